Source: an optimization exercise on an open RTL-to-GDS flow (aim: small area and a short achievable clock period). Production flows keep margins and buffers that such runs may drop.
At most, simulation tests tie the RTL to the original design; equivalence was not proved.
Runs are listed by start time; runs that overlapped did not see each other's results, and the first one shown may already differ from the original design.
Not every run is shown, and edits may drop behaviour that the tests do not exercise.
Only the layout flow was run in runs 3 to 12, 26, 27, 32 and 41; the RTL was not checked for function there.
Power figures rest on the tool's default switching activity, not on a simulated workload.

### flow/design.v
module price_window
(
    input  logic   clk,
    input  logic   reset,
    input  logic [16-1:0] price,
    input  logic   price_valid,
    input  logic   eod,
    output logic   sums_valid,
    output logic [20-1:0]   gain_sum,
    output logic [20-1:0]   total_sum
);
    localparam int PERIOD = 14;
    localparam int PTR_W  = $clog2(PERIOD);
    localparam int CNT_W  = $clog2(PERIOD + 1);
    logic [20-1:0] gain_buf [PERIOD];
    logic [20-1:0] loss_buf [PERIOD];
    logic [PTR_W-1:0] wr_ptr;
    logic [CNT_W-1:0] fill_cnt;
    logic [CNT_W-1:0] fill_next;
    logic [16-1:0] prev_price;
    logic   prev_set;
    logic [20-1:0] gain_acc;
    logic [20-1:0] loss_acc;
    logic [20-1:0] new_gain;
    logic [20-1:0] new_loss;
    logic [20-1:0] old_gain;
    logic [20-1:0] old_loss;
    logic take;
    logic push;
    logic window_full;
    assign take = price_valid && !eod;
    assign push = take && prev_set;
    assign window_full = (fill_cnt == CNT_W'(PERIOD));
    always_comb begin
        if (price > prev_price) begin
            new_gain = 20'(price - prev_price);
            new_loss = '0;
        end else begin
            new_gain = '0;
            new_loss = 20'(prev_price - price);
        end
        old_gain  = window_full ? gain_buf[wr_ptr] : '0;
        old_loss  = window_full ? loss_buf[wr_ptr] : '0;
        fill_next = window_full ? fill_cnt : fill_cnt + CNT_W'(1);
    end
    always_ff @(posedge clk) begin
        if (take) begin
            prev_price <= price;
        end
        if (push) begin
            gain_buf[wr_ptr] <= new_gain;
            loss_buf[wr_ptr] <= new_loss;
        end
    end
    always_ff @(posedge clk or posedge reset) begin
        if (reset) begin
            prev_set   <= 1'b0;
            wr_ptr     <= '0;
            fill_cnt   <= '0;
            gain_acc   <= '0;
            loss_acc   <= '0;
            sums_valid <= 1'b0;
        end else if (eod) begin
            prev_set   <= 1'b0;
            wr_ptr     <= '0;
            fill_cnt   <= '0;
            gain_acc   <= '0;
            loss_acc   <= '0;
            sums_valid <= 1'b0;
        end else begin
            sums_valid <= 1'b0;
            if (take) begin
                prev_set <= 1'b1;
            end
            if (push) begin
                gain_acc   <= gain_acc - old_gain + new_gain;
                loss_acc   <= loss_acc - old_loss + new_loss;
                wr_ptr     <= (wr_ptr == PTR_W'(PERIOD - 1)) ? '0 : wr_ptr + PTR_W'(1);
                fill_cnt   <= fill_next;
                sums_valid <= (fill_next == CNT_W'(PERIOD));
            end
        end
    end
    assign gain_sum  = gain_acc;
    assign total_sum = gain_acc + loss_acc;
endmodule
module rsi_divider
(
    input  logic clk,
    input  logic reset,
    input  logic sums_valid,
    input  logic [20-1:0] gain_sum,
    input  logic [20-1:0] total_sum,
    output logic quot_valid,
    output logic [7-1:0] quotient
);
    localparam int STAGES = 7;
    localparam int SUM_W  = 20;
    localparam int DVD_W  = 27;
    localparam logic [7-1:0] NEUTRAL_RSI = 7'(50);
    logic [STAGES:0] vld;
    logic zero_q [0:STAGES];
    logic [20-1:0] rem_q  [0:STAGES];
    logic [20-1:0] dvs_q  [0:STAGES];
    logic [7-1:0] quo_q  [0:STAGES];
    logic [SUM_W:0] trial [1:STAGES];
    logic           fits  [1:STAGES];
    logic [27-1:0] dividend;
    logic      total_zero;
    assign dividend   = 27'(gain_sum) * 27'(100);
    assign total_zero = (total_sum == '0);
    always_ff @(posedge clk or posedge reset) begin
        if (reset) begin
            vld <= '0;
        end else begin
            vld <= {vld[STAGES-1:0], sums_valid};
        end
    end
    always_comb begin
        for (int k = 1; k <= STAGES; k++) begin
            trial[k] = {rem_q[k-1], quo_q[k-1][STAGES-1]};
            fits[k]  = (trial[k] >= {1'b0, dvs_q[k-1]});
        end
    end
    always_ff @(posedge clk) begin
        zero_q[0] <= total_zero;
        dvs_q[0]  <= total_sum;
        if (total_zero) begin
            rem_q[0] <= '0;
            quo_q[0] <= NEUTRAL_RSI;
        end else begin
            rem_q[0] <= dividend[DVD_W-1 -: SUM_W];
            quo_q[0] <= dividend[STAGES-1:0];
        end
        for (int k = 1; k <= STAGES; k++) begin
            zero_q[k] <= zero_q[k-1];
            dvs_q[k]  <= dvs_q[k-1];
            if (zero_q[k-1]) begin
                rem_q[k] <= rem_q[k-1];
                quo_q[k] <= quo_q[k-1];
            end else if (fits[k]) begin
                rem_q[k] <= SUM_W'(trial[k] - {1'b0, dvs_q[k-1]});
                quo_q[k] <= {quo_q[k-1][STAGES-2:0], 1'b1};
            end else begin
                rem_q[k] <= trial[k][SUM_W-1:0];
                quo_q[k] <= {quo_q[k-1][STAGES-2:0], 1'b0};
            end
        end
    end
    assign quot_valid = vld[STAGES];
    assign quotient   = quo_q[STAGES];
endmodule
module signal_decision
(
    input  logic clk,
    input  logic reset,
    input  logic quot_valid,
    input  logic [7-1:0] quotient,
    output logic rsi_valid,
    output logic [7-1:0] rsi,
    output logic buy,
    output logic sell
);
    localparam logic [7-1:0] BUY_LEVEL  = 7'(30);
    localparam logic [7-1:0] SELL_LEVEL = 7'(70);
    localparam logic [7-1:0] RSI_MAX    = 7'(100);
    always_ff @(posedge clk) begin
        if (quot_valid) begin
            rsi <= quotient;
        end
    end
    always_ff @(posedge clk or posedge reset) begin
        if (reset) begin
            rsi_valid <= 1'b0;
            buy       <= 1'b0;
            sell      <= 1'b0;
        end else begin
            rsi_valid <= quot_valid;
            buy       <= quot_valid && (quotient < BUY_LEVEL);
            sell      <= quot_valid && (quotient > SELL_LEVEL);
        end
    end
endmodule
module rsi_top
(
    input  logic   clk,
    input  logic   reset,
    input  logic [16-1:0] price,
    input  logic   price_valid,
    input  logic   eod,
    output logic   rsi_valid,
    output logic [7-1:0]   rsi,
    output logic   buy,
    output logic   sell
);
    logic sums_valid;
    logic [20-1:0] gain_sum;
    logic [20-1:0] total_sum;
    logic quot_valid;
    logic [7-1:0] quotient;
    price_window price_window_i (
        .clk         (clk),
        .reset       (reset),
        .price       (price),
        .price_valid (price_valid),
        .eod         (eod),
        .sums_valid  (sums_valid),
        .gain_sum    (gain_sum),
        .total_sum   (total_sum)
    );
    rsi_divider rsi_divider_i (
        .clk        (clk),
        .reset      (reset),
        .sums_valid (sums_valid),
        .gain_sum   (gain_sum),
        .total_sum  (total_sum),
        .quot_valid (quot_valid),
        .quotient   (quotient)
    );
    signal_decision signal_decision_i (
        .clk        (clk),
        .reset      (reset),
        .quot_valid (quot_valid),
        .quotient   (quotient),
        .rsi_valid  (rsi_valid),
        .rsi        (rsi),
        .buy        (buy),
        .sell       (sell)
    );
endmodule
### flow/run.sh
#!/bin/bash
# synth_recipe.tcl (not shown) runs the flow's synth.tcl, then flattens the netlist and writes it again
# the make line also repeats each setting of config.mk as NAME=value (left out here)
make -C /OpenROAD-flow-scripts/flow DESIGN_CONFIG=/design/flow/config.mk WORK_HOME=/design/flow/orfs CLKGATE_MAP_FILE= SYNTH_SCRIPT=/design/flow/synth_recipe.tcl finish
### flow/config.mk
export PLATFORM = sky130hd
export DESIGN_NAME = rsi_top
export DESIGN_NICKNAME = rsi_top
export VERILOG_FILES = /design/flow/design.v
export SDC_FILE = /design/flow/constraint.sdc
export NUM_CORES = 4
export LEC_CHECK = 0
export CAP_MARGIN = 20
export CORE_MARGIN = 2
export CORE_UTILIZATION = 40
export SLEW_MARGIN = 20
### flow/constraint.sdc
create_clock -name core_clock -period 6.5 [get_ports {clk}]
set_input_delay 1.3000 -clock core_clock [delete_from_list [all_inputs] [get_ports {clk}]]
set_output_delay 1.3000 -clock core_clock [all_outputs]
set_load 0.01 [all_outputs]
==> impl_summary.txt, run 1 <==
----------------------------------------------------
[Synthesis]
  Synth cell types ... 80
  Part of the Yosys area used for sequential elements ... 51.6%
  Portion of synthesized cell area occupied by the leading cell type ... 33.1%
  Largest cells by area after synthesis ... sky130_fd_sc_hd__edfxtp_1 (33%), sky130_fd_sc_hd__dfxtp_1 (15%), sky130_fd_sc_hd__ha_1 (8.3%), sky130_fd_sc_hd__mux4_2 (6.7%), sky130_fd_sc_hd__inv_1 (3.5%)
  Most common cell in the synthesized netlist ... sky130_fd_sc_hd__edfxtp_1
  Largest area contributor in the netlist ... sky130_fd_sc_hd__edfxtp_1
  Count of flip-flops with a built-in enable after synthesis ... between 400 and 500
  Synthesized instance count ... around 3,800
  Syn avg cell area ... 11.9 sq um
  Flip-flop cell with the highest count after synthesis ... sky130_fd_sc_hd__edfxtp_1
  Number of register bits inferred by synthesis ... around 900
  Most numerous cell types in the synthesized netlist ... sky130_fd_sc_hd__edfxtp_1 (499), sky130_fd_sc_hd__inv_1 (416), sky130_fd_sc_hd__dfxtp_1 (341)
  Post-synth ARST share ... between 6 and 7%
  Synth Cell Area ... 0.0452 sq mm
  Synthesized net count ... ~4,200
  Number of warnings issued by yosys ... 9

[Pwr]
  Combinational share of power ... 44.9%
  Share of power burned in registers ... 32.2%
  Switching part of the total ... 35.7%
  Share of power burned in the clock network ... between 20% and 30%
  Power Internal ... 15,700 uW
  Switching power total ... approximately 8700 uW
  Maximum ir drop on the vdd rail ... between 0.2 and 0.3 mV
  Ratio of total power to cell area ... around 470 mW/mm^2
  Leak ... ~0.021 uW

[GRT]
  GR Overflow Total ... 0
  Largest net degree at the start of global routing ... 55
  Via count of the first global-routing pass ... 28,800
  Antenna violations before repair ... 0
  Aggregate global-route resource usage ... between 10% and 20%
  Wire length of the first global-routing pass ... approximately 170,000 um

[Detailed routing]
  Count of routing violations after the opening detailed-route iteration ... ~1,900
  Post-detailed-route wirelength per cell ... 18.8 um
  DR vias/cell ... just over 5
  Detailed-route DRC error count ... 0
  Total number of vias ... between 20,000 and 30,000
  Final ANT Viol Nets ... 0
  Router iterations before antenna repair ... 5
  Detailed Route WL ... 106,000 um

[CTS]
  Number of CTS-inserted buffers ... 95
  Deepest level of the CTS H-tree ... 3
  Master cell of the clock root buffer ... sky130_fd_sc_hd__clkbuf_16
  Maximum clock insertion buffer count ... 3
  Clk pin slew, worst setup/hold paths ... 60 ps
  Number of clock sinks seen by CTS ... approximately 900
  Later-pin clock latency in the skew report ... 690 ps
  Clock tree from TritonCTS ... done

[Worst hold path]
  Type of the worst min-delay path ... flop to flop
  Startpoint of the most critical hold path ... rsi_divider_i.vld[5]

[Worst setup path]
  Launching instance or port of the critical path ... price[6]
  Crit-path slowest cell ... sky130_fd_sc_hd__clkdlybuf4s50_1
  Cells along the critical path ... clkdlybuf4s50_1 > inv_1 > ha_1 > a21o_1 > a21oi_1 > a31oi_4 > o41ai_4 > nor2_2 > o31ai_4 > buf_6 > nand2_1 > fa_1 > fa_1 > nor2b_1 > o31a_1 > o41ai_2 > buf_4 > o31ai_4 > o41ai_4 > o211a_1 > nand2b_1 > a21oi_1 > or4_1 > o311ai_0
  Type of the worst setup path ... input pin to flop
  Delay of the slowest cell on the worst path ... ~530 ps
  Required time worst endpoint ... between 7000 and 8000 ps
  Data arrival, critical path ... roughly 6700 ps
  Combined buffer and inverter count along the critical path ... 4
  Critical Path Sink Type ... flop
  Largest fanout of any net on the critical path ... 4
  Largest delay share family, worst path ... compound AO/OA/AOI/OAI gates
  Worst flop-to-flop path startpoint ... price_window_i.prev_price[1]
  Critical Path Start Type ... input pin

[Final layout]
  Fill cells ... 10,200
  Share of layout cells above drive strength 1 ... 17.5%
  Layout Area Growth over Synthesis ... 15.7%
  Post-layout instance count excluding filler cells ... roughly 5,600
  NumNets Final ... 4,429

[STA]
  Endpoints failing hold ... 0
  Final min period ... approximately 6000 ps
  Final clock skew ... about 41 ps
  Worst rel slew slack ... between 20% and 30%
  Worst hold slack ... between 300 and 400 ps
  Final Cycle Share ... 94.8%
  Setup repair after global routing missed its margin ... false
  Maximum clock rate ... 0.162 GHz
  Slew at the pin with the worst max-slew slack ... approximately 1100 ps
  Final setup fails ... 0
  Final number of max-transition violations ... 0

[Floorplan]
  Area of the core region ... 0.112 sq mm
  Starting utilization of the core area ... between 40% and 50%
  Site row count ... about 120
  Die outline height ... 340 um
  Horizontal die dimension ... around 340 um
  Num ports ... 30
  DIE AREA ... ~0.12 sq mm

[Placement]
  HPWL Detailed ... between 70,000 and 80,000 um
  RD Place Congestion ... between 0.8 and 0.9
  Number of cells after detailed placement ... ~5,400
  Number of port buffers ... 29

[Flow run]
  Max-cap viol count ... 0

[Status]
  Status ... no timing/DRC/antenna violations

----------------------------------------------------
-- worst reg2reg max path, delay by kind of cell (launching register included) --
| kind | cells | cell delay [ps] |
|---|---|---|
| flip-flops | 1 | 440 |
| adder cells (fa/ha/maj) | 3 | 1300 |
| AO/OA/AOI/OAI | 14 | 2370 |
| buffers and inverters | 3 | 440 |
| AND/OR/NAND/NOR | 6 | 980 |
-- path summary, 6_finish.rpt --
kind | endpoint | slack, ps | cells after the start
setup / recovery | price_window_i.loss_acc[16] | 330 | 24
hold / removal | rsi_divider_i.vld[6] | 350 | 0
setup reg to reg | price_window_i.loss_acc[16] | 820 | 26
hold reg to reg | rsi_divider_i.vld[6] | 350 | 0
max in group asynchronous | price_window_i.wr_ptr[1] | 4420 | 3
min in group asynchronous | signal_decision_i.buy | 1050 | 2
-- through the flow --
step	setup slack (ps)	utilization (%)	power (uW)	instance area, sq um	TNS [ps]
6_report	335	46.6	24400	52400	0
5_1_grt	22.7	46.6	26300	52400	0
4_1_cts	12.7	46.5	24500	52200	0
3_5_place_dp	-1010	43.6	18700	48900	-13040
3_3_place_gp	-871	43.6	18700	48900	-11120
2_1_floorplan	22.4	-	16000	45300	0
-- flip-flops by register name, indices dropped and copies added, names as in the netlist --
register,flops
price_window_i.prev_set,1
rsi_divider_i.vld,8
rsi_divider_i.dvs_q,140
signal_decision_i.rsi_valid,1
price_window_i.prev_price,16
rsi_divider_i.quo_q,54
rsi_divider_i.zero_q,7
price_window_i.wr_ptr,4
rsi_divider_i.rem_q,140
price_window_i.gain_acc,20
price_window_i.sums_valid,1
price_window_i.loss_acc,20
price_window_i.fill_cnt,4
price_window_i.gain_buf,238
signal_decision_i.sell,1
price_window_i.loss_buf,238
signal_decision_i.buy,1
signal_decision_i.rsi,7
-- layout by cell type (no fill, tap or decap), types with 11 or more instances in the layout --
cell | Yosys | routed
sky130_fd_sc_hd__nor3b_1 | 21 | 21
sky130_fd_sc_hd__dfxtp_1 | 341 | 341
sky130_fd_sc_hd__nand2b_1 | 38 | 38
sky130_fd_sc_hd__clkbuf_16 | 0 | 95
sky130_fd_sc_hd__o211ai_1 | 11 | 11
sky130_fd_sc_hd__mux2i_1 | 25 | 25
sky130_fd_sc_hd__a21oi_1 | 238 | 235
sky130_fd_sc_hd__o21ai_0 | 173 | 169
sky130_fd_sc_hd__or3_1 | 18 | 18
sky130_fd_sc_hd__xor2_1 | 62 | 62
sky130_fd_sc_hd__nand4_1 | 19 | 19
sky130_fd_sc_hd__ha_1 | 299 | 298
sky130_fd_sc_hd__a211oi_1 | 33 | 32
sky130_fd_sc_hd__mux4_2 | 134 | 134
sky130_fd_sc_hd__nor2_1 | 198 | 186
sky130_fd_sc_hd__a221o_1 | 14 | 14
sky130_fd_sc_hd__clkbuf_1 | 98 | 18
sky130_fd_sc_hd__and2_1 | 35 | 35
sky130_fd_sc_hd__o21a_1 | 39 | 39
sky130_fd_sc_hd__o21bai_1 | 24 | 24
sky130_fd_sc_hd__buf_4 | 0 | 235
sky130_fd_sc_hd__dfrtp_1 | 61 | 57
sky130_fd_sc_hd__edfxtp_1 | 499 | 499
sky130_fd_sc_hd__and3_1 | 14 | 14
sky130_fd_sc_hd__clkdlybuf4s50_1 | 0 | 25
sky130_fd_sc_hd__mux2_2 | 129 | 129
sky130_fd_sc_hd__nand2_1 | 231 | 230
sky130_fd_sc_hd__xnor2_1 | 114 | 114
sky130_fd_sc_hd__nor2b_1 | 81 | 79
sky130_fd_sc_hd__bufinv_16 | 0 | 12
sky130_fd_sc_hd__a211o_1 | 12 | 12
sky130_fd_sc_hd__a31oi_1 | 12 | 11
sky130_fd_sc_hd__nor3_1 | 42 | 38
sky130_fd_sc_hd__inv_1 | 416 | 415
sky130_fd_sc_hd__nand3_1 | 42 | 41
sky130_fd_sc_hd__fa_1 | 62 | 62
sky130_fd_sc_hd__a21o_1 | 84 | 83
-- what timing repair did --
item / 4_1_cts / 5_1_grt
setup endpoints to repair: 8 / 15
setup buffers: 1 / 1
pin swaps: 4 / 15
hold buffers: 0 / 0
gates cloned: 0 / 0
gates resized for setup: 7 / 26
endpoints found under the hold margin: 0 / 0
-- logic make-up after synthesis --
logic type      after synthesis  share of synthesized area, %
buf+inv                     542                          4.55
flops                       901                          51.6
xor+xnor                    176                          3.41
compound gates              739                          10.3
simple gates                795                          8.68
fa+ha+maj                   361                          11.0
mux                         289                          10.5
-- layer usage --
metal  global-route usage (%)  up-vias  routed length [um]
li1                         -    14100                   -
met1                     24.8    14100               48500
met2                     31.1      518               50800
met3                     2.38      130                4260
met4                     4.63        0                2180
met5                        0        -                   0
-- power groups by stage --
| stage | Clock (uW) | Combinational, uW | Sequential, uW |
|---|---|---|---|
| 4_1_cts | 5710 | 10900 | 7830 |
| 2_1_floorplan | 0 | 8400 | 7600 |
| 6_report | 5590 | 10900 | 7830 |
| 5_1_grt | 5940 | 12400 | 7940 |
| 3_5_place_dp | 0 | 10800 | 7940 |
| 3_3_place_gp | 0 | 10700 | 7950 |
-- area by class of cell --
class	instances	area [sq um]	area share, %
flip-flops and latches	901	23300	44.6
clock buffers	122	2560	4.89
repair buffers	273	2200	4.21
diodes	1	2.50	0.00478
well taps	1500	1880	3.58
inverters	417	1570	2.99
multi-input cells	2360	20100	38.4
clock inverters	51	704	1.35
==> inputs of run 2 (changes only) <==
==> flow/design.v (replaced) <==
module rsi_top
(
    input  logic   clk,
    input  logic   reset,
    input  logic [16-1:0] price,
    input  logic   price_valid,
    input  logic   eod,
    output logic   rsi_valid,
    output logic [7-1:0]   rsi,
    output logic   buy,
    output logic   sell
);
    localparam int PW    = 16;
    localparam int SW    = 20;
    localparam int N     = 14;
    localparam int QW    = 7;
    localparam int XW    = 27;
    logic          take;
    logic [PW-1:0] prev;
    logic          have_prev;
    logic [3:0]    cnt;           
    logic [PW:0]   diff;
    logic          up;            
    logic [PW-1:0] code;          
    logic          mv_valid;
    logic          mv_first, mv_full, mv_out;
    logic          mv_up;
    logic [PW-1:0] mv_code;
    assign take = price_valid && !eod;
    assign diff = {1'b0, price} - {1'b0, prev};
    assign up   = !diff[PW];
    assign code = diff[PW-1:0] ^ {PW{!up}};
    always_ff @(posedge clk) begin
        if (take) prev <= price;
        mv_code  <= code;
        mv_up    <= up;
        mv_first <= (cnt == 4'd0);
        mv_full  <= (cnt == 4'(N));
        mv_out   <= (cnt >= 4'(N - 1));
    end
    always_ff @(posedge clk or posedge reset) begin
        if (reset) begin
            have_prev <= 1'b0;
            cnt       <= '0;
            mv_valid  <= 1'b0;
        end else if (eod) begin
            have_prev <= 1'b0;
            cnt       <= '0;
            mv_valid  <= 1'b0;
        end else begin
            mv_valid <= take && have_prev;
            if (take) have_prev <= 1'b1;
            if (take && have_prev && cnt != 4'(N)) cnt <= cnt + 4'd1;
        end
    end
    logic [PW:0]   win [N];       
    logic [SW-1:0] tsum, gsum;
    logic          sums_valid;
    logic [PW-1:0] old_code;
    logic          old_up;
    logic [SW-1:0] t_base, g_base;
    logic [SW-1:0] t_next, g_next;
    logic [PW-1:0] g_new, g_old;
    assign old_code = mv_full ? win[N-1][PW-1:0] : '0;
    assign old_up   = mv_full ? win[N-1][PW]     : 1'b1;
    assign t_base   = mv_first ? '0 : tsum;
    assign g_base   = mv_first ? '0 : gsum;
    assign g_new    = mv_up ? mv_code : '0;
    assign g_old    = old_up ? old_code : '0;
    logic [SW-1:0] new_ext, old_ext, gn_ext, go_ext;
    assign new_ext = {{(SW-PW){1'b0}}, mv_code};
    assign old_ext = {{(SW-PW){1'b0}}, old_code};
    assign gn_ext  = {{(SW-PW){1'b0}}, g_new};
    assign go_ext  = {{(SW-PW){1'b0}}, g_old};
    assign t_next = t_base + new_ext + ~old_ext + {{(SW-1){1'b0}}, !mv_up} + {{(SW-1){1'b0}}, old_up};
    assign g_next = g_base + gn_ext - go_ext;
    always_ff @(posedge clk) begin
        if (mv_valid) begin
            win[0] <= {mv_up, mv_code};
            for (int i = 1; i < N; i++) win[i] <= win[i-1];
            tsum <= t_next;
            gsum <= g_next;
        end
    end
    always_ff @(posedge clk or posedge reset) begin
        if (reset) sums_valid <= 1'b0;
        else       sums_valid <= mv_valid && mv_out;
    end
    localparam logic [6:0] REG_AFTER = 7'b0101010;
    logic [XW-1:0] dvd;
    assign dvd = XW'(gsum) * XW'(100);
    logic [SW:0]   hi_in  [7];    
    logic [XW-1:0] lo_in  [7];    
    logic [SW-1:0] dv_in  [7];
    logic [6:0]    q_in   [7];
    logic          v_in   [7];
    logic [SW-1:0] hi_out [7];
    logic [6:0]    q_out  [7];
    logic [SW-1:0] hi_r   [7];
    logic [XW-1:0] lo_r   [7];
    logic [SW-1:0] dv_r   [7];
    logic [6:0]    q_r    [7];
    logic          v_r    [7];
    genvar j;
    generate
        for (j = 6; j >= 0; j--) begin : g_step
            logic [SW:0] trial;
            logic        fits;
            if (j == 6) begin : g_first
                assign hi_in[j] = dvd[XW-1:6];
                assign lo_in[j] = XW'(dvd[5:0]);
                assign dv_in[j] = tsum;
                assign q_in[j]  = '0;
                assign v_in[j]  = sums_valid;
            end else begin : g_next
                logic [SW-1:0] h;
                logic [XW-1:0] l;
                logic [SW-1:0] d;
                logic [6:0]    q;
                logic          v;
                if (REG_AFTER[j+1]) begin : g_reg
                    assign h = hi_r[j+1];
                    assign l = lo_r[j+1];
                    assign d = dv_r[j+1];
                    assign q = q_r[j+1];
                    assign v = v_r[j+1];
                end else begin : g_wire
                    assign h = hi_out[j+1];
                    assign l = lo_in[j+1];
                    assign d = dv_in[j+1];
                    assign q = q_out[j+1];
                    assign v = v_in[j+1];
                end
                assign hi_in[j] = {h, l[j]};
                assign lo_in[j] = l;
                assign dv_in[j] = d;
                assign q_in[j]  = q;
                assign v_in[j]  = v;
            end
            assign trial     = hi_in[j] - {1'b0, dv_in[j]};
            assign fits      = !trial[SW];
            assign hi_out[j] = fits ? trial[SW-1:0] : hi_in[j][SW-1:0];
            assign q_out[j]  = q_in[j] | (7'(fits) << j);
            if (REG_AFTER[j]) begin : g_preg
                always_ff @(posedge clk) begin
                    hi_r[j] <= hi_out[j];
                    lo_r[j] <= XW'(lo_in[j][(j > 0 ? j : 1)-1:0]);
                    dv_r[j] <= dv_in[j];
                    q_r[j]  <= q_out[j];
                end
                always_ff @(posedge clk or posedge reset) begin
                    if (reset) v_r[j] <= 1'b0;
                    else       v_r[j] <= v_in[j];
                end
            end
        end
    endgenerate
    logic [6:0] q_fin;
    logic       v_fin;
    logic [6:0] rsi_d;
    assign q_fin = q_out[0];
    assign v_fin = v_in[0];
    assign rsi_d = (q_fin == 7'd127) ? 7'd50 : q_fin;
    always_ff @(posedge clk) begin
        rsi <= rsi_d;
    end
    always_ff @(posedge clk or posedge reset) begin
        if (reset) begin
            rsi_valid <= 1'b0;
            buy       <= 1'b0;
            sell      <= 1'b0;
        end else begin
            rsi_valid <= v_fin;
            buy       <= v_fin && (rsi_d < 7'(30));
            sell      <= v_fin && (rsi_d > 7'(70));
        end
    end
endmodule
==> impl_summary.txt, run 2 <==
----------------------------------------------------
[Detailed routing]
  Router iterations before antenna repair ... 5
  Total number of vias ... 17,800
  DR vias/cell ... between 4 and 5
  Detailed-route DRC error count ... 0
  Detailed Route WL ... 55,500 um
  Final ANT Viol Nets ... 0
  Count of routing violations after the opening detailed-route iteration ... around 950
  Post-detailed-route wirelength per cell ... about 15 um

[STA]
  Final setup fails ... 21
  Worst rel slew slack ... a little under two fifths
  Final number of max-transition violations ... 0
  Final clock skew ... 47.2 ps
  Setup repair after global routing missed its margin ... true
  Endpoints failing hold ... 0
  Final min period ... roughly 7500 ps
  Final Cycle Share ... 116%
  Final Worst Setup Slack ... -1050 ps
  Maximum clock rate ... roughly 0.13 GHz
  Slew at the pin with the worst max-slew slack ... 950 ps
  Setup total negative slack ... -20,440 ps

[CTS]
  Clock tree from TritonCTS ... done
  Master cell of the clock root buffer ... sky130_fd_sc_hd__clkbuf_16
  Later-pin clock latency in the skew report ... 610 ps
  Clk pin slew, worst setup/hold paths ... 70 ps
  Number of CTS-inserted buffers ... 50
  Deepest level of the CTS H-tree ... 2
  Maximum clock insertion buffer count ... 3
  Number of clock sinks seen by CTS ... 470

[Worst setup path]
  Critical Path Sink Type ... flop
  Critical Path Start Type ... flop
  End of the worst register-to-register path ... hi_r[5][1]
  Delay of the slowest cell on the worst path ... about 510 ps
  Crit-path slowest cell ... sky130_fd_sc_hd__fa_1
  Cell occurring most often along the worst timing path ... sky130_fd_sc_hd__a21o_1
  Required time worst endpoint ... about 7000 ps
  Register-to-register setup slack ... -1050 ps
  Worst flop-to-flop path startpoint ... gsum[9]
  Total number of cells along the worst setup path ... 38
  Data arrival, critical path ... approximately 8000 ps
  Worst r2r path cells ... 38
  Largest delay share family, worst path ... compound AO/OA/AOI/OAI gates
  Type of the worst setup path ... flop to flop
  Combined buffer and inverter count along the critical path ... 6
  Largest fanout of any net on the critical path ... 6

[Synthesis]
  Largest cells by area after synthesis ... sky130_fd_sc_hd__edfxtp_1 (34%), sky130_fd_sc_hd__dfxtp_1 (13%), sky130_fd_sc_hd__ha_1 (13%), sky130_fd_sc_hd__inv_1 (4.6%), sky130_fd_sc_hd__fa_1 (4.3%)
  Most numerous cell types in the synthesized netlist ... sky130_fd_sc_hd__inv_1 (316), sky130_fd_sc_hd__edfxtp_1 (294), sky130_fd_sc_hd__ha_1 (260)
  Syn avg cell area ... 10.9 sq um
  Post-synth ARST share ... between 2 and 3%
  Synth cell types ... 74
  Portion of synthesized cell area occupied by the leading cell type ... between 30 and 40%
  Count of flip-flops with a built-in enable after synthesis ... 294
  Synthesized instance count ... 2,372
  Part of the Yosys area used for sequential elements ... 47.8%
  Flip-flop cell with the highest count after synthesis ... sky130_fd_sc_hd__edfxtp_1
  Number of warnings issued by yosys ... 14
  Number of register bits inferred by synthesis ... 470
  Largest area contributor in the netlist ... sky130_fd_sc_hd__edfxtp_1
  Synth Cell Area ... 0.0260 sq mm
  Most common cell in the synthesized netlist ... sky130_fd_sc_hd__inv_1
  Synthesized net count ... ~2,700

[Final layout]
  Post-layout instance count excluding filler cells ... 3,595
  Share of layout cells above drive strength 1 ... roughly 18%
  Layout Area Growth over Synthesis ... 22.6%
  Most common cell after layout, fill and taps aside ... sky130_fd_sc_hd__inv_1
  Number of flip-flops in the largest register ... between 200 and 250
  Fill cells ... roughly 5,700
  NumNets Final ... about 3,000
  Reg with most FFs ... win
  Total inserted antenna cells ... 0
  Leading cell types in the layout, fill and taps excluded ... sky130_fd_sc_hd__inv_1 (310), sky130_fd_sc_hd__edfxtp_1 (294), sky130_fd_sc_hd__buf_4 (250)
  Largest registers in the final layout ... win (238), dv_r (60), hi_r (60)

[Placement]
  Number of port buffers ... 29
  RD Place Congestion ... between 0.8 and 0.9
  HPWL Detailed ... about 41,000 um
  Number of cells after detailed placement ... 3,448

[Floorplan]
  Site row count ... between 90 and 100
  DIE AREA ... 0.0669 sq mm
  Num ports ... 30
  Horizontal die dimension ... between 200 and 300 um
  Starting utilization of the core area ... 40.3%
  Die outline height ... about 260 um
  Area of the core region ... 0.0643 sq mm

[GRT]
  Met1 Use GR ... between 20% and 30%
  GRT Max-Usage Layer ... met2
  GR Overflow Total ... 0
  Met3 Use GR ... between 2 and 2.5%
  GR met2 Demand/Resource ... 28.0%
  Antenna violations before repair ... 0
  Aggregate global-route resource usage ... 16.2%
  Via count of the first global-routing pass ... between 15,000 and 20,000
  Largest net degree at the start of global routing ... 155
  Wire length of the first global-routing pass ... 88,400 um

[Worst hold path]
  Type of the worst min-delay path ... flop to flop
  Worst Hold End ... q_r[3][6]
  Startpoint of the most critical hold path ... q_r[5][6]
  Hold Path Stages ... 0

[Flow run]
  Max-cap viol count ... 0

[Status]
  Checks that blocked a clean result ... setup timing
  Status ... failed layout checks

----------------------------------------------------
run 2: cell types whose count changed after synthesis, moves of 100 or more:
| cell | change |
|---|---|
| sky130_fd_sc_hd__edfxtp_1 | -205 |
| sky130_fd_sc_hd__dfxtp_1 | -178 |
| sky130_fd_sc_hd__mux4_2 | -134 |
| sky130_fd_sc_hd__a21oi_1 | -118 |
| sky130_fd_sc_hd__mux2_2 | -117 |
| sky130_fd_sc_hd__inv_1 | -100 |
run 2: kinds of logic after synthesis:
| group | synth area share (%) |
|---|---|
| AOI/OAI and AO/OA | 11.5 |
| xor gates and xnor gates | 6.07 |
| adders and majority gates | 16.9 |
| buffers and inverters | 5.20 |
| DFF | 47.8 |
| muxes | 2.16 |
| and+or+nand+nor | 10.4 |
run 2: cell type report:
class                           count  area, sq um  share of cell area, %
Timing Repair Buffer              305         2520                   7.92
Sequential cell                   470        12400                   39.0
Clock buffer                       62         1360                   4.26
Inverter                          320         1200                   3.77
Tap cell                          855         1070                   3.36
Clock inverter                     32          419                   1.32
Timing Repair inverter              1         7.51                 0.0236
Multi-Input combinational cell   1550        12800                   40.3
run 2: metal layers:
layer / part of all wire [%] / up-vias
li1: - / 8889
met1: 46 / 8574
met2: 49 / 238
met3: 2.7 / 82
met4: 2.7 / 0
met5: 0 / -
run 2: worst max-delay path by stage:
stage / slack, ps / endpoint / startpoint
floorplan: -770 / hi_r[5][19] / gsum[9]
global placement: -1000 / hi_r[5][19] / gsum[9]
detailed placement: -1200 / hi_r[5][12] / gsum[8]
CTS: -1020 / hi_r[5][19] / gsum[9]
global route: -1350 / hi_r[5][19] / gsum[9]
finish: -1050 / hi_r[5][1] / gsum[9]
run 2: repair_timing:
item / 4_1_cts / 5_1_grt
hold buffers: 0 / 0
setup buffers: 25 / 23
gates cloned: 2 / 3
resized for setup: 64 / 61
pin swaps: 61 / 35
setup endpoints to repair: 39 / 61
run 2: through the flow:
step / hold WS (ps) / cell area (sq um) / utilization, % / setup WS, ps
2_1_floorplan: 310 / 26100 / - / -766
3_3_place_gp: 313 / 29100 / 45.1 / -1000
3_5_place_dp: 312 / 29100 / 45.1 / -1200
4_1_cts: 319 / 31300 / 48.7 / -1020
5_1_grt: 324 / 31800 / 49.5 / -1350
6_report: 319 / 31800 / 49.5 / -1050
run 2: worst register-to-register path: cells and delay by family, from the launching register on:
family                     cells  cell delay, ps
xor gates and xnor gates       3             590
DFF                            1             420
and+or+nand+nor                6             630
AOI/OAI and AO/OA             17            3160
buffers and inverters          6             710
adders and majority gates      6            1950
Power of run 2 is left out: the tool's default activity adds up to more than one toggle a clock period on the data nets, which glitch-free logic cannot reach.
==> inputs of run 3 (changes only) <==
--- a/flow/design.v
+++ b/flow/design.v
@@ -87,7 +87,25 @@
         else       sums_valid <= mv_valid && mv_out;
     end
-    localparam logic [6:0] REG_AFTER = 7'b0101010;
+    localparam logic [6:0] REG_AFTER = 7'b1010100;
+    localparam bit         MUL_REG   = 1'b1;
     logic [XW-1:0] dvd;
-    assign dvd = XW'(gsum) * XW'(100);
+    logic [SW-1:0] dvs;
+    logic          dv_valid;
+    generate
+        if (MUL_REG) begin : g_mul_reg
+            always_ff @(posedge clk) begin
+                dvd <= XW'(gsum) * XW'(100);
+                dvs <= tsum;
+            end
+            always_ff @(posedge clk or posedge reset) begin
+                if (reset) dv_valid <= 1'b0;
+                else       dv_valid <= sums_valid;
+            end
+        end else begin : g_mul_wire
+            assign dvd      = XW'(gsum) * XW'(100);
+            assign dvs      = tsum;
+            assign dv_valid = sums_valid;
+        end
+    endgenerate
     logic [SW:0]   hi_in  [7];    
     logic [XW-1:0] lo_in  [7];    
@@ -110,7 +128,7 @@
                 assign hi_in[j] = dvd[XW-1:6];
                 assign lo_in[j] = XW'(dvd[5:0]);
-                assign dv_in[j] = tsum;
+                assign dv_in[j] = dvs;
                 assign q_in[j]  = '0;
-                assign v_in[j]  = sums_valid;
+                assign v_in[j]  = dv_valid;
             end else begin : g_next
                 logic [SW-1:0] h;
==> impl_summary.txt, run 3 <==
----------------------------------------------------
[Worst hold path]
  Startpoint of the most critical hold path ... g_step[4].g_next.l[3]
  Worst Hold End ... g_step[2].g_next.l[3]
  Hold Path Stages ... 0
  Type of the worst min-delay path ... flop to flop

[Synthesis]
  Number of register bits inferred by synthesis ... 515
  Most common cell in the synthesized netlist ... sky130_fd_sc_hd__inv_1
  Synthesized net count ... 2,782
  Largest cells by area after synthesis ... sky130_fd_sc_hd__edfxtp_1 (32%), sky130_fd_sc_hd__dfxtp_1 (15%), sky130_fd_sc_hd__ha_1 (12%), sky130_fd_sc_hd__inv_1 (4.4%), sky130_fd_sc_hd__fa_1 (4.1%)
  Flip-flop cell with the highest count after synthesis ... sky130_fd_sc_hd__edfxtp_1
  Adder-cell area share of the yosys netlist ... between 10% and 20%
  Xor and xnor fraction of the mapped netlist area ... about 5.8%
  Syn avg cell area ... 11.1 sq um
  Post-synth ARST share ... about 2.7%
  Synthesized instance count ... about 2,400
  Part of the Yosys area used for sequential elements ... roughly 49%
  Synth cell types ... between 70 and 80
  Number of warnings issued by yosys ... 14
  Synth Cell Area ... 0.0273 sq mm
  Portion of synthesized cell area occupied by the leading cell type ... about a third
  Largest area contributor in the netlist ... sky130_fd_sc_hd__edfxtp_1
  Main combinational cell family by area after synthesis ... adder cells
  Count of flip-flops with a built-in enable after synthesis ... 294
  Simple-gate portion of the synthesized area ... between 9 and 10%
  Fraction of the mapped netlist area in compound gates ... between 10% and 20%
  Mux cell area share after synthesis ... around 3.1%
  Most numerous cell types in the synthesized netlist ... sky130_fd_sc_hd__inv_1 (319), sky130_fd_sc_hd__edfxtp_1 (294), sky130_fd_sc_hd__ha_1 (259)

[Detailed routing]
  Final ANT Viol Nets ... 0
  Detailed Route WL ... ~52,000 um
  Router iterations before antenna repair ... 5
  Post-detailed-route wirelength per cell ... roughly 15 um
  Total number of vias ... approximately 17,000
  DR vias/cell ... 5.03
  Count of routing violations after the opening detailed-route iteration ... about 760
  Detailed-route DRC error count ... 0

[Worst setup path]
  Critical Path Start Type ... flop
  Cells along the critical path ... ha_1 > inv_1 > fa_1 > a21o_1 > a221oi_2 > o211ai_2 > o31a_4 > a41oi_4 > nor4bb_1 > nor3_4 > buf_6 > mux2_2 > ha_1 > a211oi_1 > inv_1 > o31a_1 > o221ai_1 > o21ai_0 > a31oi_4 > xnor2_4 > buf_12 > mux2_4
  Critical Path Sink Type ... flop
  Register-to-register setup slack ... between 300 and 400 ps
  Worst r2r path cells ... 22
  Delay of the slowest cell on the worst path ... 400 ps
  Worst flop-to-flop path startpoint ... dv_r[6][0]
  Crit-path slowest cell ... sky130_fd_sc_hd__fa_1
  Largest delay share family, worst path ... compound AO/OA/AOI/OAI gates
  End of the worst register-to-register path ... hi_r[4][6]
  Largest fanout of any net on the critical path ... 25
  Required time worst endpoint ... 6970 ps
  Data arrival, critical path ... 6650 ps
  Combined buffer and inverter count along the critical path ... 4
  Type of the worst setup path ... flop to flop

[CTS]
  Deepest level of the CTS H-tree ... 2
  Maximum clock insertion buffer count ... 3
  Number of clock sinks seen by CTS ... 515
  Clock tree from TritonCTS ... done
  Later-pin clock latency in the skew report ... 610 ps
  Hold-fix buffers at CTS ... 0
  Clk pin slew, worst setup/hold paths ... 60 ps
  Number of CTS-inserted buffers ... 55
  Master cell of the clock root buffer ... sky130_fd_sc_hd__clkbuf_16

[Final layout]
  Layout Area Growth over Synthesis ... 12.4%
  Total inserted antenna cells ... 0
  NumNets Final ... between 2,000 and 3,000
  Fill cells ... roughly 6,200
  Share of layout cells above drive strength 1 ... 6.82%
  Reg with most FFs ... win
  Final cell utilization of the core ... 45.5%
  Largest registers in the final layout ... win (238), dv_r (60), hi_r (60)
  Cell area after layout ... a little over 0.03 sq mm
  Number of flip-flops in the largest register ... 238
  Most common cell after layout, fill and taps aside ... sky130_fd_sc_hd__inv_1
  Leading cell types in the layout, fill and taps excluded ... sky130_fd_sc_hd__inv_1 (319), sky130_fd_sc_hd__edfxtp_1 (294), sky130_fd_sc_hd__ha_1 (259)

[Floorplan]
  Site row count ... 95
  Horizontal die dimension ... between 200 and 300 um
  Num ports ... 30
  DIE AREA ... between 0.07 and 0.08 sq mm
  Area of the core region ... between 0.06 and 0.07 sq mm
  Die outline height ... approximately 270 um
  Starting utilization of the core area ... approximately two fifths

[GRT]
  GR Overflow Total ... 0
  Antenna violations before repair ... 0
  Wire length of the first global-routing pass ... ~87,000 um
  Largest net degree at the start of global routing ... 73
  Via count of the first global-routing pass ... approximately 18,000
  Aggregate global-route resource usage ... between 10% and 20%

[Status]
  Status ... no timing/DRC/antenna violations

[Flow run]
  Max-cap viol count ... 0

[STA]
  Final clock skew ... between 30 and 40 ps
  Maximum clock rate ... 0.162 GHz
  Final Cycle Share ... a little over nine tenths
  Setup repair after global routing missed its margin ... false
  Endpoints failing hold ... 0
  Final setup fails ... 0
  Final min period ... a little over 6000 ps
  Slew at the pin with the worst max-slew slack ... roughly 1000 ps
  Worst hold slack ... between 300 and 400 ps
  Worst rel slew slack ... 32.7%
  Setup total negative slack ... 0 ps
  Final number of max-transition violations ... 0

[Placement]
  RD Place Congestion ... 0.906
  Number of port buffers ... 29
  Post-place instance area ... approximately 0.029 sq mm
  HPWL Detailed ... between 30,000 and 40,000 um

----------------------------------------------------
[run 3: cell types whose count changed in the layout (fill, tap and decap cells not counted), sizes merged, moves of 11 or more]
cell / before / now
mux2: 41 / 58
nor2b: 45 / 34
buf: 274 / 20
o21ai: 125 / 108
dfxtp: 163 / 207
o31ai: 14 / 3
a21o: 59 / 71
nand2: 148 / 117
a21oi: 123 / 154
clkbuf: 64 / 80
nand4: 4 / 18
[run 3: stage by stage]
stage | cells | setup WS, ps
6_report | 3440 | 321
3_5_place_dp | 3335 | 91.0
4_1_cts | 3438 | 87.6
3_3_place_gp | 3335 | 169
5_1_grt | 3440 | 7.62
2_1_floorplan | 2447 | 970
[run 3: worst reg2reg max path, delay by kind of cell (launching register included)]
kind | cells | cell delay (ps)
AO/OA/AOI/OAI | 10 | 2870
adder cells (fa/ha/maj) | 3 | 940
multiplexers | 2 | 700
buffers and inverters | 4 | 580
AND/OR/NAND/NOR | 2 | 460
flip-flops | 1 | 360
XOR/XNOR | 1 | 170
[run 3: layout make-up]
type                       instances  area, sq um  area share [%]
clock buffer                      80         1600            5.22
multi-input combinational       1579        12700            41.4
timing repair buffer              49          457            1.49
sequential                       515        13300            43.5
tap                              873         1090            3.56
inverter                         321         1200            3.93
clock inverter                    23          297           0.967
[run 3: per-layer routing]
metal	share of wire [%]	track usage [%]	up-vias
li1	-	-	8732
met2	50	26.7	228
met4	2.6	4.90	0
met3	3.0	2.09	90
met1	45	18.4	8250
met5	0	0	-
[run 3: worst max path at each step]
stage                          start  cells past startpoint     endpoint
6_report                  dv_r[6][0]                     22   hi_r[4][6]
5_1_grt                   dv_r[6][0]                     22  hi_r[4][14]
4_1_cts                   dv_r[6][0]                     22   hi_r[4][2]
3_5_place_dp              dv_r[6][0]                     22  hi_r[4][19]
2_1_floorplan  g_step[4].g_next.l[5]                     26  hi_r[4][10]
3_3_place_gp   g_step[4].g_next.l[5]                     23  hi_r[4][19]
[run 3: kinds of logic (layout without fill, tap and decap cells)]
logic type                 Yosys count  in the layout
DFF                                515            515
muxes                               70             70
AOI/OAI and AO/OA                  494            494
adders and majority gates          315            315
buffers and inverters              354            473
and+or+nand+nor                    519            519
xor gates and xnor gates           180            181
[run 3: what timing repair did]
item | in CTS | in global routing
setup buffers | 0 | 1
resized for setup | 0 | 2
endpoints found under the setup margin | 0 | 20
Power of run 3 is not shown: the default activity estimate is doubtful for this run.
==> inputs of run 4 (changes only) <==
--- a/flow/design.v
+++ b/flow/design.v
@@ -87,5 +87,5 @@
         else       sums_valid <= mv_valid && mv_out;
     end
-    localparam logic [6:0] REG_AFTER = 7'b1010100;
+    localparam logic [6:0] REG_AFTER = 7'b1111110;
     localparam bit         MUL_REG   = 1'b1;
     logic [XW-1:0] dvd;
==> impl_summary.txt, run 4 <==
----------------------------------------------------
[Floorplan]
  Die outline height ... around 280 um
  Site row count ... 100
  DIE AREA ... between 0.07 and 0.08 sq mm
  Starting utilization of the core area ... 40.4%
  Area of the core region ... ~0.074 sq mm
  Num ports ... 30
  Horizontal die dimension ... ~280 um

[GRT]
  Aggregate global-route resource usage ... 13.2%
  Wire length of the first global-routing pass ... about 86,000 um
  Via count of the first global-routing pass ... around 18,000
  GR Overflow Total ... 0
  Antenna violations before repair ... 0
  Largest net degree at the start of global routing ... about 180

[Final layout]
  Most common cell after layout, fill and taps aside ... sky130_fd_sc_hd__inv_1
  Share of layout cells above drive strength 1 ... roughly 6.2%
  Layout Area Growth over Synthesis ... 13.0%
  Reg with most FFs ... win
  Total inserted antenna cells ... 0
  Number of flip-flops in the largest register ... roughly 240
  Largest registers in the final layout ... win (238), dv_r (120), hi_r (120)
  Final cell utilization of the core ... 45.6%
  Leading cell types in the layout, fill and taps excluded ... sky130_fd_sc_hd__inv_1 (361), sky130_fd_sc_hd__dfxtp_1 (343), sky130_fd_sc_hd__edfxtp_1 (294)
  NumNets Final ... slightly below 3,000

[STA]
  Setup total negative slack ... 0 ps
  Slew at the pin with the worst max-slew slack ... 1050 ps
  Endpoints failing hold ... 0
  Final min period ... approximately 4400 ps
  Final number of max-transition violations ... 0
  Final Worst Setup Slack ... 2150 ps
  Final setup fails ... 0
  Setup repair after global routing missed its margin ... false
  Maximum clock rate ... between 0.2 and 0.25 GHz
  Worst hold slack ... 321 ps
  Final Cycle Share ... 66.9%
  Worst rel slew slack ... around 30%
  Final clock skew ... around 16 ps

[Pwr]
  Switching power total ... approximately 5800 uW
  Leak ... between 0.01 and 0.015 uW
  Power Internal ... around 11,000 uW
  Maximum ir drop on the vdd rail ... between 0.2 and 0.3 mV
  Ratio of total power to cell area ... a little over 500 mW/mm^2
  Share of power burned in the clock network ... a little under a quarter
  Combinational share of power ... between 40% and 50%
  Share of power burned in registers ... 33.3%
  Switching part of the total ... between 30 and 40%

[CTS]
  Deepest level of the CTS H-tree ... 3
  Maximum clock insertion buffer count ... 3
  Hold-fix buffers at CTS ... 0
  Later-pin clock latency in the skew report ... about 600 ps
  Buffers inserted by post-CTS timing repair ... 0
  Number of CTS-inserted buffers ... a little under 70
  Number of clock sinks seen by CTS ... 654
  Clock tree from TritonCTS ... done
  Clk pin slew, worst setup/hold paths ... about 60 ps
  Master cell of the clock root buffer ... sky130_fd_sc_hd__clkbuf_16
  Post-CTS Resized ... 0

[Placement]
  Number of port buffers ... 29
  Worst slack, placed ... ~1700 ps
  HPWL Detailed ... roughly 36,000 um
  RD Place Congestion ... between 0.8 and 0.9

[Worst setup path]
  Data arrival, critical path ... between 4000 and 5000 ps
  Delay of the slowest cell on the worst path ... 860 ps
  Required time worst endpoint ... 6830 ps
  Launching instance or port of the critical path ... mv_full
  Critical Path Sink Type ... flop
  Combined buffer and inverter count along the critical path ... 1
  Worst r2r path cells ... 13
  Total number of cells along the worst setup path ... 13
  Cells along the critical path ... and3_1 > fa_1 > inv_1 > ha_1 > a21o_1 > a21oi_1 > o21ai_1 > a31oi_1 > a311oi_1 > o21a_1 > o21a_1 > o41ai_1 > xor2_1
  Cell occurring most often along the worst timing path ... sky130_fd_sc_hd__o21a_1
  Largest fanout of any net on the critical path ... 33
  Crit-path slowest cell ... sky130_fd_sc_hd__dfxtp_1
  Type of the worst setup path ... flop to flop
  Critical Path Start Type ... flop
  Largest delay share family, worst path ... compound AO/OA/AOI/OAI gates
  Worst flop-to-flop path startpoint ... mv_full

[Synthesis]
  Part of the Yosys area used for sequential elements ... between 50% and 60%
  Number of warnings issued by yosys ... 14
  Synth cell types ... 70
  Number of register bits inferred by synthesis ... ~650
  Most common cell in the synthesized netlist ... sky130_fd_sc_hd__inv_1
  Synthesized net count ... ~2,900
  Synthesized instance count ... 2,554
  Largest cells by area after synthesis ... sky130_fd_sc_hd__edfxtp_1 (29%), sky130_fd_sc_hd__dfxtp_1 (23%), sky130_fd_sc_hd__ha_1 (11%), sky130_fd_sc_hd__inv_1 (4.5%), sky130_fd_sc_hd__xnor2_1 (4.1%)
  Largest area contributor in the netlist ... sky130_fd_sc_hd__edfxtp_1
  Syn avg cell area ... between 10 and 15 sq um
  Count of flip-flops with a built-in enable after synthesis ... roughly 290
  Post-synth ARST share ... between 2 and 3%
  Portion of synthesized cell area occupied by the leading cell type ... around 29%
  Synth Cell Area ... 0.0300 sq mm
  Flip-flop cell with the highest count after synthesis ... sky130_fd_sc_hd__dfxtp_1
  Most numerous cell types in the synthesized netlist ... sky130_fd_sc_hd__inv_1 (361), sky130_fd_sc_hd__dfxtp_1 (343), sky130_fd_sc_hd__edfxtp_1 (294)

[Detailed routing]
  Router iterations before antenna repair ... 5
  Detailed-route DRC error count ... 0
  DR vias/cell ... about 4.8
  Detailed Route WL ... approximately 50,000 um
  Count of routing violations after the opening detailed-route iteration ... 938
  Total number of vias ... between 15,000 and 20,000
  Post-detailed-route wirelength per cell ... approximately 14 um
  Final ANT Viol Nets ... 0

[Worst hold path]
  Hold Path Stages ... 0
  Type of the worst min-delay path ... flop to flop
  Startpoint of the most critical hold path ... q_r[3][3]

[Status]
  Status ... no timing/DRC/antenna violations

[Flow run]
  Max-cap viol count ... 0

----------------------------------------------------
-- run 4: cell families after synthesis --
kind of cell             Yosys count  share of synthesized area [%]
XOR/XNOR                         182                           5.31
adder cells (fa/ha/maj)          316                           14.6
flip-flops                       654                           53.7
AND/OR/NAND/NOR                  475                           7.83
multiplexers                     115                           4.47
AO/OA/AOI/OAI                    421                           9.10
buffers and inverters            391                           4.98
-- run 4: metal layers --
metal  part of all wire, %  vias up  global-route usage, %
li1                      -     8916                      -
met1                    44     8325                   15.7
met2                    49      232                   23.4
met3                   3.1      124                   2.27
met4                   3.8        0                   5.90
met5                     0        -                      0
-- run 4: layout make-up --
type / count / area, sq um
fill: 6774 / 40400
inverter: 365 / 1370
timing repair buffer: 39 / 378
clock buffer: 90 / 1940
clock inverter: 33 / 452
sequential: 654 / 16100
tap: 969 / 1210
multi-input combinational: 1509 / 12400
-- run 4: path summary, 6_finish.rpt --
kind                        endpoint  slack (ps)
max in group asynchronous   mv_valid        4840
min in group asynchronous        buy        1110
min reg2reg                q_r[2][3]         320
min                        q_r[2][3]         320
max                         gsum[19]        2150
max reg2reg                 gsum[19]        2150
-- run 4: power by group through the flow --
stage	clock network [uW]	logic [uW]	registers, uW
floorplan	0	6090	5680
global placement	0	7190	5830
detailed placement	0	7380	5850
CTS	4220	7470	5760
global route	4390	8340	5860
finish	4090	7430	5750
-- run 4: metrics by stage --
stage	area, sq um	cells	power, uW
final	33900	3659	17300
after global routing	33900	3659	18600
after CTS	33900	3659	17500
after detailed placement	31500	3536	13200
after global placement	31500	3536	13000
after floorplan	30000	2554	11800
==> inputs of run 5 (changes only) <==
--- a/flow/config.mk
+++ b/flow/config.mk
@@ -9,3 +9,4 @@
 export CORE_MARGIN = 2
 export CORE_UTILIZATION = 40
+export SETUP_SLACK_MARGIN = 3.0
 export SLEW_MARGIN = 20
==> impl_summary.txt, run 5 <==
----------------------------------------------------
[Status]
  Status ... no timing/DRC/antenna violations

[STA]
  Maximum clock rate ... around 0.28 GHz
  Worst rel slew slack ... a little over two fifths
  Final setup fails ... 0
  Final number of max-transition violations ... 0
  Setup repair after global routing missed its margin ... true
  Slew at the pin with the worst max-slew slack ... about 860 ps
  Final Cycle Share ... a little under three fifths
  Final min period ... between 3000 and 4000 ps
  Setup total negative slack ... 0 ps
  Worst hold slack ... approximately 320 ps
  Final clock skew ... around 25 ps
  Endpoints failing hold ... 0

[Pwr]
  Maximum ir drop on the vdd rail ... between 0.2 and 0.25 mV
  Leak ... ~0.015 uW
  Ratio of total power to cell area ... roughly 500 mW/mm^2

[Floorplan]
  Starting utilization of the core area ... 40.4%
  Die outline height ... roughly 280 um
  Num ports ... 30
  DIE AREA ... around 0.077 sq mm
  Site row count ... 100
  Area of the core region ... 0.0743 sq mm
  Horizontal die dimension ... 278 um

[CTS]
  Clk pin slew, worst setup/hold paths ... around 60 ps
  Maximum clock insertion buffer count ... 3
  Number of clock sinks seen by CTS ... 654
  Hold-fix buffers at CTS ... 0
  Number of CTS-inserted buffers ... 71
  Later-pin clock latency in the skew report ... between 600 and 700 ps
  Master cell of the clock root buffer ... sky130_fd_sc_hd__clkbuf_16
  Deepest level of the CTS H-tree ... 3
  Clock tree from TritonCTS ... done

[Synthesis]
  Count of flip-flops with a built-in enable after synthesis ... 294
  Synth Cell Area ... about 0.03 sq mm
  Synth cell types ... 70
  Largest area contributor in the netlist ... sky130_fd_sc_hd__edfxtp_1
  Most common cell in the synthesized netlist ... sky130_fd_sc_hd__inv_1
  Synthesized instance count ... roughly 2,600
  Portion of synthesized cell area occupied by the leading cell type ... between 20% and 30%
  Syn avg cell area ... 11.7 sq um
  Part of the Yosys area used for sequential elements ... a little over half
  Number of warnings issued by yosys ... 14
  Flip-flop cell with the highest count after synthesis ... sky130_fd_sc_hd__dfxtp_1
  Post-synth ARST share ... ~2.6%
  Synthesized net count ... between 2,000 and 3,000
  Largest cells by area after synthesis ... sky130_fd_sc_hd__edfxtp_1 (29%), sky130_fd_sc_hd__dfxtp_1 (23%), sky130_fd_sc_hd__ha_1 (11%), sky130_fd_sc_hd__inv_1 (4.5%), sky130_fd_sc_hd__xnor2_1 (4.1%)
  Most numerous cell types in the synthesized netlist ... sky130_fd_sc_hd__inv_1 (361), sky130_fd_sc_hd__dfxtp_1 (343), sky130_fd_sc_hd__edfxtp_1 (294)
  Number of register bits inferred by synthesis ... 654

[Worst setup path]
  Launching instance or port of the critical path ... win[13][1]
  Register-to-register setup slack ... ~2900 ps
  Required time worst endpoint ... 6840 ps
  Type of the worst setup path ... flop to flop
  Worst flop-to-flop path startpoint ... win[13][1]
  Critical Path Sink Type ... flop
  Critical Path Start Type ... flop
  Largest fanout of any net on the critical path ... 3
  Data arrival, critical path ... about 4000 ps

[Final layout]
  Share of layout cells above drive strength 1 ... 11.4%
  Layout Area Growth over Synthesis ... 16.5%
  FF+latch area ... between 0.015 and 0.02 sq mm
  Final cell utilization of the core ... between 40% and 50%
  Largest registers in the final layout ... win (238), dv_r (120), hi_r (120)
  Leading cell types in the layout, fill and taps excluded ... sky130_fd_sc_hd__inv_1 (359), sky130_fd_sc_hd__dfxtp_1 (339), sky130_fd_sc_hd__edfxtp_1 (294)
  Fill cells ... approximately 6,600
  Number of flip-flops in the largest register ... between 200 and 250
  Most common cell after layout, fill and taps aside ... sky130_fd_sc_hd__inv_1
  Total area of multi-input combinational cells ... between 0.01 and 0.015 sq mm
  NumNets Final ... approximately 3,000
  Reg with most FFs ... win

[Placement]
  HPWL Detailed ... around 37,000 um
  Number of port buffers ... 29
  RD Place Congestion ... between 0.8 and 0.9

[Detailed routing]
  Detailed-route DRC error count ... 0
  Detailed-route wire length on metal 1 ... about 23,000 um
  WL met3 ... roughly 1400 um
  Detailed Route WL ... approximately 52,000 um
  Total number of vias ... approximately 18,000
  Post-detailed-route wirelength per cell ... around 14 um
  Top routing layer in use ... met4
  DR vias/cell ... roughly 4.8
  Final ANT Viol Nets ... 0
  Router iterations before antenna repair ... 5
  Routed met2 length ... roughly 26,000 um
  Count of routing violations after the opening detailed-route iteration ... 970

[GRT]
  Via count of the first global-routing pass ... 18,600
  GR Overflow Total ... 0
  Wire length of the first global-routing pass ... just under 90,000 um
  Largest net degree at the start of global routing ... 96
  Aggregate global-route resource usage ... between 10 and 15%
  Antenna violations before repair ... 0

[Flow run]
  Max-cap viol count ... 0

[Worst hold path]
  Type of the worst min-delay path ... flop to flop
  Startpoint of the most critical hold path ... q_r[3][5]

----------------------------------------------------
run 5: cell types whose count changed in the layout (fill, tap and decap cells not counted), moves of 7 or more:
cell,delta
sky130_fd_sc_hd__ha_4,+8
sky130_fd_sc_hd__ha_2,+9
sky130_fd_sc_hd__o21ai_1,-10
sky130_fd_sc_hd__ha_1,-17
sky130_fd_sc_hd__o21ai_2,+7
sky130_fd_sc_hd__buf_4,+41
sky130_fd_sc_hd__a21oi_1,-13
sky130_fd_sc_hd__a21oi_2,+12
run 5: critical path, cell delays in order, from the launching register on:
cell and delay [ps]:
sky130_fd_sc_hd__edfxtp_1 460, sky130_fd_sc_hd__and3_1 240, sky130_fd_sc_hd__fa_1 540, sky130_fd_sc_hd__inv_1 60, sky130_fd_sc_hd__ha_1 270, sky130_fd_sc_hd__a21o_1 190, sky130_fd_sc_hd__a21oi_2 230, sky130_fd_sc_hd__o21ai_2 120
sky130_fd_sc_hd__a31oi_4 180, sky130_fd_sc_hd__a311oi_2 140, sky130_fd_sc_hd__o21a_1 230, sky130_fd_sc_hd__o21a_1 220, sky130_fd_sc_hd__o41ai_2 370, sky130_fd_sc_hd__xor2_1 110
run 5: layout make-up:
| class | count | area share (%) |
|---|---|---|
| multi-input cells | 1509 | 37.3 |
| inverters | 365 | 3.92 |
| clock inverters | 45 | 1.36 |
| flip-flops and latches | 654 | 46.1 |
| well taps | 969 | 3.47 |
| repair buffers | 92 | 2.40 |
| diodes | 1 | 0.00716 |
| clock buffers | 85 | 5.44 |
run 5: routing by layer:
layer  vias up  track usage (%)
met5         -                0
li1       9027                -
met2       241             24.6
met3       116             2.38
met4         0             4.81
met1      8553             16.5
run 5: path summary, 6_finish.rpt:
kind / to / cells after the start
min in group asynchronous: buy / 2
max: gsum[19] / 13
min reg2reg: q_r[2][5] / 0
max in group asynchronous: mv_valid / 2
min: q_r[2][5] / 0
max reg2reg: gsum[19] / 13
run 5: kinds of logic (layout without fill, tap and decap cells):
family / after synthesis / after routing / synth area share (%)
AOI/OAI and AO/OA: 421 / 421 / 9.10
xor gates and xnor gates: 182 / 182 / 5.31
adders and majority gates: 316 / 316 / 14.6
buffers and inverters: 391 / 587 / 4.98
DFF: 654 / 654 / 53.7
muxes: 115 / 115 / 4.47
other: 0 / 1 / 0
and+or+nand+nor: 475 / 475 / 7.83
run 5: timing repair:
item                                    4_1_cts  5_1_grt
gates resized for setup                      39       82
pin swaps                                    13       61
setup buffers                                27       25
hold endpoints to repair                      0        0
endpoints found under the setup margin       40      102
gates cloned                                  0        1
run 5: where the power goes:
group          internal [uW]  switching (uW)  total [uW]
sequential              5290             466        5760
clock                   2390            1640        4040
combinational           3960            4030        8000
run 5: per-stage QoR:
step / cell area [sq um] / worst slack, ps / total power, uW / cells
floorplan: 30100 / 3000 / 11800 / 2554
global placement: 31500 / 2030 / 13000 / 3536
detailed placement: 31500 / 1950 / 13300 / 3536
CTS: 34300 / 2860 / 17600 / 3693
global route: 35000 / 2800 / 19100 / 3719
finish: 35000 / 2900 / 17800 / 3720
==> inputs of run 6 (changes only) <==
--- a/flow/config.mk
+++ b/flow/config.mk
@@ -6,4 +6,5 @@
 export NUM_CORES = 4
 export LEC_CHECK = 0
+export ABC_CLOCK_PERIOD_IN_PS = 3500
 export CAP_MARGIN = 20
 export CORE_MARGIN = 2
==> impl_summary.txt, run 6 <==
----------------------------------------------------
[STA]
  Slew at the pin with the worst max-slew slack ... 864 ps
  Final setup fails ... 0
  Final Cycle Share ... 55.4%
  Maximum clock rate ... approximately 0.28 GHz
  Final number of max-transition violations ... 0
  Worst hold slack ... about 320 ps
  Worst rel slew slack ... a little over two fifths
  Final min period ... between 3000 and 4000 ps
  Final clock skew ... around 25 ps
  Setup repair after global routing missed its margin ... true
  Endpoints failing hold ... 0
  Setup total negative slack ... 0 ps

[CTS]
  Number of clock sinks seen by CTS ... ~650
  Master cell of the clock root buffer ... sky130_fd_sc_hd__clkbuf_16
  Clk pin slew, worst setup/hold paths ... roughly 60 ps
  Later-pin clock latency in the skew report ... a little over 600 ps
  Hold-fix buffers at CTS ... 0
  Clock tree from TritonCTS ... done
  Number of CTS-inserted buffers ... just over 70
  Maximum clock insertion buffer count ... 3
  Deepest level of the CTS H-tree ... 3

[Placement]
  RD Place Congestion ... around 0.85
  Number of port buffers ... 29
  Number of cells after detailed placement ... 3,536
  HPWL Detailed ... around 37,000 um

[Worst hold path]
  Hold Path Stages ... 0
  Type of the worst min-delay path ... flop to flop
  Startpoint of the most critical hold path ... q_r[3][5]
  Worst Hold End ... q_r[2][5]

[Synthesis]
  Most numerous cell types in the synthesized netlist ... sky130_fd_sc_hd__inv_1 (361), sky130_fd_sc_hd__dfxtp_1 (343), sky130_fd_sc_hd__edfxtp_1 (294)
  Largest area contributor in the netlist ... sky130_fd_sc_hd__edfxtp_1
  Synthesized net count ... 2,890
  Most common cell in the synthesized netlist ... sky130_fd_sc_hd__inv_1
  Synth cell types ... 70
  Post-synth ARST share ... around 2.6%
  Syn avg cell area ... approximately 12 sq um
  Portion of synthesized cell area occupied by the leading cell type ... just under 30%
  Part of the Yosys area used for sequential elements ... 53.7%
  Count of flip-flops with a built-in enable after synthesis ... around 300
  Synthesized instance count ... 2,554
  Number of register bits inferred by synthesis ... between 600 and 700
  Number of warnings issued by yosys ... 14
  Flip-flop cell with the highest count after synthesis ... sky130_fd_sc_hd__dfxtp_1
  Largest cells by area after synthesis ... sky130_fd_sc_hd__edfxtp_1 (29%), sky130_fd_sc_hd__dfxtp_1 (23%), sky130_fd_sc_hd__ha_1 (11%), sky130_fd_sc_hd__inv_1 (4.5%), sky130_fd_sc_hd__xnor2_1 (4.1%)
  Synth Cell Area ... ~0.030 sq mm

[Detailed routing]
  Router iterations before antenna repair ... 5
  Count of routing violations after the opening detailed-route iteration ... 970
  Detailed-route wire length on metal 1 ... 23,300 um
  Routed met2 length ... 26,200 um
  DR vias/cell ... 4.82
  Final ANT Viol Nets ... 0
  WL met3 ... roughly 1400 um
  Top routing layer in use ... met4
  Total number of vias ... roughly 18,000
  Post-detailed-route wirelength per cell ... between 10 and 15 um
  Detailed-route DRC error count ... 0
  Detailed Route WL ... around 52,000 um

[Worst setup path]
  End of the worst register-to-register path ... gsum[19]
  Required time worst endpoint ... 6840 ps
  Register-to-register setup slack ... roughly 2900 ps
  Worst r2r path cells ... 13
  Worst flop-to-flop path startpoint ... win[13][1]
  Critical Path Sink Type ... flop
  Critical Path Start Type ... flop
  Largest fanout of any net on the critical path ... 3
  Data arrival, critical path ... 3950 ps
  Type of the worst setup path ... flop to flop

[GRT]
  Wire length of the first global-routing pass ... ~88,000 um
  Antenna violations before repair ... 0
  Via count of the first global-routing pass ... roughly 19,000
  GR Overflow Total ... 0
  Largest net degree at the start of global routing ... 96
  Aggregate global-route resource usage ... a little over an eighth

[Pwr]
  Maximum ir drop on the vdd rail ... 0.247 mV
  Combinational share of power ... between 40% and 50%
  Power Internal ... roughly 12,000 uW
  Share of power burned in registers ... roughly a third
  Share of power burned in the clock network ... a little under a quarter
  Switching power total ... ~6100 uW
  Switching part of the total ... about a third
  Ratio of total power to cell area ... approximately 500 mW/mm^2
  Overall power after layout ... between 15,000 and 20,000 uW
  Leak ... approximately 0.015 uW

[Final layout]
  Leading cell types in the layout, fill and taps excluded ... sky130_fd_sc_hd__inv_1 (359), sky130_fd_sc_hd__dfxtp_1 (339), sky130_fd_sc_hd__edfxtp_1 (294)
  Most common cell after layout, fill and taps aside ... sky130_fd_sc_hd__inv_1
  Post-layout instance count excluding filler cells ... approximately 3,700
  Layout Area Growth over Synthesis ... 16.5%
  Number of flip-flops in the largest register ... between 200 and 250
  Share of layout cells above drive strength 1 ... roughly 11%
  Largest registers in the final layout ... win (238), dv_r (120), hi_r (120)
  NumNets Final ... 3,029
  Fill cells ... around 6,600
  Final cell utilization of the core ... about 47%
  Reg with most FFs ... win

[Floorplan]
  Num ports ... 30
  Starting utilization of the core area ... between 40% and 50%
  Area of the core region ... between 0.07 and 0.08 sq mm
  Die outline height ... roughly 280 um
  Horizontal die dimension ... 278 um
  DIE AREA ... 0.0772 sq mm
  Site row count ... 100

[Flow run]
  Max-cap viol count ... 0

[Status]
  Status ... no timing/DRC/antenna violations

----------------------------------------------------
-- run 6: cell counts in the layout (fill, tap and decap cells not counted) --
Identical to the previous run, type by type.
-- run 6: cell families (layout without fill, tap and decap cells) --
| family | count (synthesis) | in the layout | share of synthesized area [%] |
|---|---|---|---|
| buffers and inverters | 391 | 587 | 4.98 |
| and+or+nand+nor | 475 | 475 | 7.83 |
| other | 0 | 1 | 0 |
| DFF | 654 | 654 | 53.7 |
| adders and majority gates | 316 | 316 | 14.6 |
| xor gates and xnor gates | 182 | 182 | 5.31 |
| muxes | 115 | 115 | 4.47 |
| AOI/OAI and AO/OA | 421 | 421 | 9.10 |
-- run 6: final cells by class --
class	count	area, sq um	area share (%)
flip-flops and latches	654	16100	46.1
multi-input cells	1509	13000	37.3
clock buffers	85	1900	5.44
inverters	365	1370	3.92
well taps	969	1210	3.47
repair buffers	92	841	2.40
clock inverters	45	474	1.36
diodes	1	2.50	0.00716
-- run 6: worst max-delay path by stage --
stage	end	startpoint	slack [ps]
finish	gsum[19]	win[13][1]	2900
global route	gsum[19]	win[13][1]	2800
global placement	mv_code[13]	price[0]	2030
detailed placement	mv_code[14]	price[0]	1950
floorplan	mv_code[15]	price[1]	3000
CTS	gsum[19]	win[13][1]	2860
-- run 6: layer usage --
layer / vias up / GRT usage [%]
met5: - / 0
met4: 0 / 4.81
met3: 116 / 2.38
met2: 241 / 24.6
met1: 8553 / 16.5
li1: 9027 / -
-- run 6: stage by stage --
step	worst slack, ps	cell area, sq um
after floorplan	3000	30100
after detailed placement	1950	31500
after global routing	2800	35000
after global placement	2030	31500
final	2900	35000
after CTS	2860	34300
-- run 6: worst max-delay path, cell delays in order (launching register included) --
cell	delay, ps
sky130_fd_sc_hd__edfxtp_1	460
sky130_fd_sc_hd__and3_1	240
sky130_fd_sc_hd__fa_1	540
sky130_fd_sc_hd__inv_1	60
sky130_fd_sc_hd__ha_1	270
sky130_fd_sc_hd__a21o_1	190
sky130_fd_sc_hd__a21oi_2	230
sky130_fd_sc_hd__o21ai_2	120
sky130_fd_sc_hd__a31oi_4	180
sky130_fd_sc_hd__a311oi_2	140
sky130_fd_sc_hd__o21a_1	230
sky130_fd_sc_hd__o21a_1	220
sky130_fd_sc_hd__o41ai_2	370
sky130_fd_sc_hd__xor2_1	110
-- run 6: repair_timing --
action                     CTS  global route
setup endpoints to repair   40           102
cloned                       0             1
pin swaps                   13            61
hold endpoints to repair     0             0
setup buffers               27            25
resized for setup           39            82
-- run 6: power by group through the flow --
stage / clock network (uW) / logic [uW] / registers (uW)
after floorplan: 0 / 6120 / 5670
after global placement: 0 / 7210 / 5840
after detailed placement: 0 / 7410 / 5860
after CTS: 4170 / 7650 / 5770
after global routing: 4330 / 8940 / 5860
final: 4040 / 8000 / 5760
==> inputs of run 7 (changes only) <==
--- a/flow/config.mk
+++ b/flow/config.mk
@@ -6,8 +6,7 @@
 export NUM_CORES = 4
 export LEC_CHECK = 0
-export ABC_CLOCK_PERIOD_IN_PS = 3500
 export CAP_MARGIN = 20
 export CORE_MARGIN = 2
 export CORE_UTILIZATION = 40
-export SETUP_SLACK_MARGIN = 3.0
+export SETUP_SLACK_MARGIN = 4.0
 export SLEW_MARGIN = 20
==> impl_summary.txt, run 7 <==
----------------------------------------------------
[Status]
  Status ... no timing/DRC/antenna violations

[STA]
  Endpoints failing hold ... 0
  Maximum clock rate ... around 0.27 GHz
  Slew at the pin with the worst max-slew slack ... about 1100 ps
  Final min period ... roughly 3600 ps
  Setup repair after global routing missed its margin ... true
  Worst rel slew slack ... between 20% and 30%
  Final Cycle Share ... a little under three fifths
  Final number of max-transition violations ... 0
  Final Worst Setup Slack ... approximately 2900 ps
  Final setup fails ... 0
  Final clock skew ... ~30 ps
  Setup total negative slack ... 0 ps

[Floorplan]
  Area of the core region ... 0.0743 sq mm
  Horizontal die dimension ... roughly 280 um
  DIE AREA ... between 0.07 and 0.08 sq mm
  Starting utilization of the core area ... between 40% and 50%
  Num ports ... 30
  Site row count ... 100
  Die outline height ... ~280 um

[Placement]
  HPWL Detailed ... roughly 42,000 um
  Worst slack, placed ... 2170 ps
  RD Place Congestion ... around 0.86
  Post-place instance area ... 0.0323 sq mm
  Number of cells after detailed placement ... 3,534
  Number of port buffers ... 29

[Synthesis]
  Syn avg cell area ... approximately 12 sq um
  Part of the Yosys area used for sequential elements ... between 50 and 60%
  Portion of synthesized cell area occupied by the leading cell type ... 29.4%
  Flip-flop cell with the highest count after synthesis ... sky130_fd_sc_hd__dfxtp_1
  Number of register bits inferred by synthesis ... around 650
  Largest area contributor in the netlist ... sky130_fd_sc_hd__edfxtp_1
  Synthesized instance count ... ~2,600
  Synth cell types ... 70
  Synth Cell Area ... about 0.030 sq mm
  Most numerous cell types in the synthesized netlist ... sky130_fd_sc_hd__inv_1 (361), sky130_fd_sc_hd__dfxtp_1 (343), sky130_fd_sc_hd__edfxtp_1 (294)
  Number of warnings issued by yosys ... 14
  Count of flip-flops with a built-in enable after synthesis ... 294
  Most common cell in the synthesized netlist ... sky130_fd_sc_hd__inv_1
  Largest cells by area after synthesis ... sky130_fd_sc_hd__edfxtp_1 (29%), sky130_fd_sc_hd__dfxtp_1 (23%), sky130_fd_sc_hd__ha_1 (11%), sky130_fd_sc_hd__inv_1 (4.5%), sky130_fd_sc_hd__xnor2_1 (4.1%)
  Post-synth ARST share ... under 10%
  Synthesized net count ... slightly below 3,000

[Worst setup path]
  Type of the worst setup path ... flop to flop
  Critical Path Start Type ... flop
  Data arrival, critical path ... roughly 4000 ps
  Worst r2r path cells ... 15
  Largest fanout of any net on the critical path ... 5
  Worst flop-to-flop path startpoint ... win[13][16]
  Required time worst endpoint ... between 6000 and 7000 ps
  Register-to-register setup slack ... about 2900 ps
  Critical Path Sink Type ... flop
  End of the worst register-to-register path ... gsum[19]

[CTS]
  Clk pin slew, worst setup/hold paths ... ~60 ps
  Deepest level of the CTS H-tree ... 3
  Hold-fix buffers at CTS ... 0
  Clock tree from TritonCTS ... done
  Number of CTS-inserted buffers ... 72
  Later-pin clock latency in the skew report ... around 630 ps
  Maximum clock insertion buffer count ... 3
  Master cell of the clock root buffer ... sky130_fd_sc_hd__clkbuf_16
  Number of clock sinks seen by CTS ... about 650

[GRT]
  GR Overflow Total ... 0
  Aggregate global-route resource usage ... 16.3%
  Largest net degree at the start of global routing ... 190
  Antenna violations before repair ... 0
  Wire length of the first global-routing pass ... just over 100,000 um
  Via count of the first global-routing pass ... a little under 20,000

[Detailed routing]
  DR vias/cell ... ~5
  Total number of vias ... about 19,000
  Detailed Route WL ... about 64,000 um
  Count of routing violations after the opening detailed-route iteration ... 763
  Router iterations before antenna repair ... 5
  Post-detailed-route wirelength per cell ... approximately 17 um
  Detailed-route DRC error count ... 0
  Final ANT Viol Nets ... 0

[Final layout]
  Reg with most FFs ... win
  Post-layout instance count excluding filler cells ... between 3,000 and 4,000
  Cell area after layout ... 0.0384 sq mm
  Share of layout cells above drive strength 1 ... a little over a quarter
  Leading cell types in the layout, fill and taps excluded ... sky130_fd_sc_hd__inv_1 (335), sky130_fd_sc_hd__dfxtp_1 (319), sky130_fd_sc_hd__edfxtp_1 (294)
  NumNets Final ... 3,187
  Layout Area Growth over Synthesis ... 28.1%
  Number of flip-flops in the largest register ... around 240
  Largest registers in the final layout ... win (238), dv_r (120), hi_r (120)
  Most common cell after layout, fill and taps aside ... sky130_fd_sc_hd__inv_1

[Flow run]
  Max-cap viol count ... 0

[Worst hold path]
  Type of the worst min-delay path ... flop to flop
  Worst Hold End ... q_r[2][3]
  Hold Path Stages ... 0
  Startpoint of the most critical hold path ... q_r[3][3]

----------------------------------------------------
run 7: worst max-delay path by stage:
| stage | slack, ps | cells after the start | from | to |
|---|---|---|---|---|
| CTS | 2940 | 15 | win[13][16] | gsum[19] |
| global placement | 2260 | 12 | price[0] | mv_code[1] |
| global route | 2750 | 15 | win[13][16] | gsum[19] |
| finish | 2850 | 15 | win[13][16] | gsum[19] |
| detailed placement | 2170 | 12 | price[0] | mv_code[1] |
| floorplan | 3140 | 12 | price[0] | mv_code[0] |
run 7: cells by family (layout without fill, tap and decap cells):
kind of cell | Yosys count | count (layout) | synth area share (%)
flip-flops | 654 | 654 | 53.7
AND/OR/NAND/NOR | 475 | 475 | 7.83
AO/OA/AOI/OAI | 421 | 421 | 9.10
other | 0 | 1 | 0
adder cells (fa/ha/maj) | 316 | 316 | 14.6
XOR/XNOR | 182 | 182 | 5.31
multiplexers | 115 | 115 | 4.47
buffers and inverters | 391 | 740 | 4.98
run 7: through the flow:
stage	hold WS (ps)	util, %
final	323	51.7
after detailed placement	312	43.5
after global placement	311	43.5
after CTS	325	50.1
after global routing	329	51.7
after floorplan	310	-
run 7: area by class of cell:
type / count / area (sq um)
Timing Repair Buffer: 249 / 2650
Clock buffer: 92 / 1950
Fill cell: 6257 / 35900
Antenna cell: 1 / 2.50
Inverter: 365 / 1380
Clock inverter: 34 / 443
Tap cell: 969 / 1210
Sequential cell: 654 / 16200
Multi-Input combinational cell: 1509 / 14600
run 7: repair_timing:
action / in CTS / in global routing
gates resized for setup: 304 / 137
gates cloned: 14 / 5
pin swaps: 103 / 93
endpoints found under the setup margin: 213 / 203
setup buffers: 136 / 57
run 7: critical path: stages (launching register included):
cell and delay [ps]:
sky130_fd_sc_hd__edfxtp_1 420, sky130_fd_sc_hd__buf_6 170, sky130_fd_sc_hd__buf_6 120, sky130_fd_sc_hd__and3_4 160, sky130_fd_sc_hd__fa_1 510, sky130_fd_sc_hd__inv_2 60
sky130_fd_sc_hd__ha_4 150, sky130_fd_sc_hd__or3_4 410, sky130_fd_sc_hd__nor2_4 110, sky130_fd_sc_hd__o21ai_4 80, sky130_fd_sc_hd__a31oi_4 240, sky130_fd_sc_hd__a311oi_2 150
sky130_fd_sc_hd__o21a_1 230, sky130_fd_sc_hd__o21a_1 200, sky130_fd_sc_hd__o41ai_2 250, sky130_fd_sc_hd__xor2_1 120
run 7: routing by layer:
metal  up-vias  wire length (um)  share of wire [%]  global-route usage, %
li1       9335                 -                  -                      -
met1      9112             25400                 40                   17.8
met2       317             33600                 52                   30.6
met3       201              1810                2.8                   2.55
met4         0              3370                5.2                   8.04
met5         -                 0                  0                      0
Power of run 7 is not shown: the default activity estimate is doubtful for this run.
==> inputs of run 8 (changes only) <==
--- a/flow/config.mk
+++ b/flow/config.mk
@@ -9,4 +9,4 @@
 export CORE_MARGIN = 2
 export CORE_UTILIZATION = 40
-export SETUP_SLACK_MARGIN = 4.0
+export SETUP_SLACK_MARGIN = 3.5
 export SLEW_MARGIN = 20
==> impl_summary.txt, run 8 <==
----------------------------------------------------
[Status]
  Status ... no timing/DRC/antenna violations

[Final layout]
  Total inserted antenna cells ... 0
  Leading cell types in the layout, fill and taps excluded ... sky130_fd_sc_hd__inv_1 (338), sky130_fd_sc_hd__dfxtp_1 (322), sky130_fd_sc_hd__edfxtp_1 (294)
  Largest registers in the final layout ... win (238), dv_r (120), hi_r (120)
  Reg with most FFs ... win
  Most common cell after layout, fill and taps aside ... sky130_fd_sc_hd__inv_1
  Final cell utilization of the core ... 50.7%
  Number of flip-flops in the largest register ... 238
  Layout Area Growth over Synthesis ... 25.5%
  Share of layout cells above drive strength 1 ... between 20 and 25%
  NumNets Final ... roughly 3,100
  Fill cells ... around 6,300
  Post-layout instance count excluding filler cells ... between 3,000 and 4,000

[Placement]
  RD Place Congestion ... 0.844
  Number of port buffers ... 29
  Worst slack, placed ... about 2200 ps
  HPWL Detailed ... approximately 37,000 um
  Number of cells after detailed placement ... approximately 3,500

[CTS]
  Number of clock sinks seen by CTS ... 654
  Clk pin slew, worst setup/hold paths ... approximately 60 ps
  Maximum clock insertion buffer count ... 3
  Number of CTS-inserted buffers ... 72
  Master cell of the clock root buffer ... sky130_fd_sc_hd__clkbuf_16
  Clock tree from TritonCTS ... done
  Hold-fix buffers at CTS ... 0
  Deepest level of the CTS H-tree ... 3
  Later-pin clock latency in the skew report ... approximately 630 ps

[STA]
  Setup total negative slack ... 0 ps
  Setup repair after global routing missed its margin ... true
  Endpoints failing hold ... 0
  Maximum clock rate ... roughly 0.29 GHz
  Slew at the pin with the worst max-slew slack ... 969 ps
  Final min period ... ~3500 ps
  Final clock skew ... around 27 ps
  Final setup fails ... 0
  Final number of max-transition violations ... 0
  Worst rel slew slack ... between 30% and 40%
  Final Worst Setup Slack ... 3000 ps
  Final Cycle Share ... roughly 54%

[Floorplan]
  Num ports ... 30
  Area of the core region ... 0.0743 sq mm
  Die outline height ... 278 um
  Site row count ... 100
  DIE AREA ... ~0.077 sq mm
  Horizontal die dimension ... 278 um
  Starting utilization of the core area ... 40.4%

[GRT]
  GR Overflow Total ... 0
  Wire length of the first global-routing pass ... roughly 93,000 um
  Via count of the first global-routing pass ... around 20,000
  Aggregate global-route resource usage ... between 10% and 20%
  Largest net degree at the start of global routing ... between 150 and 200
  Antenna violations before repair ... 0

[Detailed routing]
  Detailed Route WL ... 57,500 um
  Final ANT Viol Nets ... 0
  Total number of vias ... between 15,000 and 20,000
  DR vias/cell ... 4.87
  Post-detailed-route wirelength per cell ... ~15 um
  Detailed-route DRC error count ... 0
  Router iterations before antenna repair ... 5
  Count of routing violations after the opening detailed-route iteration ... 927

[Synthesis]
  Flip-flop cell with the highest count after synthesis ... sky130_fd_sc_hd__dfxtp_1
  Synthesized net count ... slightly below 3,000
  Most common cell in the synthesized netlist ... sky130_fd_sc_hd__inv_1
  Fraction of the mapped netlist area in compound gates ... under 10%
  Portion of synthesized cell area occupied by the leading cell type ... ~30%
  Count of flip-flops with a built-in enable after synthesis ... 294
  Xor and xnor fraction of the mapped netlist area ... 5.31%
  Mux cell area share after synthesis ... between 4 and 5%
  Number of warnings issued by yosys ... 14
  Main combinational cell family by area after synthesis ... adder cells
  Number of register bits inferred by synthesis ... around 650
  Synth Cell Area ... around 0.03 sq mm
  Simple-gate portion of the synthesized area ... roughly 7.8%
  Part of the Yosys area used for sequential elements ... a little over half
  Post-synth ARST share ... under 10%
  Syn avg cell area ... 11.7 sq um
  Synthesized instance count ... around 2,600
  Synth cell types ... 70
  Most numerous cell types in the synthesized netlist ... sky130_fd_sc_hd__inv_1 (361), sky130_fd_sc_hd__dfxtp_1 (343), sky130_fd_sc_hd__edfxtp_1 (294)
  Largest cells by area after synthesis ... sky130_fd_sc_hd__edfxtp_1 (29%), sky130_fd_sc_hd__dfxtp_1 (23%), sky130_fd_sc_hd__ha_1 (11%), sky130_fd_sc_hd__inv_1 (4.5%), sky130_fd_sc_hd__xnor2_1 (4.1%)
  Largest area contributor in the netlist ... sky130_fd_sc_hd__edfxtp_1
  Adder-cell area share of the yosys netlist ... between 10 and 15%

[Worst setup path]
  Required time worst endpoint ... 7030 ps
  Largest fanout of any net on the critical path ... 4
  Data arrival, critical path ... about 4000 ps
  Delay of the slowest cell on the worst path ... a little under 500 ps
  Critical Path Sink Type ... flop
  Type of the worst setup path ... flop to flop
  Register-to-register setup slack ... between 2000 and 3000 ps
  Critical Path Start Type ... flop
  Crit-path slowest cell ... sky130_fd_sc_hd__edfxtp_1
  Cells along the critical path ... ha_1 > ha_1 > inv_2 > fa_1 > inv_2 > ha_4 > a21oi_4 > o211ai_1 > a31oi_2 > o21ai_4 > a2111oi_4 > o21bai_1 > a21oi_1 > xnor2_1

[Flow run]
  Max-cap viol count ... 0

[Worst hold path]
  Type of the worst min-delay path ... flop to flop

----------------------------------------------------
==> run 8: cell counts after synthesis <==
No cell type changed its count.
==> run 8: critical path, delay by kind of cell (launching register included) <==
kind | cells | cell delay, ps
compound gates | 7 | 1370
xor+xnor | 1 | 130
fa+ha+maj | 4 | 1360
buf+inv | 2 | 90
flops | 1 | 490
==> run 8: what timing repair did <==
action	CTS	global route
gates cloned	12	5
setup endpoints to repair	175	168
pin swaps	90	88
gates resized for setup	245	143
setup buffers	101	53
==> run 8: final timing paths <==
| path | startpoint | end | cells past startpoint |
|---|---|---|---|
| max reg2reg | gsum[2] | dvd[25] | 14 |
| min in group asynchronous | reset | buy | 2 |
| max | gsum[2] | dvd[25] | 14 |
| max in group asynchronous | reset | mv_valid | 2 |
| min reg2reg | q_r[3][5] | q_r[2][5] | 0 |
| min | q_r[3][5] | q_r[2][5] | 0 |
==> run 8: cells by family (layout without fill, tap and decap cells) <==
kind of cell	after synthesis	count (layout)
simple gates	475	475
compound gates	421	421
buf+inv	391	705
flops	654	654
xor+xnor	182	182
mux	115	115
fa+ha+maj	316	316
==> run 8: cell type report <==
| cell class | count | area [sq um] | share of cell area (%) |
|---|---|---|---|
| clock buffers | 99 | 2000 | 5.32 |
| clock inverters | 33 | 417 | 1.11 |
| inverters | 365 | 1380 | 3.66 |
| multi-input cells | 1509 | 14200 | 37.7 |
| flip-flops and latches | 654 | 16200 | 42.9 |
| well taps | 969 | 1210 | 3.22 |
| repair buffers | 208 | 2290 | 6.08 |
==> run 8: metrics by stage <==
stage	hold slack, ps	instance area, sq um
global placement	313	31800
finish	309	37700
detailed placement	312	31800
CTS	314	36500
global route	321	37700
floorplan	310	30400
==> run 8: metal layers <==
| metal | up-vias | global-route usage [%] | share of wire (%) | wire length (um) |
|---|---|---|---|---|
| li1 | 9260 | - | - | - |
| met1 | 8987 | 16.6 | 41 | 23800 |
| met2 | 274 | 27.2 | 52 | 29800 |
| met3 | 148 | 2.41 | 2.7 | 1540 |
| met4 | 0 | 5.77 | 4.2 | 2400 |
| met5 | - | 0 | 0 | 0 |
Power of run 8 is not shown: the default activity estimate is doubtful for this run.
==> inputs of run 9 (changes only) <==
--- a/flow/config.mk
+++ b/flow/config.mk
@@ -6,7 +6,8 @@
 export NUM_CORES = 4
 export LEC_CHECK = 0
+export ABC_AREA = 1
 export CAP_MARGIN = 20
 export CORE_MARGIN = 2
 export CORE_UTILIZATION = 40
-export SETUP_SLACK_MARGIN = 3.5
+export SETUP_SLACK_MARGIN = 3.0
 export SLEW_MARGIN = 20
==> impl_summary.txt, run 9 <==
----------------------------------------------------
[Worst setup path]
  Delay of the slowest cell on the worst path ... around 500 ps
  Data arrival, critical path ... between 3000 and 4000 ps
  Cell occurring most often along the worst timing path ... sky130_fd_sc_hd__nand2_1
  Register-to-register setup slack ... between 3000 and 4000 ps
  Critical Path Sink Type ... flop
  Combined buffer and inverter count along the critical path ... 3
  Crit-path slowest cell ... sky130_fd_sc_hd__fa_1
  Cells along the critical path ... clkinv_1 > buf_12 > nand2_1 > fa_1 > inv_1 > fa_1 > fa_2 > nand3_1 > nand2_1 > a21oi_2 > o21ai_0 > nand3_1 > nand2_1 > nand2_1 > nand2_1
  Largest fanout of any net on the critical path ... 35
  Type of the worst setup path ... flop to flop
  Required time worst endpoint ... slightly below 7000 ps
  Critical Path Start Type ... flop
  Largest delay share family, worst path ... adder cells

[Final layout]
  Reg with most FFs ... win
  Layout Area Growth over Synthesis ... 12.2%
  Total area of multi-input combinational cells ... 0.0145 sq mm
  Largest registers in the final layout ... win (238), dv_r (120), hi_r (120)
  FF+latch area ... between 0.015 and 0.02 sq mm
  Total inserted antenna cells ... 0
  Most common cell after layout, fill and taps aside ... sky130_fd_sc_hd__nand2_1
  Leading cell types in the layout, fill and taps excluded ... sky130_fd_sc_hd__nand2_1 (1,033), sky130_fd_sc_hd__inv_1 (602), sky130_fd_sc_hd__dfxtp_1 (341)
  Number of flip-flops in the largest register ... 238
  Share of layout cells above drive strength 1 ... ~4.7%
  NumNets Final ... 4,221
  Fill cells ... 7,959

[CTS]
  Master cell of the clock root buffer ... sky130_fd_sc_hd__clkbuf_16
  Clk pin slew, worst setup/hold paths ... approximately 60 ps
  Clock tree from TritonCTS ... done
  Later-pin clock latency in the skew report ... approximately 630 ps
  Deepest level of the CTS H-tree ... 3
  Maximum clock insertion buffer count ... 3
  Number of clock sinks seen by CTS ... roughly 650
  Number of CTS-inserted buffers ... between 70 and 80

[Detailed routing]
  Router iterations before antenna repair ... 5
  Detailed-route DRC error count ... 0
  Count of routing violations after the opening detailed-route iteration ... 1,464
  Detailed Route WL ... around 80,000 um
  Final ANT Viol Nets ... 0
  Post-detailed-route wirelength per cell ... approximately 16 um
  Total number of vias ... about 25,000
  DR vias/cell ... just under 5

[Synthesis]
  Synth Cell Area ... 0.0332 sq mm
  Largest area contributor in the netlist ... sky130_fd_sc_hd__edfxtp_1
  Part of the Yosys area used for sequential elements ... about half
  Most common cell in the synthesized netlist ... sky130_fd_sc_hd__nand2_1
  Portion of synthesized cell area occupied by the leading cell type ... between 20% and 30%
  Largest cells by area after synthesis ... sky130_fd_sc_hd__edfxtp_1 (27%), sky130_fd_sc_hd__dfxtp_1 (21%), sky130_fd_sc_hd__nand2_1 (12%), sky130_fd_sc_hd__ha_1 (9.8%), sky130_fd_sc_hd__inv_1 (6.8%)
  Synthesized instance count ... roughly 3,800
  Count of flip-flops with a built-in enable after synthesis ... roughly 290
  Synth cell types ... roughly 50
  Syn avg cell area ... slightly below 9 sq um
  Most numerous cell types in the synthesized netlist ... sky130_fd_sc_hd__nand2_1 (1,034), sky130_fd_sc_hd__inv_1 (602), sky130_fd_sc_hd__dfxtp_1 (343)
  Number of warnings issued by yosys ... 14
  Post-synth ARST share ... 2.60%
  Number of register bits inferred by synthesis ... ~650
  Flip-flop cell with the highest count after synthesis ... sky130_fd_sc_hd__dfxtp_1
  Synthesized net count ... between 4,000 and 5,000

[Placement]
  RD Place Congestion ... 0.951
  HPWL Detailed ... 61,200 um
  Worst slack, placed ... between 2000 and 3000 ps
  Number of port buffers ... 29

[Floorplan]
  Horizontal die dimension ... approximately 290 um
  Area of the core region ... between 0.08 and 0.09 sq mm
  Starting utilization of the core area ... around 40%
  Die outline height ... between 200 and 300 um
  Num ports ... 30
  DIE AREA ... approximately 0.085 sq mm
  Site row count ... roughly 110

[Worst hold path]
  Type of the worst min-delay path ... flop to flop

[Status]
  Status ... no timing/DRC/antenna violations

[STA]
  Worst rel slew slack ... 36.5%
  Final number of max-transition violations ... 0
  Slew at the pin with the worst max-slew slack ... about 950 ps
  Worst hold slack ... 313 ps
  Final clock skew ... ~39 ps
  Final Worst Setup Slack ... 3150 ps
  Setup repair after global routing missed its margin ... true
  Maximum clock rate ... 0.299 GHz
  Final Cycle Share ... 51.5%
  Final min period ... approximately 3300 ps
  Setup total negative slack ... 0 ps
  Endpoints failing hold ... 0
  Final setup fails ... 0

[GRT]
  Aggregate global-route resource usage ... 18.8%
  Antenna violations before repair ... 3
  Via count of the first global-routing pass ... 24,500
  GR Overflow Total ... 0
  Largest net degree at the start of global routing ... approximately 160
  Wire length of the first global-routing pass ... 128,000 um

[Flow run]
  Max-cap viol count ... 0

----------------------------------------------------
run 9: cell types whose count changed in the layout (fill, tap and decap cells not counted), moves of 86 or more:
cell	change
sky130_fd_sc_hd__nand2_1	+937
sky130_fd_sc_hd__inv_1	+264
sky130_fd_sc_hd__nand3_1	+224
sky130_fd_sc_hd__a21oi_1	+121
sky130_fd_sc_hd__nor2_1	+116
sky130_fd_sc_hd__xnor2_1	-113
sky130_fd_sc_hd__buf_4	-102
sky130_fd_sc_hd__o21ai_0	+90
sky130_fd_sc_hd__mux2_4	-86
run 9: cell type report:
type                            count  share of cell area, %
Clock buffer                       96                   5.37
Sequential cell                   654                   43.3
Timing Repair Buffer               44                   1.15
Clock inverter                     36                   1.40
Tap cell                         1070                   3.60
Inverter                          617                   6.23
Multi-Input combinational cell   2496                   38.9
run 9: logic make-up (layout without fill, tap and decap cells):
group / count (synthesis) / after routing / synth area share (%)
AOI/OAI and AO/OA: 417 / 417 / 6.74
xor gates and xnor gates: 106 / 106 / 2.80
adders and majority gates: 316 / 316 / 13.2
buffers and inverters: 664 / 793 / 7.79
DFF: 654 / 654 / 48.6
and+or+nand+nor: 1657 / 1657 / 20.9
run 9: repair_timing:
action,CTS,global route
pin swaps,0,1
gates resized for setup,1,11
hold buffers,0,0
setup endpoints to repair,1,36
setup buffers,0,3
run 9: routing by layer:
metal,GRT usage (%),vias to the layer above,routed length (um)
met5,0,-,0
met4,7.46,0,3080
li1,-,12500,-
met3,2.51,171,3040
met2,31.6,525,37000
met1,24.6,11500,36100
run 9: per-stage QoR:
stage	utilization, %	cells	instance area [sq um]
3_5_place_dp	42.2	4878	34600
5_1_grt	45.3	5013	37200
4_1_cts	45.3	5010	37200
2_1_floorplan	-	3814	33200
3_3_place_gp	42.2	4878	34600
6_report	45.3	5013	37200
run 9: path summary, 6_finish.rpt:
path	endpoint	startpoint	cells past startpoint
worst max-delay path	tsum[16]	mv_first	15
worst min-delay path	q_r[4][5]	q_r[5][5]	0
worst max register to register	tsum[16]	mv_first	15
worst min register to register	q_r[4][5]	q_r[5][5]	0
max in group asynchronous	mv_valid	reset	2
min in group asynchronous	v_r[1]	reset	2
Power of run 9 is not shown: the default activity estimate is doubtful for this run.
==> inputs of run 10 (changes only) <==
--- a/flow/config.mk
+++ b/flow/config.mk
@@ -10,4 +10,3 @@
 export CORE_MARGIN = 2
 export CORE_UTILIZATION = 40
-export SETUP_SLACK_MARGIN = 3.0
 export SLEW_MARGIN = 20
==> impl_summary.txt, run 10 <==
----------------------------------------------------
[Worst hold path]
  Worst Hold End ... g_step[4].g_next.l[2]
  Hold Path Stages ... 0
  Startpoint of the most critical hold path ... g_step[5].g_next.l[2]
  Type of the worst min-delay path ... flop to flop

[Worst setup path]
  Type of the worst setup path ... flop to flop
  Register-to-register setup slack ... between 2000 and 3000 ps
  Worst r2r path cells ... 15
  Worst flop-to-flop path startpoint ... mv_first
  Crit-path slowest cell ... sky130_fd_sc_hd__fa_1
  Critical Path Start Type ... flop
  Combined buffer and inverter count along the critical path ... 3
  Largest fanout of any net on the critical path ... 35
  Cell occurring most often along the worst timing path ... sky130_fd_sc_hd__nand2_1
  Required time worst endpoint ... between 6000 and 7000 ps
  Critical Path Sink Type ... flop
  Cells along the critical path ... clkinv_1 > buf_4 > nand2_1 > fa_1 > inv_1 > fa_1 > fa_1 > nand3_1 > nand2_1 > a21oi_1 > o21ai_0 > nand3_1 > nand2_1 > nand2_1 > nand2_1
  Data arrival, critical path ... ~4000 ps
  Delay of the slowest cell on the worst path ... ~530 ps
  Largest delay share family, worst path ... adder cells
  End of the worst register-to-register path ... tsum[16]

[GRT]
  Via count of the first global-routing pass ... roughly 24,000
  GR Overflow Total ... 0
  Aggregate global-route resource usage ... 18.8%
  Wire length of the first global-routing pass ... 128,000 um
  Antenna violations before repair ... 1
  Largest net degree at the start of global routing ... 114

[Floorplan]
  Site row count ... about 110
  Horizontal die dimension ... between 200 and 300 um
  Die outline height ... between 200 and 300 um
  Starting utilization of the core area ... between 40% and 50%
  Num ports ... 30
  Area of the core region ... around 0.08 sq mm
  DIE AREA ... ~0.085 sq mm

[Final layout]
  Layout Area Growth over Synthesis ... 11.8%
  Most common cell after layout, fill and taps aside ... sky130_fd_sc_hd__nand2_1
  Number of flip-flops in the largest register ... 238
  NumNets Final ... roughly 4,200
  Largest registers in the final layout ... win (238), dv_r (120), hi_r (120)
  Share of layout cells above drive strength 1 ... under 10%
  Reg with most FFs ... win
  Fill cells ... roughly 8,000
  Total inserted antenna cells ... 0
  Leading cell types in the layout, fill and taps excluded ... sky130_fd_sc_hd__nand2_1 (1,034), sky130_fd_sc_hd__inv_1 (602), sky130_fd_sc_hd__dfxtp_1 (343)
  Total area of multi-input combinational cells ... approximately 0.014 sq mm
  FF+latch area ... between 0.015 and 0.02 sq mm

[CTS]
  Number of CTS-inserted buffers ... a little over 70
  Master cell of the clock root buffer ... sky130_fd_sc_hd__clkbuf_16
  Number of clock sinks seen by CTS ... around 650
  Maximum clock insertion buffer count ... 3
  Later-pin clock latency in the skew report ... between 600 and 700 ps
  Clk pin slew, worst setup/hold paths ... 60 ps
  Clock tree from TritonCTS ... done
  Hold-fix buffers at CTS ... 0
  Post-CTS Resized ... 0
  Buffers inserted by post-CTS timing repair ... 0
  Deepest level of the CTS H-tree ... 3

[Synthesis]
  Number of register bits inferred by synthesis ... between 600 and 700
  Synth Cell Area ... 0.0332 sq mm
  Synthesized instance count ... between 3,000 and 4,000
  Post-synth ARST share ... ~2.6%
  Syn avg cell area ... slightly below 9 sq um
  Number of warnings issued by yosys ... 14
  Portion of synthesized cell area occupied by the leading cell type ... a little over a quarter
  Most common cell in the synthesized netlist ... sky130_fd_sc_hd__nand2_1
  Count of flip-flops with a built-in enable after synthesis ... ~290
  Flip-flop cell with the highest count after synthesis ... sky130_fd_sc_hd__dfxtp_1
  Most numerous cell types in the synthesized netlist ... sky130_fd_sc_hd__nand2_1 (1,034), sky130_fd_sc_hd__inv_1 (602), sky130_fd_sc_hd__dfxtp_1 (343)
  Largest cells by area after synthesis ... sky130_fd_sc_hd__edfxtp_1 (27%), sky130_fd_sc_hd__dfxtp_1 (21%), sky130_fd_sc_hd__nand2_1 (12%), sky130_fd_sc_hd__ha_1 (9.8%), sky130_fd_sc_hd__inv_1 (6.8%)
  Part of the Yosys area used for sequential elements ... about half
  Synthesized net count ... ~4,200
  Largest area contributor in the netlist ... sky130_fd_sc_hd__edfxtp_1
  Synth cell types ... a little under 50

[STA]
  Final min period ... 3650 ps
  Maximum clock rate ... ~0.27 GHz
  Setup total negative slack ... 0 ps
  Final Cycle Share ... between 50% and 60%
  Setup repair after global routing missed its margin ... false
  Slew at the pin with the worst max-slew slack ... 943 ps
  Endpoints failing hold ... 0
  Final setup fails ... 0
  Final number of max-transition violations ... 0
  Final clock skew ... roughly 21 ps
  Worst rel slew slack ... approximately 37%

[Detailed routing]
  DR vias/cell ... 4.91
  Final ANT Viol Nets ... 0
  Detailed Route WL ... about 80,000 um
  Detailed-route DRC error count ... 0
  Total number of vias ... approximately 25,000
  Post-detailed-route wirelength per cell ... roughly 16 um
  Router iterations before antenna repair ... 6
  Count of routing violations after the opening detailed-route iteration ... around 1,400

[Status]
  Status ... no timing/DRC/antenna violations

[Placement]
  HPWL Detailed ... about 62,000 um
  Number of port buffers ... 29
  RD Place Congestion ... approximately 0.95

[Flow run]
  Max-cap viol count ... 0

----------------------------------------------------
## run 10: cell counts after synthesis
No cell type changed its count.
## run 10: cell type report
type                            count  area share (%)
Sequential cell                   654            43.5
Clock buffer                       91            5.36
Multi-Input combinational cell   2496            39.0
Timing Repair Buffer               41            1.06
Clock inverter                     36            1.25
Tap cell                         1070            3.61
Inverter                          617            6.24
## run 10: stage by stage
stage	hold slack, ps	area [sq um]	instances	setup WS (ps)	utilization (%)
floorplan	310	33200	3814	2630	-
global placement	311	34600	4878	2940	42.2
detailed placement	312	34600	4878	2880	42.2
CTS	324	37100	5005	2860	45.2
global route	330	37100	5005	2560	45.2
finish	324	37100	5005	2850	45.2
## run 10: cells by family (layout without fill, tap and decap cells)
kind of cell	after synthesis	after routing	share of synthesized area [%]
and+or+nand+nor	1657	1657	20.9
AOI/OAI and AO/OA	417	417	6.74
adders and majority gates	316	316	13.2
xor gates and xnor gates	106	106	2.80
DFF	654	654	48.6
buffers and inverters	664	785	7.79
## run 10: how the worst max path moves through the flow
stage | startpoint | endpoint | slack (ps) | cells past startpoint
2_1_floorplan | mv_valid | gsum[0] | 2630 | 0
3_3_place_gp | price[0] | mv_code[14] | 2940 | 11
3_5_place_dp | mv_first | tsum[16] | 2880 | 15
4_1_cts | mv_first | tsum[16] | 2860 | 15
5_1_grt | mv_first | tsum[16] | 2560 | 15
6_report | mv_first | tsum[16] | 2850 | 15
## run 10: layer usage
layer | routed length, um | global-route usage (%) | up-vias
met5 | 0 | 0 | -
li1 | - | - | 12500
met2 | 37100 | 31.8 | 498
met3 | 2820 | 2.28 | 171
met1 | 36500 | 24.5 | 11400
met4 | 3230 | 7.82 | 0
## run 10: worst register-to-register path, delay by kind of cell (launching register included)
kind	cells	cell delay, ps
fa+ha+maj	3	1490
simple gates	7	640
buf+inv	3	490
compound gates	2	430
flops	1	380
Power of run 10 is not shown: the default activity estimate is doubtful for this run.
==> inputs of run 11 (changes only) <==
==> flow/design.v (replaced) <==
module rsi_top
(
    input  logic   clk,
    input  logic   reset,
    input  logic [16-1:0] price,
    input  logic   price_valid,
    input  logic   eod,
    output logic   rsi_valid,
    output logic [7-1:0]   rsi,
    output logic   buy,
    output logic   sell
);
    localparam int PW = 16;    
    localparam int SW = 20;      
    localparam int N  = 14;     
    localparam int XW = 27;      
    localparam int RW = SW + 1;          
    logic          take;
    logic [PW-1:0] prev;
    logic          have_prev;
    logic [3:0]    cnt;           
    logic [PW:0]   diff;
    logic          up;            
    logic [PW-1:0] code;          
    logic          mv_valid;
    logic          mv_first, mv_full, mv_out;
    logic          mv_up;
    logic [PW-1:0] mv_code;
    assign take = price_valid && !eod;
    assign diff = {1'b0, price} - {1'b0, prev};
    assign up   = !diff[PW];
    assign code = diff[PW-1:0] ^ {PW{!up}};
    always_ff @(posedge clk) begin
        if (take) prev <= price;
        mv_code  <= code;
        mv_up    <= up;
        mv_first <= (cnt == 4'd0);
        mv_full  <= (cnt == 4'(N));
        mv_out   <= (cnt >= 4'(N - 1));
    end
    always_ff @(posedge clk or posedge reset) begin
        if (reset) begin
            have_prev <= 1'b0;
            cnt       <= '0;
            mv_valid  <= 1'b0;
        end else if (eod) begin
            have_prev <= 1'b0;
            cnt       <= '0;
            mv_valid  <= 1'b0;
        end else begin
            mv_valid <= take && have_prev;
            if (take) have_prev <= 1'b1;
            if (take && have_prev && cnt != 4'(N)) cnt <= cnt + 4'd1;
        end
    end
    logic [PW:0]   win [N];       
    logic [SW-1:0] tsum, gsum;
    logic          sums_valid;
    logic [PW-1:0] old_code;
    logic          old_up;
    logic [SW-1:0] t_base, g_base;
    logic [SW-1:0] t_b, t_c, t_s, t_cy;
    logic [SW-1:0] g_b, g_c, g_s, g_cy;
    logic [SW:0]   t_wide, g_wide;
    assign old_code = mv_full ? win[N-1][PW-1:0] : '0;
    assign old_up   = mv_full ? win[N-1][PW]     : 1'b1;
    assign t_base   = mv_first ? '0 : tsum;
    assign g_base   = mv_first ? '0 : gsum;
    assign t_b  = {{(SW-PW){1'b0}}, mv_code};
    assign t_c  = ~{{(SW-PW){1'b0}}, old_code};
    assign t_s  = t_base ^ t_b ^ t_c;
    assign t_cy = {(t_base[SW-2:0] & t_b[SW-2:0]) | (t_base[SW-2:0] & t_c[SW-2:0]) |
                   (t_b[SW-2:0] & t_c[SW-2:0]), !mv_up};
    assign t_wide = {t_s, 1'b1} + {t_cy, old_up};
    assign g_b  = mv_up ? {{(SW-PW){1'b0}}, mv_code} : '0;
    assign g_c  = ~((old_up ? {{(SW-PW){1'b0}}, old_code} : '0));
    assign g_s  = g_base ^ g_b ^ g_c;
    assign g_cy = {(g_base[SW-2:0] & g_b[SW-2:0]) | (g_base[SW-2:0] & g_c[SW-2:0]) |
                   (g_b[SW-2:0] & g_c[SW-2:0]), 1'b1};
    assign g_wide = {1'b0, g_s} + {1'b0, g_cy};
    always_ff @(posedge clk) begin
        if (mv_valid) begin
            win[0] <= {mv_up, mv_code};
            for (int i = 1; i < N; i++) win[i] <= win[i-1];
            tsum <= t_wide[SW:1];
            gsum <= g_wide[SW-1:0];
        end
    end
    always_ff @(posedge clk or posedge reset) begin
        if (reset) sums_valid <= 1'b0;
        else       sums_valid <= mv_valid && mv_out;
    end
    logic [XW-1:0] x_a, x_b, x_c, x_s, x_cy, x_sum;
    logic [XW-1:2] m_x;           
    logic [SW-1:0] m_t;
    logic          m_v;
    assign x_a   = XW'(gsum) << 6;
    assign x_b   = XW'(gsum) << 5;
    assign x_c   = XW'(gsum) << 2;
    assign x_s   = x_a ^ x_b ^ x_c;
    assign x_cy  = {(x_a[XW-2:0] & x_b[XW-2:0]) | (x_a[XW-2:0] & x_c[XW-2:0]) |
                    (x_b[XW-2:0] & x_c[XW-2:0]), 1'b0};
    assign x_sum = x_s + x_cy;
    always_ff @(posedge clk) begin
        m_x <= x_sum[XW-1:2];
        m_t <= tsum;
    end
    always_ff @(posedge clk or posedge reset) begin
        if (reset) m_v <= 1'b0;
        else       m_v <= sums_valid;
    end
    logic [RW-1:0] d_r [1:6];     
    logic [SW-1:0] d_t [1:6];
    logic [5:2]    d_x [1:6];     
    logic [6:0]    d_q [1:6];     
    logic          d_v [1:6];
    logic [6:0]    q_last;        
    logic          v_last;
    logic [RW+1:0] r6_wide;
    assign r6_wide = {1'b0, m_x[XW-1:6], 1'b1} + {~{2'b00, m_t}, 1'b1};
    always_ff @(posedge clk) begin
        d_r[6] <= r6_wide[RW:1];
        d_t[6] <= m_t;
        d_x[6] <= m_x[5:2];
        d_q[6] <= '0;
    end
    always_ff @(posedge clk or posedge reset) begin
        if (reset) d_v[6] <= 1'b0;
        else       d_v[6] <= m_v;
    end
    genvar j;
    generate
        for (j = 5; j >= 0; j--) begin : g_step
            logic          neg;
            logic          xin;
            logic [RW:0]   addend;
            logic [RW+1:0] wide;
            logic [RW-1:0] r_new;
            logic [6:0]    q_new;
            assign neg    = d_r[j+1][RW-1];
            assign xin    = (j >= 2) ? d_x[j+1][(j >= 2) ? j : 2] : 1'b0;
            assign addend = neg ? {2'b00, d_t[j+1]} : ~{2'b00, d_t[j+1]};
            assign wide   = {d_r[j+1], xin, 1'b1} + {addend, !neg};
            assign r_new  = wide[RW:1];
            assign q_new  = d_q[j+1] | (7'(!neg) << (j + 1));
            if (j > 0) begin : g_reg
                always_ff @(posedge clk) begin
                    d_r[j] <= r_new;
                    d_t[j] <= d_t[j+1];
                    d_x[j] <= d_x[j+1];
                    d_q[j] <= q_new;
                end
                always_ff @(posedge clk or posedge reset) begin
                    if (reset) d_v[j] <= 1'b0;
                    else       d_v[j] <= d_v[j+1];
                end
            end else begin : g_last
                assign q_last = q_new | 7'(!r_new[RW-1]);
                assign v_last = d_v[1];
            end
        end
    endgenerate
    logic [6:0] q_fin;
    logic [6:0] rsi_d;
    assign q_fin = q_last;
    assign rsi_d = (q_fin == 7'd127) ? 7'd50 : q_fin;
    always_ff @(posedge clk) begin
        rsi <= rsi_d;
    end
    always_ff @(posedge clk or posedge reset) begin
        if (reset) begin
            rsi_valid <= 1'b0;
            buy       <= 1'b0;
            sell      <= 1'b0;
        end else begin
            rsi_valid <= v_last;
            buy       <= v_last && (rsi_d < 7'(30));
            sell      <= v_last && (rsi_d > 7'(70));
        end
    end
endmodule
--- a/flow/config.mk
+++ b/flow/config.mk
@@ -6,7 +6,7 @@
 export NUM_CORES = 4
 export LEC_CHECK = 0
-export ABC_AREA = 1
 export CAP_MARGIN = 20
 export CORE_MARGIN = 2
 export CORE_UTILIZATION = 40
+export SETUP_SLACK_MARGIN = 3.0
 export SLEW_MARGIN = 20
==> impl_summary.txt, run 11 <==
----------------------------------------------------
[Detailed routing]
  Router iterations before antenna repair ... 5
  Count of routing violations after the opening detailed-route iteration ... between 900 and 1,000
  Detailed Route WL ... 48,600 um
  Final ANT Viol Nets ... 0
  Total number of vias ... approximately 17,000
  Post-detailed-route wirelength per cell ... around 14 um
  DR vias/cell ... about 4.8
  Detailed-route DRC error count ... 0

[CTS]
  Clock tree from TritonCTS ... done
  Deepest level of the CTS H-tree ... 3
  Clk pin slew, worst setup/hold paths ... roughly 60 ps
  Maximum clock insertion buffer count ... 3
  Master cell of the clock root buffer ... sky130_fd_sc_hd__clkbuf_16
  Later-pin clock latency in the skew report ... ~620 ps
  Number of CTS-inserted buffers ... between 70 and 80
  Number of clock sinks seen by CTS ... 654
  Hold-fix buffers at CTS ... 0

[Final layout]
  Fill cells ... roughly 6,100
  Total inserted antenna cells ... 0
  Leading cell types in the layout, fill and taps excluded ... sky130_fd_sc_hd__dfxtp_1 (339), sky130_fd_sc_hd__edfxtp_1 (294), sky130_fd_sc_hd__xnor2_1 (260)
  Total area of multi-input combinational cells ... between 0.01 and 0.015 sq mm
  Post-layout instance count excluding filler cells ... between 3,000 and 4,000
  Number of flip-flops in the largest register ... between 200 and 250
  Cell area after layout ... ~0.034 sq mm
  NumNets Final ... between 2,000 and 3,000
  FF+latch area ... roughly 0.016 sq mm
  Layout Area Growth over Synthesis ... 17.6%
  Share of layout cells above drive strength 1 ... 11.7%
  Most common cell after layout, fill and taps aside ... sky130_fd_sc_hd__dfxtp_1
  Largest registers in the final layout ... win (238), d_r (126), d_t (120)
  Reg with most FFs ... win

[STA]
  Endpoints failing hold ... 0
  Slew at the pin with the worst max-slew slack ... ~990 ps
  Final clock skew ... approximately 28 ps
  Final min period ... 3710 ps
  Worst rel slew slack ... between 30% and 40%
  Final number of max-transition violations ... 0
  Setup total negative slack ... 0 ps
  Final Cycle Share ... about 57%
  Setup repair after global routing missed its margin ... true
  Maximum clock rate ... between 0.2 and 0.3 GHz
  Final setup fails ... 0

[Status]
  Status ... no timing/DRC/antenna violations

[Worst setup path]
  Worst flop-to-flop path startpoint ... mv_first
  Type of the worst setup path ... flop to flop
  End of the worst register-to-register path ... tsum[18]
  Critical Path Start Type ... flop
  Destination of the critical timing path ... tsum[18]
  Critical Path Sink Type ... flop
  Data arrival, critical path ... between 4000 and 5000 ps
  Launching instance or port of the critical path ... mv_first
  Register-to-register setup slack ... around 2800 ps
  Worst r2r path cells ... 14
  Largest fanout of any net on the critical path ... 6
  Required time worst endpoint ... between 6000 and 7000 ps

[Synthesis]
  Flip-flop cell with the highest count after synthesis ... sky130_fd_sc_hd__dfxtp_1
  Synthesized net count ... about 2,600
  Synth Cell Area ... between 0.02 and 0.03 sq mm
  Portion of synthesized cell area occupied by the leading cell type ... 31.0%
  Part of the Yosys area used for sequential elements ... a little under three fifths
  Most numerous cell types in the synthesized netlist ... sky130_fd_sc_hd__dfxtp_1 (343), sky130_fd_sc_hd__edfxtp_1 (294), sky130_fd_sc_hd__xnor2_1 (261)
  Syn avg cell area ... approximately 12 sq um
  Number of warnings issued by yosys ... 7
  Number of register bits inferred by synthesis ... around 650
  Post-synth ARST share ... 2.60%
  Synth cell types ... 71
  Most common cell in the synthesized netlist ... sky130_fd_sc_hd__dfxtp_1
  Synthesized instance count ... roughly 2,300
  Largest cells by area after synthesis ... sky130_fd_sc_hd__edfxtp_1 (31%), sky130_fd_sc_hd__dfxtp_1 (24%), sky130_fd_sc_hd__ha_1 (9.7%), sky130_fd_sc_hd__xnor2_1 (8.0%), sky130_fd_sc_hd__fa_1 (3.7%)
  Count of flip-flops with a built-in enable after synthesis ... roughly 300
  Largest area contributor in the netlist ... sky130_fd_sc_hd__edfxtp_1

[Floorplan]
  DIE AREA ... around 0.073 sq mm
  Num ports ... 30
  Site row count ... slightly below 100
  Area of the core region ... 0.0703 sq mm
  Horizontal die dimension ... about 270 um
  Die outline height ... roughly 270 um
  Starting utilization of the core area ... about two fifths

[GRT]
  Antenna violations before repair ... 0
  Via count of the first global-routing pass ... about 17,000
  Wire length of the first global-routing pass ... 80,100 um
  Aggregate global-route resource usage ... between 10% and 20%
  GR Overflow Total ... 0
  Largest net degree at the start of global routing ... 169

[Placement]
  Post-place instance area ... 0.0300 sq mm
  RD Place Congestion ... 0.815
  Number of cells after detailed placement ... between 3,000 and 4,000
  Number of port buffers ... 29
  HPWL Detailed ... between 30,000 and 40,000 um

[Worst hold path]
  Type of the worst min-delay path ... flop to flop

[Flow run]
  Max-cap viol count ... 0

----------------------------------------------------
-- run 11: cell types whose count changed in the layout (fill, tap and decap cells not counted), sizes merged, moves of 32 or more --
cell / previous run / this run
nor2: 246 / 124
nand2b: 1 / 61
nor2b: 1 / 33
buf: 12 / 60
inv: 623 / 179
a21oi: 226 / 133
xnor2: 24 / 261
nand2: 1043 / 79
nand3: 256 / 28
nand4: 68 / 8
a21o: 5 / 62
ha: 260 / 221
o21ai: 139 / 69
xor2: 82 / 49
-- run 11: layout make-up --
cell class | count | area share (%)
clock buffer | 97 | 6.10
clock inverter | 34 | 1.08
inverter | 174 | 1.95
multi-input combinational | 1456 | 36.5
sequential | 654 | 48.1
tap | 940 | 3.51
timing repair buffer | 92 | 2.77
-- run 11: worst min path at each step --
stage	startpoint	to	slack [ps]	cells past startpoint
after floorplan	d_q[2][3]	d_q[1][3]	310	0
after global placement	d_q[2][4]	d_q[1][4]	310	0
after detailed placement	d_q[2][5]	d_q[1][5]	310	0
after CTS	d_q[2][5]	d_q[1][5]	320	0
after global routing	d_q[2][5]	d_q[1][5]	330	0
final	d_x[6][2]	d_x[5][0]	320	0
-- run 11: metrics by stage --
stage                     util [%]  worst slack, ps  hold slack (ps)
final                         47.7             2790              322
after floorplan                  -             2970              310
after global placement        42.7             2130              313
after detailed placement      42.7             2090              312
after global routing          47.7             2680              327
after CTS                     46.7             2790              324
-- run 11: logic make-up (layout without fill, tap and decap cells) --
logic type | Yosys count | count (layout) | synth area share [%]
flops | 654 | 654 | 56.5
simple gates | 455 | 455 | 8.06
compound gates | 413 | 413 | 9.52
xor+xnor | 312 | 312 | 9.68
fa+ha+maj | 274 | 274 | 13.4
buf+inv | 207 | 397 | 2.74
mux | 2 | 2 | 0.0702
-- run 11: worst max-delay path, stage by stage (launching register included) --
cell	delay (ps)
sky130_fd_sc_hd__dfxtp_4	350
sky130_fd_sc_hd__buf_12	130
sky130_fd_sc_hd__nand2b_4	140
sky130_fd_sc_hd__fa_1	520
sky130_fd_sc_hd__inv_2	50
sky130_fd_sc_hd__ha_4	220
sky130_fd_sc_hd__a21o_1	180
sky130_fd_sc_hd__a31o_1	200
sky130_fd_sc_hd__a21o_1	190
sky130_fd_sc_hd__o311a_1	340
sky130_fd_sc_hd__a41o_1	260
sky130_fd_sc_hd__o41a_1	380
sky130_fd_sc_hd__a211oi_2	280
sky130_fd_sc_hd__a21oi_2	90
sky130_fd_sc_hd__xnor2_1	130
-- run 11: timing repair --
item                                    CTS  global route
pin swaps                                24            56
endpoints found under the setup margin   26            41
resized for setup                        36            90
cloned                                    2             2
setup buffers                            21            29
-- run 11: layer usage --
metal | wire [um] | share of wire, % | up-vias | GRT usage (%)
li1 | - | - | 8366 | -
met5 | 0 | 0 | - | 0
met1 | 21300 | 44 | 7871 | 15.7
met4 | 1650 | 3.4 | 0 | 5.55
met3 | 1570 | 3.2 | 113 | 2.34
met2 | 24100 | 50 | 255 | 23.2
Power of run 11 is not shown: the default activity estimate is doubtful for this run.
==> inputs of run 12 (changes only) <==
--- a/flow/config.mk
+++ b/flow/config.mk
@@ -9,4 +9,4 @@
 export CORE_MARGIN = 2
 export CORE_UTILIZATION = 40
-export SETUP_SLACK_MARGIN = 3.0
+export SETUP_SLACK_MARGIN = 3.5
 export SLEW_MARGIN = 20
==> impl_summary.txt, run 12 <==
----------------------------------------------------
[Final layout]
  Total area of multi-input combinational cells ... between 0.01 and 0.015 sq mm
  Final cell utilization of the core ... between 40 and 50%
  Share of layout cells above drive strength 1 ... approximately 16%
  Fill cells ... roughly 6,000
  Leading cell types in the layout, fill and taps excluded ... sky130_fd_sc_hd__dfxtp_1 (333), sky130_fd_sc_hd__edfxtp_1 (294), sky130_fd_sc_hd__xnor2_1 (248)
  Layout Area Growth over Synthesis ... 20.6%
  Number of flip-flops in the largest register ... between 200 and 250
  Post-layout instance count excluding filler cells ... ~3,500
  Largest registers in the final layout ... win (238), d_r (126), d_t (120)
  NumNets Final ... ~2,800
  Reg with most FFs ... win
  FF+latch area ... between 0.015 and 0.02 sq mm
  Total inserted antenna cells ... 0
  Most common cell after layout, fill and taps aside ... sky130_fd_sc_hd__dfxtp_1

[Worst setup path]
  Data arrival, critical path ... 3970 ps
  Crit-path slowest cell ... sky130_fd_sc_hd__fa_1
  Required time worst endpoint ... roughly 7000 ps
  Critical Path Sink Type ... flop
  Cells along the critical path ... buf_4 > buf_6 > buf_6 > nand2b_1 > fa_1 > inv_1 > ha_1 > a21oi_1 > nor2b_2 > a311oi_2 > nor3_2 > a211o_1 > a21oi_2 > xor2_1
  Critical Path Start Type ... flop
  Cell occurring most often along the worst timing path ... sky130_fd_sc_hd__buf_6
  Delay of the slowest cell on the worst path ... approximately 580 ps
  Largest fanout of any net on the critical path ... 20
  Type of the worst setup path ... flop to flop

[CTS]
  Number of clock sinks seen by CTS ... about 650
  Number of CTS-inserted buffers ... 70
  Deepest level of the CTS H-tree ... 3
  Clock tree from TritonCTS ... done
  Later-pin clock latency in the skew report ... 620 ps
  Maximum clock insertion buffer count ... 3
  Clk pin slew, worst setup/hold paths ... around 60 ps
  Master cell of the clock root buffer ... sky130_fd_sc_hd__clkbuf_16

[Floorplan]
  Site row count ... 97
  Horizontal die dimension ... between 200 and 300 um
  DIE AREA ... 0.0735 sq mm
  Num ports ... 30
  Starting utilization of the core area ... around 40%
  Die outline height ... 271 um
  Area of the core region ... between 0.07 and 0.08 sq mm

[Placement]
  HPWL Detailed ... 33,100 um
  Number of cells after detailed placement ... 3,261
  Number of port buffers ... 29
  RD Place Congestion ... just over 0.8
  Worst slack, placed ... 1980 ps

[GRT]
  Aggregate global-route resource usage ... approximately 13%
  Antenna violations before repair ... 0
  Via count of the first global-routing pass ... 17,600
  Wire length of the first global-routing pass ... 82,100 um
  GR Overflow Total ... 0
  Largest net degree at the start of global routing ... 191

[Worst hold path]
  Type of the worst min-delay path ... flop to flop

[STA]
  Final Worst Setup Slack ... ~2900 ps
  Endpoints failing hold ... 0
  Setup repair after global routing missed its margin ... true
  Final clock skew ... about 20 ps
  Setup total negative slack ... 0 ps
  Slew at the pin with the worst max-slew slack ... around 1000 ps
  Final min period ... between 3000 and 4000 ps
  Worst rel slew slack ... about 30%
  Final setup fails ... 0
  Final number of max-transition violations ... 0
  Maximum clock rate ... around 0.28 GHz
  Final Cycle Share ... between 50% and 60%

[Detailed routing]
  WL met3 ... between 1000 and 1500 um
  Count of routing violations after the opening detailed-route iteration ... a little under 900
  Top routing layer in use ... met4
  DR vias/cell ... 4.85
  Routed met2 length ... 26,100 um
  Router iterations before antenna repair ... 5
  Detailed-route DRC error count ... 0
  Detailed Route WL ... slightly above 50,000 um
  Post-detailed-route wirelength per cell ... around 15 um
  Final ANT Viol Nets ... 0
  Total number of vias ... between 15,000 and 20,000
  Detailed-route wire length on metal 1 ... between 20,000 and 25,000 um

[Synthesis]
  Syn avg cell area ... about 12 sq um
  Number of warnings issued by yosys ... 7
  Most common cell in the synthesized netlist ... sky130_fd_sc_hd__dfxtp_1
  Flip-flop cell with the highest count after synthesis ... sky130_fd_sc_hd__dfxtp_1
  Number of register bits inferred by synthesis ... approximately 650
  Most numerous cell types in the synthesized netlist ... sky130_fd_sc_hd__dfxtp_1 (343), sky130_fd_sc_hd__edfxtp_1 (294), sky130_fd_sc_hd__xnor2_1 (261)
  Largest cells by area after synthesis ... sky130_fd_sc_hd__edfxtp_1 (31%), sky130_fd_sc_hd__dfxtp_1 (24%), sky130_fd_sc_hd__ha_1 (9.7%), sky130_fd_sc_hd__xnor2_1 (8.0%), sky130_fd_sc_hd__fa_1 (3.7%)
  Largest area contributor in the netlist ... sky130_fd_sc_hd__edfxtp_1
  Synthesized instance count ... around 2,300
  Synth Cell Area ... 0.0285 sq mm
  Portion of synthesized cell area occupied by the leading cell type ... 31.0%
  Count of flip-flops with a built-in enable after synthesis ... between 200 and 300
  Post-synth ARST share ... under 10%
  Part of the Yosys area used for sequential elements ... between 50 and 60%
  Synthesized net count ... ~2,600
  Synth cell types ... roughly 70

[Flow run]
  Max-cap viol count ... 0

[Status]
  Status ... no timing/DRC/antenna violations

----------------------------------------------------
[run 12: worst max-delay path: cells and delay by family (launching register included)]
family          cells  cell delay (ps)
xor+xnor            1               70
fa+ha+maj           2              980
flops               1              390
simple gates        3              380
compound gates      4             1040
buf+inv             4              500
[run 12: repair_timing]
item,in CTS,in global routing
cloned,1,3
hold buffers,0,0
pin swaps,53,87
setup buffers,53,49
resized for setup,108,142
setup endpoints to repair,91,74
[run 12: per-stage QoR]
step,hold WS (ps),cell area (sq um)
5_1_grt,333,34400
4_1_cts,325,33300
2_1_floorplan,310,28800
6_report,324,34400
3_5_place_dp,312,30100
3_3_place_gp,312,30100
[run 12: area by class of cell]
class                           count  share of cell area (%)
Timing Repair Buffer              143                    4.12
Clock buffer                       91                    5.47
Clock inverter                     33                    1.08
Multi-Input combinational cell   1456                    37.0
Sequential cell                   654                    47.0
Tap cell                          940                    3.42
Inverter                          174                    1.95
[run 12: layer usage]
layer	GRT usage [%]	vias up
met4	5.71	0
met5	0	-
met1	15.4	8137
li1	-	8445
met2	24.4	222
met3	2.36	127
[run 12: cell families after synthesis]
| group | Yosys count | synth area share (%) |
|---|---|---|
| and+or+nand+nor | 455 | 8.06 |
| DFF | 654 | 56.5 |
| AOI/OAI and AO/OA | 413 | 9.52 |
| xor gates and xnor gates | 312 | 9.68 |
| muxes | 2 | 0.0702 |
| buffers and inverters | 207 | 2.74 |
| adders and majority gates | 274 | 13.4 |
[run 12: final timing paths]
path / from / end / slack (ps) / cells after the start
max: mv_first / gsum[19] / 2890 / 14
min: d_q[2][3] / d_q[1][3] / 320 / 0
max reg2reg: mv_first / gsum[19] / 2890 / 14
min reg2reg: d_q[2][3] / d_q[1][3] / 320 / 0
max in group asynchronous: reset / mv_valid / 4890 / 2
min in group asynchronous: reset / sell / 1090 / 2
Power of run 12 is not shown: the default activity estimate is doubtful for this run.
==> inputs of run 13 (changes only) <==
--- a/flow/design.v
+++ b/flow/design.v
@@ -35,6 +35,6 @@
         mv_code  <= code;
         mv_up    <= up;
-        mv_first <= (cnt == 4'd0);
-        mv_full  <= (cnt == 4'(N));
+        mv_first <= take && have_prev && (cnt == 4'd0);
+        mv_full  <= take && have_prev && (cnt == 4'(N));
         mv_out   <= (cnt >= 4'(N - 1));
     end
@@ -63,15 +63,19 @@
     logic [SW-1:0] g_b, g_c, g_s, g_cy;
     logic [SW:0]   t_wide, g_wide;
+    logic [PW-1:0] new_code;
+    logic          new_nup;
+    assign new_code = mv_valid ? mv_code : '0;
+    assign new_nup  = mv_valid && !mv_up;
     assign old_code = mv_full ? win[N-1][PW-1:0] : '0;
     assign old_up   = mv_full ? win[N-1][PW]     : 1'b1;
     assign t_base   = mv_first ? '0 : tsum;
     assign g_base   = mv_first ? '0 : gsum;
-    assign t_b  = {{(SW-PW){1'b0}}, mv_code};
+    assign t_b  = {{(SW-PW){1'b0}}, new_code};
     assign t_c  = ~{{(SW-PW){1'b0}}, old_code};
     assign t_s  = t_base ^ t_b ^ t_c;
     assign t_cy = {(t_base[SW-2:0] & t_b[SW-2:0]) | (t_base[SW-2:0] & t_c[SW-2:0]) |
-                   (t_b[SW-2:0] & t_c[SW-2:0]), !mv_up};
+                   (t_b[SW-2:0] & t_c[SW-2:0]), new_nup};
     assign t_wide = {t_s, 1'b1} + {t_cy, old_up};
-    assign g_b  = mv_up ? {{(SW-PW){1'b0}}, mv_code} : '0;
+    assign g_b  = (mv_valid && mv_up) ? {{(SW-PW){1'b0}}, mv_code} : '0;
     assign g_c  = ~((old_up ? {{(SW-PW){1'b0}}, old_code} : '0));
     assign g_s  = g_base ^ g_b ^ g_c;
@@ -83,7 +87,7 @@
             win[0] <= {mv_up, mv_code};
             for (int i = 1; i < N; i++) win[i] <= win[i-1];
-            tsum <= t_wide[SW:1];
-            gsum <= g_wide[SW-1:0];
         end
+        tsum <= t_wide[SW:1];
+        gsum <= g_wide[SW-1:0];
     end
     always_ff @(posedge clk or posedge reset) begin
--- a/flow/config.mk
+++ b/flow/config.mk
@@ -9,4 +9,4 @@
 export CORE_MARGIN = 2
 export CORE_UTILIZATION = 40
-export SETUP_SLACK_MARGIN = 3.5
+export SETUP_SLACK_MARGIN = 3.4
 export SLEW_MARGIN = 20
==> impl_summary.txt, run 13 <==
----------------------------------------------------
[Status]
  Status ... no timing/DRC/antenna violations

[Worst setup path]
  Crit-path slowest cell ... sky130_fd_sc_hd__fa_1
  Critical Path Sink Type ... flop
  Data arrival, critical path ... between 3000 and 4000 ps
  Type of the worst setup path ... flop to flop
  Largest fanout of any net on the critical path ... 6
  Required time worst endpoint ... a little over 7000 ps
  Combined buffer and inverter count along the critical path ... 1
  Cell occurring most often along the worst timing path ... sky130_fd_sc_hd__a21o_1
  Delay of the slowest cell on the worst path ... 540 ps
  Cells along the critical path ... and2_4 > nand2_2 > fa_1 > inv_2 > fa_2 > a21o_1 > a21oi_2 > o21ai_2 > a21o_1 > a31o_4 > a311oi_2 > o31ai_1 > a21oi_1 > xnor2_1
  Largest delay share family, worst path ... compound AO/OA/AOI/OAI gates
  Critical Path Start Type ... flop

[Detailed routing]
  Detailed Route WL ... between 50,000 and 60,000 um
  Top routing layer in use ... met4
  WL met3 ... 1510 um
  Detailed-route DRC error count ... 0
  Detailed-route wire length on metal 1 ... roughly 22,000 um
  Routed met2 length ... roughly 26,000 um
  Total number of vias ... 17,700
  Post-detailed-route wirelength per cell ... around 14 um
  DR vias/cell ... just under 5
  Final ANT Viol Nets ... 0
  Count of routing violations after the opening detailed-route iteration ... approximately 840
  Router iterations before antenna repair ... 4

[Placement]
  Number of port buffers ... 29
  HPWL Detailed ... ~34,000 um
  RD Place Congestion ... 0.800

[Synthesis]
  Synth Cell Area ... 0.0287 sq mm
  Most numerous cell types in the synthesized netlist ... sky130_fd_sc_hd__dfxtp_1 (383), sky130_fd_sc_hd__xnor2_1 (256), sky130_fd_sc_hd__edfxtp_1 (254)
  Mux cell area share after synthesis ... 0.279%
  Synthesized instance count ... approximately 2,400
  Count of flip-flops with a built-in enable after synthesis ... ~250
  Most common cell in the synthesized netlist ... sky130_fd_sc_hd__dfxtp_1
  Simple-gate portion of the synthesized area ... under 10%
  Largest cells by area after synthesis ... sky130_fd_sc_hd__dfxtp_1 (27%), sky130_fd_sc_hd__edfxtp_1 (27%), sky130_fd_sc_hd__ha_1 (9.7%), sky130_fd_sc_hd__xnor2_1 (7.8%), sky130_fd_sc_hd__fa_1 (3.7%)
  Xor and xnor fraction of the mapped netlist area ... under 10%
  Number of register bits inferred by synthesis ... 654
  Main combinational cell family by area after synthesis ... adder cells
  Synthesized net count ... 2,710
  Number of warnings issued by yosys ... 7
  Syn avg cell area ... roughly 12 sq um
  Fraction of the mapped netlist area in compound gates ... roughly 10%
  Synth cell types ... 73
  Largest area contributor in the netlist ... sky130_fd_sc_hd__dfxtp_1
  Post-synth ARST share ... roughly 2.6%
  Portion of synthesized cell area occupied by the leading cell type ... 26.7%
  Part of the Yosys area used for sequential elements ... a little over half
  Flip-flop cell with the highest count after synthesis ... sky130_fd_sc_hd__dfxtp_1
  Adder-cell area share of the yosys netlist ... between 10% and 20%

[Floorplan]
  Num ports ... 30
  Horizontal die dimension ... around 270 um
  Area of the core region ... just over 0.07 sq mm
  Starting utilization of the core area ... between 40% and 50%
  Site row count ... 98
  DIE AREA ... around 0.074 sq mm
  Die outline height ... 272 um

[CTS]
  Hold-fix buffers at CTS ... 0
  Maximum clock insertion buffer count ... 3
  Clock tree from TritonCTS ... done
  Later-pin clock latency in the skew report ... between 600 and 700 ps
  Number of clock sinks seen by CTS ... between 600 and 700
  Clk pin slew, worst setup/hold paths ... 60 ps
  Master cell of the clock root buffer ... sky130_fd_sc_hd__clkbuf_16
  Deepest level of the CTS H-tree ... 3
  Number of CTS-inserted buffers ... a little over 70

[STA]
  Setup repair after global routing missed its margin ... true
  Slew at the pin with the worst max-slew slack ... approximately 840 ps
  Final setup fails ... 0
  Final number of max-transition violations ... 0
  Setup total negative slack ... 0 ps
  Final clock skew ... approximately 32 ps
  Worst rel slew slack ... ~44%
  Final Cycle Share ... ~52%
  Final min period ... 3400 ps
  Maximum clock rate ... between 0.2 and 0.3 GHz
  Endpoints failing hold ... 0

[Final layout]
  Leading cell types in the layout, fill and taps excluded ... sky130_fd_sc_hd__dfxtp_1 (369), sky130_fd_sc_hd__edfxtp_1 (254), sky130_fd_sc_hd__xnor2_1 (253)
  Share of layout cells above drive strength 1 ... ~15%
  Reg with most FFs ... win
  Number of flip-flops in the largest register ... around 240
  NumNets Final ... 2,883
  Largest registers in the final layout ... win (238), d_r (126), d_t (120)
  Fill cells ... roughly 6,200
  Most common cell after layout, fill and taps aside ... sky130_fd_sc_hd__dfxtp_1
  Layout Area Growth over Synthesis ... 20.7%
  Total inserted antenna cells ... 0

[GRT]
  Wire length of the first global-routing pass ... between 80,000 and 90,000 um
  GR Overflow Total ... 0
  Via count of the first global-routing pass ... approximately 18,000
  Antenna violations before repair ... 0
  Aggregate global-route resource usage ... about 14%
  Largest net degree at the start of global routing ... 70

[Flow run]
  Max-cap viol count ... 0

[Worst hold path]
  Type of the worst min-delay path ... flop to flop

----------------------------------------------------
==> run 13: cells by family (layout without fill, tap and decap cells) <==
logic type / Yosys count / after routing
simple gates: 550 / 550
compound gates: 439 / 439
buf+inv: 184 / 412
mux: 8 / 8
flops: 654 / 654
fa+ha+maj: 275 / 275
xor+xnor: 305 / 305
==> run 13: area by class of cell <==
cell class,instances,area [sq um],area share [%]
repair buffers,140,1500,4.32
clock inverters,32,465,1.34
well taps,950,1190,3.43
flip-flops and latches,654,15800,45.4
multi-input cells,1577,13300,38.2
inverters,143,549,1.58
clock buffers,97,1980,5.70
==> run 13: stage by stage <==
step                      utilization, %  hold WS, ps  instances  cell area [sq um]  worst slack (ps)
after floorplan                        -          310       2415              28900              1560
after global placement              42.4          312       3364              30300              1940
after detailed placement            42.4          312       3364              30300              1820
after CTS                           47.4          318       3549              33800              3040
after global routing                48.6          329       3593              34700              2990
final                               48.6          312       3593              34700              3100
==> run 13: worst paths after layout <==
| kind | cells after the start | from | slack (ps) | end |
|---|---|---|---|---|
| setup / recovery | 14 | mv_valid | 3100 | gsum[18] |
| hold / removal | 0 | d_q[4][5] | 310 | d_q[3][5] |
| max in group asynchronous | 2 | reset | 4730 | mv_valid |
| hold reg to reg | 0 | d_q[4][5] | 310 | d_q[3][5] |
| min in group asynchronous | 2 | reset | 1130 | sell |
| setup reg to reg | 14 | mv_valid | 3100 | gsum[18] |
==> run 13: layer usage <==
metal / vias up / GRT usage, %
li1: 8866 / -
met5: - / 0
met1: 8468 / 15.8
met4: 0 / 5.67
met2: 247 / 25.2
met3: 112 / 2.36
==> run 13: timing repair <==
item	in CTS	in global routing
setup endpoints to repair	76	55
pin swaps	72	68
setup buffers	51	42
gates cloned	5	2
gates resized for setup	130	103
Power of run 13 is left out: the tool's default activity adds up to more than one toggle a clock period on the data nets, which glitch-free logic cannot reach.
==> inputs of run 14 (changes only) <==
--- a/flow/config.mk
+++ b/flow/config.mk
@@ -9,4 +9,4 @@
 export CORE_MARGIN = 2
 export CORE_UTILIZATION = 40
-export SETUP_SLACK_MARGIN = 3.4
+export SETUP_SLACK_MARGIN = 3.0
 export SLEW_MARGIN = 20
==> impl_summary.txt, run 14 <==
----------------------------------------------------
[Status]
  Status ... no timing/DRC/antenna violations

[Synthesis]
  Post-synth ARST share ... ~2.6%
  Number of register bits inferred by synthesis ... approximately 650
  Count of flip-flops with a built-in enable after synthesis ... about 250
  Synth cell types ... 73
  Synthesized net count ... 2,710
  Most numerous cell types in the synthesized netlist ... sky130_fd_sc_hd__dfxtp_1 (383), sky130_fd_sc_hd__xnor2_1 (256), sky130_fd_sc_hd__edfxtp_1 (254)
  Largest cells by area after synthesis ... sky130_fd_sc_hd__dfxtp_1 (27%), sky130_fd_sc_hd__edfxtp_1 (27%), sky130_fd_sc_hd__ha_1 (9.7%), sky130_fd_sc_hd__xnor2_1 (7.8%), sky130_fd_sc_hd__fa_1 (3.7%)
  Portion of synthesized cell area occupied by the leading cell type ... a little over a quarter
  Part of the Yosys area used for sequential elements ... 54.7%
  Number of warnings issued by yosys ... 7
  Syn avg cell area ... 11.9 sq um
  Synthesized instance count ... ~2,400
  Synth Cell Area ... 0.0287 sq mm
  Flip-flop cell with the highest count after synthesis ... sky130_fd_sc_hd__dfxtp_1
  Largest area contributor in the netlist ... sky130_fd_sc_hd__dfxtp_1
  Most common cell in the synthesized netlist ... sky130_fd_sc_hd__dfxtp_1

[GRT]
  Antenna violations before repair ... 0
  Met1 Use GR ... 15.0%
  GR Overflow Total ... 0
  Via count of the first global-routing pass ... 17,600
  GR met2 Demand/Resource ... approximately 24%
  Largest net degree at the start of global routing ... 86
  GRT Max-Usage Layer ... met2
  Met3 Use GR ... approximately 2.4%
  Wire length of the first global-routing pass ... about 81,000 um
  Aggregate global-route resource usage ... about an eighth

[Worst setup path]
  Worst r2r path cells ... 14
  End of the worst register-to-register path ... gsum[18]
  Type of the worst setup path ... flop to flop
  Worst flop-to-flop path startpoint ... mv_full
  Largest delay share family, worst path ... compound AO/OA/AOI/OAI gates
  Cell occurring most often along the worst timing path ... sky130_fd_sc_hd__a21o_1
  Required time worst endpoint ... 7030 ps
  Register-to-register setup slack ... 2960 ps
  Critical Path Sink Type ... flop
  Largest fanout of any net on the critical path ... 17
  Delay of the slowest cell on the worst path ... a little under 600 ps
  Data arrival, critical path ... approximately 4100 ps
  Cells along the critical path ... buf_12 > and3_1 > fa_1 > inv_2 > fa_2 > a21o_1 > a21oi_4 > o21ai_2 > a21o_1 > a31o_4 > a311oi_4 > o31ai_2 > a21oi_1 > xnor2_1
  Crit-path slowest cell ... sky130_fd_sc_hd__fa_1
  Critical Path Start Type ... flop
  Combined buffer and inverter count along the critical path ... 2

[Final layout]
  NumNets Final ... approximately 2,800
  Reg with most FFs ... win
  Share of layout cells above drive strength 1 ... 8.55%
  Number of flip-flops in the largest register ... 238
  Largest registers in the final layout ... win (238), d_r (126), d_t (120)
  Final cell utilization of the core ... a little under half
  Layout Area Growth over Synthesis ... 14.8%
  Total inserted antenna cells ... 0
  Most common cell after layout, fill and taps aside ... sky130_fd_sc_hd__dfxtp_1
  Leading cell types in the layout, fill and taps excluded ... sky130_fd_sc_hd__dfxtp_1 (378), sky130_fd_sc_hd__xnor2_1 (255), sky130_fd_sc_hd__edfxtp_1 (254)

[STA]
  Slew at the pin with the worst max-slew slack ... 995 ps
  Final Cycle Share ... between 50% and 60%
  Worst rel slew slack ... between 30% and 40%
  Final number of max-transition violations ... 0
  Final setup fails ... 0
  Final min period ... 3540 ps
  Endpoints failing hold ... 0
  Setup total negative slack ... 0 ps
  Final clock skew ... a little under 20 ps
  Maximum clock rate ... 0.282 GHz
  Setup repair after global routing missed its margin ... true

[Placement]
  HPWL Detailed ... between 30,000 and 40,000 um
  RD Place Congestion ... around 0.8
  Number of port buffers ... 29

[Detailed routing]
  Detailed-route DRC error count ... 0
  Detailed Route WL ... a little under 50,000 um
  Final ANT Viol Nets ... 0
  Router iterations before antenna repair ... 5
  Post-detailed-route wirelength per cell ... between 10 and 15 um
  Total number of vias ... 17,300
  Count of routing violations after the opening detailed-route iteration ... between 700 and 800
  DR vias/cell ... approximately 4.9

[Floorplan]
  Num ports ... 30
  Die outline height ... 272 um
  Starting utilization of the core area ... about two fifths
  DIE AREA ... 0.0740 sq mm
  Area of the core region ... ~0.071 sq mm
  Horizontal die dimension ... 272 um
  Site row count ... 98

[CTS]
  Number of clock sinks seen by CTS ... 654
  Master cell of the clock root buffer ... sky130_fd_sc_hd__clkbuf_16
  Deepest level of the CTS H-tree ... 3
  Clock tree from TritonCTS ... done
  Hold-fix buffers at CTS ... 0
  Clk pin slew, worst setup/hold paths ... around 60 ps
  Maximum clock insertion buffer count ... 3
  Number of CTS-inserted buffers ... 71
  Later-pin clock latency in the skew report ... slightly above 600 ps

[Worst hold path]
  Hold Path Stages ... 0
  Type of the worst min-delay path ... flop to flop
  Startpoint of the most critical hold path ... d_q[4][5]
  Worst Hold End ... d_q[3][5]

[Flow run]
  Max-cap viol count ... 0

----------------------------------------------------
-- run 14: cell counts after synthesis --
Identical to the previous run, type by type.
-- run 14: through the flow --
stage | instance area (sq um) | std cells | hold WS [ps] | worst slack, ps
4_1_cts | 32700 | 3503 | 319 | 2870
2_1_floorplan | 28800 | 2415 | 310 | 1560
6_report | 33000 | 3511 | 320 | 2960
3_3_place_gp | 30200 | 3366 | 311 | 2020
3_5_place_dp | 30200 | 3366 | 314 | 1940
5_1_grt | 33000 | 3511 | 328 | 2850
-- run 14: timing repair --
item,4_1_cts,5_1_grt
gates resized for setup,18,49
setup buffers,8,6
pin swaps,5,20
gates cloned,0,2
endpoints found under the setup margin,38,32
-- run 14: cell families after synthesis --
| group | count (synthesis) | share of synthesized area [%] |
|---|---|---|
| adders and majority gates | 275 | 13.4 |
| muxes | 8 | 0.279 |
| DFF | 654 | 54.7 |
| and+or+nand+nor | 550 | 9.77 |
| xor gates and xnor gates | 305 | 9.29 |
| buffers and inverters | 184 | 2.41 |
| AOI/OAI and AO/OA | 439 | 10.2 |
-- run 14: worst register-to-register path, delay by kind of cell (launching register included) --
family / cells / cell delay, ps
flops: 1 / 350
buf+inv: 2 / 200
simple gates: 1 / 190
compound gates: 8 / 1620
xor+xnor: 1 / 130
fa+ha+maj: 2 / 980
-- run 14: worst max path at each step --
stage | startpoint | to | depth (start not counted) | slack [ps]
final | mv_full | gsum[18] | 14 | 2960
after global routing | mv_valid | gsum[18] | 15 | 2850
after CTS | mv_valid | gsum[18] | 14 | 2870
after detailed placement | price[0] | mv_code[2] | 13 | 1940
after floorplan | mv_valid | gsum[18] | 15 | 1560
after global placement | price[0] | mv_code[13] | 13 | 2020
-- run 14: cell type report --
cell class	instances	area, sq um
Multi-Input combinational cell	1577	12600
Fill cell	6403	38400
Clock inverter	29	289
Timing Repair Buffer	58	616
Clock buffer	100	2020
Inverter	143	537
Sequential cell	654	15700
Tap cell	950	1190
-- run 14: metal layers --
| metal | share of wire [%] | wire length (um) | vias to the layer above |
|---|---|---|---|
| li1 | - | - | 8707 |
| met1 | 43 | 21100 | 8246 |
| met2 | 51 | 25200 | 218 |
| met3 | 2.7 | 1300 | 103 |
| met4 | 2.8 | 1390 | 0 |
| met5 | 0 | 0 | - |
Power of run 14 is left out for the same reason.
==> inputs of run 15 (changes only) <==
--- a/flow/config.mk
+++ b/flow/config.mk
@@ -9,4 +9,5 @@
 export CORE_MARGIN = 2
 export CORE_UTILIZATION = 40
+export CTS_BUF_LIST = sky130_fd_sc_hd__clkbuf_4
 export SETUP_SLACK_MARGIN = 3.0
 export SLEW_MARGIN = 20
==> impl_summary.txt, run 15 <==
----------------------------------------------------
[Worst setup path]
  Type of the worst setup path ... flop to flop
  Largest fanout of any net on the critical path ... 17
  Critical Path Start Type ... flop
  Required time worst endpoint ... approximately 7400 ps
  Critical Path Sink Type ... flop
  Data arrival, critical path ... 4400 ps

[Final layout]
  Layout Area Growth over Synthesis ... 14.3%
  Number of flip-flops in the largest register ... 238
  Final cell utilization of the core ... around 46%
  Leading cell types in the layout, fill and taps excluded ... sky130_fd_sc_hd__dfxtp_1 (375), sky130_fd_sc_hd__xnor2_1 (256), sky130_fd_sc_hd__clkbuf_4 (255)
  Fill cells ... approximately 6,500
  Reg with most FFs ... win
  NumNets Final ... 2,901
  Largest registers in the final layout ... win (238), d_r (126), d_t (120)
  Most common cell after layout, fill and taps aside ... sky130_fd_sc_hd__dfxtp_1
  Share of layout cells above drive strength 1 ... 14.1%

[STA]
  Maximum clock rate ... roughly 0.28 GHz
  Final Worst Setup Slack ... 2980 ps
  Endpoints failing hold ... 0
  Final setup fails ... 0
  Final number of max-transition violations ... 0
  Setup total negative slack ... 0 ps
  Final clock skew ... 53.5 ps
  Slew at the pin with the worst max-slew slack ... between 900 and 1000 ps
  Final Cycle Share ... 54.1%
  Worst rel slew slack ... between 30% and 40%
  Setup repair after global routing missed its margin ... true
  Final min period ... between 3000 and 4000 ps

[Detailed routing]
  Detailed-route DRC error count ... 0
  Final ANT Viol Nets ... 0
  WL met3 ... approximately 1900 um
  Post-detailed-route wirelength per cell ... ~13 um
  Count of routing violations after the opening detailed-route iteration ... between 600 and 700
  Routed met2 length ... roughly 25,000 um
  Total number of vias ... approximately 18,000
  Router iterations before antenna repair ... 5
  DR vias/cell ... roughly 4.8
  Detailed-route wire length on metal 1 ... about 21,000 um
  Detailed Route WL ... ~49,000 um
  Top routing layer in use ... met4

[GRT]
  Wire length of the first global-routing pass ... a little over 80,000 um
  Aggregate global-route resource usage ... a little over an eighth
  GR Overflow Total ... 0
  Via count of the first global-routing pass ... approximately 18,000
  Largest net degree at the start of global routing ... 86
  Antenna violations before repair ... 2

[CTS]
  Master cell of the clock root buffer ... sky130_fd_sc_hd__clkbuf_4
  Number of CTS-inserted buffers ... 170
  Later-pin clock latency in the skew report ... 980 ps
  Deepest level of the CTS H-tree ... 4
  Clock tree from TritonCTS ... done
  Number of clock sinks seen by CTS ... roughly 650
  Maximum clock insertion buffer count ... 3
  Hold-fix buffers at CTS ... 0
  Clk pin slew, worst setup/hold paths ... about 60 ps

[Synthesis]
  Synth cell types ... 73
  Fraction of the mapped netlist area in compound gates ... between 10% and 20%
  Count of flip-flops with a built-in enable after synthesis ... around 250
  Post-synth ARST share ... 2.60%
  Number of warnings issued by yosys ... 7
  Synthesized net count ... ~2,700
  Largest area contributor in the netlist ... sky130_fd_sc_hd__dfxtp_1
  Adder-cell area share of the yosys netlist ... 13.4%
  Flip-flop cell with the highest count after synthesis ... sky130_fd_sc_hd__dfxtp_1
  Portion of synthesized cell area occupied by the leading cell type ... between 20% and 30%
  Main combinational cell family by area after synthesis ... adder cells
  Mux cell area share after synthesis ... less than 1%
  Syn avg cell area ... around 12 sq um
  Synthesized instance count ... between 2,000 and 2,500
  Number of register bits inferred by synthesis ... between 600 and 700
  Largest cells by area after synthesis ... sky130_fd_sc_hd__dfxtp_1 (27%), sky130_fd_sc_hd__edfxtp_1 (27%), sky130_fd_sc_hd__ha_1 (9.7%), sky130_fd_sc_hd__xnor2_1 (7.8%), sky130_fd_sc_hd__fa_1 (3.7%)
  Part of the Yosys area used for sequential elements ... between 50% and 60%
  Most common cell in the synthesized netlist ... sky130_fd_sc_hd__dfxtp_1
  Synth Cell Area ... around 0.029 sq mm
  Most numerous cell types in the synthesized netlist ... sky130_fd_sc_hd__dfxtp_1 (383), sky130_fd_sc_hd__xnor2_1 (256), sky130_fd_sc_hd__edfxtp_1 (254)
  Xor and xnor fraction of the mapped netlist area ... 9.29%
  Simple-gate portion of the synthesized area ... 9.77%

[Floorplan]
  Horizontal die dimension ... 272 um
  DIE AREA ... between 0.07 and 0.08 sq mm
  Die outline height ... between 200 and 300 um
  Area of the core region ... a little over 0.07 sq mm
  Num ports ... 30
  Starting utilization of the core area ... 40.3%
  Site row count ... 98

[Flow run]
  Max-cap viol count ... 0

[Placement]
  Number of port buffers ... 29
  HPWL Detailed ... between 30,000 and 40,000 um
  RD Place Congestion ... slightly above 0.8
  Worst slack, placed ... ~1900 ps

[Worst hold path]
  Type of the worst min-delay path ... flop to flop

[Status]
  Status ... no timing/DRC/antenna violations

----------------------------------------------------
run 15: area by class of cell:
class | instances | area [sq um] | share of cell area, %
inverters | 143 | 537 | 1.63
clock inverters | 51 | 305 | 0.929
repair buffers | 60 | 602 | 1.83
well taps | 950 | 1190 | 3.62
clock buffers | 255 | 1910 | 5.83
flip-flops and latches | 654 | 15700 | 47.9
multi-input cells | 1577 | 12600 | 38.2
diodes | 3 | 7.51 | 0.0228
run 15: kinds of logic (layout without fill, tap and decap cells):
group                      count (synthesis)  in the layout
other                                      0              3
DFF                                      654            654
AOI/OAI and AO/OA                        439            439
xor gates and xnor gates                 305            305
buffers and inverters                    184            509
muxes                                      8              8
adders and majority gates                275            275
and+or+nand+nor                          550            550
run 15: final timing paths:
| kind | depth (start not counted) | endpoint | slack [ps] | start |
|---|---|---|---|---|
| max reg2reg | 14 | gsum[18] | 2980 | mv_full |
| min | 0 | d_x[3][2] | 290 | d_x[4][0] |
| max in group asynchronous | 2 | mv_valid | 5020 | reset |
| min reg2reg | 0 | d_x[3][2] | 290 | d_x[4][0] |
| min in group asynchronous | 2 | buy | 790 | reset |
| max | 14 | gsum[18] | 2980 | mv_full |
run 15: what timing repair did:
action,4_1_cts,5_1_grt
gates resized for setup,16,39
setup buffers,10,7
pin swaps,9,17
endpoints found under the setup margin,21,32
gates cloned,0,1
run 15: critical path, cell delays in order (launching register included):
cell	delay, ps
sky130_fd_sc_hd__dfxtp_2	350
sky130_fd_sc_hd__buf_12	150
sky130_fd_sc_hd__and3_1	180
sky130_fd_sc_hd__fa_1	590
sky130_fd_sc_hd__inv_2	50
sky130_fd_sc_hd__fa_2	390
sky130_fd_sc_hd__a21o_1	220
sky130_fd_sc_hd__a21oi_4	190
sky130_fd_sc_hd__o21ai_2	90
sky130_fd_sc_hd__a21o_1	230
sky130_fd_sc_hd__a31o_4	250
sky130_fd_sc_hd__a311oi_4	300
sky130_fd_sc_hd__o31ai_1	130
sky130_fd_sc_hd__a21oi_1	180
sky130_fd_sc_hd__xnor2_1	130
run 15: metrics by stage:
step	cell area (sq um)	hold WS (ps)	std cells
floorplan	28800	310	2415
CTS	32600	292	3682
global route	32900	286	3693
global placement	30200	311	3366
detailed placement	30200	314	3366
finish	32900	289	3693
run 15: per-layer routing:
metal	GRT usage, %	vias to the layer above
li1	-	9035
met1	14.8	8363
met2	24.0	271
met3	3.52	106
met4	6.51	0
met5	0	-
Power of run 15 is left out for the same reason.
==> inputs of run 16 (changes only) <==
--- a/flow/config.mk
+++ b/flow/config.mk
@@ -9,5 +9,5 @@
 export CORE_MARGIN = 2
 export CORE_UTILIZATION = 40
-export CTS_BUF_LIST = sky130_fd_sc_hd__clkbuf_4
+export CTS_BUF_LIST = sky130_fd_sc_hd__clkbuf_8
 export SETUP_SLACK_MARGIN = 3.0
 export SLEW_MARGIN = 20
==> impl_summary.txt, run 16 <==
----------------------------------------------------
[Detailed routing]
  Detailed Route WL ... about 49,000 um
  Router iterations before antenna repair ... 5
  Final ANT Viol Nets ... 0
  Count of routing violations after the opening detailed-route iteration ... between 700 and 800
  DR vias/cell ... between 4 and 5
  Detailed-route DRC error count ... 0
  Total number of vias ... approximately 17,000
  Post-detailed-route wirelength per cell ... 13.8 um

[CTS]
  Number of CTS-inserted buffers ... about 110
  Maximum clock insertion buffer count ... 3
  Hold-fix buffers at CTS ... 0
  Master cell of the clock root buffer ... sky130_fd_sc_hd__clkbuf_8
  Clk pin slew, worst setup/hold paths ... ~60 ps
  Deepest level of the CTS H-tree ... 3
  Number of clock sinks seen by CTS ... ~650
  Later-pin clock latency in the skew report ... slightly above 700 ps
  Clock tree from TritonCTS ... done

[Final layout]
  Layout Area Growth over Synthesis ... 15.0%
  Total inserted antenna cells ... 0
  Largest registers in the final layout ... win (238), d_r (126), d_t (120)
  Share of layout cells above drive strength 1 ... a little over a tenth
  Most common cell after layout, fill and taps aside ... sky130_fd_sc_hd__dfxtp_1
  Leading cell types in the layout, fill and taps excluded ... sky130_fd_sc_hd__dfxtp_1 (375), sky130_fd_sc_hd__xnor2_1 (256), sky130_fd_sc_hd__edfxtp_1 (254)
  NumNets Final ... 2,836
  Reg with most FFs ... win
  Number of flip-flops in the largest register ... 238

[STA]
  Final number of max-transition violations ... 0
  Final min period ... about 3500 ps
  Setup total negative slack ... 0 ps
  Maximum clock rate ... roughly 0.28 GHz
  Endpoints failing hold ... 0
  Worst rel slew slack ... about a third
  Final clock skew ... 30.5 ps
  Final Cycle Share ... a little over half
  Setup repair after global routing missed its margin ... true
  Final setup fails ... 0
  Slew at the pin with the worst max-slew slack ... between 1000 and 1500 ps

[Synthesis]
  Synthesized net count ... between 2,000 and 3,000
  Count of flip-flops with a built-in enable after synthesis ... between 200 and 300
  Part of the Yosys area used for sequential elements ... between 50% and 60%
  Number of warnings issued by yosys ... 7
  Syn avg cell area ... approximately 12 sq um
  Most numerous cell types in the synthesized netlist ... sky130_fd_sc_hd__dfxtp_1 (383), sky130_fd_sc_hd__xnor2_1 (256), sky130_fd_sc_hd__edfxtp_1 (254)
  Post-synth ARST share ... between 2 and 3%
  Synth Cell Area ... ~0.029 sq mm
  Portion of synthesized cell area occupied by the leading cell type ... a little over a quarter
  Synth cell types ... 73
  Number of register bits inferred by synthesis ... around 650
  Flip-flop cell with the highest count after synthesis ... sky130_fd_sc_hd__dfxtp_1
  Synthesized instance count ... 2,415
  Largest cells by area after synthesis ... sky130_fd_sc_hd__dfxtp_1 (27%), sky130_fd_sc_hd__edfxtp_1 (27%), sky130_fd_sc_hd__ha_1 (9.7%), sky130_fd_sc_hd__xnor2_1 (7.8%), sky130_fd_sc_hd__fa_1 (3.7%)
  Largest area contributor in the netlist ... sky130_fd_sc_hd__dfxtp_1
  Most common cell in the synthesized netlist ... sky130_fd_sc_hd__dfxtp_1

[GRT]
  Wire length of the first global-routing pass ... 81,400 um
  GR Overflow Total ... 0
  Largest net degree at the start of global routing ... between 80 and 90
  Aggregate global-route resource usage ... 13.2%
  Antenna violations before repair ... 0
  Via count of the first global-routing pass ... 17,900

[Status]
  Status ... no timing/DRC/antenna violations

[Worst setup path]
  Required time worst endpoint ... about 7100 ps
  Data arrival, critical path ... between 4000 and 5000 ps
  Launching instance or port of the critical path ... mv_valid
  Critical Path Start Type ... flop
  Worst r2r path cells ... 14
  End of the worst register-to-register path ... gsum[18]
  Register-to-register setup slack ... between 2000 and 3000 ps
  Critical Path Sink Type ... flop
  Largest fanout of any net on the critical path ... 6
  Destination of the critical timing path ... gsum[18]
  Type of the worst setup path ... flop to flop
  Worst flop-to-flop path startpoint ... mv_valid

[Floorplan]
  Site row count ... approximately 100
  Horizontal die dimension ... roughly 270 um
  DIE AREA ... 0.0740 sq mm
  Area of the core region ... between 0.07 and 0.08 sq mm
  Num ports ... 30
  Die outline height ... ~270 um
  Starting utilization of the core area ... between 40% and 50%

[Placement]
  Number of port buffers ... 29
  RD Place Congestion ... slightly above 0.8
  HPWL Detailed ... between 30,000 and 40,000 um

[Flow run]
  Max-cap viol count ... 0

[Worst hold path]
  Type of the worst min-delay path ... flop to flop

----------------------------------------------------
-- run 16: changes by cell type in the layout (fill, tap and decap cells not counted), moves of 5 or more --
cell and change:
sky130_fd_sc_hd__buf_4 -8, sky130_fd_sc_hd__clkinv_1 -22, sky130_fd_sc_hd__bufinv_16 +5, sky130_fd_sc_hd__clkbuf_4 -255, sky130_fd_sc_hd__inv_1 +30, sky130_fd_sc_hd__clkinv_2 +17
sky130_fd_sc_hd__clkbuf_8 +129, sky130_fd_sc_hd__clkinv_4 -6
-- run 16: timing repair --
item,4_1_cts,5_1_grt
setup buffers,7,4
setup endpoints to repair,38,19
pin swaps,6,22
resized for setup,15,52
cloned,0,3
-- run 16: per-stage QoR --
stage / hold slack, ps / cell area (sq um) / worst slack, ps / utilization (%) / std cells
2_1_floorplan: 310 / 28800 / 1560 / - / 2415
3_3_place_gp: 311 / 30200 / 2020 / 42.3 / 3366
3_5_place_dp: 314 / 30200 / 1940 / 42.3 / 3366
4_1_cts: 316 / 32700 / 2850 / 45.8 / 3579
5_1_grt: 324 / 33000 / 2860 / 46.3 / 3586
6_report: 318 / 33000 / 2970 / 46.3 / 3586
-- run 16: worst min-delay path by stage --
| stage | endpoint | slack, ps | start | cells after the start |
|---|---|---|---|---|
| 3_5_place_dp | d_q[1][4] | 310 | d_q[2][4] | 0 |
| 5_1_grt | d_x[3][2] | 320 | d_x[4][0] | 0 |
| 2_1_floorplan | d_q[1][3] | 310 | d_q[2][3] | 0 |
| 3_3_place_gp | d_q[1][4] | 310 | d_q[2][4] | 0 |
| 4_1_cts | d_q[3][5] | 320 | d_q[4][5] | 0 |
| 6_report | d_q[3][5] | 320 | d_q[4][5] | 0 |
-- run 16: layer usage --
layer	vias up	global-route usage [%]	wire length (um)
met1	8279	15.1	21300
li1	8798	-	-
met2	257	24.0	25100
met5	-	0	0
met3	119	2.64	1590
met4	0	5.36	1430
-- run 16: critical path: stages (launching register included) --
cell and delay [ps]:
sky130_fd_sc_hd__dfrtp_4 480, sky130_fd_sc_hd__and2_4 170, sky130_fd_sc_hd__nand2_2 60, sky130_fd_sc_hd__fa_1 570, sky130_fd_sc_hd__inv_2 50, sky130_fd_sc_hd__fa_2 340
sky130_fd_sc_hd__a21o_1 220, sky130_fd_sc_hd__a21oi_4 190, sky130_fd_sc_hd__o21ai_2 100, sky130_fd_sc_hd__a21o_1 220, sky130_fd_sc_hd__a31o_4 250, sky130_fd_sc_hd__a311oi_4 350
sky130_fd_sc_hd__o31ai_2 120, sky130_fd_sc_hd__a21oi_1 200, sky130_fd_sc_hd__xnor2_1 90
-- run 16: cells by family (layout without fill, tap and decap cells) --
kind of cell	after synthesis	in the layout	share of synthesized area, %
AND/OR/NAND/NOR	550	550	9.77
AO/OA/AOI/OAI	439	439	10.2
multiplexers	8	8	0.279
buffers and inverters	184	405	2.41
flip-flops	654	654	54.7
adder cells (fa/ha/maj)	275	275	13.4
XOR/XNOR	305	305	9.29
-- run 16: layout make-up --
cell class / count / area [sq um]
flip-flops and latches: 654 / 15700
clock inverters: 77 / 572
multi-input cells: 1577 / 12600
fillers: 6445 / 38300
clock buffers: 129 / 1780
inverters: 143 / 537
well taps: 950 / 1190
repair buffers: 56 / 623
Power of run 16 is left out for the same reason.
==> inputs of run 17 (changes only) <==
--- a/flow/config.mk
+++ b/flow/config.mk
@@ -9,5 +9,6 @@
 export CORE_MARGIN = 2
 export CORE_UTILIZATION = 40
-export CTS_BUF_LIST = sky130_fd_sc_hd__clkbuf_8
+export CTS_CLUSTER_DIAMETER = 120
+export CTS_CLUSTER_SIZE = 30
 export SETUP_SLACK_MARGIN = 3.0
 export SLEW_MARGIN = 20
==> impl_summary.txt, run 17 <==
----------------------------------------------------
[Status]
  Status ... no timing/DRC/antenna violations

[Floorplan]
  Site row count ... 98
  Num ports ... 30
  Area of the core region ... roughly 0.07 sq mm
  Horizontal die dimension ... between 200 and 300 um
  DIE AREA ... ~0.074 sq mm
  Die outline height ... roughly 270 um
  Starting utilization of the core area ... 40.3%

[CTS]
  Hold-fix buffers at CTS ... 0
  Later-pin clock latency in the skew report ... ~600 ps
  Clk pin slew, worst setup/hold paths ... 120 ps
  Maximum clock insertion buffer count ... 3
  Number of CTS-inserted buffers ... 25
  Master cell of the clock root buffer ... sky130_fd_sc_hd__clkbuf_16
  Number of clock sinks seen by CTS ... 654
  Clock tree from TritonCTS ... done
  Deepest level of the CTS H-tree ... 1

[Detailed routing]
  Router iterations before antenna repair ... 4
  Count of routing violations after the opening detailed-route iteration ... ~750
  DR vias/cell ... between 4 and 5
  Detailed Route WL ... around 47,000 um
  Post-detailed-route wirelength per cell ... ~14 um
  Detailed-route DRC error count ... 0
  Final ANT Viol Nets ... 0
  Total number of vias ... 16,800

[STA]
  Worst rel slew slack ... 33.9%
  Setup repair after global routing missed its margin ... true
  Setup total negative slack ... 0 ps
  Final number of max-transition violations ... 0
  Final clock skew ... between 20 and 25 ps
  Slew at the pin with the worst max-slew slack ... slightly below 1000 ps
  Endpoints failing hold ... 0
  Maximum clock rate ... 0.286 GHz
  Final Cycle Share ... approximately 54%
  Final min period ... ~3500 ps
  Final setup fails ... 0

[Synthesis]
  Portion of synthesized cell area occupied by the leading cell type ... approximately a quarter
  Synthesized net count ... roughly 2,700
  Count of flip-flops with a built-in enable after synthesis ... approximately 250
  Synth cell types ... 73
  Most numerous cell types in the synthesized netlist ... sky130_fd_sc_hd__dfxtp_1 (383), sky130_fd_sc_hd__xnor2_1 (256), sky130_fd_sc_hd__edfxtp_1 (254)
  Number of register bits inferred by synthesis ... 654
  Most common cell in the synthesized netlist ... sky130_fd_sc_hd__dfxtp_1
  Synthesized instance count ... 2,415
  Number of warnings issued by yosys ... 7
  Syn avg cell area ... around 12 sq um
  Part of the Yosys area used for sequential elements ... 54.7%
  Synth Cell Area ... around 0.029 sq mm
  Flip-flop cell with the highest count after synthesis ... sky130_fd_sc_hd__dfxtp_1
  Post-synth ARST share ... roughly 2.6%
  Largest area contributor in the netlist ... sky130_fd_sc_hd__dfxtp_1
  Largest cells by area after synthesis ... sky130_fd_sc_hd__dfxtp_1 (27%), sky130_fd_sc_hd__edfxtp_1 (27%), sky130_fd_sc_hd__ha_1 (9.7%), sky130_fd_sc_hd__xnor2_1 (7.8%), sky130_fd_sc_hd__fa_1 (3.7%)

[Final layout]
  NumNets Final ... about 2,800
  Final cell utilization of the core ... 44.0%
  Most common cell after layout, fill and taps aside ... sky130_fd_sc_hd__dfxtp_1
  Layout Area Growth over Synthesis ... 9.28%
  Reg with most FFs ... win
  Largest registers in the final layout ... win (238), d_r (126), d_t (120)
  Leading cell types in the layout, fill and taps excluded ... sky130_fd_sc_hd__dfxtp_1 (376), sky130_fd_sc_hd__xnor2_1 (255), sky130_fd_sc_hd__edfxtp_1 (254)
  Total inserted antenna cells ... 0
  Number of flip-flops in the largest register ... roughly 240
  Share of layout cells above drive strength 1 ... 6.11%
  Fill cells ... ~6,500

[Placement]
  HPWL Detailed ... between 30,000 and 40,000 um
  Number of port buffers ... 29
  RD Place Congestion ... between 0.8 and 0.9

[Worst setup path]
  Data arrival, critical path ... approximately 4000 ps
  Critical Path Sink Type ... flop
  Critical Path Start Type ... flop
  Cells along the critical path ... buf_12 > nand2b_4 > fa_1 > inv_2 > fa_2 > a21o_1 > a21oi_4 > o21ai_2 > a21o_1 > a31o_4 > a311oi_4 > o31ai_2 > a21oi_1 > xnor2_1
  Largest delay share family, worst path ... compound AO/OA/AOI/OAI gates
  Combined buffer and inverter count along the critical path ... 2
  Delay of the slowest cell on the worst path ... approximately 590 ps
  Register-to-register setup slack ... around 3000 ps
  Type of the worst setup path ... flop to flop
  Cell occurring most often along the worst timing path ... sky130_fd_sc_hd__a21o_1
  Largest fanout of any net on the critical path ... 40
  Crit-path slowest cell ... sky130_fd_sc_hd__fa_1
  Required time worst endpoint ... approximately 7000 ps

[GRT]
  Antenna violations before repair ... 0
  Aggregate global-route resource usage ... between 10% and 20%
  Via count of the first global-routing pass ... roughly 17,000
  Largest net degree at the start of global routing ... 86
  GR Overflow Total ... 0
  Wire length of the first global-routing pass ... between 70,000 and 80,000 um

[Flow run]
  Max-cap viol count ... 0

[Worst hold path]
  Type of the worst min-delay path ... flop to flop

----------------------------------------------------
-- run 17: cell count changes in the layout (fill, tap and decap cells not counted), moves of 4 or more --
cell,previous run,this run
sky130_fd_sc_hd__clkinv_2,21,0
sky130_fd_sc_hd__clkinv_1,9,0
sky130_fd_sc_hd__buf_4,15,19
sky130_fd_sc_hd__clkbuf_8,129,0
sky130_fd_sc_hd__clkbuf_16,3,27
sky130_fd_sc_hd__clkbuf_1,0,13
sky130_fd_sc_hd__bufinv_16,7,0
sky130_fd_sc_hd__clkinvlp_4,4,0
sky130_fd_sc_hd__inv_1,171,141
-- run 17: logic make-up after synthesis --
family                     synth area share (%)
adders and majority gates                  13.4
buffers and inverters                      2.41
xor gates and xnor gates                   9.29
muxes                                     0.279
AOI/OAI and AO/OA                          10.2
DFF                                        54.7
and+or+nand+nor                            9.77
-- run 17: what timing repair did --
action	in CTS	in global routing
gates cloned	0	2
endpoints found under the setup margin	37	32
pin swaps	4	24
resized for setup	15	60
setup buffers	10	5
endpoints found under the hold margin	0	0
-- run 17: layout make-up --
| class | count | area (sq um) | area share [%] |
|---|---|---|---|
| flip-flops and latches | 654 | 15700 | 50.1 |
| multi-input cells | 1577 | 12600 | 40.2 |
| well taps | 950 | 1190 | 3.78 |
| clock buffers | 38 | 674 | 2.15 |
| repair buffers | 59 | 639 | 2.04 |
| inverters | 143 | 537 | 1.71 |
| clock inverters | 1 | 8.76 | 0.0279 |
-- run 17: per-layer routing --
metal	wire (um)	vias up	global-route usage [%]	part of all wire (%)
li1	-	8564	-	-
met1	20800	8016	14.9	44
met2	24400	139	23.8	52
met3	961	67	1.39	2.0
met4	1130	0	3.14	2.4
met5	0	-	0	0
-- run 17: stage by stage --
step / setup slack (ps) / instances / instance area, sq um / hold slack [ps]
floorplan: 1560 / 2415 / 28800 / 310
global placement: 2020 / 3366 / 30200 / 311
detailed placement: 1940 / 3366 / 30200 / 314
CTS: 2860 / 3415 / 31100 / 340
global route: 2890 / 3422 / 31400 / 344
finish: 3000 / 3422 / 31400 / 337
-- run 17: final timing paths --
| path | start | endpoint | cells past startpoint |
|---|---|---|---|
| min in group asynchronous | reset | sell | 2 |
| max in group asynchronous | reset | mv_valid | 2 |
| max reg2reg | mv_first | gsum[18] | 14 |
| min | d_q[2][3] | d_q[1][3] | 0 |
| min reg2reg | d_q[2][3] | d_q[1][3] | 0 |
| max | mv_first | gsum[18] | 14 |
Power of run 17 is left out for the same reason.
==> inputs of run 18 (changes only) <==
--- a/flow/config.mk
+++ b/flow/config.mk
@@ -9,6 +9,6 @@
 export CORE_MARGIN = 2
 export CORE_UTILIZATION = 40
-export CTS_CLUSTER_DIAMETER = 120
-export CTS_CLUSTER_SIZE = 30
+export CTS_CLUSTER_DIAMETER = 100
+export CTS_CLUSTER_SIZE = 24
 export SETUP_SLACK_MARGIN = 3.0
 export SLEW_MARGIN = 20
==> impl_summary.txt, run 18 <==
----------------------------------------------------
[Floorplan]
  Num ports ... 30
  DIE AREA ... about 0.074 sq mm
  Die outline height ... ~270 um
  Site row count ... 98
  Area of the core region ... 0.0714 sq mm
  Horizontal die dimension ... roughly 270 um
  Starting utilization of the core area ... approximately 40%

[Worst setup path]
  Required time worst endpoint ... ~7000 ps
  Largest fanout of any net on the critical path ... 40
  Critical Path Start Type ... flop
  Data arrival, critical path ... between 4000 and 5000 ps
  Critical Path Sink Type ... flop
  Type of the worst setup path ... flop to flop
  Worst r2r path cells ... 14

[Final layout]
  Leading cell types in the layout, fill and taps excluded ... sky130_fd_sc_hd__dfxtp_1 (377), sky130_fd_sc_hd__xnor2_1 (255), sky130_fd_sc_hd__edfxtp_1 (254)
  Layout Area Growth over Synthesis ... 9.86%
  Largest registers in the final layout ... win (238), d_r (126), d_t (120)
  Cell area after layout ... 0.0316 sq mm
  Number of flip-flops in the largest register ... 238
  Reg with most FFs ... win
  NumNets Final ... 2,762
  Most common cell after layout, fill and taps aside ... sky130_fd_sc_hd__dfxtp_1
  Total inserted antenna cells ... 0
  Share of layout cells above drive strength 1 ... between 6 and 7%
  Final cell utilization of the core ... between 40% and 50%

[STA]
  Final number of max-transition violations ... 0
  Final clock skew ... ~34 ps
  Final Cycle Share ... 54.3%
  Setup total negative slack ... 0 ps
  Slew at the pin with the worst max-slew slack ... 1000 ps
  Endpoints failing hold ... 0
  Setup repair after global routing missed its margin ... true
  Final min period ... 3530 ps
  Maximum clock rate ... between 0.2 and 0.3 GHz
  Final setup fails ... 0
  Worst hold slack ... 333 ps
  Worst rel slew slack ... 33.1%

[GRT]
  Via count of the first global-routing pass ... between 15,000 and 20,000
  Largest net degree at the start of global routing ... 86
  Wire length of the first global-routing pass ... 78,400 um
  Aggregate global-route resource usage ... 12.5%
  GR Overflow Total ... 0
  Antenna violations before repair ... 0

[Synthesis]
  Synthesized net count ... between 2,000 and 3,000
  Number of warnings issued by yosys ... 7
  Portion of synthesized cell area occupied by the leading cell type ... 26.7%
  Number of register bits inferred by synthesis ... 654
  Post-synth ARST share ... under 10%
  Count of flip-flops with a built-in enable after synthesis ... about 250
  Most common cell in the synthesized netlist ... sky130_fd_sc_hd__dfxtp_1
  Synth cell types ... 73
  Flip-flop cell with the highest count after synthesis ... sky130_fd_sc_hd__dfxtp_1
  Most numerous cell types in the synthesized netlist ... sky130_fd_sc_hd__dfxtp_1 (383), sky130_fd_sc_hd__xnor2_1 (256), sky130_fd_sc_hd__edfxtp_1 (254)
  Largest area contributor in the netlist ... sky130_fd_sc_hd__dfxtp_1
  Largest cells by area after synthesis ... sky130_fd_sc_hd__dfxtp_1 (27%), sky130_fd_sc_hd__edfxtp_1 (27%), sky130_fd_sc_hd__ha_1 (9.7%), sky130_fd_sc_hd__xnor2_1 (7.8%), sky130_fd_sc_hd__fa_1 (3.7%)
  Part of the Yosys area used for sequential elements ... between 50% and 60%
  Synthesized instance count ... approximately 2,400
  Syn avg cell area ... 11.9 sq um
  Synth Cell Area ... around 0.029 sq mm

[CTS]
  Clock tree from TritonCTS ... done
  Number of clock sinks seen by CTS ... 654
  Master cell of the clock root buffer ... sky130_fd_sc_hd__clkbuf_16
  Later-pin clock latency in the skew report ... about 640 ps
  Clk pin slew, worst setup/hold paths ... 90 ps
  Hold-fix buffers at CTS ... 0
  Deepest level of the CTS H-tree ... 1
  Number of CTS-inserted buffers ... 31
  Maximum clock insertion buffer count ... 3

[Detailed routing]
  DR vias/cell ... around 4.9
  Detailed-route DRC error count ... 0
  Post-detailed-route wirelength per cell ... around 14 um
  Total number of vias ... approximately 17,000
  Detailed Route WL ... between 40,000 and 50,000 um
  Final ANT Viol Nets ... 0
  Count of routing violations after the opening detailed-route iteration ... 812
  Router iterations before antenna repair ... 5

[Placement]
  Post-place instance area ... just over 0.03 sq mm
  HPWL Detailed ... 34,700 um
  Number of port buffers ... 29
  RD Place Congestion ... 0.818

[Worst hold path]
  Hold Path Stages ... 0
  Type of the worst min-delay path ... flop to flop

[Status]
  Status ... no timing/DRC/antenna violations

[Flow run]
  Max-cap viol count ... 0

----------------------------------------------------
run 18: layout make-up:
class	instances	area (sq um)
fillers	6526	39800
repair buffers	60	621
inverters	143	537
flip-flops and latches	654	15700
well taps	950	1190
clock inverters	4	60.1
clock buffers	45	828
multi-input cells	1577	12600
run 18: timing repair:
action / CTS / global route
resized for setup: 14 / 53
gates cloned: 0 / 1
pin swaps: 4 / 19
setup buffers: 11 / 6
endpoints found under the setup margin: 38 / 31
run 18: critical path, stage by stage (launching register included):
cell	delay [ps]
sky130_fd_sc_hd__dfxtp_1	330
sky130_fd_sc_hd__buf_12	170
sky130_fd_sc_hd__nand2b_4	160
sky130_fd_sc_hd__fa_1	590
sky130_fd_sc_hd__inv_2	50
sky130_fd_sc_hd__fa_2	390
sky130_fd_sc_hd__a21o_1	170
sky130_fd_sc_hd__a21oi_2	190
sky130_fd_sc_hd__o21ai_2	100
sky130_fd_sc_hd__a21o_1	230
sky130_fd_sc_hd__a31o_4	270
sky130_fd_sc_hd__a311oi_4	340
sky130_fd_sc_hd__o31ai_2	110
sky130_fd_sc_hd__a21oi_1	190
sky130_fd_sc_hd__xnor2_1	130
run 18: logic make-up (layout without fill, tap and decap cells):
| logic type | Yosys count | count (layout) | synth area share (%) |
|---|---|---|---|
| simple gates | 550 | 550 | 9.77 |
| compound gates | 439 | 439 | 10.2 |
| mux | 8 | 8 | 0.279 |
| fa+ha+maj | 275 | 275 | 13.4 |
| xor+xnor | 305 | 305 | 9.29 |
| flops | 654 | 654 | 54.7 |
| buf+inv | 184 | 252 | 2.41 |
run 18: metal layers:
metal	vias up	GRT usage, %	wire (um)
met3	75	1.40	882
met1	8014	14.9	20800
met5	-	0	0
li1	8585	-	-
met2	140	23.9	24300
met4	0	3.34	1270
run 18: path summary, 6_finish.rpt:
path                                 from         to  slack [ps]
max in group asynchronous           reset   mv_valid        4720
min in group asynchronous           reset     d_v[1]        1150
worst min register to register  d_q[2][3]  d_q[1][3]         330
worst max-delay path             mv_first   gsum[18]        2970
worst max register to register   mv_first   gsum[18]        2970
worst min-delay path            d_q[2][3]  d_q[1][3]         330
run 18: stage by stage:
stage                     worst slack, ps  instances
after global placement               2020       3366
after floorplan                      1560       2415
final                                2970       3433
after global routing                 2880       3433
after detailed placement             1940       3366
after CTS                            2920       3426
Power of run 18 is left out for the same reason.
==> inputs of run 19 (changes only) <==
--- a/flow/design.v
+++ b/flow/design.v
@@ -95,23 +95,4 @@
         else       sums_valid <= mv_valid && mv_out;
     end
-    logic [XW-1:0] x_a, x_b, x_c, x_s, x_cy, x_sum;
-    logic [XW-1:2] m_x;           
-    logic [SW-1:0] m_t;
-    logic          m_v;
-    assign x_a   = XW'(gsum) << 6;
-    assign x_b   = XW'(gsum) << 5;
-    assign x_c   = XW'(gsum) << 2;
-    assign x_s   = x_a ^ x_b ^ x_c;
-    assign x_cy  = {(x_a[XW-2:0] & x_b[XW-2:0]) | (x_a[XW-2:0] & x_c[XW-2:0]) |
-                    (x_b[XW-2:0] & x_c[XW-2:0]), 1'b0};
-    assign x_sum = x_s + x_cy;
-    always_ff @(posedge clk) begin
-        m_x <= x_sum[XW-1:2];
-        m_t <= tsum;
-    end
-    always_ff @(posedge clk or posedge reset) begin
-        if (reset) m_v <= 1'b0;
-        else       m_v <= sums_valid;
-    end
     logic [RW-1:0] d_r [1:6];     
     logic [SW-1:0] d_t [1:6];
@@ -121,15 +102,26 @@
     logic [6:0]    q_last;        
     logic          v_last;
-    logic [RW+1:0] r6_wide;
-    assign r6_wide = {1'b0, m_x[XW-1:6], 1'b1} + {~{2'b00, m_t}, 1'b1};
+    logic [XW-1:0] y_a, y_b, y_c, y_d, y_s1, y_c1, y_s2, y_c2;
+    logic [XW:0]   y_wide;
+    assign y_a  = XW'(gsum) << 6;
+    assign y_b  = XW'(gsum) << 5;
+    assign y_c  = XW'(gsum) << 2;
+    assign y_d  = ~(XW'(tsum) << 6);
+    assign y_s1 = y_a ^ y_b ^ y_c;
+    assign y_c1 = {(y_a[XW-2:0] & y_b[XW-2:0]) | (y_a[XW-2:0] & y_c[XW-2:0]) |
+                   (y_b[XW-2:0] & y_c[XW-2:0]), 1'b0};
+    assign y_s2 = y_s1 ^ y_c1 ^ y_d;
+    assign y_c2 = {(y_s1[XW-2:0] & y_c1[XW-2:0]) | (y_s1[XW-2:0] & y_d[XW-2:0]) |
+                   (y_c1[XW-2:0] & y_d[XW-2:0]), 1'b1};
+    assign y_wide = {y_s2, 1'b1} + {y_c2, 1'b0};
     always_ff @(posedge clk) begin
-        d_r[6] <= r6_wide[RW:1];
-        d_t[6] <= m_t;
-        d_x[6] <= m_x[5:2];
+        d_r[6] <= y_wide[XW:7];
+        d_t[6] <= tsum;
+        d_x[6] <= y_wide[6:3];
         d_q[6] <= '0;
     end
     always_ff @(posedge clk or posedge reset) begin
         if (reset) d_v[6] <= 1'b0;
-        else       d_v[6] <= m_v;
+        else       d_v[6] <= sums_valid;
     end
     genvar j;
--- a/flow/config.mk
+++ b/flow/config.mk
@@ -9,6 +9,6 @@
 export CORE_MARGIN = 2
 export CORE_UTILIZATION = 40
-export CTS_CLUSTER_DIAMETER = 100
-export CTS_CLUSTER_SIZE = 24
+export CTS_CLUSTER_DIAMETER = 120
+export CTS_CLUSTER_SIZE = 30
 export SETUP_SLACK_MARGIN = 3.0
 export SLEW_MARGIN = 20
==> impl_summary.txt, run 19 <==
----------------------------------------------------
[Detailed routing]
  Count of routing violations after the opening detailed-route iteration ... ~750
  Router iterations before antenna repair ... 5
  Post-detailed-route wirelength per cell ... roughly 14 um
  Final ANT Viol Nets ... 0
  Detailed-route DRC error count ... 0
  DR vias/cell ... ~4.9
  Total number of vias ... around 15,000
  Detailed Route WL ... between 40,000 and 50,000 um

[STA]
  Final min period ... 3470 ps
  Final setup fails ... 0
  Setup repair after global routing missed its margin ... true
  Final number of max-transition violations ... 0
  Setup total negative slack ... 0 ps
  Final clock skew ... between 20 and 25 ps
  Maximum clock rate ... between 0.2 and 0.3 GHz
  Final Cycle Share ... a little over half
  Slew at the pin with the worst max-slew slack ... 1010 ps
  Worst rel slew slack ... 32.4%
  Endpoints failing hold ... 0

[Final layout]
  Most common cell after layout, fill and taps aside ... sky130_fd_sc_hd__dfxtp_1
  NumNets Final ... about 2,600
  Reg with most FFs ... win
  Total inserted antenna cells ... 0
  Largest registers in the final layout ... win (238), d_r (126), d_t (120)
  Share of layout cells above drive strength 1 ... under 10%
  Leading cell types in the layout, fill and taps excluded ... sky130_fd_sc_hd__dfxtp_1 (319), sky130_fd_sc_hd__xnor2_1 (255), sky130_fd_sc_hd__edfxtp_1 (254)
  Layout Area Growth over Synthesis ... 10.5%
  Fill cells ... slightly above 6,000
  Number of flip-flops in the largest register ... approximately 240

[Synthesis]
  Portion of synthesized cell area occupied by the leading cell type ... 28.2%
  Largest area contributor in the netlist ... sky130_fd_sc_hd__edfxtp_1
  Synth Cell Area ... 0.0270 sq mm
  Syn avg cell area ... 12.3 sq um
  Number of register bits inferred by synthesis ... about 610
  Post-synth ARST share ... roughly 2.6%
  Flip-flop cell with the highest count after synthesis ... sky130_fd_sc_hd__dfxtp_1
  Number of warnings issued by yosys ... 7
  Part of the Yosys area used for sequential elements ... 54.7%
  Count of flip-flops with a built-in enable after synthesis ... about 250
  Synthesized net count ... ~2,500
  Synthesized instance count ... between 2,000 and 2,500
  Largest cells by area after synthesis ... sky130_fd_sc_hd__edfxtp_1 (28%), sky130_fd_sc_hd__dfxtp_1 (25%), sky130_fd_sc_hd__ha_1 (9.6%), sky130_fd_sc_hd__xnor2_1 (8.3%), sky130_fd_sc_hd__fa_1 (5.2%)
  Most numerous cell types in the synthesized netlist ... sky130_fd_sc_hd__dfxtp_1 (338), sky130_fd_sc_hd__xnor2_1 (255), sky130_fd_sc_hd__edfxtp_1 (254)
  Synth cell types ... 83
  Most common cell in the synthesized netlist ... sky130_fd_sc_hd__dfxtp_1

[Worst setup path]
  Largest fanout of any net on the critical path ... 6
  Worst flop-to-flop path startpoint ... win[13][16]
  Destination of the critical timing path ... gsum[19]
  Critical Path Start Type ... flop
  Crit-path slowest cell ... sky130_fd_sc_hd__edfxtp_1
  Cells along the critical path ... and3_1 > fa_1 > inv_2 > ha_4 > nand2_2 > or4b_4 > o211ai_4 > a21oi_2 > o41ai_4 > o211ai_2 > a21o_1 > a21oi_2 > xor2_1
  Delay of the slowest cell on the worst path ... around 530 ps
  Register-to-register setup slack ... slightly above 3000 ps
  Required time worst endpoint ... roughly 7000 ps
  Total number of cells along the worst setup path ... 13
  Combined buffer and inverter count along the critical path ... 1
  Launching instance or port of the critical path ... win[13][16]
  Largest delay share family, worst path ... compound AO/OA/AOI/OAI gates
  Data arrival, critical path ... roughly 4000 ps
  Cell occurring most often along the worst timing path ... sky130_fd_sc_hd__a21oi_2
  End of the worst register-to-register path ... gsum[19]
  Type of the worst setup path ... flop to flop
  Critical Path Sink Type ... flop
  Worst r2r path cells ... 13

[GRT]
  Largest net degree at the start of global routing ... 76
  GR Overflow Total ... 0
  Aggregate global-route resource usage ... about 13%
  Wire length of the first global-routing pass ... approximately 76,000 um
  Antenna violations before repair ... 0
  Via count of the first global-routing pass ... 15,800

[Placement]
  Number of port buffers ... 29
  RD Place Congestion ... about 0.83
  HPWL Detailed ... 32,600 um

[CTS]
  Master cell of the clock root buffer ... sky130_fd_sc_hd__clkbuf_16
  Number of CTS-inserted buffers ... 24
  Clock tree from TritonCTS ... done
  Clk pin slew, worst setup/hold paths ... approximately 110 ps
  Deepest level of the CTS H-tree ... 1
  Later-pin clock latency in the skew report ... 590 ps
  Maximum clock insertion buffer count ... 3
  Number of clock sinks seen by CTS ... between 600 and 700
  Hold-fix buffers at CTS ... 0

[Floorplan]
  Horizontal die dimension ... about 260 um
  Die outline height ... 264 um
  Area of the core region ... ~0.067 sq mm
  Num ports ... 30
  DIE AREA ... 0.0697 sq mm
  Site row count ... 95
  Starting utilization of the core area ... 40.3%

[Status]
  Status ... no timing/DRC/antenna violations

[Flow run]
  Max-cap viol count ... 0

[Worst hold path]
  Type of the worst min-delay path ... flop to flop

----------------------------------------------------
[run 19: changes by cell type in the layout (fill, tap and decap cells not counted), moves of 15 or more]
cell                      delta
sky130_fd_sc_hd__dfxtp_1    -58
sky130_fd_sc_hd__ha_1       -28
sky130_fd_sc_hd__nor2b_1    -28
sky130_fd_sc_hd__inv_1      -24
sky130_fd_sc_hd__nand3_1    -20
sky130_fd_sc_hd__nor3_1     -18
sky130_fd_sc_hd__nand2_1    -17
sky130_fd_sc_hd__fa_1       +15
[run 19: cell families after synthesis]
family                   synth area share (%)
buffers and inverters                    2.28
multiplexers                            0.111
AO/OA/AOI/OAI                            9.91
flip-flops                               54.7
XOR/XNOR                                 9.68
adder cells (fa/ha/maj)                  14.8
AND/OR/NAND/NOR                          8.57
[run 19: worst min path at each step]
stage / start / to / slack, ps / depth (start not counted)
after floorplan: d_q[2][3] / d_q[1][3] / 310 / 0
after global placement: d_q[3][5] / d_q[2][5] / 310 / 0
after detailed placement: d_q[3][6] / d_q[2][6] / 310 / 0
after CTS: d_x[5][1] / d_x[4][1] / 340 / 0
after global routing: d_q[3][5] / d_q[2][5] / 340 / 0
final: d_x[5][1] / d_x[4][1] / 340 / 0
[run 19: worst reg2reg max path: stages (launching register included)]
cell and delay, ps:
sky130_fd_sc_hd__edfxtp_1 530, sky130_fd_sc_hd__and3_1 250, sky130_fd_sc_hd__fa_1 520, sky130_fd_sc_hd__inv_2 50
sky130_fd_sc_hd__ha_4 220, sky130_fd_sc_hd__nand2_2 90, sky130_fd_sc_hd__or4b_4 490, sky130_fd_sc_hd__o211ai_4 230
sky130_fd_sc_hd__a21oi_2 110, sky130_fd_sc_hd__o41ai_4 330, sky130_fd_sc_hd__o211ai_2 140, sky130_fd_sc_hd__a21o_1 210
sky130_fd_sc_hd__a21oi_2 120, sky130_fd_sc_hd__xor2_1 130
[run 19: cell type report]
cell class	instances	area (sq um)	share of cell area, %
Tap cell	873	1090	3.65
Clock buffer	35	663	2.22
Timing Repair Buffer	68	653	2.19
Sequential cell	608	14800	49.7
Clock inverter	2	27.5	0.0921
Multi-Input combinational cell	1434	12100	40.6
Inverter	122	465	1.56
[run 19: what timing repair did]
| action | CTS | global route |
|---|---|---|
| hold endpoints to repair | 0 | 0 |
| setup buffers | 14 | 15 |
| setup endpoints to repair | 46 | 34 |
| gates resized for setup | 48 | 53 |
| pin swaps | 17 | 38 |
[run 19: stage by stage]
step	area [sq um]	cells	hold slack [ps]	util, %	setup slack (ps)
3_5_place_dp	28600	3076	312	42.7	1980
2_1_floorplan	27300	2200	310	-	1600
4_1_cts	29600	3127	337	44.1	2950
5_1_grt	29900	3142	340	44.6	2890
6_report	29900	3142	337	44.6	3030
3_3_place_gp	28600	3076	313	42.7	1980
[run 19: layer usage]
metal	GRT usage [%]	vias up	share of wire (%)
met3	1.37	59	2.0
met1	16.0	7389	45
met2	24.0	136	51
met5	0	-	0
met4	2.92	0	2.3
li1	-	7808	-
Power of run 19 is left out for the same reason.
==> inputs of run 20 (changes only) <==
--- a/flow/config.mk
+++ b/flow/config.mk
@@ -11,4 +11,4 @@
 export CTS_CLUSTER_DIAMETER = 120
 export CTS_CLUSTER_SIZE = 30
-export SETUP_SLACK_MARGIN = 3.0
+export SETUP_SLACK_MARGIN = 3.2
 export SLEW_MARGIN = 20
==> impl_summary.txt, run 20 <==
----------------------------------------------------
[Status]
  Status ... no timing/DRC/antenna violations

[GRT]
  Largest net degree at the start of global routing ... 87
  Antenna violations before repair ... 0
  Aggregate global-route resource usage ... a little over an eighth
  GR Overflow Total ... 0
  Via count of the first global-routing pass ... around 16,000
  Wire length of the first global-routing pass ... approximately 77,000 um

[Synthesis]
  Portion of synthesized cell area occupied by the leading cell type ... around 28%
  Adder-cell area share of the yosys netlist ... around 15%
  Number of warnings issued by yosys ... 7
  Syn avg cell area ... 12.3 sq um
  Synth Cell Area ... 0.0270 sq mm
  Mux cell area share after synthesis ... less than 1%
  Count of flip-flops with a built-in enable after synthesis ... roughly 250
  Largest area contributor in the netlist ... sky130_fd_sc_hd__edfxtp_1
  Flip-flop cell with the highest count after synthesis ... sky130_fd_sc_hd__dfxtp_1
  Synthesized net count ... roughly 2,500
  Simple-gate portion of the synthesized area ... 8.57%
  Post-synth ARST share ... under 10%
  Most common cell in the synthesized netlist ... sky130_fd_sc_hd__dfxtp_1
  Number of register bits inferred by synthesis ... 608
  Largest cells by area after synthesis ... sky130_fd_sc_hd__edfxtp_1 (28%), sky130_fd_sc_hd__dfxtp_1 (25%), sky130_fd_sc_hd__ha_1 (9.6%), sky130_fd_sc_hd__xnor2_1 (8.3%), sky130_fd_sc_hd__fa_1 (5.2%)
  Synth cell types ... between 80 and 90
  Most numerous cell types in the synthesized netlist ... sky130_fd_sc_hd__dfxtp_1 (338), sky130_fd_sc_hd__xnor2_1 (255), sky130_fd_sc_hd__edfxtp_1 (254)
  Synthesized instance count ... between 2,000 and 2,500
  Fraction of the mapped netlist area in compound gates ... under 10%
  Xor and xnor fraction of the mapped netlist area ... 9.68%
  Main combinational cell family by area after synthesis ... adder cells
  Part of the Yosys area used for sequential elements ... roughly 55%

[STA]
  Final number of max-transition violations ... 0
  Setup total negative slack ... 0 ps
  Setup repair after global routing missed its margin ... true
  Slew at the pin with the worst max-slew slack ... approximately 1000 ps
  Final Cycle Share ... roughly 54%
  Final min period ... approximately 3500 ps
  Maximum clock rate ... roughly 0.29 GHz
  Final clock skew ... roughly 37 ps
  Final setup fails ... 0
  Endpoints failing hold ... 0
  Worst rel slew slack ... approximately a third

[CTS]
  Clock tree from TritonCTS ... done
  Master cell of the clock root buffer ... sky130_fd_sc_hd__clkbuf_16
  Maximum clock insertion buffer count ... 3
  Number of clock sinks seen by CTS ... just over 600
  Clk pin slew, worst setup/hold paths ... 130 ps
  Deepest level of the CTS H-tree ... 1
  Later-pin clock latency in the skew report ... 590 ps
  Number of CTS-inserted buffers ... 24

[Detailed routing]
  Count of routing violations after the opening detailed-route iteration ... approximately 760
  Detailed Route WL ... about 46,000 um
  Detailed-route DRC error count ... 0
  DR vias/cell ... between 4 and 5
  Post-detailed-route wirelength per cell ... 14.4 um
  Router iterations before antenna repair ... 4
  Final ANT Viol Nets ... 0
  Total number of vias ... about 15,000

[Floorplan]
  Starting utilization of the core area ... 40.3%
  Die outline height ... 264 um
  DIE AREA ... 0.0697 sq mm
  Num ports ... 30
  Site row count ... 95
  Horizontal die dimension ... 264 um
  Area of the core region ... around 0.067 sq mm

[Final layout]
  Reg with most FFs ... win
  Largest registers in the final layout ... win (238), d_r (126), d_t (120)
  NumNets Final ... 2,579
  Share of layout cells above drive strength 1 ... a little under an eighth
  Fill cells ... 6,062
  Total area of multi-input combinational cells ... 0.0123 sq mm
  Leading cell types in the layout, fill and taps excluded ... sky130_fd_sc_hd__dfxtp_1 (319), sky130_fd_sc_hd__edfxtp_1 (254), sky130_fd_sc_hd__xnor2_1 (252)
  FF+latch area ... about 0.015 sq mm
  Layout Area Growth over Synthesis ... 12.4%
  Number of flip-flops in the largest register ... ~240
  Most common cell after layout, fill and taps aside ... sky130_fd_sc_hd__dfxtp_1

[Worst setup path]
  Worst r2r path cells ... 16
  Critical Path Sink Type ... flop
  Data arrival, critical path ... between 4000 and 5000 ps
  Crit-path slowest cell ... sky130_fd_sc_hd__fa_1
  Cells along the critical path ... buf_12 > buf_6 > and2_4 > buf_4 > fa_1 > inv_2 > fa_2 > nor2b_4 > o21ai_2 > nand2b_1 > a21o_1 > a221o_1 > a41oi_2 > o21ai_2 > nand2_2 > a211oi_2
  Largest fanout of any net on the critical path ... 7
  Cell occurring most often along the worst timing path ... sky130_fd_sc_hd__o21ai_2
  Delay of the slowest cell on the worst path ... just under 600 ps
  Type of the worst setup path ... flop to flop
  Critical Path Start Type ... flop
  Required time worst endpoint ... between 7000 and 8000 ps

[Flow run]
  Max-cap viol count ... 0

[Worst hold path]
  Hold Path Stages ... 0
  Type of the worst min-delay path ... flop to flop

[Placement]
  HPWL Detailed ... around 33,000 um
  RD Place Congestion ... approximately 0.84
  Number of port buffers ... 29

----------------------------------------------------
[run 20: cell counts after synthesis]
No cell type changed its count.
[run 20: layout make-up]
| cell class | count | share of cell area (%) |
|---|---|---|
| Sequential cell | 608 | 48.9 |
| Inverter | 122 | 1.53 |
| Timing Repair Buffer | 92 | 3.08 |
| Clock buffer | 38 | 2.22 |
| Antenna cell | 2 | 0.0165 |
| Tap cell | 873 | 3.59 |
| Multi-Input combinational cell | 1434 | 40.6 |
| Clock inverter | 1 | 0.0988 |
[run 20: per-layer routing]
layer | routed length [um] | track usage, % | vias up | share of wire, %
met3 | 872 | 1.41 | 57 | 1.9
met4 | 880 | 2.70 | 0 | 1.9
met1 | 20200 | 15.9 | 7439 | 44
met5 | 0 | 0 | - | 0
li1 | - | - | 7854 | -
met2 | 23600 | 25.0 | 130 | 52
[run 20: worst max-delay path: cells and delay by family, from the launching register on]
family          cells  cell delay [ps]
compound gates      6             1030
fa+ha+maj           2              950
flops               1              500
simple gates        4              500
buf+inv             4              440
[run 20: cells by family after synthesis]
group / count (synthesis)
XOR/XNOR: 299
multiplexers: 3
adder cells (fa/ha/maj): 277
AND/OR/NAND/NOR: 460
buffers and inverters: 158
AO/OA/AOI/OAI: 395
flip-flops: 608
[run 20: worst paths after layout]
path	startpoint	to	slack [ps]
setup / recovery	mv_valid	tsum[19]	3000
hold / removal	d_q[2][5]	d_q[1][5]	330
setup reg to reg	mv_valid	tsum[19]	3000
hold reg to reg	d_q[2][5]	d_q[1][5]	330
max in group asynchronous	reset	mv_valid	4850
min in group asynchronous	reset	d_v[6]	1110
[run 20: timing repair]
item / 4_1_cts / 5_1_grt
setup endpoints to repair: 67 / 56
gates cloned: 1 / 1
hold endpoints to repair: 0 / 0
resized for setup: 75 / 64
setup buffers: 30 / 20
hold buffers: 0 / 0
pin swaps: 41 / 36
[run 20: stage by stage]
step / cell area (sq um) / hold slack [ps] / std cells / util (%) / setup WS [ps]
6_report: 30400 / 332 / 3170 / 45.3 / 3000
5_1_grt: 30400 / 345 / 3168 / 45.3 / 2870
4_1_cts: 29900 / 337 / 3147 / 44.6 / 3010
3_5_place_dp: 28600 / 312 / 3077 / 42.7 / 1960
3_3_place_gp: 28600 / 312 / 3077 / 42.7 / 2010
2_1_floorplan: 27300 / 310 / 2200 / - / 1600
Power of run 20 is left out for the same reason.
==> inputs of run 21 (changes only) <==
--- a/flow/config.mk
+++ b/flow/config.mk
@@ -8,7 +8,7 @@
 export CAP_MARGIN = 20
 export CORE_MARGIN = 2
-export CORE_UTILIZATION = 40
+export CORE_UTILIZATION = 60
 export CTS_CLUSTER_DIAMETER = 120
 export CTS_CLUSTER_SIZE = 30
-export SETUP_SLACK_MARGIN = 3.2
+export SETUP_SLACK_MARGIN = 3.0
 export SLEW_MARGIN = 20
==> impl_summary.txt, run 21 <==
----------------------------------------------------
[CTS]
  Number of clock sinks seen by CTS ... 608
  Maximum clock insertion buffer count ... 3
  Number of CTS-inserted buffers ... 24
  Later-pin clock latency in the skew report ... ~590 ps
  Deepest level of the CTS H-tree ... 1
  Clock tree from TritonCTS ... done
  Master cell of the clock root buffer ... sky130_fd_sc_hd__clkbuf_16
  Clk pin slew, worst setup/hold paths ... roughly 110 ps

[Worst setup path]
  Critical Path Sink Type ... flop
  Cells along the critical path ... buf_12 > nand2b_1 > fa_1 > inv_2 > ha_4 > nand2_4 > or4b_4 > o211ai_4 > a21oi_4 > o41ai_4 > o211ai_2 > a21o_1 > a21oi_2 > xor2_1
  Required time worst endpoint ... between 7000 and 8000 ps
  Combined buffer and inverter count along the critical path ... 2
  Register-to-register setup slack ... about 3000 ps
  End of the worst register-to-register path ... gsum[19]
  Type of the worst setup path ... flop to flop
  Delay of the slowest cell on the worst path ... between 500 and 600 ps
  Crit-path slowest cell ... sky130_fd_sc_hd__fa_1
  Largest fanout of any net on the critical path ... 30
  Launching instance or port of the critical path ... mv_first
  Worst flop-to-flop path startpoint ... mv_first
  Critical Path Start Type ... flop
  Data arrival, critical path ... ~4100 ps
  Largest delay share family, worst path ... compound AO/OA/AOI/OAI gates
  Worst r2r path cells ... 14

[Detailed routing]
  Count of routing violations after the opening detailed-route iteration ... around 650
  Detailed Route WL ... 44,000 um
  Post-detailed-route wirelength per cell ... roughly 15 um
  Detailed-route DRC error count ... 0
  Router iterations before antenna repair ... 5
  Final ANT Viol Nets ... 0
  Total number of vias ... between 15,000 and 20,000
  DR vias/cell ... 5.38

[Synthesis]
  Part of the Yosys area used for sequential elements ... between 50 and 60%
  Most numerous cell types in the synthesized netlist ... sky130_fd_sc_hd__dfxtp_1 (338), sky130_fd_sc_hd__xnor2_1 (255), sky130_fd_sc_hd__edfxtp_1 (254)
  Post-synth ARST share ... around 2.6%
  Most common cell in the synthesized netlist ... sky130_fd_sc_hd__dfxtp_1
  Largest cells by area after synthesis ... sky130_fd_sc_hd__edfxtp_1 (28%), sky130_fd_sc_hd__dfxtp_1 (25%), sky130_fd_sc_hd__ha_1 (9.6%), sky130_fd_sc_hd__xnor2_1 (8.3%), sky130_fd_sc_hd__fa_1 (5.2%)
  Synth Cell Area ... around 0.027 sq mm
  Synth cell types ... just over 80
  Count of flip-flops with a built-in enable after synthesis ... ~250
  Syn avg cell area ... 12.3 sq um
  Flip-flop cell with the highest count after synthesis ... sky130_fd_sc_hd__dfxtp_1
  Synthesized net count ... approximately 2,500
  Largest area contributor in the netlist ... sky130_fd_sc_hd__edfxtp_1
  Portion of synthesized cell area occupied by the leading cell type ... between 20% and 30%
  Synthesized instance count ... between 2,000 and 2,500
  Number of warnings issued by yosys ... 7
  Number of register bits inferred by synthesis ... 608

[GRT]
  Via count of the first global-routing pass ... between 15,000 and 20,000
  GR Overflow Total ... 0
  Aggregate global-route resource usage ... 19.1%
  Largest net degree at the start of global routing ... 90
  Wire length of the first global-routing pass ... approximately 74,000 um
  Antenna violations before repair ... 0

[STA]
  Final clock skew ... roughly 32 ps
  Final Worst Setup Slack ... 2970 ps
  Final min period ... roughly 3500 ps
  Worst rel slew slack ... 30.6%
  Final number of max-transition violations ... 0
  Setup total negative slack ... 0 ps
  Final Cycle Share ... between 50 and 60%
  Final setup fails ... 0
  Slew at the pin with the worst max-slew slack ... 1040 ps
  Maximum clock rate ... between 0.2 and 0.3 GHz
  Endpoints failing hold ... 0
  Setup repair after global routing missed its margin ... true

[Final layout]
  Fill cells ... about 3,300
  NumNets Final ... between 2,000 and 3,000
  Leading cell types in the layout, fill and taps excluded ... sky130_fd_sc_hd__dfxtp_1 (320), sky130_fd_sc_hd__xnor2_1 (255), sky130_fd_sc_hd__edfxtp_1 (254)
  Share of layout cells above drive strength 1 ... approximately 9.3%
  Reg with most FFs ... win
  Most common cell after layout, fill and taps aside ... sky130_fd_sc_hd__dfxtp_1
  Largest registers in the final layout ... win (238), d_r (126), d_t (120)
  Number of flip-flops in the largest register ... around 240
  Total inserted antenna cells ... 0
  Post-layout instance count excluding filler cells ... approximately 2,900
  Final cell utilization of the core ... between 60% and 70%
  Layout Area Growth over Synthesis ... 9.42%

[Placement]
  Number of port buffers ... 29
  Worst slack, placed ... roughly 1900 ps
  HPWL Detailed ... between 30,000 and 40,000 um
  Number of cells after detailed placement ... between 2,000 and 3,000
  RD Place Congestion ... 0.834

[Floorplan]
  Horizontal die dimension ... 216 um
  Num ports ... 30
  Die outline height ... roughly 220 um
  Starting utilization of the core area ... around three fifths
  Site row count ... 77
  DIE AREA ... 0.0468 sq mm
  Area of the core region ... roughly 0.044 sq mm

[Worst hold path]
  Hold Path Stages ... 0
  Worst Hold End ... d_q[2][4]
  Startpoint of the most critical hold path ... d_q[3][4]
  Type of the worst min-delay path ... flop to flop

[Status]
  Status ... no timing/DRC/antenna violations

[Flow run]
  Max-cap viol count ... 0

----------------------------------------------------
-- run 21: logic make-up (layout without fill, tap and decap cells) --
| kind of cell | count (synthesis) | in the layout | share of synthesized area [%] |
|---|---|---|---|
| compound gates | 395 | 395 | 9.91 |
| xor+xnor | 299 | 299 | 9.68 |
| fa+ha+maj | 277 | 277 | 14.8 |
| buf+inv | 158 | 235 | 2.28 |
| flops | 608 | 608 | 54.7 |
| mux | 3 | 3 | 0.111 |
| simple gates | 460 | 460 | 8.57 |
-- run 21: repair_timing --
| action | 4_1_cts | 5_1_grt |
|---|---|---|
| cloned | 0 | 0 |
| setup endpoints to repair | 44 | 29 |
| setup buffers | 16 | 15 |
| resized for setup | 40 | 55 |
| hold buffers | 0 | 0 |
| pin swaps | 12 | 34 |
-- run 21: how the worst max path moves through the flow --
stage	endpoint	cells after the start	slack, ps
global route	tsum[19]	13	2850
global placement	mv_code[2]	13	1970
finish	gsum[19]	14	2970
CTS	gsum[18]	15	2980
detailed placement	mv_code[2]	13	1900
floorplan	gsum[19]	14	1600
-- run 21: metrics by stage --
stage | cell area (sq um) | hold WS [ps]
3_5_place_dp | 28300 | 312
4_1_cts | 29300 | 332
2_1_floorplan | 27300 | 310
3_3_place_gp | 28300 | 312
6_report | 29600 | 332
5_1_grt | 29600 | 336
-- run 21: layout make-up --
cell class	count	area [sq um]	share of cell area (%)
sequential	608	14800	50.1
multi-input combinational	1434	12200	41.1
tap	592	741	2.50
clock buffer	41	686	2.32
timing repair buffer	71	677	2.29
inverter	122	465	1.57
clock inverter	1	30.0	0.101
-- run 21: routing by layer --
layer  wire (um)  global-route usage [%]  up-vias
met1       18500                    22.4     7407
met4        1390                    6.64        0
li1            -                       -     7799
met5           0                       0        -
met3         954                    1.71       69
met2       23100                    36.4      168
Power of run 21 is left out for the same reason.
==> inputs of run 22 (changes only) <==
--- a/flow/config.mk
+++ b/flow/config.mk
@@ -6,7 +6,8 @@
 export NUM_CORES = 4
 export LEC_CHECK = 0
+export ABC_AREA = 1
 export CAP_MARGIN = 20
 export CORE_MARGIN = 2
-export CORE_UTILIZATION = 60
+export CORE_UTILIZATION = 40
 export CTS_CLUSTER_DIAMETER = 120
 export CTS_CLUSTER_SIZE = 30
==> impl_summary.txt, run 22 <==
----------------------------------------------------
[Final layout]
  Share of layout cells above drive strength 1 ... 5.26%
  Layout Area Growth over Synthesis ... 8.79%
  NumNets Final ... 3,169
  Final cell utilization of the core ... approximately 44%
  FF+latch area ... around 0.015 sq mm
  Leading cell types in the layout, fill and taps excluded ... sky130_fd_sc_hd__nand2_1 (465), sky130_fd_sc_hd__dfxtp_1 (333), sky130_fd_sc_hd__inv_1 (271)
  Total area of multi-input combinational cells ... ~0.013 sq mm
  Fill cells ... between 6,000 and 7,000
  Number of flip-flops in the largest register ... 238
  Reg with most FFs ... win
  Total inserted antenna cells ... 0
  Most common cell after layout, fill and taps aside ... sky130_fd_sc_hd__nand2_1
  Largest registers in the final layout ... win (238), d_r (126), d_t (120)

[GRT]
  Wire length of the first global-routing pass ... around 110,000 um
  Aggregate global-route resource usage ... approximately a fifth
  GR Overflow Total ... 0
  Antenna violations before repair ... 0
  Largest net degree at the start of global routing ... 93
  Via count of the first global-routing pass ... approximately 20,000

[Synthesis]
  Most numerous cell types in the synthesized netlist ... sky130_fd_sc_hd__nand2_1 (473), sky130_fd_sc_hd__dfxtp_1 (338), sky130_fd_sc_hd__inv_1 (275)
  Count of flip-flops with a built-in enable after synthesis ... 254
  Syn avg cell area ... between 10 and 15 sq um
  Synthesized instance count ... 2,835
  Synthesized net count ... around 3,100
  Flip-flop cell with the highest count after synthesis ... sky130_fd_sc_hd__dfxtp_1
  Number of register bits inferred by synthesis ... about 600
  Part of the Yosys area used for sequential elements ... around 51%
  Largest cells by area after synthesis ... sky130_fd_sc_hd__edfxtp_1 (26%), sky130_fd_sc_hd__dfxtp_1 (23%), sky130_fd_sc_hd__ha_1 (8.9%), sky130_fd_sc_hd__nand2_1 (6.1%), sky130_fd_sc_hd__xnor2_1 (5.6%)
  Synth cell types ... 49
  Number of warnings issued by yosys ... 7
  Synth Cell Area ... about 0.029 sq mm
  Post-synth ARST share ... roughly 2.6%
  Most common cell in the synthesized netlist ... sky130_fd_sc_hd__nand2_1
  Largest area contributor in the netlist ... sky130_fd_sc_hd__edfxtp_1
  Portion of synthesized cell area occupied by the leading cell type ... a little over a quarter

[Worst setup path]
  Largest fanout of any net on the critical path ... 4
  Type of the worst setup path ... flop to flop
  Critical Path Start Type ... flop
  Required time worst endpoint ... ~7000 ps
  Critical Path Sink Type ... flop
  Data arrival, critical path ... between 3000 and 4000 ps

[Detailed routing]
  Top routing layer in use ... met4
  Detailed Route WL ... roughly 71,000 um
  Detailed-route wire length on metal 1 ... 29,600 um
  Routed met2 length ... roughly 36,000 um
  Post-detailed-route wirelength per cell ... 18.5 um
  Final ANT Viol Nets ... 0
  Count of routing violations after the opening detailed-route iteration ... around 1,300
  Total number of vias ... roughly 19,000
  Router iterations before antenna repair ... 6
  Detailed-route DRC error count ... 0
  WL met3 ... 1850 um
  DR vias/cell ... roughly 5

[CTS]
  Deepest level of the CTS H-tree ... 1
  Later-pin clock latency in the skew report ... about 640 ps
  Number of CTS-inserted buffers ... 26
  Number of clock sinks seen by CTS ... around 610
  Hold-fix buffers at CTS ... 0
  Master cell of the clock root buffer ... sky130_fd_sc_hd__clkbuf_16
  Clock tree from TritonCTS ... done
  Clk pin slew, worst setup/hold paths ... roughly 120 ps
  Maximum clock insertion buffer count ... 3
  Buffers inserted by post-CTS timing repair ... 0

[Floorplan]
  Area of the core region ... ~0.072 sq mm
  Die outline height ... roughly 270 um
  Starting utilization of the core area ... between 40% and 50%
  Num ports ... 30
  Horizontal die dimension ... 273 um
  DIE AREA ... 0.0746 sq mm
  Site row count ... a little under 100

[STA]
  Setup repair after global routing missed its margin ... false
  Maximum clock rate ... 0.299 GHz
  Setup total negative slack ... 0 ps
  Final number of max-transition violations ... 0
  Final min period ... 3350 ps
  Final Cycle Share ... 51.5%
  Final setup fails ... 0
  Final clock skew ... between 40 and 50 ps
  Slew at the pin with the worst max-slew slack ... about 860 ps
  Final Worst Setup Slack ... around 3200 ps
  Endpoints failing hold ... 0
  Worst rel slew slack ... roughly 43%

[Placement]
  Number of port buffers ... 29
  HPWL Detailed ... between 50,000 and 60,000 um
  RD Place Congestion ... ~0.93
  Worst slack, placed ... 2810 ps

[Status]
  Status ... no timing/DRC/antenna violations

[Worst hold path]
  Type of the worst min-delay path ... flop to flop

[Flow run]
  Max-cap viol count ... 0

----------------------------------------------------
-- run 22: cell types whose count changed in the layout (fill, tap and decap cells not counted), sizes merged, moves of 29 or more --
cell / previous run / this run
nand3: 28 / 107
inv: 122 / 285
and3: 37 / 0
nand2: 95 / 478
nand2b: 51 / 0
o21a: 30 / 1
o21ai: 70 / 143
nor2: 121 / 198
a21oi: 122 / 232
a21o: 59 / 18
xor2: 44 / 122
buf: 41 / 11
xnor2: 255 / 184
-- run 22: area by class of cell --
type                    instances  area share, %
flip-flops and latches        608           47.0
inverters                     282           3.38
clock buffers                  36           2.22
repair inverters                1         0.0238
multi-input cells            1913           42.0
repair buffers                 40           1.25
clock inverters                 8          0.405
well taps                     950           3.77
-- run 22: what timing repair did --
action,4_1_cts,5_1_grt
setup endpoints to repair,4,2
resized for setup,4,6
cloned,1,0
-- run 22: logic make-up (layout without fill, tap and decap cells) --
group           after synthesis  in the layout  synth area share (%)
compound gates              455            455                  8.93
xor+xnor                    306            306                  9.38
fa+ha+maj                   277            277                  13.8
buf+inv                     314            367                  4.22
flops                       608            608                  51.1
simple gates                875            875                  12.6
-- run 22: layer usage --
metal / vias up / GRT usage, %
li1: 9539 / -
met1: 9187 / 22.4
met2: 358 / 34.5
met3: 147 / 1.64
met4: 0 / 8.48
met5: - / 0
-- run 22: per-stage QoR --
stage | cell area [sq um] | std cells | hold slack [ps]
6_report | 31500 | 3838 | 333
5_1_grt | 31500 | 3838 | 342
4_1_cts | 31500 | 3837 | 329
3_5_place_dp | 30600 | 3792 | 312
3_3_place_gp | 30600 | 3792 | 313
2_1_floorplan | 29300 | 2835 | 310
-- run 22: worst max-delay path, cell delays in order, from the launching register on --
cell                      delay [ps]
sky130_fd_sc_hd__dfxtp_1         560
sky130_fd_sc_hd__fa_1            510
sky130_fd_sc_hd__fa_1            490
sky130_fd_sc_hd__ha_1            450
sky130_fd_sc_hd__nand2_1         160
sky130_fd_sc_hd__nor2_1          120
sky130_fd_sc_hd__nand2_1         110
sky130_fd_sc_hd__o21ai_0         340
sky130_fd_sc_hd__a21oi_1         150
sky130_fd_sc_hd__xnor2_1         330
-- run 22: path summary, 6_finish.rpt --
path	slack, ps	start	depth (start not counted)	to
max in group asynchronous	4970	reset	2	mv_valid
min in group asynchronous	1040	reset	2	cnt[2]
setup reg to reg	3150	gsum[8]	9	d_r[6][14]
setup / recovery	3150	gsum[8]	9	d_r[6][14]
hold / removal	330	d_x[5][1]	0	d_x[4][1]
hold reg to reg	330	d_x[5][1]	0	d_x[4][1]
Power of run 22 is left out for the same reason.
==> inputs of run 23 (changes only) <==
--- a/flow/config.mk
+++ b/flow/config.mk
@@ -6,5 +6,4 @@
 export NUM_CORES = 4
 export LEC_CHECK = 0
-export ABC_AREA = 1
 export CAP_MARGIN = 20
 export CORE_MARGIN = 2
@@ -12,4 +11,4 @@
 export CTS_CLUSTER_DIAMETER = 120
 export CTS_CLUSTER_SIZE = 30
-export SETUP_SLACK_MARGIN = 3.0
+export SETUP_SLACK_MARGIN = 2.8
 export SLEW_MARGIN = 20
==> impl_summary.txt, run 23 <==
----------------------------------------------------
[GRT]
  Wire length of the first global-routing pass ... around 75,000 um
  Largest net degree at the start of global routing ... 91
  GR met2 Demand/Resource ... 23.3%
  GR Overflow Total ... 0
  Met1 Use GR ... between 10% and 20%
  Met3 Use GR ... 1.45%
  Aggregate global-route resource usage ... 12.7%
  GRT Max-Usage Layer ... met2
  Antenna violations before repair ... 0
  Via count of the first global-routing pass ... between 15,000 and 20,000

[Floorplan]
  Horizontal die dimension ... approximately 260 um
  DIE AREA ... approximately 0.070 sq mm
  Starting utilization of the core area ... between 40 and 50%
  Area of the core region ... 0.0670 sq mm
  Num ports ... 30
  Site row count ... between 90 and 100
  Die outline height ... 264 um

[Synthesis]
  Flip-flop cell with the highest count after synthesis ... sky130_fd_sc_hd__dfxtp_1
  Synthesized instance count ... about 2,200
  Post-synth ARST share ... between 2 and 3%
  Synth Cell Area ... 0.0270 sq mm
  Count of flip-flops with a built-in enable after synthesis ... roughly 250
  Number of register bits inferred by synthesis ... 608
  Largest area contributor in the netlist ... sky130_fd_sc_hd__edfxtp_1
  Synth cell types ... slightly above 80
  Part of the Yosys area used for sequential elements ... between 50% and 60%
  Syn avg cell area ... approximately 12 sq um
  Number of warnings issued by yosys ... 7
  Synthesized net count ... ~2,500
  Portion of synthesized cell area occupied by the leading cell type ... 28.2%
  Most numerous cell types in the synthesized netlist ... sky130_fd_sc_hd__dfxtp_1 (338), sky130_fd_sc_hd__xnor2_1 (255), sky130_fd_sc_hd__edfxtp_1 (254)
  Most common cell in the synthesized netlist ... sky130_fd_sc_hd__dfxtp_1
  Largest cells by area after synthesis ... sky130_fd_sc_hd__edfxtp_1 (28%), sky130_fd_sc_hd__dfxtp_1 (25%), sky130_fd_sc_hd__ha_1 (9.6%), sky130_fd_sc_hd__xnor2_1 (8.3%), sky130_fd_sc_hd__fa_1 (5.2%)

[STA]
  Endpoints failing hold ... 0
  Final number of max-transition violations ... 0
  Slew at the pin with the worst max-slew slack ... 978 ps
  Final Cycle Share ... between 50 and 60%
  Final Worst Setup Slack ... between 2000 and 3000 ps
  Final setup fails ... 0
  Final min period ... about 3600 ps
  Worst rel slew slack ... around 35%
  Setup total negative slack ... 0 ps
  Maximum clock rate ... between 0.2 and 0.3 GHz
  Final clock skew ... between 20 and 25 ps
  Setup repair after global routing missed its margin ... true

[Detailed routing]
  Router iterations before antenna repair ... 5
  Post-detailed-route wirelength per cell ... ~14 um
  Total number of vias ... ~15,000
  DR vias/cell ... around 4.9
  Detailed Route WL ... around 45,000 um
  Detailed-route DRC error count ... 0
  Count of routing violations after the opening detailed-route iteration ... between 800 and 900
  Final ANT Viol Nets ... 0

[Worst hold path]
  Hold Path Stages ... 0
  Type of the worst min-delay path ... flop to flop

[Worst setup path]
  Largest fanout of any net on the critical path ... 6
  Destination of the critical timing path ... gsum[19]
  Critical Path Sink Type ... flop
  Register-to-register setup slack ... 2860 ps
  End of the worst register-to-register path ... gsum[19]
  Cells along the critical path ... and2_4 > nand2_2 > fa_1 > inv_2 > ha_4 > nand2_4 > or4b_4 > o211ai_4 > a21oi_4 > o41ai_4 > o211ai_2 > a21o_1 > a21oi_2 > xor2_1
  Required time worst endpoint ... 7010 ps
  Launching instance or port of the critical path ... mv_valid
  Delay of the slowest cell on the worst path ... 550 ps
  Data arrival, critical path ... between 4000 and 5000 ps
  Critical Path Start Type ... flop
  Worst r2r path cells ... 14
  Crit-path slowest cell ... sky130_fd_sc_hd__fa_1
  Worst flop-to-flop path startpoint ... mv_valid
  Type of the worst setup path ... flop to flop

[CTS]
  Deepest level of the CTS H-tree ... 1
  Clk pin slew, worst setup/hold paths ... 110 ps
  Number of clock sinks seen by CTS ... 608
  Later-pin clock latency in the skew report ... approximately 580 ps
  Hold-fix buffers at CTS ... 0
  Master cell of the clock root buffer ... sky130_fd_sc_hd__clkbuf_16
  Clock tree from TritonCTS ... done
  Number of CTS-inserted buffers ... 24
  Maximum clock insertion buffer count ... 3

[Final layout]
  Total area of multi-input combinational cells ... ~0.012 sq mm
  Layout Area Growth over Synthesis ... 9.87%
  Total inserted antenna cells ... 0
  Fill cells ... slightly above 6,000
  Share of layout cells above drive strength 1 ... about 8%
  Leading cell types in the layout, fill and taps excluded ... sky130_fd_sc_hd__dfxtp_1 (324), sky130_fd_sc_hd__xnor2_1 (255), sky130_fd_sc_hd__edfxtp_1 (254)
  NumNets Final ... 2,546
  Most common cell after layout, fill and taps aside ... sky130_fd_sc_hd__dfxtp_1
  Largest registers in the final layout ... win (238), d_r (126), d_t (120)
  Number of flip-flops in the largest register ... roughly 240
  FF+latch area ... roughly 0.015 sq mm
  Reg with most FFs ... win

[Flow run]
  Max-cap viol count ... 0

[Placement]
  Worst slack, placed ... around 1900 ps
  HPWL Detailed ... 32,400 um
  Number of port buffers ... 29
  RD Place Congestion ... roughly 0.8

[Status]
  Status ... no timing/DRC/antenna violations

----------------------------------------------------
-- run 23: cell count changes after synthesis, moves of 73 or more --
cell | before | now
sky130_fd_sc_hd__nand2_1 | 473 | 95
sky130_fd_sc_hd__nand3_1 | 106 | 28
sky130_fd_sc_hd__a21oi_1 | 226 | 120
sky130_fd_sc_hd__xor2_1 | 117 | 44
sky130_fd_sc_hd__inv_1 | 275 | 122
sky130_fd_sc_hd__nor2_1 | 197 | 121
-- run 23: metrics by stage --
stage,hold slack [ps],cells,util [%],cell area [sq um]
after floorplan,310,2200,-,27200
after global placement,311,3077,42.6,28600
after detailed placement,312,3077,42.6,28600
after CTS,338,3122,43.8,29400
after global routing,343,3135,44.3,29700
final,337,3135,44.3,29700
-- run 23: worst max-delay path, delay by kind of cell, from the launching register on --
family	cells	cell delay [ps]
xor gates and xnor gates	1	140
AOI/OAI and AO/OA	6	1250
adders and majority gates	2	770
buffers and inverters	1	50
DFF	1	530
and+or+nand+nor	4	830
-- run 23: logic make-up after synthesis --
family,after synthesis,share of synthesized area [%]
xor+xnor,299,9.68
buf+inv,158,2.28
simple gates,460,8.57
fa+ha+maj,277,14.8
mux,3,0.111
flops,608,54.7
compound gates,395,9.91
-- run 23: layout make-up --
type / count / area share [%]
timing repair buffer: 59 / 2.11
clock inverter: 2 / 0.0842
multi-input combinational: 1434 / 40.4
sequential: 608 / 49.9
tap: 873 / 3.68
inverter: 122 / 1.54
clock buffer: 37 / 2.26
-- run 23: what timing repair did --
item,CTS,global route
endpoints found under the setup margin,40,30
setup buffers,6,11
pin swaps,3,20
cloned,0,2
gates resized for setup,17,50
-- run 23: routing by layer --
layer / part of all wire (%) / wire (um)
met2: 50 / 22600
met1: 45 / 20000
met5: 0 / 0
met4: 2.5 / 1110
met3: 2.4 / 1060
-- run 23: how the worst min path moves through the flow --
stage | startpoint | to | slack (ps)
3_3_place_gp | d_q[3][5] | d_q[2][5] | 310
5_1_grt | d_x[5][1] | d_x[4][1] | 340
2_1_floorplan | d_q[2][3] | d_q[1][3] | 310
3_5_place_dp | d_x[5][1] | d_x[4][1] | 310
4_1_cts | d_x[5][1] | d_x[4][1] | 340
6_report | d_q[2][3] | d_q[1][3] | 340
Power of run 23 is left out for the same reason.
==> inputs of run 24 (changes only) <==
--- a/flow/config.mk
+++ b/flow/config.mk
@@ -6,4 +6,5 @@
 export NUM_CORES = 4
 export LEC_CHECK = 0
+export ABC_AREA = 1
 export CAP_MARGIN = 20
 export CORE_MARGIN = 2
@@ -11,4 +12,4 @@
 export CTS_CLUSTER_DIAMETER = 120
 export CTS_CLUSTER_SIZE = 30
-export SETUP_SLACK_MARGIN = 2.8
+export SETUP_SLACK_MARGIN = 3.3
 export SLEW_MARGIN = 20
==> impl_summary.txt, run 24 <==
----------------------------------------------------
[Synthesis]
  Flip-flop cell with the highest count after synthesis ... sky130_fd_sc_hd__dfxtp_1
  Portion of synthesized cell area occupied by the leading cell type ... a little over a quarter
  Number of warnings issued by yosys ... 7
  Synthesized net count ... 3,132
  Synth Cell Area ... 0.0290 sq mm
  Most numerous cell types in the synthesized netlist ... sky130_fd_sc_hd__nand2_1 (473), sky130_fd_sc_hd__dfxtp_1 (338), sky130_fd_sc_hd__inv_1 (275)
  Synthesized instance count ... 2,835
  Syn avg cell area ... around 10 sq um
  Largest cells by area after synthesis ... sky130_fd_sc_hd__edfxtp_1 (26%), sky130_fd_sc_hd__dfxtp_1 (23%), sky130_fd_sc_hd__ha_1 (8.9%), sky130_fd_sc_hd__nand2_1 (6.1%), sky130_fd_sc_hd__xnor2_1 (5.6%)
  Post-synth ARST share ... under 10%
  Part of the Yosys area used for sequential elements ... 51.1%
  Most common cell in the synthesized netlist ... sky130_fd_sc_hd__nand2_1
  Largest area contributor in the netlist ... sky130_fd_sc_hd__edfxtp_1
  Number of register bits inferred by synthesis ... 608
  Synth cell types ... between 40 and 50
  Count of flip-flops with a built-in enable after synthesis ... 254

[Detailed routing]
  Detailed Route WL ... slightly above 70,000 um
  Router iterations before antenna repair ... 6
  DR vias/cell ... 4.96
  Total number of vias ... 19,100
  Detailed-route DRC error count ... 0
  Count of routing violations after the opening detailed-route iteration ... about 1,000
  Post-detailed-route wirelength per cell ... between 15 and 20 um
  Final ANT Viol Nets ... 0

[CTS]
  Deepest level of the CTS H-tree ... 1
  Hold-fix buffers at CTS ... 0
  Clock tree from TritonCTS ... done
  Number of clock sinks seen by CTS ... between 600 and 700
  Maximum clock insertion buffer count ... 3
  Master cell of the clock root buffer ... sky130_fd_sc_hd__clkbuf_16
  Clk pin slew, worst setup/hold paths ... approximately 120 ps
  Later-pin clock latency in the skew report ... 620 ps
  Number of CTS-inserted buffers ... 25

[STA]
  Final number of max-transition violations ... 0
  Maximum clock rate ... approximately 0.32 GHz
  Endpoints failing hold ... 0
  Final setup fails ... 0
  Slew at the pin with the worst max-slew slack ... ~610 ps
  Final min period ... around 3100 ps
  Setup repair after global routing missed its margin ... true
  Setup total negative slack ... 0 ps
  Worst rel slew slack ... between 50% and 60%
  Final clock skew ... 33.4 ps
  Final Cycle Share ... about half

[Floorplan]
  DIE AREA ... 0.0746 sq mm
  Area of the core region ... around 0.072 sq mm
  Site row count ... 98
  Die outline height ... 273 um
  Starting utilization of the core area ... approximately two fifths
  Num ports ... 30
  Horizontal die dimension ... 273 um

[Worst setup path]
  Critical Path Sink Type ... flop
  Type of the worst setup path ... flop to flop
  Largest fanout of any net on the critical path ... 4
  Largest delay share family, worst path ... adder cells
  Critical Path Start Type ... flop
  Data arrival, critical path ... ~3600 ps
  Delay of the slowest cell on the worst path ... 490 ps
  End of the worst register-to-register path ... d_r[6][11]
  Register-to-register setup slack ... about 3400 ps
  Required time worst endpoint ... about 7000 ps
  Worst r2r path cells ... 10
  Cell occurring most often along the worst timing path ... sky130_fd_sc_hd__fa_1
  Total number of cells along the worst setup path ... 10
  Combined buffer and inverter count along the critical path ... 1
  Launching instance or port of the critical path ... gsum[7]
  Destination of the critical timing path ... d_r[6][11]
  Worst flop-to-flop path startpoint ... gsum[7]
  Crit-path slowest cell ... sky130_fd_sc_hd__fa_1
  Cells along the critical path ... fa_1 > fa_1 > ha_1 > nand2_1 > nor2_1 > inv_1 > nor3_2 > a21oi_1 > o21ai_1 > xor2_1

[Final layout]
  Number of flip-flops in the largest register ... about 240
  Layout Area Growth over Synthesis ... 9.21%
  NumNets Final ... about 3,200
  Share of layout cells above drive strength 1 ... about 5.9%
  Fill cells ... around 6,900
  Most common cell after layout, fill and taps aside ... sky130_fd_sc_hd__nand2_1
  Largest registers in the final layout ... win (238), d_r (126), d_t (120)
  Leading cell types in the layout, fill and taps excluded ... sky130_fd_sc_hd__nand2_1 (465), sky130_fd_sc_hd__dfxtp_1 (323), sky130_fd_sc_hd__inv_1 (271)
  Reg with most FFs ... win

[GRT]
  GRT Max-Usage Layer ... met2
  Aggregate global-route resource usage ... a little under a fifth
  Antenna violations before repair ... 1
  GR met2 Demand/Resource ... around a third
  Met3 Use GR ... 1.46%
  GR Overflow Total ... 0
  Met1 Use GR ... between 20% and 30%
  Largest net degree at the start of global routing ... 109
  Via count of the first global-routing pass ... 19,500
  Wire length of the first global-routing pass ... roughly 110,000 um

[Worst hold path]
  Hold Path Stages ... 0
  Type of the worst min-delay path ... flop to flop

[Status]
  Status ... no timing/DRC/antenna violations

[Placement]
  Number of port buffers ... 29
  HPWL Detailed ... between 50,000 and 60,000 um
  RD Place Congestion ... around 0.9

[Flow run]
  Max-cap viol count ... 0

----------------------------------------------------
run 24: cell types whose count changed in the layout (fill, tap and decap cells not counted), moves of 29 or more:
| cell | previous run | this run |
|---|---|---|
| sky130_fd_sc_hd__nand2_1 | 91 | 465 |
| sky130_fd_sc_hd__inv_1 | 120 | 271 |
| sky130_fd_sc_hd__a21oi_1 | 110 | 211 |
| sky130_fd_sc_hd__nand3_1 | 28 | 105 |
| sky130_fd_sc_hd__nor2_1 | 119 | 194 |
| sky130_fd_sc_hd__xor2_1 | 44 | 117 |
| sky130_fd_sc_hd__xnor2_1 | 255 | 184 |
| sky130_fd_sc_hd__o21ai_0 | 53 | 108 |
| sky130_fd_sc_hd__nand2b_1 | 50 | 0 |
| sky130_fd_sc_hd__a21o_1 | 57 | 18 |
| sky130_fd_sc_hd__and3_1 | 37 | 0 |
| sky130_fd_sc_hd__o21a_1 | 30 | 1 |
run 24: what timing repair did:
item / CTS / global route
setup buffers: 4 / 3
cloned: 2 / 1
gates resized for setup: 12 / 20
pin swaps: 0 / 0
setup endpoints to repair: 30 / 19
run 24: worst register-to-register path: cells and delay by family, from the launching register on:
family,cells,cell delay (ps)
adder cells (fa/ha/maj),3,1390
flip-flops,1,460
AND/OR/NAND/NOR,3,450
AO/OA/AOI/OAI,2,330
XOR/XNOR,1,310
buffers and inverters,1,90
run 24: worst min-delay path by stage:
stage	from	endpoint	slack (ps)
global route	d_x[5][1]	d_x[4][1]	340
finish	d_x[5][1]	d_x[4][1]	330
CTS	d_x[5][1]	d_x[4][1]	330
detailed placement	d_q[3][5]	d_q[2][5]	310
global placement	d_x[6][4]	d_x[5][2]	310
floorplan	d_q[2][3]	d_q[1][3]	310
run 24: layout make-up:
cell class / count / area, sq um / share of cell area [%]
timing repair buffer: 46 / 508 / 1.61
timing repair inverter: 1 / 7.51 / 0.0237
clock inverter: 7 / 108 / 0.340
multi-input combinational: 1913 / 13300 / 41.9
clock buffer: 36 / 667 / 2.11
tap: 950 / 1190 / 3.76
inverter: 282 / 1070 / 3.37
sequential: 608 / 14800 / 46.9
antenna: 1 / 2.50 / 0.00791
run 24: through the flow:
stage	hold slack (ps)	util (%)	setup WS (ps)	instance area, sq um	cells
global route	336	44.2	3250	31600	3843
CTS	327	44.0	3310	31500	3839
global placement	315	42.8	2780	30600	3790
floorplan	310	-	2100	29300	2835
finish	326	44.2	3380	31600	3844
detailed placement	314	42.8	2740	30600	3790
run 24: cell families after synthesis:
group / share of synthesized area [%]
DFF: 51.1
adders and majority gates: 13.8
buffers and inverters: 4.22
AOI/OAI and AO/OA: 8.93
xor gates and xnor gates: 9.38
and+or+nand+nor: 12.6
run 24: layer usage:
| metal | wire (um) | part of all wire [%] |
|---|---|---|
| met5 | 0 | 0 |
| met4 | 2670 | 3.8 |
| met3 | 1710 | 2.4 |
| met2 | 36300 | 51 |
| met1 | 29900 | 42 |
Power of run 24 is left out for the same reason.
==> inputs of run 25 (changes only) <==
--- a/flow/config.mk
+++ b/flow/config.mk
@@ -12,4 +12,4 @@
 export CTS_CLUSTER_DIAMETER = 120
 export CTS_CLUSTER_SIZE = 30
-export SETUP_SLACK_MARGIN = 3.3
+export SETUP_SLACK_MARGIN = 3.15
 export SLEW_MARGIN = 20
==> impl_summary.txt, run 25 <==
----------------------------------------------------
[Synthesis]
  Largest area contributor in the netlist ... sky130_fd_sc_hd__edfxtp_1
  Largest cells by area after synthesis ... sky130_fd_sc_hd__edfxtp_1 (26%), sky130_fd_sc_hd__dfxtp_1 (23%), sky130_fd_sc_hd__ha_1 (8.9%), sky130_fd_sc_hd__nand2_1 (6.1%), sky130_fd_sc_hd__xnor2_1 (5.6%)
  Syn avg cell area ... 10.2 sq um
  Number of register bits inferred by synthesis ... about 600
  Flip-flop cell with the highest count after synthesis ... sky130_fd_sc_hd__dfxtp_1
  Most common cell in the synthesized netlist ... sky130_fd_sc_hd__nand2_1
  Synthesized net count ... ~3,100
  Most numerous cell types in the synthesized netlist ... sky130_fd_sc_hd__nand2_1 (473), sky130_fd_sc_hd__dfxtp_1 (338), sky130_fd_sc_hd__inv_1 (275)
  Count of flip-flops with a built-in enable after synthesis ... 254
  Synth cell types ... between 40 and 50
  Part of the Yosys area used for sequential elements ... about half
  Post-synth ARST share ... around 2.6%
  Synth Cell Area ... 0.0290 sq mm
  Portion of synthesized cell area occupied by the leading cell type ... between 20% and 30%
  Number of warnings issued by yosys ... 7
  Synthesized instance count ... approximately 2,800

[STA]
  Final clock skew ... just under 30 ps
  Final setup fails ... 0
  Worst rel slew slack ... around three fifths
  Endpoints failing hold ... 0
  Final min period ... ~3100 ps
  Setup total negative slack ... 0 ps
  Setup repair after global routing missed its margin ... true
  Final number of max-transition violations ... 0
  Maximum clock rate ... 0.321 GHz
  Final Cycle Share ... 47.9%
  Slew at the pin with the worst max-slew slack ... just over 600 ps

[Worst setup path]
  Largest fanout of any net on the critical path ... 5
  Crit-path slowest cell ... sky130_fd_sc_hd__dfxtp_1
  Critical Path Sink Type ... flop
  Type of the worst setup path ... flop to flop
  Required time worst endpoint ... 7000 ps
  Critical Path Start Type ... flop
  Delay of the slowest cell on the worst path ... approximately 510 ps
  Cells along the critical path ... fa_1 > fa_1 > ha_1 > a21oi_1 > a21boi_2 > o21ai_2 > a21oi_1 > xnor2_1
  Data arrival, critical path ... about 3600 ps

[Final layout]
  Total inserted antenna cells ... 0
  Number of flip-flops in the largest register ... between 200 and 250
  Layout Area Growth over Synthesis ... 8.97%
  Fill cells ... slightly below 7,000
  Leading cell types in the layout, fill and taps excluded ... sky130_fd_sc_hd__nand2_1 (465), sky130_fd_sc_hd__dfxtp_1 (328), sky130_fd_sc_hd__inv_1 (271)
  Largest registers in the final layout ... win (238), d_r (126), d_t (120)
  Total area of multi-input combinational cells ... between 0.01 and 0.015 sq mm
  Most common cell after layout, fill and taps aside ... sky130_fd_sc_hd__nand2_1
  FF+latch area ... between 0.01 and 0.015 sq mm
  Share of layout cells above drive strength 1 ... about 5.6%
  Reg with most FFs ... win
  NumNets Final ... about 3,200

[CTS]
  Later-pin clock latency in the skew report ... 620 ps
  Number of CTS-inserted buffers ... 25
  Clock tree from TritonCTS ... done
  Maximum clock insertion buffer count ... 3
  Master cell of the clock root buffer ... sky130_fd_sc_hd__clkbuf_16
  Clk pin slew, worst setup/hold paths ... ~120 ps
  Number of clock sinks seen by CTS ... just over 600
  Deepest level of the CTS H-tree ... 1

[GRT]
  Aggregate global-route resource usage ... about a fifth
  Wire length of the first global-routing pass ... around 110,000 um
  Largest net degree at the start of global routing ... ~110
  Via count of the first global-routing pass ... approximately 20,000
  Antenna violations before repair ... 1
  GR Overflow Total ... 0

[Floorplan]
  DIE AREA ... about 0.075 sq mm
  Area of the core region ... ~0.072 sq mm
  Site row count ... ~100
  Die outline height ... 273 um
  Starting utilization of the core area ... approximately 40%
  Num ports ... 30
  Horizontal die dimension ... approximately 270 um

[Flow run]
  Max-cap viol count ... 0

[Status]
  Status ... no timing/DRC/antenna violations

[Detailed routing]
  DR vias/cell ... just under 5
  Router iterations before antenna repair ... 5
  Final ANT Viol Nets ... 0
  Post-detailed-route wirelength per cell ... between 15 and 20 um
  Detailed-route DRC error count ... 0
  Detailed Route WL ... 70,500 um
  Total number of vias ... 19,100
  Count of routing violations after the opening detailed-route iteration ... roughly 1,100

[Placement]
  HPWL Detailed ... between 50,000 and 60,000 um
  Number of port buffers ... 29
  RD Place Congestion ... 0.902

[Worst hold path]
  Type of the worst min-delay path ... flop to flop

----------------------------------------------------
-- run 25: per-stage QoR --
stage                     hold WS, ps  setup slack, ps  instances  util, %  area (sq um)
final                             327             3390       3842     44.1         31600
after CTS                         327             3160       3836     44.0         31500
after detailed placement          314             2740       3790     42.8         30600
after global routing              336             3150       3842     44.1         31600
after floorplan                   310             2100       2835        -         29300
after global placement            315             2780       3790     42.8         30600
-- run 25: path summary, 6_finish.rpt --
kind / start / endpoint / slack [ps] / cells after the start
max: gsum[2] / d_r[6][12] / 3390 / 8
min: d_x[5][1] / d_x[4][1] / 330 / 0
max reg2reg: gsum[2] / d_r[6][12] / 3390 / 8
min reg2reg: d_x[5][1] / d_x[4][1] / 330 / 0
max in group asynchronous: reset / mv_valid / 4990 / 2
min in group asynchronous: reset / d_v[4] / 1050 / 2
-- run 25: logic make-up (layout without fill, tap and decap cells) --
kind of cell | Yosys count | after routing | share of synthesized area (%)
xor+xnor | 306 | 306 | 9.38
buf+inv | 314 | 371 | 4.22
fa+ha+maj | 277 | 277 | 13.8
simple gates | 875 | 875 | 12.6
compound gates | 455 | 455 | 8.93
flops | 608 | 608 | 51.1
-- run 25: layout make-up --
type | instances | area share (%)
clock inverter | 7 | 0.341
multi-input combinational | 1913 | 41.9
clock buffer | 36 | 2.11
timing repair inverter | 1 | 0.0238
inverter | 282 | 3.38
sequential | 608 | 46.9
timing repair buffer | 45 | 1.53
tap | 950 | 3.77
-- run 25: layer usage --
layer  share of wire [%]  up-vias  GRT usage (%)
met3                 2.4      110           1.46
li1                    -     9560              -
met4                 3.9        0           6.61
met1                  42     9096           22.6
met2                  51      316           34.8
met5                   0        -              0
-- run 25: worst max-delay path, delay by kind of cell, from the launching register on --
kind,cells,cell delay (ps)
flip-flops,1,510
adder cells (fa/ha/maj),3,1350
AO/OA/AOI/OAI,4,890
XOR/XNOR,1,240
-- run 25: repair_timing --
item	4_1_cts	5_1_grt
hold buffers	0	0
resized for setup	4	12
cloned	2	0
endpoints found under the hold margin	0	0
setup endpoints to repair	21	19
setup buffers	1	6
Power of run 25 is left out for the same reason.
==> inputs of run 26 (changes only) <==
--- a/flow/design.v
+++ b/flow/design.v
@@ -15,5 +15,4 @@
     localparam int N  = 14;     
     localparam int XW = 27;      
-    localparam int RW = SW + 1;          
     logic          take;
     logic [PW-1:0] prev;
@@ -27,10 +26,24 @@
     logic          mv_up;
     logic [PW-1:0] mv_code;
-    assign take = price_valid && !eod;
-    assign diff = {1'b0, price} - {1'b0, prev};
+    logic [PW-1:0] in_price;
+    logic          in_valid, in_eod;
+    always_ff @(posedge clk) begin
+        in_price <= price;
+    end
+    always_ff @(posedge clk or posedge reset) begin
+        if (reset) begin
+            in_valid <= 1'b0;
+            in_eod   <= 1'b0;
+        end else begin
+            in_valid <= price_valid;
+            in_eod   <= eod;
+        end
+    end
+    assign take = in_valid && !in_eod;
+    assign diff = {1'b0, in_price} - {1'b0, prev};
     assign up   = !diff[PW];
     assign code = diff[PW-1:0] ^ {PW{!up}};
     always_ff @(posedge clk) begin
-        if (take) prev <= price;
+        if (take) prev <= in_price;
         mv_code  <= code;
         mv_up    <= up;
@@ -44,5 +57,5 @@
             cnt       <= '0;
             mv_valid  <= 1'b0;
-        end else if (eod) begin
+        end else if (in_eod) begin
             have_prev <= 1'b0;
             cnt       <= '0;
@@ -95,5 +108,24 @@
         else       sums_valid <= mv_valid && mv_out;
     end
-    logic [RW-1:0] d_r [1:6];     
+    logic [XW-1:0] x_a, x_b, x_c, x_s, x_cy, x_sum;
+    logic [XW-1:2] m_x;           
+    logic [SW-1:0] m_t;
+    logic          m_v;
+    assign x_a   = XW'(gsum) << 6;
+    assign x_b   = XW'(gsum) << 5;
+    assign x_c   = XW'(gsum) << 2;
+    assign x_s   = x_a ^ x_b ^ x_c;
+    assign x_cy  = {(x_a[XW-2:0] & x_b[XW-2:0]) | (x_a[XW-2:0] & x_c[XW-2:0]) |
+                    (x_b[XW-2:0] & x_c[XW-2:0]), 1'b0};
+    assign x_sum = x_s + x_cy;
+    always_ff @(posedge clk) begin
+        m_x <= x_sum[XW-1:2];
+        m_t <= tsum;
+    end
+    always_ff @(posedge clk or posedge reset) begin
+        if (reset) m_v <= 1'b0;
+        else       m_v <= sums_valid;
+    end
+    logic [SW-1:0] d_h [1:6];     
     logic [SW-1:0] d_t [1:6];
     logic [5:2]    d_x [1:6];     
@@ -102,55 +134,48 @@
     logic [6:0]    q_last;        
     logic          v_last;
-    logic [XW-1:0] y_a, y_b, y_c, y_d, y_s1, y_c1, y_s2, y_c2;
-    logic [XW:0]   y_wide;
-    assign y_a  = XW'(gsum) << 6;
-    assign y_b  = XW'(gsum) << 5;
-    assign y_c  = XW'(gsum) << 2;
-    assign y_d  = ~(XW'(tsum) << 6);
-    assign y_s1 = y_a ^ y_b ^ y_c;
-    assign y_c1 = {(y_a[XW-2:0] & y_b[XW-2:0]) | (y_a[XW-2:0] & y_c[XW-2:0]) |
-                   (y_b[XW-2:0] & y_c[XW-2:0]), 1'b0};
-    assign y_s2 = y_s1 ^ y_c1 ^ y_d;
-    assign y_c2 = {(y_s1[XW-2:0] & y_c1[XW-2:0]) | (y_s1[XW-2:0] & y_d[XW-2:0]) |
-                   (y_c1[XW-2:0] & y_d[XW-2:0]), 1'b1};
-    assign y_wide = {y_s2, 1'b1} + {y_c2, 1'b0};
-    always_ff @(posedge clk) begin
-        d_r[6] <= y_wide[XW:7];
-        d_t[6] <= tsum;
-        d_x[6] <= y_wide[6:3];
-        d_q[6] <= '0;
-    end
-    always_ff @(posedge clk or posedge reset) begin
-        if (reset) d_v[6] <= 1'b0;
-        else       d_v[6] <= sums_valid;
-    end
     genvar j;
     generate
-        for (j = 5; j >= 0; j--) begin : g_step
-            logic          neg;
-            logic          xin;
-            logic [RW:0]   addend;
-            logic [RW+1:0] wide;
-            logic [RW-1:0] r_new;
+        for (j = 6; j >= 0; j--) begin : g_step
+            logic [SW:0]   hi_in;
+            logic [SW-1:0] dvs;
+            logic [6:0]    q_in;
+            logic [SW+1:0] trial;
+            logic          fits;
+            logic [SW-1:0] h_new;
             logic [6:0]    q_new;
-            assign neg    = d_r[j+1][RW-1];
-            assign xin    = (j >= 2) ? d_x[j+1][(j >= 2) ? j : 2] : 1'b0;
-            assign addend = neg ? {2'b00, d_t[j+1]} : ~{2'b00, d_t[j+1]};
-            assign wide   = {d_r[j+1], xin, 1'b1} + {addend, !neg};
-            assign r_new  = wide[RW:1];
-            assign q_new  = d_q[j+1] | (7'(!neg) << (j + 1));
+            if (j == 6) begin : g_first
+                assign hi_in = m_x[XW-1:6];
+                assign dvs   = m_t;
+                assign q_in  = '0;
+            end else begin : g_next
+                assign hi_in = {d_h[j+1], (j >= 2) ? d_x[j+1][(j >= 2) ? j : 2] : 1'b0};
+                assign dvs   = d_t[j+1];
+                assign q_in  = d_q[j+1];
+            end
+            assign trial = {1'b0, hi_in} - {2'b00, dvs};
+            assign fits  = !trial[SW+1];
+            assign h_new = fits ? trial[SW-1:0] : hi_in[SW-1:0];
+            assign q_new = q_in | (7'(fits) << j);
             if (j > 0) begin : g_reg
                 always_ff @(posedge clk) begin
-                    d_r[j] <= r_new;
-                    d_t[j] <= d_t[j+1];
-                    d_x[j] <= d_x[j+1];
+                    d_h[j] <= h_new;
+                    d_t[j] <= dvs;
                     d_q[j] <= q_new;
                 end
-                always_ff @(posedge clk or posedge reset) begin
-                    if (reset) d_v[j] <= 1'b0;
-                    else       d_v[j] <= d_v[j+1];
+                if (j == 6) begin : g_x6
+                    always_ff @(posedge clk) d_x[j] <= m_x[5:2];
+                    always_ff @(posedge clk or posedge reset) begin
+                        if (reset) d_v[j] <= 1'b0;
+                        else       d_v[j] <= m_v;
+                    end
+                end else begin : g_xn
+                    always_ff @(posedge clk) d_x[j] <= d_x[j+1];
+                    always_ff @(posedge clk or posedge reset) begin
+                        if (reset) d_v[j] <= 1'b0;
+                        else       d_v[j] <= d_v[j+1];
+                    end
                 end
             end else begin : g_last
-                assign q_last = q_new | 7'(!r_new[RW-1]);
+                assign q_last = q_new;
                 assign v_last = d_v[1];
             end
--- a/flow/config.mk
+++ b/flow/config.mk
@@ -6,5 +6,4 @@
 export NUM_CORES = 4
 export LEC_CHECK = 0
-export ABC_AREA = 1
 export CAP_MARGIN = 20
 export CORE_MARGIN = 2
@@ -12,4 +11,4 @@
 export CTS_CLUSTER_DIAMETER = 120
 export CTS_CLUSTER_SIZE = 30
-export SETUP_SLACK_MARGIN = 3.15
+export SETUP_SLACK_MARGIN = 3.0
 export SLEW_MARGIN = 20
==> impl_summary.txt, run 26 <==
----------------------------------------------------
[Status]
  Status ... no timing/DRC/antenna violations

[STA]
  Setup repair after global routing missed its margin ... true
  Final min period ... between 3000 and 4000 ps
  Worst rel slew slack ... 31.4%
  Maximum clock rate ... ~0.29 GHz
  Final Cycle Share ... between 50% and 60%
  Final clock skew ... 26.6 ps
  Endpoints failing hold ... 0
  Worst hold slack ... approximately 340 ps
  Final number of max-transition violations ... 0
  Final setup fails ... 0
  Setup total negative slack ... 0 ps
  Slew at the pin with the worst max-slew slack ... 1020 ps

[CTS]
  Later-pin clock latency in the skew report ... about 630 ps
  Clk pin slew, worst setup/hold paths ... around 110 ps
  Maximum clock insertion buffer count ... 3
  Deepest level of the CTS H-tree ... 1
  Clock tree from TritonCTS ... done
  Master cell of the clock root buffer ... sky130_fd_sc_hd__clkbuf_16
  Hold-fix buffers at CTS ... 0
  Number of CTS-inserted buffers ... 26
  Number of clock sinks seen by CTS ... approximately 670

[GRT]
  Wire length of the first global-routing pass ... 90,200 um
  Largest net degree at the start of global routing ... 66
  GR Overflow Total ... 0
  Met3 Use GR ... around 1.6%
  GRT Max-Usage Layer ... met2
  GR met2 Demand/Resource ... a little over a quarter
  Antenna violations before repair ... 0
  Aggregate global-route resource usage ... between 10 and 15%
  Met1 Use GR ... 17.7%
  Via count of the first global-routing pass ... approximately 18,000

[Detailed routing]
  Count of routing violations after the opening detailed-route iteration ... 804
  Post-detailed-route wirelength per cell ... about 16 um
  Final ANT Viol Nets ... 0
  DR vias/cell ... 4.98
  Router iterations before antenna repair ... 5
  Detailed-route DRC error count ... 0
  Total number of vias ... ~18,000
  Detailed Route WL ... around 56,000 um

[Final layout]
  Number of flip-flops in the largest register ... ~240
  Largest registers in the final layout ... win (238), d_h (120), d_t (120)
  NumNets Final ... 2,900
  Total inserted antenna cells ... 0
  Reg with most FFs ... win
  Share of layout cells above drive strength 1 ... between 7 and 8%
  Most common cell after layout, fill and taps aside ... sky130_fd_sc_hd__dfxtp_1
  Leading cell types in the layout, fill and taps excluded ... sky130_fd_sc_hd__dfxtp_1 (397), sky130_fd_sc_hd__inv_1 (258), sky130_fd_sc_hd__edfxtp_1 (254)
  Post-layout instance count excluding filler cells ... around 3,600
  Fill cells ... around 6,600
  Layout Area Growth over Synthesis ... 9.18%

[Synthesis]
  Synthesized instance count ... 2,563
  Synthesized net count ... roughly 2,900
  Largest area contributor in the netlist ... sky130_fd_sc_hd__dfxtp_1
  Synth cell types ... 73
  Part of the Yosys area used for sequential elements ... 54.5%
  Most common cell in the synthesized netlist ... sky130_fd_sc_hd__dfxtp_1
  Synth Cell Area ... 0.0295 sq mm
  Most numerous cell types in the synthesized netlist ... sky130_fd_sc_hd__dfxtp_1 (399), sky130_fd_sc_hd__inv_1 (261), sky130_fd_sc_hd__edfxtp_1 (254)
  Largest cells by area after synthesis ... sky130_fd_sc_hd__dfxtp_1 (27%), sky130_fd_sc_hd__edfxtp_1 (26%), sky130_fd_sc_hd__ha_1 (9.4%), sky130_fd_sc_hd__fa_1 (3.9%), sky130_fd_sc_hd__inv_1 (3.3%)
  Flip-flop cell with the highest count after synthesis ... sky130_fd_sc_hd__dfxtp_1
  Portion of synthesized cell area occupied by the leading cell type ... between 20% and 30%
  Syn avg cell area ... roughly 12 sq um
  Post-synth ARST share ... under 10%
  Count of flip-flops with a built-in enable after synthesis ... around 250
  Number of warnings issued by yosys ... 7
  Number of register bits inferred by synthesis ... between 600 and 700

[Worst setup path]
  Critical Path Start Type ... flop
  Cells along the critical path ... inv_1 > ha_1 > nor2b_1 > o31a_1 > o41a_1 > a31o_4 > a2111oi_4 > o21ai_2 > a211oi_1
  Register-to-register setup slack ... 3080 ps
  Largest fanout of any net on the critical path ... 4
  Worst flop-to-flop path startpoint ... d_t[6][1]
  Type of the worst setup path ... flop to flop
  Worst r2r path cells ... 9
  Combined buffer and inverter count along the critical path ... 1
  End of the worst register-to-register path ... d_h[5][19]
  Delay of the slowest cell on the worst path ... 790 ps
  Critical Path Sink Type ... flop
  Crit-path slowest cell ... sky130_fd_sc_hd__a211oi_1
  Required time worst endpoint ... just under 7000 ps
  Largest delay share family, worst path ... compound AO/OA/AOI/OAI gates
  Data arrival, critical path ... approximately 3800 ps

[Floorplan]
  Num ports ... 30
  Starting utilization of the core area ... slightly above 40%
  Die outline height ... approximately 280 um
  Site row count ... 99
  DIE AREA ... about 0.076 sq mm
  Area of the core region ... 0.0730 sq mm
  Horizontal die dimension ... ~280 um

[Worst hold path]
  Hold Path Stages ... 0
  Startpoint of the most critical hold path ... d_q[4][4]
  Type of the worst min-delay path ... flop to flop
  Worst Hold End ... d_q[3][4]

[Flow run]
  Max-cap viol count ... 0

[Placement]
  RD Place Congestion ... about 0.86
  Number of cells after detailed placement ... between 3,000 and 4,000
  Number of port buffers ... 29
  HPWL Detailed ... approximately 42,000 um

----------------------------------------------------
[run 26: cell count changes after synthesis, sizes merged, moves of 50 or more]
cell / change
dfxtp: +61
xor2: -73
nand3: -77
nand2b: +53
nand2: -307
a21oi: -121
xnor2: -74
nor2: -50
mux2: +55
[run 26: stage by stage]
stage	area (sq um)	worst slack [ps]	util (%)
4_1_cts	32100	3000	43.9
6_report	32200	3080	44.1
5_1_grt	32200	2970	44.1
2_1_floorplan	29800	1890	-
3_5_place_dp	31200	2530	42.8
3_3_place_gp	31200	2560	42.8
[run 26: routing by layer]
metal | wire [um] | part of all wire [%] | vias up
met4 | 1910 | 3.4 | 0
met3 | 1270 | 2.3 | 86
met1 | 24200 | 43 | 8507
li1 | - | - | 8986
met2 | 28300 | 51 | 215
met5 | 0 | 0 | -
[run 26: timing repair]
action	CTS	global route
cloned	0	2
resized for setup	7	9
endpoints found under the hold margin	0	0
endpoints found under the setup margin	51	44
setup buffers	2	5
pin swaps	0	5
[run 26: worst reg2reg max path, cell delays in order (launching register included)]
cell                        delay (ps)
sky130_fd_sc_hd__dfxtp_1           470
sky130_fd_sc_hd__inv_1              70
sky130_fd_sc_hd__ha_1              260
sky130_fd_sc_hd__nor2b_1           130
sky130_fd_sc_hd__o31a_1            280
sky130_fd_sc_hd__o41a_1            400
sky130_fd_sc_hd__a31o_4            300
sky130_fd_sc_hd__a2111oi_4         370
sky130_fd_sc_hd__o21ai_2           140
sky130_fd_sc_hd__a211oi_1          790
[run 26: kinds of logic after synthesis]
| family | after synthesis | share of synthesized area, % |
|---|---|---|
| AO/OA/AOI/OAI | 499 | 11.3 |
| XOR/XNOR | 159 | 4.72 |
| adder cells (fa/ha/maj) | 279 | 13.3 |
| buffers and inverters | 297 | 3.86 |
| flip-flops | 672 | 54.5 |
| multiplexers | 67 | 2.63 |
| AND/OR/NAND/NOR | 590 | 9.59 |
[run 26: cell type report]
type                       instances  area (sq um)  area share (%)
inverter                         261           980            3.04
tap                              959          1200            3.73
clock buffer                      40           703            2.18
clock inverter                     3          41.3           0.128
timing repair buffer              44           488            1.52
sequential                       672         16100            50.0
multi-input combinational       1596         12700            39.4
[run 26: worst max path at each step]
stage / start / endpoint / slack, ps / depth (start not counted)
after floorplan: mv_valid / gsum[19] / 1890 / 14
after CTS: mv_first / tsum[18] / 3000 / 12
after global placement: mv_valid / tsum[18] / 2560 / 11
final: d_t[6][1] / d_h[5][19] / 3080 / 9
after global routing: mv_valid / gsum[19] / 2970 / 13
after detailed placement: mv_valid / tsum[18] / 2530 / 11
Power of run 26 is left out for the same reason.
==> inputs of run 27 (changes only) <==
--- a/flow/config.mk
+++ b/flow/config.mk
@@ -11,4 +11,4 @@
 export CTS_CLUSTER_DIAMETER = 120
 export CTS_CLUSTER_SIZE = 30
-export SETUP_SLACK_MARGIN = 3.0
+export SETUP_SLACK_MARGIN = 3.3
 export SLEW_MARGIN = 20
==> impl_summary.txt, run 27 <==
----------------------------------------------------
[Status]
  Status ... no timing/DRC/antenna violations

[Detailed routing]
  DR vias/cell ... roughly 5
  Post-detailed-route wirelength per cell ... approximately 16 um
  Count of routing violations after the opening detailed-route iteration ... approximately 830
  Detailed Route WL ... between 50,000 and 60,000 um
  Router iterations before antenna repair ... 5
  Final ANT Viol Nets ... 0
  Total number of vias ... about 18,000
  Detailed-route DRC error count ... 0

[Worst hold path]
  Type of the worst min-delay path ... flop to flop

[Floorplan]
  Horizontal die dimension ... between 200 and 300 um
  Area of the core region ... 0.0730 sq mm
  Num ports ... 30
  Die outline height ... roughly 280 um
  DIE AREA ... ~0.076 sq mm
  Site row count ... 99
  Starting utilization of the core area ... between 40% and 50%

[Synthesis]
  Number of register bits inferred by synthesis ... about 670
  Synthesized instance count ... between 2,000 and 3,000
  Largest area contributor in the netlist ... sky130_fd_sc_hd__dfxtp_1
  Syn avg cell area ... between 10 and 15 sq um
  Flip-flop cell with the highest count after synthesis ... sky130_fd_sc_hd__dfxtp_1
  Number of warnings issued by yosys ... 7
  Most numerous cell types in the synthesized netlist ... sky130_fd_sc_hd__dfxtp_1 (399), sky130_fd_sc_hd__inv_1 (261), sky130_fd_sc_hd__edfxtp_1 (254)
  Synth Cell Area ... 0.0295 sq mm
  Portion of synthesized cell area occupied by the leading cell type ... about 27%
  Largest cells by area after synthesis ... sky130_fd_sc_hd__dfxtp_1 (27%), sky130_fd_sc_hd__edfxtp_1 (26%), sky130_fd_sc_hd__ha_1 (9.4%), sky130_fd_sc_hd__fa_1 (3.9%), sky130_fd_sc_hd__inv_1 (3.3%)
  Synth cell types ... 73
  Count of flip-flops with a built-in enable after synthesis ... about 250
  Part of the Yosys area used for sequential elements ... a little over half
  Synthesized net count ... 2,862
  Post-synth ARST share ... under 10%
  Most common cell in the synthesized netlist ... sky130_fd_sc_hd__dfxtp_1

[GRT]
  Largest net degree at the start of global routing ... a little over 80
  Aggregate global-route resource usage ... 15.3%
  Wire length of the first global-routing pass ... roughly 94,000 um
  Antenna violations before repair ... 0
  Via count of the first global-routing pass ... around 18,000
  GR Overflow Total ... 0

[Worst setup path]
  Largest fanout of any net on the critical path ... 4
  Largest delay share family, worst path ... compound AO/OA/AOI/OAI gates
  Critical Path Start Type ... flop
  Required time worst endpoint ... between 7000 and 8000 ps
  Type of the worst setup path ... flop to flop
  Cell occurring most often along the worst timing path ... sky130_fd_sc_hd__a31o_2
  Crit-path slowest cell ... sky130_fd_sc_hd__dfrtp_4
  Combined buffer and inverter count along the critical path ... 2
  Cells along the critical path ... buf_12 > buf_6 > and2_4 > fa_1 > ha_4 > a211o_1 > and3_1 > a22oi_2 > a31o_2 > o211ai_1 > a31o_2 > a21oi_2 > xor2_1
  Critical Path Sink Type ... flop
  Delay of the slowest cell on the worst path ... 520 ps
  Data arrival, critical path ... approximately 3800 ps

[Final layout]
  Number of flip-flops in the largest register ... around 240
  Layout Area Growth over Synthesis ... 11.9%
  Leading cell types in the layout, fill and taps excluded ... sky130_fd_sc_hd__dfxtp_1 (388), sky130_fd_sc_hd__inv_1 (257), sky130_fd_sc_hd__edfxtp_1 (254)
  Total inserted antenna cells ... 0
  NumNets Final ... ~2,900
  Largest registers in the final layout ... win (238), d_h (120), d_t (120)
  Share of layout cells above drive strength 1 ... between 10% and 20%
  Final cell utilization of the core ... 45.2%
  Most common cell after layout, fill and taps aside ... sky130_fd_sc_hd__dfxtp_1
  Reg with most FFs ... win
  Post-layout instance count excluding filler cells ... ~3,600

[CTS]
  Clk pin slew, worst setup/hold paths ... 110 ps
  Maximum clock insertion buffer count ... 3
  Master cell of the clock root buffer ... sky130_fd_sc_hd__clkbuf_16
  Number of CTS-inserted buffers ... 26
  Deepest level of the CTS H-tree ... 1
  Later-pin clock latency in the skew report ... just over 600 ps
  Number of clock sinks seen by CTS ... between 600 and 700
  Clock tree from TritonCTS ... done

[STA]
  Maximum clock rate ... about 0.3 GHz
  Worst rel slew slack ... 26.6%
  Endpoints failing hold ... 0
  Slew at the pin with the worst max-slew slack ... approximately 1100 ps
  Final clock skew ... ~21 ps
  Final Cycle Share ... about half
  Final number of max-transition violations ... 0
  Final setup fails ... 0
  Setup repair after global routing missed its margin ... true
  Final min period ... roughly 3300 ps
  Final Worst Setup Slack ... around 3200 ps
  Setup total negative slack ... 0 ps

[Placement]
  Worst slack, placed ... between 2000 and 2500 ps
  Number of cells after detailed placement ... between 3,000 and 4,000
  Number of port buffers ... 29
  RD Place Congestion ... a little under 0.9
  HPWL Detailed ... 42,200 um

[Flow run]
  Max-cap viol count ... 0

----------------------------------------------------
## run 27: cell counts after synthesis
Identical to the previous run, type by type.
## run 27: path summary, 6_finish.rpt
| kind | startpoint | endpoint | slack [ps] | depth (start not counted) |
|---|---|---|---|---|
| max in group asynchronous | reset | mv_valid | 4810 | 2 |
| worst min register to register | d_q[2][2] | d_q[1][2] | 340 | 0 |
| worst max register to register | mv_valid | tsum[19] | 3210 | 13 |
| min in group asynchronous | reset | d_v[6] | 1120 | 2 |
| worst min-delay path | d_q[2][2] | d_q[1][2] | 340 | 0 |
| worst max-delay path | mv_valid | tsum[19] | 3210 | 13 |
## run 27: cells by family after synthesis
| family | count (synthesis) | synth area share, % |
|---|---|---|
| muxes | 67 | 2.63 |
| DFF | 672 | 54.5 |
| xor gates and xnor gates | 159 | 4.72 |
| adders and majority gates | 279 | 13.3 |
| buffers and inverters | 297 | 3.86 |
| and+or+nand+nor | 590 | 9.59 |
| AOI/OAI and AO/OA | 499 | 11.3 |
## run 27: area by class of cell
class                   count  area, sq um
flip-flops and latches    672        16100
multi-input cells        1597        13000
inverters                 261          982
clock inverters             3         62.6
repair buffers             88          948
clock buffers              40          703
fillers                  6566        40000
well taps                 959         1200
## run 27: layer usage
| layer | track usage (%) | wire [um] |
|---|---|---|
| met2 | 28.0 | 28900 |
| met4 | 7.20 | 3140 |
| met5 | 0 | 0 |
| met1 | 18.0 | 24500 |
| met3 | 1.51 | 1250 |
## run 27: what timing repair did
action | in CTS | in global routing
setup buffers | 40 | 8
gates cloned | 6 | 0
endpoints found under the setup margin | 98 | 96
pin swaps | 36 | 21
resized for setup | 74 | 27
hold buffers | 0 | 0
## run 27: per-stage QoR
stage,hold WS [ps],area (sq um)
after floorplan,310,29800
after global placement,312,31200
after detailed placement,312,31200
after CTS,339,32800
after global routing,342,33000
final,338,33000
Power of run 27 is left out for the same reason.
==> inputs of run 28 (changes only) <==
--- a/flow/design.v
+++ b/flow/design.v
@@ -72,28 +72,20 @@
     logic [PW-1:0] old_code;
     logic          old_up;
-    logic [SW-1:0] t_base, g_base;
-    logic [SW-1:0] t_b, t_c, t_s, t_cy;
-    logic [SW-1:0] g_b, g_c, g_s, g_cy;
-    logic [SW:0]   t_wide, g_wide;
     logic [PW-1:0] new_code;
     logic          new_nup;
+    logic [PW+2:0] dt_wide;
+    logic [PW+1:0] dg_wide;
+    logic [PW+1:0] sd_t;          
+    logic          sd_nup;
+    logic [PW:0]   sd_g;          
+    logic          sd_first;
+    logic          sd_valid;
     assign new_code = mv_valid ? mv_code : '0;
     assign new_nup  = mv_valid && !mv_up;
     assign old_code = mv_full ? win[N-1][PW-1:0] : '0;
     assign old_up   = mv_full ? win[N-1][PW]     : 1'b1;
-    assign t_base   = mv_first ? '0 : tsum;
-    assign g_base   = mv_first ? '0 : gsum;
-    assign t_b  = {{(SW-PW){1'b0}}, new_code};
-    assign t_c  = ~{{(SW-PW){1'b0}}, old_code};
-    assign t_s  = t_base ^ t_b ^ t_c;
-    assign t_cy = {(t_base[SW-2:0] & t_b[SW-2:0]) | (t_base[SW-2:0] & t_c[SW-2:0]) |
-                   (t_b[SW-2:0] & t_c[SW-2:0]), new_nup};
-    assign t_wide = {t_s, 1'b1} + {t_cy, old_up};
-    assign g_b  = (mv_valid && mv_up) ? {{(SW-PW){1'b0}}, mv_code} : '0;
-    assign g_c  = ~((old_up ? {{(SW-PW){1'b0}}, old_code} : '0));
-    assign g_s  = g_base ^ g_b ^ g_c;
-    assign g_cy = {(g_base[SW-2:0] & g_b[SW-2:0]) | (g_base[SW-2:0] & g_c[SW-2:0]) |
-                   (g_b[SW-2:0] & g_c[SW-2:0]), 1'b1};
-    assign g_wide = {1'b0, g_s} + {1'b0, g_cy};
+    assign dt_wide = {2'b00, new_code, 1'b1} + {2'b11, ~old_code, old_up};
+    assign dg_wide = {1'b0, (mv_valid && mv_up) ? mv_code : '0, 1'b1} +
+                     {1'b1, ~(old_up ? old_code : '0), 1'b1};
     always_ff @(posedge clk) begin
         if (mv_valid) begin
@@ -101,10 +93,25 @@
             for (int i = 1; i < N; i++) win[i] <= win[i-1];
         end
+        sd_t     <= dt_wide[PW+2:1];
+        sd_nup   <= new_nup;
+        sd_g     <= dg_wide[PW+1:1];
+        sd_first <= mv_first;
+    end
+    always_ff @(posedge clk or posedge reset) begin
+        if (reset) sd_valid <= 1'b0;
+        else       sd_valid <= mv_valid && mv_out;
+    end
+    logic [SW-1:0] t_base, g_base;
+    logic [SW:0]   t_wide;
+    assign t_base = sd_first ? '0 : tsum;
+    assign g_base = sd_first ? '0 : gsum;
+    assign t_wide = {t_base, 1'b1} + {{(SW-PW-2){sd_t[PW+1]}}, sd_t, sd_nup};
+    always_ff @(posedge clk) begin
         tsum <= t_wide[SW:1];
-        gsum <= g_wide[SW-1:0];
+        gsum <= g_base + {{(SW-PW-1){sd_g[PW]}}, sd_g};
     end
     always_ff @(posedge clk or posedge reset) begin
         if (reset) sums_valid <= 1'b0;
-        else       sums_valid <= mv_valid && mv_out;
+        else       sums_valid <= sd_valid;
     end
     logic [XW-1:0] x_a, x_b, x_c, x_s, x_cy, x_sum;
--- a/flow/config.mk
+++ b/flow/config.mk
@@ -6,4 +6,5 @@
 export NUM_CORES = 4
 export LEC_CHECK = 0
+export ABC_AREA = 1
 export CAP_MARGIN = 20
 export CORE_MARGIN = 2
@@ -11,4 +12,4 @@
 export CTS_CLUSTER_DIAMETER = 120
 export CTS_CLUSTER_SIZE = 30
-export SETUP_SLACK_MARGIN = 3.3
+export SETUP_SLACK_MARGIN = 3.6
 export SLEW_MARGIN = 20
==> impl_summary.txt, run 28 <==
----------------------------------------------------
[Floorplan]
  Num ports ... 30
  Starting utilization of the core area ... slightly above 40%
  Area of the core region ... 0.0855 sq mm
  Horizontal die dimension ... a little under 300 um
  Site row count ... 107
  DIE AREA ... between 0.08 and 0.09 sq mm
  Die outline height ... between 200 and 300 um

[Synthesis]
  Largest area contributor in the netlist ... sky130_fd_sc_hd__dfxtp_1
  Most numerous cell types in the synthesized netlist ... sky130_fd_sc_hd__nand2_1 (899), sky130_fd_sc_hd__inv_1 (551), sky130_fd_sc_hd__dfxtp_1 (436)
  Flip-flop cell with the highest count after synthesis ... sky130_fd_sc_hd__dfxtp_1
  Synthesized net count ... between 4,000 and 5,000
  Synth Cell Area ... 0.0346 sq mm
  Largest cells by area after synthesis ... sky130_fd_sc_hd__dfxtp_1 (25%), sky130_fd_sc_hd__edfxtp_1 (22%), sky130_fd_sc_hd__nand2_1 (9.7%), sky130_fd_sc_hd__ha_1 (9.2%), sky130_fd_sc_hd__inv_1 (6.0%)
  Post-synth ARST share ... roughly 2.8%
  Most common cell in the synthesized netlist ... sky130_fd_sc_hd__nand2_1
  Portion of synthesized cell area occupied by the leading cell type ... roughly a quarter
  Syn avg cell area ... between 8 and 9 sq um
  Number of warnings issued by yosys ... 7
  Count of flip-flops with a built-in enable after synthesis ... approximately 250
  Synthesized instance count ... roughly 3,900
  Part of the Yosys area used for sequential elements ... about half
  Synth cell types ... 55
  Number of register bits inferred by synthesis ... 710

[Worst setup path]
  Largest fanout of any net on the critical path ... 4
  Required time worst endpoint ... 7050 ps
  Type of the worst setup path ... flop to flop
  Critical Path Start Type ... flop
  Data arrival, critical path ... 3250 ps
  Crit-path slowest cell ... sky130_fd_sc_hd__fa_1
  Critical Path Sink Type ... flop
  Cells along the critical path ... fa_1 > ha_1 > inv_1 > fa_1 > nor3_1 > nor2_1 > o21ai_1 > nand2_1 > nand3_1 > nand2_1
  Delay of the slowest cell on the worst path ... roughly 530 ps

[CTS]
  Master cell of the clock root buffer ... sky130_fd_sc_hd__clkbuf_16
  Deepest level of the CTS H-tree ... 1
  Later-pin clock latency in the skew report ... 640 ps
  Clk pin slew, worst setup/hold paths ... ~120 ps
  Number of CTS-inserted buffers ... 27
  Clock tree from TritonCTS ... done
  Maximum clock insertion buffer count ... 3
  Number of clock sinks seen by CTS ... 710

[Final layout]
  Fill cells ... about 8,500
  Share of layout cells above drive strength 1 ... ~6.3%
  Total area of multi-input combinational cells ... ~0.015 sq mm
  FF+latch area ... about 0.017 sq mm
  Largest registers in the final layout ... win (238), d_h (120), d_t (120)
  NumNets Final ... roughly 4,300
  Most common cell after layout, fill and taps aside ... sky130_fd_sc_hd__nand2_1
  Number of flip-flops in the largest register ... around 240
  Final cell utilization of the core ... about 43%
  Reg with most FFs ... win
  Post-layout instance count excluding filler cells ... 5,111
  Layout Area Growth over Synthesis ... 6.72%
  Leading cell types in the layout, fill and taps excluded ... sky130_fd_sc_hd__nand2_1 (895), sky130_fd_sc_hd__inv_1 (549), sky130_fd_sc_hd__dfxtp_1 (434)

[Detailed routing]
  Final ANT Viol Nets ... 0
  Total number of vias ... 24,900
  DR vias/cell ... about 4.9
  Detailed Route WL ... a little over 80,000 um
  Detailed-route DRC error count ... 0
  Post-detailed-route wirelength per cell ... approximately 16 um
  Router iterations before antenna repair ... 7
  Count of routing violations after the opening detailed-route iteration ... about 1,500

[STA]
  Final setup fails ... 0
  Final clock skew ... about 23 ps
  Setup repair after global routing missed its margin ... true
  Worst rel slew slack ... 32.9%
  Setup total negative slack ... 0 ps
  Final number of max-transition violations ... 0
  Endpoints failing hold ... 0
  Final Cycle Share ... between 40% and 50%
  Final Worst Setup Slack ... about 3800 ps
  Final min period ... between 2000 and 3000 ps
  Slew at the pin with the worst max-slew slack ... ~1000 ps
  Maximum clock rate ... approximately 0.37 GHz

[Placement]
  RD Place Congestion ... about 0.90
  Worst slack, placed ... around 3400 ps
  HPWL Detailed ... ~64,000 um
  Number of port buffers ... 29
  Number of cells after detailed placement ... roughly 5,100

[GRT]
  Via count of the first global-routing pass ... 24,200
  Wire length of the first global-routing pass ... 128,000 um
  Antenna violations before repair ... 0
  Aggregate global-route resource usage ... around 18%
  GR Overflow Total ... 0
  Largest net degree at the start of global routing ... slightly below 90

[Status]
  Status ... no timing/DRC/antenna violations

[Flow run]
  Max-cap viol count ... 0

[Worst hold path]
  Type of the worst min-delay path ... flop to flop

----------------------------------------------------
-- run 28: cell types whose count changed in the layout (fill, tap and decap cells not counted), moves of 42 or more --
| cell | change |
|---|---|
| sky130_fd_sc_hd__nor2_1 | +207 |
| sky130_fd_sc_hd__nand3_1 | +204 |
| sky130_fd_sc_hd__nand2_1 | +728 |
| sky130_fd_sc_hd__dfxtp_1 | +46 |
| sky130_fd_sc_hd__nand4_1 | +45 |
| sky130_fd_sc_hd__inv_1 | +292 |
| sky130_fd_sc_hd__ha_1 | +49 |
| sky130_fd_sc_hd__nand2b_1 | -52 |
| sky130_fd_sc_hd__nor2b_1 | -42 |
| sky130_fd_sc_hd__xnor2_1 | -50 |
| sky130_fd_sc_hd__a21oi_2 | +46 |
| sky130_fd_sc_hd__a21oi_1 | +143 |
-- run 28: metal layers --
| metal | up-vias | track usage (%) | routed length, um |
|---|---|---|---|
| met5 | - | 0 | 0 |
| met4 | 0 | 7.43 | 3730 |
| met3 | 152 | 2.01 | 2900 |
| met2 | 451 | 31.5 | 38500 |
| met1 | 11500 | 22.7 | 35500 |
| li1 | 12800 | - | - |
-- run 28: cell families (layout without fill, tap and decap cells) --
family | count (synthesis) | count (layout) | share of synthesized area (%)
xor+xnor | 128 | 128 | 3.30
compound gates | 482 | 482 | 8.25
flops | 710 | 710 | 48.7
fa+ha+maj | 282 | 282 | 10.8
buf+inv | 597 | 641 | 7.00
other cells | 0 | 1 | 0
simple gates | 1723 | 1723 | 22.0
-- run 28: critical path: cells and delay by family, from the launching register on --
kind	cells	cell delay, ps
simple gates	5	620
fa+ha+maj	3	1220
compound gates	1	320
flops	1	400
buf+inv	1	70
-- run 28: path summary, 6_finish.rpt --
path	start	to	slack (ps)	cells past startpoint
min in group asynchronous	reset	cnt[0]	1110	2
setup / recovery	gsum[1]	m_x[22]	3790	10
hold / removal	d_x[5][0]	d_x[4][0]	330	0
hold reg to reg	d_x[5][0]	d_x[4][0]	330	0
setup reg to reg	gsum[1]	m_x[22]	3790	10
max in group asynchronous	reset	mv_valid	4810	2
-- run 28: metrics by stage --
step                      hold slack [ps]  cell area [sq um]
after floorplan                       310              34700
after global placement                310              36200
after detailed placement              312              36200
after CTS                             338              36900
after global routing                  347              37000
final                                 335              37000
-- run 28: area by class of cell --
cell class	count	share of cell area (%)
multi-input cells	2615	41.8
inverters	564	5.73
clock inverters	2	0.0846
flip-flops and latches	710	45.6
diodes	1	0.00677
clock buffers	42	1.98
repair buffers	33	0.897
well taps	1144	3.87
-- run 28: what timing repair did --
| action | in CTS | in global routing |
|---|---|---|
| setup buffers | 0 | 0 |
| hold buffers | 0 | 0 |
| endpoints found under the setup margin | 106 | 26 |
| pin swaps | 0 | 0 |
| resized for setup | 12 | 8 |
Power of run 28 is not shown: the default activity estimate is doubtful for this run.
==> inputs of run 29 (changes only) <==
--- a/flow/config.mk
+++ b/flow/config.mk
@@ -12,4 +12,4 @@
 export CTS_CLUSTER_DIAMETER = 120
 export CTS_CLUSTER_SIZE = 30
-export SETUP_SLACK_MARGIN = 3.6
+export SETUP_SLACK_MARGIN = 3.9
 export SLEW_MARGIN = 20
==> impl_summary.txt, run 29 <==
----------------------------------------------------
[Status]
  Status ... no timing/DRC/antenna violations

[STA]
  Final min period ... 2550 ps
  Setup repair after global routing missed its margin ... true
  Worst rel slew slack ... between 30% and 40%
  Endpoints failing hold ... 0
  Final number of max-transition violations ... 0
  Slew at the pin with the worst max-slew slack ... between 1000 and 1500 ps
  Setup total negative slack ... 0 ps
  Final setup fails ... 0
  Final clock skew ... around 23 ps
  Maximum clock rate ... 0.393 GHz
  Final Cycle Share ... 39.2%

[Final layout]
  Most common cell after layout, fill and taps aside ... sky130_fd_sc_hd__nand2_1
  Reg with most FFs ... win
  Total inserted antenna cells ... 0
  Leading cell types in the layout, fill and taps excluded ... sky130_fd_sc_hd__nand2_1 (894), sky130_fd_sc_hd__inv_1 (548), sky130_fd_sc_hd__dfxtp_1 (421)
  Layout Area Growth over Synthesis ... 7.30%
  NumNets Final ... ~4,300
  Largest registers in the final layout ... win (238), d_h (120), d_t (120)
  Share of layout cells above drive strength 1 ... ~7.4%
  Number of flip-flops in the largest register ... between 200 and 250

[Synthesis]
  Simple-gate portion of the synthesized area ... 22.0%
  Main combinational cell family by area after synthesis ... simple AND/OR/NAND/NOR gates
  Count of flip-flops with a built-in enable after synthesis ... between 200 and 300
  Synth Cell Area ... 0.0346 sq mm
  Syn avg cell area ... between 8 and 9 sq um
  Fraction of the mapped netlist area in compound gates ... 8.25%
  Flip-flop cell with the highest count after synthesis ... sky130_fd_sc_hd__dfxtp_1
  Portion of synthesized cell area occupied by the leading cell type ... 25.2%
  Synthesized net count ... approximately 4,200
  Synth cell types ... 55
  Post-synth ARST share ... about 2.8%
  Number of warnings issued by yosys ... 7
  Largest area contributor in the netlist ... sky130_fd_sc_hd__dfxtp_1
  Largest cells by area after synthesis ... sky130_fd_sc_hd__dfxtp_1 (25%), sky130_fd_sc_hd__edfxtp_1 (22%), sky130_fd_sc_hd__nand2_1 (9.7%), sky130_fd_sc_hd__ha_1 (9.2%), sky130_fd_sc_hd__inv_1 (6.0%)
  Synthesized instance count ... a little under 4,000
  Xor and xnor fraction of the mapped netlist area ... approximately 3.3%
  Part of the Yosys area used for sequential elements ... 48.7%
  Mux cell area share after synthesis ... 0%
  Adder-cell area share of the yosys netlist ... a little over a tenth
  Number of register bits inferred by synthesis ... 710
  Most numerous cell types in the synthesized netlist ... sky130_fd_sc_hd__nand2_1 (899), sky130_fd_sc_hd__inv_1 (551), sky130_fd_sc_hd__dfxtp_1 (436)
  Most common cell in the synthesized netlist ... sky130_fd_sc_hd__nand2_1

[Worst setup path]
  Required time worst endpoint ... between 5000 and 6000 ps
  Critical Path Start Type ... flop
  Crit-path slowest cell ... sky130_fd_sc_hd__dfxtp_4
  Delay of the slowest cell on the worst path ... approximately 400 ps
  Data arrival, critical path ... ~1300 ps
  Largest fanout of any net on the critical path ... 1
  Cells along the critical path ... clkdlybuf4s15_2
  Critical Path Sink Type ... primary output
  Combined buffer and inverter count along the critical path ... 1
  Largest delay share family, worst path ... flip-flops
  Type of the worst setup path ... flop to primary output

[GRT]
  Aggregate global-route resource usage ... a little under a fifth
  Antenna violations before repair ... 0
  GR Overflow Total ... 0
  Largest net degree at the start of global routing ... roughly 90
  Via count of the first global-routing pass ... 24,200
  Wire length of the first global-routing pass ... ~130,000 um

[Detailed routing]
  Detailed-route DRC error count ... 0
  Post-detailed-route wirelength per cell ... around 16 um
  Final ANT Viol Nets ... 0
  Count of routing violations after the opening detailed-route iteration ... 1,549
  Detailed Route WL ... between 80,000 and 90,000 um
  DR vias/cell ... about 4.9
  Total number of vias ... 25,000
  Router iterations before antenna repair ... 6

[Floorplan]
  Horizontal die dimension ... a little under 300 um
  Area of the core region ... between 0.08 and 0.09 sq mm
  Starting utilization of the core area ... 40.5%
  Site row count ... about 110
  DIE AREA ... between 0.08 and 0.09 sq mm
  Num ports ... 30
  Die outline height ... about 300 um

[Flow run]
  Max-cap viol count ... 0

[Worst hold path]
  Type of the worst min-delay path ... flop to flop

[CTS]
  Later-pin clock latency in the skew report ... ~640 ps
  Clk pin slew, worst setup/hold paths ... roughly 110 ps
  Number of CTS-inserted buffers ... 27
  Hold-fix buffers at CTS ... 0
  Master cell of the clock root buffer ... sky130_fd_sc_hd__clkbuf_16
  Maximum clock insertion buffer count ... 3
  Deepest level of the CTS H-tree ... 1
  Clock tree from TritonCTS ... done
  Number of clock sinks seen by CTS ... 710

[Placement]
  Number of port buffers ... 29
  HPWL Detailed ... 64,300 um
  RD Place Congestion ... 0.904

----------------------------------------------------
## run 29: cell counts after synthesis
Identical to the previous run, type by type.
## run 29: repair_timing
item | in CTS | in global routing
setup buffers | 1 | 7
gates cloned | 0 | 3
resized for setup | 46 | 31
endpoints found under the setup margin | 168 | 67
pin swaps | 0 | 6
## run 29: path summary, 6_finish.rpt
| check | startpoint | endpoint | slack (ps) | cells after the start |
|---|---|---|---|---|
| hold reg to reg | d_x[5][0] | d_x[4][0] | 330 | 0 |
| min in group asynchronous | reset | cnt[0] | 1110 | 2 |
| setup reg to reg | d_t[2][6] | d_h[1][14] | 4010 | 10 |
| setup / recovery | rsi[4] | rsi[4] | 3950 | 1 |
| max in group asynchronous | reset | mv_valid | 4810 | 2 |
| hold / removal | d_x[5][0] | d_x[4][0] | 330 | 0 |
## run 29: area by class of cell
cell class | count | area, sq um
sequential | 710 | 16900
multi-input combinational | 2617 | 15500
clock inverter | 2 | 31.3
fill | 8462 | 48400
inverter | 564 | 2120
timing repair buffer | 42 | 437
clock buffer | 42 | 732
tap | 1144 | 1430
## run 29: through the flow
stage	cells	hold slack [ps]	worst slack (ps)	cell area, sq um	utilization [%]
final	5121	334	3950	37200	43.4
after global routing	5121	347	3810	37200	43.4
after CTS	5111	338	3900	37000	43.2
after detailed placement	5066	312	3400	36200	42.3
after global placement	5066	310	3430	36200	42.3
after floorplan	3922	310	2640	34700	-
## run 29: cell families (layout without fill, tap and decap cells)
family | count (synthesis) | after routing
adder cells (fa/ha/maj) | 282 | 282
buffers and inverters | 597 | 650
AND/OR/NAND/NOR | 1723 | 1725
flip-flops | 710 | 710
XOR/XNOR | 128 | 128
AO/OA/AOI/OAI | 482 | 482
## run 29: routing by layer
| metal | global-route usage, % | wire (um) | up-vias | share of wire (%) |
|---|---|---|---|---|
| li1 | - | - | 12800 | - |
| met1 | 22.7 | 35700 | 11600 | 44 |
| met2 | 31.6 | 39500 | 462 | 48 |
| met3 | 2.04 | 2950 | 152 | 3.6 |
| met4 | 7.35 | 3660 | 0 | 4.5 |
| met5 | 0 | 0 | - | 0 |
Power of run 29 is not shown: the default activity estimate is doubtful for this run.
==> inputs of run 30 (changes only) <==
--- a/flow/config.mk
+++ b/flow/config.mk
@@ -12,4 +12,4 @@
 export CTS_CLUSTER_DIAMETER = 120
 export CTS_CLUSTER_SIZE = 30
-export SETUP_SLACK_MARGIN = 3.9
+export SETUP_SLACK_MARGIN = 4.2
 export SLEW_MARGIN = 20
==> impl_summary.txt, run 30 <==
----------------------------------------------------
[GRT]
  Met1 Use GR ... between 20% and 30%
  Antenna violations before repair ... 0
  Aggregate global-route resource usage ... between 10% and 20%
  Wire length of the first global-routing pass ... 133,000 um
  Met3 Use GR ... under 10%
  GRT Max-Usage Layer ... met2
  GR met2 Demand/Resource ... 34.6%
  Via count of the first global-routing pass ... 24,900
  GR Overflow Total ... 0
  Largest net degree at the start of global routing ... slightly below 100

[Detailed routing]
  Count of routing violations after the opening detailed-route iteration ... roughly 1,500
  Post-detailed-route wirelength per cell ... ~16 um
  Detailed-route DRC error count ... 0
  Detailed Route WL ... about 85,000 um
  DR vias/cell ... between 4 and 5
  Router iterations before antenna repair ... 5
  Final ANT Viol Nets ... 0
  Total number of vias ... roughly 26,000

[Synthesis]
  Part of the Yosys area used for sequential elements ... just under 50%
  Synthesized net count ... about 4,200
  Synthesized instance count ... 3,922
  Largest cells by area after synthesis ... sky130_fd_sc_hd__dfxtp_1 (25%), sky130_fd_sc_hd__edfxtp_1 (22%), sky130_fd_sc_hd__nand2_1 (9.7%), sky130_fd_sc_hd__ha_1 (9.2%), sky130_fd_sc_hd__inv_1 (6.0%)
  Largest area contributor in the netlist ... sky130_fd_sc_hd__dfxtp_1
  Number of warnings issued by yosys ... 7
  Portion of synthesized cell area occupied by the leading cell type ... 25.2%
  Most numerous cell types in the synthesized netlist ... sky130_fd_sc_hd__nand2_1 (899), sky130_fd_sc_hd__inv_1 (551), sky130_fd_sc_hd__dfxtp_1 (436)
  Most common cell in the synthesized netlist ... sky130_fd_sc_hd__nand2_1
  Syn avg cell area ... between 8 and 9 sq um
  Post-synth ARST share ... 2.82%
  Synth Cell Area ... 0.0346 sq mm
  Synth cell types ... 55
  Number of register bits inferred by synthesis ... 710
  Count of flip-flops with a built-in enable after synthesis ... approximately 250
  Flip-flop cell with the highest count after synthesis ... sky130_fd_sc_hd__dfxtp_1

[Worst setup path]
  Largest delay share family, worst path ... flip-flops
  Largest fanout of any net on the critical path ... 1
  Cells along the critical path ... buf_6
  Critical Path Sink Type ... primary output
  Register-to-register setup slack ... 4140 ps
  Crit-path slowest cell ... sky130_fd_sc_hd__dfrtp_1
  Combined buffer and inverter count along the critical path ... 1
  Type of the worst setup path ... flop to primary output
  Delay of the slowest cell on the worst path ... just under 400 ps
  Data arrival, critical path ... around 1200 ps
  Required time worst endpoint ... 5200 ps
  Critical Path Start Type ... flop

[Flow run]
  Max-cap viol count ... 0

[Final layout]
  Layout Area Growth over Synthesis ... 11.5%
  Number of flip-flops in the largest register ... around 240
  Most common cell after layout, fill and taps aside ... sky130_fd_sc_hd__nand2_1
  Share of layout cells above drive strength 1 ... between 10% and 20%
  Leading cell types in the layout, fill and taps excluded ... sky130_fd_sc_hd__nand2_1 (871), sky130_fd_sc_hd__inv_1 (545), sky130_fd_sc_hd__dfxtp_1 (403)
  Reg with most FFs ... win
  Fill cells ... 8,349
  NumNets Final ... 4,329
  Total inserted antenna cells ... 0
  Largest registers in the final layout ... win (238), d_h (120), d_t (120)

[Floorplan]
  Horizontal die dimension ... 298 um
  Die outline height ... around 300 um
  Area of the core region ... 0.0855 sq mm
  Starting utilization of the core area ... between 40 and 50%
  Num ports ... 30
  Site row count ... 107
  DIE AREA ... between 0.08 and 0.09 sq mm

[STA]
  Final Cycle Share ... 37.7%
  Slew at the pin with the worst max-slew slack ... 861 ps
  Final number of max-transition violations ... 0
  Worst rel slew slack ... ~43%
  Final min period ... around 2400 ps
  Maximum clock rate ... a little over 0.4 GHz
  Setup repair after global routing missed its margin ... true
  Endpoints failing hold ... 0
  Final clock skew ... about 26 ps
  Setup total negative slack ... 0 ps
  Final setup fails ... 0

[CTS]
  Number of clock sinks seen by CTS ... 710
  Later-pin clock latency in the skew report ... between 600 and 700 ps
  Clk pin slew, worst setup/hold paths ... 110 ps
  Number of CTS-inserted buffers ... 27
  Hold-fix buffers at CTS ... 0
  Clock tree from TritonCTS ... done
  Maximum clock insertion buffer count ... 3
  Deepest level of the CTS H-tree ... 1
  Master cell of the clock root buffer ... sky130_fd_sc_hd__clkbuf_16

[Placement]
  HPWL Detailed ... ~64,000 um
  Number of port buffers ... 29
  RD Place Congestion ... roughly 0.9

[Worst hold path]
  Type of the worst min-delay path ... flop to flop

[Status]
  Status ... no timing/DRC/antenna violations

----------------------------------------------------
-- run 30: cell count changes in the layout (fill, tap and decap cells not counted), sizes merged --
cell	delta
nand2	+1
nand3	+7
clkbuf	-1
clkdlybuf4s15	-6
a21oi	+1
bufbuf	+3
buf	+60
-- run 30: layout make-up --
| class | instances | area (sq um) | share of cell area, % |
|---|---|---|---|
| clock buffer | 42 | 732 | 1.89 |
| tap | 1144 | 1430 | 3.71 |
| timing repair buffer | 98 | 1060 | 2.76 |
| multi-input combinational | 2626 | 16300 | 42.3 |
| clock inverter | 2 | 20.0 | 0.0518 |
| sequential | 710 | 16900 | 43.8 |
| inverter | 564 | 2120 | 5.50 |
-- run 30: cells by family after synthesis --
group / after synthesis / share of synthesized area (%)
AOI/OAI and AO/OA: 482 / 8.25
and+or+nand+nor: 1723 / 22.0
DFF: 710 / 48.7
xor gates and xnor gates: 128 / 3.30
adders and majority gates: 282 / 10.8
buffers and inverters: 597 / 7.00
-- run 30: worst paths after layout --
| kind | start | to | depth (start not counted) |
|---|---|---|---|
| max | rsi_valid | rsi_valid | 1 |
| min | mv_first | sd_first | 0 |
| max reg2reg | gsum[11] | m_x[20] | 8 |
| min reg2reg | mv_first | sd_first | 0 |
| max in group asynchronous | reset | mv_valid | 2 |
| min in group asynchronous | reset | mv_valid | 2 |
-- run 30: timing repair --
item                                    CTS  global route
pin swaps                                25            47
gates cloned                              8             7
setup buffers                            31            32
endpoints found under the setup margin  206           167
resized for setup                       166           122
-- run 30: through the flow --
stage | area [sq um] | utilization [%] | setup WS, ps | instances | hold slack (ps)
4_1_cts | 37700 | 44.1 | 4010 | 5147 | 339
3_3_place_gp | 36200 | 42.3 | 3070 | 5064 | 310
5_1_grt | 38600 | 45.2 | 3990 | 5186 | 345
6_report | 38600 | 45.2 | 4050 | 5186 | 333
3_5_place_dp | 36200 | 42.3 | 3040 | 5064 | 312
2_1_floorplan | 34700 | - | 2640 | 3922 | 310
-- run 30: per-layer routing --
metal	share of wire (%)	vias to the layer above	wire length (um)
li1	-	13000	-
met1	43	11900	36400
met2	51	452	43400
met3	2.9	140	2480
met4	3.8	0	3230
met5	0	-	0
Power of run 30 is left out: the tool's default activity adds up to more than one toggle a clock period on the data nets, which glitch-free logic cannot reach.
==> inputs of run 31 (changes only) <==
--- a/flow/config.mk
+++ b/flow/config.mk
@@ -6,5 +6,4 @@
 export NUM_CORES = 4
 export LEC_CHECK = 0
-export ABC_AREA = 1
 export CAP_MARGIN = 20
 export CORE_MARGIN = 2
@@ -12,4 +11,4 @@
 export CTS_CLUSTER_DIAMETER = 120
 export CTS_CLUSTER_SIZE = 30
-export SETUP_SLACK_MARGIN = 4.2
+export SETUP_SLACK_MARGIN = 3.9
 export SLEW_MARGIN = 20
==> impl_summary.txt, run 31 <==
----------------------------------------------------
[Placement]
  RD Place Congestion ... roughly 0.84
  Number of port buffers ... 29
  Post-place instance area ... around 0.032 sq mm
  HPWL Detailed ... between 30,000 and 40,000 um

[Detailed routing]
  Router iterations before antenna repair ... 5
  Total number of vias ... 18,800
  Final ANT Viol Nets ... 0
  Detailed-route DRC error count ... 0
  Post-detailed-route wirelength per cell ... roughly 16 um
  DR vias/cell ... between 4 and 5
  Count of routing violations after the opening detailed-route iteration ... 950
  Detailed Route WL ... between 50,000 and 60,000 um

[Final layout]
  Most common cell after layout, fill and taps aside ... sky130_fd_sc_hd__dfxtp_1
  Share of layout cells above drive strength 1 ... between 20% and 30%
  Leading cell types in the layout, fill and taps excluded ... sky130_fd_sc_hd__dfxtp_1 (399), sky130_fd_sc_hd__edfxtp_1 (254), sky130_fd_sc_hd__inv_1 (210)
  Cell area after layout ... approximately 0.037 sq mm
  Largest registers in the final layout ... win (238), d_h (120), d_t (120)
  Fill cells ... approximately 6,500
  Total inserted antenna cells ... 0
  Reg with most FFs ... win
  Number of flip-flops in the largest register ... between 200 and 250
  NumNets Final ... 3,098
  Layout Area Growth over Synthesis ... 21.6%

[STA]
  Final setup fails ... 0
  Setup total negative slack ... 0 ps
  Final min period ... between 3000 and 4000 ps
  Final number of max-transition violations ... 0
  Final Cycle Share ... between 40% and 50%
  Setup repair after global routing missed its margin ... true
  Slew at the pin with the worst max-slew slack ... around 1100 ps
  Worst hold slack ... between 300 and 400 ps
  Maximum clock rate ... around 0.33 GHz
  Endpoints failing hold ... 0
  Worst rel slew slack ... 28.9%
  Final clock skew ... 37.2 ps

[CTS]
  Number of CTS-inserted buffers ... 27
  Deepest level of the CTS H-tree ... 1
  Maximum clock insertion buffer count ... 3
  Later-pin clock latency in the skew report ... around 640 ps
  Hold-fix buffers at CTS ... 0
  Number of clock sinks seen by CTS ... between 700 and 800
  Clock tree from TritonCTS ... done
  Master cell of the clock root buffer ... sky130_fd_sc_hd__clkbuf_16
  Clk pin slew, worst setup/hold paths ... roughly 110 ps

[Synthesis]
  Post-synth ARST share ... 2.82%
  Synthesized net count ... about 2,900
  Portion of synthesized cell area occupied by the leading cell type ... slightly below 30%
  Synth Cell Area ... 0.0303 sq mm
  Number of register bits inferred by synthesis ... 710
  Synthesized instance count ... between 2,000 and 3,000
  Synth cell types ... between 60 and 70
  Largest area contributor in the netlist ... sky130_fd_sc_hd__dfxtp_1
  Count of flip-flops with a built-in enable after synthesis ... ~250
  Syn avg cell area ... roughly 12 sq um
  Most common cell in the synthesized netlist ... sky130_fd_sc_hd__dfxtp_1
  Largest cells by area after synthesis ... sky130_fd_sc_hd__dfxtp_1 (29%), sky130_fd_sc_hd__edfxtp_1 (25%), sky130_fd_sc_hd__ha_1 (10%), sky130_fd_sc_hd__xnor2_1 (4.2%), sky130_fd_sc_hd__inv_1 (2.8%)
  Most numerous cell types in the synthesized netlist ... sky130_fd_sc_hd__dfxtp_1 (436), sky130_fd_sc_hd__edfxtp_1 (254), sky130_fd_sc_hd__ha_1 (254)
  Part of the Yosys area used for sequential elements ... around 56%
  Number of warnings issued by yosys ... 7
  Flip-flop cell with the highest count after synthesis ... sky130_fd_sc_hd__dfxtp_1

[Worst setup path]
  Cells along the critical path ... inv_2 > ha_4 > a21o_1 > or3_4 > nor2_4 > o31ai_4 > a21o_1 > a21o_1 > o31a_1 > a21boi_4 > buf_6 > buf_12 > buf_16 > mux2_4
  Type of the worst setup path ... flop to flop
  Combined buffer and inverter count along the critical path ... 4
  Critical Path Start Type ... flop
  Cell occurring most often along the worst timing path ... sky130_fd_sc_hd__a21o_1
  Largest delay share family, worst path ... compound AO/OA/AOI/OAI gates
  Data arrival, critical path ... 3570 ps
  Crit-path slowest cell ... sky130_fd_sc_hd__dfxtp_2
  Required time worst endpoint ... about 7000 ps
  Delay of the slowest cell on the worst path ... between 300 and 400 ps
  Largest fanout of any net on the critical path ... 5
  Critical Path Sink Type ... flop

[GRT]
  Via count of the first global-routing pass ... 19,000
  Wire length of the first global-routing pass ... around 95,000 um
  GR Overflow Total ... 0
  Largest net degree at the start of global routing ... approximately 210
  Antenna violations before repair ... 0
  Aggregate global-route resource usage ... 14.9%

[Floorplan]
  Horizontal die dimension ... between 200 and 300 um
  Area of the core region ... between 0.07 and 0.08 sq mm
  Site row count ... 100
  Starting utilization of the core area ... about two fifths
  Die outline height ... roughly 280 um
  Num ports ... 30
  DIE AREA ... around 0.078 sq mm

[Worst hold path]
  Type of the worst min-delay path ... flop to flop

[Status]
  Status ... no timing/DRC/antenna violations

[Flow run]
  Max-cap viol count ... 0

----------------------------------------------------
run 31: cell types whose count changed after synthesis, sizes merged, moves of 49 or more:
cell	delta
a21o	+62
nor2	-227
nand2	-822
inv	-339
xnor2	+81
nor2b	+67
a21oi	-169
mux2	+87
o21a	+56
nand3	-222
nand4	-49
run 31: worst paths after layout:
path                       startpoint          to  slack (ps)  cells after the start
max                            m_t[4]  d_h[6][15]        3440                     14
min                         d_q[4][4]   d_q[3][4]         330                      0
max reg2reg                    m_t[4]  d_h[6][15]        3440                     14
min reg2reg                 d_q[4][4]   d_q[3][4]         330                      0
max in group asynchronous       reset    mv_valid        4710                      2
min in group asynchronous       reset      d_v[3]        1150                      2
run 31: cell type report:
cell class | count | area (sq um) | share of cell area [%]
Inverter | 225 | 845 | 2.29
Multi-Input combinational cell | 1597 | 14500 | 39.5
Tap cell | 969 | 1210 | 3.29
Clock inverter | 2 | 31.3 | 0.0849
Clock buffer | 41 | 728 | 1.98
Sequential cell | 710 | 16900 | 46.0
Timing Repair Buffer | 235 | 2550 | 6.91
run 31: cell families after synthesis:
logic type      after synthesis  share of synthesized area (%)
compound gates              486                           10.7
xor+xnor                    185                           5.35
fa+ha+maj                   282                           12.3
buf+inv                     256                           3.28
flops                       710                           55.6
mux                         100                           3.91
simple gates                538                           8.80
run 31: timing repair:
| action | 4_1_cts | 5_1_grt |
|---|---|---|
| setup buffers | 119 | 65 |
| gates cloned | 21 | 0 |
| hold endpoints to repair | 0 | 0 |
| setup endpoints to repair | 201 | 187 |
| gates resized for setup | 253 | 157 |
| pin swaps | 92 | 111 |
run 31: routing by layer:
layer  vias to the layer above  track usage (%)  wire [um]
met4                         0             4.81       1990
met1                      9000             16.5      24100
li1                       9441                -          -
met3                        98             1.37       1130
met2                       221             29.5      32700
met5                         -                0          0
run 31: metrics by stage:
step / instances / setup slack [ps] / util [%]
CTS: 3714 / 3420 / 47.7
global placement: 3531 / 3100 / 43.3
floorplan: 2557 / 2330 / -
finish: 3779 / 3440 / 49.3
detailed placement: 3531 / 3000 / 43.3
global route: 3779 / 3330 / 49.3
Power of run 31 is not shown: the default activity estimate is doubtful for this run.
==> inputs of run 32 (changes only) <==
--- a/flow/design.v
+++ b/flow/design.v
@@ -141,4 +141,18 @@
     logic [6:0]    q_last;        
     logic          v_last;
+    function automatic [SW+1:0] sk_sub(input [SW:0] a, input [SW-1:0] t);
+        logic [SW:0]   b;
+        logic [SW+1:0] g, p;      
+        b = ~{1'b0, t};
+        g = {a & b, 1'b1};
+        p = {a ^ b, 1'b0};
+        for (int d = 1; d < SW + 2; d = d * 2)
+            for (int i = 0; i < SW + 2; i++)
+                if ((i / d) % 2 == 1) begin
+                    g[i] = g[i] | (p[i] & g[(i / d) * d - 1]);
+                    p[i] = p[i] & p[(i / d) * d - 1];
+                end
+        sk_sub = {g[SW+1], (a ^ b) ^ g[SW:0]};
+    endfunction
     genvar j;
     generate
@@ -160,6 +174,6 @@
                 assign q_in  = d_q[j+1];
             end
-            assign trial = {1'b0, hi_in} - {2'b00, dvs};
-            assign fits  = !trial[SW+1];
+            assign trial = sk_sub(hi_in, dvs);
+            assign fits  = trial[SW+1];
             assign h_new = fits ? trial[SW-1:0] : hi_in[SW-1:0];
             assign q_new = q_in | (7'(fits) << j);
--- a/flow/config.mk
+++ b/flow/config.mk
@@ -6,4 +6,5 @@
 export NUM_CORES = 4
 export LEC_CHECK = 0
+export ABC_AREA = 1
 export CAP_MARGIN = 20
 export CORE_MARGIN = 2
==> impl_summary.txt, run 32 <==
----------------------------------------------------
[Final layout]
  Reg with most FFs ... win
  Fill cells ... approximately 7,700
  Post-layout instance count excluding filler cells ... 4,452
  Share of layout cells above drive strength 1 ... 5.70%
  Number of flip-flops in the largest register ... 238
  NumNets Final ... 3,710
  Largest registers in the final layout ... win (238), d_h (120), d_t (120)
  Total area of multi-input combinational cells ... 0.0132 sq mm
  Most common cell after layout, fill and taps aside ... sky130_fd_sc_hd__nand2_1
  Layout Area Growth over Synthesis ... 7.80%
  FF+latch area ... around 0.017 sq mm
  Total inserted antenna cells ... 0
  Leading cell types in the layout, fill and taps excluded ... sky130_fd_sc_hd__nand2_1 (665), sky130_fd_sc_hd__inv_1 (532), sky130_fd_sc_hd__dfxtp_1 (419)

[Worst hold path]
  Type of the worst min-delay path ... flop to flop
  Startpoint of the most critical hold path ... d_q[2][3]

[Status]
  Status ... no timing/DRC/antenna violations

[STA]
  Setup repair after global routing missed its margin ... true
  Final clock skew ... 26.2 ps
  Worst hold slack ... 337 ps
  Worst rel slew slack ... between 30% and 40%
  Slew at the pin with the worst max-slew slack ... roughly 900 ps
  Final min period ... between 2000 and 3000 ps
  Endpoints failing hold ... 0
  Final number of max-transition violations ... 0
  Setup total negative slack ... 0 ps
  Final setup fails ... 0
  Maximum clock rate ... between 0.3 and 0.4 GHz
  Final Cycle Share ... between 30% and 40%

[Detailed routing]
  Detailed-route wire length on metal 1 ... 25,500 um
  DR vias/cell ... roughly 4.7
  Count of routing violations after the opening detailed-route iteration ... around 900
  WL met3 ... 1070 um
  Top routing layer in use ... met4
  Detailed Route WL ... around 60,000 um
  Router iterations before antenna repair ... 5
  Post-detailed-route wirelength per cell ... 13.2 um
  Detailed-route DRC error count ... 0
  Final ANT Viol Nets ... 0
  Routed met2 length ... 30,500 um
  Total number of vias ... slightly above 20,000

[Synthesis]
  Largest area contributor in the netlist ... sky130_fd_sc_hd__dfxtp_1
  Number of warnings issued by yosys ... 7
  Post-synth ARST share ... under 10%
  Number of register bits inferred by synthesis ... just over 700
  Synthesized net count ... 3,666
  Part of the Yosys area used for sequential elements ... roughly 52%
  Synth Cell Area ... 0.0321 sq mm
  Synth cell types ... between 40 and 50
  Portion of synthesized cell area occupied by the leading cell type ... a little over a quarter
  Most common cell in the synthesized netlist ... sky130_fd_sc_hd__nand2_1
  Largest cells by area after synthesis ... sky130_fd_sc_hd__dfxtp_1 (27%), sky130_fd_sc_hd__edfxtp_1 (24%), sky130_fd_sc_hd__ha_1 (9.9%), sky130_fd_sc_hd__nand2_1 (7.8%), sky130_fd_sc_hd__inv_1 (6.2%)
  Synthesized instance count ... roughly 3,300
  Syn avg cell area ... a little under 10 sq um
  Most numerous cell types in the synthesized netlist ... sky130_fd_sc_hd__nand2_1 (669), sky130_fd_sc_hd__inv_1 (534), sky130_fd_sc_hd__dfxtp_1 (436)
  Flip-flop cell with the highest count after synthesis ... sky130_fd_sc_hd__dfxtp_1
  Count of flip-flops with a built-in enable after synthesis ... around 250

[Floorplan]
  Site row count ... 103
  Num ports ... 30
  Starting utilization of the core area ... about two fifths
  Area of the core region ... slightly below 0.08 sq mm
  Horizontal die dimension ... around 290 um
  DIE AREA ... between 0.08 and 0.09 sq mm
  Die outline height ... between 200 and 300 um

[CTS]
  Clock tree from TritonCTS ... done
  Number of CTS-inserted buffers ... 27
  Number of clock sinks seen by CTS ... 710
  Later-pin clock latency in the skew report ... 620 ps
  Deepest level of the CTS H-tree ... 1
  Master cell of the clock root buffer ... sky130_fd_sc_hd__clkbuf_16
  Clk pin slew, worst setup/hold paths ... ~110 ps
  Maximum clock insertion buffer count ... 3
  Hold-fix buffers at CTS ... 0

[Worst setup path]
  Type of the worst setup path ... flop to primary output
  Launching instance or port of the critical path ... buy
  Crit-path slowest cell ... sky130_fd_sc_hd__dfrtp_1
  Combined buffer and inverter count along the critical path ... 1
  Worst flop-to-flop path startpoint ... gsum[6]
  Data arrival, critical path ... about 1200 ps
  Required time worst endpoint ... 5200 ps
  Delay of the slowest cell on the worst path ... 380 ps
  Largest fanout of any net on the critical path ... 1
  Critical Path Sink Type ... primary output
  Largest delay share family, worst path ... flip-flops
  Cells along the critical path ... clkdlybuf4s15_1
  Critical Path Start Type ... flop

[GRT]
  Largest net degree at the start of global routing ... 78
  Antenna violations before repair ... 0
  GR Overflow Total ... 0
  Via count of the first global-routing pass ... 20,700
  Wire length of the first global-routing pass ... slightly below 100,000 um
  Aggregate global-route resource usage ... between 10% and 20%

[Flow run]
  Max-cap viol count ... 0

[Placement]
  HPWL Detailed ... about 45,000 um
  Number of cells after detailed placement ... 4,397
  RD Place Congestion ... ~0.9
  Number of port buffers ... 29

----------------------------------------------------
-- run 32: cell types whose count changed in the layout (fill, tap and decap cells not counted), moves of 82 or more --
cell,before,now
sky130_fd_sc_hd__nand2_1,83,665
sky130_fd_sc_hd__inv_1,210,532
sky130_fd_sc_hd__nand3_1,42,217
sky130_fd_sc_hd__buf_4,128,20
sky130_fd_sc_hd__a21oi_1,95,184
sky130_fd_sc_hd__mux2_4,82,0
-- run 32: final cells by class --
type / instances / share of cell area, %
repair buffers: 54 / 1.53
multi-input cells: 2057 / 38.0
inverters: 541 / 5.86
flip-flops and latches: 710 / 48.7
clock buffers: 39 / 2.08
clock inverters: 1 / 0.0325
well taps: 1050 / 3.79
-- run 32: final timing paths --
kind,to,slack [ps],cells after the start
worst min-delay path,d_q[1][3],340,0
worst max register to register,m_x[19],4020,7
worst max-delay path,buy,3980,1
worst min register to register,d_q[1][3],340,0
max in group asynchronous,mv_valid,4770,2
min in group asynchronous,buy,1130,2
-- run 32: cell families (layout without fill, tap and decap cells) --
kind of cell             count (synthesis)  count (layout)  synth area share (%)
AND/OR/NAND/NOR                       1209            1209                  16.5
flip-flops                             710             710                  52.5
buffers and inverters                  580             635                  7.13
XOR/XNOR                               157             157                  4.28
AO/OA/AOI/OAI                          392             392                  6.88
adder cells (fa/ha/maj)                299             299                  12.7
-- run 32: what timing repair did --
action / CTS / global route
pin swaps: 2 / 3
resized for setup: 28 / 29
setup endpoints to repair: 105 / 34
setup buffers: 3 / 12
-- run 32: per-layer routing --
| metal | vias up | track usage, % |
|---|---|---|
| li1 | 10900 | - |
| met1 | 9584 | 16.8 |
| met2 | 192 | 27.6 |
| met3 | 98 | 1.29 |
| met4 | 0 | 4.57 |
| met5 | - | 0 |
-- run 32: through the flow --
step / instance area [sq um] / utilization [%] / setup slack [ps]
5_1_grt: 34600 / 43.7 / 3890
3_5_place_dp: 33700 / 42.5 / 3260
2_1_floorplan: 32200 / - / 2680
3_3_place_gp: 33700 / 42.5 / 3250
4_1_cts: 34500 / 43.5 / 3890
6_report: 34600 / 43.7 / 3980
Power of run 32 is not shown: the default activity estimate is doubtful for this run.
==> inputs of run 33 (changes only) <==
--- a/flow/design.v
+++ b/flow/design.v
@@ -148,9 +148,13 @@
         p = {a ^ b, 1'b0};
         for (int d = 1; d < SW + 2; d = d * 2)
-            for (int i = 0; i < SW + 2; i++)
-                if ((i / d) % 2 == 1) begin
-                    g[i] = g[i] | (p[i] & g[(i / d) * d - 1]);
-                    p[i] = p[i] & p[(i / d) * d - 1];
-                end
+            for (int i = 2 * d - 1; i < SW + 2; i = i + 2 * d) begin
+                g[i] = g[i] | (p[i] & g[i - d]);
+                p[i] = p[i] & p[i - d];
+            end
+        for (int d = 16; d >= 1; d = d / 2)
+            for (int i = 3 * d - 1; i < SW + 2; i = i + 2 * d) begin
+                g[i] = g[i] | (p[i] & g[i - d]);
+                p[i] = p[i] & p[i - d];
+            end
         sk_sub = {g[SW+1], (a ^ b) ^ g[SW:0]};
     endfunction
==> impl_summary.txt, run 33 <==
----------------------------------------------------
[Detailed routing]
  Total number of vias ... about 19,000
  DR vias/cell ... 4.59
  Router iterations before antenna repair ... 8
  Post-detailed-route wirelength per cell ... about 14 um
  Detailed-route DRC error count ... 0
  Count of routing violations after the opening detailed-route iteration ... just over 900
  Detailed Route WL ... between 50,000 and 60,000 um
  Final ANT Viol Nets ... 0

[Floorplan]
  Horizontal die dimension ... 284 um
  Area of the core region ... 0.0776 sq mm
  Die outline height ... ~280 um
  DIE AREA ... approximately 0.081 sq mm
  Starting utilization of the core area ... 40.4%
  Site row count ... between 100 and 150
  Num ports ... 30

[STA]
  Final setup fails ... 0
  Final Worst Setup Slack ... about 4000 ps
  Worst rel slew slack ... around 44%
  Final min period ... approximately 2500 ps
  Setup total negative slack ... 0 ps
  Slew at the pin with the worst max-slew slack ... 844 ps
  Maximum clock rate ... 0.397 GHz
  Setup repair after global routing missed its margin ... true
  Final number of max-transition violations ... 0
  Final clock skew ... 25.8 ps
  Final Cycle Share ... approximately two fifths
  Endpoints failing hold ... 0

[Synthesis]
  Synth Cell Area ... 0.0314 sq mm
  Largest cells by area after synthesis ... sky130_fd_sc_hd__dfxtp_1 (28%), sky130_fd_sc_hd__edfxtp_1 (24%), sky130_fd_sc_hd__ha_1 (10%), sky130_fd_sc_hd__nand2_1 (6.5%), sky130_fd_sc_hd__inv_1 (6.2%)
  Portion of synthesized cell area occupied by the leading cell type ... 27.8%
  Number of register bits inferred by synthesis ... just over 700
  Synthesized instance count ... about 3,000
  Post-synth ARST share ... roughly 2.8%
  Flip-flop cell with the highest count after synthesis ... sky130_fd_sc_hd__dfxtp_1
  Most numerous cell types in the synthesized netlist ... sky130_fd_sc_hd__nand2_1 (542), sky130_fd_sc_hd__inv_1 (520), sky130_fd_sc_hd__dfxtp_1 (436)
  Most common cell in the synthesized netlist ... sky130_fd_sc_hd__nand2_1
  Part of the Yosys area used for sequential elements ... 53.7%
  Largest area contributor in the netlist ... sky130_fd_sc_hd__dfxtp_1
  Synthesized net count ... approximately 3,400
  Syn avg cell area ... roughly 10 sq um
  Synth cell types ... a little under 50
  Count of flip-flops with a built-in enable after synthesis ... between 200 and 300
  Number of warnings issued by yosys ... 7

[Worst setup path]
  Largest delay share family, worst path ... flip-flops
  Largest fanout of any net on the critical path ... 1
  Critical Path Sink Type ... primary output
  Worst r2r path cells ... 9
  Data arrival, critical path ... between 1000 and 1500 ps
  Crit-path slowest cell ... sky130_fd_sc_hd__dfrtp_1
  Combined buffer and inverter count along the critical path ... 1
  Delay of the slowest cell on the worst path ... slightly below 400 ps
  Cells along the critical path ... clkdlybuf4s15_1
  Required time worst endpoint ... roughly 5200 ps
  Type of the worst setup path ... flop to primary output
  Worst flop-to-flop path startpoint ... gsum[7]
  Critical Path Start Type ... flop
  End of the worst register-to-register path ... m_x[18]
  Register-to-register setup slack ... about 4000 ps

[CTS]
  Maximum clock insertion buffer count ... 3
  Number of clock sinks seen by CTS ... about 700
  Hold-fix buffers at CTS ... 0
  Later-pin clock latency in the skew report ... 620 ps
  Clock tree from TritonCTS ... done
  Master cell of the clock root buffer ... sky130_fd_sc_hd__clkbuf_16
  Clk pin slew, worst setup/hold paths ... between 100 and 150 ps
  Number of CTS-inserted buffers ... 27
  Deepest level of the CTS H-tree ... 1

[Final layout]
  Most common cell after layout, fill and taps aside ... sky130_fd_sc_hd__nand2_1
  Cell area after layout ... 0.0340 sq mm
  NumNets Final ... 3,464
  Share of layout cells above drive strength 1 ... under 10%
  Total inserted antenna cells ... 0
  Layout Area Growth over Synthesis ... 8.47%
  Reg with most FFs ... win
  Number of flip-flops in the largest register ... around 240
  Leading cell types in the layout, fill and taps excluded ... sky130_fd_sc_hd__nand2_1 (529), sky130_fd_sc_hd__inv_1 (519), sky130_fd_sc_hd__dfxtp_1 (416)
  Largest registers in the final layout ... win (238), d_h (120), d_t (120)

[Status]
  Status ... no timing/DRC/antenna violations

[GRT]
  Wire length of the first global-routing pass ... about 93,000 um
  Via count of the first global-routing pass ... between 15,000 and 20,000
  Antenna violations before repair ... 0
  Aggregate global-route resource usage ... between 10% and 20%
  GR Overflow Total ... 0
  Largest net degree at the start of global routing ... around 160

[Placement]
  Worst slack, placed ... between 3000 and 4000 ps
  Post-place instance area ... about 0.033 sq mm
  HPWL Detailed ... about 43,000 um
  Number of port buffers ... 29
  RD Place Congestion ... roughly 0.86

[Worst hold path]
  Startpoint of the most critical hold path ... d_q[2][5]
  Worst Hold End ... d_q[1][5]
  Hold Path Stages ... 0
  Type of the worst min-delay path ... flop to flop

[Flow run]
  Max-cap viol count ... 0

----------------------------------------------------
run 33: changes by cell type in the layout (fill, tap and decap cells not counted), moves of 27 or more:
cell,before,now
sky130_fd_sc_hd__a21oi_1,184,141
sky130_fd_sc_hd__fa_1,43,71
sky130_fd_sc_hd__nand2_1,665,529
sky130_fd_sc_hd__nand3_1,217,190
sky130_fd_sc_hd__nor2_1,207,148
sky130_fd_sc_hd__o21ai_1,38,8
run 33: repair_timing:
item | in CTS | in global routing
gates resized for setup | 55 | 58
pin swaps | 2 | 11
gates cloned | 1 | 0
setup endpoints to repair | 152 | 100
setup buffers | 3 | 3
run 33: layer usage:
metal / share of wire (%) / wire length [um] / global-route usage, % / vias to the layer above
li1: - / - / - / 10000
met1: 42 / 23600 / 15.9 / 8903
met2: 54 / 30600 / 27.5 / 152
met3: 1.9 / 1060 / 1.42 / 72
met4: 2.9 / 1630 / 3.86 / 0
met5: 0 / 0 / 0 / -
run 33: cell families (layout without fill, tap and decap cells):
family                     count (synthesis)  after routing  synth area share (%)
and+or+nand+nor                          962            962                  12.9
adders and majority gates                329            329                  14.9
AOI/OAI and AO/OA                        346            346                  6.60
DFF                                      710            710                  53.7
xor gates and xnor gates                 162            162                  4.52
buffers and inverters                    581            619                  7.29
run 33: metrics by stage:
| stage | hold WS [ps] | std cells | util [%] |
|---|---|---|---|
| floorplan | 310 | 3090 | - |
| global placement | 310 | 4119 | 42.4 |
| detailed placement | 312 | 4119 | 42.4 |
| CTS | 326 | 4165 | 43.6 |
| global route | 332 | 4168 | 43.9 |
| finish | 322 | 4168 | 43.9 |
run 33: area by class of cell:
| class | count | area [sq um] |
|---|---|---|
| fill | 7533 | 43600 |
| sequential | 710 | 16900 |
| multi-input combinational | 1799 | 12600 |
| inverter | 531 | 1990 |
| tap | 1040 | 1300 |
| clock buffer | 40 | 724 |
| timing repair buffer | 46 | 482 |
| clock inverter | 2 | 20.0 |
run 33: worst max-delay path by stage:
| stage | from | to | depth (start not counted) |
|---|---|---|---|
| final | sell | sell | 1 |
| after detailed placement | mv_valid | sd_g[16] | 12 |
| after global placement | mv_valid | sd_g[16] | 12 |
| after CTS | buy | buy | 1 |
| after floorplan | mv_valid | sd_g[13] | 13 |
| after global routing | gsum[13] | m_x[23] | 11 |
Power of run 33 is not shown: the default activity estimate is doubtful for this run.
==> inputs of run 34 (changes only) <==
--- a/flow/config.mk
+++ b/flow/config.mk
@@ -10,6 +10,6 @@
 export CORE_MARGIN = 2
 export CORE_UTILIZATION = 40
-export CTS_CLUSTER_DIAMETER = 120
-export CTS_CLUSTER_SIZE = 30
+export CTS_CLUSTER_DIAMETER = 110
+export CTS_CLUSTER_SIZE = 28
 export SETUP_SLACK_MARGIN = 3.9
 export SLEW_MARGIN = 20
==> impl_summary.txt, run 34 <==
----------------------------------------------------
[Synthesis]
  Most common cell in the synthesized netlist ... sky130_fd_sc_hd__nand2_1
  Synthesized instance count ... between 3,000 and 4,000
  Part of the Yosys area used for sequential elements ... a little over half
  Syn avg cell area ... a little over 10 sq um
  Count of flip-flops with a built-in enable after synthesis ... between 200 and 300
  Number of warnings issued by yosys ... 7
  Post-synth ARST share ... under 10%
  Number of register bits inferred by synthesis ... 710
  Synth Cell Area ... roughly 0.031 sq mm
  Largest cells by area after synthesis ... sky130_fd_sc_hd__dfxtp_1 (28%), sky130_fd_sc_hd__edfxtp_1 (24%), sky130_fd_sc_hd__ha_1 (10%), sky130_fd_sc_hd__nand2_1 (6.5%), sky130_fd_sc_hd__inv_1 (6.2%)
  Portion of synthesized cell area occupied by the leading cell type ... between 20 and 30%
  Synthesized net count ... about 3,400
  Largest area contributor in the netlist ... sky130_fd_sc_hd__dfxtp_1
  Synth cell types ... 49
  Most numerous cell types in the synthesized netlist ... sky130_fd_sc_hd__nand2_1 (542), sky130_fd_sc_hd__inv_1 (520), sky130_fd_sc_hd__dfxtp_1 (436)
  Flip-flop cell with the highest count after synthesis ... sky130_fd_sc_hd__dfxtp_1

[Floorplan]
  Starting utilization of the core area ... between 40% and 50%
  Area of the core region ... 0.0776 sq mm
  DIE AREA ... 0.0807 sq mm
  Horizontal die dimension ... 284 um
  Die outline height ... approximately 280 um
  Site row count ... ~100
  Num ports ... 30

[Detailed routing]
  DR vias/cell ... about 4.6
  Detailed Route WL ... between 50,000 and 60,000 um
  Final ANT Viol Nets ... 0
  Detailed-route DRC error count ... 0
  Post-detailed-route wirelength per cell ... around 14 um
  Total number of vias ... 19,100
  Count of routing violations after the opening detailed-route iteration ... ~940
  Router iterations before antenna repair ... 5

[GRT]
  Wire length of the first global-routing pass ... 92,900 um
  Largest net degree at the start of global routing ... 164
  GR Overflow Total ... 0
  Antenna violations before repair ... 0
  Aggregate global-route resource usage ... between 10 and 15%
  Via count of the first global-routing pass ... 18,800

[STA]
  Slew at the pin with the worst max-slew slack ... a little under 900 ps
  Final min period ... ~2500 ps
  Worst hold slack ... ~330 ps
  Endpoints failing hold ... 0
  Final clock skew ... a little over 40 ps
  Final Cycle Share ... 38.9%
  Final setup fails ... 0
  Worst rel slew slack ... roughly 42%
  Setup total negative slack ... 0 ps
  Setup repair after global routing missed its margin ... false
  Final number of max-transition violations ... 0
  Maximum clock rate ... roughly 0.40 GHz

[Final layout]
  Share of layout cells above drive strength 1 ... between 5 and 6%
  Leading cell types in the layout, fill and taps excluded ... sky130_fd_sc_hd__nand2_1 (530), sky130_fd_sc_hd__inv_1 (519), sky130_fd_sc_hd__dfxtp_1 (414)
  NumNets Final ... around 3,500
  Cell area after layout ... around 0.034 sq mm
  Fill cells ... between 7,000 and 8,000
  Number of flip-flops in the largest register ... between 200 and 250
  Most common cell after layout, fill and taps aside ... sky130_fd_sc_hd__nand2_1
  Total inserted antenna cells ... 0
  Layout Area Growth over Synthesis ... 8.89%
  Final cell utilization of the core ... between 40% and 50%
  Reg with most FFs ... win
  Largest registers in the final layout ... win (238), d_h (120), d_t (120)

[CTS]
  Master cell of the clock root buffer ... sky130_fd_sc_hd__clkbuf_16
  Deepest level of the CTS H-tree ... 1
  Number of CTS-inserted buffers ... 29
  Later-pin clock latency in the skew report ... about 640 ps
  Maximum clock insertion buffer count ... 3
  Number of clock sinks seen by CTS ... 710
  Hold-fix buffers at CTS ... 0
  Clock tree from TritonCTS ... done
  Clk pin slew, worst setup/hold paths ... 100 ps

[Placement]
  RD Place Congestion ... 0.865
  Post-place instance area ... 0.0329 sq mm
  Number of port buffers ... 29
  HPWL Detailed ... between 40,000 and 50,000 um

[Worst setup path]
  Required time worst endpoint ... 5200 ps
  Critical Path Start Type ... flop
  Largest fanout of any net on the critical path ... 1
  Delay of the slowest cell on the worst path ... roughly 330 ps
  Cells along the critical path ... dlygate4sd2_1
  Largest delay share family, worst path ... flip-flops
  Type of the worst setup path ... flop to primary output
  Crit-path slowest cell ... sky130_fd_sc_hd__dfxtp_1
  Critical Path Sink Type ... primary output
  Data arrival, critical path ... 1230 ps
  Combined buffer and inverter count along the critical path ... 1

[Status]
  Status ... no timing/DRC/antenna violations

[Flow run]
  Max-cap viol count ... 0

[Worst hold path]
  Type of the worst min-delay path ... flop to flop

----------------------------------------------------
-- run 34: cell counts after synthesis --
No cell type changed its count.
-- run 34: cells by family after synthesis --
logic type	count (synthesis)	share of synthesized area, %
AO/OA/AOI/OAI	346	6.60
XOR/XNOR	162	4.52
adder cells (fa/ha/maj)	329	14.9
buffers and inverters	581	7.29
flip-flops	710	53.7
AND/OR/NAND/NOR	962	12.9
-- run 34: repair_timing --
| action | 4_1_cts | 5_1_grt |
|---|---|---|
| setup endpoints to repair | 151 | 100 |
| cloned | 1 | 0 |
| gates resized for setup | 55 | 64 |
| setup buffers | 4 | 5 |
| pin swaps | 1 | 14 |
-- run 34: worst paths after layout --
kind,startpoint,endpoint,slack [ps],cells after the start
setup reg to reg,gsum[3],m_x[18],4020,9
hold / removal,m_x[5],d_x[6][5],330,0
hold reg to reg,m_x[5],d_x[6][5],330,0
setup / recovery,rsi[2],rsi[2],3970,1
min in group asynchronous,reset,d_v[5],1120,2
max in group asynchronous,reset,mv_valid,4770,2
-- run 34: cell type report --
cell class	count	area [sq um]	share of cell area, %
clock inverter	2	25.0	0.0732
sequential	710	16900	49.5
multi-input combinational	1799	12600	37.0
timing repair buffer	49	507	1.48
clock buffer	46	800	2.34
inverter	531	1990	5.83
tap	1040	1300	3.81
-- run 34: stage by stage --
step / instances / setup WS, ps
2_1_floorplan: 3090 / 2640
5_1_grt: 4177 / 3890
3_3_place_gp: 4119 / 3130
4_1_cts: 4172 / 3880
3_5_place_dp: 4119 / 3110
6_report: 4177 / 3970
-- run 34: layer usage --
metal  share of wire [%]  track usage (%)  up-vias
met4                 2.6             3.70        0
met2                  54             27.6      171
li1                    -                -    10000
met5                   0                0        -
met1                  42             16.0     8872
met3                 2.0             1.41       77
Power of run 34 is not shown: the default activity estimate is doubtful for this run.
==> inputs of run 35 (changes only) <==
--- a/flow/config.mk
+++ b/flow/config.mk
@@ -12,4 +12,4 @@
 export CTS_CLUSTER_DIAMETER = 110
 export CTS_CLUSTER_SIZE = 28
-export SETUP_SLACK_MARGIN = 3.9
+export SETUP_SLACK_MARGIN = 4.1
 export SLEW_MARGIN = 20
==> impl_summary.txt, run 35 <==
----------------------------------------------------
[Status]
  Status ... no timing/DRC/antenna violations

[Synthesis]
  Most numerous cell types in the synthesized netlist ... sky130_fd_sc_hd__nand2_1 (542), sky130_fd_sc_hd__inv_1 (520), sky130_fd_sc_hd__dfxtp_1 (436)
  Syn avg cell area ... slightly above 10 sq um
  Number of register bits inferred by synthesis ... 710
  Largest cells by area after synthesis ... sky130_fd_sc_hd__dfxtp_1 (28%), sky130_fd_sc_hd__edfxtp_1 (24%), sky130_fd_sc_hd__ha_1 (10%), sky130_fd_sc_hd__nand2_1 (6.5%), sky130_fd_sc_hd__inv_1 (6.2%)
  Largest area contributor in the netlist ... sky130_fd_sc_hd__dfxtp_1
  Number of warnings issued by yosys ... 7
  Synth cell types ... approximately 50
  Count of flip-flops with a built-in enable after synthesis ... ~250
  Most common cell in the synthesized netlist ... sky130_fd_sc_hd__nand2_1
  Flip-flop cell with the highest count after synthesis ... sky130_fd_sc_hd__dfxtp_1
  Synthesized instance count ... a little over 3,000
  Post-synth ARST share ... around 2.8%
  Synth Cell Area ... 0.0314 sq mm
  Part of the Yosys area used for sequential elements ... approximately 54%
  Synthesized net count ... ~3,400
  Portion of synthesized cell area occupied by the leading cell type ... between 20% and 30%

[CTS]
  Deepest level of the CTS H-tree ... 1
  Clock tree from TritonCTS ... done
  Maximum clock insertion buffer count ... 3
  Number of clock sinks seen by CTS ... between 700 and 800
  Master cell of the clock root buffer ... sky130_fd_sc_hd__clkbuf_16
  Later-pin clock latency in the skew report ... 630 ps
  Clk pin slew, worst setup/hold paths ... roughly 110 ps
  Number of CTS-inserted buffers ... 29

[STA]
  Final Cycle Share ... 38.1%
  Slew at the pin with the worst max-slew slack ... 885 ps
  Worst hold slack ... around 330 ps
  Maximum clock rate ... between 0.4 and 0.5 GHz
  Final setup fails ... 0
  Setup total negative slack ... 0 ps
  Endpoints failing hold ... 0
  Worst rel slew slack ... between 40% and 50%
  Final number of max-transition violations ... 0
  Final min period ... 2480 ps
  Final clock skew ... 24.4 ps
  Setup repair after global routing missed its margin ... true

[Worst setup path]
  Required time worst endpoint ... ~7000 ps
  Critical Path Sink Type ... flop
  Register-to-register setup slack ... roughly 4000 ps
  Largest fanout of any net on the critical path ... 4
  Type of the worst setup path ... flop to flop
  Worst flop-to-flop path startpoint ... gsum[0]
  Critical Path Start Type ... flop
  Data arrival, critical path ... 2970 ps
  Worst r2r path cells ... 8
  End of the worst register-to-register path ... m_x[12]

[Floorplan]
  Num ports ... 30
  Horizontal die dimension ... ~280 um
  DIE AREA ... 0.0807 sq mm
  Starting utilization of the core area ... 40.4%
  Area of the core region ... 0.0776 sq mm
  Site row count ... approximately 100
  Die outline height ... between 200 and 300 um

[Detailed routing]
  Detailed Route WL ... between 60,000 and 70,000 um
  DR vias/cell ... ~4.7
  Detailed-route DRC error count ... 0
  Final ANT Viol Nets ... 0
  Total number of vias ... approximately 20,000
  Post-detailed-route wirelength per cell ... between 10 and 15 um
  Count of routing violations after the opening detailed-route iteration ... 833
  Router iterations before antenna repair ... 5

[Final layout]
  Share of layout cells above drive strength 1 ... 13.5%
  Most common cell after layout, fill and taps aside ... sky130_fd_sc_hd__nand2_1
  Reg with most FFs ... win
  Total inserted antenna cells ... 0
  Largest registers in the final layout ... win (238), d_h (120), d_t (120)
  Leading cell types in the layout, fill and taps excluded ... sky130_fd_sc_hd__nand2_1 (508), sky130_fd_sc_hd__inv_1 (497), sky130_fd_sc_hd__dfxtp_1 (375)
  Layout Area Growth over Synthesis ... 13.8%
  NumNets Final ... 3,544
  Number of flip-flops in the largest register ... 238

[GRT]
  Via count of the first global-routing pass ... between 15,000 and 20,000
  Aggregate global-route resource usage ... between 10% and 20%
  GR Overflow Total ... 0
  Largest net degree at the start of global routing ... 105
  Antenna violations before repair ... 0
  Wire length of the first global-routing pass ... roughly 97,000 um

[Worst hold path]
  Worst Hold End ... d_x[4][1]
  Startpoint of the most critical hold path ... d_x[5][1]
  Hold Path Stages ... 0
  Type of the worst min-delay path ... flop to flop

[Flow run]
  Max-cap viol count ... 0

[Placement]
  HPWL Detailed ... 43,800 um
  RD Place Congestion ... roughly 0.87
  Number of port buffers ... 29

----------------------------------------------------
-- run 35: cell counts after synthesis --
No cell type changed its count.
-- run 35: cells by family (layout without fill, tap and decap cells) --
kind of cell               after synthesis  count (layout)  share of synthesized area, %
AOI/OAI and AO/OA                      346             346                          6.60
xor gates and xnor gates               162             162                          4.52
adders and majority gates              329             329                          14.9
buffers and inverters                  581             691                          7.29
DFF                                    710             710                          53.7
and+or+nand+nor                        962             972                          12.9
-- run 35: worst max-delay path by stage --
| stage | startpoint | depth (start not counted) | to | slack (ps) |
|---|---|---|---|---|
| 2_1_floorplan | mv_valid | 13 | sd_g[13] | 2640 |
| 3_3_place_gp | mv_valid | 9 | sd_t[16] | 3420 |
| 3_5_place_dp | d_t[5][12] | 13 | d_h[4][12] | 3380 |
| 4_1_cts | gsum[4] | 9 | m_x[18] | 3990 |
| 5_1_grt | d_t[6][2] | 14 | d_h[5][13] | 4000 |
| 6_report | gsum[0] | 8 | m_x[12] | 4020 |
-- run 35: stage by stage --
| step | setup slack, ps | area (sq um) | instances | utilization [%] |
|---|---|---|---|---|
| after floorplan | 2640 | 31500 | 3090 | - |
| after global placement | 3420 | 32900 | 4118 | 42.3 |
| after detailed placement | 3380 | 32900 | 4118 | 42.3 |
| after CTS | 3990 | 34400 | 4191 | 44.3 |
| after global routing | 4000 | 35700 | 4250 | 46.0 |
| final | 4020 | 35700 | 4250 | 46.0 |
-- run 35: metal layers --
layer / track usage (%) / part of all wire (%) / up-vias
met3: 1.34 / 1.7 / 115
met4: 5.64 / 4.4 / 0
met5: 0 / 0 / -
li1: - / - / 10200
met1: 16.5 / 40 / 9304
met2: 28.6 / 54 / 187
-- run 35: final cells by class --
cell class	count	area, sq um
timing repair buffer	114	1100
tap	1040	1300
clock inverter	3	32.5
multi-input combinational	1809	13500
fill	7295	41900
sequential	710	17000
inverter	531	2000
clock buffer	43	778
-- run 35: worst max-delay path, stage by stage, from the launching register on --
cell and delay (ps):
sky130_fd_sc_hd__dfxtp_4 380, sky130_fd_sc_hd__fa_1 550, sky130_fd_sc_hd__ha_2 190, sky130_fd_sc_hd__inv_2 40
sky130_fd_sc_hd__fa_2 360, sky130_fd_sc_hd__o21ai_4 170, sky130_fd_sc_hd__a21oi_4 110, sky130_fd_sc_hd__buf_4 150
sky130_fd_sc_hd__xnor2_1 390
-- run 35: timing repair --
item / CTS / global route
gates cloned: 4 / 9
pin swaps: 35 / 80
setup buffers: 23 / 50
hold buffers: 0 / 0
gates resized for setup: 182 / 185
endpoints found under the setup margin: 179 / 167
Power of run 35 is not shown: the default activity estimate is doubtful for this run.
==> inputs of run 36 (changes only) <==
--- a/flow/design.v
+++ b/flow/design.v
@@ -117,5 +117,5 @@
     logic [XW-1:0] x_a, x_b, x_c, x_s, x_cy, x_sum;
     logic [XW-1:2] m_x;           
-    logic [SW-1:0] m_t;
+    logic [SW-1:0] m_tn;          
     logic          m_v;
     assign x_a   = XW'(gsum) << 6;
@@ -128,5 +128,5 @@
     always_ff @(posedge clk) begin
         m_x <= x_sum[XW-1:2];
-        m_t <= tsum;
+        m_tn <= ~tsum;
     end
     always_ff @(posedge clk or posedge reset) begin
@@ -135,5 +135,5 @@
     end
     logic [SW-1:0] d_h [1:6];     
-    logic [SW-1:0] d_t [1:6];
+    logic [SW-1:0] d_tn [1:6];    
     logic [5:2]    d_x [1:6];     
     logic [6:0]    d_q [1:6];     
@@ -141,8 +141,8 @@
     logic [6:0]    q_last;        
     logic          v_last;
-    function automatic [SW+1:0] sk_sub(input [SW:0] a, input [SW-1:0] t);
+    function automatic [SW+1:0] sk_sub(input [SW:0] a, input [SW-1:0] tn);
         logic [SW:0]   b;
         logic [SW+1:0] g, p;      
-        b = ~{1'b0, t};
+        b = {1'b1, tn};
         g = {a & b, 1'b1};
         p = {a ^ b, 1'b0};
@@ -163,5 +163,5 @@
         for (j = 6; j >= 0; j--) begin : g_step
             logic [SW:0]   hi_in;
-            logic [SW-1:0] dvs;
+            logic [SW-1:0] dvs_n;
             logic [6:0]    q_in;
             logic [SW+1:0] trial;
@@ -171,12 +171,12 @@
             if (j == 6) begin : g_first
                 assign hi_in = m_x[XW-1:6];
-                assign dvs   = m_t;
+                assign dvs_n = m_tn;
                 assign q_in  = '0;
             end else begin : g_next
                 assign hi_in = {d_h[j+1], (j >= 2) ? d_x[j+1][(j >= 2) ? j : 2] : 1'b0};
-                assign dvs   = d_t[j+1];
+                assign dvs_n = d_tn[j+1];
                 assign q_in  = d_q[j+1];
             end
-            assign trial = sk_sub(hi_in, dvs);
+            assign trial = sk_sub(hi_in, dvs_n);
             assign fits  = trial[SW+1];
             assign h_new = fits ? trial[SW-1:0] : hi_in[SW-1:0];
@@ -185,5 +185,5 @@
                 always_ff @(posedge clk) begin
                     d_h[j] <= h_new;
-                    d_t[j] <= dvs;
+                    d_tn[j] <= dvs_n;
                     d_q[j] <= q_new;
                 end
--- a/flow/config.mk
+++ b/flow/config.mk
@@ -9,7 +9,8 @@
 export CAP_MARGIN = 20
 export CORE_MARGIN = 2
-export CORE_UTILIZATION = 40
+export CORE_UTILIZATION = 55
 export CTS_CLUSTER_DIAMETER = 110
 export CTS_CLUSTER_SIZE = 28
-export SETUP_SLACK_MARGIN = 4.1
+export PLACE_DENSITY = 0.75
+export SETUP_SLACK_MARGIN = 3.9
 export SLEW_MARGIN = 20
==> impl_summary.txt, run 36 <==
----------------------------------------------------
[Final layout]
  Reg with most FFs ... win
  Share of layout cells above drive strength 1 ... roughly 5.8%
  NumNets Final ... about 3,300
  Leading cell types in the layout, fill and taps excluded ... sky130_fd_sc_hd__nand2_1 (563), sky130_fd_sc_hd__dfxtp_1 (417), sky130_fd_sc_hd__inv_1 (266)
  Largest registers in the final layout ... win (238), d_h (120), d_tn (120)
  Final cell utilization of the core ... around 60%
  Number of flip-flops in the largest register ... between 200 and 250
  FF+latch area ... around 0.017 sq mm
  Total inserted antenna cells ... 0
  Fill cells ... around 4,400
  Most common cell after layout, fill and taps aside ... sky130_fd_sc_hd__nand2_1
  Layout Area Growth over Synthesis ... 7.62%
  Total area of multi-input combinational cells ... 0.0127 sq mm

[Worst setup path]
  Data arrival, critical path ... 3160 ps
  Largest fanout of any net on the critical path ... 4
  Required time worst endpoint ... 7020 ps
  Type of the worst setup path ... flop to flop
  Critical Path Sink Type ... flop
  Critical Path Start Type ... flop

[STA]
  Final setup fails ... 0
  Worst hold slack ... roughly 320 ps
  Final Cycle Share ... between 40% and 50%
  Setup total negative slack ... 0 ps
  Worst rel slew slack ... approximately 30%
  Maximum clock rate ... between 0.3 and 0.4 GHz
  Setup repair after global routing missed its margin ... true
  Final min period ... between 2000 and 3000 ps
  Final number of max-transition violations ... 0
  Final clock skew ... ~25 ps
  Endpoints failing hold ... 0
  Slew at the pin with the worst max-slew slack ... 1050 ps

[Synthesis]
  Post-synth ARST share ... about 2.8%
  Number of warnings issued by yosys ... 7
  Largest area contributor in the netlist ... sky130_fd_sc_hd__dfxtp_1
  Synth Cell Area ... between 0.03 and 0.04 sq mm
  Synthesized instance count ... around 2,900
  Synthesized net count ... between 3,000 and 4,000
  Number of register bits inferred by synthesis ... 710
  Part of the Yosys area used for sequential elements ... a little under three fifths
  Synth cell types ... 48
  Flip-flop cell with the highest count after synthesis ... sky130_fd_sc_hd__dfxtp_1
  Most common cell in the synthesized netlist ... sky130_fd_sc_hd__nand2_1
  Largest cells by area after synthesis ... sky130_fd_sc_hd__dfxtp_1 (29%), sky130_fd_sc_hd__edfxtp_1 (25%), sky130_fd_sc_hd__ha_1 (10%), sky130_fd_sc_hd__nand2_1 (7.1%), sky130_fd_sc_hd__fa_1 (5.0%)
  Count of flip-flops with a built-in enable after synthesis ... about 250
  Most numerous cell types in the synthesized netlist ... sky130_fd_sc_hd__nand2_1 (578), sky130_fd_sc_hd__dfxtp_1 (436), sky130_fd_sc_hd__inv_1 (269)
  Portion of synthesized cell area occupied by the leading cell type ... approximately 29%
  Syn avg cell area ... around 11 sq um

[CTS]
  Later-pin clock latency in the skew report ... approximately 620 ps
  Number of clock sinks seen by CTS ... between 700 and 800
  Maximum clock insertion buffer count ... 3
  Deepest level of the CTS H-tree ... 1
  Clock tree from TritonCTS ... done
  Master cell of the clock root buffer ... sky130_fd_sc_hd__clkbuf_16
  Number of CTS-inserted buffers ... 29
  Clk pin slew, worst setup/hold paths ... roughly 120 ps
  Hold-fix buffers at CTS ... 0

[GRT]
  GR Overflow Total ... 0
  Largest net degree at the start of global routing ... 86
  GR met2 Demand/Resource ... between 40% and 50%
  Antenna violations before repair ... 0
  Wire length of the first global-routing pass ... roughly 97,000 um
  Via count of the first global-routing pass ... 20,000
  Met3 Use GR ... between 2 and 2.5%
  Aggregate global-route resource usage ... approximately a fifth
  GRT Max-Usage Layer ... met2
  Met1 Use GR ... 23.8%

[Detailed routing]
  Total number of vias ... 19,200
  DR vias/cell ... 5.24
  Final ANT Viol Nets ... 0
  Detailed Route WL ... ~60,000 um
  Post-detailed-route wirelength per cell ... between 15 and 20 um
  Router iterations before antenna repair ... 5
  Detailed-route DRC error count ... 0
  Count of routing violations after the opening detailed-route iteration ... 959

[Placement]
  RD Place Congestion ... 0.895
  HPWL Detailed ... roughly 45,000 um
  Number of port buffers ... 29

[Floorplan]
  Die outline height ... roughly 240 um
  Starting utilization of the core area ... between 50% and 60%
  Site row count ... 86
  Area of the core region ... around 0.055 sq mm
  Horizontal die dimension ... approximately 240 um
  Num ports ... 30
  DIE AREA ... roughly 0.057 sq mm

[Status]
  Status ... no timing/DRC/antenna violations

[Flow run]
  Max-cap viol count ... 0

[Worst hold path]
  Type of the worst min-delay path ... flop to flop

----------------------------------------------------
==> run 36: changes by cell type after synthesis, sizes merged, moves of 9 or more <==
cell | previous run | this run
inv | 531 | 270
xnor2 | 89 | 37
xor2 | 73 | 123
nand2 | 559 | 588
a31oi | 26 | 12
nand3 | 191 | 205
a21boi | 14 | 4
nor2 | 149 | 158
==> run 36: per-stage QoR <==
stage                     area, sq um  worst slack [ps]  std cells
after global placement          31700              3290       3610
after detailed placement        31700              3290       3610
final                           32900              3860       3669
after CTS                       32700              3870       3663
after floorplan                 30700              2520       2874
after global routing            32900              3820       3669
==> run 36: worst max-delay path, cell delays in order, from the launching register on <==
cell and delay, ps:
sky130_fd_sc_hd__dfxtp_4 390, sky130_fd_sc_hd__fa_1 560, sky130_fd_sc_hd__ha_2 190, sky130_fd_sc_hd__inv_2 50, sky130_fd_sc_hd__fa_2 390, sky130_fd_sc_hd__o21ai_4 200
sky130_fd_sc_hd__a21oi_4 100, sky130_fd_sc_hd__o21ai_1 220, sky130_fd_sc_hd__a31oi_1 150, sky130_fd_sc_hd__xnor2_1 290
==> run 36: kinds of logic after synthesis <==
family                   count (synthesis)  synth area share [%]
adder cells (fa/ha/maj)                329                  15.3
flip-flops                             710                  55.1
buffers and inverters                  321                  4.37
XOR/XNOR                               160                  4.58
AND/OR/NAND/NOR                       1022                  14.1
AO/OA/AOI/OAI                          332                  6.47
==> run 36: cell type report <==
cell class / count / share of cell area, %
flip-flops and latches: 710 / 51.3
repair buffers: 53 / 1.53
inverters: 270 / 3.08
clock inverters: 2 / 0.0875
clock buffers: 43 / 2.37
well taps: 748 / 2.84
multi-input cells: 1843 / 38.7
==> run 36: repair_timing <==
action / 4_1_cts / 5_1_grt
endpoints found under the hold margin: 0 / 0
setup buffers: 8 / 6
gates resized for setup: 55 / 48
gates cloned: 0 / 0
endpoints found under the setup margin: 247 / 125
pin swaps: 5 / 10
==> run 36: worst paths after layout <==
path | end | depth (start not counted) | slack, ps | startpoint
max | m_x[22] | 9 | 3860 | gsum[4]
min | d_q[3][5] | 0 | 320 | d_q[4][5]
max reg2reg | m_x[22] | 9 | 3860 | gsum[4]
min reg2reg | d_q[3][5] | 0 | 320 | d_q[4][5]
max in group asynchronous | mv_valid | 2 | 4720 | reset
min in group asynchronous | m_v | 2 | 1140 | reset
==> run 36: metal layers <==
metal  wire, um  vias up
met2      31200      268
li1           -     9674
met3       1520      129
met1      24400     9155
met5          0        -
met4       2760        0
Power of run 36 is not shown: the default activity estimate is doubtful for this run.
==> inputs of run 37 (changes only) <==
--- a/flow/config.mk
+++ b/flow/config.mk
@@ -9,8 +9,7 @@
 export CAP_MARGIN = 20
 export CORE_MARGIN = 2
-export CORE_UTILIZATION = 55
+export CORE_UTILIZATION = 40
 export CTS_CLUSTER_DIAMETER = 110
 export CTS_CLUSTER_SIZE = 28
-export PLACE_DENSITY = 0.75
 export SETUP_SLACK_MARGIN = 3.9
 export SLEW_MARGIN = 20
==> impl_summary.txt, run 37 <==
----------------------------------------------------
[Final layout]
  Post-layout instance count excluding filler cells ... between 3,000 and 4,000
  Reg with most FFs ... win
  NumNets Final ... around 3,300
  Total inserted antenna cells ... 0
  Share of layout cells above drive strength 1 ... 5.33%
  Largest registers in the final layout ... win (238), d_h (120), d_tn (120)
  Layout Area Growth over Synthesis ... 8.96%
  Leading cell types in the layout, fill and taps excluded ... sky130_fd_sc_hd__nand2_1 (563), sky130_fd_sc_hd__dfxtp_1 (429), sky130_fd_sc_hd__inv_1 (268)
  Number of flip-flops in the largest register ... approximately 240
  Most common cell after layout, fill and taps aside ... sky130_fd_sc_hd__nand2_1

[STA]
  Worst rel slew slack ... a little under two fifths
  Final number of max-transition violations ... 0
  Worst hold slack ... 331 ps
  Final clock skew ... 15.8 ps
  Setup total negative slack ... 0 ps
  Setup repair after global routing missed its margin ... true
  Final min period ... 2520 ps
  Maximum clock rate ... 0.396 GHz
  Slew at the pin with the worst max-slew slack ... between 900 and 1000 ps
  Final Cycle Share ... 38.8%
  Endpoints failing hold ... 0
  Final setup fails ... 0

[Worst setup path]
  Combined buffer and inverter count along the critical path ... 1
  Largest delay share family, worst path ... flip-flops
  Worst r2r path cells ... 9
  Largest fanout of any net on the critical path ... 1
  Type of the worst setup path ... flop to primary output
  Register-to-register setup slack ... approximately 4000 ps
  Required time worst endpoint ... approximately 5200 ps
  Launching instance or port of the critical path ... buy
  Worst flop-to-flop path startpoint ... gsum[3]
  Critical Path Sink Type ... primary output
  Cells along the critical path ... clkdlybuf4s15_1
  Crit-path slowest cell ... sky130_fd_sc_hd__dfrtp_1
  End of the worst register-to-register path ... m_x[17]
  Critical Path Start Type ... flop
  Delay of the slowest cell on the worst path ... 380 ps
  Data arrival, critical path ... ~1200 ps

[CTS]
  Number of CTS-inserted buffers ... 31
  Maximum clock insertion buffer count ... 3
  Later-pin clock latency in the skew report ... 630 ps
  Clock tree from TritonCTS ... done
  Master cell of the clock root buffer ... sky130_fd_sc_hd__clkbuf_16
  Hold-fix buffers at CTS ... 0
  Number of clock sinks seen by CTS ... 710
  Clk pin slew, worst setup/hold paths ... 100 ps
  Deepest level of the CTS H-tree ... 1

[Detailed routing]
  Detailed Route WL ... ~60,000 um
  Final ANT Viol Nets ... 0
  DR vias/cell ... around 4.9
  Count of routing violations after the opening detailed-route iteration ... 914
  Detailed-route DRC error count ... 0
  Total number of vias ... 19,000
  Post-detailed-route wirelength per cell ... between 15 and 20 um
  Router iterations before antenna repair ... 6

[Synthesis]
  Portion of synthesized cell area occupied by the leading cell type ... 28.5%
  Number of register bits inferred by synthesis ... 710
  Syn avg cell area ... 10.6 sq um
  Largest area contributor in the netlist ... sky130_fd_sc_hd__dfxtp_1
  Synth cell types ... 48
  Synthesized instance count ... 2,874
  Flip-flop cell with the highest count after synthesis ... sky130_fd_sc_hd__dfxtp_1
  Post-synth ARST share ... under 10%
  Most common cell in the synthesized netlist ... sky130_fd_sc_hd__nand2_1
  Number of warnings issued by yosys ... 7
  Part of the Yosys area used for sequential elements ... approximately 55%
  Largest cells by area after synthesis ... sky130_fd_sc_hd__dfxtp_1 (29%), sky130_fd_sc_hd__edfxtp_1 (25%), sky130_fd_sc_hd__ha_1 (10%), sky130_fd_sc_hd__nand2_1 (7.1%), sky130_fd_sc_hd__fa_1 (5.0%)
  Synthesized net count ... 3,223
  Most numerous cell types in the synthesized netlist ... sky130_fd_sc_hd__nand2_1 (578), sky130_fd_sc_hd__dfxtp_1 (436), sky130_fd_sc_hd__inv_1 (269)
  Synth Cell Area ... a little over 0.03 sq mm
  Count of flip-flops with a built-in enable after synthesis ... 254

[Floorplan]
  Horizontal die dimension ... between 200 and 300 um
  Area of the core region ... around 0.076 sq mm
  Num ports ... 30
  Starting utilization of the core area ... about two fifths
  Site row count ... between 100 and 150
  Die outline height ... 280 um
  DIE AREA ... roughly 0.08 sq mm

[Placement]
  RD Place Congestion ... roughly 0.87
  Number of port buffers ... 29
  Number of cells after detailed placement ... approximately 3,800
  HPWL Detailed ... about 46,000 um

[Worst hold path]
  Type of the worst min-delay path ... flop to flop
  Worst Hold End ... d_q[1][3]
  Hold Path Stages ... 0
  Startpoint of the most critical hold path ... d_q[2][3]

[GRT]
  Via count of the first global-routing pass ... 19,900
  Aggregate global-route resource usage ... between 10% and 20%
  Antenna violations before repair ... 0
  Largest net degree at the start of global routing ... between 90 and 100
  Wire length of the first global-routing pass ... between 90,000 and 100,000 um
  GR Overflow Total ... 0

[Flow run]
  Max-cap viol count ... 0

[Status]
  Status ... no timing/DRC/antenna violations

----------------------------------------------------
run 37: changes by cell type in the layout (fill, tap and decap cells not counted), moves of 4 or more:
cell / change
sky130_fd_sc_hd__dfxtp_1: +12
sky130_fd_sc_hd__dfxtp_2: -8
sky130_fd_sc_hd__dfxtp_4: -4
sky130_fd_sc_hd__buf_12: +4
run 37: what timing repair did:
item / CTS / global route
pin swaps: 1 / 4
hold endpoints to repair: 0 / 0
gates resized for setup: 42 / 42
endpoints found under the setup margin: 145 / 124
setup buffers: 9 / 5
cloned: 0 / 1
run 37: routing by layer:
layer  track usage (%)  wire length [um]  part of all wire, %  up-vias
met5                 0                 0                    0        -
met4              5.85              2410                  4.0        0
met3              1.39              1130                  1.9       98
met2              29.2             31300                   52      207
met1              18.0             25200                   42     9032
li1                  -                 -                    -     9699
run 37: worst max-delay path by stage:
stage	cells past startpoint	to	slack (ps)
after floorplan	14	sd_g[10]	2520
after global placement	12	sd_g[10]	3420
after detailed placement	11	sd_t[15]	3330
after CTS	9	sd_t[15]	3850
after global routing	11	gsum[15]	3870
final	1	buy	3980
run 37: metrics by stage:
stage	setup WS, ps	utilization, %	cell area, sq um
floorplan	2520	-	30700
global placement	3420	42.2	32000
detailed placement	3330	42.2	32000
CTS	3850	43.6	33100
global route	3870	43.9	33300
finish	3980	43.9	33300
run 37: area by class of cell:
type	count	area, sq um
Clock buffer	45	838
Multi-Input combinational cell	1843	12700
Tap cell	978	1220
Sequential cell	710	16900
Timing Repair Buffer	55	609
Inverter	270	1010
Clock inverter	6	81.3
Fill cell	7141	42500
run 37: kinds of logic (layout without fill, tap and decap cells):
family | after synthesis | after routing | share of synthesized area, %
flops | 710 | 710 | 55.1
buf+inv | 321 | 376 | 4.37
xor+xnor | 160 | 160 | 4.58
simple gates | 1022 | 1022 | 14.1
fa+ha+maj | 329 | 329 | 15.3
compound gates | 332 | 332 | 6.47
Power of run 37 is not shown: the default activity estimate is doubtful for this run.
==> inputs of run 38 (changes only) <==
--- a/flow/config.mk
+++ b/flow/config.mk
@@ -14,2 +14,3 @@
 export SETUP_SLACK_MARGIN = 3.9
 export SLEW_MARGIN = 20
+export TNS_END_PERCENT = 20
==> impl_summary.txt, run 38 <==
----------------------------------------------------
[Detailed routing]
  Total number of vias ... approximately 19,000
  Detailed Route WL ... between 60,000 and 70,000 um
  Router iterations before antenna repair ... 7
  Detailed-route DRC error count ... 0
  Post-detailed-route wirelength per cell ... 15.4 um
  DR vias/cell ... roughly 4.9
  Count of routing violations after the opening detailed-route iteration ... roughly 940
  Final ANT Viol Nets ... 0

[CTS]
  Clock tree from TritonCTS ... done
  Hold-fix buffers at CTS ... 0
  Master cell of the clock root buffer ... sky130_fd_sc_hd__clkbuf_16
  Number of clock sinks seen by CTS ... around 700
  Later-pin clock latency in the skew report ... ~650 ps
  Deepest level of the CTS H-tree ... 1
  Clk pin slew, worst setup/hold paths ... roughly 120 ps
  Number of CTS-inserted buffers ... 31
  Maximum clock insertion buffer count ... 3

[Synthesis]
  Number of warnings issued by yosys ... 7
  Part of the Yosys area used for sequential elements ... between 50% and 60%
  Most common cell in the synthesized netlist ... sky130_fd_sc_hd__nand2_1
  Largest area contributor in the netlist ... sky130_fd_sc_hd__dfxtp_1
  Post-synth ARST share ... 2.82%
  Synthesized net count ... 3,223
  Count of flip-flops with a built-in enable after synthesis ... ~250
  Number of register bits inferred by synthesis ... 710
  Most numerous cell types in the synthesized netlist ... sky130_fd_sc_hd__nand2_1 (578), sky130_fd_sc_hd__dfxtp_1 (436), sky130_fd_sc_hd__inv_1 (269)
  Synth Cell Area ... 0.0306 sq mm
  Portion of synthesized cell area occupied by the leading cell type ... between 20 and 30%
  Synthesized instance count ... approximately 2,900
  Synth cell types ... 48
  Flip-flop cell with the highest count after synthesis ... sky130_fd_sc_hd__dfxtp_1
  Largest cells by area after synthesis ... sky130_fd_sc_hd__dfxtp_1 (29%), sky130_fd_sc_hd__edfxtp_1 (25%), sky130_fd_sc_hd__ha_1 (10%), sky130_fd_sc_hd__nand2_1 (7.1%), sky130_fd_sc_hd__fa_1 (5.0%)
  Syn avg cell area ... 10.6 sq um

[Worst setup path]
  Cells along the critical path ... clkdlybuf4s50_1
  Critical Path Sink Type ... primary output
  Worst flop-to-flop path startpoint ... sd_first
  Critical Path Start Type ... flop
  Largest delay share family, worst path ... buffers and inverters
  Launching instance or port of the critical path ... sell
  Type of the worst setup path ... flop to primary output
  Required time worst endpoint ... 5200 ps
  Largest fanout of any net on the critical path ... 1
  Delay of the slowest cell on the worst path ... between 500 and 600 ps
  Crit-path slowest cell ... sky130_fd_sc_hd__clkdlybuf4s50_1
  Combined buffer and inverter count along the critical path ... 1
  Data arrival, critical path ... between 1500 and 2000 ps

[Final layout]
  Most common cell after layout, fill and taps aside ... sky130_fd_sc_hd__nand2_1
  Fill cells ... 7,165
  Total area of multi-input combinational cells ... between 0.01 and 0.015 sq mm
  FF+latch area ... ~0.017 sq mm
  Reg with most FFs ... win
  NumNets Final ... 3,246
  Leading cell types in the layout, fill and taps excluded ... sky130_fd_sc_hd__nand2_1 (564), sky130_fd_sc_hd__dfxtp_1 (432), sky130_fd_sc_hd__inv_1 (267)
  Number of flip-flops in the largest register ... roughly 240
  Share of layout cells above drive strength 1 ... under 10%
  Layout Area Growth over Synthesis ... 8.09%
  Total inserted antenna cells ... 0
  Largest registers in the final layout ... win (238), d_h (120), d_tn (120)

[Placement]
  HPWL Detailed ... between 40,000 and 50,000 um
  RD Place Congestion ... slightly below 0.9
  Worst slack, placed ... approximately 3300 ps
  Number of port buffers ... 29

[STA]
  Worst rel slew slack ... between 40% and 50%
  Final Worst Setup Slack ... approximately 3700 ps
  Final number of max-transition violations ... 0
  Slew at the pin with the worst max-slew slack ... between 800 and 900 ps
  Final Cycle Share ... 43.2%
  Worst hold slack ... approximately 320 ps
  Setup repair after global routing missed its margin ... true
  Maximum clock rate ... 0.356 GHz
  Final min period ... roughly 2800 ps
  Final clock skew ... between 40 and 50 ps
  Endpoints failing hold ... 0
  Setup total negative slack ... 0 ps
  Final setup fails ... 0

[Floorplan]
  Area of the core region ... about 0.076 sq mm
  DIE AREA ... around 0.079 sq mm
  Num ports ... 30
  Horizontal die dimension ... roughly 280 um
  Starting utilization of the core area ... roughly two fifths
  Die outline height ... approximately 280 um
  Site row count ... 101

[Flow run]
  Max-cap viol count ... 0

[GRT]
  Antenna violations before repair ... 1
  GR met2 Demand/Resource ... between 20% and 30%
  GR Overflow Total ... 0
  Met1 Use GR ... between 10% and 20%
  Met3 Use GR ... under 10%
  GRT Max-Usage Layer ... met2
  Aggregate global-route resource usage ... approximately 15%
  Largest net degree at the start of global routing ... 94
  Via count of the first global-routing pass ... between 15,000 and 20,000
  Wire length of the first global-routing pass ... 97,800 um

[Worst hold path]
  Type of the worst min-delay path ... flop to flop
  Startpoint of the most critical hold path ... mv_first

[Status]
  Status ... no timing/DRC/antenna violations

----------------------------------------------------
## run 38: repair_timing
action                     CTS  global route
setup buffers                1             0
setup endpoints to repair  165           131
gates resized for setup     24             8
gates cloned                 1             0
hold endpoints to repair     0             0
## run 38: routing by layer
metal	part of all wire (%)	vias to the layer above	wire length (um)
met1	42	8925	25200
met3	2.2	106	1330
met4	4.6	0	2750
li1	-	9658	-
met5	0	-	0
met2	51	241	30900
## run 38: final timing paths
check / to / slack (ps) / cells after the start
setup / recovery: sell / 3690 / 1
hold / removal: sd_first / 320 / 0
setup reg to reg: gsum[15] / 3830 / 10
hold reg to reg: sd_first / 320 / 0
max in group asynchronous: mv_valid / 4980 / 2
min in group asynchronous: sd_valid / 1030 / 2
## run 38: metrics by stage
stage	util (%)	cell area, sq um	std cells
detailed placement	42.1	32000	3840
global placement	42.1	32000	3840
global route	43.6	33000	3896
finish	43.6	33000	3896
CTS	43.5	33000	3896
floorplan	-	30700	2874
## run 38: final cells by class
cell class,instances,share of cell area [%]
sequential,710,51.0
clock buffer,47,2.59
multi-input combinational,1843,38.0
tap,978,3.70
clock inverter,7,0.292
inverter,270,3.07
timing repair buffer,41,1.31
## run 38: cell families (layout without fill, tap and decap cells)
| group | count (synthesis) | after routing | synth area share [%] |
|---|---|---|---|
| and+or+nand+nor | 1022 | 1022 | 14.1 |
| DFF | 710 | 710 | 55.1 |
| AOI/OAI and AO/OA | 332 | 332 | 6.47 |
| adders and majority gates | 329 | 329 | 15.3 |
| buffers and inverters | 321 | 365 | 4.37 |
| xor gates and xnor gates | 160 | 160 | 4.58 |
## run 38: worst reg2reg max path, cell delays in order (launching register included)
cell	delay (ps)
sky130_fd_sc_hd__dfxtp_4	650
sky130_fd_sc_hd__inv_1	230
sky130_fd_sc_hd__nand2_1	170
sky130_fd_sc_hd__inv_1	60
sky130_fd_sc_hd__ha_1	270
sky130_fd_sc_hd__nand2_1	70
sky130_fd_sc_hd__o21ai_1	310
sky130_fd_sc_hd__a21oi_1	230
sky130_fd_sc_hd__o21ai_1	300
sky130_fd_sc_hd__a31oi_1	140
sky130_fd_sc_hd__xnor2_1	150
Power of run 38 is not shown: the default activity estimate is doubtful for this run.
==> inputs of run 39 (changes only) <==
--- a/flow/config.mk
+++ b/flow/config.mk
@@ -7,5 +7,5 @@
 export LEC_CHECK = 0
 export ABC_AREA = 1
-export CAP_MARGIN = 20
+export CAP_MARGIN = 10
 export CORE_MARGIN = 2
 export CORE_UTILIZATION = 40
@@ -13,4 +13,3 @@
 export CTS_CLUSTER_SIZE = 28
 export SETUP_SLACK_MARGIN = 3.9
-export SLEW_MARGIN = 20
-export TNS_END_PERCENT = 20
+export SLEW_MARGIN = 10
==> impl_summary.txt, run 39 <==
----------------------------------------------------
[Worst setup path]
  Worst r2r path cells ... 9
  Combined buffer and inverter count along the critical path ... 1
  Largest delay share family, worst path ... flip-flops
  Data arrival, critical path ... approximately 1200 ps
  Register-to-register setup slack ... 4010 ps
  Largest fanout of any net on the critical path ... 1
  Cells along the critical path ... clkdlybuf4s15_1
  End of the worst register-to-register path ... m_x[17]
  Critical Path Sink Type ... primary output
  Critical Path Start Type ... flop
  Type of the worst setup path ... flop to primary output
  Delay of the slowest cell on the worst path ... 380 ps
  Crit-path slowest cell ... sky130_fd_sc_hd__dfrtp_1
  Worst flop-to-flop path startpoint ... gsum[3]
  Required time worst endpoint ... roughly 5200 ps

[STA]
  Final setup fails ... 0
  Final min period ... about 2500 ps
  Final number of max-transition violations ... 0
  Setup repair after global routing missed its margin ... true
  Setup total negative slack ... 0 ps
  Final Cycle Share ... around two fifths
  Final clock skew ... approximately 16 ps
  Endpoints failing hold ... 0
  Slew at the pin with the worst max-slew slack ... 937 ps
  Worst rel slew slack ... a little under two fifths
  Maximum clock rate ... 0.396 GHz

[GRT]
  Met1 Use GR ... between 10% and 20%
  Met3 Use GR ... about 1.4%
  Largest net degree at the start of global routing ... 94
  Via count of the first global-routing pass ... slightly below 20,000
  GR met2 Demand/Resource ... 29.2%
  GRT Max-Usage Layer ... met2
  GR Overflow Total ... 0
  Wire length of the first global-routing pass ... 99,600 um
  Antenna violations before repair ... 0
  Aggregate global-route resource usage ... between 10% and 20%

[Worst hold path]
  Hold Path Stages ... 0
  Startpoint of the most critical hold path ... d_q[2][3]
  Type of the worst min-delay path ... flop to flop
  Worst Hold End ... d_q[1][3]

[Placement]
  RD Place Congestion ... roughly 0.87
  Number of port buffers ... 29
  HPWL Detailed ... between 40,000 and 50,000 um

[Detailed routing]
  Count of routing violations after the opening detailed-route iteration ... slightly above 900
  Detailed-route DRC error count ... 0
  Total number of vias ... ~19,000
  DR vias/cell ... between 4 and 5
  Router iterations before antenna repair ... 6
  Detailed Route WL ... around 60,000 um
  Post-detailed-route wirelength per cell ... 15.4 um
  Final ANT Viol Nets ... 0

[Synthesis]
  Syn avg cell area ... about 11 sq um
  Count of flip-flops with a built-in enable after synthesis ... between 200 and 300
  Largest cells by area after synthesis ... sky130_fd_sc_hd__dfxtp_1 (29%), sky130_fd_sc_hd__edfxtp_1 (25%), sky130_fd_sc_hd__ha_1 (10%), sky130_fd_sc_hd__nand2_1 (7.1%), sky130_fd_sc_hd__fa_1 (5.0%)
  Xor and xnor fraction of the mapped netlist area ... under 10%
  Flip-flop cell with the highest count after synthesis ... sky130_fd_sc_hd__dfxtp_1
  Part of the Yosys area used for sequential elements ... about 55%
  Number of register bits inferred by synthesis ... 710
  Main combinational cell family by area after synthesis ... adder cells
  Synthesized net count ... 3,223
  Most numerous cell types in the synthesized netlist ... sky130_fd_sc_hd__nand2_1 (578), sky130_fd_sc_hd__dfxtp_1 (436), sky130_fd_sc_hd__inv_1 (269)
  Fraction of the mapped netlist area in compound gates ... around 6.5%
  Number of warnings issued by yosys ... 7
  Most common cell in the synthesized netlist ... sky130_fd_sc_hd__nand2_1
  Mux cell area share after synthesis ... 0%
  Synth Cell Area ... between 0.03 and 0.04 sq mm
  Largest area contributor in the netlist ... sky130_fd_sc_hd__dfxtp_1
  Adder-cell area share of the yosys netlist ... between 15 and 20%
  Post-synth ARST share ... about 2.8%
  Portion of synthesized cell area occupied by the leading cell type ... between 20 and 30%
  Synth cell types ... 48
  Simple-gate portion of the synthesized area ... roughly 14%
  Synthesized instance count ... ~2,900

[Flow run]
  Max-cap viol count ... 0

[Floorplan]
  Area of the core region ... between 0.07 and 0.08 sq mm
  Die outline height ... approximately 280 um
  DIE AREA ... about 0.08 sq mm
  Horizontal die dimension ... 280 um
  Num ports ... 30
  Site row count ... between 100 and 150
  Starting utilization of the core area ... 40.3%

[Status]
  Status ... no timing/DRC/antenna violations

[Final layout]
  Reg with most FFs ... win
  Fill cells ... 7,141
  NumNets Final ... 3,260
  Largest registers in the final layout ... win (238), d_h (120), d_tn (120)
  Share of layout cells above drive strength 1 ... between 5 and 6%
  Leading cell types in the layout, fill and taps excluded ... sky130_fd_sc_hd__nand2_1 (563), sky130_fd_sc_hd__dfxtp_1 (429), sky130_fd_sc_hd__inv_1 (268)
  Number of flip-flops in the largest register ... around 240
  Most common cell after layout, fill and taps aside ... sky130_fd_sc_hd__nand2_1
  Layout Area Growth over Synthesis ... 8.96%
  Total inserted antenna cells ... 0

[CTS]
  Deepest level of the CTS H-tree ... 1
  Later-pin clock latency in the skew report ... 630 ps
  Maximum clock insertion buffer count ... 3
  Number of CTS-inserted buffers ... 31
  Number of clock sinks seen by CTS ... 710
  Master cell of the clock root buffer ... sky130_fd_sc_hd__clkbuf_16
  Clock tree from TritonCTS ... done
  Clk pin slew, worst setup/hold paths ... roughly 100 ps

----------------------------------------------------
run 39: cell count changes in the layout (fill, tap and decap cells not counted), moves of 5 or more:
cell | before | now
sky130_fd_sc_hd__dlygate4sd2_1 | 0 | 5
sky130_fd_sc_hd__buf_12 | 0 | 5
sky130_fd_sc_hd__clkdlybuf4s50_1 | 28 | 19
sky130_fd_sc_hd__buf_4 | 9 | 15
sky130_fd_sc_hd__o21ai_0 | 54 | 48
run 39: through the flow:
stage	instances	area [sq um]	setup slack (ps)	hold WS [ps]	util [%]
3_5_place_dp	3841	32000	3330	312	42.2
3_3_place_gp	3841	32000	3420	310	42.2
5_1_grt	3907	33300	3870	345	43.9
6_report	3907	33300	3980	331	43.9
2_1_floorplan	2874	30700	2520	310	-
4_1_cts	3901	33100	3850	337	43.6
run 39: final cells by class:
class | count | area, sq um | share of cell area (%)
tap | 978 | 1220 | 3.67
clock buffer | 45 | 838 | 2.52
multi-input combinational | 1843 | 12700 | 38.1
inverter | 270 | 1010 | 3.04
sequential | 710 | 16900 | 50.6
clock inverter | 6 | 81.3 | 0.244
timing repair buffer | 55 | 609 | 1.83
run 39: logic make-up (layout without fill, tap and decap cells):
group	count (synthesis)	after routing
XOR/XNOR	160	160
adder cells (fa/ha/maj)	329	329
AND/OR/NAND/NOR	1022	1022
AO/OA/AOI/OAI	332	332
buffers and inverters	321	376
flip-flops	710	710
run 39: layer usage:
| metal | vias up | wire length, um |
|---|---|---|
| met3 | 98 | 1130 |
| met1 | 9032 | 25200 |
| li1 | 9699 | - |
| met4 | 0 | 2410 |
| met5 | - | 0 |
| met2 | 207 | 31300 |
run 39: repair_timing:
| action | CTS | global route |
|---|---|---|
| setup buffers | 9 | 5 |
| hold buffers | 0 | 0 |
| hold endpoints to repair | 0 | 0 |
| pin swaps | 1 | 4 |
| resized for setup | 42 | 42 |
| endpoints found under the setup margin | 145 | 124 |
| gates cloned | 0 | 1 |
run 39: worst max-delay path by stage:
stage,depth (start not counted),startpoint,end
6_report,1,buy,buy
5_1_grt,11,sd_first,gsum[15]
4_1_cts,9,mv_valid,sd_t[15]
3_5_place_dp,11,mv_valid,sd_t[15]
3_3_place_gp,12,mv_full,sd_g[10]
2_1_floorplan,14,mv_valid,sd_g[10]
Power of run 39 is not shown: the default activity estimate is doubtful for this run.
==> inputs of run 40 (changes only) <==
--- a/flow/config.mk
+++ b/flow/config.mk
@@ -7,9 +7,9 @@
 export LEC_CHECK = 0
 export ABC_AREA = 1
-export CAP_MARGIN = 10
+export CAP_MARGIN = 20
 export CORE_MARGIN = 2
 export CORE_UTILIZATION = 40
 export CTS_CLUSTER_DIAMETER = 110
 export CTS_CLUSTER_SIZE = 28
-export SETUP_SLACK_MARGIN = 3.9
-export SLEW_MARGIN = 10
+export SETUP_SLACK_MARGIN = 3.75
+export SLEW_MARGIN = 20
==> impl_summary.txt, run 40 <==
----------------------------------------------------
[Status]
  Status ... no timing/DRC/antenna violations

[STA]
  Final Cycle Share ... 40.3%
  Worst hold slack ... around 330 ps
  Setup repair after global routing missed its margin ... true
  Final setup fails ... 0
  Endpoints failing hold ... 0
  Final min period ... approximately 2600 ps
  Worst rel slew slack ... 39.1%
  Final clock skew ... between 40 and 50 ps
  Maximum clock rate ... 0.382 GHz
  Setup total negative slack ... 0 ps
  Slew at the pin with the worst max-slew slack ... 907 ps
  Final number of max-transition violations ... 0

[Worst setup path]
  Cell occurring most often along the worst timing path ... sky130_fd_sc_hd__nand2_2
  Required time worst endpoint ... approximately 7000 ps
  Crit-path slowest cell ... sky130_fd_sc_hd__dfrtp_4
  Cells along the critical path ... nand2_2 > inv_2 > nand2_2 > ha_4 > fa_2 > nand3b_1 > nand2_2 > a21boi_2 > o21ai_1 > nand2_1 > nand2_1 > a21oi_1 > xor2_1
  Delay of the slowest cell on the worst path ... 580 ps
  Combined buffer and inverter count along the critical path ... 1
  Largest fanout of any net on the critical path ... 15
  Type of the worst setup path ... flop to flop
  Launching instance or port of the critical path ... mv_valid
  Largest delay share family, worst path ... simple AND/OR/NAND/NOR gates
  Critical Path Start Type ... flop
  Data arrival, critical path ... around 3100 ps
  Worst flop-to-flop path startpoint ... mv_valid
  Critical Path Sink Type ... flop

[Detailed routing]
  Detailed-route DRC error count ... 0
  DR vias/cell ... approximately 4.9
  Post-detailed-route wirelength per cell ... between 15 and 20 um
  Final ANT Viol Nets ... 0
  Total number of vias ... ~19,000
  Count of routing violations after the opening detailed-route iteration ... 960
  Router iterations before antenna repair ... 5
  Detailed Route WL ... between 60,000 and 70,000 um

[GRT]
  Via count of the first global-routing pass ... 19,200
  Aggregate global-route resource usage ... 15.3%
  Largest net degree at the start of global routing ... 100
  Antenna violations before repair ... 1
  Wire length of the first global-routing pass ... about 98,000 um
  GR Overflow Total ... 0

[Synthesis]
  Largest cells by area after synthesis ... sky130_fd_sc_hd__dfxtp_1 (29%), sky130_fd_sc_hd__edfxtp_1 (25%), sky130_fd_sc_hd__ha_1 (10%), sky130_fd_sc_hd__nand2_1 (7.1%), sky130_fd_sc_hd__fa_1 (5.0%)
  Post-synth ARST share ... 2.82%
  Most numerous cell types in the synthesized netlist ... sky130_fd_sc_hd__nand2_1 (578), sky130_fd_sc_hd__dfxtp_1 (436), sky130_fd_sc_hd__inv_1 (269)
  Number of warnings issued by yosys ... 7
  Synth cell types ... between 40 and 50
  Synthesized instance count ... between 2,000 and 3,000
  Syn avg cell area ... 10.6 sq um
  Most common cell in the synthesized netlist ... sky130_fd_sc_hd__nand2_1
  Flip-flop cell with the highest count after synthesis ... sky130_fd_sc_hd__dfxtp_1
  Number of register bits inferred by synthesis ... just over 700
  Largest area contributor in the netlist ... sky130_fd_sc_hd__dfxtp_1
  Synthesized net count ... about 3,200
  Portion of synthesized cell area occupied by the leading cell type ... between 20% and 30%
  Synth Cell Area ... about 0.031 sq mm
  Count of flip-flops with a built-in enable after synthesis ... about 250
  Part of the Yosys area used for sequential elements ... ~55%

[Final layout]
  Number of flip-flops in the largest register ... between 200 and 250
  Total inserted antenna cells ... 0
  Final cell utilization of the core ... between 40% and 50%
  Leading cell types in the layout, fill and taps excluded ... sky130_fd_sc_hd__nand2_1 (564), sky130_fd_sc_hd__dfxtp_1 (427), sky130_fd_sc_hd__inv_1 (267)
  Largest registers in the final layout ... win (238), d_h (120), d_tn (120)
  Share of layout cells above drive strength 1 ... 4.59%
  NumNets Final ... about 3,200
  Reg with most FFs ... win
  Layout Area Growth over Synthesis ... 8.15%
  Most common cell after layout, fill and taps aside ... sky130_fd_sc_hd__nand2_1

[CTS]
  Master cell of the clock root buffer ... sky130_fd_sc_hd__clkbuf_16
  Number of CTS-inserted buffers ... 31
  Later-pin clock latency in the skew report ... ~650 ps
  Deepest level of the CTS H-tree ... 1
  Clock tree from TritonCTS ... done
  Clk pin slew, worst setup/hold paths ... 120 ps
  Maximum clock insertion buffer count ... 3
  Number of clock sinks seen by CTS ... 710

[Placement]
  RD Place Congestion ... around 0.88
  HPWL Detailed ... ~46,000 um
  Number of port buffers ... 29

[Floorplan]
  Starting utilization of the core area ... about 40%
  Die outline height ... 280 um
  Area of the core region ... 0.0758 sq mm
  DIE AREA ... slightly below 0.08 sq mm
  Site row count ... between 100 and 150
  Num ports ... 30
  Horizontal die dimension ... 280 um

[Worst hold path]
  Type of the worst min-delay path ... flop to flop
  Startpoint of the most critical hold path ... mv_first

[Flow run]
  Max-cap viol count ... 0

----------------------------------------------------
run 40: cell counts after synthesis:
No cell type changed its count.
run 40: final timing paths:
path	endpoint	slack, ps	cells after the start
worst max-delay path	sd_g[10]	3880	13
worst min-delay path	sd_first	330	0
worst max register to register	sd_g[10]	3880	13
worst min register to register	sd_first	330	0
max in group asynchronous	mv_valid	4970	2
min in group asynchronous	sd_valid	1040	2
run 40: final cells by class:
| cell class | instances | area [sq um] |
|---|---|---|
| clock inverter | 7 | 96.3 |
| multi-input combinational | 1843 | 12600 |
| inverter | 270 | 1010 |
| fill | 7163 | 42800 |
| sequential | 710 | 16900 |
| tap | 978 | 1220 |
| timing repair buffer | 42 | 437 |
| clock buffer | 47 | 856 |
run 40: logic make-up after synthesis:
| logic type | count (synthesis) | synth area share [%] |
|---|---|---|
| simple gates | 1022 | 14.1 |
| compound gates | 332 | 6.47 |
| buf+inv | 321 | 4.37 |
| xor+xnor | 160 | 4.58 |
| fa+ha+maj | 329 | 15.3 |
| flops | 710 | 55.1 |
run 40: stage by stage:
stage               instance area, sq um  setup WS (ps)  instances
finish                             33100           3880       3897
global route                       33100           3690       3897
CTS                                33000           3720       3895
detailed placement                 32000           3310       3840
global placement                   32000           3340       3840
floorplan                          30700           2520       2874
run 40: repair_timing:
item,CTS,global route
setup endpoints to repair,147,82
pin swaps,0,1
hold buffers,0,0
gates resized for setup,31,18
gates cloned,0,1
setup buffers,1,1
run 40: metal layers:
layer | global-route usage, % | vias up | share of wire (%)
li1 | - | 9653 | -
met4 | 6.42 | 0 | 4.6
met3 | 1.62 | 108 | 2.1
met2 | 28.7 | 242 | 51
met1 | 17.6 | 8966 | 42
met5 | 0 | - | 0
Power of run 40 is not shown: the default activity estimate is doubtful for this run.
==> inputs of run 41 (changes only) <==
--- a/flow/design.v
+++ b/flow/design.v
@@ -68,5 +68,5 @@
     end
     logic [PW:0]   win [N];       
-    logic [SW-1:0] tsum, gsum;
+    logic [SW-1:0] tsum_n, gsum;  
     logic          sums_valid;
     logic [PW-1:0] old_code;
@@ -85,5 +85,5 @@
     assign old_code = mv_full ? win[N-1][PW-1:0] : '0;
     assign old_up   = mv_full ? win[N-1][PW]     : 1'b1;
-    assign dt_wide = {2'b00, new_code, 1'b1} + {2'b11, ~old_code, old_up};
+    assign dt_wide = {2'b00, old_code, !old_up} + {2'b11, ~new_code, 1'b1};
     assign dg_wide = {1'b0, (mv_valid && mv_up) ? mv_code : '0, 1'b1} +
                      {1'b1, ~(old_up ? old_code : '0), 1'b1};
@@ -104,9 +104,9 @@
     logic [SW-1:0] t_base, g_base;
     logic [SW:0]   t_wide;
-    assign t_base = sd_first ? '0 : tsum;
+    assign t_base = sd_first ? '1 : tsum_n;
     assign g_base = sd_first ? '0 : gsum;
-    assign t_wide = {t_base, 1'b1} + {{(SW-PW-2){sd_t[PW+1]}}, sd_t, sd_nup};
-    always_ff @(posedge clk) begin
-        tsum <= t_wide[SW:1];
+    assign t_wide = {t_base, 1'b1} + {{(SW-PW-2){sd_t[PW+1]}}, sd_t, !sd_nup};
+    always_ff @(posedge clk) begin
+        tsum_n <= t_wide[SW:1];
         gsum <= g_base + {{(SW-PW-1){sd_g[PW]}}, sd_g};
     end
@@ -128,5 +128,5 @@
     always_ff @(posedge clk) begin
         m_x <= x_sum[XW-1:2];
-        m_tn <= ~tsum;
+        m_tn <= tsum_n;
     end
     always_ff @(posedge clk or posedge reset) begin
--- a/flow/config.mk
+++ b/flow/config.mk
@@ -12,4 +12,4 @@
 export CTS_CLUSTER_DIAMETER = 110
 export CTS_CLUSTER_SIZE = 28
-export SETUP_SLACK_MARGIN = 3.75
+export SETUP_SLACK_MARGIN = 3.9
 export SLEW_MARGIN = 20
==> impl_summary.txt, run 41 <==
----------------------------------------------------
[Worst hold path]
  Startpoint of the most critical hold path ... d_x[5][1]
  Hold Path Stages ... 0
  Type of the worst min-delay path ... flop to flop

[Synthesis]
  Portion of synthesized cell area occupied by the leading cell type ... approximately 29%
  Most numerous cell types in the synthesized netlist ... sky130_fd_sc_hd__nand2_1 (582), sky130_fd_sc_hd__dfxtp_1 (436), sky130_fd_sc_hd__edfxtp_1 (254)
  Flip-flop cell with the highest count after synthesis ... sky130_fd_sc_hd__dfxtp_1
  Post-synth ARST share ... about 2.8%
  Count of flip-flops with a built-in enable after synthesis ... 254
  Synthesized net count ... roughly 3,200
  Synth Cell Area ... 0.0305 sq mm
  Largest cells by area after synthesis ... sky130_fd_sc_hd__dfxtp_1 (29%), sky130_fd_sc_hd__edfxtp_1 (25%), sky130_fd_sc_hd__ha_1 (10%), sky130_fd_sc_hd__nand2_1 (7.2%), sky130_fd_sc_hd__fa_1 (5.0%)
  Number of register bits inferred by synthesis ... between 700 and 800
  Most common cell in the synthesized netlist ... sky130_fd_sc_hd__nand2_1
  Number of warnings issued by yosys ... 7
  Synthesized instance count ... around 2,800
  Largest area contributor in the netlist ... sky130_fd_sc_hd__dfxtp_1
  Part of the Yosys area used for sequential elements ... between 50% and 60%
  Syn avg cell area ... around 11 sq um
  Synth cell types ... 50

[CTS]
  Clk pin slew, worst setup/hold paths ... 120 ps
  Clock tree from TritonCTS ... done
  Master cell of the clock root buffer ... sky130_fd_sc_hd__clkbuf_16
  Later-pin clock latency in the skew report ... 630 ps
  Number of clock sinks seen by CTS ... 710
  Number of CTS-inserted buffers ... 29
  Deepest level of the CTS H-tree ... 1
  Maximum clock insertion buffer count ... 3

[Worst setup path]
  Critical Path Sink Type ... flop
  Largest fanout of any net on the critical path ... 4
  Type of the worst setup path ... flop to flop
  Worst flop-to-flop path startpoint ... gsum[5]
  Critical Path Start Type ... flop
  Launching instance or port of the critical path ... gsum[5]
  Crit-path slowest cell ... sky130_fd_sc_hd__dfxtp_1
  Data arrival, critical path ... between 3000 and 4000 ps
  Delay of the slowest cell on the worst path ... between 500 and 600 ps
  Worst r2r path cells ... 9
  Required time worst endpoint ... 7040 ps
  Cells along the critical path ... fa_1 > ha_1 > nand2_1 > o21ai_2 > a21oi_1 > o21ai_2 > nand3_1 > nand2_1 > xor2_1

[Detailed routing]
  Detailed Route WL ... 59,200 um
  Post-detailed-route wirelength per cell ... roughly 15 um
  Total number of vias ... about 19,000
  Final ANT Viol Nets ... 0
  Count of routing violations after the opening detailed-route iteration ... roughly 890
  DR vias/cell ... between 4 and 5
  Detailed-route DRC error count ... 0
  Router iterations before antenna repair ... 5

[Flow run]
  Max-cap viol count ... 0

[STA]
  Setup total negative slack ... 0 ps
  Slew at the pin with the worst max-slew slack ... around 660 ps
  Final number of max-transition violations ... 0
  Final min period ... approximately 2600 ps
  Worst rel slew slack ... a little under three fifths
  Final clock skew ... ~26 ps
  Final Cycle Share ... between 30% and 40%
  Maximum clock rate ... 0.385 GHz
  Endpoints failing hold ... 0
  Setup repair after global routing missed its margin ... true
  Final setup fails ... 0

[Status]
  Status ... no timing/DRC/antenna violations

[GRT]
  Wire length of the first global-routing pass ... between 90,000 and 100,000 um
  Antenna violations before repair ... 0
  Aggregate global-route resource usage ... between 10% and 20%
  GR Overflow Total ... 0
  Largest net degree at the start of global routing ... 92
  Via count of the first global-routing pass ... 19,400

[Floorplan]
  Starting utilization of the core area ... between 40% and 50%
  DIE AREA ... 0.0784 sq mm
  Horizontal die dimension ... between 200 and 300 um
  Area of the core region ... ~0.076 sq mm
  Site row count ... ~100
  Die outline height ... 280 um
  Num ports ... 30

[Placement]
  RD Place Congestion ... approximately 0.84
  Number of port buffers ... 29
  HPWL Detailed ... approximately 45,000 um

[Final layout]
  FF+latch area ... 0.0169 sq mm
  Fill cells ... 7,019
  Total area of multi-input combinational cells ... between 0.01 and 0.015 sq mm
  Largest registers in the final layout ... win (238), d_h (120), d_tn (120)
  Layout Area Growth over Synthesis ... 9.40%
  NumNets Final ... 3,224
  Reg with most FFs ... win
  Most common cell after layout, fill and taps aside ... sky130_fd_sc_hd__nand2_1
  Leading cell types in the layout, fill and taps excluded ... sky130_fd_sc_hd__nand2_1 (557), sky130_fd_sc_hd__dfxtp_1 (419), sky130_fd_sc_hd__edfxtp_1 (254)
  Share of layout cells above drive strength 1 ... 7.23%
  Number of flip-flops in the largest register ... about 240

----------------------------------------------------
## run 41: changes by cell type after synthesis, moves of 2 or more
| cell | delta |
|---|---|
| sky130_fd_sc_hd__nand3_1 | -11 |
| sky130_fd_sc_hd__o21bai_1 | +2 |
| sky130_fd_sc_hd__nor3_1 | +2 |
| sky130_fd_sc_hd__o21ai_2 | -3 |
| sky130_fd_sc_hd__buf_1 | -2 |
| sky130_fd_sc_hd__nand2_1 | +4 |
| sky130_fd_sc_hd__clkbuf_1 | +3 |
| sky130_fd_sc_hd__buf_6 | -2 |
| sky130_fd_sc_hd__nand2_2 | +3 |
| sky130_fd_sc_hd__nor2_1 | -21 |
| sky130_fd_sc_hd__inv_1 | -24 |
| sky130_fd_sc_hd__or2_2 | +18 |
| sky130_fd_sc_hd__nand4_1 | -3 |
## run 41: routing by layer
metal / up-vias / wire length (um) / track usage [%] / part of all wire, %
li1: 9582 / - / - / -
met5: - / 0 / 0 / 0
met1: 9019 / 25300 / 17.8 / 43
met2: 211 / 31100 / 29.1 / 53
met3: 91 / 1380 / 1.76 / 2.3
met4: 0 / 1460 / 4.10 / 2.5
## run 41: layout make-up
| type | count | area share, % |
|---|---|---|
| flip-flops and latches | 710 | 50.7 |
| multi-input cells | 1836 | 38.8 |
| well taps | 978 | 3.67 |
| inverters | 246 | 2.77 |
| clock buffers | 45 | 2.36 |
| repair buffers | 52 | 1.62 |
| clock inverters | 2 | 0.0863 |
| diodes | 1 | 0.00751 |
## run 41: timing repair
item,4_1_cts,5_1_grt
setup buffers,7,4
resized for setup,51,44
hold buffers,0,0
endpoints found under the setup margin,199,119
pin swaps,5,10
## run 41: critical path, delay by kind of cell, from the launching register on
| kind | cells | cell delay [ps] |
|---|---|---|
| compound gates | 3 | 670 |
| xor+xnor | 1 | 200 |
| flops | 1 | 520 |
| simple gates | 3 | 300 |
| fa+ha+maj | 2 | 810 |
## run 41: cells by family after synthesis
kind of cell             Yosys count  synth area share (%)
AND/OR/NAND/NOR                 1013                  14.2
flip-flops                       710                  55.3
AO/OA/AOI/OAI                    334                  6.51
adder cells (fa/ha/maj)          329                  15.4
buffers and inverters            296                  4.02
XOR/XNOR                         160                  4.60
## run 41: final timing paths
check                       endpoint  slack [ps]
min in group asynchronous        buy         910
min reg2reg                d_x[4][1]         330
max reg2reg                  m_x[21]        3900
max in group asynchronous   mv_valid        5130
min                        d_x[4][1]         330
max                          m_x[21]        3900
## run 41: through the flow
| step | cell area [sq um] | setup slack, ps | std cells | util (%) | hold slack (ps) |
|---|---|---|---|---|---|
| finish | 33300 | 3900 | 3870 | 44.0 | 334 |
| global route | 33300 | 3800 | 3869 | 44.0 | 344 |
| CTS | 33100 | 3900 | 3863 | 43.7 | 337 |
| detailed placement | 32100 | 2990 | 3809 | 42.4 | 312 |
| global placement | 32100 | 3040 | 3809 | 42.4 | 312 |
| floorplan | 30800 | 2630 | 2842 | - | 310 |
Power of run 41 is not shown: the default activity estimate is doubtful for this run.

-- static timing again, ports no longer ideal --
In the flow no input, the clock included, has a driving cell. The finished layouts below were timed again as built, in two steps. Step 1 assumes that a clkbuf_16 drives the clock port and a buf_2 every other input. Step 2 also shifts input and output timing later by t, the mid clock arrival at the registers, as if the neighbouring blocks saw the same clock. Slacks: ideal ports / drivers / drivers and shift; pairs: ideal ports / drivers.
run | t, ns | setup slack, ns | worst setup path after step 2 | worst register clock-pin slew, ns
run 1 | 0.740 | 0.335 / 0.344 / -0.396 | input to register | 0.07 / 0.07
run 2 | 0.654 | -1.047 / -1.047 / -1.047 | register to register | 0.07 / 0.07
run 3 | 0.651 | 0.321 / 0.321 / 0.321 | register to register | 0.07 / 0.07
run 4 | 0.653 | 2.148 / 2.148 / 1.765 | input to register | 0.06 / 0.06
run 5 | 0.651 | 2.897 / 2.897 / 2.501 | input to register | 0.06 / 0.06
run 6 | 0.651 | 2.897 / 2.897 / 2.501 | input to register | 0.06 / 0.06
run 7 | 0.676 | 2.850 / 2.850 / 2.850 | register to register | 0.06 / 0.06
run 8 | 0.669 | 2.998 / 2.998 / 2.915 | input to register | 0.06 / 0.06
run 9 | 0.670 | 3.153 / 3.153 / 2.928 | input to register | 0.06 / 0.06
run 10 | 0.669 | 2.845 / 2.845 / 2.845 | register to register | 0.07 / 0.07
run 11 | 0.656 | 2.789 / 2.789 / 2.502 | input to register | 0.06 / 0.06
run 12 | 0.669 | 2.885 / 2.885 / 2.713 | input to register | 0.06 / 0.06
run 13 | 0.673 | 3.100 / 3.100 / 2.808 | input to register | 0.06 / 0.06
run 14 | 0.659 | 2.958 / 2.958 / 2.457 | input to register | 0.06 / 0.06
run 15 | 1.016 | 2.983 / 2.983 / 2.131 | input to register | 0.08 / 0.08
run 16 | 0.758 | 2.968 / 2.968 / 2.392 | input to register | 0.07 / 0.07
run 17 | 0.642 | 3.003 / 3.003 / 2.435 | input to register | 0.12 / 0.12
run 18 | 0.678 | 2.973 / 2.973 / 2.462 | input to register | 0.11 / 0.11
run 19 | 0.633 | 3.027 / 3.027 / 2.549 | input to register | 0.12 / 0.12
run 20 | 0.627 | 3.004 / 3.004 / 2.721 | input to register | 0.13 / 0.13
run 21 | 0.634 | 2.968 / 2.968 / 2.557 | input to register | 0.12 / 0.12
run 22 | 0.679 | 3.153 / 3.153 / 2.855 | input to register | 0.12 / 0.12
run 23 | 0.633 | 2.861 / 2.861 / 2.341 | input to register | 0.12 / 0.12
run 24 | 0.665 | 3.380 / 3.380 / 2.818 | input to register | 0.12 / 0.12
run 25 | 0.667 | 3.386 / 3.386 / 2.819 | input to register | 0.12 / 0.12
run 26 | 0.669 | 3.082 / 3.082 / 3.082 | register to register | 0.12 / 0.12
run 27 | 0.672 | 3.215 / 3.215 / 3.215 | register to register | 0.12 / 0.12
run 28 | 0.694 | 3.794 / 3.779 / 3.794 | register to register | 0.12 / 0.12
run 29 | 0.695 | 3.954 / 3.888 / 4.014 | register to register | 0.12 / 0.12
run 30 | 0.683 | 4.050 / 3.985 / 4.113 | input, reset recovery | 0.12 / 0.12
run 31 | 0.682 | 3.438 / 3.438 / 3.438 | register to register | 0.12 / 0.12
run 32 | 0.671 | 3.977 / 3.912 / 4.021 | register to register | 0.12 / 0.12
run 33 | 0.669 | 3.980 / 3.916 / 3.993 | register to register | 0.12 / 0.12
run 34 | 0.684 | 3.970 / 3.905 / 4.015 | register to register | 0.12 / 0.12
run 35 | 0.684 | 4.024 / 4.004 / 4.024 | register to register | 0.11 / 0.11
run 36 | 0.665 | 3.857 / 3.857 / 3.857 | register to register | 0.12 / 0.12
run 37 | 0.684 | 3.976 / 3.915 / 4.006 | register to register | 0.11 / 0.11
run 38 | 0.685 | 3.693 / 3.635 / 3.834 | register to register | 0.12 / 0.12
run 39 | 0.684 | 3.976 / 3.915 / 4.006 | register to register | 0.11 / 0.11
run 40 | 0.686 | 3.883 / 3.857 / 3.883 | register to register | 0.12 / 0.12
run 41 | 0.687 | 3.903 / 3.903 / 3.903 | register to register | 0.12 / 0.12
Met with ideal ports but missed after step 2: setup timing in run 1. For run 15, which loses most, drivers alone change the setup slack by 0.000 ns; drivers and shift together by -0.852 ns. The worst setup slack also covers recovery checks on asynchronous resets.
